Context: an optimization exercise on an open-source flow, tuned for small area, a short achievable clock period and few clock cycles per item. The choices shown serve that exercise and are no tape-out recipe. RTL that was checked went through simulation tests only; none was proved equivalent to the original. Order is by start time. A run may have started before the one above it ended, and the first run may already hold edits. Not every run is shown, and edits may drop behaviour that the tests do not exercise. No functional check of the RTL was part of runs 2, 3, 6, 7 and 9.

**run.sh**
```bash
#!/bin/bash
# synth_recipe.tcl (not shown) runs the flow's synth.tcl, then flattens the netlist and writes it again
# the make line also repeats each setting of config.mk as NAME=value (left out here)
make -C /OpenROAD-flow-scripts/flow DESIGN_CONFIG=/design/flow/config.mk WORK_HOME=/design/flow/orfs CLKGATE_MAP_FILE= SYNTH_SCRIPT=/design/flow/synth_recipe.tcl finish
```
**config.mk**
```make
export PLATFORM = sky130hd
export DESIGN_NAME = cnn_layer_par
export DESIGN_NICKNAME = cnn_layer_par
export VERILOG_FILES = /design/flow/design.v
export SDC_FILE = /design/flow/constraint.sdc
export NUM_CORES = 4
export LEC_CHECK = 0
export CAP_MARGIN = 20
export CORE_MARGIN = 2
export CORE_UTILIZATION = 40
export SLEW_MARGIN = 20
```
**constraint.sdc**
```tcl
create_clock -name core_clock -period 11.0 [get_ports {clk}]
set_input_delay 2.2000 -clock core_clock [delete_from_list [all_inputs] [get_ports {clk}]]
set_output_delay 2.2000 -clock core_clock [all_outputs]
set_load 0.01 [all_outputs]
```
**design.v**
```verilog
package cnn_pkg;
  localparam int DEF_DATA_W = 16;
  localparam int DEF_FRAC   = 8;
  localparam int DEF_NUM_CH = 4;
  localparam int DEF_NUM_W  = 2;
  localparam int DEF_K_LEN  = 9;
  typedef enum logic [1:0] {
    ST_IDLE  = 2'd0,
    ST_RUN   = 2'd1,
    ST_SCALE = 2'd2,
    ST_DONE  = 2'd3
  } cnn_state_e;
  function automatic logic signed [63:0] sat_round(
    input logic signed [63:0] acc,
    input int                 frac,
    input int                 data_w
  );
    logic signed [63:0] r;
    logic signed [63:0] hi;
    logic signed [63:0] lo;
    r = acc;
    if (frac > 0) begin
      r = (acc + (64'sd1 <<< (frac - 1))) >>> frac;
    end
    hi = (64'sd1 <<< (data_w - 1)) - 64'sd1;
    lo = -hi - 64'sd1;
    if (r > hi) begin
      r = hi;
    end else if (r < lo) begin
      r = lo;
    end
    sat_round = r;
  endfunction
endpackage
module cnn_mac_lane
#(
  parameter int DATA_W = cnn_pkg::DEF_DATA_W,
  parameter int FRAC   = cnn_pkg::DEF_FRAC,
  parameter int ACC_W  = 2*cnn_pkg::DEF_DATA_W+4+1
) (
  input  logic              clk,
  input  logic              reset,
  input  logic              clear,
  input  logic              mac_en,
  input  logic              scale_en,
  input  logic              relu,
  input  logic [DATA_W-1:0] sample,
  input  logic [DATA_W-1:0] weight,
  output logic [DATA_W-1:0] out
);
  logic signed [ACC_W-1:0]    acc_q;
  logic signed [ACC_W-1:0]    acc_d;
  logic [DATA_W-1:0]          out_q;
  logic [DATA_W-1:0]          out_d;
  logic signed [2*DATA_W-1:0] prod;
  logic [DATA_W-1:0]          res;
  always_comb begin
    prod = $signed(sample) * $signed(weight);
    res  = DATA_W'(cnn_pkg::sat_round({{(64-ACC_W){acc_q[ACC_W-1]}}, acc_q}, FRAC, DATA_W));
    if (relu && res[DATA_W-1]) begin
      res = '0;
    end
    acc_d = acc_q;
    out_d = out_q;
    if (clear) begin
      acc_d = '0;
      out_d = '0;
    end else begin
      if (mac_en) begin
        acc_d = acc_q + {{(ACC_W-2*DATA_W){prod[2*DATA_W-1]}}, prod};
      end
      if (scale_en) begin
        out_d = res;
      end
    end
  end
  always_ff @(posedge clk) begin
    if (reset) begin
      acc_q <= '0;
      out_q <= '0;
    end else begin
      acc_q <= acc_d;
      out_q <= out_d;
    end
  end
  assign out = out_q;
endmodule
module cnn_layer_par
#(
  parameter int DATA_W = cnn_pkg::DEF_DATA_W,
  parameter int FRAC   = cnn_pkg::DEF_FRAC,
  parameter int NUM_CH = cnn_pkg::DEF_NUM_CH,
  parameter int NUM_W  = cnn_pkg::DEF_NUM_W,
  parameter int K_LEN  = cnn_pkg::DEF_K_LEN,
  parameter int ACC_W  = 2*DATA_W+$clog2(K_LEN)+1,
  localparam int CH_IW = (NUM_CH > 1) ? $clog2(NUM_CH) : 1,
  localparam int W_IW  = (NUM_W > 1) ? $clog2(NUM_W) : 1,
  localparam int TAP_W = (K_LEN > 1) ? $clog2(K_LEN) : 1
) (
  input  logic                           clk,
  input  logic                           reset,
  input  logic                           start,
  input  logic [NUM_CH-1:0]              ch_en,
  input  logic                           relu_en,
  input  logic                           wt_we,
  input  logic [CH_IW-1:0]               wt_ch,
  input  logic [W_IW-1:0]                wt_w,
  input  logic [TAP_W-1:0]               wt_tap,
  input  logic [DATA_W-1:0]              wt_data,
  input  logic                           in_valid,
  output logic                           in_ready,
  input  logic [NUM_CH*DATA_W-1:0]       in_data,
  output logic [NUM_CH*NUM_W*DATA_W-1:0] out_data,
  output logic [NUM_CH-1:0]              finished
);
  localparam int NWT = NUM_CH*NUM_W*K_LEN;
  cnn_pkg::cnn_state_e        state_q, state_d;
  logic [TAP_W-1:0]  tap_q, tap_d;
  logic [NUM_CH-1:0] ch_en_q, ch_en_d;
  logic [NUM_CH-1:0] fin_q, fin_d;
  logic              relu_q, relu_d;
  logic              rdy_q, rdy_d;
  logic [NWT*DATA_W-1:0] wt_q;
  logic              idle_like, go, hs, last, wt_ok;
  always_comb begin
    idle_like = (state_q == cnn_pkg::ST_IDLE) || (state_q == cnn_pkg::ST_DONE);
    go        = idle_like && start;
    hs        = (state_q == cnn_pkg::ST_RUN) && rdy_q && in_valid;
    last      = (tap_q == TAP_W'(K_LEN - 1));
    state_d   = state_q;
    tap_d     = tap_q;
    ch_en_d   = ch_en_q;
    relu_d    = relu_q;
    fin_d     = fin_q;
    if (idle_like) begin
      if (start) begin
        state_d = cnn_pkg::ST_RUN;
        tap_d   = '0;
        ch_en_d = ch_en;
        relu_d  = relu_en;
        fin_d   = '0;
      end
    end else if (state_q == cnn_pkg::ST_RUN) begin
      fin_d = fin_q | ~ch_en_q;
      if (hs) begin
        tap_d = last ? '0 : tap_q + TAP_W'(1);
        if (last) begin
          state_d = cnn_pkg::ST_SCALE;
        end
      end
    end else if (state_q == cnn_pkg::ST_SCALE) begin
      fin_d   = '1;
      state_d = cnn_pkg::ST_DONE;
    end
    rdy_d = (state_d == cnn_pkg::ST_RUN);
  end
  assign wt_ok = wt_we && idle_like
              && (32'(wt_ch) < NUM_CH)
              && (32'(wt_w) < NUM_W)
              && (32'(wt_tap) < K_LEN);
  always_ff @(posedge clk) begin
    if (reset) begin
      state_q <= cnn_pkg::ST_IDLE;
      tap_q   <= '0;
      ch_en_q <= '0;
      relu_q  <= 1'b0;
      fin_q   <= '0;
      rdy_q   <= 1'b0;
    end else begin
      state_q <= state_d;
      tap_q   <= tap_d;
      ch_en_q <= ch_en_d;
      relu_q  <= relu_d;
      fin_q   <= fin_d;
      rdy_q   <= rdy_d;
    end
  end
  for (genvar c = 0; c < NUM_CH; c++) begin : g_wc
    for (genvar w = 0; w < NUM_W; w++) begin : g_ww
      for (genvar t = 0; t < K_LEN; t++) begin : g_wt
        localparam int IDX = (c*NUM_W + w)*K_LEN + t;
        always_ff @(posedge clk) begin
          if (reset) begin
            wt_q[IDX*DATA_W +: DATA_W] <= '0;
          end else if (wt_ok && (32'(wt_ch) == c) && (32'(wt_w) == w)
                       && (32'(wt_tap) == t)) begin
            wt_q[IDX*DATA_W +: DATA_W] <= wt_data;
          end
        end
      end
    end
  end
  for (genvar c = 0; c < NUM_CH; c++) begin : g_ch
    for (genvar w = 0; w < NUM_W; w++) begin : g_w
      logic [DATA_W-1:0] wsel;
      always_comb begin
        wsel = '0;
        for (int t = 0; t < K_LEN; t++) begin
          if (32'(tap_q) == t) begin
            wsel = wt_q[((c*NUM_W + w)*K_LEN + t)*DATA_W +: DATA_W];
          end
        end
      end
      cnn_mac_lane #(
        .DATA_W (DATA_W),
        .FRAC   (FRAC),
        .ACC_W  (ACC_W)
      ) u_lane (
        .clk      (clk),
        .reset    (reset),
        .clear    (go),
        .mac_en   (hs && ch_en_q[c]),
        .scale_en ((state_q == cnn_pkg::ST_SCALE) && ch_en_q[c]),
        .relu     (relu_q),
        .sample   (in_data[c*DATA_W +: DATA_W]),
        .weight   (wsel),
        .out      (out_data[(c*NUM_W+w)*DATA_W +: DATA_W])
      );
    end
  end
  assign in_ready = rdy_q;
  assign finished = fin_q;
endmodule
```
==> results of run 1 <==
-- worst max path at each step --
stage | slack, ps | endpoint | cells after the start
6_report | 400 | g_ch[2].g_w[1].u_lane.acc_q[36] | 44
5_1_grt | -90 | g_ch[1].g_w[1].u_lane.acc_q[36] | 46
4_1_cts | 3 | g_ch[0].g_w[0].u_lane.acc_q[36] | 44
3_5_place_dp | -140 | g_ch[2].g_w[0].u_lane.acc_q[36] | 43
3_3_place_gp | -130 | g_ch[2].g_w[0].u_lane.acc_q[36] | 44
2_1_floorplan | 710 | g_ch[0].g_w[0].u_lane.acc_q[36] | 50
-- layout by cell type, fill, tap and decap left out, drive strengths merged, types with 200 or more instances in the layout --
cell           synthesis  routed
nor2                 936     936
inv                 2413    2418
buf                  156     611
clkbuf               965     252
dfxtp               1592    1592
o21ai                431     431
xnor2                471     471
a211oi               309     309
fa                  2104    2104
and2                1064    1068
ha                   965     965
xor2                 200     200
nor3                 282     282
clkdlybuf4s50          0     212
a221oi               282     282
nand3                221     221
nand2               4166    4166
a21oi               1827    1827
a21o                 235     235
-- what timing repair did --
action | 4_1_cts | 5_1_grt
gates cloned | 5 | 5
endpoints found under the hold margin | 0 | 0
pin swaps | 3 | 46
setup buffers | 1 | 47
hold buffers | 0 | 0
resized for setup | 12 | 253
endpoints found under the setup margin | 8 | 79
-- logic make-up after synthesis --
kind of cell | count (synthesis) | synth area share [%]
AOI/OAI and AO/OA | 3694 | 14.2
buffers and inverters | 3534 | 8.35
and+or+nand+nor | 7230 | 20.0
DFF | 1592 | 19.9
muxes | 23 | 0.150
xor gates and xnor gates | 672 | 3.68
adders and majority gates | 3070 | 33.8
-- metrics by stage --
step / cell area [um2] / setup slack [ps] / hold slack, ps / setup TNS, ps
after floorplan: 161000 / 713 / 436 / 0
after global placement: 170000 / -134 / 436 / -171
after detailed placement: 170000 / -136 / 446 / -495
after CTS: 176000 / 3.46 / 454 / 0
after global routing: 178000 / -92.3 / 468 / -416
final: 178000 / 397 / 449 / 0
-- state kept, by name (all words and copies together) (netlist names) --
signal	count
ch_en_q	4
fin_q	4
g_ch.g_w.u_lane.acc_q	296
g_ch.g_w.u_lane.out_q	128
rdy_q	1
relu_q	1
state_q	2
tap_q	4
wt_q	1152
-- per-layer routing --
layer  wire length, um  GRT usage (%)
met5               133              0
met2            214000           36.6
met4             10900           5.39
met1            207000           31.1
met3             23700           2.28
-- layout make-up --
cell class                 count  share of cell area (%)
multi-input combinational  14693                    65.5
sequential                  1592                    17.9
inverter                    2413                    5.09
timing repair buffer         824                    4.32
tap                         5265                    3.70
clock buffer                 251                    2.90
clock inverter                66                   0.544
antenna                       12                  0.0169
-- worst min-delay path: stages (launching register included) --
cell and delay [ps]:
dfxtp_1 310, nand2_1 50, o21ai_1 50
==> out/results.ini, run 1 <==
[outcome]
status=finished clean

[worst_setup_path]
critical_path_class=register to register
cp_slowest_cell=fa_1
r2r-end=g_ch[2].g_w[1].u_lane.acc_q[36]
path_buf_inv=8
crit_fanout=16
crit_start=tap_q[1]
worst_setup_path_start_kind=register
r2r_setup_slack_ps=400
required_ps=11810
rr_startpoint=tap_q[1]
arrival_ps=11410
worstRegToRegCells=44
cp_top_family=compound AO/OA/AOI/OAI gates
cpPeakStageDelay_ps=580
cp-end-kind=register
path_common_cell=fa_1

[sta]
hold_violations=0
fin_skew_ps=87.3
fin_crit_sh_pct=96.4
slew_viol_final=0
worst_slew_pin_slew_ps=1240
max_freq_ghz=0.0943
slew-limit-headroom_pct=16.8
period_minus_slack_ps=10600
setup_viol_count_final=0
rsz0062_at_grt=yes

[clock_tree]
cts-htree-levels=4
worst_skew_pair.late_latency_ps=930
cts_tree=built
cts_buffers=182
clockRootBuffer=clkbuf_16
cts.clk_slew.worst_paths_ps=60
clock_sinks=1592
max-clock-path-buffers=4

[logic_synthesis]
ys_warn_count=2
synth_common_cells=nand2_1, inv_1, fa_1
synth_area_um2=161000
ys.flop_type=dfxtp_1
synth_area_leader_cell=fa_1
yosysTopAreaCellShare_pct=26.2
synth_cell_type_count=102
seq_area_frac_synth_pct=19.9
post-synth-top-count-cell=nand2_1
synthArstFlopShare_pct=0
synth_edf_count=0
netlist_top_cells_area=fa_1, dfxtp_1, nand2_1, ha_1, a21oi_1
ys_seq_elements=1592
synth.avg_cell_area_um2=8.10
syn-num-nets=22981
synth_cells=19815

[hold_path]
hp-class=register to register
whs_endpoint=g_ch[2].g_w[1].u_lane.out_q[0]
hold_depth=2
hold_start=g_ch[2].g_w[1].u_lane.out_q[0]

[floorplanning]
rows=232
die_h_um=637
die_area_um2=406000
ios=230
initial_core_util_pct=40.2
die_w_um=637
core-area_um2=399000

[finish]
final_nets=22872
drive_above_1_share_pct=6.66
area_delta_synth_final_pct=11.0
regArea_um2=31900
multi_input_comb_area_um2=117000
fin_cells=25116
fill_cells=39380
fin_util_pct=44.6

[detailed_routing]
drt_first_iter_violations=10108
wl_um=457000
drc=0
dr.pass1.iters=6
via_per_inst=5.28
ant_nets=0
wire_per_inst_um=18.2
num_vias=132563

[global_route]
grtUsageTotal_pct=22.2
grt_max_degree=224
grt-ovfl-total=0
grt_pass1_vias=130928
antenna_found_initial=33
grt_pass1_wl_um=732000

[placement]
dp_hpwl_um=335000
dp.cells=24729
gp_congestion=0.867
port_buffers=229

[job]
max-cap-violations=0

Testbench counts, summed over its fixed seeds: cycles 2,816, passes 256.
Power of run 1 is not shown: the default activity estimate is doubtful for this run.
==> inputs of run 2 (changes only) <==
==> design.v (replaced) <==
package cnn_pkg;
  localparam int ACC_W = 35;
  function automatic logic [15:0] sat_relu(input logic [ACC_W-1:0] acc,
                                           input logic relu);
    logic hi_ones, hi_zeros;
    logic [15:0] r;
    hi_ones  = &acc[ACC_W-1:23];
    hi_zeros = ~|acc[ACC_W-1:23];
    if (hi_ones || hi_zeros) r = acc[23:8];
    else if (acc[ACC_W-1]) r = 16'h8000;
    else r = 16'h7fff;
    if (relu && acc[ACC_W-1]) r = 16'h0000;
    sat_relu = r;
  endfunction
endpackage
module cnn_mac_lane (
  input  logic        clk,
  input  logic        clr,      
  input  logic        take,     
  input  logic [7:0]  one,      
  input  logic [7:0]  two,      
  input  logic [7:0]  neg,      
  input  logic [15:0] w,        
  input  logic        relu,
  input  logic        en,
  output logic [15:0] out
);
  logic [34:0] s_q, c_q, s_d, c_d;
  wire pp0_0 = (one[0] & w[0]) ^ neg[0];
  wire pp0_1 = ((one[0] & w[1]) | (two[0] & w[0])) ^ neg[0];
  wire pp0_2 = ((one[0] & w[2]) | (two[0] & w[1])) ^ neg[0];
  wire pp0_3 = ((one[0] & w[3]) | (two[0] & w[2])) ^ neg[0];
  wire pp0_4 = ((one[0] & w[4]) | (two[0] & w[3])) ^ neg[0];
  wire pp0_5 = ((one[0] & w[5]) | (two[0] & w[4])) ^ neg[0];
  wire pp0_6 = ((one[0] & w[6]) | (two[0] & w[5])) ^ neg[0];
  wire pp0_7 = ((one[0] & w[7]) | (two[0] & w[6])) ^ neg[0];
  wire pp0_8 = ((one[0] & w[8]) | (two[0] & w[7])) ^ neg[0];
  wire pp0_9 = ((one[0] & w[9]) | (two[0] & w[8])) ^ neg[0];
  wire pp0_10 = ((one[0] & w[10]) | (two[0] & w[9])) ^ neg[0];
  wire pp0_11 = ((one[0] & w[11]) | (two[0] & w[10])) ^ neg[0];
  wire pp0_12 = ((one[0] & w[12]) | (two[0] & w[11])) ^ neg[0];
  wire pp0_13 = ((one[0] & w[13]) | (two[0] & w[12])) ^ neg[0];
  wire pp0_14 = ((one[0] & w[14]) | (two[0] & w[13])) ^ neg[0];
  wire pp0_15 = ((one[0] & w[15]) | (two[0] & w[14])) ^ neg[0];
  wire pp0_16 = ~(((one[0] & w[15]) | (two[0] & w[15])) ^ neg[0]);
  wire pp1_0 = (one[1] & w[0]) ^ neg[1];
  wire pp1_1 = ((one[1] & w[1]) | (two[1] & w[0])) ^ neg[1];
  wire pp1_2 = ((one[1] & w[2]) | (two[1] & w[1])) ^ neg[1];
  wire pp1_3 = ((one[1] & w[3]) | (two[1] & w[2])) ^ neg[1];
  wire pp1_4 = ((one[1] & w[4]) | (two[1] & w[3])) ^ neg[1];
  wire pp1_5 = ((one[1] & w[5]) | (two[1] & w[4])) ^ neg[1];
  wire pp1_6 = ((one[1] & w[6]) | (two[1] & w[5])) ^ neg[1];
  wire pp1_7 = ((one[1] & w[7]) | (two[1] & w[6])) ^ neg[1];
  wire pp1_8 = ((one[1] & w[8]) | (two[1] & w[7])) ^ neg[1];
  wire pp1_9 = ((one[1] & w[9]) | (two[1] & w[8])) ^ neg[1];
  wire pp1_10 = ((one[1] & w[10]) | (two[1] & w[9])) ^ neg[1];
  wire pp1_11 = ((one[1] & w[11]) | (two[1] & w[10])) ^ neg[1];
  wire pp1_12 = ((one[1] & w[12]) | (two[1] & w[11])) ^ neg[1];
  wire pp1_13 = ((one[1] & w[13]) | (two[1] & w[12])) ^ neg[1];
  wire pp1_14 = ((one[1] & w[14]) | (two[1] & w[13])) ^ neg[1];
  wire pp1_15 = ((one[1] & w[15]) | (two[1] & w[14])) ^ neg[1];
  wire pp1_16 = ~(((one[1] & w[15]) | (two[1] & w[15])) ^ neg[1]);
  wire pp2_0 = (one[2] & w[0]) ^ neg[2];
  wire pp2_1 = ((one[2] & w[1]) | (two[2] & w[0])) ^ neg[2];
  wire pp2_2 = ((one[2] & w[2]) | (two[2] & w[1])) ^ neg[2];
  wire pp2_3 = ((one[2] & w[3]) | (two[2] & w[2])) ^ neg[2];
  wire pp2_4 = ((one[2] & w[4]) | (two[2] & w[3])) ^ neg[2];
  wire pp2_5 = ((one[2] & w[5]) | (two[2] & w[4])) ^ neg[2];
  wire pp2_6 = ((one[2] & w[6]) | (two[2] & w[5])) ^ neg[2];
  wire pp2_7 = ((one[2] & w[7]) | (two[2] & w[6])) ^ neg[2];
  wire pp2_8 = ((one[2] & w[8]) | (two[2] & w[7])) ^ neg[2];
  wire pp2_9 = ((one[2] & w[9]) | (two[2] & w[8])) ^ neg[2];
  wire pp2_10 = ((one[2] & w[10]) | (two[2] & w[9])) ^ neg[2];
  wire pp2_11 = ((one[2] & w[11]) | (two[2] & w[10])) ^ neg[2];
  wire pp2_12 = ((one[2] & w[12]) | (two[2] & w[11])) ^ neg[2];
  wire pp2_13 = ((one[2] & w[13]) | (two[2] & w[12])) ^ neg[2];
  wire pp2_14 = ((one[2] & w[14]) | (two[2] & w[13])) ^ neg[2];
  wire pp2_15 = ((one[2] & w[15]) | (two[2] & w[14])) ^ neg[2];
  wire pp2_16 = ~(((one[2] & w[15]) | (two[2] & w[15])) ^ neg[2]);
  wire pp3_0 = (one[3] & w[0]) ^ neg[3];
  wire pp3_1 = ((one[3] & w[1]) | (two[3] & w[0])) ^ neg[3];
  wire pp3_2 = ((one[3] & w[2]) | (two[3] & w[1])) ^ neg[3];
  wire pp3_3 = ((one[3] & w[3]) | (two[3] & w[2])) ^ neg[3];
  wire pp3_4 = ((one[3] & w[4]) | (two[3] & w[3])) ^ neg[3];
  wire pp3_5 = ((one[3] & w[5]) | (two[3] & w[4])) ^ neg[3];
  wire pp3_6 = ((one[3] & w[6]) | (two[3] & w[5])) ^ neg[3];
  wire pp3_7 = ((one[3] & w[7]) | (two[3] & w[6])) ^ neg[3];
  wire pp3_8 = ((one[3] & w[8]) | (two[3] & w[7])) ^ neg[3];
  wire pp3_9 = ((one[3] & w[9]) | (two[3] & w[8])) ^ neg[3];
  wire pp3_10 = ((one[3] & w[10]) | (two[3] & w[9])) ^ neg[3];
  wire pp3_11 = ((one[3] & w[11]) | (two[3] & w[10])) ^ neg[3];
  wire pp3_12 = ((one[3] & w[12]) | (two[3] & w[11])) ^ neg[3];
  wire pp3_13 = ((one[3] & w[13]) | (two[3] & w[12])) ^ neg[3];
  wire pp3_14 = ((one[3] & w[14]) | (two[3] & w[13])) ^ neg[3];
  wire pp3_15 = ((one[3] & w[15]) | (two[3] & w[14])) ^ neg[3];
  wire pp3_16 = ~(((one[3] & w[15]) | (two[3] & w[15])) ^ neg[3]);
  wire pp4_0 = (one[4] & w[0]) ^ neg[4];
  wire pp4_1 = ((one[4] & w[1]) | (two[4] & w[0])) ^ neg[4];
  wire pp4_2 = ((one[4] & w[2]) | (two[4] & w[1])) ^ neg[4];
  wire pp4_3 = ((one[4] & w[3]) | (two[4] & w[2])) ^ neg[4];
  wire pp4_4 = ((one[4] & w[4]) | (two[4] & w[3])) ^ neg[4];
  wire pp4_5 = ((one[4] & w[5]) | (two[4] & w[4])) ^ neg[4];
  wire pp4_6 = ((one[4] & w[6]) | (two[4] & w[5])) ^ neg[4];
  wire pp4_7 = ((one[4] & w[7]) | (two[4] & w[6])) ^ neg[4];
  wire pp4_8 = ((one[4] & w[8]) | (two[4] & w[7])) ^ neg[4];
  wire pp4_9 = ((one[4] & w[9]) | (two[4] & w[8])) ^ neg[4];
  wire pp4_10 = ((one[4] & w[10]) | (two[4] & w[9])) ^ neg[4];
  wire pp4_11 = ((one[4] & w[11]) | (two[4] & w[10])) ^ neg[4];
  wire pp4_12 = ((one[4] & w[12]) | (two[4] & w[11])) ^ neg[4];
  wire pp4_13 = ((one[4] & w[13]) | (two[4] & w[12])) ^ neg[4];
  wire pp4_14 = ((one[4] & w[14]) | (two[4] & w[13])) ^ neg[4];
  wire pp4_15 = ((one[4] & w[15]) | (two[4] & w[14])) ^ neg[4];
  wire pp4_16 = ~(((one[4] & w[15]) | (two[4] & w[15])) ^ neg[4]);
  wire pp5_0 = (one[5] & w[0]) ^ neg[5];
  wire pp5_1 = ((one[5] & w[1]) | (two[5] & w[0])) ^ neg[5];
  wire pp5_2 = ((one[5] & w[2]) | (two[5] & w[1])) ^ neg[5];
  wire pp5_3 = ((one[5] & w[3]) | (two[5] & w[2])) ^ neg[5];
  wire pp5_4 = ((one[5] & w[4]) | (two[5] & w[3])) ^ neg[5];
  wire pp5_5 = ((one[5] & w[5]) | (two[5] & w[4])) ^ neg[5];
  wire pp5_6 = ((one[5] & w[6]) | (two[5] & w[5])) ^ neg[5];
  wire pp5_7 = ((one[5] & w[7]) | (two[5] & w[6])) ^ neg[5];
  wire pp5_8 = ((one[5] & w[8]) | (two[5] & w[7])) ^ neg[5];
  wire pp5_9 = ((one[5] & w[9]) | (two[5] & w[8])) ^ neg[5];
  wire pp5_10 = ((one[5] & w[10]) | (two[5] & w[9])) ^ neg[5];
  wire pp5_11 = ((one[5] & w[11]) | (two[5] & w[10])) ^ neg[5];
  wire pp5_12 = ((one[5] & w[12]) | (two[5] & w[11])) ^ neg[5];
  wire pp5_13 = ((one[5] & w[13]) | (two[5] & w[12])) ^ neg[5];
  wire pp5_14 = ((one[5] & w[14]) | (two[5] & w[13])) ^ neg[5];
  wire pp5_15 = ((one[5] & w[15]) | (two[5] & w[14])) ^ neg[5];
  wire pp5_16 = ~(((one[5] & w[15]) | (two[5] & w[15])) ^ neg[5]);
  wire pp6_0 = (one[6] & w[0]) ^ neg[6];
  wire pp6_1 = ((one[6] & w[1]) | (two[6] & w[0])) ^ neg[6];
  wire pp6_2 = ((one[6] & w[2]) | (two[6] & w[1])) ^ neg[6];
  wire pp6_3 = ((one[6] & w[3]) | (two[6] & w[2])) ^ neg[6];
  wire pp6_4 = ((one[6] & w[4]) | (two[6] & w[3])) ^ neg[6];
  wire pp6_5 = ((one[6] & w[5]) | (two[6] & w[4])) ^ neg[6];
  wire pp6_6 = ((one[6] & w[6]) | (two[6] & w[5])) ^ neg[6];
  wire pp6_7 = ((one[6] & w[7]) | (two[6] & w[6])) ^ neg[6];
  wire pp6_8 = ((one[6] & w[8]) | (two[6] & w[7])) ^ neg[6];
  wire pp6_9 = ((one[6] & w[9]) | (two[6] & w[8])) ^ neg[6];
  wire pp6_10 = ((one[6] & w[10]) | (two[6] & w[9])) ^ neg[6];
  wire pp6_11 = ((one[6] & w[11]) | (two[6] & w[10])) ^ neg[6];
  wire pp6_12 = ((one[6] & w[12]) | (two[6] & w[11])) ^ neg[6];
  wire pp6_13 = ((one[6] & w[13]) | (two[6] & w[12])) ^ neg[6];
  wire pp6_14 = ((one[6] & w[14]) | (two[6] & w[13])) ^ neg[6];
  wire pp6_15 = ((one[6] & w[15]) | (two[6] & w[14])) ^ neg[6];
  wire pp6_16 = ~(((one[6] & w[15]) | (two[6] & w[15])) ^ neg[6]);
  wire pp7_0 = (one[7] & w[0]) ^ neg[7];
  wire pp7_1 = ((one[7] & w[1]) | (two[7] & w[0])) ^ neg[7];
  wire pp7_2 = ((one[7] & w[2]) | (two[7] & w[1])) ^ neg[7];
  wire pp7_3 = ((one[7] & w[3]) | (two[7] & w[2])) ^ neg[7];
  wire pp7_4 = ((one[7] & w[4]) | (two[7] & w[3])) ^ neg[7];
  wire pp7_5 = ((one[7] & w[5]) | (two[7] & w[4])) ^ neg[7];
  wire pp7_6 = ((one[7] & w[6]) | (two[7] & w[5])) ^ neg[7];
  wire pp7_7 = ((one[7] & w[7]) | (two[7] & w[6])) ^ neg[7];
  wire pp7_8 = ((one[7] & w[8]) | (two[7] & w[7])) ^ neg[7];
  wire pp7_9 = ((one[7] & w[9]) | (two[7] & w[8])) ^ neg[7];
  wire pp7_10 = ((one[7] & w[10]) | (two[7] & w[9])) ^ neg[7];
  wire pp7_11 = ((one[7] & w[11]) | (two[7] & w[10])) ^ neg[7];
  wire pp7_12 = ((one[7] & w[12]) | (two[7] & w[11])) ^ neg[7];
  wire pp7_13 = ((one[7] & w[13]) | (two[7] & w[12])) ^ neg[7];
  wire pp7_14 = ((one[7] & w[14]) | (two[7] & w[13])) ^ neg[7];
  wire pp7_15 = ((one[7] & w[15]) | (two[7] & w[14])) ^ neg[7];
  wire pp7_16 = ~(((one[7] & w[15]) | (two[7] & w[15])) ^ neg[7]);
  wire hs0 = s_q[12] ^ c_q[12];
  wire hc0 = s_q[12] & c_q[12];
  wire hs1 = s_q[13] ^ c_q[13];
  wire hc1 = s_q[13] & c_q[13];
  wire fs0 = s_q[14] ^ c_q[14] ^ neg[7];
  wire fc0 = (s_q[14] & c_q[14]) | (s_q[14] & neg[7]) | (c_q[14] & neg[7]);
  wire hs2 = pp0_14 ^ pp1_12;
  wire hc2 = pp0_14 & pp1_12;
  wire fs1 = s_q[15] ^ c_q[15] ^ pp0_15;
  wire fc1 = (s_q[15] & c_q[15]) | (s_q[15] & pp0_15) | (c_q[15] & pp0_15);
  wire hs3 = pp1_13 ^ pp2_11;
  wire hc3 = pp1_13 & pp2_11;
  wire fs2 = 1'b1 ^ s_q[16] ^ c_q[16];
  wire fc2 = (1'b1 & s_q[16]) | (1'b1 & c_q[16]) | (s_q[16] & c_q[16]);
  wire fs3 = pp0_16 ^ pp1_14 ^ pp2_12;
  wire fc3 = (pp0_16 & pp1_14) | (pp0_16 & pp2_12) | (pp1_14 & pp2_12);
  wire fs4 = 1'b1 ^ s_q[17] ^ c_q[17];
  wire fc4 = (1'b1 & s_q[17]) | (1'b1 & c_q[17]) | (s_q[17] & c_q[17]);
  wire hs4 = pp1_15 ^ pp2_13;
  wire hc4 = pp1_15 & pp2_13;
  wire fs5 = s_q[18] ^ c_q[18] ^ pp1_16;
  wire fc5 = (s_q[18] & c_q[18]) | (s_q[18] & pp1_16) | (c_q[18] & pp1_16);
  wire hs5 = 1'b1 ^ s_q[19];
  wire hc5 = 1'b1 & s_q[19];
  wire hs6 = s_q[6] ^ c_q[6];
  wire hc6 = s_q[6] & c_q[6];
  wire hs7 = s_q[7] ^ c_q[7];
  wire hc7 = s_q[7] & c_q[7];
  wire fs6 = s_q[8] ^ c_q[8] ^ neg[4];
  wire fc6 = (s_q[8] & c_q[8]) | (s_q[8] & neg[4]) | (c_q[8] & neg[4]);
  wire hs8 = pp0_8 ^ pp1_6;
  wire hc8 = pp0_8 & pp1_6;
  wire fs7 = s_q[9] ^ c_q[9] ^ pp0_9;
  wire fc7 = (s_q[9] & c_q[9]) | (s_q[9] & pp0_9) | (c_q[9] & pp0_9);
  wire hs9 = pp1_7 ^ pp2_5;
  wire hc9 = pp1_7 & pp2_5;
  wire fs8 = s_q[10] ^ c_q[10] ^ neg[5];
  wire fc8 = (s_q[10] & c_q[10]) | (s_q[10] & neg[5]) | (c_q[10] & neg[5]);
  wire fs9 = pp0_10 ^ pp1_8 ^ pp2_6;
  wire fc9 = (pp0_10 & pp1_8) | (pp0_10 & pp2_6) | (pp1_8 & pp2_6);
  wire hs10 = pp3_4 ^ pp4_2;
  wire hc10 = pp3_4 & pp4_2;
  wire fs10 = s_q[11] ^ c_q[11] ^ pp0_11;
  wire fc10 = (s_q[11] & c_q[11]) | (s_q[11] & pp0_11) | (c_q[11] & pp0_11);
  wire fs11 = pp1_9 ^ pp2_7 ^ pp3_5;
  wire fc11 = (pp1_9 & pp2_7) | (pp1_9 & pp3_5) | (pp2_7 & pp3_5);
  wire hs11 = pp4_3 ^ pp5_1;
  wire hc11 = pp4_3 & pp5_1;
  wire fs12 = neg[6] ^ hs0 ^ pp0_12;
  wire fc12 = (neg[6] & hs0) | (neg[6] & pp0_12) | (hs0 & pp0_12);
  wire fs13 = pp1_10 ^ pp2_8 ^ pp3_6;
  wire fc13 = (pp1_10 & pp2_8) | (pp1_10 & pp3_6) | (pp2_8 & pp3_6);
  wire fs14 = pp4_4 ^ pp5_2 ^ pp6_0;
  wire fc14 = (pp4_4 & pp5_2) | (pp4_4 & pp6_0) | (pp5_2 & pp6_0);
  wire fs15 = hc0 ^ hs1 ^ pp0_13;
  wire fc15 = (hc0 & hs1) | (hc0 & pp0_13) | (hs1 & pp0_13);
  wire fs16 = pp1_11 ^ pp2_9 ^ pp3_7;
  wire fc16 = (pp1_11 & pp2_9) | (pp1_11 & pp3_7) | (pp2_9 & pp3_7);
  wire fs17 = pp4_5 ^ pp5_3 ^ pp6_1;
  wire fc17 = (pp4_5 & pp5_3) | (pp4_5 & pp6_1) | (pp5_3 & pp6_1);
  wire fs18 = hc1 ^ fs0 ^ pp2_10;
  wire fc18 = (hc1 & fs0) | (hc1 & pp2_10) | (fs0 & pp2_10);
  wire fs19 = pp3_8 ^ pp4_6 ^ pp5_4;
  wire fc19 = (pp3_8 & pp4_6) | (pp3_8 & pp5_4) | (pp4_6 & pp5_4);
  wire fs20 = pp6_2 ^ pp7_0 ^ hs2;
  wire fc20 = (pp6_2 & pp7_0) | (pp6_2 & hs2) | (pp7_0 & hs2);
  wire fs21 = fc0 ^ pp3_9 ^ pp4_7;
  wire fc21 = (fc0 & pp3_9) | (fc0 & pp4_7) | (pp3_9 & pp4_7);
  wire fs22 = pp5_5 ^ pp6_3 ^ pp7_1;
  wire fc22 = (pp5_5 & pp6_3) | (pp5_5 & pp7_1) | (pp6_3 & pp7_1);
  wire fs23 = hc2 ^ hs3 ^ fs1;
  wire fc23 = (hc2 & hs3) | (hc2 & fs1) | (hs3 & fs1);
  wire fs24 = fs2 ^ pp3_10 ^ pp4_8;
  wire fc24 = (fs2 & pp3_10) | (fs2 & pp4_8) | (pp3_10 & pp4_8);
  wire fs25 = pp5_6 ^ pp6_4 ^ pp7_2;
  wire fc25 = (pp5_6 & pp6_4) | (pp5_6 & pp7_2) | (pp6_4 & pp7_2);
  wire fs26 = hc3 ^ fc1 ^ fs3;
  wire fc26 = (hc3 & fc1) | (hc3 & fs3) | (fc1 & fs3);
  wire fs27 = fc2 ^ fs4 ^ pp3_11;
  wire fc27 = (fc2 & fs4) | (fc2 & pp3_11) | (fs4 & pp3_11);
  wire fs28 = pp4_9 ^ pp5_7 ^ pp6_5;
  wire fc28 = (pp4_9 & pp5_7) | (pp4_9 & pp6_5) | (pp5_7 & pp6_5);
  wire fs29 = pp7_3 ^ hs4 ^ fc3;
  wire fc29 = (pp7_3 & hs4) | (pp7_3 & fc3) | (hs4 & fc3);
  wire fs30 = fc4 ^ pp2_14 ^ pp3_12;
  wire fc30 = (fc4 & pp2_14) | (fc4 & pp3_12) | (pp2_14 & pp3_12);
  wire fs31 = pp4_10 ^ pp5_8 ^ pp6_6;
  wire fc31 = (pp4_10 & pp5_8) | (pp4_10 & pp6_6) | (pp5_8 & pp6_6);
  wire fs32 = pp7_4 ^ hc4 ^ fs5;
  wire fc32 = (pp7_4 & hc4) | (pp7_4 & fs5) | (hc4 & fs5);
  wire fs33 = c_q[19] ^ hs5 ^ pp2_15;
  wire fc33 = (c_q[19] & hs5) | (c_q[19] & pp2_15) | (hs5 & pp2_15);
  wire fs34 = pp3_13 ^ pp4_11 ^ pp5_9;
  wire fc34 = (pp3_13 & pp4_11) | (pp3_13 & pp5_9) | (pp4_11 & pp5_9);
  wire fs35 = pp6_7 ^ pp7_5 ^ fc5;
  wire fc35 = (pp6_7 & pp7_5) | (pp6_7 & fc5) | (pp7_5 & fc5);
  wire fs36 = s_q[20] ^ c_q[20] ^ hc5;
  wire fc36 = (s_q[20] & c_q[20]) | (s_q[20] & hc5) | (c_q[20] & hc5);
  wire fs37 = pp2_16 ^ pp3_14 ^ pp4_12;
  wire fc37 = (pp2_16 & pp3_14) | (pp2_16 & pp4_12) | (pp3_14 & pp4_12);
  wire fs38 = pp5_10 ^ pp6_8 ^ pp7_6;
  wire fc38 = (pp5_10 & pp6_8) | (pp5_10 & pp7_6) | (pp6_8 & pp7_6);
  wire fs39 = 1'b1 ^ s_q[21] ^ c_q[21];
  wire fc39 = (1'b1 & s_q[21]) | (1'b1 & c_q[21]) | (s_q[21] & c_q[21]);
  wire fs40 = pp3_15 ^ pp4_13 ^ pp5_11;
  wire fc40 = (pp3_15 & pp4_13) | (pp3_15 & pp5_11) | (pp4_13 & pp5_11);
  wire hs12 = pp6_9 ^ pp7_7;
  wire hc12 = pp6_9 & pp7_7;
  wire fs41 = s_q[22] ^ c_q[22] ^ pp3_16;
  wire fc41 = (s_q[22] & c_q[22]) | (s_q[22] & pp3_16) | (c_q[22] & pp3_16);
  wire fs42 = pp4_14 ^ pp5_12 ^ pp6_10;
  wire fc42 = (pp4_14 & pp5_12) | (pp4_14 & pp6_10) | (pp5_12 & pp6_10);
  wire fs43 = 1'b1 ^ s_q[23] ^ c_q[23];
  wire fc43 = (1'b1 & s_q[23]) | (1'b1 & c_q[23]) | (s_q[23] & c_q[23]);
  wire hs13 = pp4_15 ^ pp5_13;
  wire hc13 = pp4_15 & pp5_13;
  wire fs44 = s_q[24] ^ c_q[24] ^ pp4_16;
  wire fc44 = (s_q[24] & c_q[24]) | (s_q[24] & pp4_16) | (c_q[24] & pp4_16);
  wire hs14 = 1'b1 ^ s_q[25];
  wire hc14 = 1'b1 & s_q[25];
  wire hs15 = s_q[2] ^ c_q[2];
  wire hc15 = s_q[2] & c_q[2];
  wire hs16 = s_q[3] ^ c_q[3];
  wire hc16 = s_q[3] & c_q[3];
  wire fs45 = s_q[4] ^ c_q[4] ^ neg[2];
  wire fc45 = (s_q[4] & c_q[4]) | (s_q[4] & neg[2]) | (c_q[4] & neg[2]);
  wire hs17 = pp0_4 ^ pp1_2;
  wire hc17 = pp0_4 & pp1_2;
  wire fs46 = s_q[5] ^ c_q[5] ^ pp0_5;
  wire fc46 = (s_q[5] & c_q[5]) | (s_q[5] & pp0_5) | (c_q[5] & pp0_5);
  wire hs18 = pp1_3 ^ pp2_1;
  wire hc18 = pp1_3 & pp2_1;
  wire fs47 = neg[3] ^ hs6 ^ pp0_6;
  wire fc47 = (neg[3] & hs6) | (neg[3] & pp0_6) | (hs6 & pp0_6);
  wire fs48 = pp1_4 ^ pp2_2 ^ pp3_0;
  wire fc48 = (pp1_4 & pp2_2) | (pp1_4 & pp3_0) | (pp2_2 & pp3_0);
  wire fs49 = hc6 ^ hs7 ^ pp0_7;
  wire fc49 = (hc6 & hs7) | (hc6 & pp0_7) | (hs7 & pp0_7);
  wire fs50 = pp1_5 ^ pp2_3 ^ pp3_1;
  wire fc50 = (pp1_5 & pp2_3) | (pp1_5 & pp3_1) | (pp2_3 & pp3_1);
  wire fs51 = hc7 ^ fs6 ^ pp2_4;
  wire fc51 = (hc7 & fs6) | (hc7 & pp2_4) | (fs6 & pp2_4);
  wire fs52 = pp3_2 ^ pp4_0 ^ hs8;
  wire fc52 = (pp3_2 & pp4_0) | (pp3_2 & hs8) | (pp4_0 & hs8);
  wire fs53 = fc6 ^ pp3_3 ^ pp4_1;
  wire fc53 = (fc6 & pp3_3) | (fc6 & pp4_1) | (pp3_3 & pp4_1);
  wire fs54 = hc8 ^ hs9 ^ fs7;
  wire fc54 = (hc8 & hs9) | (hc8 & fs7) | (hs9 & fs7);
  wire fs55 = fs8 ^ pp5_0 ^ hc9;
  wire fc55 = (fs8 & pp5_0) | (fs8 & hc9) | (pp5_0 & hc9);
  wire fs56 = hs10 ^ fc7 ^ fs9;
  wire fc56 = (hs10 & fc7) | (hs10 & fs9) | (fc7 & fs9);
  wire fs57 = fc8 ^ hc10 ^ hs11;
  wire fc57 = (fc8 & hc10) | (fc8 & hs11) | (hc10 & hs11);
  wire fs58 = fc9 ^ fs10 ^ fs11;
  wire fc58 = (fc9 & fs10) | (fc9 & fs11) | (fs10 & fs11);
  wire fs59 = hc11 ^ fc10 ^ fc11;
  wire fc59 = (hc11 & fc10) | (hc11 & fc11) | (fc10 & fc11);
  wire fs60 = fs12 ^ fs13 ^ fs14;
  wire fc60 = (fs12 & fs13) | (fs12 & fs14) | (fs13 & fs14);
  wire fs61 = fc12 ^ fc13 ^ fc14;
  wire fc61 = (fc12 & fc13) | (fc12 & fc14) | (fc13 & fc14);
  wire fs62 = fs15 ^ fs16 ^ fs17;
  wire fc62 = (fs15 & fs16) | (fs15 & fs17) | (fs16 & fs17);
  wire fs63 = fc15 ^ fc16 ^ fc17;
  wire fc63 = (fc15 & fc16) | (fc15 & fc17) | (fc16 & fc17);
  wire fs64 = fs18 ^ fs19 ^ fs20;
  wire fc64 = (fs18 & fs19) | (fs18 & fs20) | (fs19 & fs20);
  wire fs65 = fc18 ^ fc19 ^ fs21;
  wire fc65 = (fc18 & fc19) | (fc18 & fs21) | (fc19 & fs21);
  wire fs66 = fs22 ^ fc20 ^ fs23;
  wire fc66 = (fs22 & fc20) | (fs22 & fs23) | (fc20 & fs23);
  wire fs67 = fc21 ^ fc22 ^ fs24;
  wire fc67 = (fc21 & fc22) | (fc21 & fs24) | (fc22 & fs24);
  wire fs68 = fs25 ^ fc23 ^ fs26;
  wire fc68 = (fs25 & fc23) | (fs25 & fs26) | (fc23 & fs26);
  wire fs69 = fc24 ^ fc25 ^ fs27;
  wire fc69 = (fc24 & fc25) | (fc24 & fs27) | (fc25 & fs27);
  wire fs70 = fs28 ^ fs29 ^ fc26;
  wire fc70 = (fs28 & fs29) | (fs28 & fc26) | (fs29 & fc26);
  wire fs71 = fc27 ^ fc28 ^ fs30;
  wire fc71 = (fc27 & fc28) | (fc27 & fs30) | (fc28 & fs30);
  wire fs72 = fs31 ^ fc29 ^ fs32;
  wire fc72 = (fs31 & fc29) | (fs31 & fs32) | (fc29 & fs32);
  wire fs73 = fc30 ^ fc31 ^ fs33;
  wire fc73 = (fc30 & fc31) | (fc30 & fs33) | (fc31 & fs33);
  wire fs74 = fs34 ^ fs35 ^ fc32;
  wire fc74 = (fs34 & fs35) | (fs34 & fc32) | (fs35 & fc32);
  wire fs75 = fs36 ^ fc33 ^ fc34;
  wire fc75 = (fs36 & fc33) | (fs36 & fc34) | (fc33 & fc34);
  wire fs76 = fs37 ^ fs38 ^ fc35;
  wire fc76 = (fs37 & fs38) | (fs37 & fc35) | (fs38 & fc35);
  wire fs77 = fs39 ^ fc36 ^ hs12;
  wire fc77 = (fs39 & fc36) | (fs39 & hs12) | (fc36 & hs12);
  wire fs78 = fc37 ^ fc38 ^ fs40;
  wire fc78 = (fc37 & fc38) | (fc37 & fs40) | (fc38 & fs40);
  wire fs79 = fc39 ^ pp7_8 ^ hc12;
  wire fc79 = (fc39 & pp7_8) | (fc39 & hc12) | (pp7_8 & hc12);
  wire fs80 = fc40 ^ fs41 ^ fs42;
  wire fc80 = (fc40 & fs41) | (fc40 & fs42) | (fs41 & fs42);
  wire fs81 = fs43 ^ pp6_11 ^ pp7_9;
  wire fc81 = (fs43 & pp6_11) | (fs43 & pp7_9) | (pp6_11 & pp7_9);
  wire fs82 = hs13 ^ fc41 ^ fc42;
  wire fc82 = (hs13 & fc41) | (hs13 & fc42) | (fc41 & fc42);
  wire fs83 = fc43 ^ pp5_14 ^ pp6_12;
  wire fc83 = (fc43 & pp5_14) | (fc43 & pp6_12) | (pp5_14 & pp6_12);
  wire fs84 = pp7_10 ^ hc13 ^ fs44;
  wire fc84 = (pp7_10 & hc13) | (pp7_10 & fs44) | (hc13 & fs44);
  wire fs85 = c_q[25] ^ hs14 ^ pp5_15;
  wire fc85 = (c_q[25] & hs14) | (c_q[25] & pp5_15) | (hs14 & pp5_15);
  wire fs86 = pp6_13 ^ pp7_11 ^ fc44;
  wire fc86 = (pp6_13 & pp7_11) | (pp6_13 & fc44) | (pp7_11 & fc44);
  wire fs87 = s_q[26] ^ c_q[26] ^ hc14;
  wire fc87 = (s_q[26] & c_q[26]) | (s_q[26] & hc14) | (c_q[26] & hc14);
  wire fs88 = pp5_16 ^ pp6_14 ^ pp7_12;
  wire fc88 = (pp5_16 & pp6_14) | (pp5_16 & pp7_12) | (pp6_14 & pp7_12);
  wire fs89 = 1'b1 ^ s_q[27] ^ c_q[27];
  wire fc89 = (1'b1 & s_q[27]) | (1'b1 & c_q[27]) | (s_q[27] & c_q[27]);
  wire hs19 = pp6_15 ^ pp7_13;
  wire hc19 = pp6_15 & pp7_13;
  wire fs90 = s_q[28] ^ c_q[28] ^ pp6_16;
  wire fc90 = (s_q[28] & c_q[28]) | (s_q[28] & pp6_16) | (c_q[28] & pp6_16);
  wire hs20 = 1'b1 ^ s_q[29];
  wire hc20 = 1'b1 & s_q[29];
  wire hs21 = s_q[0] ^ c_q[0];
  wire hc21 = s_q[0] & c_q[0];
  wire hs22 = s_q[1] ^ c_q[1];
  wire hc22 = s_q[1] & c_q[1];
  wire fs91 = neg[1] ^ hs15 ^ pp0_2;
  wire fc91 = (neg[1] & hs15) | (neg[1] & pp0_2) | (hs15 & pp0_2);
  wire fs92 = hc15 ^ hs16 ^ pp0_3;
  wire fc92 = (hc15 & hs16) | (hc15 & pp0_3) | (hs16 & pp0_3);
  wire fs93 = hc16 ^ fs45 ^ pp2_0;
  wire fc93 = (hc16 & fs45) | (hc16 & pp2_0) | (fs45 & pp2_0);
  wire fs94 = fc45 ^ hc17 ^ hs18;
  wire fc94 = (fc45 & hc17) | (fc45 & hs18) | (hc17 & hs18);
  wire fs95 = hc18 ^ fc46 ^ fs47;
  wire fc95 = (hc18 & fc46) | (hc18 & fs47) | (fc46 & fs47);
  wire fs96 = fc47 ^ fc48 ^ fs49;
  wire fc96 = (fc47 & fc48) | (fc47 & fs49) | (fc48 & fs49);
  wire fs97 = fc49 ^ fc50 ^ fs51;
  wire fc97 = (fc49 & fc50) | (fc49 & fs51) | (fc50 & fs51);
  wire fs98 = fc51 ^ fs53 ^ fc52;
  wire fc98 = (fc51 & fs53) | (fc51 & fc52) | (fs53 & fc52);
  wire fs99 = fc53 ^ fs55 ^ fc54;
  wire fc99 = (fc53 & fs55) | (fc53 & fc54) | (fs55 & fc54);
  wire fs100 = fc55 ^ fs57 ^ fc56;
  wire fc100 = (fc55 & fs57) | (fc55 & fc56) | (fs57 & fc56);
  wire fs101 = fc57 ^ fs59 ^ fc58;
  wire fc101 = (fc57 & fs59) | (fc57 & fc58) | (fs59 & fc58);
  wire fs102 = fc59 ^ fs61 ^ fc60;
  wire fc102 = (fc59 & fs61) | (fc59 & fc60) | (fs61 & fc60);
  wire fs103 = fc61 ^ fs63 ^ fc62;
  wire fc103 = (fc61 & fs63) | (fc61 & fc62) | (fs63 & fc62);
  wire fs104 = fc63 ^ fs65 ^ fc64;
  wire fc104 = (fc63 & fs65) | (fc63 & fc64) | (fs65 & fc64);
  wire fs105 = fc65 ^ fs67 ^ fc66;
  wire fc105 = (fc65 & fs67) | (fc65 & fc66) | (fs67 & fc66);
  wire fs106 = fc67 ^ fs69 ^ fc68;
  wire fc106 = (fc67 & fs69) | (fc67 & fc68) | (fs69 & fc68);
  wire fs107 = fc69 ^ fs71 ^ fc70;
  wire fc107 = (fc69 & fs71) | (fc69 & fc70) | (fs71 & fc70);
  wire fs108 = fc71 ^ fs73 ^ fc72;
  wire fc108 = (fc71 & fs73) | (fc71 & fc72) | (fs73 & fc72);
  wire fs109 = fs75 ^ fc73 ^ fc74;
  wire fc109 = (fs75 & fc73) | (fs75 & fc74) | (fc73 & fc74);
  wire fs110 = fs77 ^ fc75 ^ fs78;
  wire fc110 = (fs77 & fc75) | (fs77 & fs78) | (fc75 & fs78);
  wire fs111 = fs79 ^ fc77 ^ fc78;
  wire fc111 = (fs79 & fc77) | (fs79 & fc78) | (fc77 & fc78);
  wire fs112 = fs81 ^ fc79 ^ fs82;
  wire fc112 = (fs81 & fc79) | (fs81 & fs82) | (fc79 & fs82);
  wire fs113 = fc81 ^ fs83 ^ fc82;
  wire fc113 = (fc81 & fs83) | (fc81 & fc82) | (fs83 & fc82);
  wire fs114 = fc83 ^ fs85 ^ fs86;
  wire fc114 = (fc83 & fs85) | (fc83 & fs86) | (fs85 & fs86);
  wire fs115 = fs87 ^ fc85 ^ fs88;
  wire fc115 = (fs87 & fc85) | (fs87 & fs88) | (fc85 & fs88);
  wire fs116 = fs89 ^ fc87 ^ hs19;
  wire fc116 = (fs89 & fc87) | (fs89 & hs19) | (fc87 & hs19);
  wire fs117 = fc89 ^ pp7_14 ^ hc19;
  wire fc117 = (fc89 & pp7_14) | (fc89 & hc19) | (pp7_14 & hc19);
  wire fs118 = c_q[29] ^ hs20 ^ pp7_15;
  wire fc118 = (c_q[29] & hs20) | (c_q[29] & pp7_15) | (hs20 & pp7_15);
  wire fs119 = s_q[30] ^ c_q[30] ^ hc20;
  wire fc119 = (s_q[30] & c_q[30]) | (s_q[30] & hc20) | (c_q[30] & hc20);
  wire hs23 = 1'b1 ^ s_q[31];
  wire hc23 = 1'b1 & s_q[31];
  wire hs24 = 1'b1 ^ s_q[32];
  wire hc24 = 1'b1 & s_q[32];
  wire hs25 = 1'b1 ^ s_q[33];
  wire hc25 = 1'b1 & s_q[33];
  wire hs26 = 1'b1 ^ s_q[34];
  wire hs27 = neg[0] ^ hs21;
  wire hc27 = neg[0] & hs21;
  wire fs120 = hc21 ^ hs22 ^ pp0_1;
  wire fc120 = (hc21 & hs22) | (hc21 & pp0_1) | (hs22 & pp0_1);
  wire fs121 = hc22 ^ pp1_0 ^ fs91;
  wire fc121 = (hc22 & pp1_0) | (hc22 & fs91) | (pp1_0 & fs91);
  wire fs122 = pp1_1 ^ fc91 ^ fs92;
  wire fc122 = (pp1_1 & fc91) | (pp1_1 & fs92) | (fc91 & fs92);
  wire fs123 = hs17 ^ fc92 ^ fs93;
  wire fc123 = (hs17 & fc92) | (hs17 & fs93) | (fc92 & fs93);
  wire fs124 = fc93 ^ fs46 ^ fs94;
  wire fc124 = (fc93 & fs46) | (fc93 & fs94) | (fs46 & fs94);
  wire fs125 = fs48 ^ fc94 ^ fs95;
  wire fc125 = (fs48 & fc94) | (fs48 & fs95) | (fc94 & fs95);
  wire fs126 = fs50 ^ fc95 ^ fs96;
  wire fc126 = (fs50 & fc95) | (fs50 & fs96) | (fc95 & fs96);
  wire fs127 = fs52 ^ fc96 ^ fs97;
  wire fc127 = (fs52 & fc96) | (fs52 & fs97) | (fc96 & fs97);
  wire fs128 = fc97 ^ fs54 ^ fs98;
  wire fc128 = (fc97 & fs54) | (fc97 & fs98) | (fs54 & fs98);
  wire fs129 = fs56 ^ fc98 ^ fs99;
  wire fc129 = (fs56 & fc98) | (fs56 & fs99) | (fc98 & fs99);
  wire fs130 = fs58 ^ fc99 ^ fs100;
  wire fc130 = (fs58 & fc99) | (fs58 & fs100) | (fc99 & fs100);
  wire fs131 = fs60 ^ fc100 ^ fs101;
  wire fc131 = (fs60 & fc100) | (fs60 & fs101) | (fc100 & fs101);
  wire fs132 = fs62 ^ fc101 ^ fs102;
  wire fc132 = (fs62 & fc101) | (fs62 & fs102) | (fc101 & fs102);
  wire fs133 = fs64 ^ fc102 ^ fs103;
  wire fc133 = (fs64 & fc102) | (fs64 & fs103) | (fc102 & fs103);
  wire fs134 = fc103 ^ fs66 ^ fs104;
  wire fc134 = (fc103 & fs66) | (fc103 & fs104) | (fs66 & fs104);
  wire fs135 = fs68 ^ fc104 ^ fs105;
  wire fc135 = (fs68 & fc104) | (fs68 & fs105) | (fc104 & fs105);
  wire fs136 = fs70 ^ fc105 ^ fs106;
  wire fc136 = (fs70 & fc105) | (fs70 & fs106) | (fc105 & fs106);
  wire fs137 = fs72 ^ fc106 ^ fs107;
  wire fc137 = (fs72 & fc106) | (fs72 & fs107) | (fc106 & fs107);
  wire fs138 = fs74 ^ fc107 ^ fs108;
  wire fc138 = (fs74 & fc107) | (fs74 & fs108) | (fc107 & fs108);
  wire fs139 = fs76 ^ fc108 ^ fs109;
  wire fc139 = (fs76 & fc108) | (fs76 & fs109) | (fc108 & fs109);
  wire fs140 = fc76 ^ fs110 ^ fc109;
  wire fc140 = (fc76 & fs110) | (fc76 & fc109) | (fs110 & fc109);
  wire fs141 = fs80 ^ fc110 ^ fs111;
  wire fc141 = (fs80 & fc110) | (fs80 & fs111) | (fc110 & fs111);
  wire fs142 = fc80 ^ fc111 ^ fs112;
  wire fc142 = (fc80 & fc111) | (fc80 & fs112) | (fc111 & fs112);
  wire fs143 = fs84 ^ fc112 ^ fs113;
  wire fc143 = (fs84 & fc112) | (fs84 & fs113) | (fc112 & fs113);
  wire fs144 = fc84 ^ fc113 ^ fs114;
  wire fc144 = (fc84 & fc113) | (fc84 & fs114) | (fc113 & fs114);
  wire fs145 = fc86 ^ fs115 ^ fc114;
  wire fc145 = (fc86 & fs115) | (fc86 & fc114) | (fs115 & fc114);
  wire fs146 = fc88 ^ fs116 ^ fc115;
  wire fc146 = (fc88 & fs116) | (fc88 & fc115) | (fs116 & fc115);
  wire fs147 = fs90 ^ fs117 ^ fc116;
  wire fc147 = (fs90 & fs117) | (fs90 & fc116) | (fs117 & fc116);
  wire fs148 = fc90 ^ fs118 ^ fc117;
  wire fc148 = (fc90 & fs118) | (fc90 & fc117) | (fs118 & fc117);
  wire fs149 = fs119 ^ pp7_16 ^ fc118;
  wire fc149 = (fs119 & pp7_16) | (fs119 & fc118) | (pp7_16 & fc118);
  wire fs150 = c_q[31] ^ hs23 ^ fc119;
  wire fc150 = (c_q[31] & hs23) | (c_q[31] & fc119) | (hs23 & fc119);
  wire fs151 = c_q[32] ^ hc23 ^ hs24;
  wire fc151 = (c_q[32] & hc23) | (c_q[32] & hs24) | (hc23 & hs24);
  wire fs152 = c_q[33] ^ hc24 ^ hs25;
  wire fc152 = (c_q[33] & hc24) | (c_q[33] & hs25) | (hc24 & hs25);
  wire fs153 = c_q[34] ^ hc25 ^ hs26;
  assign s_d = {fc152, fc151, fs151, fs150, fs149, fc147, fs147, fs146, fc144, fc143, fc142, fc141, fs141, fc139, fc138, fc137, fc136, fc135, fc134, fc133, fc132, fc131, fc130, fc129, fc128, fc127, fc126, fc125, fc124, fc123, fc122, fc121, fc120, hc27, hs27};
  assign c_d = {fs153, fs152, fc150, fc149, fc148, fs148, fc146, fc145, fs145, fs144, fs143, fs142, fc140, fs140, fs139, fs138, fs137, fs136, fs135, fs134, fs133, fs132, fs131, fs130, fs129, fs128, fs127, fs126, fs125, fs124, fs123, fs122, fs121, fs120, pp0_0};
  always_ff @(posedge clk) begin
    if (clr) begin
      s_q <= 35'd128;
      c_q <= '0;
    end else begin
      s_q <= s_d;
      c_q <= c_d;
    end
  end
  logic [34:0] v;
  logic [15:0] res;
  assign v = s_q + c_q;
  always_comb begin
    res = cnn_pkg::sat_relu(v, relu);
    if (!en) res = '0;
  end
  always_ff @(posedge clk) if (take) out <= res;
endmodule
module cnn_layer_par (
  input  logic         clk,
  input  logic         reset,
  input  logic         start,
  input  logic [3:0]   ch_en,
  input  logic         relu_en,
  input  logic         wt_we,
  input  logic [1:0]   wt_ch,
  input  logic [0:0]   wt_w,
  input  logic [3:0]   wt_tap,
  input  logic [15:0]  wt_data,
  input  logic         in_valid,
  output logic         in_ready,
  input  logic [63:0]  in_data,
  output logic [127:0] out_data,
  output logic [3:0]   finished
);
  logic       busy_q;      
  logic [8:0] tap_q;       
  logic       rdy_q;
  logic [3:0] en_q, fin_q;
  logic       relu_q;
  logic       first_q;     
  logic       p1_q;        
  logic       p2_q;        
  logic       clr_q;       
  logic       go, hs;
  assign go = start & ~busy_q;
  assign hs = in_valid & rdy_q & (busy_q | start);
  always_ff @(posedge clk) begin
    if (reset) begin
      busy_q  <= 1'b0;
      tap_q   <= 9'd1;
      rdy_q   <= 1'b1;
      en_q    <= '0;
      relu_q  <= 1'b0;
      fin_q   <= '0;
      first_q <= 1'b0;
      p1_q    <= 1'b0;
      p2_q    <= 1'b0;
      clr_q   <= 1'b1;
    end else begin
      clr_q   <= p2_q;
      first_q <= hs & tap_q[0];
      p1_q    <= hs & tap_q[8];
      p2_q    <= p1_q;
      if (go) begin
        busy_q <= 1'b1;
        en_q   <= ch_en;
        relu_q <= relu_en;
        fin_q  <= '0;
      end else if (p2_q) begin
        busy_q <= 1'b0;
        fin_q  <= '1;
      end
      if (p2_q) begin
        tap_q <= 9'd1;
        rdy_q <= 1'b1;
      end else if (hs) begin
        tap_q <= tap_q << 1;
        rdy_q <= ~tap_q[8];
      end
    end
  end
  logic [15:0] wt_q [72];
  logic [15:0] wdat;
  logic        wt_ok;
  assign wt_ok = wt_we & ~busy_q & (wt_tap < 4'd9);
  assign wdat  = reset ? 16'd0 : wt_data;
  for (genvar i = 0; i < 72; i++) begin : g_wt
    localparam int C = i / 18;
    localparam int W = (i / 9) % 2;
    localparam int T = i % 9;
    wire wen = reset | (wt_ok && wt_ch == C && wt_w == W && wt_tap == T);
    always_ff @(posedge clk) begin
      if (wen) wt_q[i] <= wdat;
    end
  end
  logic [7:0]  one_q [4];
  logic [7:0]  two_q [4];
  logic [7:0]  neg_q [4];
  logic [15:0] w_q   [8];
  for (genvar c = 0; c < 4; c++) begin : g_enc
    logic [16:0] xe;
    logic [7:0] one_d, two_d, neg_d;
    assign xe = {in_data[16*c +: 16], 1'b0};
    always_comb begin
      for (int j = 0; j < 8; j++) begin
        one_d[j] = hs & (xe[2*j+1] ^ xe[2*j]);
        two_d[j] = hs & ((xe[2*j+2] & ~xe[2*j+1] & ~xe[2*j]) | (~xe[2*j+2] & xe[2*j+1] & xe[2*j]));
        neg_d[j] = xe[2*j+2];
      end
    end
    always_ff @(posedge clk) begin
      one_q[c] <= one_d;
      two_q[c] <= two_d;
      neg_q[c] <= neg_d;
    end
  end
  for (genvar l = 0; l < 8; l++) begin : g_wsel
    logic [15:0] ws;
    always_comb begin
      ws = '0;
      for (int t = 0; t < 9; t++) begin
        ws = ws | (wt_q[l*9 + t] & {16{tap_q[t]}});
      end
    end
    always_ff @(posedge clk) w_q[l] <= ws;
  end
  for (genvar l = 0; l < 8; l++) begin : g_lane
    cnn_mac_lane u_lane (
      .clk   (clk),
      .clr (clr_q), .take (p2_q),
      .one   (one_q[l/2]),
      .two   (two_q[l/2]),
      .neg   (neg_q[l/2]),
      .w     (w_q[l]),
      .relu  (relu_q),
      .en    (en_q[l/2]),
      .out   (out_data[16*l +: 16])
    );
  end
  assign in_ready = rdy_q;
  assign finished = fin_q;
endmodule
==> run 2 against run 1 <==
Compared with the run above: fmax up 110%; critical path depth down 31; still clean on timing, DRC and antenna; critical path type unchanged; via count is 32% lower; utilization shrank 0.42 points; largest cell class unchanged; die area shrank 17%; setup slack better by 5600 ps; area after synthesis decreased by 17%; synthesized cell count is 40% lower; critical endpoint is now g_lane[3].u_lane.out[6]; clock skew increased by 18 ps; design area shrank 17%; first-iteration DRC count decreased by 10%; non-clock buffer count down 426.
==> out/results.ini, run 2 <==
[logic_synthesis]
synthArstFlopShare_pct=0
synth_cells=11856
netlist_top_cells_area=edfxtp_1, fa_1, dfxtp_1, xnor2_1, a22oi_1
yosysTopAreaCellShare_pct=28.8
ys.flop_type=edfxtp_1
synth_area_leader_cell=edfxtp_1
seq_area_frac_synth_pct=40.9
synth_area_um2=133000
synth_cell_type_count=101
syn-num-nets=13625
ys_warn_count=12
synth.avg_cell_area_um2=11.3
ys_seq_elements=2084
post-synth-top-count-cell=inv_1
synth_common_cells=inv_1, edfxtp_1, fa_1
synth_edf_count=1280

[worst_setup_path]
cp_slowest_cell=xnor2_1
arrival_ps=5680
path_buf_inv=0
cpPeakStageDelay_ps=710
crit_fanout=17
r2r-end=g_lane[3].u_lane.out[6]
r2r_setup_slack_ps=6010
rr_startpoint=g_lane[3].u_lane.s_q[0]
path_common_cell=a41oi_1
critical_path_class=register to register
required_ps=11690
crit_chain=ha_1 -> fa_1 -> nand4_1 -> a211oi_1 -> o21a_1 -> a41oi_1 -> a31o_2 -> o21bai_1 -> a41oi_1 -> xnor2_1 -> and2_1 -> o21ai_1 -> o2111ai_1
cp-end-kind=register
worstRegToRegCells=13
cp_top_family=compound AO/OA/AOI/OAI gates
worst_setup_path_start_kind=register

[detailed_routing]
dr.pass1.iters=9
num_vias=90412
drt_first_iter_violations=9078
drc=0
wl_um=375000
ant_nets=0
wire_per_inst_um=23.2
via_per_inst=5.59

[sta]
slew_viol_final=0
max_freq_ghz=0.201
worst_slew_pin_slew_ps=1150
fin_skew_ps=105
period_minus_slack_ps=4990
rsz0062_at_grt=no
slew-limit-headroom_pct=23.6
setup_viol_count_final=0
fin_crit_sh_pct=45.3
hold_violations=0
setup_tns_ps=0

[placement]
gp_congestion=0.870
dp_hpwl_um=250000
dp.cells=15743
port_buffers=229

[finish]
final_common_cell=inv_1
final_nets=13359
regArea_um2=54600
largest_reg_flops=1152
drive_above_1_share_pct=5.61
largestRegisters=wt_q: 1152 flops, g_lane.u_lane.c_q: 280 flops, g_lane.u_lane.s_q: 280 flops
layout_common_cells=inv_1, edfxtp_1, fa_1
area_delta_synth_final_pct=10.2
fill_cells=30511
top_register=wt_q
fin_cells=16186
multi_input_comb_area_um2=69900

[clock_tree]
clockRootBuffer=clkbuf_16
cts_setup_buffers=0
clock_sinks=2084
cts.clk_slew.worst_paths_ps=60
cts_buffers=231
post_cts_resized=0
worst_skew_pair.late_latency_ps=970
cts-htree-levels=4
cts_hold_buf=0
max-clock-path-buffers=4
cts_tree=built

[global_route]
grt-ovfl-total=0
grt_max_degree=193
grt_pass1_vias=94663
grt_pass1_wl_um=578000
antenna_found_initial=17
grtUsageTotal_pct=21.9

[floorplanning]
initial_core_util_pct=40.1
core-area_um2=333000
die_w_um=582
rows=212
die_h_um=582
ios=230
die_area_um2=338000

[hold_path]
hp-class=register to register
hold_start=p1_q
whs_endpoint=p2_q
hold_depth=1

[outcome]
status=finished clean

[job]
max-cap-violations=0

-- run 2: metrics by stage --
stage	worst slack, ps	util [%]	instance area [um2]	hold slack (ps)
floorplan	6090	-	133000	414
global placement	5270	41.9	139000	428
detailed placement	5220	41.9	139000	426
CTS	6020	44.2	147000	327
global route	5700	44.2	147000	366
finish	6010	44.2	147000	335
-- run 2: worst max-delay path by stage --
stage	endpoint	cells past startpoint	from
floorplan	wt_q[0][10]	3	reset
global placement	wt_q[34][15]	7	wt_tap[0]
detailed placement	wt_q[34][11]	7	wt_tap[0]
CTS	g_lane[3].u_lane.out[6]	13	g_lane[3].u_lane.s_q[0]
global route	g_lane[0].u_lane.out[7]	13	g_lane[0].u_lane.c_q[6]
finish	g_lane[3].u_lane.out[6]	13	g_lane[3].u_lane.s_q[0]
-- run 2: cell families after synthesis --
family | synth area share (%)
AO/OA/AOI/OAI | 14.0
buffers and inverters | 6.92
flip-flops | 40.9
AND/OR/NAND/NOR | 6.78
multiplexers | 0.0684
adder cells (fa/ha/maj) | 22.5
XOR/XNOR | 8.87
-- run 2: final cells by class --
class,count,share of cell area [%]
diodes,8,0.0136
clock buffers,304,4.31
clock inverters,130,0.869
inverters,1547,3.95
multi-input cells,7328,47.5
flip-flops and latches,2084,37.1
well taps,4387,3.73
repair buffers,398,2.46
-- run 2: worst reg2reg max path: stages, from the launching register on --
cell	delay, ps
dfxtp_1	310
ha_1	230
fa_1	220
nand4_1	200
a211oi_1	340
o21a_1	270
a41oi_1	230
a31o_2	360
o21bai_1	360
a41oi_1	210
xnor2_1	710
and2_1	600
o21ai_1	510
o2111ai_1	240
-- run 2: layer usage --
metal,vias up,GRT usage (%),share of wire (%)
met3,696,3.92,7.9
met2,3852,35.6,47
met5,-,0,0.025
met4,16,6.87,3.1
li1,39973,-,-
met1,45875,29.6,42
Power of run 2 is not shown: the default activity estimate is doubtful for this run.
==> inputs of run 3 (changes only) <==
==> flow/run.sh (new file) <==
#!/bin/bash
set -euo pipefail
MARGIN=${MARGIN:-7.5}
bash standard.sh SETUP_SLACK_MARGIN=$MARGIN finish > standard_flow.log 2>&1
==> standard.sh (new file) <==
#!/bin/bash
# synth_recipe.tcl (not shown) runs the flow's synth.tcl, then flattens the netlist and writes it again
# the make line also repeats each setting of config.mk as NAME=value (left out here)
make -C /OpenROAD-flow-scripts/flow DESIGN_CONFIG=/design/flow/config.mk WORK_HOME=/design/flow/orfs CLKGATE_MAP_FILE= SYNTH_SCRIPT=/design/flow/synth_recipe.tcl "${@:-finish}"
removed: run.sh
==> run 3 against run 2 <==
Compared with the run above: highest routed layer unchanged; global-route usage up 1.8 points; still clean on timing, DRC and antenna; via count is 5.1% higher; critical endpoint is now out_data[11]; non-clock buffer count increased by 543.
==> out/results.ini, run 3 <==
[logic_synthesis]
synth_common_cells=inv_1, edfxtp_1, fa_1
synth_area_um2=133000
synth_cells=11856
ys_seq_elements=2084
synth_cell_type_count=101
synth_area_leader_cell=edfxtp_1
netlist_top_cells_area=edfxtp_1, fa_1, dfxtp_1, xnor2_1, a22oi_1
synthArstFlopShare_pct=0
synth.avg_cell_area_um2=11.3
syn-num-nets=13625
post-synth-top-count-cell=inv_1
synth_edf_count=1280
ys.flop_type=edfxtp_1
seq_area_frac_synth_pct=40.9
yosysTopAreaCellShare_pct=28.8
ys_warn_count=12

[detailed_routing]
wire_per_inst_um=24.9
via_per_inst=5.68
dr.pass1.iters=18
drc=0
num_vias=95031
ant_nets=0
drt_first_iter_violations=10982
wl_um=417000

[worst_setup_path]
cp_slowest_cell=edfxtp_1
required_ps=8800
crit_chain=buf_6
path_depth=1
critical_path_class=register to primary output
cp_top_family=flip-flops
crit_start=g_lane[0].u_lane.out[11]
worstRegToRegCells=14
cpPeakStageDelay_ps=470
r2r-end=g_lane[1].u_lane.out[14]
cp-end-kind=primary output
r2r_setup_slack_ps=7250
path_buf_inv=1
rr_startpoint=g_lane[1].u_lane.s_q[4]
arrival_ps=1590
worst_setup_path_start_kind=register
critPathCapture=out_data[11]
crit_fanout=1

[clock_tree]
max-clock-path-buffers=4
cts-htree-levels=4
clockRootBuffer=clkbuf_16
cts_hold_buf=0
worst_skew_pair.late_latency_ps=980
cts_tree=built
cts_buffers=227
cts.clk_slew.worst_paths_ps=60
clock_sinks=2084

[floorplanning]
core-area_um2=333000
ios=230
die_w_um=582
die_h_um=582
initial_core_util_pct=40.1
rows=212
die_area_um2=338000

[sta]
slew_viol_final=0
fin_crit_sh_pct=34.5
max_freq_ghz=0.264
setup_tns_ps=0
setup_viol_count_final=0
rsz0062_at_grt=yes
slew-limit-headroom_pct=21.1
fin_skew_ps=84.3
worst_slew_pin_slew_ps=1180
hold_violations=0
period_minus_slack_ps=3790

[job]
max-cap-violations=0

[global_route]
grt_pass1_vias=98022
grtUsageTotal_pct=23.7
grt_pass1_wl_um=618000
antenna_found_initial=19
grt-ovfl-total=0
grt_max_degree=171

[finish]
final_common_cell=inv_1
final_nets=13909
layout_common_cells=inv_1, edfxtp_1, fa_1
fin_util_pct=48.3
top_register=wt_q
drive_above_1_share_pct=20.3
area_delta_synth_final_pct=20.5
largest_reg_flops=1152
largestRegisters=wt_q: 1152 flops, g_lane.u_lane.c_q: 280 flops, g_lane.u_lane.s_q: 280 flops

[placement]
gp_congestion=0.873
port_buffers=229
dp_hpwl_um=250000

[outcome]
status=finished clean

[hold_path]
hold_depth=2
hp-class=register to register

-- run 3: worst min-delay path by stage --
stage,from,to,slack (ps)
floorplan,p1_q,p2_q,410
global placement,p1_q,p2_q,420
detailed placement,p1_q,p2_q,430
CTS,wt_q[10][5],w_q[1][5],430
global route,p1_q,p2_q,450
finish,wt_q[10][5],w_q[1][5],420
-- run 3: per-layer routing --
metal  vias to the layer above  global-route usage [%]  wire length (um)
met5                         -                       0                21
met4                         4                    9.19             18600
met3                      1079                    4.47             37300
met2                      4745                    37.9            191000
met1                     48046                    31.9            170000
li1                      41157                       -                 -
-- run 3: metrics by stage --
stage	setup slack (ps)	instance area, um2	cells	hold WS, ps
2_1_floorplan	6630	135000	11856	414
5_1_grt	7140	161000	16731	445
6_report	7210	161000	16736	422
3_3_place_gp	5200	140000	15703	423
4_1_cts	7100	156000	16514	431
3_5_place_dp	5230	140000	15704	428
-- run 3: cell families after synthesis --
| group | synth area share (%) |
|---|---|
| adder cells (fa/ha/maj) | 22.5 |
| buffers and inverters | 6.92 |
| XOR/XNOR | 8.87 |
| AND/OR/NAND/NOR | 6.78 |
| AO/OA/AOI/OAI | 14.0 |
| flip-flops | 40.9 |
| multiplexers | 0.0684 |
-- run 3: area by class of cell --
type | instances | area (um2)
Fill cell | 28983 | 172000
Inverter | 1547 | 5990
Antenna cell | 14 | 35.0
Clock inverter | 140 | 1450
Sequential cell | 2084 | 55200
Tap cell | 4387 | 5490
Clock buffer | 284 | 6070
Timing Repair Buffer | 941 | 10800
Multi-Input combinational cell | 7339 | 75700
-- run 3: what timing repair did --
item / in CTS / in global routing
resized for setup: 1646 / 762
setup endpoints to repair: 1777 / 1691
setup buffers: 343 / 187
cloned: 43 / 20
pin swaps: 325 / 467
Power of run 3 is not shown: the default activity estimate is doubtful for this run.
==> inputs of run 4 (changes only) <==
==> design.v (replaced) <==
package cnn_pkg;
  localparam int ACC_W = 35;
  function automatic logic [15:0] sat_relu(input logic [ACC_W-1:0] acc,
                                           input logic relu);
    logic hi_ones, hi_zeros;
    logic [15:0] r;
    hi_ones  = &acc[ACC_W-1:23];
    hi_zeros = ~|acc[ACC_W-1:23];
    if (hi_ones || hi_zeros) r = acc[23:8];
    else if (acc[ACC_W-1]) r = 16'h8000;
    else r = 16'h7fff;
    if (relu && acc[ACC_W-1]) r = 16'h0000;
    sat_relu = r;
  endfunction
endpackage
module cnn_mac_lane (
  input  logic        clk,
  input  logic        first,    
  input  logic [7:0]  one,      
  input  logic [7:0]  two,      
  input  logic [7:0]  neg,      
  input  logic [15:0] w,        
  input  logic        relu,
  input  logic        en,
  output logic [15:0] out
);
  logic [34:0] s_q, c_q, s_d, c_d;
  wire pp0_0 = (one[0] & w[0]) ^ neg[0];
  wire pp0_1 = ((one[0] & w[1]) | (two[0] & w[0])) ^ neg[0];
  wire pp0_2 = ((one[0] & w[2]) | (two[0] & w[1])) ^ neg[0];
  wire pp0_3 = ((one[0] & w[3]) | (two[0] & w[2])) ^ neg[0];
  wire pp0_4 = ((one[0] & w[4]) | (two[0] & w[3])) ^ neg[0];
  wire pp0_5 = ((one[0] & w[5]) | (two[0] & w[4])) ^ neg[0];
  wire pp0_6 = ((one[0] & w[6]) | (two[0] & w[5])) ^ neg[0];
  wire pp0_7 = ((one[0] & w[7]) | (two[0] & w[6])) ^ neg[0];
  wire pp0_8 = ((one[0] & w[8]) | (two[0] & w[7])) ^ neg[0];
  wire pp0_9 = ((one[0] & w[9]) | (two[0] & w[8])) ^ neg[0];
  wire pp0_10 = ((one[0] & w[10]) | (two[0] & w[9])) ^ neg[0];
  wire pp0_11 = ((one[0] & w[11]) | (two[0] & w[10])) ^ neg[0];
  wire pp0_12 = ((one[0] & w[12]) | (two[0] & w[11])) ^ neg[0];
  wire pp0_13 = ((one[0] & w[13]) | (two[0] & w[12])) ^ neg[0];
  wire pp0_14 = ((one[0] & w[14]) | (two[0] & w[13])) ^ neg[0];
  wire pp0_15 = ((one[0] & w[15]) | (two[0] & w[14])) ^ neg[0];
  wire pp0_16 = ~(((one[0] & w[15]) | (two[0] & w[15])) ^ neg[0]);
  wire pp1_0 = (one[1] & w[0]) ^ neg[1];
  wire pp1_1 = ((one[1] & w[1]) | (two[1] & w[0])) ^ neg[1];
  wire pp1_2 = ((one[1] & w[2]) | (two[1] & w[1])) ^ neg[1];
  wire pp1_3 = ((one[1] & w[3]) | (two[1] & w[2])) ^ neg[1];
  wire pp1_4 = ((one[1] & w[4]) | (two[1] & w[3])) ^ neg[1];
  wire pp1_5 = ((one[1] & w[5]) | (two[1] & w[4])) ^ neg[1];
  wire pp1_6 = ((one[1] & w[6]) | (two[1] & w[5])) ^ neg[1];
  wire pp1_7 = ((one[1] & w[7]) | (two[1] & w[6])) ^ neg[1];
  wire pp1_8 = ((one[1] & w[8]) | (two[1] & w[7])) ^ neg[1];
  wire pp1_9 = ((one[1] & w[9]) | (two[1] & w[8])) ^ neg[1];
  wire pp1_10 = ((one[1] & w[10]) | (two[1] & w[9])) ^ neg[1];
  wire pp1_11 = ((one[1] & w[11]) | (two[1] & w[10])) ^ neg[1];
  wire pp1_12 = ((one[1] & w[12]) | (two[1] & w[11])) ^ neg[1];
  wire pp1_13 = ((one[1] & w[13]) | (two[1] & w[12])) ^ neg[1];
  wire pp1_14 = ((one[1] & w[14]) | (two[1] & w[13])) ^ neg[1];
  wire pp1_15 = ((one[1] & w[15]) | (two[1] & w[14])) ^ neg[1];
  wire pp1_16 = ~(((one[1] & w[15]) | (two[1] & w[15])) ^ neg[1]);
  wire pp2_0 = (one[2] & w[0]) ^ neg[2];
  wire pp2_1 = ((one[2] & w[1]) | (two[2] & w[0])) ^ neg[2];
  wire pp2_2 = ((one[2] & w[2]) | (two[2] & w[1])) ^ neg[2];
  wire pp2_3 = ((one[2] & w[3]) | (two[2] & w[2])) ^ neg[2];
  wire pp2_4 = ((one[2] & w[4]) | (two[2] & w[3])) ^ neg[2];
  wire pp2_5 = ((one[2] & w[5]) | (two[2] & w[4])) ^ neg[2];
  wire pp2_6 = ((one[2] & w[6]) | (two[2] & w[5])) ^ neg[2];
  wire pp2_7 = ((one[2] & w[7]) | (two[2] & w[6])) ^ neg[2];
  wire pp2_8 = ((one[2] & w[8]) | (two[2] & w[7])) ^ neg[2];
  wire pp2_9 = ((one[2] & w[9]) | (two[2] & w[8])) ^ neg[2];
  wire pp2_10 = ((one[2] & w[10]) | (two[2] & w[9])) ^ neg[2];
  wire pp2_11 = ((one[2] & w[11]) | (two[2] & w[10])) ^ neg[2];
  wire pp2_12 = ((one[2] & w[12]) | (two[2] & w[11])) ^ neg[2];
  wire pp2_13 = ((one[2] & w[13]) | (two[2] & w[12])) ^ neg[2];
  wire pp2_14 = ((one[2] & w[14]) | (two[2] & w[13])) ^ neg[2];
  wire pp2_15 = ((one[2] & w[15]) | (two[2] & w[14])) ^ neg[2];
  wire pp2_16 = ~(((one[2] & w[15]) | (two[2] & w[15])) ^ neg[2]);
  wire pp3_0 = (one[3] & w[0]) ^ neg[3];
  wire pp3_1 = ((one[3] & w[1]) | (two[3] & w[0])) ^ neg[3];
  wire pp3_2 = ((one[3] & w[2]) | (two[3] & w[1])) ^ neg[3];
  wire pp3_3 = ((one[3] & w[3]) | (two[3] & w[2])) ^ neg[3];
  wire pp3_4 = ((one[3] & w[4]) | (two[3] & w[3])) ^ neg[3];
  wire pp3_5 = ((one[3] & w[5]) | (two[3] & w[4])) ^ neg[3];
  wire pp3_6 = ((one[3] & w[6]) | (two[3] & w[5])) ^ neg[3];
  wire pp3_7 = ((one[3] & w[7]) | (two[3] & w[6])) ^ neg[3];
  wire pp3_8 = ((one[3] & w[8]) | (two[3] & w[7])) ^ neg[3];
  wire pp3_9 = ((one[3] & w[9]) | (two[3] & w[8])) ^ neg[3];
  wire pp3_10 = ((one[3] & w[10]) | (two[3] & w[9])) ^ neg[3];
  wire pp3_11 = ((one[3] & w[11]) | (two[3] & w[10])) ^ neg[3];
  wire pp3_12 = ((one[3] & w[12]) | (two[3] & w[11])) ^ neg[3];
  wire pp3_13 = ((one[3] & w[13]) | (two[3] & w[12])) ^ neg[3];
  wire pp3_14 = ((one[3] & w[14]) | (two[3] & w[13])) ^ neg[3];
  wire pp3_15 = ((one[3] & w[15]) | (two[3] & w[14])) ^ neg[3];
  wire pp3_16 = ~(((one[3] & w[15]) | (two[3] & w[15])) ^ neg[3]);
  wire pp4_0 = (one[4] & w[0]) ^ neg[4];
  wire pp4_1 = ((one[4] & w[1]) | (two[4] & w[0])) ^ neg[4];
  wire pp4_2 = ((one[4] & w[2]) | (two[4] & w[1])) ^ neg[4];
  wire pp4_3 = ((one[4] & w[3]) | (two[4] & w[2])) ^ neg[4];
  wire pp4_4 = ((one[4] & w[4]) | (two[4] & w[3])) ^ neg[4];
  wire pp4_5 = ((one[4] & w[5]) | (two[4] & w[4])) ^ neg[4];
  wire pp4_6 = ((one[4] & w[6]) | (two[4] & w[5])) ^ neg[4];
  wire pp4_7 = ((one[4] & w[7]) | (two[4] & w[6])) ^ neg[4];
  wire pp4_8 = ((one[4] & w[8]) | (two[4] & w[7])) ^ neg[4];
  wire pp4_9 = ((one[4] & w[9]) | (two[4] & w[8])) ^ neg[4];
  wire pp4_10 = ((one[4] & w[10]) | (two[4] & w[9])) ^ neg[4];
  wire pp4_11 = ((one[4] & w[11]) | (two[4] & w[10])) ^ neg[4];
  wire pp4_12 = ((one[4] & w[12]) | (two[4] & w[11])) ^ neg[4];
  wire pp4_13 = ((one[4] & w[13]) | (two[4] & w[12])) ^ neg[4];
  wire pp4_14 = ((one[4] & w[14]) | (two[4] & w[13])) ^ neg[4];
  wire pp4_15 = ((one[4] & w[15]) | (two[4] & w[14])) ^ neg[4];
  wire pp4_16 = ~(((one[4] & w[15]) | (two[4] & w[15])) ^ neg[4]);
  wire pp5_0 = (one[5] & w[0]) ^ neg[5];
  wire pp5_1 = ((one[5] & w[1]) | (two[5] & w[0])) ^ neg[5];
  wire pp5_2 = ((one[5] & w[2]) | (two[5] & w[1])) ^ neg[5];
  wire pp5_3 = ((one[5] & w[3]) | (two[5] & w[2])) ^ neg[5];
  wire pp5_4 = ((one[5] & w[4]) | (two[5] & w[3])) ^ neg[5];
  wire pp5_5 = ((one[5] & w[5]) | (two[5] & w[4])) ^ neg[5];
  wire pp5_6 = ((one[5] & w[6]) | (two[5] & w[5])) ^ neg[5];
  wire pp5_7 = ((one[5] & w[7]) | (two[5] & w[6])) ^ neg[5];
  wire pp5_8 = ((one[5] & w[8]) | (two[5] & w[7])) ^ neg[5];
  wire pp5_9 = ((one[5] & w[9]) | (two[5] & w[8])) ^ neg[5];
  wire pp5_10 = ((one[5] & w[10]) | (two[5] & w[9])) ^ neg[5];
  wire pp5_11 = ((one[5] & w[11]) | (two[5] & w[10])) ^ neg[5];
  wire pp5_12 = ((one[5] & w[12]) | (two[5] & w[11])) ^ neg[5];
  wire pp5_13 = ((one[5] & w[13]) | (two[5] & w[12])) ^ neg[5];
  wire pp5_14 = ((one[5] & w[14]) | (two[5] & w[13])) ^ neg[5];
  wire pp5_15 = ((one[5] & w[15]) | (two[5] & w[14])) ^ neg[5];
  wire pp5_16 = ~(((one[5] & w[15]) | (two[5] & w[15])) ^ neg[5]);
  wire pp6_0 = (one[6] & w[0]) ^ neg[6];
  wire pp6_1 = ((one[6] & w[1]) | (two[6] & w[0])) ^ neg[6];
  wire pp6_2 = ((one[6] & w[2]) | (two[6] & w[1])) ^ neg[6];
  wire pp6_3 = ((one[6] & w[3]) | (two[6] & w[2])) ^ neg[6];
  wire pp6_4 = ((one[6] & w[4]) | (two[6] & w[3])) ^ neg[6];
  wire pp6_5 = ((one[6] & w[5]) | (two[6] & w[4])) ^ neg[6];
  wire pp6_6 = ((one[6] & w[6]) | (two[6] & w[5])) ^ neg[6];
  wire pp6_7 = ((one[6] & w[7]) | (two[6] & w[6])) ^ neg[6];
  wire pp6_8 = ((one[6] & w[8]) | (two[6] & w[7])) ^ neg[6];
  wire pp6_9 = ((one[6] & w[9]) | (two[6] & w[8])) ^ neg[6];
  wire pp6_10 = ((one[6] & w[10]) | (two[6] & w[9])) ^ neg[6];
  wire pp6_11 = ((one[6] & w[11]) | (two[6] & w[10])) ^ neg[6];
  wire pp6_12 = ((one[6] & w[12]) | (two[6] & w[11])) ^ neg[6];
  wire pp6_13 = ((one[6] & w[13]) | (two[6] & w[12])) ^ neg[6];
  wire pp6_14 = ((one[6] & w[14]) | (two[6] & w[13])) ^ neg[6];
  wire pp6_15 = ((one[6] & w[15]) | (two[6] & w[14])) ^ neg[6];
  wire pp6_16 = ~(((one[6] & w[15]) | (two[6] & w[15])) ^ neg[6]);
  wire pp7_0 = (one[7] & w[0]) ^ neg[7];
  wire pp7_1 = ((one[7] & w[1]) | (two[7] & w[0])) ^ neg[7];
  wire pp7_2 = ((one[7] & w[2]) | (two[7] & w[1])) ^ neg[7];
  wire pp7_3 = ((one[7] & w[3]) | (two[7] & w[2])) ^ neg[7];
  wire pp7_4 = ((one[7] & w[4]) | (two[7] & w[3])) ^ neg[7];
  wire pp7_5 = ((one[7] & w[5]) | (two[7] & w[4])) ^ neg[7];
  wire pp7_6 = ((one[7] & w[6]) | (two[7] & w[5])) ^ neg[7];
  wire pp7_7 = ((one[7] & w[7]) | (two[7] & w[6])) ^ neg[7];
  wire pp7_8 = ((one[7] & w[8]) | (two[7] & w[7])) ^ neg[7];
  wire pp7_9 = ((one[7] & w[9]) | (two[7] & w[8])) ^ neg[7];
  wire pp7_10 = ((one[7] & w[10]) | (two[7] & w[9])) ^ neg[7];
  wire pp7_11 = ((one[7] & w[11]) | (two[7] & w[10])) ^ neg[7];
  wire pp7_12 = ((one[7] & w[12]) | (two[7] & w[11])) ^ neg[7];
  wire pp7_13 = ((one[7] & w[13]) | (two[7] & w[12])) ^ neg[7];
  wire pp7_14 = ((one[7] & w[14]) | (two[7] & w[13])) ^ neg[7];
  wire pp7_15 = ((one[7] & w[15]) | (two[7] & w[14])) ^ neg[7];
  wire pp7_16 = ~(((one[7] & w[15]) | (two[7] & w[15])) ^ neg[7]);
  wire as0 = s_q[0] & ~first;
  wire ac0 = c_q[0] & ~first;
  wire as1 = s_q[1] & ~first;
  wire ac1 = c_q[1] & ~first;
  wire as2 = s_q[2] & ~first;
  wire ac2 = c_q[2] & ~first;
  wire as3 = s_q[3] & ~first;
  wire ac3 = c_q[3] & ~first;
  wire as4 = s_q[4] & ~first;
  wire ac4 = c_q[4] & ~first;
  wire as5 = s_q[5] & ~first;
  wire ac5 = c_q[5] & ~first;
  wire as6 = s_q[6] & ~first;
  wire ac6 = c_q[6] & ~first;
  wire as7 = s_q[7] & ~first;
  wire ac7 = c_q[7] & ~first;
  wire as8 = s_q[8] & ~first;
  wire ac8 = c_q[8] & ~first;
  wire as9 = s_q[9] & ~first;
  wire ac9 = c_q[9] & ~first;
  wire as10 = s_q[10] & ~first;
  wire ac10 = c_q[10] & ~first;
  wire as11 = s_q[11] & ~first;
  wire ac11 = c_q[11] & ~first;
  wire as12 = s_q[12] & ~first;
  wire ac12 = c_q[12] & ~first;
  wire as13 = s_q[13] & ~first;
  wire ac13 = c_q[13] & ~first;
  wire as14 = s_q[14] & ~first;
  wire ac14 = c_q[14] & ~first;
  wire as15 = s_q[15] & ~first;
  wire ac15 = c_q[15] & ~first;
  wire as16 = s_q[16] & ~first;
  wire ac16 = c_q[16] & ~first;
  wire as17 = s_q[17] & ~first;
  wire ac17 = c_q[17] & ~first;
  wire as18 = s_q[18] & ~first;
  wire ac18 = c_q[18] & ~first;
  wire as19 = s_q[19] & ~first;
  wire ac19 = c_q[19] & ~first;
  wire as20 = s_q[20] & ~first;
  wire ac20 = c_q[20] & ~first;
  wire as21 = s_q[21] & ~first;
  wire ac21 = c_q[21] & ~first;
  wire as22 = s_q[22] & ~first;
  wire ac22 = c_q[22] & ~first;
  wire as23 = s_q[23] & ~first;
  wire ac23 = c_q[23] & ~first;
  wire as24 = s_q[24] & ~first;
  wire ac24 = c_q[24] & ~first;
  wire as25 = s_q[25] & ~first;
  wire ac25 = c_q[25] & ~first;
  wire as26 = s_q[26] & ~first;
  wire ac26 = c_q[26] & ~first;
  wire as27 = s_q[27] & ~first;
  wire ac27 = c_q[27] & ~first;
  wire as28 = s_q[28] & ~first;
  wire ac28 = c_q[28] & ~first;
  wire as29 = s_q[29] & ~first;
  wire ac29 = c_q[29] & ~first;
  wire as30 = s_q[30] & ~first;
  wire ac30 = c_q[30] & ~first;
  wire as31 = s_q[31] & ~first;
  wire ac31 = c_q[31] & ~first;
  wire as32 = s_q[32] & ~first;
  wire ac32 = c_q[32] & ~first;
  wire as33 = s_q[33] & ~first;
  wire ac33 = c_q[33] & ~first;
  wire as34 = s_q[34] & ~first;
  wire ac34 = c_q[34] & ~first;
  wire hs0 = neg[6] ^ as12;
  wire hc0 = neg[6] & as12;
  wire hs1 = as13 ^ ac13;
  wire hc1 = as13 & ac13;
  wire fs0 = neg[7] ^ as14 ^ ac14;
  wire fc0 = (neg[7] & as14) | (neg[7] & ac14) | (as14 & ac14);
  wire hs2 = pp0_14 ^ pp1_12;
  wire hc2 = pp0_14 & pp1_12;
  wire fs1 = as15 ^ ac15 ^ pp0_15;
  wire fc1 = (as15 & ac15) | (as15 & pp0_15) | (ac15 & pp0_15);
  wire hs3 = pp1_13 ^ pp2_11;
  wire hc3 = pp1_13 & pp2_11;
  wire fs2 = 1'b1 ^ as16 ^ ac16;
  wire fc2 = (1'b1 & as16) | (1'b1 & ac16) | (as16 & ac16);
  wire fs3 = pp0_16 ^ pp1_14 ^ pp2_12;
  wire fc3 = (pp0_16 & pp1_14) | (pp0_16 & pp2_12) | (pp1_14 & pp2_12);
  wire fs4 = 1'b1 ^ as17 ^ ac17;
  wire fc4 = (1'b1 & as17) | (1'b1 & ac17) | (as17 & ac17);
  wire hs4 = pp1_15 ^ pp2_13;
  wire hc4 = pp1_15 & pp2_13;
  wire fs5 = as18 ^ ac18 ^ pp1_16;
  wire fc5 = (as18 & ac18) | (as18 & pp1_16) | (ac18 & pp1_16);
  wire hs5 = 1'b1 ^ as19;
  wire hc5 = 1'b1 & as19;
  wire hs6 = neg[3] ^ as6;
  wire hc6 = neg[3] & as6;
  wire fs6 = as7 ^ ac7 ^ first;
  wire fc6 = (as7 & ac7) | (as7 & first) | (ac7 & first);
  wire fs7 = neg[4] ^ as8 ^ ac8;
  wire fc7 = (neg[4] & as8) | (neg[4] & ac8) | (as8 & ac8);
  wire hs7 = pp0_8 ^ pp1_6;
  wire hc7 = pp0_8 & pp1_6;
  wire fs8 = as9 ^ ac9 ^ pp0_9;
  wire fc8 = (as9 & ac9) | (as9 & pp0_9) | (ac9 & pp0_9);
  wire hs8 = pp1_7 ^ pp2_5;
  wire hc8 = pp1_7 & pp2_5;
  wire fs9 = neg[5] ^ as10 ^ ac10;
  wire fc9 = (neg[5] & as10) | (neg[5] & ac10) | (as10 & ac10);
  wire fs10 = pp0_10 ^ pp1_8 ^ pp2_6;
  wire fc10 = (pp0_10 & pp1_8) | (pp0_10 & pp2_6) | (pp1_8 & pp2_6);
  wire hs9 = pp3_4 ^ pp4_2;
  wire hc9 = pp3_4 & pp4_2;
  wire fs11 = as11 ^ ac11 ^ pp0_11;
  wire fc11 = (as11 & ac11) | (as11 & pp0_11) | (ac11 & pp0_11);
  wire fs12 = pp1_9 ^ pp2_7 ^ pp3_5;
  wire fc12 = (pp1_9 & pp2_7) | (pp1_9 & pp3_5) | (pp2_7 & pp3_5);
  wire hs10 = pp4_3 ^ pp5_1;
  wire hc10 = pp4_3 & pp5_1;
  wire fs13 = ac12 ^ hs0 ^ pp0_12;
  wire fc13 = (ac12 & hs0) | (ac12 & pp0_12) | (hs0 & pp0_12);
  wire fs14 = pp1_10 ^ pp2_8 ^ pp3_6;
  wire fc14 = (pp1_10 & pp2_8) | (pp1_10 & pp3_6) | (pp2_8 & pp3_6);
  wire fs15 = pp4_4 ^ pp5_2 ^ pp6_0;
  wire fc15 = (pp4_4 & pp5_2) | (pp4_4 & pp6_0) | (pp5_2 & pp6_0);
  wire fs16 = hc0 ^ hs1 ^ pp0_13;
  wire fc16 = (hc0 & hs1) | (hc0 & pp0_13) | (hs1 & pp0_13);
  wire fs17 = pp1_11 ^ pp2_9 ^ pp3_7;
  wire fc17 = (pp1_11 & pp2_9) | (pp1_11 & pp3_7) | (pp2_9 & pp3_7);
  wire fs18 = pp4_5 ^ pp5_3 ^ pp6_1;
  wire fc18 = (pp4_5 & pp5_3) | (pp4_5 & pp6_1) | (pp5_3 & pp6_1);
  wire fs19 = hc1 ^ fs0 ^ pp2_10;
  wire fc19 = (hc1 & fs0) | (hc1 & pp2_10) | (fs0 & pp2_10);
  wire fs20 = pp3_8 ^ pp4_6 ^ pp5_4;
  wire fc20 = (pp3_8 & pp4_6) | (pp3_8 & pp5_4) | (pp4_6 & pp5_4);
  wire fs21 = pp6_2 ^ pp7_0 ^ hs2;
  wire fc21 = (pp6_2 & pp7_0) | (pp6_2 & hs2) | (pp7_0 & hs2);
  wire fs22 = fc0 ^ pp3_9 ^ pp4_7;
  wire fc22 = (fc0 & pp3_9) | (fc0 & pp4_7) | (pp3_9 & pp4_7);
  wire fs23 = pp5_5 ^ pp6_3 ^ pp7_1;
  wire fc23 = (pp5_5 & pp6_3) | (pp5_5 & pp7_1) | (pp6_3 & pp7_1);
  wire fs24 = hc2 ^ hs3 ^ fs1;
  wire fc24 = (hc2 & hs3) | (hc2 & fs1) | (hs3 & fs1);
  wire fs25 = fs2 ^ pp3_10 ^ pp4_8;
  wire fc25 = (fs2 & pp3_10) | (fs2 & pp4_8) | (pp3_10 & pp4_8);
  wire fs26 = pp5_6 ^ pp6_4 ^ pp7_2;
  wire fc26 = (pp5_6 & pp6_4) | (pp5_6 & pp7_2) | (pp6_4 & pp7_2);
  wire fs27 = hc3 ^ fc1 ^ fs3;
  wire fc27 = (hc3 & fc1) | (hc3 & fs3) | (fc1 & fs3);
  wire fs28 = fc2 ^ fs4 ^ pp3_11;
  wire fc28 = (fc2 & fs4) | (fc2 & pp3_11) | (fs4 & pp3_11);
  wire fs29 = pp4_9 ^ pp5_7 ^ pp6_5;
  wire fc29 = (pp4_9 & pp5_7) | (pp4_9 & pp6_5) | (pp5_7 & pp6_5);
  wire fs30 = pp7_3 ^ hs4 ^ fc3;
  wire fc30 = (pp7_3 & hs4) | (pp7_3 & fc3) | (hs4 & fc3);
  wire fs31 = fc4 ^ pp2_14 ^ pp3_12;
  wire fc31 = (fc4 & pp2_14) | (fc4 & pp3_12) | (pp2_14 & pp3_12);
  wire fs32 = pp4_10 ^ pp5_8 ^ pp6_6;
  wire fc32 = (pp4_10 & pp5_8) | (pp4_10 & pp6_6) | (pp5_8 & pp6_6);
  wire fs33 = pp7_4 ^ hc4 ^ fs5;
  wire fc33 = (pp7_4 & hc4) | (pp7_4 & fs5) | (hc4 & fs5);
  wire fs34 = ac19 ^ hs5 ^ pp2_15;
  wire fc34 = (ac19 & hs5) | (ac19 & pp2_15) | (hs5 & pp2_15);
  wire fs35 = pp3_13 ^ pp4_11 ^ pp5_9;
  wire fc35 = (pp3_13 & pp4_11) | (pp3_13 & pp5_9) | (pp4_11 & pp5_9);
  wire fs36 = pp6_7 ^ pp7_5 ^ fc5;
  wire fc36 = (pp6_7 & pp7_5) | (pp6_7 & fc5) | (pp7_5 & fc5);
  wire fs37 = as20 ^ ac20 ^ hc5;
  wire fc37 = (as20 & ac20) | (as20 & hc5) | (ac20 & hc5);
  wire fs38 = pp2_16 ^ pp3_14 ^ pp4_12;
  wire fc38 = (pp2_16 & pp3_14) | (pp2_16 & pp4_12) | (pp3_14 & pp4_12);
  wire fs39 = pp5_10 ^ pp6_8 ^ pp7_6;
  wire fc39 = (pp5_10 & pp6_8) | (pp5_10 & pp7_6) | (pp6_8 & pp7_6);
  wire fs40 = 1'b1 ^ as21 ^ ac21;
  wire fc40 = (1'b1 & as21) | (1'b1 & ac21) | (as21 & ac21);
  wire fs41 = pp3_15 ^ pp4_13 ^ pp5_11;
  wire fc41 = (pp3_15 & pp4_13) | (pp3_15 & pp5_11) | (pp4_13 & pp5_11);
  wire hs11 = pp6_9 ^ pp7_7;
  wire hc11 = pp6_9 & pp7_7;
  wire fs42 = as22 ^ ac22 ^ pp3_16;
  wire fc42 = (as22 & ac22) | (as22 & pp3_16) | (ac22 & pp3_16);
  wire fs43 = pp4_14 ^ pp5_12 ^ pp6_10;
  wire fc43 = (pp4_14 & pp5_12) | (pp4_14 & pp6_10) | (pp5_12 & pp6_10);
  wire fs44 = 1'b1 ^ as23 ^ ac23;
  wire fc44 = (1'b1 & as23) | (1'b1 & ac23) | (as23 & ac23);
  wire hs12 = pp4_15 ^ pp5_13;
  wire hc12 = pp4_15 & pp5_13;
  wire fs45 = as24 ^ ac24 ^ pp4_16;
  wire fc45 = (as24 & ac24) | (as24 & pp4_16) | (ac24 & pp4_16);
  wire hs13 = 1'b1 ^ as25;
  wire hc13 = 1'b1 & as25;
  wire hs14 = neg[1] ^ as2;
  wire hc14 = neg[1] & as2;
  wire hs15 = as3 ^ ac3;
  wire hc15 = as3 & ac3;
  wire fs46 = neg[2] ^ as4 ^ ac4;
  wire fc46 = (neg[2] & as4) | (neg[2] & ac4) | (as4 & ac4);
  wire hs16 = pp0_4 ^ pp1_2;
  wire hc16 = pp0_4 & pp1_2;
  wire fs47 = as5 ^ ac5 ^ pp0_5;
  wire fc47 = (as5 & ac5) | (as5 & pp0_5) | (ac5 & pp0_5);
  wire hs17 = pp1_3 ^ pp2_1;
  wire hc17 = pp1_3 & pp2_1;
  wire fs48 = ac6 ^ hs6 ^ pp0_6;
  wire fc48 = (ac6 & hs6) | (ac6 & pp0_6) | (hs6 & pp0_6);
  wire fs49 = pp1_4 ^ pp2_2 ^ pp3_0;
  wire fc49 = (pp1_4 & pp2_2) | (pp1_4 & pp3_0) | (pp2_2 & pp3_0);
  wire fs50 = hc6 ^ fs6 ^ pp0_7;
  wire fc50 = (hc6 & fs6) | (hc6 & pp0_7) | (fs6 & pp0_7);
  wire fs51 = pp1_5 ^ pp2_3 ^ pp3_1;
  wire fc51 = (pp1_5 & pp2_3) | (pp1_5 & pp3_1) | (pp2_3 & pp3_1);
  wire fs52 = fc6 ^ fs7 ^ pp2_4;
  wire fc52 = (fc6 & fs7) | (fc6 & pp2_4) | (fs7 & pp2_4);
  wire fs53 = pp3_2 ^ pp4_0 ^ hs7;
  wire fc53 = (pp3_2 & pp4_0) | (pp3_2 & hs7) | (pp4_0 & hs7);
  wire fs54 = fc7 ^ pp3_3 ^ pp4_1;
  wire fc54 = (fc7 & pp3_3) | (fc7 & pp4_1) | (pp3_3 & pp4_1);
  wire fs55 = hc7 ^ hs8 ^ fs8;
  wire fc55 = (hc7 & hs8) | (hc7 & fs8) | (hs8 & fs8);
  wire fs56 = fs9 ^ pp5_0 ^ hc8;
  wire fc56 = (fs9 & pp5_0) | (fs9 & hc8) | (pp5_0 & hc8);
  wire fs57 = hs9 ^ fc8 ^ fs10;
  wire fc57 = (hs9 & fc8) | (hs9 & fs10) | (fc8 & fs10);
  wire fs58 = fc9 ^ hc9 ^ hs10;
  wire fc58 = (fc9 & hc9) | (fc9 & hs10) | (hc9 & hs10);
  wire fs59 = fc10 ^ fs11 ^ fs12;
  wire fc59 = (fc10 & fs11) | (fc10 & fs12) | (fs11 & fs12);
  wire fs60 = hc10 ^ fc11 ^ fc12;
  wire fc60 = (hc10 & fc11) | (hc10 & fc12) | (fc11 & fc12);
  wire fs61 = fs13 ^ fs14 ^ fs15;
  wire fc61 = (fs13 & fs14) | (fs13 & fs15) | (fs14 & fs15);
  wire fs62 = fc13 ^ fc14 ^ fc15;
  wire fc62 = (fc13 & fc14) | (fc13 & fc15) | (fc14 & fc15);
  wire fs63 = fs16 ^ fs17 ^ fs18;
  wire fc63 = (fs16 & fs17) | (fs16 & fs18) | (fs17 & fs18);
  wire fs64 = fc16 ^ fc17 ^ fc18;
  wire fc64 = (fc16 & fc17) | (fc16 & fc18) | (fc17 & fc18);
  wire fs65 = fs19 ^ fs20 ^ fs21;
  wire fc65 = (fs19 & fs20) | (fs19 & fs21) | (fs20 & fs21);
  wire fs66 = fc19 ^ fc20 ^ fs22;
  wire fc66 = (fc19 & fc20) | (fc19 & fs22) | (fc20 & fs22);
  wire fs67 = fs23 ^ fc21 ^ fs24;
  wire fc67 = (fs23 & fc21) | (fs23 & fs24) | (fc21 & fs24);
  wire fs68 = fc22 ^ fc23 ^ fs25;
  wire fc68 = (fc22 & fc23) | (fc22 & fs25) | (fc23 & fs25);
  wire fs69 = fs26 ^ fc24 ^ fs27;
  wire fc69 = (fs26 & fc24) | (fs26 & fs27) | (fc24 & fs27);
  wire fs70 = fc25 ^ fc26 ^ fs28;
  wire fc70 = (fc25 & fc26) | (fc25 & fs28) | (fc26 & fs28);
  wire fs71 = fs29 ^ fs30 ^ fc27;
  wire fc71 = (fs29 & fs30) | (fs29 & fc27) | (fs30 & fc27);
  wire fs72 = fc28 ^ fc29 ^ fs31;
  wire fc72 = (fc28 & fc29) | (fc28 & fs31) | (fc29 & fs31);
  wire fs73 = fs32 ^ fc30 ^ fs33;
  wire fc73 = (fs32 & fc30) | (fs32 & fs33) | (fc30 & fs33);
  wire fs74 = fc31 ^ fc32 ^ fs34;
  wire fc74 = (fc31 & fc32) | (fc31 & fs34) | (fc32 & fs34);
  wire fs75 = fs35 ^ fs36 ^ fc33;
  wire fc75 = (fs35 & fs36) | (fs35 & fc33) | (fs36 & fc33);
  wire fs76 = fs37 ^ fc34 ^ fc35;
  wire fc76 = (fs37 & fc34) | (fs37 & fc35) | (fc34 & fc35);
  wire fs77 = fs38 ^ fs39 ^ fc36;
  wire fc77 = (fs38 & fs39) | (fs38 & fc36) | (fs39 & fc36);
  wire fs78 = fs40 ^ fc37 ^ hs11;
  wire fc78 = (fs40 & fc37) | (fs40 & hs11) | (fc37 & hs11);
  wire fs79 = fc38 ^ fc39 ^ fs41;
  wire fc79 = (fc38 & fc39) | (fc38 & fs41) | (fc39 & fs41);
  wire fs80 = fc40 ^ pp7_8 ^ hc11;
  wire fc80 = (fc40 & pp7_8) | (fc40 & hc11) | (pp7_8 & hc11);
  wire fs81 = fc41 ^ fs42 ^ fs43;
  wire fc81 = (fc41 & fs42) | (fc41 & fs43) | (fs42 & fs43);
  wire fs82 = fs44 ^ pp6_11 ^ pp7_9;
  wire fc82 = (fs44 & pp6_11) | (fs44 & pp7_9) | (pp6_11 & pp7_9);
  wire fs83 = hs12 ^ fc42 ^ fc43;
  wire fc83 = (hs12 & fc42) | (hs12 & fc43) | (fc42 & fc43);
  wire fs84 = fc44 ^ pp5_14 ^ pp6_12;
  wire fc84 = (fc44 & pp5_14) | (fc44 & pp6_12) | (pp5_14 & pp6_12);
  wire fs85 = pp7_10 ^ hc12 ^ fs45;
  wire fc85 = (pp7_10 & hc12) | (pp7_10 & fs45) | (hc12 & fs45);
  wire fs86 = ac25 ^ hs13 ^ pp5_15;
  wire fc86 = (ac25 & hs13) | (ac25 & pp5_15) | (hs13 & pp5_15);
  wire fs87 = pp6_13 ^ pp7_11 ^ fc45;
  wire fc87 = (pp6_13 & pp7_11) | (pp6_13 & fc45) | (pp7_11 & fc45);
  wire fs88 = as26 ^ ac26 ^ hc13;
  wire fc88 = (as26 & ac26) | (as26 & hc13) | (ac26 & hc13);
  wire fs89 = pp5_16 ^ pp6_14 ^ pp7_12;
  wire fc89 = (pp5_16 & pp6_14) | (pp5_16 & pp7_12) | (pp6_14 & pp7_12);
  wire fs90 = 1'b1 ^ as27 ^ ac27;
  wire fc90 = (1'b1 & as27) | (1'b1 & ac27) | (as27 & ac27);
  wire hs18 = pp6_15 ^ pp7_13;
  wire hc18 = pp6_15 & pp7_13;
  wire fs91 = as28 ^ ac28 ^ pp6_16;
  wire fc91 = (as28 & ac28) | (as28 & pp6_16) | (ac28 & pp6_16);
  wire hs19 = 1'b1 ^ as29;
  wire hc19 = 1'b1 & as29;
  wire hs20 = neg[0] ^ as0;
  wire hc20 = neg[0] & as0;
  wire hs21 = as1 ^ ac1;
  wire hc21 = as1 & ac1;
  wire fs92 = ac2 ^ hs14 ^ pp0_2;
  wire fc92 = (ac2 & hs14) | (ac2 & pp0_2) | (hs14 & pp0_2);
  wire fs93 = hc14 ^ hs15 ^ pp0_3;
  wire fc93 = (hc14 & hs15) | (hc14 & pp0_3) | (hs15 & pp0_3);
  wire fs94 = hc15 ^ fs46 ^ pp2_0;
  wire fc94 = (hc15 & fs46) | (hc15 & pp2_0) | (fs46 & pp2_0);
  wire fs95 = fc46 ^ hc16 ^ hs17;
  wire fc95 = (fc46 & hc16) | (fc46 & hs17) | (hc16 & hs17);
  wire fs96 = hc17 ^ fc47 ^ fs48;
  wire fc96 = (hc17 & fc47) | (hc17 & fs48) | (fc47 & fs48);
  wire fs97 = fc48 ^ fc49 ^ fs50;
  wire fc97 = (fc48 & fc49) | (fc48 & fs50) | (fc49 & fs50);
  wire fs98 = fc50 ^ fc51 ^ fs52;
  wire fc98 = (fc50 & fc51) | (fc50 & fs52) | (fc51 & fs52);
  wire fs99 = fc52 ^ fs54 ^ fc53;
  wire fc99 = (fc52 & fs54) | (fc52 & fc53) | (fs54 & fc53);
  wire fs100 = fc54 ^ fs56 ^ fc55;
  wire fc100 = (fc54 & fs56) | (fc54 & fc55) | (fs56 & fc55);
  wire fs101 = fc56 ^ fs58 ^ fc57;
  wire fc101 = (fc56 & fs58) | (fc56 & fc57) | (fs58 & fc57);
  wire fs102 = fc58 ^ fs60 ^ fc59;
  wire fc102 = (fc58 & fs60) | (fc58 & fc59) | (fs60 & fc59);
  wire fs103 = fc60 ^ fs62 ^ fc61;
  wire fc103 = (fc60 & fs62) | (fc60 & fc61) | (fs62 & fc61);
  wire fs104 = fc62 ^ fs64 ^ fc63;
  wire fc104 = (fc62 & fs64) | (fc62 & fc63) | (fs64 & fc63);
  wire fs105 = fc64 ^ fs66 ^ fc65;
  wire fc105 = (fc64 & fs66) | (fc64 & fc65) | (fs66 & fc65);
  wire fs106 = fc66 ^ fs68 ^ fc67;
  wire fc106 = (fc66 & fs68) | (fc66 & fc67) | (fs68 & fc67);
  wire fs107 = fc68 ^ fs70 ^ fc69;
  wire fc107 = (fc68 & fs70) | (fc68 & fc69) | (fs70 & fc69);
  wire fs108 = fc70 ^ fs72 ^ fc71;
  wire fc108 = (fc70 & fs72) | (fc70 & fc71) | (fs72 & fc71);
  wire fs109 = fc72 ^ fs74 ^ fc73;
  wire fc109 = (fc72 & fs74) | (fc72 & fc73) | (fs74 & fc73);
  wire fs110 = fs76 ^ fc74 ^ fc75;
  wire fc110 = (fs76 & fc74) | (fs76 & fc75) | (fc74 & fc75);
  wire fs111 = fs78 ^ fc76 ^ fs79;
  wire fc111 = (fs78 & fc76) | (fs78 & fs79) | (fc76 & fs79);
  wire fs112 = fs80 ^ fc78 ^ fc79;
  wire fc112 = (fs80 & fc78) | (fs80 & fc79) | (fc78 & fc79);
  wire fs113 = fs82 ^ fc80 ^ fs83;
  wire fc113 = (fs82 & fc80) | (fs82 & fs83) | (fc80 & fs83);
  wire fs114 = fc82 ^ fs84 ^ fc83;
  wire fc114 = (fc82 & fs84) | (fc82 & fc83) | (fs84 & fc83);
  wire fs115 = fc84 ^ fs86 ^ fs87;
  wire fc115 = (fc84 & fs86) | (fc84 & fs87) | (fs86 & fs87);
  wire fs116 = fs88 ^ fc86 ^ fs89;
  wire fc116 = (fs88 & fc86) | (fs88 & fs89) | (fc86 & fs89);
  wire fs117 = fs90 ^ fc88 ^ hs18;
  wire fc117 = (fs90 & fc88) | (fs90 & hs18) | (fc88 & hs18);
  wire fs118 = fc90 ^ pp7_14 ^ hc18;
  wire fc118 = (fc90 & pp7_14) | (fc90 & hc18) | (pp7_14 & hc18);
  wire fs119 = ac29 ^ hs19 ^ pp7_15;
  wire fc119 = (ac29 & hs19) | (ac29 & pp7_15) | (hs19 & pp7_15);
  wire fs120 = as30 ^ ac30 ^ hc19;
  wire fc120 = (as30 & ac30) | (as30 & hc19) | (ac30 & hc19);
  wire hs22 = 1'b1 ^ as31;
  wire hc22 = 1'b1 & as31;
  wire hs23 = 1'b1 ^ as32;
  wire hc23 = 1'b1 & as32;
  wire hs24 = 1'b1 ^ as33;
  wire hc24 = 1'b1 & as33;
  wire hs25 = 1'b1 ^ as34;
  wire hs26 = ac0 ^ hs20;
  wire hc26 = ac0 & hs20;
  wire fs121 = hc20 ^ hs21 ^ pp0_1;
  wire fc121 = (hc20 & hs21) | (hc20 & pp0_1) | (hs21 & pp0_1);
  wire fs122 = hc21 ^ pp1_0 ^ fs92;
  wire fc122 = (hc21 & pp1_0) | (hc21 & fs92) | (pp1_0 & fs92);
  wire fs123 = pp1_1 ^ fc92 ^ fs93;
  wire fc123 = (pp1_1 & fc92) | (pp1_1 & fs93) | (fc92 & fs93);
  wire fs124 = hs16 ^ fc93 ^ fs94;
  wire fc124 = (hs16 & fc93) | (hs16 & fs94) | (fc93 & fs94);
  wire fs125 = fc94 ^ fs47 ^ fs95;
  wire fc125 = (fc94 & fs47) | (fc94 & fs95) | (fs47 & fs95);
  wire fs126 = fs49 ^ fc95 ^ fs96;
  wire fc126 = (fs49 & fc95) | (fs49 & fs96) | (fc95 & fs96);
  wire fs127 = fs51 ^ fc96 ^ fs97;
  wire fc127 = (fs51 & fc96) | (fs51 & fs97) | (fc96 & fs97);
  wire fs128 = fs53 ^ fc97 ^ fs98;
  wire fc128 = (fs53 & fc97) | (fs53 & fs98) | (fc97 & fs98);
  wire fs129 = fc98 ^ fs55 ^ fs99;
  wire fc129 = (fc98 & fs55) | (fc98 & fs99) | (fs55 & fs99);
  wire fs130 = fs57 ^ fc99 ^ fs100;
  wire fc130 = (fs57 & fc99) | (fs57 & fs100) | (fc99 & fs100);
  wire fs131 = fs59 ^ fc100 ^ fs101;
  wire fc131 = (fs59 & fc100) | (fs59 & fs101) | (fc100 & fs101);
  wire fs132 = fs61 ^ fc101 ^ fs102;
  wire fc132 = (fs61 & fc101) | (fs61 & fs102) | (fc101 & fs102);
  wire fs133 = fs63 ^ fc102 ^ fs103;
  wire fc133 = (fs63 & fc102) | (fs63 & fs103) | (fc102 & fs103);
  wire fs134 = fs65 ^ fc103 ^ fs104;
  wire fc134 = (fs65 & fc103) | (fs65 & fs104) | (fc103 & fs104);
  wire fs135 = fc104 ^ fs67 ^ fs105;
  wire fc135 = (fc104 & fs67) | (fc104 & fs105) | (fs67 & fs105);
  wire fs136 = fs69 ^ fc105 ^ fs106;
  wire fc136 = (fs69 & fc105) | (fs69 & fs106) | (fc105 & fs106);
  wire fs137 = fs71 ^ fc106 ^ fs107;
  wire fc137 = (fs71 & fc106) | (fs71 & fs107) | (fc106 & fs107);
  wire fs138 = fs73 ^ fc107 ^ fs108;
  wire fc138 = (fs73 & fc107) | (fs73 & fs108) | (fc107 & fs108);
  wire fs139 = fs75 ^ fc108 ^ fs109;
  wire fc139 = (fs75 & fc108) | (fs75 & fs109) | (fc108 & fs109);
  wire fs140 = fs77 ^ fc109 ^ fs110;
  wire fc140 = (fs77 & fc109) | (fs77 & fs110) | (fc109 & fs110);
  wire fs141 = fc77 ^ fs111 ^ fc110;
  wire fc141 = (fc77 & fs111) | (fc77 & fc110) | (fs111 & fc110);
  wire fs142 = fs81 ^ fc111 ^ fs112;
  wire fc142 = (fs81 & fc111) | (fs81 & fs112) | (fc111 & fs112);
  wire fs143 = fc81 ^ fc112 ^ fs113;
  wire fc143 = (fc81 & fc112) | (fc81 & fs113) | (fc112 & fs113);
  wire fs144 = fs85 ^ fc113 ^ fs114;
  wire fc144 = (fs85 & fc113) | (fs85 & fs114) | (fc113 & fs114);
  wire fs145 = fc85 ^ fc114 ^ fs115;
  wire fc145 = (fc85 & fc114) | (fc85 & fs115) | (fc114 & fs115);
  wire fs146 = fc87 ^ fs116 ^ fc115;
  wire fc146 = (fc87 & fs116) | (fc87 & fc115) | (fs116 & fc115);
  wire fs147 = fc89 ^ fs117 ^ fc116;
  wire fc147 = (fc89 & fs117) | (fc89 & fc116) | (fs117 & fc116);
  wire fs148 = fs91 ^ fs118 ^ fc117;
  wire fc148 = (fs91 & fs118) | (fs91 & fc117) | (fs118 & fc117);
  wire fs149 = fc91 ^ fs119 ^ fc118;
  wire fc149 = (fc91 & fs119) | (fc91 & fc118) | (fs119 & fc118);
  wire fs150 = pp7_16 ^ fs120 ^ fc119;
  wire fc150 = (pp7_16 & fs120) | (pp7_16 & fc119) | (fs120 & fc119);
  wire fs151 = ac31 ^ hs22 ^ fc120;
  wire fc151 = (ac31 & hs22) | (ac31 & fc120) | (hs22 & fc120);
  wire fs152 = ac32 ^ hc22 ^ hs23;
  wire fc152 = (ac32 & hc22) | (ac32 & hs23) | (hc22 & hs23);
  wire fs153 = ac33 ^ hc23 ^ hs24;
  wire fc153 = (ac33 & hc23) | (ac33 & hs24) | (hc23 & hs24);
  wire fs154 = ac34 ^ hc24 ^ hs25;
  assign s_d = {fc153, fc152, fs152, fs151, fs150, fc148, fs148, fs147, fc145, fc144, fc143, fc142, fs142, fc140, fc139, fc138, fc137, fc136, fc135, fc134, fc133, fc132, fc131, fc130, fc129, fc128, fc127, fc126, fc125, fc124, fc123, fc122, fc121, hc26, hs26};
  assign c_d = {fs154, fs153, fc151, fc150, fc149, fs149, fc147, fc146, fs146, fs145, fs144, fs143, fc141, fs141, fs140, fs139, fs138, fs137, fs136, fs135, fs134, fs133, fs132, fs131, fs130, fs129, fs128, fs127, fs126, fs125, fs124, fs123, fs122, fs121, pp0_0};
  always_ff @(posedge clk) begin
    s_q <= s_d;
    c_q <= c_d;
  end
  logic [34:0] v;
  logic [15:0] res;
  assign v = s_q + c_q;
  always_comb begin
    res = cnn_pkg::sat_relu(v, relu);
    if (!en) res = '0;
  end
  always_ff @(posedge clk) out <= res;
endmodule
module cnn_layer_par (
  input  logic         clk,
  input  logic         reset,
  input  logic         start,
  input  logic [3:0]   ch_en,
  input  logic         relu_en,
  input  logic         wt_we,
  input  logic [1:0]   wt_ch,
  input  logic [0:0]   wt_w,
  input  logic [3:0]   wt_tap,
  input  logic [15:0]  wt_data,
  input  logic         in_valid,
  output logic         in_ready,
  input  logic [63:0]  in_data,
  output logic [127:0] out_data,
  output logic [3:0]   finished
);
  logic       busy_q;      
  logic [8:0] tap_q;       
  logic       rdy_q;
  logic [3:0] en_q, fin_q;
  logic       relu_q;
  logic       first_q;     
  logic       p1_q;        
  logic       p2_q;        
  logic       clr_q;       
  logic       go, hs;
  assign go = start & ~busy_q;
  assign hs = in_valid & rdy_q & (busy_q | start);
  always_ff @(posedge clk) begin
    if (reset) begin
      busy_q  <= 1'b0;
      tap_q   <= 9'd1;
      rdy_q   <= 1'b1;
      en_q    <= '0;
      relu_q  <= 1'b0;
      fin_q   <= '0;
      first_q <= 1'b0;
      p1_q    <= 1'b0;
      p2_q    <= 1'b0;
      clr_q   <= 1'b1;
    end else begin
      clr_q   <= p2_q;
      first_q <= hs & tap_q[0];
      p1_q    <= hs & tap_q[8];
      p2_q    <= p1_q;
      if (go) begin
        busy_q <= 1'b1;
        en_q   <= ch_en;
        relu_q <= relu_en;
        fin_q  <= '0;
      end else if (p2_q) begin
        busy_q <= 1'b0;
        fin_q  <= '1;
      end
      if (p2_q) begin
        tap_q <= 9'd1;
        rdy_q <= 1'b1;
      end else if (hs) begin
        tap_q <= tap_q << 1;
        rdy_q <= ~tap_q[8];
      end
    end
  end
  logic [15:0] wt_q [72];
  logic        wv_q;         
  logic        wclr_q;       
  logic [2:0]  wl_q;         
  logic [8:0]  wt1_q;        
  logic [15:0] wd_q;         
  logic        wt_ok;
  assign wt_ok = wt_we & ~busy_q & (wt_tap < 4'd9);
  always_ff @(posedge clk) begin
    wclr_q <= reset;
    wv_q   <= ~reset & wt_ok;
    wl_q   <= {wt_ch, wt_w};
    wd_q   <= wt_data;
    for (int t = 0; t < 9; t++) wt1_q[t] <= (wt_tap == 4'(t));
  end
  for (genvar i = 0; i < 72; i++) begin : g_wt
    localparam int L = i / 9;
    localparam int T = i % 9;
    wire wen = wclr_q | (wv_q && wl_q == 3'(L) && wt1_q[T]);
    always_ff @(posedge clk) begin
      if (wen) wt_q[i] <= wclr_q ? 16'd0 : wd_q;
    end
  end
  logic [7:0]  one_q [4];
  logic [7:0]  two_q [4];
  logic [7:0]  neg_q [4];
  logic [15:0] w_q   [8];
  for (genvar c = 0; c < 4; c++) begin : g_enc
    logic [16:0] xe;
    logic [7:0] one_d, two_d, neg_d;
    assign xe = {in_data[16*c +: 16], 1'b0};
    always_comb begin
      for (int j = 0; j < 8; j++) begin
        one_d[j] = hs & (xe[2*j+1] ^ xe[2*j]);
        two_d[j] = hs & ((xe[2*j+2] & ~xe[2*j+1] & ~xe[2*j]) | (~xe[2*j+2] & xe[2*j+1] & xe[2*j]));
        neg_d[j] = xe[2*j+2];
      end
    end
    always_ff @(posedge clk) begin
      one_q[c] <= one_d;
      two_q[c] <= two_d;
      neg_q[c] <= neg_d;
    end
  end
  for (genvar l = 0; l < 8; l++) begin : g_wsel
    logic [15:0] ws;
    always_comb begin
      ws = '0;
      for (int t = 0; t < 9; t++) begin
        ws = ws | (wt_q[l*9 + t] & {16{tap_q[t]}});
      end
    end
    wire hit = wclr_q | (wv_q && wl_q == 3'(l) && |(wt1_q & tap_q));
    always_ff @(posedge clk) w_q[l] <= hit ? (wclr_q ? 16'd0 : wd_q) : ws;
  end
  for (genvar l = 0; l < 8; l++) begin : g_lane
    cnn_mac_lane u_lane (
      .clk   (clk),
      .first (first_q),
      .one   (one_q[l/2]),
      .two   (two_q[l/2]),
      .neg   (neg_q[l/2]),
      .w     (w_q[l]),
      .relu  (relu_q),
      .en    (en_q[l/2]),
      .out   (out_data[16*l +: 16])
    );
  end
  assign in_ready = rdy_q;
  assign finished = fin_q;
endmodule
==> run 4 against run 3 <==
Compared with the run above: utilization fell by 1.1 points; cell count is 2.4% lower; highest routed layer unchanged; via count rose by 0.79%; register-to-register slack gained 50 ps; clock skew fell by 31 ps; non-clock buffer count shrank 251; clock-buffer cell count rose by 6; critical endpoint is now g_lane[1].u_lane.c_q[16].
==> out/results.ini, run 4 <==
[global_route]
antenna_found_initial=30
grt-ovfl-total=0
grt_pass1_vias=98718
grtUsageTotal_pct=25.2
grt_max_degree=94
grt_pass1_wl_um=638000

[hold_path]
hp-class=register to register
hold_start=p1_q

[logic_synthesis]
ys_warn_count=12
synthArstFlopShare_pct=0
synth.avg_cell_area_um2=11.2
ys_seq_elements=2114
synth_area_um2=132000
netlist_top_cells_area=edfxtp_1, fa_1, dfxtp_1, a22oi_1, xnor2_1
syn-num-nets=13540
synth_cell_type_count=95
seq_area_frac_synth_pct=40.7
post-synth-top-count-cell=inv_1
ys.flop_type=edfxtp_1
synth_cells=11787
yosysTopAreaCellShare_pct=26.1
synth_edf_count=1152
synth_common_cells=inv_1, a22oi_1, fa_1
synth_area_leader_cell=edfxtp_1

[detailed_routing]
ant_nets=0
drc=0
route.met2.wl_um=199000
via_per_inst=5.86
dr.pass1.iters=9
drt_first_iter_violations=10306
met1_length_um=176000
wl_um=437000
num_vias=95780
dr_wl_met3_um=44100
top_layer_used=met5
wire_per_inst_um=26.7

[outcome]
status=finished clean

[sta]
slew_viol_final=0
hold_violations=0
fin_crit_sh_pct=33.6
rsz0062_at_grt=yes
worst_slew_pin_slew_ps=1110
slew-limit-headroom_pct=25.3
setup_viol_count_final=0
setup_tns_ps=0
whs_ps=431
period_minus_slack_ps=3700
fin_skew_ps=53.5
max_freq_ghz=0.270

[floorplanning]
core-area_um2=330000
die_h_um=579
initial_core_util_pct=40.1
ios=230
die_w_um=579
rows=211
die_area_um2=335000

[clock_tree]
cts_tree=built
clock_sinks=2114
cts-htree-levels=4
clockRootBuffer=clkbuf_16
cts.clk_slew.worst_paths_ps=60
worst_skew_pair.late_latency_ps=960
max-clock-path-buffers=4
cts_buffers=237

[worst_setup_path]
worst_setup_path_start_kind=register
cpPeakStageDelay_ps=520
path_common_cell=fa_2
crit_fanout=7
critical_path_class=register to register
required_ps=11780
crit_chain=buf_16 -> buf_12 -> buf_16 -> nand2b_4 -> fa_2 -> inv_1 -> fa_1 -> fa_2 -> inv_1 -> fa_2 -> inv_2 -> fa_2
crit_start=first_q
r2r_setup_slack_ps=7300
cp_slowest_cell=fa_2
rr_startpoint=first_q
cp-end-kind=register
arrival_ps=4480

[placement]
port_buffers=229
gp_congestion=0.892
dp_hpwl_um=260000

[finish]
drive_above_1_share_pct=18.6
final_nets=13504
fill_cells=29220
largestRegisters=wt_q: 1152 flops, g_lane.u_lane.c_q: 280 flops, g_lane.u_lane.s_q: 280 flops
final_common_cell=a22oi_1
top_register=wt_q
layout_common_cells=a22oi_1, edfxtp_1, inv_1
largest_reg_flops=1152
area_delta_synth_final_pct=17.7

[job]
max-cap-violations=0

run 4: stage by stage:
| step | utilization [%] | instance area, um2 | std cells | setup slack [ps] |
|---|---|---|---|---|
| 2_1_floorplan | - | 133000 | 11787 | 7460 |
| 3_3_place_gp | 41.9 | 138000 | 15573 | 6250 |
| 3_5_place_dp | 41.9 | 138000 | 15573 | 6260 |
| 4_1_cts | 46.0 | 152000 | 16203 | 7260 |
| 5_1_grt | 47.2 | 156000 | 16325 | 7220 |
| 6_report | 47.2 | 156000 | 16335 | 7300 |
run 4: area by class of cell:
cell class	count	area (um2)	area share (%)
multi-input cells	7462	74500	47.8
flip-flops and latches	2114	54600	35.1
repair buffers	690	8480	5.44
clock buffers	290	6400	4.11
well taps	4366	5460	3.51
inverters	1246	4740	3.04
clock inverters	154	1480	0.953
diodes	13	32.5	0.0209
run 4: routing by layer:
layer / up-vias / track usage (%)
met5: - / 0
met3: 1026 / 5.60
li1: 40813 / -
met1: 48868 / 33.7
met2: 5047 / 40.1
met4: 26 / 8.67
run 4: kinds of logic after synthesis:
| family | Yosys count | synth area share, % |
|---|---|---|
| flops | 2114 | 40.7 |
| compound gates | 2701 | 14.8 |
| xor+xnor | 1327 | 8.78 |
| fa+ha+maj | 1656 | 22.4 |
| mux | 10 | 0.0766 |
| buf+inv | 2215 | 6.34 |
| simple gates | 1764 | 6.88 |
run 4: final timing paths:
check                           cells after the start                  endpoint
worst max-delay path                               12  g_lane[1].u_lane.c_q[16]
worst min-delay path                                1                      p2_q
worst max register to register                     12  g_lane[1].u_lane.c_q[16]
worst min register to register                      1                      p2_q
run 4: worst max-delay path, delay by kind of cell, from the launching register on:
family	cells	cell delay [ps]
flops	1	390
fa+ha+maj	5	2220
buf+inv	6	710
simple gates	1	150
run 4: timing repair:
item,in CTS,in global routing
setup endpoints to repair,793,461
resized for setup,1597,739
cloned,53,17
pin swaps,186,382
hold buffers,0,0
setup buffers,133,102
Testbench counts for the RTL of run 4, summed over its fixed seeds: cycles 2,816, passes 256.
Power of run 4 is not shown: the default activity estimate is doubtful for this run.
==> inputs of run 5 (changes only) <==
==> design.v (replaced) <==
package cnn_pkg;
  localparam int ACC_W = 35;
  function automatic logic [15:0] sat_relu(input logic [ACC_W-1:0] acc,
                                           input logic relu);
    logic hi_ones, hi_zeros;
    logic [15:0] r;
    hi_ones  = &acc[ACC_W-1:23];
    hi_zeros = ~|acc[ACC_W-1:23];
    if (hi_ones || hi_zeros) r = acc[23:8];
    else if (acc[ACC_W-1]) r = 16'h8000;
    else r = 16'h7fff;
    if (relu && acc[ACC_W-1]) r = 16'h0000;
    sat_relu = r;
  endfunction
  function automatic logic [15:0] sat_relu_cs(input logic [ACC_W-1:0] s,
                                              input logic [ACC_W-1:0] c,
                                              input logic [ACC_W-1:0] v,
                                              input logic relu);
    localparam int N = ACC_W - 23;
    logic [N-1:0] a, b, x;
    logic ok0, ok1, cin, fits, neg;
    logic [15:0] r;
    a = s[ACC_W-1:23];
    b = c[ACC_W-1:23];
    x = a ^ b;
    ok0 = 1'b1;
    ok1 = 1'b1;
    for (int i = 0; i < N - 1; i++) begin
      ok0 = ok0 & (x[i+1] == (a[i] | b[i]));
      ok1 = ok1 & (x[i+1] != (a[i] & b[i]));
    end
    cin  = v[23] ^ x[0];
    fits = (ok0 & (x[0] == cin)) | (ok1 & (x[0] != cin));
    neg  = v[ACC_W-1];
    if (fits) r = v[23:8];
    else if (neg) r = 16'h8000;
    else r = 16'h7fff;
    if (relu && neg) r = 16'h0000;
    sat_relu_cs = r;
  endfunction
endpackage
module cnn_mac_lane (
  input  logic        clk,
  input  logic        clr,      
  input  logic [7:0]  one,      
  input  logic [7:0]  two,      
  input  logic [7:0]  neg,      
  input  logic [15:0] w,        
  input  logic        relu,
  input  logic        en,
  output logic [15:0] out
);
  logic [34:0] s_q, c_q, s_d, c_d;
  wire pp0_0 = (one[0] & w[0]) ^ neg[0];
  wire pp0_1 = ((one[0] & w[1]) | (two[0] & w[0])) ^ neg[0];
  wire pp0_2 = ((one[0] & w[2]) | (two[0] & w[1])) ^ neg[0];
  wire pp0_3 = ((one[0] & w[3]) | (two[0] & w[2])) ^ neg[0];
  wire pp0_4 = ((one[0] & w[4]) | (two[0] & w[3])) ^ neg[0];
  wire pp0_5 = ((one[0] & w[5]) | (two[0] & w[4])) ^ neg[0];
  wire pp0_6 = ((one[0] & w[6]) | (two[0] & w[5])) ^ neg[0];
  wire pp0_7 = ((one[0] & w[7]) | (two[0] & w[6])) ^ neg[0];
  wire pp0_8 = ((one[0] & w[8]) | (two[0] & w[7])) ^ neg[0];
  wire pp0_9 = ((one[0] & w[9]) | (two[0] & w[8])) ^ neg[0];
  wire pp0_10 = ((one[0] & w[10]) | (two[0] & w[9])) ^ neg[0];
  wire pp0_11 = ((one[0] & w[11]) | (two[0] & w[10])) ^ neg[0];
  wire pp0_12 = ((one[0] & w[12]) | (two[0] & w[11])) ^ neg[0];
  wire pp0_13 = ((one[0] & w[13]) | (two[0] & w[12])) ^ neg[0];
  wire pp0_14 = ((one[0] & w[14]) | (two[0] & w[13])) ^ neg[0];
  wire pp0_15 = ((one[0] & w[15]) | (two[0] & w[14])) ^ neg[0];
  wire pp0_16 = ~(((one[0] & w[15]) | (two[0] & w[15])) ^ neg[0]);
  wire pp1_0 = (one[1] & w[0]) ^ neg[1];
  wire pp1_1 = ((one[1] & w[1]) | (two[1] & w[0])) ^ neg[1];
  wire pp1_2 = ((one[1] & w[2]) | (two[1] & w[1])) ^ neg[1];
  wire pp1_3 = ((one[1] & w[3]) | (two[1] & w[2])) ^ neg[1];
  wire pp1_4 = ((one[1] & w[4]) | (two[1] & w[3])) ^ neg[1];
  wire pp1_5 = ((one[1] & w[5]) | (two[1] & w[4])) ^ neg[1];
  wire pp1_6 = ((one[1] & w[6]) | (two[1] & w[5])) ^ neg[1];
  wire pp1_7 = ((one[1] & w[7]) | (two[1] & w[6])) ^ neg[1];
  wire pp1_8 = ((one[1] & w[8]) | (two[1] & w[7])) ^ neg[1];
  wire pp1_9 = ((one[1] & w[9]) | (two[1] & w[8])) ^ neg[1];
  wire pp1_10 = ((one[1] & w[10]) | (two[1] & w[9])) ^ neg[1];
  wire pp1_11 = ((one[1] & w[11]) | (two[1] & w[10])) ^ neg[1];
  wire pp1_12 = ((one[1] & w[12]) | (two[1] & w[11])) ^ neg[1];
  wire pp1_13 = ((one[1] & w[13]) | (two[1] & w[12])) ^ neg[1];
  wire pp1_14 = ((one[1] & w[14]) | (two[1] & w[13])) ^ neg[1];
  wire pp1_15 = ((one[1] & w[15]) | (two[1] & w[14])) ^ neg[1];
  wire pp1_16 = ~(((one[1] & w[15]) | (two[1] & w[15])) ^ neg[1]);
  wire pp2_0 = (one[2] & w[0]) ^ neg[2];
  wire pp2_1 = ((one[2] & w[1]) | (two[2] & w[0])) ^ neg[2];
  wire pp2_2 = ((one[2] & w[2]) | (two[2] & w[1])) ^ neg[2];
  wire pp2_3 = ((one[2] & w[3]) | (two[2] & w[2])) ^ neg[2];
  wire pp2_4 = ((one[2] & w[4]) | (two[2] & w[3])) ^ neg[2];
  wire pp2_5 = ((one[2] & w[5]) | (two[2] & w[4])) ^ neg[2];
  wire pp2_6 = ((one[2] & w[6]) | (two[2] & w[5])) ^ neg[2];
  wire pp2_7 = ((one[2] & w[7]) | (two[2] & w[6])) ^ neg[2];
  wire pp2_8 = ((one[2] & w[8]) | (two[2] & w[7])) ^ neg[2];
  wire pp2_9 = ((one[2] & w[9]) | (two[2] & w[8])) ^ neg[2];
  wire pp2_10 = ((one[2] & w[10]) | (two[2] & w[9])) ^ neg[2];
  wire pp2_11 = ((one[2] & w[11]) | (two[2] & w[10])) ^ neg[2];
  wire pp2_12 = ((one[2] & w[12]) | (two[2] & w[11])) ^ neg[2];
  wire pp2_13 = ((one[2] & w[13]) | (two[2] & w[12])) ^ neg[2];
  wire pp2_14 = ((one[2] & w[14]) | (two[2] & w[13])) ^ neg[2];
  wire pp2_15 = ((one[2] & w[15]) | (two[2] & w[14])) ^ neg[2];
  wire pp2_16 = ~(((one[2] & w[15]) | (two[2] & w[15])) ^ neg[2]);
  wire pp3_0 = (one[3] & w[0]) ^ neg[3];
  wire pp3_1 = ((one[3] & w[1]) | (two[3] & w[0])) ^ neg[3];
  wire pp3_2 = ((one[3] & w[2]) | (two[3] & w[1])) ^ neg[3];
  wire pp3_3 = ((one[3] & w[3]) | (two[3] & w[2])) ^ neg[3];
  wire pp3_4 = ((one[3] & w[4]) | (two[3] & w[3])) ^ neg[3];
  wire pp3_5 = ((one[3] & w[5]) | (two[3] & w[4])) ^ neg[3];
  wire pp3_6 = ((one[3] & w[6]) | (two[3] & w[5])) ^ neg[3];
  wire pp3_7 = ((one[3] & w[7]) | (two[3] & w[6])) ^ neg[3];
  wire pp3_8 = ((one[3] & w[8]) | (two[3] & w[7])) ^ neg[3];
  wire pp3_9 = ((one[3] & w[9]) | (two[3] & w[8])) ^ neg[3];
  wire pp3_10 = ((one[3] & w[10]) | (two[3] & w[9])) ^ neg[3];
  wire pp3_11 = ((one[3] & w[11]) | (two[3] & w[10])) ^ neg[3];
  wire pp3_12 = ((one[3] & w[12]) | (two[3] & w[11])) ^ neg[3];
  wire pp3_13 = ((one[3] & w[13]) | (two[3] & w[12])) ^ neg[3];
  wire pp3_14 = ((one[3] & w[14]) | (two[3] & w[13])) ^ neg[3];
  wire pp3_15 = ((one[3] & w[15]) | (two[3] & w[14])) ^ neg[3];
  wire pp3_16 = ~(((one[3] & w[15]) | (two[3] & w[15])) ^ neg[3]);
  wire pp4_0 = (one[4] & w[0]) ^ neg[4];
  wire pp4_1 = ((one[4] & w[1]) | (two[4] & w[0])) ^ neg[4];
  wire pp4_2 = ((one[4] & w[2]) | (two[4] & w[1])) ^ neg[4];
  wire pp4_3 = ((one[4] & w[3]) | (two[4] & w[2])) ^ neg[4];
  wire pp4_4 = ((one[4] & w[4]) | (two[4] & w[3])) ^ neg[4];
  wire pp4_5 = ((one[4] & w[5]) | (two[4] & w[4])) ^ neg[4];
  wire pp4_6 = ((one[4] & w[6]) | (two[4] & w[5])) ^ neg[4];
  wire pp4_7 = ((one[4] & w[7]) | (two[4] & w[6])) ^ neg[4];
  wire pp4_8 = ((one[4] & w[8]) | (two[4] & w[7])) ^ neg[4];
  wire pp4_9 = ((one[4] & w[9]) | (two[4] & w[8])) ^ neg[4];
  wire pp4_10 = ((one[4] & w[10]) | (two[4] & w[9])) ^ neg[4];
  wire pp4_11 = ((one[4] & w[11]) | (two[4] & w[10])) ^ neg[4];
  wire pp4_12 = ((one[4] & w[12]) | (two[4] & w[11])) ^ neg[4];
  wire pp4_13 = ((one[4] & w[13]) | (two[4] & w[12])) ^ neg[4];
  wire pp4_14 = ((one[4] & w[14]) | (two[4] & w[13])) ^ neg[4];
  wire pp4_15 = ((one[4] & w[15]) | (two[4] & w[14])) ^ neg[4];
  wire pp4_16 = ~(((one[4] & w[15]) | (two[4] & w[15])) ^ neg[4]);
  wire pp5_0 = (one[5] & w[0]) ^ neg[5];
  wire pp5_1 = ((one[5] & w[1]) | (two[5] & w[0])) ^ neg[5];
  wire pp5_2 = ((one[5] & w[2]) | (two[5] & w[1])) ^ neg[5];
  wire pp5_3 = ((one[5] & w[3]) | (two[5] & w[2])) ^ neg[5];
  wire pp5_4 = ((one[5] & w[4]) | (two[5] & w[3])) ^ neg[5];
  wire pp5_5 = ((one[5] & w[5]) | (two[5] & w[4])) ^ neg[5];
  wire pp5_6 = ((one[5] & w[6]) | (two[5] & w[5])) ^ neg[5];
  wire pp5_7 = ((one[5] & w[7]) | (two[5] & w[6])) ^ neg[5];
  wire pp5_8 = ((one[5] & w[8]) | (two[5] & w[7])) ^ neg[5];
  wire pp5_9 = ((one[5] & w[9]) | (two[5] & w[8])) ^ neg[5];
  wire pp5_10 = ((one[5] & w[10]) | (two[5] & w[9])) ^ neg[5];
  wire pp5_11 = ((one[5] & w[11]) | (two[5] & w[10])) ^ neg[5];
  wire pp5_12 = ((one[5] & w[12]) | (two[5] & w[11])) ^ neg[5];
  wire pp5_13 = ((one[5] & w[13]) | (two[5] & w[12])) ^ neg[5];
  wire pp5_14 = ((one[5] & w[14]) | (two[5] & w[13])) ^ neg[5];
  wire pp5_15 = ((one[5] & w[15]) | (two[5] & w[14])) ^ neg[5];
  wire pp5_16 = ~(((one[5] & w[15]) | (two[5] & w[15])) ^ neg[5]);
  wire pp6_0 = (one[6] & w[0]) ^ neg[6];
  wire pp6_1 = ((one[6] & w[1]) | (two[6] & w[0])) ^ neg[6];
  wire pp6_2 = ((one[6] & w[2]) | (two[6] & w[1])) ^ neg[6];
  wire pp6_3 = ((one[6] & w[3]) | (two[6] & w[2])) ^ neg[6];
  wire pp6_4 = ((one[6] & w[4]) | (two[6] & w[3])) ^ neg[6];
  wire pp6_5 = ((one[6] & w[5]) | (two[6] & w[4])) ^ neg[6];
  wire pp6_6 = ((one[6] & w[6]) | (two[6] & w[5])) ^ neg[6];
  wire pp6_7 = ((one[6] & w[7]) | (two[6] & w[6])) ^ neg[6];
  wire pp6_8 = ((one[6] & w[8]) | (two[6] & w[7])) ^ neg[6];
  wire pp6_9 = ((one[6] & w[9]) | (two[6] & w[8])) ^ neg[6];
  wire pp6_10 = ((one[6] & w[10]) | (two[6] & w[9])) ^ neg[6];
  wire pp6_11 = ((one[6] & w[11]) | (two[6] & w[10])) ^ neg[6];
  wire pp6_12 = ((one[6] & w[12]) | (two[6] & w[11])) ^ neg[6];
  wire pp6_13 = ((one[6] & w[13]) | (two[6] & w[12])) ^ neg[6];
  wire pp6_14 = ((one[6] & w[14]) | (two[6] & w[13])) ^ neg[6];
  wire pp6_15 = ((one[6] & w[15]) | (two[6] & w[14])) ^ neg[6];
  wire pp6_16 = ~(((one[6] & w[15]) | (two[6] & w[15])) ^ neg[6]);
  wire pp7_0 = (one[7] & w[0]) ^ neg[7];
  wire pp7_1 = ((one[7] & w[1]) | (two[7] & w[0])) ^ neg[7];
  wire pp7_2 = ((one[7] & w[2]) | (two[7] & w[1])) ^ neg[7];
  wire pp7_3 = ((one[7] & w[3]) | (two[7] & w[2])) ^ neg[7];
  wire pp7_4 = ((one[7] & w[4]) | (two[7] & w[3])) ^ neg[7];
  wire pp7_5 = ((one[7] & w[5]) | (two[7] & w[4])) ^ neg[7];
  wire pp7_6 = ((one[7] & w[6]) | (two[7] & w[5])) ^ neg[7];
  wire pp7_7 = ((one[7] & w[7]) | (two[7] & w[6])) ^ neg[7];
  wire pp7_8 = ((one[7] & w[8]) | (two[7] & w[7])) ^ neg[7];
  wire pp7_9 = ((one[7] & w[9]) | (two[7] & w[8])) ^ neg[7];
  wire pp7_10 = ((one[7] & w[10]) | (two[7] & w[9])) ^ neg[7];
  wire pp7_11 = ((one[7] & w[11]) | (two[7] & w[10])) ^ neg[7];
  wire pp7_12 = ((one[7] & w[12]) | (two[7] & w[11])) ^ neg[7];
  wire pp7_13 = ((one[7] & w[13]) | (two[7] & w[12])) ^ neg[7];
  wire pp7_14 = ((one[7] & w[14]) | (two[7] & w[13])) ^ neg[7];
  wire pp7_15 = ((one[7] & w[15]) | (two[7] & w[14])) ^ neg[7];
  wire pp7_16 = ~(((one[7] & w[15]) | (two[7] & w[15])) ^ neg[7]);
  wire hs0 = s_q[12] ^ c_q[12];
  wire hc0 = s_q[12] & c_q[12];
  wire hs1 = s_q[13] ^ c_q[13];
  wire hc1 = s_q[13] & c_q[13];
  wire fs0 = s_q[14] ^ c_q[14] ^ neg[7];
  wire fc0 = (s_q[14] & c_q[14]) | (s_q[14] & neg[7]) | (c_q[14] & neg[7]);
  wire hs2 = pp0_14 ^ pp1_12;
  wire hc2 = pp0_14 & pp1_12;
  wire fs1 = s_q[15] ^ c_q[15] ^ pp0_15;
  wire fc1 = (s_q[15] & c_q[15]) | (s_q[15] & pp0_15) | (c_q[15] & pp0_15);
  wire hs3 = pp1_13 ^ pp2_11;
  wire hc3 = pp1_13 & pp2_11;
  wire fs2 = 1'b1 ^ s_q[16] ^ c_q[16];
  wire fc2 = (1'b1 & s_q[16]) | (1'b1 & c_q[16]) | (s_q[16] & c_q[16]);
  wire fs3 = pp0_16 ^ pp1_14 ^ pp2_12;
  wire fc3 = (pp0_16 & pp1_14) | (pp0_16 & pp2_12) | (pp1_14 & pp2_12);
  wire fs4 = 1'b1 ^ s_q[17] ^ c_q[17];
  wire fc4 = (1'b1 & s_q[17]) | (1'b1 & c_q[17]) | (s_q[17] & c_q[17]);
  wire hs4 = pp1_15 ^ pp2_13;
  wire hc4 = pp1_15 & pp2_13;
  wire fs5 = s_q[18] ^ c_q[18] ^ pp1_16;
  wire fc5 = (s_q[18] & c_q[18]) | (s_q[18] & pp1_16) | (c_q[18] & pp1_16);
  wire hs5 = 1'b1 ^ s_q[19];
  wire hc5 = 1'b1 & s_q[19];
  wire hs6 = s_q[6] ^ c_q[6];
  wire hc6 = s_q[6] & c_q[6];
  wire hs7 = s_q[7] ^ c_q[7];
  wire hc7 = s_q[7] & c_q[7];
  wire fs6 = s_q[8] ^ c_q[8] ^ neg[4];
  wire fc6 = (s_q[8] & c_q[8]) | (s_q[8] & neg[4]) | (c_q[8] & neg[4]);
  wire hs8 = pp0_8 ^ pp1_6;
  wire hc8 = pp0_8 & pp1_6;
  wire fs7 = s_q[9] ^ c_q[9] ^ pp0_9;
  wire fc7 = (s_q[9] & c_q[9]) | (s_q[9] & pp0_9) | (c_q[9] & pp0_9);
  wire hs9 = pp1_7 ^ pp2_5;
  wire hc9 = pp1_7 & pp2_5;
  wire fs8 = s_q[10] ^ c_q[10] ^ neg[5];
  wire fc8 = (s_q[10] & c_q[10]) | (s_q[10] & neg[5]) | (c_q[10] & neg[5]);
  wire fs9 = pp0_10 ^ pp1_8 ^ pp2_6;
  wire fc9 = (pp0_10 & pp1_8) | (pp0_10 & pp2_6) | (pp1_8 & pp2_6);
  wire hs10 = pp3_4 ^ pp4_2;
  wire hc10 = pp3_4 & pp4_2;
  wire fs10 = s_q[11] ^ c_q[11] ^ pp0_11;
  wire fc10 = (s_q[11] & c_q[11]) | (s_q[11] & pp0_11) | (c_q[11] & pp0_11);
  wire fs11 = pp1_9 ^ pp2_7 ^ pp3_5;
  wire fc11 = (pp1_9 & pp2_7) | (pp1_9 & pp3_5) | (pp2_7 & pp3_5);
  wire hs11 = pp4_3 ^ pp5_1;
  wire hc11 = pp4_3 & pp5_1;
  wire fs12 = neg[6] ^ hs0 ^ pp0_12;
  wire fc12 = (neg[6] & hs0) | (neg[6] & pp0_12) | (hs0 & pp0_12);
  wire fs13 = pp1_10 ^ pp2_8 ^ pp3_6;
  wire fc13 = (pp1_10 & pp2_8) | (pp1_10 & pp3_6) | (pp2_8 & pp3_6);
  wire fs14 = pp4_4 ^ pp5_2 ^ pp6_0;
  wire fc14 = (pp4_4 & pp5_2) | (pp4_4 & pp6_0) | (pp5_2 & pp6_0);
  wire fs15 = hc0 ^ hs1 ^ pp0_13;
  wire fc15 = (hc0 & hs1) | (hc0 & pp0_13) | (hs1 & pp0_13);
  wire fs16 = pp1_11 ^ pp2_9 ^ pp3_7;
  wire fc16 = (pp1_11 & pp2_9) | (pp1_11 & pp3_7) | (pp2_9 & pp3_7);
  wire fs17 = pp4_5 ^ pp5_3 ^ pp6_1;
  wire fc17 = (pp4_5 & pp5_3) | (pp4_5 & pp6_1) | (pp5_3 & pp6_1);
  wire fs18 = hc1 ^ fs0 ^ pp2_10;
  wire fc18 = (hc1 & fs0) | (hc1 & pp2_10) | (fs0 & pp2_10);
  wire fs19 = pp3_8 ^ pp4_6 ^ pp5_4;
  wire fc19 = (pp3_8 & pp4_6) | (pp3_8 & pp5_4) | (pp4_6 & pp5_4);
  wire fs20 = pp6_2 ^ pp7_0 ^ hs2;
  wire fc20 = (pp6_2 & pp7_0) | (pp6_2 & hs2) | (pp7_0 & hs2);
  wire fs21 = fc0 ^ pp3_9 ^ pp4_7;
  wire fc21 = (fc0 & pp3_9) | (fc0 & pp4_7) | (pp3_9 & pp4_7);
  wire fs22 = pp5_5 ^ pp6_3 ^ pp7_1;
  wire fc22 = (pp5_5 & pp6_3) | (pp5_5 & pp7_1) | (pp6_3 & pp7_1);
  wire fs23 = hc2 ^ hs3 ^ fs1;
  wire fc23 = (hc2 & hs3) | (hc2 & fs1) | (hs3 & fs1);
  wire fs24 = fs2 ^ pp3_10 ^ pp4_8;
  wire fc24 = (fs2 & pp3_10) | (fs2 & pp4_8) | (pp3_10 & pp4_8);
  wire fs25 = pp5_6 ^ pp6_4 ^ pp7_2;
  wire fc25 = (pp5_6 & pp6_4) | (pp5_6 & pp7_2) | (pp6_4 & pp7_2);
  wire fs26 = hc3 ^ fc1 ^ fs3;
  wire fc26 = (hc3 & fc1) | (hc3 & fs3) | (fc1 & fs3);
  wire fs27 = fc2 ^ fs4 ^ pp3_11;
  wire fc27 = (fc2 & fs4) | (fc2 & pp3_11) | (fs4 & pp3_11);
  wire fs28 = pp4_9 ^ pp5_7 ^ pp6_5;
  wire fc28 = (pp4_9 & pp5_7) | (pp4_9 & pp6_5) | (pp5_7 & pp6_5);
  wire fs29 = pp7_3 ^ hs4 ^ fc3;
  wire fc29 = (pp7_3 & hs4) | (pp7_3 & fc3) | (hs4 & fc3);
  wire fs30 = fc4 ^ pp2_14 ^ pp3_12;
  wire fc30 = (fc4 & pp2_14) | (fc4 & pp3_12) | (pp2_14 & pp3_12);
  wire fs31 = pp4_10 ^ pp5_8 ^ pp6_6;
  wire fc31 = (pp4_10 & pp5_8) | (pp4_10 & pp6_6) | (pp5_8 & pp6_6);
  wire fs32 = pp7_4 ^ hc4 ^ fs5;
  wire fc32 = (pp7_4 & hc4) | (pp7_4 & fs5) | (hc4 & fs5);
  wire fs33 = c_q[19] ^ hs5 ^ pp2_15;
  wire fc33 = (c_q[19] & hs5) | (c_q[19] & pp2_15) | (hs5 & pp2_15);
  wire fs34 = pp3_13 ^ pp4_11 ^ pp5_9;
  wire fc34 = (pp3_13 & pp4_11) | (pp3_13 & pp5_9) | (pp4_11 & pp5_9);
  wire fs35 = pp6_7 ^ pp7_5 ^ fc5;
  wire fc35 = (pp6_7 & pp7_5) | (pp6_7 & fc5) | (pp7_5 & fc5);
  wire fs36 = s_q[20] ^ c_q[20] ^ hc5;
  wire fc36 = (s_q[20] & c_q[20]) | (s_q[20] & hc5) | (c_q[20] & hc5);
  wire fs37 = pp2_16 ^ pp3_14 ^ pp4_12;
  wire fc37 = (pp2_16 & pp3_14) | (pp2_16 & pp4_12) | (pp3_14 & pp4_12);
  wire fs38 = pp5_10 ^ pp6_8 ^ pp7_6;
  wire fc38 = (pp5_10 & pp6_8) | (pp5_10 & pp7_6) | (pp6_8 & pp7_6);
  wire fs39 = 1'b1 ^ s_q[21] ^ c_q[21];
  wire fc39 = (1'b1 & s_q[21]) | (1'b1 & c_q[21]) | (s_q[21] & c_q[21]);
  wire fs40 = pp3_15 ^ pp4_13 ^ pp5_11;
  wire fc40 = (pp3_15 & pp4_13) | (pp3_15 & pp5_11) | (pp4_13 & pp5_11);
  wire hs12 = pp6_9 ^ pp7_7;
  wire hc12 = pp6_9 & pp7_7;
  wire fs41 = s_q[22] ^ c_q[22] ^ pp3_16;
  wire fc41 = (s_q[22] & c_q[22]) | (s_q[22] & pp3_16) | (c_q[22] & pp3_16);
  wire fs42 = pp4_14 ^ pp5_12 ^ pp6_10;
  wire fc42 = (pp4_14 & pp5_12) | (pp4_14 & pp6_10) | (pp5_12 & pp6_10);
  wire fs43 = 1'b1 ^ s_q[23] ^ c_q[23];
  wire fc43 = (1'b1 & s_q[23]) | (1'b1 & c_q[23]) | (s_q[23] & c_q[23]);
  wire hs13 = pp4_15 ^ pp5_13;
  wire hc13 = pp4_15 & pp5_13;
  wire fs44 = s_q[24] ^ c_q[24] ^ pp4_16;
  wire fc44 = (s_q[24] & c_q[24]) | (s_q[24] & pp4_16) | (c_q[24] & pp4_16);
  wire hs14 = 1'b1 ^ s_q[25];
  wire hc14 = 1'b1 & s_q[25];
  wire hs15 = s_q[2] ^ c_q[2];
  wire hc15 = s_q[2] & c_q[2];
  wire hs16 = s_q[3] ^ c_q[3];
  wire hc16 = s_q[3] & c_q[3];
  wire fs45 = s_q[4] ^ c_q[4] ^ neg[2];
  wire fc45 = (s_q[4] & c_q[4]) | (s_q[4] & neg[2]) | (c_q[4] & neg[2]);
  wire hs17 = pp0_4 ^ pp1_2;
  wire hc17 = pp0_4 & pp1_2;
  wire fs46 = s_q[5] ^ c_q[5] ^ pp0_5;
  wire fc46 = (s_q[5] & c_q[5]) | (s_q[5] & pp0_5) | (c_q[5] & pp0_5);
  wire hs18 = pp1_3 ^ pp2_1;
  wire hc18 = pp1_3 & pp2_1;
  wire fs47 = neg[3] ^ hs6 ^ pp0_6;
  wire fc47 = (neg[3] & hs6) | (neg[3] & pp0_6) | (hs6 & pp0_6);
  wire fs48 = pp1_4 ^ pp2_2 ^ pp3_0;
  wire fc48 = (pp1_4 & pp2_2) | (pp1_4 & pp3_0) | (pp2_2 & pp3_0);
  wire fs49 = hc6 ^ hs7 ^ pp0_7;
  wire fc49 = (hc6 & hs7) | (hc6 & pp0_7) | (hs7 & pp0_7);
  wire fs50 = pp1_5 ^ pp2_3 ^ pp3_1;
  wire fc50 = (pp1_5 & pp2_3) | (pp1_5 & pp3_1) | (pp2_3 & pp3_1);
  wire fs51 = hc7 ^ fs6 ^ pp2_4;
  wire fc51 = (hc7 & fs6) | (hc7 & pp2_4) | (fs6 & pp2_4);
  wire fs52 = pp3_2 ^ pp4_0 ^ hs8;
  wire fc52 = (pp3_2 & pp4_0) | (pp3_2 & hs8) | (pp4_0 & hs8);
  wire fs53 = fc6 ^ pp3_3 ^ pp4_1;
  wire fc53 = (fc6 & pp3_3) | (fc6 & pp4_1) | (pp3_3 & pp4_1);
  wire fs54 = hc8 ^ hs9 ^ fs7;
  wire fc54 = (hc8 & hs9) | (hc8 & fs7) | (hs9 & fs7);
  wire fs55 = fs8 ^ pp5_0 ^ hc9;
  wire fc55 = (fs8 & pp5_0) | (fs8 & hc9) | (pp5_0 & hc9);
  wire fs56 = hs10 ^ fc7 ^ fs9;
  wire fc56 = (hs10 & fc7) | (hs10 & fs9) | (fc7 & fs9);
  wire fs57 = fc8 ^ hc10 ^ hs11;
  wire fc57 = (fc8 & hc10) | (fc8 & hs11) | (hc10 & hs11);
  wire fs58 = fc9 ^ fs10 ^ fs11;
  wire fc58 = (fc9 & fs10) | (fc9 & fs11) | (fs10 & fs11);
  wire fs59 = hc11 ^ fc10 ^ fc11;
  wire fc59 = (hc11 & fc10) | (hc11 & fc11) | (fc10 & fc11);
  wire fs60 = fs12 ^ fs13 ^ fs14;
  wire fc60 = (fs12 & fs13) | (fs12 & fs14) | (fs13 & fs14);
  wire fs61 = fc12 ^ fc13 ^ fc14;
  wire fc61 = (fc12 & fc13) | (fc12 & fc14) | (fc13 & fc14);
  wire fs62 = fs15 ^ fs16 ^ fs17;
  wire fc62 = (fs15 & fs16) | (fs15 & fs17) | (fs16 & fs17);
  wire fs63 = fc15 ^ fc16 ^ fc17;
  wire fc63 = (fc15 & fc16) | (fc15 & fc17) | (fc16 & fc17);
  wire fs64 = fs18 ^ fs19 ^ fs20;
  wire fc64 = (fs18 & fs19) | (fs18 & fs20) | (fs19 & fs20);
  wire fs65 = fc18 ^ fc19 ^ fs21;
  wire fc65 = (fc18 & fc19) | (fc18 & fs21) | (fc19 & fs21);
  wire fs66 = fs22 ^ fc20 ^ fs23;
  wire fc66 = (fs22 & fc20) | (fs22 & fs23) | (fc20 & fs23);
  wire fs67 = fc21 ^ fc22 ^ fs24;
  wire fc67 = (fc21 & fc22) | (fc21 & fs24) | (fc22 & fs24);
  wire fs68 = fs25 ^ fc23 ^ fs26;
  wire fc68 = (fs25 & fc23) | (fs25 & fs26) | (fc23 & fs26);
  wire fs69 = fc24 ^ fc25 ^ fs27;
  wire fc69 = (fc24 & fc25) | (fc24 & fs27) | (fc25 & fs27);
  wire fs70 = fs28 ^ fs29 ^ fc26;
  wire fc70 = (fs28 & fs29) | (fs28 & fc26) | (fs29 & fc26);
  wire fs71 = fc27 ^ fc28 ^ fs30;
  wire fc71 = (fc27 & fc28) | (fc27 & fs30) | (fc28 & fs30);
  wire fs72 = fs31 ^ fc29 ^ fs32;
  wire fc72 = (fs31 & fc29) | (fs31 & fs32) | (fc29 & fs32);
  wire fs73 = fc30 ^ fc31 ^ fs33;
  wire fc73 = (fc30 & fc31) | (fc30 & fs33) | (fc31 & fs33);
  wire fs74 = fs34 ^ fs35 ^ fc32;
  wire fc74 = (fs34 & fs35) | (fs34 & fc32) | (fs35 & fc32);
  wire fs75 = fs36 ^ fc33 ^ fc34;
  wire fc75 = (fs36 & fc33) | (fs36 & fc34) | (fc33 & fc34);
  wire fs76 = fs37 ^ fs38 ^ fc35;
  wire fc76 = (fs37 & fs38) | (fs37 & fc35) | (fs38 & fc35);
  wire fs77 = fs39 ^ fc36 ^ hs12;
  wire fc77 = (fs39 & fc36) | (fs39 & hs12) | (fc36 & hs12);
  wire fs78 = fc37 ^ fc38 ^ fs40;
  wire fc78 = (fc37 & fc38) | (fc37 & fs40) | (fc38 & fs40);
  wire fs79 = fc39 ^ pp7_8 ^ hc12;
  wire fc79 = (fc39 & pp7_8) | (fc39 & hc12) | (pp7_8 & hc12);
  wire fs80 = fc40 ^ fs41 ^ fs42;
  wire fc80 = (fc40 & fs41) | (fc40 & fs42) | (fs41 & fs42);
  wire fs81 = fs43 ^ pp6_11 ^ pp7_9;
  wire fc81 = (fs43 & pp6_11) | (fs43 & pp7_9) | (pp6_11 & pp7_9);
  wire fs82 = hs13 ^ fc41 ^ fc42;
  wire fc82 = (hs13 & fc41) | (hs13 & fc42) | (fc41 & fc42);
  wire fs83 = fc43 ^ pp5_14 ^ pp6_12;
  wire fc83 = (fc43 & pp5_14) | (fc43 & pp6_12) | (pp5_14 & pp6_12);
  wire fs84 = pp7_10 ^ hc13 ^ fs44;
  wire fc84 = (pp7_10 & hc13) | (pp7_10 & fs44) | (hc13 & fs44);
  wire fs85 = c_q[25] ^ hs14 ^ pp5_15;
  wire fc85 = (c_q[25] & hs14) | (c_q[25] & pp5_15) | (hs14 & pp5_15);
  wire fs86 = pp6_13 ^ pp7_11 ^ fc44;
  wire fc86 = (pp6_13 & pp7_11) | (pp6_13 & fc44) | (pp7_11 & fc44);
  wire fs87 = s_q[26] ^ c_q[26] ^ hc14;
  wire fc87 = (s_q[26] & c_q[26]) | (s_q[26] & hc14) | (c_q[26] & hc14);
  wire fs88 = pp5_16 ^ pp6_14 ^ pp7_12;
  wire fc88 = (pp5_16 & pp6_14) | (pp5_16 & pp7_12) | (pp6_14 & pp7_12);
  wire fs89 = 1'b1 ^ s_q[27] ^ c_q[27];
  wire fc89 = (1'b1 & s_q[27]) | (1'b1 & c_q[27]) | (s_q[27] & c_q[27]);
  wire hs19 = pp6_15 ^ pp7_13;
  wire hc19 = pp6_15 & pp7_13;
  wire fs90 = s_q[28] ^ c_q[28] ^ pp6_16;
  wire fc90 = (s_q[28] & c_q[28]) | (s_q[28] & pp6_16) | (c_q[28] & pp6_16);
  wire hs20 = 1'b1 ^ s_q[29];
  wire hc20 = 1'b1 & s_q[29];
  wire hs21 = s_q[0] ^ c_q[0];
  wire hc21 = s_q[0] & c_q[0];
  wire hs22 = s_q[1] ^ c_q[1];
  wire hc22 = s_q[1] & c_q[1];
  wire fs91 = neg[1] ^ hs15 ^ pp0_2;
  wire fc91 = (neg[1] & hs15) | (neg[1] & pp0_2) | (hs15 & pp0_2);
  wire fs92 = hc15 ^ hs16 ^ pp0_3;
  wire fc92 = (hc15 & hs16) | (hc15 & pp0_3) | (hs16 & pp0_3);
  wire fs93 = hc16 ^ fs45 ^ pp2_0;
  wire fc93 = (hc16 & fs45) | (hc16 & pp2_0) | (fs45 & pp2_0);
  wire fs94 = fc45 ^ hc17 ^ hs18;
  wire fc94 = (fc45 & hc17) | (fc45 & hs18) | (hc17 & hs18);
  wire fs95 = hc18 ^ fc46 ^ fs47;
  wire fc95 = (hc18 & fc46) | (hc18 & fs47) | (fc46 & fs47);
  wire fs96 = fc47 ^ fc48 ^ fs49;
  wire fc96 = (fc47 & fc48) | (fc47 & fs49) | (fc48 & fs49);
  wire fs97 = fc49 ^ fc50 ^ fs51;
  wire fc97 = (fc49 & fc50) | (fc49 & fs51) | (fc50 & fs51);
  wire fs98 = fc51 ^ fs53 ^ fc52;
  wire fc98 = (fc51 & fs53) | (fc51 & fc52) | (fs53 & fc52);
  wire fs99 = fc53 ^ fs55 ^ fc54;
  wire fc99 = (fc53 & fs55) | (fc53 & fc54) | (fs55 & fc54);
  wire fs100 = fc55 ^ fs57 ^ fc56;
  wire fc100 = (fc55 & fs57) | (fc55 & fc56) | (fs57 & fc56);
  wire fs101 = fc57 ^ fs59 ^ fc58;
  wire fc101 = (fc57 & fs59) | (fc57 & fc58) | (fs59 & fc58);
  wire fs102 = fc59 ^ fs61 ^ fc60;
  wire fc102 = (fc59 & fs61) | (fc59 & fc60) | (fs61 & fc60);
  wire fs103 = fc61 ^ fs63 ^ fc62;
  wire fc103 = (fc61 & fs63) | (fc61 & fc62) | (fs63 & fc62);
  wire fs104 = fc63 ^ fs65 ^ fc64;
  wire fc104 = (fc63 & fs65) | (fc63 & fc64) | (fs65 & fc64);
  wire fs105 = fc65 ^ fs67 ^ fc66;
  wire fc105 = (fc65 & fs67) | (fc65 & fc66) | (fs67 & fc66);
  wire fs106 = fc67 ^ fs69 ^ fc68;
  wire fc106 = (fc67 & fs69) | (fc67 & fc68) | (fs69 & fc68);
  wire fs107 = fc69 ^ fs71 ^ fc70;
  wire fc107 = (fc69 & fs71) | (fc69 & fc70) | (fs71 & fc70);
  wire fs108 = fc71 ^ fs73 ^ fc72;
  wire fc108 = (fc71 & fs73) | (fc71 & fc72) | (fs73 & fc72);
  wire fs109 = fs75 ^ fc73 ^ fc74;
  wire fc109 = (fs75 & fc73) | (fs75 & fc74) | (fc73 & fc74);
  wire fs110 = fs77 ^ fc75 ^ fs78;
  wire fc110 = (fs77 & fc75) | (fs77 & fs78) | (fc75 & fs78);
  wire fs111 = fs79 ^ fc77 ^ fc78;
  wire fc111 = (fs79 & fc77) | (fs79 & fc78) | (fc77 & fc78);
  wire fs112 = fs81 ^ fc79 ^ fs82;
  wire fc112 = (fs81 & fc79) | (fs81 & fs82) | (fc79 & fs82);
  wire fs113 = fc81 ^ fs83 ^ fc82;
  wire fc113 = (fc81 & fs83) | (fc81 & fc82) | (fs83 & fc82);
  wire fs114 = fc83 ^ fs85 ^ fs86;
  wire fc114 = (fc83 & fs85) | (fc83 & fs86) | (fs85 & fs86);
  wire fs115 = fs87 ^ fc85 ^ fs88;
  wire fc115 = (fs87 & fc85) | (fs87 & fs88) | (fc85 & fs88);
  wire fs116 = fs89 ^ fc87 ^ hs19;
  wire fc116 = (fs89 & fc87) | (fs89 & hs19) | (fc87 & hs19);
  wire fs117 = fc89 ^ pp7_14 ^ hc19;
  wire fc117 = (fc89 & pp7_14) | (fc89 & hc19) | (pp7_14 & hc19);
  wire fs118 = c_q[29] ^ hs20 ^ pp7_15;
  wire fc118 = (c_q[29] & hs20) | (c_q[29] & pp7_15) | (hs20 & pp7_15);
  wire fs119 = s_q[30] ^ c_q[30] ^ hc20;
  wire fc119 = (s_q[30] & c_q[30]) | (s_q[30] & hc20) | (c_q[30] & hc20);
  wire hs23 = 1'b1 ^ s_q[31];
  wire hc23 = 1'b1 & s_q[31];
  wire hs24 = 1'b1 ^ s_q[32];
  wire hc24 = 1'b1 & s_q[32];
  wire hs25 = 1'b1 ^ s_q[33];
  wire hc25 = 1'b1 & s_q[33];
  wire hs26 = 1'b1 ^ s_q[34];
  wire hs27 = neg[0] ^ hs21;
  wire hc27 = neg[0] & hs21;
  wire fs120 = hc21 ^ hs22 ^ pp0_1;
  wire fc120 = (hc21 & hs22) | (hc21 & pp0_1) | (hs22 & pp0_1);
  wire fs121 = hc22 ^ pp1_0 ^ fs91;
  wire fc121 = (hc22 & pp1_0) | (hc22 & fs91) | (pp1_0 & fs91);
  wire fs122 = pp1_1 ^ fc91 ^ fs92;
  wire fc122 = (pp1_1 & fc91) | (pp1_1 & fs92) | (fc91 & fs92);
  wire fs123 = hs17 ^ fc92 ^ fs93;
  wire fc123 = (hs17 & fc92) | (hs17 & fs93) | (fc92 & fs93);
  wire fs124 = fc93 ^ fs46 ^ fs94;
  wire fc124 = (fc93 & fs46) | (fc93 & fs94) | (fs46 & fs94);
  wire fs125 = fs48 ^ fc94 ^ fs95;
  wire fc125 = (fs48 & fc94) | (fs48 & fs95) | (fc94 & fs95);
  wire fs126 = fs50 ^ fc95 ^ fs96;
  wire fc126 = (fs50 & fc95) | (fs50 & fs96) | (fc95 & fs96);
  wire fs127 = fs52 ^ fc96 ^ fs97;
  wire fc127 = (fs52 & fc96) | (fs52 & fs97) | (fc96 & fs97);
  wire fs128 = fc97 ^ fs54 ^ fs98;
  wire fc128 = (fc97 & fs54) | (fc97 & fs98) | (fs54 & fs98);
  wire fs129 = fs56 ^ fc98 ^ fs99;
  wire fc129 = (fs56 & fc98) | (fs56 & fs99) | (fc98 & fs99);
  wire fs130 = fs58 ^ fc99 ^ fs100;
  wire fc130 = (fs58 & fc99) | (fs58 & fs100) | (fc99 & fs100);
  wire fs131 = fs60 ^ fc100 ^ fs101;
  wire fc131 = (fs60 & fc100) | (fs60 & fs101) | (fc100 & fs101);
  wire fs132 = fs62 ^ fc101 ^ fs102;
  wire fc132 = (fs62 & fc101) | (fs62 & fs102) | (fc101 & fs102);
  wire fs133 = fs64 ^ fc102 ^ fs103;
  wire fc133 = (fs64 & fc102) | (fs64 & fs103) | (fc102 & fs103);
  wire fs134 = fc103 ^ fs66 ^ fs104;
  wire fc134 = (fc103 & fs66) | (fc103 & fs104) | (fs66 & fs104);
  wire fs135 = fs68 ^ fc104 ^ fs105;
  wire fc135 = (fs68 & fc104) | (fs68 & fs105) | (fc104 & fs105);
  wire fs136 = fs70 ^ fc105 ^ fs106;
  wire fc136 = (fs70 & fc105) | (fs70 & fs106) | (fc105 & fs106);
  wire fs137 = fs72 ^ fc106 ^ fs107;
  wire fc137 = (fs72 & fc106) | (fs72 & fs107) | (fc106 & fs107);
  wire fs138 = fs74 ^ fc107 ^ fs108;
  wire fc138 = (fs74 & fc107) | (fs74 & fs108) | (fc107 & fs108);
  wire fs139 = fs76 ^ fc108 ^ fs109;
  wire fc139 = (fs76 & fc108) | (fs76 & fs109) | (fc108 & fs109);
  wire fs140 = fc76 ^ fs110 ^ fc109;
  wire fc140 = (fc76 & fs110) | (fc76 & fc109) | (fs110 & fc109);
  wire fs141 = fs80 ^ fc110 ^ fs111;
  wire fc141 = (fs80 & fc110) | (fs80 & fs111) | (fc110 & fs111);
  wire fs142 = fc80 ^ fc111 ^ fs112;
  wire fc142 = (fc80 & fc111) | (fc80 & fs112) | (fc111 & fs112);
  wire fs143 = fs84 ^ fc112 ^ fs113;
  wire fc143 = (fs84 & fc112) | (fs84 & fs113) | (fc112 & fs113);
  wire fs144 = fc84 ^ fc113 ^ fs114;
  wire fc144 = (fc84 & fc113) | (fc84 & fs114) | (fc113 & fs114);
  wire fs145 = fc86 ^ fs115 ^ fc114;
  wire fc145 = (fc86 & fs115) | (fc86 & fc114) | (fs115 & fc114);
  wire fs146 = fc88 ^ fs116 ^ fc115;
  wire fc146 = (fc88 & fs116) | (fc88 & fc115) | (fs116 & fc115);
  wire fs147 = fs90 ^ fs117 ^ fc116;
  wire fc147 = (fs90 & fs117) | (fs90 & fc116) | (fs117 & fc116);
  wire fs148 = fc90 ^ fs118 ^ fc117;
  wire fc148 = (fc90 & fs118) | (fc90 & fc117) | (fs118 & fc117);
  wire fs149 = fs119 ^ pp7_16 ^ fc118;
  wire fc149 = (fs119 & pp7_16) | (fs119 & fc118) | (pp7_16 & fc118);
  wire fs150 = c_q[31] ^ hs23 ^ fc119;
  wire fc150 = (c_q[31] & hs23) | (c_q[31] & fc119) | (hs23 & fc119);
  wire fs151 = c_q[32] ^ hc23 ^ hs24;
  wire fc151 = (c_q[32] & hc23) | (c_q[32] & hs24) | (hc23 & hs24);
  wire fs152 = c_q[33] ^ hc24 ^ hs25;
  wire fc152 = (c_q[33] & hc24) | (c_q[33] & hs25) | (hc24 & hs25);
  wire fs153 = c_q[34] ^ hc25 ^ hs26;
  assign s_d = {fc152, fc151, fs151, fs150, fs149, fc147, fs147, fs146, fc144, fc143, fc142, fc141, fs141, fc139, fc138, fc137, fc136, fc135, fc134, fc133, fc132, fc131, fc130, fc129, fc128, fc127, fc126, fc125, fc124, fc123, fc122, fc121, fc120, hc27, hs27};
  assign c_d = {fs153, fs152, fc150, fc149, fc148, fs148, fc146, fc145, fs145, fs144, fs143, fs142, fc140, fs140, fs139, fs138, fs137, fs136, fs135, fs134, fs133, fs132, fs131, fs130, fs129, fs128, fs127, fs126, fs125, fs124, fs123, fs122, fs121, fs120, pp0_0};
  always_ff @(posedge clk) begin
    if (clr) begin
      s_q <= 35'd128;
      c_q <= '0;
    end else begin
      s_q <= s_d;
      c_q <= c_d;
    end
  end
  logic [34:0] v;
  logic [15:0] res;
  assign v = s_q + c_q;
  always_comb begin
    res = cnn_pkg::sat_relu_cs(s_q, c_q, v, relu);
    if (!en) res = '0;
  end
  always_ff @(posedge clk) out <= res;
endmodule
module cnn_layer_par (
  input  logic         clk,
  input  logic         reset,
  input  logic         start,
  input  logic [3:0]   ch_en,
  input  logic         relu_en,
  input  logic         wt_we,
  input  logic [1:0]   wt_ch,
  input  logic [0:0]   wt_w,
  input  logic [3:0]   wt_tap,
  input  logic [15:0]  wt_data,
  input  logic         in_valid,
  output logic         in_ready,
  input  logic [63:0]  in_data,
  output logic [127:0] out_data,
  output logic [3:0]   finished
);
  logic       busy_q;      
  logic [8:0] tap_q;       
  logic       rdy_q;
  logic [3:0] en_q, fin_q;
  logic       relu_q;
  logic       first_q;     
  logic       p1_q;        
  logic       p2_q;        
  logic       clr_q;       
  logic       go, hs;
  assign go = start & ~busy_q;
  assign hs = in_valid & rdy_q & (busy_q | start);
  always_ff @(posedge clk) begin
    if (reset) begin
      busy_q  <= 1'b0;
      tap_q   <= 9'd1;
      rdy_q   <= 1'b1;
      en_q    <= '0;
      relu_q  <= 1'b0;
      fin_q   <= '0;
      first_q <= 1'b0;
      p1_q    <= 1'b0;
      p2_q    <= 1'b0;
      clr_q   <= 1'b1;
    end else begin
      clr_q   <= p2_q;
      first_q <= hs & tap_q[0];
      p1_q    <= hs & tap_q[8];
      p2_q    <= p1_q;
      if (go) begin
        busy_q <= 1'b1;
        en_q   <= ch_en;
        relu_q <= relu_en;
        fin_q  <= '0;
      end else if (p2_q) begin
        busy_q <= 1'b0;
        fin_q  <= '1;
      end
      if (p2_q) begin
        tap_q <= 9'd1;
        rdy_q <= 1'b1;
      end else if (hs) begin
        tap_q <= tap_q << 1;
        rdy_q <= ~tap_q[8];
      end
    end
  end
  logic [15:0] wt_q [72];
  logic        wv_q;         
  logic        wclr_q;       
  logic [2:0]  wl_q;         
  logic [8:0]  wt1_q;        
  logic [15:0] wd_q;         
  logic        wt_ok;
  assign wt_ok = wt_we & ~busy_q & (wt_tap < 4'd9);
  always_ff @(posedge clk) begin
    wclr_q <= reset;
    wv_q   <= ~reset & wt_ok;
    wl_q   <= {wt_ch, wt_w};
    wd_q   <= wt_data;
    for (int t = 0; t < 9; t++) wt1_q[t] <= (wt_tap == 4'(t));
  end
  for (genvar i = 0; i < 72; i++) begin : g_wt
    localparam int L = i / 9;
    localparam int T = i % 9;
    wire wen = wclr_q | (wv_q && wl_q == 3'(L) && wt1_q[T]);
    always_ff @(posedge clk) begin
      if (wen) wt_q[i] <= wclr_q ? 16'd0 : wd_q;
    end
  end
  logic [7:0]  one_q [4];
  logic [7:0]  two_q [4];
  logic [7:0]  neg_q [4];
  logic [15:0] w_q   [8];
  for (genvar c = 0; c < 4; c++) begin : g_enc
    logic [16:0] xe;
    logic [7:0] one_d, two_d, neg_d;
    assign xe = {in_data[16*c +: 16], 1'b0};
    always_comb begin
      for (int j = 0; j < 8; j++) begin
        one_d[j] = hs & (xe[2*j+1] ^ xe[2*j]);
        two_d[j] = hs & ((xe[2*j+2] & ~xe[2*j+1] & ~xe[2*j]) | (~xe[2*j+2] & xe[2*j+1] & xe[2*j]));
        neg_d[j] = xe[2*j+2];
      end
    end
    always_ff @(posedge clk) begin
      one_q[c] <= one_d;
      two_q[c] <= two_d;
      neg_q[c] <= neg_d;
    end
  end
  for (genvar l = 0; l < 8; l++) begin : g_wsel
    logic [15:0] ws;
    always_comb begin
      ws = '0;
      for (int t = 0; t < 9; t++) begin
        ws = ws | (wt_q[l*9 + t] & {16{tap_q[t]}});
      end
    end
    wire hit = wclr_q | (wv_q && wl_q == 3'(l) && |(wt1_q & tap_q));
    always_ff @(posedge clk) w_q[l] <= hit ? (wclr_q ? 16'd0 : wd_q) : ws;
  end
  for (genvar l = 0; l < 8; l++) begin : g_lane
    cnn_mac_lane u_lane (
      .clk   (clk),
      .clr (go),
      .one   (one_q[l/2]),
      .two   (two_q[l/2]),
      .neg   (neg_q[l/2]),
      .w     (w_q[l]),
      .relu  (relu_q),
      .en    (en_q[l/2]),
      .out   (out_data[16*l +: 16])
    );
  end
  assign in_ready = rdy_q;
  assign finished = fin_q;
endmodule
--- a/config.mk
+++ b/config.mk
@@ -7,5 +7,8 @@
 export LEC_CHECK = 0
 export CAP_MARGIN = 20
 export CORE_MARGIN = 2
-export CORE_UTILIZATION = 40
+export CORE_UTILIZATION = 55
+export CTS_CLUSTER_DIAMETER = 60
+export CTS_CLUSTER_SIZE = 30
 export SLEW_MARGIN = 20
+export TNS_END_PERCENT = 20
==> run 5 against run 4 <==
Compared with the run above: sequential cell count is 1 lower; die area is 27% lower; sequential share of layout area is 1.8 points higher; largest cell class unchanged; clock skew is 21 ps higher; hold slack better by 14 ps; critical path type unchanged; critical endpoint is now w_q[4][14]; global-route usage is 8.2 points higher; synthesized cell count is 0.75% lower; clock-buffer cell count is 109 lower; register-to-register slack worse by 100 ps; fmax is 2.6% lower; still clean; setup slack worse by 100 ps; routed wire length is 6.1% lower.
==> out/results.ini, run 5 <==
[worst_setup_path]
required_ps=11640
worst_setup_path_start_kind=register
worstRegToRegCells=6
arrival_ps=4440
cp-end-kind=register
critical_path_class=register to register
crit_fanout=56

[logic_synthesis]
netlist_top_cells_area=edfxtp_1, fa_1, dfxtp_1, xnor2_1, a22oi_1
synth_cells=11699
synth_common_cells=inv_1, fa_1, a22oi_1
yosysTopAreaCellShare_pct=26.2
ys.flop_type=edfxtp_1
synth_cell_type_count=87
synthArstFlopShare_pct=0
synth_edf_count=1152
syn-num-nets=13548
ys_seq_elements=2113
synth_area_um2=132000
synth_area_leader_cell=edfxtp_1
synth.avg_cell_area_um2=11.3
seq_area_frac_synth_pct=40.8
post-synth-top-count-cell=inv_1
ys_warn_count=12

[clock_tree]
clockRootBuffer=clkbuf_16
cts_hold_buf=0
cts_buffers=165
clock_sinks=2113
cts-htree-levels=4
cts_tree=built
worst_skew_pair.late_latency_ps=880
cts.clk_slew.worst_paths_ps=110
max-clock-path-buffers=3

[floorplanning]
initial_core_util_pct=55.4
rows=179
die_area_um2=244000
core-area_um2=238000
die_w_um=494
die_h_um=494
ios=230

[placement]
gp_congestion=0.896
dp_hpwl_um=250000
port_buffers=229

[sta]
period_minus_slack_ps=3800
rsz0062_at_grt=yes
hold_violations=0
setup_tns_ps=0
max_freq_ghz=0.263
setup_viol_count_final=0
slew_viol_final=0
fin_skew_ps=74.0
worst_slew_pin_slew_ps=1130
fin_crit_sh_pct=34.5
slew-limit-headroom_pct=24.4

[finish]
final_common_cell=inv_1
layout_common_cells=inv_1, fa_1, a22oi_1
area_delta_synth_final_pct=11.7
top_register=wt_q
largest_reg_flops=1152
largestRegisters=wt_q: 1152 flops, g_lane.u_lane.c_q: 280 flops, g_lane.u_lane.s_q: 280 flops
drive_above_1_share_pct=9.81
final_nets=13433

[global_route]
grt_util_met2_pct=54.5
antenna_found_initial=13
grt_pass1_vias=94736
busiest_layer=met2
grt_pass1_wl_um=611000
grt-ovfl-total=0
grtUsageTotal_pct=33.4
use_met3_pct=6.19
use_met1_pct=43.6
grt_max_degree=144

[detailed_routing]
drc=0
drt_first_iter_violations=9570
num_vias=90942
wl_um=410000
via_per_inst=6.10
ant_nets=0
dr.pass1.iters=7
wire_per_inst_um=27.5

[job]
max-cap-violations=0

[outcome]
status=finished clean

[hold_path]
hold_depth=1
hp-class=register to register

==> run 5: cell types whose count changed in the layout (fill, tap and decap cells not counted), moves of 133 or more <==
cell / before / now
inv_1: 1105 / 1518
dfxtp_1: 586 / 769
nand2b_1: 248 / 31
xnor2_1: 925 / 1058
fa_1: 1043 / 1210
and2_1: 20 / 495
dfxtp_2: 263 / 80
nor2b_1: 236 / 15
==> run 5: metal layers <==
| layer | wire [um] | part of all wire (%) |
|---|---|---|
| met5 | 37 | 0.0090 |
| met4 | 21100 | 5.1 |
| met3 | 37500 | 9.1 |
| met2 | 192000 | 47 |
| met1 | 159000 | 39 |
==> run 5: cell families after synthesis <==
| group | after synthesis | synth area share (%) |
|---|---|---|
| xor gates and xnor gates | 1392 | 9.23 |
| AOI/OAI and AO/OA | 2369 | 13.1 |
| DFF | 2113 | 40.8 |
| and+or+nand+nor | 1610 | 6.17 |
| adders and majority gates | 1752 | 23.7 |
| buffers and inverters | 2459 | 7.01 |
| muxes | 4 | 0.0341 |
==> run 5: final timing paths <==
check	start	end	slack, ps
max reg2reg	tap_q[8]	w_q[4][14]	7200
min	p1_q	p2_q	450
min reg2reg	p1_q	p2_q	450
max	tap_q[8]	w_q[4][14]	7200
==> run 5: layout make-up <==
type                       count  area, um2
sequential                  2113      54400
clock buffer                 181       4330
multi-input combinational   7132      70100
timing repair buffer         626       6930
clock inverter               129       1830
antenna                       10       25.0
fill                       19032      90800
inverter                    1546       5930
tap                         3167       3960
==> run 5: worst max-delay path, cell delays in order (launching register included) <==
cell and delay, ps:
dfxtp_4 800, buf_4 660, buf_6 630, a222oi_1 160, nand3_1 200, a221oi_1 80, a211oi_1 930
==> run 5: timing repair <==
item                                    in CTS  in global routing
pin swaps                                   62                 82
gates resized for setup                    621                180
cloned                                      34                 10
setup buffers                              121                 61
endpoints found under the setup margin     848                503
==> run 5: metrics by stage <==
stage                     cells  hold slack [ps]  worst slack [ps]  area, um2  util, %
after CTS                 14823              457              7260     146000     61.3
after global placement    14357              418              5660     137000     57.3
after detailed placement  14358              443              5660     137000     57.3
final                     14904              446              7200     147000     61.9
after floorplan           11699              414              7320     133000        -
after global routing      14899              468              7220     147000     61.9
Testbench counts for the RTL of run 5, summed over its fixed seeds: cycles 2,816, passes 256.
Power of run 5 is not shown: the default activity estimate is doubtful for this run.
==> inputs of run 6 (changes only) <==
--- a/design.v
+++ b/design.v
@@ -588,6 +588,7 @@
 );
   logic       busy_q;      
   logic [8:0] tap_q;       
+  logic [8:0] tapc_q [4];  
   logic       rdy_q;
   logic [3:0] en_q, fin_q;
   logic       relu_q;
@@ -610,6 +611,7 @@
       p1_q    <= 1'b0;
       p2_q    <= 1'b0;
       clr_q   <= 1'b1;
+      for (int c = 0; c < 4; c++) tapc_q[c] <= 9'd1;
     end else begin
       clr_q   <= p2_q;
       first_q <= hs & tap_q[0];
@@ -623,13 +625,17 @@
       end else if (p2_q) begin
         busy_q <= 1'b0;
         fin_q  <= '1;
+      end else if (busy_q) begin
+        fin_q  <= fin_q | ~en_q;    
       end
       if (p2_q) begin
         tap_q <= 9'd1;
         rdy_q <= 1'b1;
+        for (int c = 0; c < 4; c++) tapc_q[c] <= 9'd1;
       end else if (hs) begin
         tap_q <= tap_q << 1;
         rdy_q <= ~tap_q[8];
+        for (int c = 0; c < 4; c++) tapc_q[c] <= (busy_q & ~en_q[c]) ? 9'd0 : tapc_q[c] << 1;
       end
     end
   end
@@ -682,10 +688,10 @@
     always_comb begin
       ws = '0;
       for (int t = 0; t < 9; t++) begin
-        ws = ws | (wt_q[l*9 + t] & {16{tap_q[t]}});
+        ws = ws | (wt_q[l*9 + t] & {16{tapc_q[l/2][t]}});
       end
     end
-    wire hit = wclr_q | (wv_q && wl_q == 3'(l) && |(wt1_q & tap_q));
+    wire hit = wclr_q | (wv_q && wl_q == 3'(l) && |(wt1_q & tapc_q[l/2]));
     always_ff @(posedge clk) w_q[l] <= hit ? (wclr_q ? 16'd0 : wd_q) : ws;
   end
   for (genvar l = 0; l < 8; l++) begin : g_lane
--- a/config.mk
+++ b/config.mk
@@ -11,4 +11,3 @@
 export CTS_CLUSTER_DIAMETER = 60
 export CTS_CLUSTER_SIZE = 30
 export SLEW_MARGIN = 20
-export TNS_END_PERCENT = 20
==> run 6 against run 5 <==
Compared with the run above: global-route usage shrank 0.57 points; clock-buffer cell count is 5 higher; hold slack improved by 16 ps; utilization increased by 0.76 points; critical path depth shrank 5; design area increased by 3.3%; die area rose by 1.9%; fmax is 3.9% higher; synthesized cell count grew 2.7%; via count grew 3.9%; critical endpoint is now finished[3]; highest routed layer unchanged.
==> out/results.ini, run 6 <==
[outcome]
status=finished clean

[floorplanning]
rows=181
core-area_um2=243000
die_area_um2=249000
die_h_um=499
die_w_um=499
ios=230
initial_core_util_pct=55.4

[sta]
slew_viol_final=0
fin_crit_sh_pct=33.2
setup_viol_count_final=0
worst_slew_pin_slew_ps=1320
setup_tns_ps=0
period_minus_slack_ps=3660
slew-limit-headroom_pct=11.6
fin_skew_ps=60.5
rsz0062_at_grt=yes
hold_violations=0
max_freq_ghz=0.274

[worst_setup_path]
worst_setup_path_start_kind=register
cp_slowest_cell=dfxtp_4
worstRegToRegCells=9
rr_startpoint=w_q[1][12]
arrival_ps=1460
crit_fanout=2
critical_path_class=register to primary output
r2r-end=g_lane[1].u_lane.c_q[17]
required_ps=8800
path_buf_inv=1
cp-end-kind=primary output
cp_top_family=flip-flops
r2r_setup_slack_ps=7410
crit_chain=buf_6
cpPeakStageDelay_ps=440

[finish]
final_nets=13843
largest_reg_flops=1152
fin_cells=15354
area_delta_synth_final_pct=13.2
top_register=wt_q
largestRegisters=wt_q: 1152 flops, g_lane.u_lane.c_q: 280 flops, g_lane.u_lane.s_q: 280 flops
final_common_cell=inv_1
layout_common_cells=inv_1, fa_1, edfxtp_1
drive_above_1_share_pct=14.1

[detailed_routing]
wl_um=414000
via_per_inst=6.15
ant_nets=0
drt_first_iter_violations=10278
wire_per_inst_um=26.9
drc=0
dr.pass1.iters=9
num_vias=94468

[logic_synthesis]
post-synth-top-count-cell=inv_1
synth_area_leader_cell=edfxtp_1
syn-num-nets=13869
synth_cell_type_count=100
synth_area_um2=135000
synth_edf_count=1152
ys_seq_elements=2148
synthArstFlopShare_pct=0
ys_warn_count=14
seq_area_frac_synth_pct=40.5
synth.avg_cell_area_um2=11.2
netlist_top_cells_area=edfxtp_1, fa_1, dfxtp_1, xnor2_1, a22oi_1
synth_cells=12020
ys.flop_type=edfxtp_1
synth_common_cells=inv_1, fa_1, a22oi_1
yosysTopAreaCellShare_pct=25.7

[clock_tree]
max-clock-path-buffers=3
clock_sinks=2148
cts_buffers=173
worst_skew_pair.late_latency_ps=900
cts.clk_slew.worst_paths_ps=100
cts-htree-levels=4
cts_tree=built
clockRootBuffer=clkbuf_16

[global_route]
antenna_found_initial=13
grt_max_degree=131
grtUsageTotal_pct=32.8
grt-ovfl-total=0
grt_pass1_vias=96416
grt_pass1_wl_um=617000

[hold_path]
hold_start=tap_q[2]
hold_depth=2
hp-class=register to register
whs_endpoint=tap_q[3]

[placement]
port_buffers=229
dp.cells=14683
dp_hpwl_um=251000
gp_congestion=0.877

[job]
max-cap-violations=0

-- run 6: cell count changes in the layout (fill, tap and decap cells not counted), sizes merged, moves of 33 or more --
cell         delta
a21oi          +41
buf           +230
dfxtp          +35
dlygate4sd2   -125
nand2          +62
nand3          +33
-- run 6: logic make-up after synthesis --
logic type	count (synthesis)	synth area share, %
buf+inv	2498	7.01
compound gates	2480	13.6
flops	2148	40.5
simple gates	1751	6.58
fa+ha+maj	1752	23.3
xor+xnor	1383	9.01
mux	8	0.0650
-- run 6: metal layers --
layer,GRT usage (%),vias to the layer above,routed length (um)
li1,-,40744,-
met1,46.3,47833,170000
met2,50.8,4990,186000
met3,6.75,899,42200
met4,10.8,2,14900
met5,0,-,13
-- run 6: cell type report --
cell class / instances / area [um2]
clock inverters: 141 / 2040
clock buffers: 186 / 4490
diodes: 6 / 15.0
flip-flops and latches: 2148 / 55300
fillers: 19243 / 90800
multi-input cells: 7382 / 72200
well taps: 3202 / 4010
inverters: 1559 / 6020
repair buffers: 730 / 8350
-- run 6: worst max-delay path by stage --
stage	startpoint	endpoint	slack [ps]	cells past startpoint
2_1_floorplan	w_q[2][12]	g_lane[2].u_lane.c_q[17]	7450	11
3_3_place_gp	start	g_lane[6].u_lane.c_q[5]	5460	5
3_5_place_dp	start	g_lane[7].u_lane.s_q[18]	5430	5
4_1_cts	fin_q[2]	finished[2]	7300	1
5_1_grt	fin_q[2]	finished[2]	7300	1
6_report	fin_q[3]	finished[3]	7340	1
-- run 6: timing repair --
| action | CTS | global route |
|---|---|---|
| hold buffers | 0 | 0 |
| gates resized for setup | 1249 | 426 |
| pin swaps | 102 | 241 |
| gates cloned | 38 | 5 |
| setup buffers | 176 | 118 |
| setup endpoints to repair | 1475 | 472 |
-- run 6: stage by stage --
step	util (%)	hold slack, ps	worst slack (ps)	instance area, um2
floorplan	-	414	7450	135000
global placement	57.1	430	5460	139000
detailed placement	57.1	446	5430	139000
CTS	61.6	463	7300	150000
global route	62.7	483	7300	152000
finish	62.7	462	7340	152000
Power of run 6 is not shown: the default activity estimate is doubtful for this run.
==> inputs of run 7 (changes only) <==
--- a/config.mk
+++ b/config.mk
@@ -7,7 +7,7 @@
 export LEC_CHECK = 0
 export CAP_MARGIN = 20
 export CORE_MARGIN = 2
-export CORE_UTILIZATION = 55
+export CORE_UTILIZATION = 65
 export CTS_CLUSTER_DIAMETER = 60
 export CTS_CLUSTER_SIZE = 30
 export SLEW_MARGIN = 20
==> run 7 against run 6 <==
Compared with the run above: non-clock buffer count decreased by 29; largest cell class unchanged; critical path depth up 3; still clean on timing, DRC and antenna; sequential cell count unchanged; routed wire length is 2.9% lower; setup slack better by 0.65 ps; cell count shrank 3.6%; critical endpoint is now g_lane[1].u_lane.c_q[4]; highest routed layer unchanged; register-to-register slack better by 70 ps; first-iteration DRC count increased by 18%; area after synthesis unchanged.
==> out/results.ini, run 7 <==
[outcome]
status=finished clean

[clock_tree]
cts.clk_slew.worst_paths_ps=100
max-clock-path-buffers=3
clock_sinks=2148
cts_tree=built
cts-htree-levels=4
clockRootBuffer=clkbuf_16
worst_skew_pair.late_latency_ps=890
cts_hold_buf=0
cts_buffers=161

[finish]
layout_common_cells=inv_1, fa_1, edfxtp_1
largestRegisters=wt_q: 1152 flops, g_lane.u_lane.c_q: 280 flops, g_lane.u_lane.s_q: 280 flops
final_common_cell=inv_1
multi_input_comb_area_um2=72200
top_register=wt_q
drive_above_1_share_pct=13.4
fill_cells=14169
fin_cells=14807
final_nets=13803
area_delta_synth_final_pct=12.0
regArea_um2=55200
largest_reg_flops=1152

[global_route]
antenna_found_initial=16
grt_max_degree=215
grt_pass1_wl_um=598000
grt_pass1_vias=97442
grt-ovfl-total=0
grtUsageTotal_pct=37.5

[placement]
dp_hpwl_um=240000
port_buffers=229
gp_congestion=0.895
pre_cts_ws_ps=5740
dp.cells=14175

[worst_setup_path]
required_ps=11720
worst_setup_path_start_kind=input port
critical_path_class=input port to register
crit_fanout=210
arrival_ps=4380
cp-end-kind=register

[sta]
setup_tns_ps=0
period_minus_slack_ps=3650
setup_viol_count_final=0
hold_violations=0
max_freq_ghz=0.274
slew_viol_final=0
whs_ps=455
fin_skew_ps=57.6
rsz0062_at_grt=yes
fin_crit_sh_pct=33.2
slew-limit-headroom_pct=9.77
worst_slew_pin_slew_ps=1350
worst_slack_ps=7350

[detailed_routing]
wl_um=402000
drc=0
num_vias=95317
dr.pass1.iters=8
drt_first_iter_violations=12168
via_per_inst=6.44
wire_per_inst_um=27.1
ant_nets=0

[logic_synthesis]
ys.flop_type=edfxtp_1
synth_cell_type_count=100
seq_area_frac_synth_pct=40.5
synth_common_cells=inv_1, fa_1, a22oi_1
ys_warn_count=14
ys_seq_elements=2148
synthArstFlopShare_pct=0
synth_cells=12020
syn-num-nets=13869
synth.avg_cell_area_um2=11.2
post-synth-top-count-cell=inv_1
yosysTopAreaCellShare_pct=25.7
synth_edf_count=1152
synth_area_leader_cell=edfxtp_1
netlist_top_cells_area=edfxtp_1, fa_1, dfxtp_1, xnor2_1, a22oi_1
synth_area_um2=135000

[floorplanning]
die_area_um2=211000
ios=230
initial_core_util_pct=65.2
die_h_um=459
core-area_um2=206000
die_w_um=459
rows=167

[job]
max-cap-violations=0

[hold_path]
hp-class=register to register

## run 7: changes by cell type in the layout (fill, tap and decap cells not counted), sizes merged, moves of 2 or more
| cell | previous run | this run |
|---|---|---|
| buf | 595 | 568 |
| inv | 1625 | 1610 |
| clkbuf | 194 | 186 |
| bufinv | 5 | 9 |
| bufbuf | 32 | 29 |
| clkinv | 63 | 60 |
| diode | 6 | 9 |
| clkinvlp | 7 | 5 |
## run 7: worst max-delay path: stages
cell	delay [ps]
clkdlybuf4s15_2	500
nand2b_4	280
buf_16	290
and2_1	550
## run 7: cell type report
class | count | share of cell area, %
antenna | 9 | 0.0149
clock buffer | 178 | 2.81
clock inverter | 125 | 1.19
inverter | 1559 | 3.99
multi-input combinational | 7383 | 47.8
sequential | 2148 | 36.6
tap | 2704 | 2.24
timing repair buffer | 701 | 5.29
## run 7: metal layers
layer,wire length [um],up-vias,part of all wire [%],GRT usage (%)
met2,180000,6020,45,57.7
met5,16,-,0.0040,0
met4,19100,2,4.8,15.2
met1,154000,47505,38,51.5
li1,-,40663,-,-
met3,48100,1127,12,9.08
## run 7: cells by family after synthesis
kind of cell,after synthesis,synth area share [%]
compound gates,2480,13.6
xor+xnor,1383,9.01
fa+ha+maj,1752,23.3
buf+inv,2498,7.01
flops,2148,40.5
mux,8,0.0650
simple gates,1751,6.58
## run 7: metrics by stage
stage / area [um2] / util [%]
after global routing: 151000 / 73.1
after floorplan: 135000 / -
after global placement: 138000 / 67.0
after detailed placement: 138000 / 67.0
final: 151000 / 73.1
after CTS: 148000 / 71.7
## run 7: worst paths after layout
path,start,to,slack (ps),depth (start not counted)
max,start,g_lane[1].u_lane.c_q[4],7350,4
min,p1_q,p2_q,460,1
max reg2reg,g_lane[2].u_lane.c_q[6],g_lane[2].u_lane.out[6],7480,11
min reg2reg,p1_q,p2_q,460,1
## run 7: timing repair
item | CTS | global route
setup endpoints to repair | 1136 | 451
pin swaps | 84 | 212
gates resized for setup | 1225 | 397
gates cloned | 38 | 8
setup buffers | 145 | 125
Power of run 7 is not shown: the default activity estimate is doubtful for this run.
==> inputs of run 8 (changes only) <==
--- a/design.v
+++ b/design.v
@@ -588,7 +588,6 @@
 );
   logic       busy_q;      
   logic [8:0] tap_q;       
-  logic [8:0] tapc_q [4];  
   logic       rdy_q;
   logic [3:0] en_q, fin_q;
   logic       relu_q;
@@ -611,7 +610,6 @@
       p1_q    <= 1'b0;
       p2_q    <= 1'b0;
       clr_q   <= 1'b1;
-      for (int c = 0; c < 4; c++) tapc_q[c] <= 9'd1;
     end else begin
       clr_q   <= p2_q;
       first_q <= hs & tap_q[0];
@@ -625,17 +623,13 @@
       end else if (p2_q) begin
         busy_q <= 1'b0;
         fin_q  <= '1;
-      end else if (busy_q) begin
-        fin_q  <= fin_q | ~en_q;    
       end
       if (p2_q) begin
         tap_q <= 9'd1;
         rdy_q <= 1'b1;
-        for (int c = 0; c < 4; c++) tapc_q[c] <= 9'd1;
       end else if (hs) begin
         tap_q <= tap_q << 1;
         rdy_q <= ~tap_q[8];
-        for (int c = 0; c < 4; c++) tapc_q[c] <= (busy_q & ~en_q[c]) ? 9'd0 : tapc_q[c] << 1;
       end
     end
   end
@@ -688,10 +682,10 @@
     always_comb begin
       ws = '0;
       for (int t = 0; t < 9; t++) begin
-        ws = ws | (wt_q[l*9 + t] & {16{tapc_q[l/2][t]}});
+        ws = ws | (wt_q[l*9 + t] & {16{tap_q[t]}});
       end
     end
-    wire hit = wclr_q | (wv_q && wl_q == 3'(l) && |(wt1_q & tapc_q[l/2]));
+    wire hit = wclr_q | (wv_q && wl_q == 3'(l) && |(wt1_q & tap_q));
     always_ff @(posedge clk) w_q[l] <= hit ? (wclr_q ? 16'd0 : wd_q) : ws;
   end
   for (genvar l = 0; l < 8; l++) begin : g_lane
--- a/config.mk
+++ b/config.mk
@@ -7,7 +7,7 @@
 export LEC_CHECK = 0
 export CAP_MARGIN = 20
 export CORE_MARGIN = 2
-export CORE_UTILIZATION = 65
+export CORE_UTILIZATION = 55
 export CTS_CLUSTER_DIAMETER = 60
 export CTS_CLUSTER_SIZE = 30
 export SLEW_MARGIN = 20
==> run 8 against run 7 <==
Compared with the run above: still clean; fmax hardly changed; global-route usage down 4.3 points; setup slack improved by 2.8 ps; largest cell class unchanged.
==> out/results.ini, run 8 <==
[outcome]
status=finished clean

[detailed_routing]
via_per_inst=6.12
wire_per_inst_um=27.3
wl_um=411000
dr.pass1.iters=7
drc=0
drt_first_iter_violations=9720
ant_nets=0
num_vias=91962

[sta]
rsz0062_at_grt=yes
slew-limit-headroom_pct=19.6
fin_crit_sh_pct=33.2
slew_viol_final=0
setup_tns_ps=0
whs_ps=455
period_minus_slack_ps=3650
setup_viol_count_final=0
fin_skew_ps=69.2
worst_slew_pin_slew_ps=1200
max_freq_ghz=0.274
hold_violations=0

[worst_setup_path]
worst_setup_path_start_kind=register
critical_path_class=register to primary output
crit_fanout=4
r2r-end=w_q[7][7]
cp-end-kind=primary output
required_ps=8800
arrival_ps=1450
worstRegToRegCells=4
rr_startpoint=tap_q[6]
r2r_setup_slack_ps=7390

[placement]
dp_hpwl_um=247000
gp_congestion=0.889
port_buffers=229

[logic_synthesis]
synth_area_um2=132000
synth_cell_type_count=87
ys_seq_elements=2113
synth_cells=11699
ys_warn_count=12
synth_common_cells=inv_1, fa_1, a22oi_1
netlist_top_cells_area=edfxtp_1, fa_1, dfxtp_1, xnor2_1, a22oi_1
synth.avg_cell_area_um2=11.3
synth_area_leader_cell=edfxtp_1
yosysTopAreaCellShare_pct=26.2
syn-num-nets=13548
synth_edf_count=1152
ys.flop_type=edfxtp_1
seq_area_frac_synth_pct=40.8
post-synth-top-count-cell=inv_1
synthArstFlopShare_pct=0

[finish]
top_register=wt_q
final_common_cell=inv_1
largestRegisters=wt_q: 1152 flops, g_lane.u_lane.c_q: 280 flops, g_lane.u_lane.s_q: 280 flops
fin_util_pct=62.9
final_nets=13558
area_delta_synth_final_pct=13.5
layout_common_cells=inv_1, fa_1, edfxtp_1
drive_above_1_share_pct=13.9
largest_reg_flops=1152

[clock_tree]
max-clock-path-buffers=3
clock_sinks=2113
cts-htree-levels=4
cts_buffers=166
clockRootBuffer=clkbuf_16
worst_skew_pair.late_latency_ps=890
cts_hold_buf=0
cts_tree=built
cts.clk_slew.worst_paths_ps=80

[global_route]
grt-ovfl-total=0
grt_max_degree=169
grt_pass1_vias=95104
grtUsageTotal_pct=33.2
antenna_found_initial=18
grt_pass1_wl_um=608000

[floorplanning]
ios=230
die_w_um=494
initial_core_util_pct=55.4
rows=179
core-area_um2=238000
die_area_um2=244000
die_h_um=494

[job]
max-cap-violations=0

[hold_path]
whs_endpoint=p2_q
hp-class=register to register
hold_start=p1_q
hold_depth=1

## run 8: cell count changes in the layout (fill, tap and decap cells not counted), moves of 18 or more
cell	before	now
a21o_1	123	99
a21oi_1	255	232
buf_4	293	327
dfxtp_2	179	119
dfxtp_4	127	145
nand2_1	349	282
nand3_1	203	168
o21ai_1	15	38
## run 8: cell families (layout without fill, tap and decap cells)
kind of cell,count (synthesis),in the layout,share of synthesized area (%)
xor+xnor,1392,1392,9.23
other cells,0,11,0
flops,2113,2113,40.8
mux,4,4,0.0341
simple gates,1610,1613,6.17
fa+ha+maj,1752,1752,23.7
compound gates,2369,2370,13.1
buf+inv,2459,2609,7.01
## run 8: metal layers
metal  track usage, %  wire length, um  up-vias
met5           0.0783               62        -
met4             14.5            20300       10
met3             6.43            38000      990
met2             53.5           192000     4670
met1             43.7           161000    46711
li1                 -                -    39581
## run 8: worst max path at each step
stage	end	from
after floorplan	g_lane[4].u_lane.c_q[17]	w_q[4][12]
after global placement	g_lane[2].u_lane.c_q[5]	start
after detailed placement	g_lane[2].u_lane.c_q[4]	start
after CTS	finished[3]	fin_q[0]
after global routing	finished[3]	fin_q[0]
final	finished[3]	fin_q[0]
## run 8: critical path, cell delays in order (launching register included)
cell	delay (ps)
dfxtp_4	370
buf_6	120
buf_6	110
## run 8: what timing repair did
| action | CTS | global route |
|---|---|---|
| pin swaps | 131 | 285 |
| gates resized for setup | 1227 | 429 |
| hold endpoints to repair | 0 | 0 |
| setup endpoints to repair | 739 | 608 |
| setup buffers | 180 | 125 |
| gates cloned | 42 | 8 |
## run 8: layout make-up
class	count	area (um2)
inverter	1546	5980
timing repair buffer	751	8500
sequential	2113	54500
clock buffer	175	4270
antenna	11	27.5
fill	18807	88400
clock inverter	137	1910
multi-input combinational	7131	70700
tap	3167	3960
## run 8: stage by stage
stage          cells  area [um2]  setup slack (ps)
3_3_place_gp   14352      137000              5610
2_1_floorplan  11699      133000              7450
6_report       15031      150000              7350
4_1_cts        14886      147000              7270
5_1_grt        15022      150000              7290
3_5_place_dp   14352      137000              5540
Testbench counts for the RTL of run 8, summed over its fixed seeds: cycles 2,816, passes 256.
Power of run 8 is not shown: the default activity estimate is doubtful for this run.
==> inputs of run 9 (changes only) <==
==> design.v (replaced) <==
package cnn_pkg;
  localparam int ACC_W = 35;
  function automatic logic [15:0] sat_relu(input logic [ACC_W-1:0] acc,
                                           input logic relu);
    logic hi_ones, hi_zeros;
    logic [15:0] r;
    hi_ones  = &acc[ACC_W-1:23];
    hi_zeros = ~|acc[ACC_W-1:23];
    if (hi_ones || hi_zeros) r = acc[23:8];
    else if (acc[ACC_W-1]) r = 16'h8000;
    else r = 16'h7fff;
    if (relu && acc[ACC_W-1]) r = 16'h0000;
    sat_relu = r;
  endfunction
  function automatic logic [15:0] sat_relu_cs(input logic [ACC_W-1:0] s,
                                              input logic [ACC_W-1:0] c,
                                              input logic [ACC_W-1:0] v,
                                              input logic relu);
    localparam int N = ACC_W - 23;
    logic [N-1:0] a, b, x;
    logic ok0, ok1, cin, fits, neg;
    logic [15:0] r;
    a = s[ACC_W-1:23];
    b = c[ACC_W-1:23];
    x = a ^ b;
    ok0 = 1'b1;
    ok1 = 1'b1;
    for (int i = 0; i < N - 1; i++) begin
      ok0 = ok0 & (x[i+1] == (a[i] | b[i]));
      ok1 = ok1 & (x[i+1] != (a[i] & b[i]));
    end
    cin  = v[23] ^ x[0];
    fits = (ok0 & (x[0] == cin)) | (ok1 & (x[0] != cin));
    neg  = v[ACC_W-1];
    if (fits) r = v[23:8];
    else if (neg) r = 16'h8000;
    else r = 16'h7fff;
    if (relu && neg) r = 16'h0000;
    sat_relu_cs = r;
  endfunction
endpackage
module cnn_mac_lane (
  input  logic        clk,
  input  logic        clr,      
  input  logic [7:0]  one,      
  input  logic [7:0]  two,      
  input  logic [7:0]  neg,      
  input  logic [7:0]  negv,     
  input  logic [15:0] w,        
  input  logic        relu,
  input  logic        en,
  output logic [15:0] out
);
  logic [34:0] s_q, c_q, s_d, c_d;
  wire pp0_0 = (one[0] & w[0]) ^ neg[0];
  wire pp0_1 = ((one[0] & w[1]) | (two[0] & w[0])) ^ neg[0];
  wire pp0_2 = ((one[0] & w[2]) | (two[0] & w[1])) ^ neg[0];
  wire pp0_3 = ((one[0] & w[3]) | (two[0] & w[2])) ^ neg[0];
  wire pp0_4 = ((one[0] & w[4]) | (two[0] & w[3])) ^ neg[0];
  wire pp0_5 = ((one[0] & w[5]) | (two[0] & w[4])) ^ neg[0];
  wire pp0_6 = ((one[0] & w[6]) | (two[0] & w[5])) ^ neg[0];
  wire pp0_7 = ((one[0] & w[7]) | (two[0] & w[6])) ^ neg[0];
  wire pp0_8 = ((one[0] & w[8]) | (two[0] & w[7])) ^ neg[0];
  wire pp0_9 = ((one[0] & w[9]) | (two[0] & w[8])) ^ neg[0];
  wire pp0_10 = ((one[0] & w[10]) | (two[0] & w[9])) ^ neg[0];
  wire pp0_11 = ((one[0] & w[11]) | (two[0] & w[10])) ^ neg[0];
  wire pp0_12 = ((one[0] & w[12]) | (two[0] & w[11])) ^ neg[0];
  wire pp0_13 = ((one[0] & w[13]) | (two[0] & w[12])) ^ neg[0];
  wire pp0_14 = ((one[0] & w[14]) | (two[0] & w[13])) ^ neg[0];
  wire pp0_15 = ((one[0] & w[15]) | (two[0] & w[14])) ^ neg[0];
  wire pp0_16 = ((one[0] & w[15]) | (two[0] & w[15])) ^ negv[0];
  wire pp1_0 = (one[1] & w[0]) ^ neg[1];
  wire pp1_1 = ((one[1] & w[1]) | (two[1] & w[0])) ^ neg[1];
  wire pp1_2 = ((one[1] & w[2]) | (two[1] & w[1])) ^ neg[1];
  wire pp1_3 = ((one[1] & w[3]) | (two[1] & w[2])) ^ neg[1];
  wire pp1_4 = ((one[1] & w[4]) | (two[1] & w[3])) ^ neg[1];
  wire pp1_5 = ((one[1] & w[5]) | (two[1] & w[4])) ^ neg[1];
  wire pp1_6 = ((one[1] & w[6]) | (two[1] & w[5])) ^ neg[1];
  wire pp1_7 = ((one[1] & w[7]) | (two[1] & w[6])) ^ neg[1];
  wire pp1_8 = ((one[1] & w[8]) | (two[1] & w[7])) ^ neg[1];
  wire pp1_9 = ((one[1] & w[9]) | (two[1] & w[8])) ^ neg[1];
  wire pp1_10 = ((one[1] & w[10]) | (two[1] & w[9])) ^ neg[1];
  wire pp1_11 = ((one[1] & w[11]) | (two[1] & w[10])) ^ neg[1];
  wire pp1_12 = ((one[1] & w[12]) | (two[1] & w[11])) ^ neg[1];
  wire pp1_13 = ((one[1] & w[13]) | (two[1] & w[12])) ^ neg[1];
  wire pp1_14 = ((one[1] & w[14]) | (two[1] & w[13])) ^ neg[1];
  wire pp1_15 = ((one[1] & w[15]) | (two[1] & w[14])) ^ neg[1];
  wire pp1_16 = ((one[1] & w[15]) | (two[1] & w[15])) ^ negv[1];
  wire pp2_0 = (one[2] & w[0]) ^ neg[2];
  wire pp2_1 = ((one[2] & w[1]) | (two[2] & w[0])) ^ neg[2];
  wire pp2_2 = ((one[2] & w[2]) | (two[2] & w[1])) ^ neg[2];
  wire pp2_3 = ((one[2] & w[3]) | (two[2] & w[2])) ^ neg[2];
  wire pp2_4 = ((one[2] & w[4]) | (two[2] & w[3])) ^ neg[2];
  wire pp2_5 = ((one[2] & w[5]) | (two[2] & w[4])) ^ neg[2];
  wire pp2_6 = ((one[2] & w[6]) | (two[2] & w[5])) ^ neg[2];
  wire pp2_7 = ((one[2] & w[7]) | (two[2] & w[6])) ^ neg[2];
  wire pp2_8 = ((one[2] & w[8]) | (two[2] & w[7])) ^ neg[2];
  wire pp2_9 = ((one[2] & w[9]) | (two[2] & w[8])) ^ neg[2];
  wire pp2_10 = ((one[2] & w[10]) | (two[2] & w[9])) ^ neg[2];
  wire pp2_11 = ((one[2] & w[11]) | (two[2] & w[10])) ^ neg[2];
  wire pp2_12 = ((one[2] & w[12]) | (two[2] & w[11])) ^ neg[2];
  wire pp2_13 = ((one[2] & w[13]) | (two[2] & w[12])) ^ neg[2];
  wire pp2_14 = ((one[2] & w[14]) | (two[2] & w[13])) ^ neg[2];
  wire pp2_15 = ((one[2] & w[15]) | (two[2] & w[14])) ^ neg[2];
  wire pp2_16 = ((one[2] & w[15]) | (two[2] & w[15])) ^ negv[2];
  wire pp3_0 = (one[3] & w[0]) ^ neg[3];
  wire pp3_1 = ((one[3] & w[1]) | (two[3] & w[0])) ^ neg[3];
  wire pp3_2 = ((one[3] & w[2]) | (two[3] & w[1])) ^ neg[3];
  wire pp3_3 = ((one[3] & w[3]) | (two[3] & w[2])) ^ neg[3];
  wire pp3_4 = ((one[3] & w[4]) | (two[3] & w[3])) ^ neg[3];
  wire pp3_5 = ((one[3] & w[5]) | (two[3] & w[4])) ^ neg[3];
  wire pp3_6 = ((one[3] & w[6]) | (two[3] & w[5])) ^ neg[3];
  wire pp3_7 = ((one[3] & w[7]) | (two[3] & w[6])) ^ neg[3];
  wire pp3_8 = ((one[3] & w[8]) | (two[3] & w[7])) ^ neg[3];
  wire pp3_9 = ((one[3] & w[9]) | (two[3] & w[8])) ^ neg[3];
  wire pp3_10 = ((one[3] & w[10]) | (two[3] & w[9])) ^ neg[3];
  wire pp3_11 = ((one[3] & w[11]) | (two[3] & w[10])) ^ neg[3];
  wire pp3_12 = ((one[3] & w[12]) | (two[3] & w[11])) ^ neg[3];
  wire pp3_13 = ((one[3] & w[13]) | (two[3] & w[12])) ^ neg[3];
  wire pp3_14 = ((one[3] & w[14]) | (two[3] & w[13])) ^ neg[3];
  wire pp3_15 = ((one[3] & w[15]) | (two[3] & w[14])) ^ neg[3];
  wire pp3_16 = ((one[3] & w[15]) | (two[3] & w[15])) ^ negv[3];
  wire pp4_0 = (one[4] & w[0]) ^ neg[4];
  wire pp4_1 = ((one[4] & w[1]) | (two[4] & w[0])) ^ neg[4];
  wire pp4_2 = ((one[4] & w[2]) | (two[4] & w[1])) ^ neg[4];
  wire pp4_3 = ((one[4] & w[3]) | (two[4] & w[2])) ^ neg[4];
  wire pp4_4 = ((one[4] & w[4]) | (two[4] & w[3])) ^ neg[4];
  wire pp4_5 = ((one[4] & w[5]) | (two[4] & w[4])) ^ neg[4];
  wire pp4_6 = ((one[4] & w[6]) | (two[4] & w[5])) ^ neg[4];
  wire pp4_7 = ((one[4] & w[7]) | (two[4] & w[6])) ^ neg[4];
  wire pp4_8 = ((one[4] & w[8]) | (two[4] & w[7])) ^ neg[4];
  wire pp4_9 = ((one[4] & w[9]) | (two[4] & w[8])) ^ neg[4];
  wire pp4_10 = ((one[4] & w[10]) | (two[4] & w[9])) ^ neg[4];
  wire pp4_11 = ((one[4] & w[11]) | (two[4] & w[10])) ^ neg[4];
  wire pp4_12 = ((one[4] & w[12]) | (two[4] & w[11])) ^ neg[4];
  wire pp4_13 = ((one[4] & w[13]) | (two[4] & w[12])) ^ neg[4];
  wire pp4_14 = ((one[4] & w[14]) | (two[4] & w[13])) ^ neg[4];
  wire pp4_15 = ((one[4] & w[15]) | (two[4] & w[14])) ^ neg[4];
  wire pp4_16 = ((one[4] & w[15]) | (two[4] & w[15])) ^ negv[4];
  wire pp5_0 = (one[5] & w[0]) ^ neg[5];
  wire pp5_1 = ((one[5] & w[1]) | (two[5] & w[0])) ^ neg[5];
  wire pp5_2 = ((one[5] & w[2]) | (two[5] & w[1])) ^ neg[5];
  wire pp5_3 = ((one[5] & w[3]) | (two[5] & w[2])) ^ neg[5];
  wire pp5_4 = ((one[5] & w[4]) | (two[5] & w[3])) ^ neg[5];
  wire pp5_5 = ((one[5] & w[5]) | (two[5] & w[4])) ^ neg[5];
  wire pp5_6 = ((one[5] & w[6]) | (two[5] & w[5])) ^ neg[5];
  wire pp5_7 = ((one[5] & w[7]) | (two[5] & w[6])) ^ neg[5];
  wire pp5_8 = ((one[5] & w[8]) | (two[5] & w[7])) ^ neg[5];
  wire pp5_9 = ((one[5] & w[9]) | (two[5] & w[8])) ^ neg[5];
  wire pp5_10 = ((one[5] & w[10]) | (two[5] & w[9])) ^ neg[5];
  wire pp5_11 = ((one[5] & w[11]) | (two[5] & w[10])) ^ neg[5];
  wire pp5_12 = ((one[5] & w[12]) | (two[5] & w[11])) ^ neg[5];
  wire pp5_13 = ((one[5] & w[13]) | (two[5] & w[12])) ^ neg[5];
  wire pp5_14 = ((one[5] & w[14]) | (two[5] & w[13])) ^ neg[5];
  wire pp5_15 = ((one[5] & w[15]) | (two[5] & w[14])) ^ neg[5];
  wire pp5_16 = ((one[5] & w[15]) | (two[5] & w[15])) ^ negv[5];
  wire pp6_0 = (one[6] & w[0]) ^ neg[6];
  wire pp6_1 = ((one[6] & w[1]) | (two[6] & w[0])) ^ neg[6];
  wire pp6_2 = ((one[6] & w[2]) | (two[6] & w[1])) ^ neg[6];
  wire pp6_3 = ((one[6] & w[3]) | (two[6] & w[2])) ^ neg[6];
  wire pp6_4 = ((one[6] & w[4]) | (two[6] & w[3])) ^ neg[6];
  wire pp6_5 = ((one[6] & w[5]) | (two[6] & w[4])) ^ neg[6];
  wire pp6_6 = ((one[6] & w[6]) | (two[6] & w[5])) ^ neg[6];
  wire pp6_7 = ((one[6] & w[7]) | (two[6] & w[6])) ^ neg[6];
  wire pp6_8 = ((one[6] & w[8]) | (two[6] & w[7])) ^ neg[6];
  wire pp6_9 = ((one[6] & w[9]) | (two[6] & w[8])) ^ neg[6];
  wire pp6_10 = ((one[6] & w[10]) | (two[6] & w[9])) ^ neg[6];
  wire pp6_11 = ((one[6] & w[11]) | (two[6] & w[10])) ^ neg[6];
  wire pp6_12 = ((one[6] & w[12]) | (two[6] & w[11])) ^ neg[6];
  wire pp6_13 = ((one[6] & w[13]) | (two[6] & w[12])) ^ neg[6];
  wire pp6_14 = ((one[6] & w[14]) | (two[6] & w[13])) ^ neg[6];
  wire pp6_15 = ((one[6] & w[15]) | (two[6] & w[14])) ^ neg[6];
  wire pp6_16 = ((one[6] & w[15]) | (two[6] & w[15])) ^ negv[6];
  wire pp7_0 = (one[7] & w[0]) ^ neg[7];
  wire pp7_1 = ((one[7] & w[1]) | (two[7] & w[0])) ^ neg[7];
  wire pp7_2 = ((one[7] & w[2]) | (two[7] & w[1])) ^ neg[7];
  wire pp7_3 = ((one[7] & w[3]) | (two[7] & w[2])) ^ neg[7];
  wire pp7_4 = ((one[7] & w[4]) | (two[7] & w[3])) ^ neg[7];
  wire pp7_5 = ((one[7] & w[5]) | (two[7] & w[4])) ^ neg[7];
  wire pp7_6 = ((one[7] & w[6]) | (two[7] & w[5])) ^ neg[7];
  wire pp7_7 = ((one[7] & w[7]) | (two[7] & w[6])) ^ neg[7];
  wire pp7_8 = ((one[7] & w[8]) | (two[7] & w[7])) ^ neg[7];
  wire pp7_9 = ((one[7] & w[9]) | (two[7] & w[8])) ^ neg[7];
  wire pp7_10 = ((one[7] & w[10]) | (two[7] & w[9])) ^ neg[7];
  wire pp7_11 = ((one[7] & w[11]) | (two[7] & w[10])) ^ neg[7];
  wire pp7_12 = ((one[7] & w[12]) | (two[7] & w[11])) ^ neg[7];
  wire pp7_13 = ((one[7] & w[13]) | (two[7] & w[12])) ^ neg[7];
  wire pp7_14 = ((one[7] & w[14]) | (two[7] & w[13])) ^ neg[7];
  wire pp7_15 = ((one[7] & w[15]) | (two[7] & w[14])) ^ neg[7];
  wire pp7_16 = ((one[7] & w[15]) | (two[7] & w[15])) ^ negv[7];
  wire hs0, hc0;
  assign {hc0, hs0} = {1'b0, s_q[12]} + {1'b0, c_q[12]};
  wire hs1, hc1;
  assign {hc1, hs1} = {1'b0, s_q[13]} + {1'b0, c_q[13]};
  wire fs0, fc0;
  assign {fc0, fs0} = {1'b0, s_q[14]} + {1'b0, c_q[14]} + {1'b0, neg[7]};
  wire hs2, hc2;
  assign {hc2, hs2} = {1'b0, pp0_14} + {1'b0, pp1_12};
  wire fs1, fc1;
  assign {fc1, fs1} = {1'b0, s_q[15]} + {1'b0, c_q[15]} + {1'b0, pp0_15};
  wire hs3, hc3;
  assign {hc3, hs3} = {1'b0, pp1_13} + {1'b0, pp2_11};
  wire fs2, fc2;
  assign {fc2, fs2} = {1'b0, s_q[16]} + {1'b0, c_q[16]} + {1'b0, pp0_16};
  wire hs4, hc4;
  assign {hc4, hs4} = {1'b0, pp1_14} + {1'b0, pp2_12};
  wire fs3, fc3;
  assign {fc3, fs3} = {1'b0, s_q[17]} + {1'b0, c_q[17]} + {1'b0, pp1_15};
  wire hs5, hc5;
  assign {hc5, hs5} = {1'b0, s_q[18]} + {1'b0, c_q[18]};
  wire hs6, hc6;
  assign {hc6, hs6} = {1'b0, s_q[6]} + {1'b0, c_q[6]};
  wire hs7, hc7;
  assign {hc7, hs7} = {1'b0, s_q[7]} + {1'b0, c_q[7]};
  wire fs4, fc4;
  assign {fc4, fs4} = {1'b0, s_q[8]} + {1'b0, c_q[8]} + {1'b0, neg[4]};
  wire hs8, hc8;
  assign {hc8, hs8} = {1'b0, pp0_8} + {1'b0, pp1_6};
  wire fs5, fc5;
  assign {fc5, fs5} = {1'b0, s_q[9]} + {1'b0, c_q[9]} + {1'b0, pp0_9};
  wire hs9, hc9;
  assign {hc9, hs9} = {1'b0, pp1_7} + {1'b0, pp2_5};
  wire fs6, fc6;
  assign {fc6, fs6} = {1'b0, s_q[10]} + {1'b0, c_q[10]} + {1'b0, neg[5]};
  wire fs7, fc7;
  assign {fc7, fs7} = {1'b0, pp0_10} + {1'b0, pp1_8} + {1'b0, pp2_6};
  wire hs10, hc10;
  assign {hc10, hs10} = {1'b0, pp3_4} + {1'b0, pp4_2};
  wire fs8, fc8;
  assign {fc8, fs8} = {1'b0, s_q[11]} + {1'b0, c_q[11]} + {1'b0, pp0_11};
  wire fs9, fc9;
  assign {fc9, fs9} = {1'b0, pp1_9} + {1'b0, pp2_7} + {1'b0, pp3_5};
  wire hs11, hc11;
  assign {hc11, hs11} = {1'b0, pp4_3} + {1'b0, pp5_1};
  wire fs10, fc10;
  assign {fc10, fs10} = {1'b0, neg[6]} + {1'b0, hs0} + {1'b0, pp0_12};
  wire fs11, fc11;
  assign {fc11, fs11} = {1'b0, pp1_10} + {1'b0, pp2_8} + {1'b0, pp3_6};
  wire fs12, fc12;
  assign {fc12, fs12} = {1'b0, pp4_4} + {1'b0, pp5_2} + {1'b0, pp6_0};
  wire fs13, fc13;
  assign {fc13, fs13} = {1'b0, hc0} + {1'b0, hs1} + {1'b0, pp0_13};
  wire fs14, fc14;
  assign {fc14, fs14} = {1'b0, pp1_11} + {1'b0, pp2_9} + {1'b0, pp3_7};
  wire fs15, fc15;
  assign {fc15, fs15} = {1'b0, pp4_5} + {1'b0, pp5_3} + {1'b0, pp6_1};
  wire fs16, fc16;
  assign {fc16, fs16} = {1'b0, hc1} + {1'b0, fs0} + {1'b0, pp2_10};
  wire fs17, fc17;
  assign {fc17, fs17} = {1'b0, pp3_8} + {1'b0, pp4_6} + {1'b0, pp5_4};
  wire fs18, fc18;
  assign {fc18, fs18} = {1'b0, pp6_2} + {1'b0, pp7_0} + {1'b0, hs2};
  wire fs19, fc19;
  assign {fc19, fs19} = {1'b0, fc0} + {1'b0, pp3_9} + {1'b0, pp4_7};
  wire fs20, fc20;
  assign {fc20, fs20} = {1'b0, pp5_5} + {1'b0, pp6_3} + {1'b0, pp7_1};
  wire fs21, fc21;
  assign {fc21, fs21} = {1'b0, hc2} + {1'b0, hs3} + {1'b0, fs1};
  wire fs22, fc22;
  assign {fc22, fs22} = {1'b0, pp3_10} + {1'b0, pp4_8} + {1'b0, pp5_6};
  wire fs23, fc23;
  assign {fc23, fs23} = {1'b0, pp6_4} + {1'b0, pp7_2} + {1'b0, hc3};
  wire fs24, fc24;
  assign {fc24, fs24} = {1'b0, hs4} + {1'b0, fc1} + {1'b0, fs2};
  wire fs25, fc25;
  assign {fc25, fs25} = {1'b0, pp2_13} + {1'b0, pp3_11} + {1'b0, pp4_9};
  wire fs26, fc26;
  assign {fc26, fs26} = {1'b0, pp5_7} + {1'b0, pp6_5} + {1'b0, pp7_3};
  wire fs27, fc27;
  assign {fc27, fs27} = {1'b0, hc4} + {1'b0, fc2} + {1'b0, fs3};
  wire fs28, fc28;
  assign {fc28, fs28} = {1'b0, hs5} + {1'b0, pp1_16} + {1'b0, pp2_14};
  wire fs29, fc29;
  assign {fc29, fs29} = {1'b0, pp3_12} + {1'b0, pp4_10} + {1'b0, pp5_8};
  wire fs30, fc30;
  assign {fc30, fs30} = {1'b0, pp6_6} + {1'b0, pp7_4} + {1'b0, fc3};
  wire fs31, fc31;
  assign {fc31, fs31} = {1'b0, s_q[19]} + {1'b0, c_q[19]} + {1'b0, hc5};
  wire fs32, fc32;
  assign {fc32, fs32} = {1'b0, pp2_15} + {1'b0, pp3_13} + {1'b0, pp4_11};
  wire fs33, fc33;
  assign {fc33, fs33} = {1'b0, pp5_9} + {1'b0, pp6_7} + {1'b0, pp7_5};
  wire fs34, fc34;
  assign {fc34, fs34} = {1'b0, s_q[20]} + {1'b0, c_q[20]} + {1'b0, pp2_16};
  wire fs35, fc35;
  assign {fc35, fs35} = {1'b0, pp3_14} + {1'b0, pp4_12} + {1'b0, pp5_10};
  wire hs12, hc12;
  assign {hc12, hs12} = {1'b0, pp6_8} + {1'b0, pp7_6};
  wire fs36, fc36;
  assign {fc36, fs36} = {1'b0, s_q[21]} + {1'b0, c_q[21]} + {1'b0, pp3_15};
  wire fs37, fc37;
  assign {fc37, fs37} = {1'b0, pp4_13} + {1'b0, pp5_11} + {1'b0, pp6_9};
  wire fs38, fc38;
  assign {fc38, fs38} = {1'b0, s_q[22]} + {1'b0, c_q[22]} + {1'b0, pp3_16};
  wire hs13, hc13;
  assign {hc13, hs13} = {1'b0, pp4_14} + {1'b0, pp5_12};
  wire fs39, fc39;
  assign {fc39, fs39} = {1'b0, s_q[23]} + {1'b0, c_q[23]} + {1'b0, pp4_15};
  wire hs14, hc14;
  assign {hc14, hs14} = {1'b0, s_q[24]} + {1'b0, c_q[24]};
  wire hs15, hc15;
  assign {hc15, hs15} = {1'b0, s_q[2]} + {1'b0, c_q[2]};
  wire hs16, hc16;
  assign {hc16, hs16} = {1'b0, s_q[3]} + {1'b0, c_q[3]};
  wire fs40, fc40;
  assign {fc40, fs40} = {1'b0, s_q[4]} + {1'b0, c_q[4]} + {1'b0, neg[2]};
  wire hs17, hc17;
  assign {hc17, hs17} = {1'b0, pp0_4} + {1'b0, pp1_2};
  wire fs41, fc41;
  assign {fc41, fs41} = {1'b0, s_q[5]} + {1'b0, c_q[5]} + {1'b0, pp0_5};
  wire hs18, hc18;
  assign {hc18, hs18} = {1'b0, pp1_3} + {1'b0, pp2_1};
  wire fs42, fc42;
  assign {fc42, fs42} = {1'b0, neg[3]} + {1'b0, hs6} + {1'b0, pp0_6};
  wire fs43, fc43;
  assign {fc43, fs43} = {1'b0, pp1_4} + {1'b0, pp2_2} + {1'b0, pp3_0};
  wire fs44, fc44;
  assign {fc44, fs44} = {1'b0, hc6} + {1'b0, hs7} + {1'b0, pp0_7};
  wire fs45, fc45;
  assign {fc45, fs45} = {1'b0, pp1_5} + {1'b0, pp2_3} + {1'b0, pp3_1};
  wire fs46, fc46;
  assign {fc46, fs46} = {1'b0, hc7} + {1'b0, fs4} + {1'b0, pp2_4};
  wire fs47, fc47;
  assign {fc47, fs47} = {1'b0, pp3_2} + {1'b0, pp4_0} + {1'b0, hs8};
  wire fs48, fc48;
  assign {fc48, fs48} = {1'b0, fc4} + {1'b0, pp3_3} + {1'b0, pp4_1};
  wire fs49, fc49;
  assign {fc49, fs49} = {1'b0, hc8} + {1'b0, hs9} + {1'b0, fs5};
  wire fs50, fc50;
  assign {fc50, fs50} = {1'b0, fs6} + {1'b0, pp5_0} + {1'b0, hc9};
  wire fs51, fc51;
  assign {fc51, fs51} = {1'b0, hs10} + {1'b0, fc5} + {1'b0, fs7};
  wire fs52, fc52;
  assign {fc52, fs52} = {1'b0, fc6} + {1'b0, hc10} + {1'b0, hs11};
  wire fs53, fc53;
  assign {fc53, fs53} = {1'b0, fc7} + {1'b0, fs8} + {1'b0, fs9};
  wire fs54, fc54;
  assign {fc54, fs54} = {1'b0, hc11} + {1'b0, fc8} + {1'b0, fc9};
  wire fs55, fc55;
  assign {fc55, fs55} = {1'b0, fs10} + {1'b0, fs11} + {1'b0, fs12};
  wire fs56, fc56;
  assign {fc56, fs56} = {1'b0, fc10} + {1'b0, fc11} + {1'b0, fc12};
  wire fs57, fc57;
  assign {fc57, fs57} = {1'b0, fs13} + {1'b0, fs14} + {1'b0, fs15};
  wire fs58, fc58;
  assign {fc58, fs58} = {1'b0, fc13} + {1'b0, fc14} + {1'b0, fc15};
  wire fs59, fc59;
  assign {fc59, fs59} = {1'b0, fs16} + {1'b0, fs17} + {1'b0, fs18};
  wire fs60, fc60;
  assign {fc60, fs60} = {1'b0, fc16} + {1'b0, fc17} + {1'b0, fs19};
  wire fs61, fc61;
  assign {fc61, fs61} = {1'b0, fs20} + {1'b0, fc18} + {1'b0, fs21};
  wire fs62, fc62;
  assign {fc62, fs62} = {1'b0, fc19} + {1'b0, fc20} + {1'b0, fs22};
  wire fs63, fc63;
  assign {fc63, fs63} = {1'b0, fs23} + {1'b0, fc21} + {1'b0, fs24};
  wire fs64, fc64;
  assign {fc64, fs64} = {1'b0, fc22} + {1'b0, fs25} + {1'b0, fs26};
  wire fs65, fc65;
  assign {fc65, fs65} = {1'b0, fc23} + {1'b0, fc24} + {1'b0, fs27};
  wire fs66, fc66;
  assign {fc66, fs66} = {1'b0, fc25} + {1'b0, fc26} + {1'b0, fs28};
  wire fs67, fc67;
  assign {fc67, fs67} = {1'b0, fs29} + {1'b0, fs30} + {1'b0, fc27};
  wire fs68, fc68;
  assign {fc68, fs68} = {1'b0, fs31} + {1'b0, fc28} + {1'b0, fc29};
  wire fs69, fc69;
  assign {fc69, fs69} = {1'b0, fs32} + {1'b0, fs33} + {1'b0, fc30};
  wire fs70, fc70;
  assign {fc70, fs70} = {1'b0, fc31} + {1'b0, hs12} + {1'b0, fc32};
  wire fs71, fc71;
  assign {fc71, fs71} = {1'b0, fc33} + {1'b0, fs34} + {1'b0, fs35};
  wire fs72, fc72;
  assign {fc72, fs72} = {1'b0, pp7_7} + {1'b0, hc12} + {1'b0, fc34};
  wire fs73, fc73;
  assign {fc73, fs73} = {1'b0, fc35} + {1'b0, fs36} + {1'b0, fs37};
  wire fs74, fc74;
  assign {fc74, fs74} = {1'b0, pp6_10} + {1'b0, pp7_8} + {1'b0, hs13};
  wire fs75, fc75;
  assign {fc75, fs75} = {1'b0, fc36} + {1'b0, fc37} + {1'b0, fs38};
  wire fs76, fc76;
  assign {fc76, fs76} = {1'b0, pp5_13} + {1'b0, pp6_11} + {1'b0, pp7_9};
  wire fs77, fc77;
  assign {fc77, fs77} = {1'b0, hc13} + {1'b0, fc38} + {1'b0, fs39};
  wire fs78, fc78;
  assign {fc78, fs78} = {1'b0, hs14} + {1'b0, pp4_16} + {1'b0, pp5_14};
  wire fs79, fc79;
  assign {fc79, fs79} = {1'b0, pp6_12} + {1'b0, pp7_10} + {1'b0, fc39};
  wire fs80, fc80;
  assign {fc80, fs80} = {1'b0, s_q[25]} + {1'b0, c_q[25]} + {1'b0, hc14};
  wire fs81, fc81;
  assign {fc81, fs81} = {1'b0, pp5_15} + {1'b0, pp6_13} + {1'b0, pp7_11};
  wire fs82, fc82;
  assign {fc82, fs82} = {1'b0, s_q[26]} + {1'b0, c_q[26]} + {1'b0, pp5_16};
  wire hs19, hc19;
  assign {hc19, hs19} = {1'b0, pp6_14} + {1'b0, pp7_12};
  wire fs83, fc83;
  assign {fc83, fs83} = {1'b0, s_q[27]} + {1'b0, c_q[27]} + {1'b0, pp6_15};
  wire hs20, hc20;
  assign {hc20, hs20} = {1'b0, s_q[28]} + {1'b0, c_q[28]};
  wire hs21, hc21;
  assign {hc21, hs21} = {1'b0, s_q[0]} + {1'b0, c_q[0]};
  wire hs22, hc22;
  assign {hc22, hs22} = {1'b0, s_q[1]} + {1'b0, c_q[1]};
  wire fs84, fc84;
  assign {fc84, fs84} = {1'b0, neg[1]} + {1'b0, hs15} + {1'b0, pp0_2};
  wire fs85, fc85;
  assign {fc85, fs85} = {1'b0, hc15} + {1'b0, hs16} + {1'b0, pp0_3};
  wire fs86, fc86;
  assign {fc86, fs86} = {1'b0, hc16} + {1'b0, fs40} + {1'b0, pp2_0};
  wire fs87, fc87;
  assign {fc87, fs87} = {1'b0, fc40} + {1'b0, hc17} + {1'b0, hs18};
  wire fs88, fc88;
  assign {fc88, fs88} = {1'b0, hc18} + {1'b0, fc41} + {1'b0, fs42};
  wire fs89, fc89;
  assign {fc89, fs89} = {1'b0, fc42} + {1'b0, fc43} + {1'b0, fs44};
  wire fs90, fc90;
  assign {fc90, fs90} = {1'b0, fc44} + {1'b0, fc45} + {1'b0, fs46};
  wire fs91, fc91;
  assign {fc91, fs91} = {1'b0, fc46} + {1'b0, fs48} + {1'b0, fc47};
  wire fs92, fc92;
  assign {fc92, fs92} = {1'b0, fc48} + {1'b0, fs50} + {1'b0, fc49};
  wire fs93, fc93;
  assign {fc93, fs93} = {1'b0, fc50} + {1'b0, fs52} + {1'b0, fc51};
  wire fs94, fc94;
  assign {fc94, fs94} = {1'b0, fc52} + {1'b0, fs54} + {1'b0, fc53};
  wire fs95, fc95;
  assign {fc95, fs95} = {1'b0, fc54} + {1'b0, fs56} + {1'b0, fc55};
  wire fs96, fc96;
  assign {fc96, fs96} = {1'b0, fc56} + {1'b0, fs58} + {1'b0, fc57};
  wire fs97, fc97;
  assign {fc97, fs97} = {1'b0, fc58} + {1'b0, fs60} + {1'b0, fc59};
  wire fs98, fc98;
  assign {fc98, fs98} = {1'b0, fc60} + {1'b0, fs62} + {1'b0, fc61};
  wire fs99, fc99;
  assign {fc99, fs99} = {1'b0, fc62} + {1'b0, fs64} + {1'b0, fc63};
  wire fs100, fc100;
  assign {fc100, fs100} = {1'b0, fc64} + {1'b0, fs66} + {1'b0, fc65};
  wire fs101, fc101;
  assign {fc101, fs101} = {1'b0, fs68} + {1'b0, fc66} + {1'b0, fc67};
  wire fs102, fc102;
  assign {fc102, fs102} = {1'b0, fc68} + {1'b0, fs70} + {1'b0, fs71};
  wire fs103, fc103;
  assign {fc103, fs103} = {1'b0, fc70} + {1'b0, fs72} + {1'b0, fc71};
  wire fs104, fc104;
  assign {fc104, fs104} = {1'b0, fs74} + {1'b0, fc72} + {1'b0, fc73};
  wire fs105, fc105;
  assign {fc105, fs105} = {1'b0, fs76} + {1'b0, fc74} + {1'b0, fc75};
  wire fs106, fc106;
  assign {fc106, fs106} = {1'b0, fc76} + {1'b0, fs78} + {1'b0, fs79};
  wire fs107, fc107;
  assign {fc107, fs107} = {1'b0, fs80} + {1'b0, fc78} + {1'b0, fs81};
  wire fs108, fc108;
  assign {fc108, fs108} = {1'b0, fc80} + {1'b0, hs19} + {1'b0, fc81};
  wire fs109, fc109;
  assign {fc109, fs109} = {1'b0, pp7_13} + {1'b0, hc19} + {1'b0, fc82};
  wire fs110, fc110;
  assign {fc110, fs110} = {1'b0, hs20} + {1'b0, pp6_16} + {1'b0, pp7_14};
  wire fs111, fc111;
  assign {fc111, fs111} = {1'b0, s_q[29]} + {1'b0, c_q[29]} + {1'b0, hc20};
  wire hs23, hc23;
  assign {hc23, hs23} = {1'b0, s_q[30]} + {1'b0, c_q[30]};
  wire hs24, hc24;
  assign {hc24, hs24} = {1'b0, neg[0]} + {1'b0, hs21};
  wire fs112, fc112;
  assign {fc112, fs112} = {1'b0, hc21} + {1'b0, hs22} + {1'b0, pp0_1};
  wire fs113, fc113;
  assign {fc113, fs113} = {1'b0, hc22} + {1'b0, pp1_0} + {1'b0, fs84};
  wire fs114, fc114;
  assign {fc114, fs114} = {1'b0, pp1_1} + {1'b0, fc84} + {1'b0, fs85};
  wire fs115, fc115;
  assign {fc115, fs115} = {1'b0, hs17} + {1'b0, fc85} + {1'b0, fs86};
  wire fs116, fc116;
  assign {fc116, fs116} = {1'b0, fc86} + {1'b0, fs41} + {1'b0, fs87};
  wire fs117, fc117;
  assign {fc117, fs117} = {1'b0, fs43} + {1'b0, fc87} + {1'b0, fs88};
  wire fs118, fc118;
  assign {fc118, fs118} = {1'b0, fs45} + {1'b0, fc88} + {1'b0, fs89};
  wire fs119, fc119;
  assign {fc119, fs119} = {1'b0, fs47} + {1'b0, fc89} + {1'b0, fs90};
  wire fs120, fc120;
  assign {fc120, fs120} = {1'b0, fc90} + {1'b0, fs49} + {1'b0, fs91};
  wire fs121, fc121;
  assign {fc121, fs121} = {1'b0, fs51} + {1'b0, fc91} + {1'b0, fs92};
  wire fs122, fc122;
  assign {fc122, fs122} = {1'b0, fs53} + {1'b0, fc92} + {1'b0, fs93};
  wire fs123, fc123;
  assign {fc123, fs123} = {1'b0, fs55} + {1'b0, fc93} + {1'b0, fs94};
  wire fs124, fc124;
  assign {fc124, fs124} = {1'b0, fs57} + {1'b0, fc94} + {1'b0, fs95};
  wire fs125, fc125;
  assign {fc125, fs125} = {1'b0, fs59} + {1'b0, fc95} + {1'b0, fs96};
  wire fs126, fc126;
  assign {fc126, fs126} = {1'b0, fc96} + {1'b0, fs61} + {1'b0, fs97};
  wire fs127, fc127;
  assign {fc127, fs127} = {1'b0, fs63} + {1'b0, fc97} + {1'b0, fs98};
  wire fs128, fc128;
  assign {fc128, fs128} = {1'b0, fs65} + {1'b0, fc98} + {1'b0, fs99};
  wire fs129, fc129;
  assign {fc129, fs129} = {1'b0, fs67} + {1'b0, fc99} + {1'b0, fs100};
  wire fs130, fc130;
  assign {fc130, fs130} = {1'b0, fs69} + {1'b0, fc100} + {1'b0, fs101};
  wire fs131, fc131;
  assign {fc131, fs131} = {1'b0, fc69} + {1'b0, fs102} + {1'b0, fc101};
  wire fs132, fc132;
  assign {fc132, fs132} = {1'b0, fs73} + {1'b0, fc102} + {1'b0, fs103};
  wire fs133, fc133;
  assign {fc133, fs133} = {1'b0, fs75} + {1'b0, fc103} + {1'b0, fs104};
  wire fs134, fc134;
  assign {fc134, fs134} = {1'b0, fs77} + {1'b0, fc104} + {1'b0, fs105};
  wire fs135, fc135;
  assign {fc135, fs135} = {1'b0, fc77} + {1'b0, fc105} + {1'b0, fs106};
  wire fs136, fc136;
  assign {fc136, fs136} = {1'b0, fc79} + {1'b0, fs107} + {1'b0, fc106};
  wire fs137, fc137;
  assign {fc137, fs137} = {1'b0, fs82} + {1'b0, fs108} + {1'b0, fc107};
  wire fs138, fc138;
  assign {fc138, fs138} = {1'b0, fs83} + {1'b0, fc108} + {1'b0, fs109};
  wire fs139, fc139;
  assign {fc139, fs139} = {1'b0, fc83} + {1'b0, fs110} + {1'b0, fc109};
  wire fs140, fc140;
  assign {fc140, fs140} = {1'b0, fs111} + {1'b0, pp7_15} + {1'b0, fc110};
  wire fs141, fc141;
  assign {fc141, fs141} = {1'b0, hs23} + {1'b0, fc111} + {1'b0, pp7_16};
  wire fs142, fc142;
  assign {fc142, fs142} = {1'b0, s_q[31]} + {1'b0, c_q[31]} + {1'b0, hc23};
  wire hs25, hc25;
  assign {hc25, hs25} = {1'b0, s_q[32]} + {1'b0, c_q[32]};
  wire hs26, hc26;
  assign {hc26, hs26} = {1'b0, s_q[33]} + {1'b0, c_q[33]};
  wire hs27, hc27;
  assign {hc27, hs27} = {1'b0, s_q[34]} + {1'b0, c_q[34]};
  assign s_d = {hc26, hc25, hs25, fs142, fs141, fs140, fc138, fc137, fs137, fc135, fc134, fc133, fc132, fs132, fc130, fc129, fc128, fc127, fc126, fc125, fc124, fc123, fc122, fc121, fc120, fc119, fc118, fc117, fc116, fc115, fc114, fc113, fc112, hc24, hs24};
  assign c_d = {hs27, hs26, fc142, fc141, fc140, fc139, fs139, fs138, fc136, fs136, fs135, fs134, fs133, fc131, fs131, fs130, fs129, fs128, fs127, fs126, fs125, fs124, fs123, fs122, fs121, fs120, fs119, fs118, fs117, fs116, fs115, fs114, fs113, fs112, pp0_0};
  always_ff @(posedge clk) begin
    if (clr) begin
      s_q <= 35'h500030080;   
      c_q <= '0;
    end else begin
      s_q <= s_d;
      c_q <= c_d;
    end
  end
  logic [34:0] v;
  logic [15:0] res;
  assign v = s_q + c_q;
  always_comb begin
    res = cnn_pkg::sat_relu_cs(s_q, c_q, v, relu);
    if (!en) res = '0;
  end
  always_ff @(posedge clk) out <= res;
endmodule
module cnn_layer_par (
  input  logic         clk,
  input  logic         reset,
  input  logic         start,
  input  logic [3:0]   ch_en,
  input  logic         relu_en,
  input  logic         wt_we,
  input  logic [1:0]   wt_ch,
  input  logic [0:0]   wt_w,
  input  logic [3:0]   wt_tap,
  input  logic [15:0]  wt_data,
  input  logic         in_valid,
  output logic         in_ready,
  input  logic [63:0]  in_data,
  output logic [127:0] out_data,
  output logic [3:0]   finished
);
  logic       busy_q;      
  logic [8:0] tap_q;       
  logic       rdy_q;
  logic [3:0] en_q, fin_q;
  logic       relu_q;
  logic       first_q;     
  logic       p1_q;        
  logic       p2_q;        
  logic       clr_q;       
  logic       go, hs;
  assign go = start & ~busy_q;
  assign hs = in_valid & rdy_q & (busy_q | start);
  always_ff @(posedge clk) begin
    if (reset) begin
      busy_q  <= 1'b0;
      tap_q   <= 9'd1;
      rdy_q   <= 1'b1;
      en_q    <= '0;
      relu_q  <= 1'b0;
      fin_q   <= '0;
      first_q <= 1'b0;
      p1_q    <= 1'b0;
      p2_q    <= 1'b0;
      clr_q   <= 1'b1;
    end else begin
      clr_q   <= p2_q;
      first_q <= hs & tap_q[0];
      p1_q    <= hs & tap_q[8];
      p2_q    <= p1_q;
      if (go) begin
        busy_q <= 1'b1;
        en_q   <= ch_en;
        relu_q <= relu_en;
        fin_q  <= '0;
      end else if (p2_q) begin
        busy_q <= 1'b0;
        fin_q  <= '1;
      end
      if (p2_q) begin
        tap_q <= 9'd1;
        rdy_q <= 1'b1;
      end else if (hs) begin
        tap_q <= tap_q << 1;
        rdy_q <= ~tap_q[8];
      end
    end
  end
  logic [15:0] wt_q [72];
  logic        wv_q;         
  logic        wclr_q;       
  logic [2:0]  wl_q;         
  logic [8:0]  wt1_q;        
  logic [15:0] wd_q;         
  logic        wt_ok;
  assign wt_ok = wt_we & ~busy_q & (wt_tap < 4'd9);
  always_ff @(posedge clk) begin
    wclr_q <= reset;
    wv_q   <= ~reset & wt_ok;
    wl_q   <= {wt_ch, wt_w};
    wd_q   <= wt_data;
    for (int t = 0; t < 9; t++) wt1_q[t] <= (wt_tap == 4'(t));
  end
  for (genvar i = 0; i < 72; i++) begin : g_wt
    localparam int L = i / 9;
    localparam int T = i % 9;
    wire wen = wclr_q | (wv_q && wl_q == 3'(L) && wt1_q[T]);
    always_ff @(posedge clk) begin
      if (wen) wt_q[i] <= wclr_q ? 16'd0 : wd_q;
    end
  end
  logic [7:0]  one_q [4];
  logic [7:0]  two_q [4];
  logic [7:0]  neg_q [4];
  logic [7:0]  negv_q [4];
  logic [15:0] w_q   [8];
  for (genvar c = 0; c < 4; c++) begin : g_enc
    logic [16:0] xe;
    logic [7:0] one_d, two_d, neg_d, negv_d;
    assign xe = {in_data[16*c +: 16], 1'b0};
    always_comb begin
      for (int j = 0; j < 8; j++) begin
        one_d[j] = hs & (xe[2*j+1] ^ xe[2*j]);
        two_d[j] = hs & ((xe[2*j+2] & ~xe[2*j+1] & ~xe[2*j]) | (~xe[2*j+2] & xe[2*j+1] & xe[2*j]));
        neg_d[j] = hs & xe[2*j+2];
        negv_d[j] = hs & ~xe[2*j+2];
      end
    end
    always_ff @(posedge clk) begin
      one_q[c] <= one_d;
      two_q[c] <= two_d;
      neg_q[c] <= neg_d;
      negv_q[c] <= negv_d;
    end
  end
  for (genvar l = 0; l < 8; l++) begin : g_wsel
    logic [15:0] ws;
    always_comb begin
      ws = '0;
      for (int t = 0; t < 9; t++) begin
        ws = ws | (wt_q[l*9 + t] & {16{tap_q[t]}});
      end
    end
    wire hit = wclr_q | (wv_q && wl_q == 3'(l) && |(wt1_q & tap_q));
    always_ff @(posedge clk) w_q[l] <= hit ? (wclr_q ? 16'd0 : wd_q) : ws;
  end
  for (genvar l = 0; l < 8; l++) begin : g_lane
    cnn_mac_lane u_lane (
      .clk   (clk),
      .clr (go),
      .one   (one_q[l/2]),
      .two   (two_q[l/2]),
      .neg   (neg_q[l/2]),
      .negv  (negv_q[l/2]),
      .w     (w_q[l]),
      .relu  (relu_q),
      .en    (en_q[l/2]),
      .out   (out_data[16*l +: 16])
    );
  end
  assign in_ready = rdy_q;
  assign finished = fin_q;
endmodule
==> run 9 against run 8 <==
Compared with the run above: still clean on timing, DRC and antenna; design area shrank 4.0%; synthesized cell count shrank 2.0%; routed wire length shrank 5.0%; register-to-register slack gained 60 ps; utilization shrank 1.7 points; clock-buffer cell count grew 3; via count shrank 2.9%; area after synthesis shrank 1.8%; non-clock buffer count shrank 208; die area shrank 1.7%; sequential cell count grew 32; sequential share of layout area grew 1.9 points; critical endpoint is now finished[2].
==> out/results.ini, run 9 <==
[outcome]
status=finished clean

[clock_tree]
cts_tree=built
clockRootBuffer=clkbuf_16
cts-htree-levels=4
cts.clk_slew.worst_paths_ps=90
max-clock-path-buffers=3
cts_buffers=162
cts_hold_buf=0
clock_sinks=2145
worst_skew_pair.late_latency_ps=860

[worst_setup_path]
r2r_setup_slack_ps=7450
rr_startpoint=tap_q[4]
arrival_ps=1490
worst_setup_path_start_kind=register
worstRegToRegCells=6
cp-end-kind=primary output
crit_chain=buf_12 -> buf_6
crit_fanout=4
cp_slowest_cell=dfxtp_4
cpPeakStageDelay_ps=360
required_ps=8800
critical_path_class=register to primary output
r2r-end=w_q[3][13]

[logic_synthesis]
synth_area_um2=130000
synth_cells=11460
synth_edf_count=1152
post-synth-top-count-cell=inv_1
seq_area_frac_synth_pct=42.0
ys.flop_type=edfxtp_1
yosys.area_share.simple_pct=6.18
synth_comb_area_leader=adder cells
synth-compound-area-share_pct=13.6
synth_cell_type_count=101
synth_common_cells=inv_1, a22oi_1, fa_1
ys_warn_count=14
synthArstFlopShare_pct=0
synth.avg_cell_area_um2=11.3
ys_seq_elements=2145
synth_area_leader_cell=edfxtp_1
syn-num-nets=13182
synth_xor_area_share_pct=9.29
synthAdderAreaFrac_pct=22.4
synthMuxAreaShare_pct=0.0820
yosysTopAreaCellShare_pct=26.7
netlist_top_cells_area=edfxtp_1, fa_1, dfxtp_1, a22oi_1, xor2_1

[floorplanning]
die_area_um2=240000
ios=230
die_w_um=490
core-area_um2=235000
die_h_um=490
initial_core_util_pct=55.2
rows=178

[finish]
area_delta_synth_final_pct=10.9
drive_above_1_share_pct=11.4
largestRegisters=wt_q: 1152 flops, g_lane.u_lane.c_q: 280 flops, g_lane.u_lane.s_q: 280 flops
final_common_cell=inv_1
regArea_um2=55100
fill_cells=18962
top_register=wt_q
multi_input_comb_area_um2=68100
largest_reg_flops=1152
fin_area_um2=144000
final_nets=12950
layout_common_cells=inv_1, a22oi_1, edfxtp_1

[detailed_routing]
dr.pass1.iters=8
ant_nets=0
wire_per_inst_um=26.8
wl_um=390000
num_vias=89288
via_per_inst=6.15
drt_first_iter_violations=10467
drc=0

[sta]
whs_ps=450
fin_crit_sh_pct=33.6
worst_slew_pin_slew_ps=1130
slew-limit-headroom_pct=24.5
setup_viol_count_final=0
rsz0062_at_grt=yes
hold_violations=0
slew_viol_final=0
period_minus_slack_ps=3690
setup_tns_ps=0
fin_skew_ps=62.4
worst_slack_ps=7310
max_freq_ghz=0.271

[placement]
dp_hpwl_um=248000
gp_congestion=0.899
port_buffers=229
pre_cts_ws_ps=5750
placed_area_um2=134000

[global_route]
grt_pass1_vias=89600
grt-ovfl-total=0
grt_max_degree=122
grtUsageTotal_pct=32.3
antenna_found_initial=22
grt_pass1_wl_um=579000

[hold_path]
hold_depth=1
hold_start=p1_q
hp-class=register to register
whs_endpoint=p2_q

[job]
max-cap-violations=0

run 9: routing by layer:
layer  up-vias  track usage, %  part of all wire [%]
met5         -           0.141                0.0077
li1      38719               -                     -
met1     45527            46.6                    42
met2      4373            49.2                    45
met3       665            5.98                   9.4
met4         4            10.5                   3.6
run 9: stage by stage:
stage / cells / util, %
2_1_floorplan: 11460 / -
3_3_place_gp: 14078 / 57.1
3_5_place_dp: 14078 / 57.1
4_1_cts: 14467 / 60.4
5_1_grt: 14523 / 61.2
6_report: 14529 / 61.2
run 9: final cells by class:
class	instances	share of cell area (%)
timing repair buffer	543	4.04
multi-input combinational	7088	47.3
antenna	11	0.0191
sequential	2145	38.3
inverter	1288	3.38
clock inverter	126	1.30
clock buffer	178	2.92
tap	3150	2.74
run 9: worst max-delay path: cells and delay by family, from the launching register on:
kind | cells | cell delay (ps)
buffers and inverters | 2 | 280
DFF | 1 | 360
run 9: cell families after synthesis:
family | Yosys count
muxes | 9
and+or+nand+nor | 1673
xor gates and xnor gates | 1375
adders and majority gates | 1625
AOI/OAI and AO/OA | 2404
buffers and inverters | 2229
DFF | 2145
run 9: worst max-delay path by stage:
| stage | startpoint | depth (start not counted) | slack, ps | to |
|---|---|---|---|---|
| floorplan | neg_q[3][1] | 11 | 7460 | g_lane[7].u_lane.c_q[18] |
| global placement | start | 5 | 5790 | g_lane[6].u_lane.s_q[7] |
| detailed placement | start | 5 | 5750 | g_lane[6].u_lane.c_q[23] |
| CTS | fin_q[0] | 2 | 7220 | finished[2] |
| global route | fin_q[0] | 2 | 7250 | finished[2] |
| finish | fin_q[0] | 2 | 7310 | finished[2] |
run 9: repair_timing:
item | 4_1_cts | 5_1_grt
gates resized for setup | 1049 | 348
gates cloned | 10 | 6
pin swaps | 96 | 172
setup buffers | 75 | 45
setup endpoints to repair | 1602 | 774
Power of run 9 is not shown: the default activity estimate is doubtful for this run.
==> inputs of run 10 (changes only) <==
--- a/design.v
+++ b/design.v
@@ -604,6 +604,8 @@
       end else if (p2_q) begin
         busy_q <= 1'b0;
         fin_q  <= '1;
+      end else if (busy_q) begin
+        fin_q  <= fin_q | ~en_q;    
       end
       if (p2_q) begin
         tap_q <= 9'd1;
--- a/config.mk
+++ b/config.mk
@@ -10,4 +10,5 @@
 export CORE_UTILIZATION = 55
 export CTS_CLUSTER_DIAMETER = 60
 export CTS_CLUSTER_SIZE = 30
+export PLACE_DENSITY = 0.72
 export SLEW_MARGIN = 20
==> run 10 against run 9 <==
Compared with the run above: still clean on timing, DRC and antenna; via count rose by 1.6%; sequential cell count up 3; design area barely moved; non-clock buffer count rose by 4; hold slack lost 4.5 ps; die area barely moved; utilization about the same; clock skew increased by 5.7 ps; setup slack gained 68 ps; register-to-register slack barely moved; routed wire length down 4.5%; largest cell class unchanged; highest routed layer unchanged.
==> out/results.ini, run 10 <==
[finish]
final_common_cell=inv_1
top_register=wt_q
fin_cells=14535
layout_common_cells=inv_1, a22oi_1, edfxtp_1
area_delta_synth_final_pct=10.8
drive_above_1_share_pct=11.6
largestRegisters=wt_q: 1152 flops, g_lane.u_lane.c_q: 280 flops, g_lane.u_lane.s_q: 280 flops
final_nets=12964
fill_cells=17944
largest_reg_flops=1152
fin_util_pct=61.2

[clock_tree]
cts_buffers=161
cts-htree-levels=4
cts.clk_slew.worst_paths_ps=90
clock_sinks=2148
cts_tree=built
worst_skew_pair.late_latency_ps=910
max-clock-path-buffers=3
clockRootBuffer=clkbuf_16

[worst_setup_path]
cp_top_family=flip-flops
critPathCapture=finished[3]
cp-end-kind=primary output
cpPeakStageDelay_ps=430
path_depth=1
cp_slowest_cell=dfxtp_4
required_ps=8800
crit_start=fin_q[3]
rr_startpoint=one_q[2][0]
critical_path_class=register to primary output
crit_chain=buf_6
worst_setup_path_start_kind=register
r2r_setup_slack_ps=7440
worstRegToRegCells=12
path_buf_inv=1
r2r-end=g_lane[4].u_lane.c_q[16]
crit_fanout=2
arrival_ps=1420

[global_route]
grt_pass1_wl_um=561000
grt_pass1_vias=92399
grtUsageTotal_pct=30.6
grt_max_degree=130
antenna_found_initial=28
grt-ovfl-total=0

[hold_path]
hp-class=register to register

[logic_synthesis]
ys.flop_type=edfxtp_1
yosysTopAreaCellShare_pct=26.7
synth_common_cells=inv_1, a22oi_1, fa_1
syn-num-nets=13187
synth.avg_cell_area_um2=11.3
ys_warn_count=14
netlist_top_cells_area=edfxtp_1, fa_1, dfxtp_1, a22oi_1, xor2_1
post-synth-top-count-cell=inv_1
ys_seq_elements=2148
synth_cell_type_count=97
synth_area_um2=130000
synth_edf_count=1152
synth_area_leader_cell=edfxtp_1
synth_cells=11465
synthArstFlopShare_pct=0
seq_area_frac_synth_pct=42.0

[placement]
gp_congestion=0.912
dp_hpwl_um=232000
dp.cells=14059
port_buffers=229

[sta]
hold_violations=0
rsz0062_at_grt=yes
max_freq_ghz=0.276
slew-limit-headroom_pct=26.6
slew_viol_final=0
fin_crit_sh_pct=32.9
period_minus_slack_ps=3620
setup_viol_count_final=0
fin_skew_ps=68.1
setup_tns_ps=0
worst_slew_pin_slew_ps=1100

[floorplanning]
initial_core_util_pct=55.2
die_h_um=490
core-area_um2=235000
die_w_um=490
ios=230
die_area_um2=240000
rows=178

[outcome]
status=finished clean

[detailed_routing]
dr.pass1.iters=10
drc=0
num_vias=90722
wire_per_inst_um=25.6
drt_first_iter_violations=12264
via_per_inst=6.24
ant_nets=0
wl_um=372000

[job]
max-cap-violations=0

run 10: changes by cell type after synthesis, moves of 10 or more:
cell and delta:
xnor2_1 +35, nor2_1 +33, xor2_1 -29, nand2_1 +26, a21oi_1 -16, a21boi_1 -13
clkbuf_1 -10
run 10: metrics by stage:
stage / worst slack (ps) / cell area, um2 / hold slack (ps)
final: 7380 / 144000 / 445
after global routing: 7340 / 144000 / 483
after CTS: 7320 / 142000 / 451
after detailed placement: 5380 / 134000 / 430
after global placement: 5420 / 134000 / 418
after floorplan: 7440 / 130000 / 414
run 10: layout make-up:
cell class              count  area [um2]  share of cell area, %
diodes                      8        20.0                 0.0139
inverters                1280        4850                   3.38
clock inverters           111        1520                   1.06
flip-flops and latches   2148       55100                   38.4
clock buffers             187        4410                   3.07
repair buffers            547        6050                   4.21
well taps                3150        3940                   2.74
multi-input cells        7104       67800                   47.2
run 10: routing by layer:
metal | global-route usage [%] | vias to the layer above | routed length [um]
met5 | 0 | - | 69
met4 | 11.5 | 10 | 14900
met3 | 7.32 | 1052 | 45100
met2 | 47.4 | 5889 | 170000
met1 | 41.8 | 45085 | 143000
li1 | - | 38686 | -
run 10: logic make-up (layout without fill, tap and decap cells):
group,count (synthesis),after routing,synth area share [%]
buf+inv,2217,2125,6.46
fa+ha+maj,1625,1625,22.4
flops,2148,2148,42.0
xor+xnor,1381,1381,9.34
compound gates,2375,2375,13.4
other cells,0,8,0
simple gates,1706,1710,6.24
mux,13,13,0.122
run 10: worst min path at each step:
stage,start,end,slack (ps),cells after the start
after global routing,p1_q,p2_q,480,1
after detailed placement,p1_q,p2_q,430,1
after global placement,p1_q,p2_q,420,1
after CTS,p1_q,p2_q,450,1
after floorplan,p1_q,p2_q,410,1
final,p1_q,p2_q,450,1
run 10: what timing repair did:
item	in CTS	in global routing
gates cloned	17	5
resized for setup	1121	299
hold buffers	0	0
pin swaps	102	170
setup buffers	93	54
setup endpoints to repair	1203	388
Testbench counts for the RTL of run 10, summed over its fixed seeds: cycles 2,816, passes 256.
Power of run 10 is not shown: the default activity estimate is doubtful for this run.
==> inputs of run 11 (changes only) <==
--- a/config.mk
+++ b/config.mk
@@ -10,5 +10,4 @@
 export CORE_UTILIZATION = 55
 export CTS_CLUSTER_DIAMETER = 60
 export CTS_CLUSTER_SIZE = 30
-export PLACE_DENSITY = 0.72
 export SLEW_MARGIN = 20
==> run 11 against run 10 <==
Compared with the run above: global-route usage rose by 1.9 points; non-clock buffer count rose by 22; first-iteration DRC count fell by 20%; critical path type unchanged; critical endpoint is now finished[0].
==> out/results.ini, run 11 <==
[finish]
largest_reg_flops=1152
final_common_cell=inv_1
area_delta_synth_final_pct=11.3
layout_common_cells=inv_1, a22oi_1, edfxtp_1
drive_above_1_share_pct=11.7
fin_cells=14558
top_register=wt_q
fin_area_um2=144000
largestRegisters=wt_q: 1152 flops, g_lane.u_lane.c_q: 280 flops, g_lane.u_lane.s_q: 280 flops
final_nets=12984

[placement]
dp_hpwl_um=245000
gp_congestion=0.897
placed_area_um2=134000
port_buffers=229
dp.cells=14067

[sta]
slew-limit-headroom_pct=24.8
hold_violations=0
fin_crit_sh_pct=32.8
period_minus_slack_ps=3610
slew_viol_final=0
whs_ps=457
worst_slew_pin_slew_ps=1130
setup_viol_count_final=0
max_freq_ghz=0.277
fin_skew_ps=54.1
setup_tns_ps=0
rsz0062_at_grt=yes

[logic_synthesis]
netlist_top_cells_area=edfxtp_1, fa_1, dfxtp_1, a22oi_1, xor2_1
yosysTopAreaCellShare_pct=26.7
synth.avg_cell_area_um2=11.3
synth_edf_count=1152
synth_area_um2=130000
post-synth-top-count-cell=inv_1
synth_area_leader_cell=edfxtp_1
synth_cell_type_count=97
syn-num-nets=13187
ys_seq_elements=2148
ys_warn_count=14
seq_area_frac_synth_pct=42.0
synth_common_cells=inv_1, a22oi_1, fa_1
synthArstFlopShare_pct=0
ys.flop_type=edfxtp_1
synth_cells=11465

[clock_tree]
cts_buffers=162
clock_sinks=2148
cts.clk_slew.worst_paths_ps=100
worst_skew_pair.late_latency_ps=890
max-clock-path-buffers=3
cts-htree-levels=4
clockRootBuffer=clkbuf_16
cts_tree=built

[worst_setup_path]
cpPeakStageDelay_ps=420
worst_setup_path_start_kind=register
required_ps=8800
critical_path_class=register to primary output
cp_top_family=flip-flops
arrival_ps=1410
crit_fanout=2
cp_slowest_cell=dfxtp_4
crit_chain=buf_6
path_buf_inv=1
cp-end-kind=primary output

[detailed_routing]
drc=0
wire_per_inst_um=27.0
num_vias=89071
ant_nets=0
wl_um=393000
dr.pass1.iters=8
via_per_inst=6.12
drt_first_iter_violations=9838

[hold_path]
hp-class=register to register

[floorplanning]
ios=230
core-area_um2=235000
rows=178
die_area_um2=240000
die_h_um=490
die_w_um=490
initial_core_util_pct=55.2

[global_route]
grtUsageTotal_pct=32.5
grt_max_degree=198
antenna_found_initial=21
grt-ovfl-total=0
grt_pass1_wl_um=584000
grt_pass1_vias=90375

[job]
max-cap-violations=0

[outcome]
status=finished clean

## run 11: stage by stage
step / utilization (%) / setup slack [ps]
after floorplan: - / 7440
after global placement: 57.0 / 5780
after detailed placement: 57.0 / 5790
after CTS: 60.7 / 7330
after global routing: 61.5 / 7350
final: 61.5 / 7390
## run 11: cell type report
type | count | area [um2]
Antenna cell | 7 | 17.5
Clock buffer | 179 | 4240
Clock inverter | 124 | 2020
Fill cell | 18832 | 90400
Inverter | 1280 | 4850
Multi-Input combinational cell | 7101 | 67900
Sequential cell | 2148 | 55200
Tap cell | 3150 | 3940
Timing Repair Buffer | 569 | 6190
## run 11: path summary, 6_finish.rpt
kind                    start                       end  slack [ps]  depth (start not counted)
setup / recovery     fin_q[0]               finished[0]        7390                          1
hold / removal           p1_q                      p2_q         460                          1
setup reg to reg  two_q[1][0]  g_lane[3].u_lane.c_q[16]        7530                         11
hold reg to reg          p1_q                      p2_q         460                          1
## run 11: repair_timing
action / in CTS / in global routing
setup buffers: 106 / 54
resized for setup: 1091 / 345
hold buffers: 0 / 0
cloned: 16 / 5
pin swaps: 91 / 206
setup endpoints to repair: 837 / 449
## run 11: logic make-up (layout without fill, tap and decap cells)
logic type	Yosys count	after routing	synth area share (%)
AO/OA/AOI/OAI	2375	2375	13.4
flip-flops	2148	2148	42.0
XOR/XNOR	1381	1381	9.34
AND/OR/NAND/NOR	1706	1707	6.24
multiplexers	13	13	0.122
adder cells (fa/ha/maj)	1625	1625	22.4
other	0	7	0
buffers and inverters	2217	2152	6.46
## run 11: routing by layer
layer / track usage [%] / vias to the layer above / wire [um]
met1: 46.7 / 45192 / 164000
met3: 6.59 / 749 / 39100
met4: 10.4 / 12 / 13400
met5: 0 / - / 79
li1: - / 38717 / -
met2: 49.6 / 4401 / 176000
Power of run 11 is not shown: the default activity estimate is doubtful for this run.
==> inputs of run 12 (changes only) <==
==> flow/run.sh (replaced) <==
#!/bin/bash
set -euo pipefail
MARGIN=${MARGIN:-8}
bash standard.sh SETUP_SLACK_MARGIN=$MARGIN finish > standard_flow.log 2>&1
==> run 12 against run 11 <==
Compared with the run above: synthesized cell count stayed put; sequential share of layout area decreased by 2.6 points; utilization up 4.7 points; routed wire length grew 7.3%; hold slack worse by 14 ps; via count is 4.0% higher; design area grew 7.7%; non-clock buffer count increased by 413; critical path depth unchanged; area after synthesis is the same.
==> out/results.ini, run 12 <==
[outcome]
status=finished clean

[hold_path]
whs_endpoint=p2_q
hp-class=register to register
hold_depth=1
hold_start=p1_q

[finish]
largest_reg_flops=1152
fin_cells=14995
final_nets=13415
final_common_cell=edfxtp_1
multi_input_comb_area_um2=73400
largestRegisters=wt_q: 1152 flops, g_lane.u_lane.c_q: 280 flops, g_lane.u_lane.s_q: 280 flops
layout_common_cells=edfxtp_1, inv_1, a22oi_1
regArea_um2=55300
fill_cells=17557
area_delta_synth_final_pct=19.9
top_register=wt_q
drive_above_1_share_pct=26.6

[detailed_routing]
wire_per_inst_um=28.1
drc=0
num_vias=92609
drt_first_iter_violations=10378
dr.pass1.iters=9
ant_nets=0
via_per_inst=6.18
wl_um=421000

[floorplanning]
initial_core_util_pct=55.2
rows=178
die_w_um=490
die_h_um=490
core-area_um2=235000
ios=230
die_area_um2=240000

[global_route]
grt_pass1_wl_um=616000
antenna_found_initial=17
grtUsageTotal_pct=34.6
grt_pass1_vias=93734
grt-ovfl-total=0
grt_max_degree=118

[logic_synthesis]
netlist_top_cells_area=edfxtp_1, fa_1, dfxtp_1, a22oi_1, xor2_1
synth_cells=11465
synth_area_um2=130000
ys.flop_type=edfxtp_1
syn-num-nets=13187
yosysTopAreaCellShare_pct=26.7
synth.avg_cell_area_um2=11.3
ys_warn_count=14
ys_seq_elements=2148
synth_common_cells=inv_1, a22oi_1, fa_1
synth_area_leader_cell=edfxtp_1
seq_area_frac_synth_pct=42.0
synth_edf_count=1152
synth_cell_type_count=97
post-synth-top-count-cell=inv_1
synthArstFlopShare_pct=0

[sta]
period_minus_slack_ps=3540
setup_viol_count_final=0
hold_violations=0
slew_viol_final=0
fin_crit_sh_pct=32.2
whs_ps=443
setup_tns_ps=0
rsz0062_at_grt=yes
slew-limit-headroom_pct=26.0
max_freq_ghz=0.282
fin_skew_ps=59.6
worst_slew_pin_slew_ps=1110

[placement]
gp_congestion=0.895
port_buffers=229
dp_hpwl_um=247000
dp.cells=14092

[worst_setup_path]
cp_top_family=flip-flops
worstRegToRegCells=12
r2r_setup_slack_ps=7520
cp_slowest_cell=dfxtp_2
path_depth=1
path_buf_inv=1
crit_fanout=1
worst_setup_path_start_kind=register
critical_path_class=register to primary output
cpPeakStageDelay_ps=360
arrival_ps=1340
crit_start=g_lane[3].u_lane.out[4]
crit_chain=buf_6
cp-end-kind=primary output
rr_startpoint=one_q[0][0]
required_ps=8800
r2r-end=g_lane[0].u_lane.c_q[16]

[clock_tree]
worst_skew_pair.late_latency_ps=900
cts.clk_slew.worst_paths_ps=70
cts_buffers=165
max-clock-path-buffers=3
clockRootBuffer=clkbuf_16
clock_sinks=2148
cts_tree=built
cts-htree-levels=4

[job]
max-cap-violations=0

-- run 12: cell types whose count changed in the layout (fill, tap and decap cells not counted), sizes merged, moves of 2 or more --
| cell | change |
|---|---|
| clkbuf | +7 |
| or2 | +2 |
| buf | +413 |
| inv | -5 |
| nand2b | +2 |
| bufinv | -6 |
| nand2 | +2 |
| clkinvlp | +3 |
| clkinv | +13 |
| mux2 | +2 |
| nor2b | +3 |
-- run 12: area by class of cell --
cell class                      instances  area share, %
Clock buffer                          184           2.75
Inverter                             1280           3.14
Tap cell                             3150           2.53
Clock inverter                        127           1.11
Antenna cell                            8         0.0129
Multi-Input combinational cell       7114           47.2
Timing Repair inverter                  2         0.0209
Sequential cell                      2148           35.6
Timing Repair Buffer                  982           7.63
-- run 12: worst max-delay path by stage --
stage / end / slack [ps]
after detailed placement: g_lane[6].u_lane.c_q[27] / 5510
final: out_data[52] / 7460
after global routing: g_lane[2].u_lane.c_q[18] / 7420
after CTS: in_ready / 7400
after floorplan: g_lane[1].u_lane.c_q[19] / 7640
after global placement: g_lane[6].u_lane.c_q[34] / 5570
-- run 12: metal layers --
metal	vias up	global-route usage (%)	wire [um]
li1	39589	-	-
met1	47179	49.6	175000
met2	5014	51.9	187000
met3	825	7.82	44800
met4	2	11.8	15100
met5	-	0.201	15
-- run 12: cell families after synthesis --
group	Yosys count	share of synthesized area, %
DFF	2148	42.0
xor gates and xnor gates	1381	9.34
muxes	13	0.122
buffers and inverters	2217	6.46
AOI/OAI and AO/OA	2375	13.4
and+or+nand+nor	1706	6.24
adders and majority gates	1625	22.4
-- run 12: repair_timing --
item	in CTS	in global routing
cloned	70	20
setup buffers	352	142
hold buffers	0	0
pin swaps	676	662
endpoints found under the setup margin	2611	1289
gates resized for setup	2162	806
-- run 12: per-stage QoR --
| stage | worst slack [ps] | utilization (%) | cell area [um2] |
|---|---|---|---|
| after floorplan | 7640 | - | 135000 |
| after global placement | 5570 | 57.7 | 135000 |
| after detailed placement | 5510 | 57.7 | 135000 |
| after CTS | 7400 | 64.4 | 151000 |
| after global routing | 7420 | 66.2 | 155000 |
| final | 7460 | 66.2 | 155000 |
Power of run 12 is not shown: the default activity estimate is doubtful for this run.
==> inputs of run 13 (changes only) <==
==> flow/run.sh (replaced) <==
#!/bin/bash
set -euo pipefail
MARGIN=${MARGIN:-7.5}
bash standard.sh SETUP_SLACK_MARGIN=$MARGIN finish > standard_flow.log 2>&1
--- a/config.mk
+++ b/config.mk
@@ -8,6 +8,6 @@
 export CAP_MARGIN = 20
 export CORE_MARGIN = 2
 export CORE_UTILIZATION = 55
-export CTS_CLUSTER_DIAMETER = 60
-export CTS_CLUSTER_SIZE = 30
+export CTS_CLUSTER_DIAMETER = 70
+export CTS_CLUSTER_SIZE = 36
 export SLEW_MARGIN = 20
==> run 13 against run 12 <==
Compared with the run above: still clean on timing, DRC and antenna; area after synthesis unchanged; synthesized cell count stayed put; hold slack better by 16 ps; cell count fell by 3.3%; global-route usage down 2.1 points; die area unchanged; fmax decreased by 1.7%; design area decreased by 8.0%; clock skew grew 13 ps; clock-buffer cell count shrank 29; non-clock buffer count shrank 434; largest cell class unchanged; highest routed layer unchanged.
==> out/results.ini, run 13 <==
[outcome]
status=finished clean

[worst_setup_path]
worst_setup_path_start_kind=register
required_ps=8800
crit_fanout=2
cp_top_family=flip-flops
arrival_ps=1410
path_buf_inv=1
worstRegToRegCells=10
path_depth=1
critical_path_class=register to primary output
cp_slowest_cell=dfxtp_4
crit_chain=buf_6
cpPeakStageDelay_ps=430
cp-end-kind=primary output

[placement]
port_buffers=229
dp_hpwl_um=245000
gp_congestion=0.897
pre_cts_ws_ps=5790

[finish]
fin_util_pct=60.9
final_common_cell=inv_1
final_nets=12942
largestRegisters=wt_q: 1152 flops, g_lane.u_lane.c_q: 280 flops, g_lane.u_lane.s_q: 280 flops
drive_above_1_share_pct=11.1
top_register=wt_q
layout_common_cells=inv_1, a22oi_1, edfxtp_1
area_delta_synth_final_pct=10.3
largest_reg_flops=1152

[logic_synthesis]
synth_comb_area_leader=adder cells
synth_common_cells=inv_1, a22oi_1, fa_1
ys_seq_elements=2148
yosys.area_share.simple_pct=6.24
netlist_top_cells_area=edfxtp_1, fa_1, dfxtp_1, a22oi_1, xor2_1
seq_area_frac_synth_pct=42.0
ys_warn_count=14
yosysTopAreaCellShare_pct=26.7
synthAdderAreaFrac_pct=22.4
post-synth-top-count-cell=inv_1
ys.flop_type=edfxtp_1
synth_area_leader_cell=edfxtp_1
synth_xor_area_share_pct=9.34
synthMuxAreaShare_pct=0.122
synth_edf_count=1152
syn-num-nets=13187
synth_cell_type_count=97
synth-compound-area-share_pct=13.4
synthArstFlopShare_pct=0
synth_area_um2=130000
synth.avg_cell_area_um2=11.3
synth_cells=11465

[sta]
slew-limit-headroom_pct=22.0
worst_slew_pin_slew_ps=1170
setup_viol_count_final=0
fin_skew_ps=72.5
setup_tns_ps=0
rsz0062_at_grt=yes
fin_crit_sh_pct=32.8
max_freq_ghz=0.277
period_minus_slack_ps=3610
hold_violations=0
slew_viol_final=0
worst_slack_ps=7390

[global_route]
grt-ovfl-total=0
grt_max_degree=198
grtUsageTotal_pct=32.5
antenna_found_initial=24
use_met1_pct=46.6
use_met3_pct=6.59
grt_pass1_vias=90138
busiest_layer=met2
grt_util_met2_pct=49.7
grt_pass1_wl_um=583000

[job]
max-cap-violations=0

[floorplanning]
die_w_um=490
initial_core_util_pct=55.2
core-area_um2=235000
rows=178
die_area_um2=240000
die_h_um=490
ios=230

[clock_tree]
cts_buffers=141
cts.clk_slew.worst_paths_ps=120
worst_skew_pair.late_latency_ps=880
max-clock-path-buffers=3
cts_hold_buf=0
cts-htree-levels=4
clock_sinks=2148
clockRootBuffer=clkbuf_16
cts_tree=built

[hold_path]
hp-class=register to register
hold_depth=1

[detailed_routing]
drt_first_iter_violations=9973
wire_per_inst_um=26.9
dr.pass1.iters=8
ant_nets=0
via_per_inst=6.12
drc=0
num_vias=88733
wl_um=390000

[run 13: final timing paths]
kind | endpoint | slack, ps | start
worst min register to register | p2_q | 460 | p1_q
worst max-delay path | finished[0] | 7390 | fin_q[0]
worst min-delay path | p2_q | 460 | p1_q
worst max register to register | g_lane[6].u_lane.c_q[18] | 7470 | w_q[6][15]
[run 13: cell families after synthesis]
logic type | Yosys count
buffers and inverters | 2217
DFF | 2148
muxes | 13
adders and majority gates | 1625
and+or+nand+nor | 1706
AOI/OAI and AO/OA | 2375
xor gates and xnor gates | 1381
[run 13: what timing repair did]
item                                    4_1_cts  5_1_grt
pin swaps                                    88      187
cloned                                       16        1
setup buffers                               104       39
endpoints found under the hold margin         0        0
endpoints found under the setup margin      841      414
gates resized for setup                    1097      299
[run 13: stage by stage]
stage / instance area [um2] / hold WS [ps] / cells
6_report: 143000 / 459 / 14496
5_1_grt: 143000 / 476 / 14491
4_1_cts: 142000 / 458 / 14446
3_5_place_dp: 134000 / 434 / 14067
3_3_place_gp: 134000 / 419 / 14067
2_1_floorplan: 130000 / 414 / 11465
[run 13: final cells by class]
| type | instances | area, um2 |
|---|---|---|
| antenna | 10 | 25.0 |
| clock buffer | 155 | 3740 |
| clock inverter | 104 | 1520 |
| fill | 18961 | 91700 |
| inverter | 1280 | 4850 |
| multi-input combinational | 7101 | 67800 |
| sequential | 2148 | 55200 |
| tap | 3150 | 3940 |
| timing repair buffer | 548 | 5940 |
[run 13: metal layers]
layer | vias to the layer above | wire length, um
met5 | - | 90
met2 | 4323 | 174000
met3 | 649 | 37700
li1 | 38618 | -
met1 | 45129 | 165000
met4 | 14 | 12800
Power of run 13 is not shown: the default activity estimate is doubtful for this run.
==> inputs of run 14 (changes only) <==
==> flow/run.sh (replaced) <==
#!/bin/bash
set -euo pipefail
MARGIN=${MARGIN:-7.2}
bash standard.sh SETUP_SLACK_MARGIN=$MARGIN finish > standard_flow.log 2>&1
--- a/config.mk
+++ b/config.mk
@@ -8,6 +8,6 @@
 export CAP_MARGIN = 20
 export CORE_MARGIN = 2
 export CORE_UTILIZATION = 55
-export CTS_CLUSTER_DIAMETER = 70
-export CTS_CLUSTER_SIZE = 36
+export CTS_CLUSTER_DIAMETER = 60
+export CTS_CLUSTER_SIZE = 30
 export SLEW_MARGIN = 20
==> run 14 against run 13 <==
Compared with the run above: critical path depth increased by 5; setup slack worse by 200 ps; synthesized cell count stayed put; fmax fell by 5.2%; clock-buffer cell count increased by 23; routed wire length shrank 2.3%; global-route usage shrank 0.68 points; first-iteration DRC count shrank 4.5%; sequential share of layout area is 0.34 points higher; cell count is 0.47% lower; non-clock buffer count is 114 lower; hold slack worse by 3.7 ps.
==> out/results.ini, run 14 <==
[detailed_routing]
num_vias=87952
via_per_inst=6.10
wire_per_inst_um=26.4
drc=0
wl_um=380000
dr.pass1.iters=9
drt_first_iter_violations=9524
ant_nets=0

[sta]
setup_viol_count_final=0
slew_viol_final=0
rsz0062_at_grt=yes
setup_tns_ps=0
fin_crit_sh_pct=34.6
max_freq_ghz=0.263
worst_slew_pin_slew_ps=1130
hold_violations=0
fin_skew_ps=56.3
slew-limit-headroom_pct=24.3
period_minus_slack_ps=3800

[finish]
drive_above_1_share_pct=6.72
multi_input_comb_area_um2=67200
fill_cells=19347
layout_common_cells=inv_1, a22oi_1, fa_1
final_common_cell=inv_1
final_nets=12851
largestRegisters=wt_q: 1152 flops, g_lane.u_lane.c_q: 280 flops, g_lane.u_lane.s_q: 280 flops
largest_reg_flops=1152
regArea_um2=54800
top_register=wt_q
area_delta_synth_final_pct=8.66
fin_cells=14428

[floorplanning]
die_h_um=490
ios=230
rows=178
core-area_um2=235000
die_area_um2=240000
initial_core_util_pct=55.2
die_w_um=490

[outcome]
status=finished clean

[hold_path]
hold_start=p1_q
hp-class=register to register

[placement]
gp_congestion=0.899
port_buffers=229
dp.cells=14076
dp_hpwl_um=245000

[logic_synthesis]
yosysTopAreaCellShare_pct=26.7
synth.avg_cell_area_um2=11.3
synth_edf_count=1152
synth_cell_type_count=97
ys_seq_elements=2148
post-synth-top-count-cell=inv_1
synth_cells=11465
synth_area_leader_cell=edfxtp_1
ys_warn_count=14
netlist_top_cells_area=edfxtp_1, fa_1, dfxtp_1, a22oi_1, xor2_1
synth_common_cells=inv_1, a22oi_1, fa_1
seq_area_frac_synth_pct=42.0
synthArstFlopShare_pct=0
syn-num-nets=13187
synth_area_um2=130000
ys.flop_type=edfxtp_1

[clock_tree]
cts.clk_slew.worst_paths_ps=100
clock_sinks=2148
cts-htree-levels=4
clockRootBuffer=clkbuf_16
cts_buffers=163
worst_skew_pair.late_latency_ps=890
cts_hold_buf=0
max-clock-path-buffers=3
cts_tree=built

[worst_setup_path]
arrival_ps=4460
crit_fanout=55
rr_startpoint=tap_q[5]
worst_setup_path_start_kind=register
crit_chain=buf_4 -> buf_4 -> a222oi_1 -> nand3_1 -> a221oi_1 -> a211oi_1
critical_path_class=register to register
cp_slowest_cell=a211oi_1
path_buf_inv=2
cp-end-kind=register
cpPeakStageDelay_ps=820
cp_top_family=buffers and inverters
path_common_cell=buf_4
crit_start=tap_q[5]
required_ps=11660

[global_route]
grt_pass1_wl_um=576000
grt_max_degree=157
grt-ovfl-total=0
grt_pass1_vias=90567
use_met3_pct=5.86
antenna_found_initial=17
grtUsageTotal_pct=31.8
use_met1_pct=45.5
busiest_layer=met2
grt_util_met2_pct=49.8

[job]
max-cap-violations=0

[run 14: cell counts after synthesis]
No cell type changed its count.
[run 14: cell type report]
type / instances / area share [%]
Clock inverter: 127 / 1.24
Inverter: 1280 / 3.43
Antenna cell: 9 / 0.0160
Tap cell: 3150 / 2.80
Clock buffer: 178 / 3.01
Timing Repair Buffer: 434 / 2.93
Multi-Input combinational cell: 7102 / 47.7
Sequential cell: 2148 / 38.9
[run 14: worst paths after layout]
kind | endpoint | slack [ps] | depth (start not counted)
min | p2_q | 460 | 1
max reg2reg | w_q[1][14] | 7200 | 6
max | w_q[1][14] | 7200 | 6
min reg2reg | p2_q | 460 | 1
[run 14: kinds of logic (layout without fill, tap and decap cells)]
group | count (synthesis) | in the layout | synth area share, %
buffers and inverters | 2217 | 2019 | 6.46
AND/OR/NAND/NOR | 1706 | 1708 | 6.24
adder cells (fa/ha/maj) | 1625 | 1625 | 22.4
AO/OA/AOI/OAI | 2375 | 2375 | 13.4
other | 0 | 9 | 0
multiplexers | 13 | 13 | 0.122
flip-flops | 2148 | 2148 | 42.0
XOR/XNOR | 1381 | 1381 | 9.34
[run 14: routing by layer]
layer  vias up  share of wire (%)
met4         6                2.6
met5         -              0.011
met3       533                9.2
met2      4168                 46
met1     44797                 42
li1      38448                  -
[run 14: worst register-to-register path: cells and delay by family, from the launching register on]
kind,cells,cell delay [ps]
AND/OR/NAND/NOR,1,140
AO/OA/AOI/OAI,3,1140
buffers and inverters,2,1500
flip-flops,1,800
[run 14: what timing repair did]
item	in CTS	in global routing
pin swaps	3	21
resized for setup	238	176
gates cloned	2	8
endpoints found under the setup margin	544	304
setup buffers	0	28
[run 14: through the flow]
| stage | hold slack, ps | util (%) | setup slack (ps) | area (um2) |
|---|---|---|---|---|
| finish | 455 | 60.0 | 7200 | 141000 |
| global route | 468 | 60.0 | 7120 | 141000 |
| CTS | 446 | 59.6 | 6960 | 140000 |
| detailed placement | 427 | 57.0 | 5400 | 134000 |
| global placement | 421 | 57.0 | 5460 | 134000 |
| floorplan | 414 | - | 7210 | 130000 |
Power of run 14 is not shown: the default activity estimate is doubtful for this run.
==> inputs of run 15 (changes only) <==
--- a/design.v
+++ b/design.v
@@ -617,26 +617,17 @@
     end
   end
   logic [15:0] wt_q [72];
-  logic        wv_q;         
-  logic        wclr_q;       
-  logic [2:0]  wl_q;         
-  logic [8:0]  wt1_q;        
-  logic [15:0] wd_q;         
+  logic [15:0] wdat;
   logic        wt_ok;
   assign wt_ok = wt_we & ~busy_q & (wt_tap < 4'd9);
-  always_ff @(posedge clk) begin
-    wclr_q <= reset;
-    wv_q   <= ~reset & wt_ok;
-    wl_q   <= {wt_ch, wt_w};
-    wd_q   <= wt_data;
-    for (int t = 0; t < 9; t++) wt1_q[t] <= (wt_tap == 4'(t));
-  end
+  assign wdat  = reset ? 16'd0 : wt_data;
   for (genvar i = 0; i < 72; i++) begin : g_wt
-    localparam int L = i / 9;
+    localparam int C = i / 18;
+    localparam int W = (i / 9) % 2;
     localparam int T = i % 9;
-    wire wen = wclr_q | (wv_q && wl_q == 3'(L) && wt1_q[T]);
+    wire wen = reset | (wt_ok && wt_ch == C && wt_w == W && wt_tap == T);
     always_ff @(posedge clk) begin
-      if (wen) wt_q[i] <= wclr_q ? 16'd0 : wd_q;
+      if (wen) wt_q[i] <= wdat;
     end
   end
   logic [7:0]  one_q [4];
@@ -671,8 +662,7 @@
         ws = ws | (wt_q[l*9 + t] & {16{tap_q[t]}});
       end
     end
-    wire hit = wclr_q | (wv_q && wl_q == 3'(l) && |(wt1_q & tap_q));
-    always_ff @(posedge clk) w_q[l] <= hit ? (wclr_q ? 16'd0 : wd_q) : ws;
+    always_ff @(posedge clk) w_q[l] <= ws;
   end
   for (genvar l = 0; l < 8; l++) begin : g_lane
     cnn_mac_lane u_lane (
==> flow/run.sh (replaced) <==
#!/bin/bash
set -euo pipefail
MARGIN=${MARGIN:-7.5}
bash standard.sh SETUP_SLACK_MARGIN=$MARGIN finish > standard_flow.log 2>&1
==> run 15 against run 14 <==
Compared with the run above: clock-buffer cell count shrank 8; first-iteration DRC count shrank 4.5%; still clean; non-clock buffer count grew 139; sequential cell count shrank 30; highest routed layer unchanged; largest cell class unchanged; design area grew 1.8%; critical path depth shrank 5; fmax grew 6.6%; area after synthesis shrank 1.6%; register-to-register slack gained 300 ps.
==> out/results.ini, run 15 <==
[hold_path]
hp-class=register to register
hold_start=p1_q
hold_depth=1
whs_endpoint=p2_q

[logic_synthesis]
synth_area_um2=128000
ys.flop_type=edfxtp_1
ys_seq_elements=2118
synth.avg_cell_area_um2=11.5
synthArstFlopShare_pct=0
synth_cells=11114
netlist_top_cells_area=edfxtp_1, fa_1, dfxtp_1, a22oi_1, xnor2_1
synth_common_cells=inv_1, fa_1, edfxtp_1
seq_area_frac_synth_pct=42.3
synth_cell_type_count=90
synth_area_leader_cell=edfxtp_1
yosysTopAreaCellShare_pct=27.1
ys_warn_count=14
syn-num-nets=12835
post-synth-top-count-cell=inv_1
synth_edf_count=1152

[sta]
period_minus_slack_ps=3570
max_freq_ghz=0.280
setup_tns_ps=0
fin_crit_sh_pct=32.4
hold_violations=0
worst_slack_ps=7430
slew_viol_final=0
slew-limit-headroom_pct=26.0
setup_viol_count_final=0
fin_skew_ps=57.8
worst_slew_pin_slew_ps=1110
rsz0062_at_grt=yes

[global_route]
grt-ovfl-total=0
grt_pass1_wl_um=559000
grt_pass1_vias=89037
antenna_found_initial=13
grtUsageTotal_pct=31.0
grt_max_degree=148

[clock_tree]
max-clock-path-buffers=3
cts_buffers=164
cts-htree-levels=4
clock_sinks=2118
cts.clk_slew.worst_paths_ps=90
worst_skew_pair.late_latency_ps=900
cts_tree=built
clockRootBuffer=clkbuf_16
cts_hold_buf=0

[placement]
port_buffers=229
pre_cts_ws_ps=5390
dp_hpwl_um=231000
gp_congestion=0.855

[finish]
drive_above_1_share_pct=12.9
final_common_cell=inv_1
largest_reg_flops=1152
final_nets=12711
largestRegisters=wt_q: 1152 flops, g_lane.u_lane.c_q: 280 flops, g_lane.u_lane.s_q: 280 flops
layout_common_cells=inv_1, edfxtp_1, fa_1
area_delta_synth_final_pct=12.5
top_register=wt_q

[detailed_routing]
num_vias=86047
drc=0
via_per_inst=6.08
drt_first_iter_violations=9095
met1_length_um=155000
wl_um=368000
top_layer_used=met5
wire_per_inst_um=26.0
dr_wl_met3_um=30500
ant_nets=0
dr.pass1.iters=8
route.met2.wl_um=170000

[floorplanning]
ios=230
core-area_um2=230000
die_area_um2=236000
die_h_um=486
initial_core_util_pct=55.4
die_w_um=486
rows=176

[worst_setup_path]
r2r_setup_slack_ps=7500
critical_path_class=register to primary output
cp-end-kind=primary output
path_buf_inv=1
crit_start=g_lane[2].u_lane.out[15]
rr_startpoint=w_q[6][15]
cpPeakStageDelay_ps=370
worst_setup_path_start_kind=register
cp_slowest_cell=dfxtp_4
r2r-end=g_lane[6].u_lane.c_q[16]
arrival_ps=1370
required_ps=8800
worstRegToRegCells=10
crit_fanout=1
cp_top_family=flip-flops
crit_chain=buf_6

[job]
max-cap-violations=0

[outcome]
status=finished clean

## run 15: cell count changes in the layout (fill, tap and decap cells not counted), sizes merged, moves of 29 or more
cell | previous run | this run
a211oi | 165 | 22
a21o | 122 | 80
a22o | 1 | 129
a22oi | 1220 | 1090
buf | 198 | 451
dfxtp | 996 | 966
dlygate4sd2 | 131 | 1
inv | 1341 | 1370
nor2 | 639 | 484
o21bai | 18 | 52
xnor2 | 686 | 741
xor2 | 695 | 632
## run 15: layer usage
| layer | track usage [%] | vias to the layer above |
|---|---|---|
| met3 | 5.09 | 704 |
| met5 | 0 | - |
| met2 | 48.7 | 3865 |
| met4 | 11.1 | 2 |
| li1 | - | 37713 |
| met1 | 43.8 | 43763 |
## run 15: worst max path at each step
stage | to | slack (ps) | depth (start not counted)
finish | out_data[47] | 7430 | 1
global route | out_data[69] | 7380 | 1
floorplan | wt_q[27][0] | 6750 | 7
CTS | g_lane[1].u_lane.c_q[0] | 7370 | 5
global placement | wt_q[34][2] | 5450 | 7
detailed placement | wt_q[27][1] | 5390 | 7
## run 15: cell type report
type,instances,area [um2]
clock buffer,170,4180
multi-input combinational,6840,67300
fill,18243,86900
tap,3026,3790
timing repair buffer,573,6790
sequential,2118,54500
clock inverter,133,1980
inverter,1293,4910
antenna,10,25.0
## run 15: cell families after synthesis
logic type / count (synthesis) / synth area share (%)
DFF: 2118 / 42.3
xor gates and xnor gates: 1373 / 9.43
and+or+nand+nor: 1576 / 6.02
adders and majority gates: 1624 / 22.8
AOI/OAI and AO/OA: 2257 / 13.1
muxes: 7 / 0.0598
buffers and inverters: 2159 / 6.39
## run 15: per-stage QoR
step | hold WS, ps | instance area [um2] | util (%) | instances
after CTS | 450 | 142000 | 61.5 | 14095
after detailed placement | 427 | 132000 | 57.3 | 13631
after global routing | 464 | 143000 | 62.3 | 14161
after floorplan | 414 | 128000 | - | 11114
final | 445 | 143000 | 62.3 | 14163
after global placement | 418 | 132000 | 57.3 | 13630
## run 15: worst reg2reg max path, cell delays in order, from the launching register on
cell     delay (ps)
dfxtp_2         330
buf_12          140
a22oi_2         190
xor2_1          110
fa_1            590
fa_2            480
fa_2            370
inv_2            70
fa_2            470
fa_2            580
and2_4          130
## run 15: repair_timing
item                                     CTS  global route
setup buffers                            140            53
endpoints found under the setup margin  2239          1692
pin swaps                                146           180
gates cloned                              21             4
endpoints found under the hold margin      0             0
gates resized for setup                 1121           352
Testbench counts for the RTL of run 15, summed over its fixed seeds: cycles 2,816, passes 256.
Power of run 15 is not shown: the default activity estimate is doubtful for this run.
==> inputs of run 16 (changes only) <==
--- a/design.v
+++ b/design.v
@@ -617,17 +617,26 @@
     end
   end
   logic [15:0] wt_q [72];
-  logic [15:0] wdat;
+  logic        wv_q;         
+  logic        wclr_q;       
+  logic [2:0]  wl_q;         
+  logic [8:0]  wt1_q;        
+  logic [15:0] wd_q;         
   logic        wt_ok;
   assign wt_ok = wt_we & ~busy_q & (wt_tap < 4'd9);
-  assign wdat  = reset ? 16'd0 : wt_data;
+  always_ff @(posedge clk) begin
+    wclr_q <= reset;
+    wv_q   <= ~reset & wt_ok;
+    wl_q   <= {wt_ch, wt_w};
+    wd_q   <= wt_data;
+    for (int t = 0; t < 9; t++) wt1_q[t] <= (wt_tap == 4'(t));
+  end
   for (genvar i = 0; i < 72; i++) begin : g_wt
-    localparam int C = i / 18;
-    localparam int W = (i / 9) % 2;
+    localparam int L = i / 9;
     localparam int T = i % 9;
-    wire wen = reset | (wt_ok && wt_ch == C && wt_w == W && wt_tap == T);
+    wire wen = wclr_q | (wv_q && wl_q == 3'(L) && wt1_q[T]);
     always_ff @(posedge clk) begin
-      if (wen) wt_q[i] <= wdat;
+      if (wen) wt_q[i] <= wclr_q ? 16'd0 : wd_q;
     end
   end
   logic [7:0]  one_q [4];
@@ -662,7 +671,8 @@
         ws = ws | (wt_q[l*9 + t] & {16{tap_q[t]}});
       end
     end
-    always_ff @(posedge clk) w_q[l] <= ws;
+    wire hit = wclr_q | (wv_q && wl_q == 3'(l) && |(wt1_q & tap_q));
+    always_ff @(posedge clk) w_q[l] <= hit ? (wclr_q ? 16'd0 : wd_q) : ws;
   end
   for (genvar l = 0; l < 8; l++) begin : g_lane
     cnn_mac_lane u_lane (
==> flow/run.sh (replaced) <==
#!/bin/bash
set -euo pipefail
MARGIN=${MARGIN:-7.5}
bash standard.sh SETUP_SLACK_MARGIN=$MARGIN \
  "BUFFER_PORTS_ARGS=-buffer_cell sky130_fd_sc_hd__buf_4" finish > standard_flow.log 2>&1
==> run 16 against run 15 <==
Compared with the run above: fmax fell by 0.42%; die area grew 1.7%; global-route usage rose by 1.4 points; non-clock buffer count down 15; hold slack improved by 15 ps; critical path type unchanged; routed wire length is 6.3% higher; cell count up 2.8%; largest cell class unchanged; still clean on timing, DRC and antenna; via count rose by 3.3%; utilization decreased by 0.75 points.
==> out/results.ini, run 16 <==
[outcome]
status=finished clean

[logic_synthesis]
synth_common_cells=inv_1, a22oi_1, fa_1
synth_area_leader_cell=edfxtp_1
seq_area_frac_synth_pct=42.0
synth_area_um2=130000
synthArstFlopShare_pct=0
ys.flop_type=edfxtp_1
post-synth-top-count-cell=inv_1
syn-num-nets=13187
synth_edf_count=1152
synth_cell_type_count=97
ys_seq_elements=2148
synth_cells=11465
ys_warn_count=14
yosysTopAreaCellShare_pct=26.7
netlist_top_cells_area=edfxtp_1, fa_1, dfxtp_1, a22oi_1, xor2_1
synth.avg_cell_area_um2=11.3

[detailed_routing]
drc=0
ant_nets=0
num_vias=88874
wl_um=392000
drt_first_iter_violations=9778
wire_per_inst_um=26.9
dr.pass1.iters=9
via_per_inst=6.10

[sta]
fin_crit_sh_pct=32.6
setup_viol_count_final=0
slew-limit-headroom_pct=23.0
whs_ps=460
worst_slack_ps=7420
period_minus_slack_ps=3580
rsz0062_at_grt=yes
fin_skew_ps=63.0
hold_violations=0
setup_tns_ps=0
worst_slew_pin_slew_ps=1150
slew_viol_final=0
max_freq_ghz=0.279

[global_route]
grt-ovfl-total=0
grt_pass1_vias=89989
grt_pass1_wl_um=584000
antenna_found_initial=15
grtUsageTotal_pct=32.5
grt_max_degree=159

[worst_setup_path]
r2r_setup_slack_ps=7490
cp_top_family=flip-flops
cp_slowest_cell=dfxtp_4
worst_setup_path_start_kind=register
crit_fanout=2
crit_chain=buf_6
path_depth=1
arrival_ps=1380
rr_startpoint=w_q[7][14]
r2r-end=g_lane[7].u_lane.c_q[16]
worstRegToRegCells=10
cpPeakStageDelay_ps=400
cp-end-kind=primary output
required_ps=8800
critical_path_class=register to primary output
path_buf_inv=1

[clock_tree]
cts-htree-levels=4
cts_hold_buf=0
clock_sinks=2148
max-clock-path-buffers=3
clockRootBuffer=clkbuf_16
cts.clk_slew.worst_paths_ps=100
worst_skew_pair.late_latency_ps=900
cts_tree=built
cts_buffers=168

[finish]
area_delta_synth_final_pct=11.4
layout_common_cells=inv_1, a22oi_1, edfxtp_1
top_register=wt_q
largestRegisters=wt_q: 1152 flops, g_lane.u_lane.c_q: 280 flops, g_lane.u_lane.s_q: 280 flops
drive_above_1_share_pct=13.0
largest_reg_flops=1152
final_common_cell=inv_1
final_nets=12980

[placement]
gp_congestion=0.918
dp_hpwl_um=244000
pre_cts_ws_ps=5850
port_buffers=229

[job]
max-cap-violations=0

[floorplanning]
rows=178
core-area_um2=235000
die_w_um=490
die_area_um2=240000
ios=230
die_h_um=490
initial_core_util_pct=55.2

[hold_path]
hold_start=p1_q
whs_endpoint=p2_q
hp-class=register to register
hold_depth=1

-- run 16: metal layers --
| metal | vias to the layer above | GRT usage [%] | wire length [um] |
|---|---|---|---|
| li1 | 38707 | - | - |
| met1 | 45121 | 46.7 | 164000 |
| met2 | 4392 | 49.5 | 176000 |
| met3 | 648 | 6.72 | 39700 |
| met4 | 6 | 10.2 | 12700 |
| met5 | - | 0 | 74 |
-- run 16: layout make-up --
| class | instances | area, um2 |
|---|---|---|
| clock buffer | 183 | 4370 |
| fill | 18818 | 90300 |
| tap | 3150 | 3940 |
| inverter | 1280 | 4840 |
| clock inverter | 129 | 1920 |
| sequential | 2148 | 55200 |
| multi-input combinational | 7102 | 67800 |
| timing repair buffer | 558 | 6250 |
| antenna | 8 | 20.0 |
-- run 16: kinds of logic (layout without fill, tap and decap cells) --
kind of cell / count (synthesis) / after routing / synth area share [%]
AO/OA/AOI/OAI: 2375 / 2375 / 13.4
XOR/XNOR: 1381 / 1381 / 9.34
adder cells (fa/ha/maj): 1625 / 1625 / 22.4
buffers and inverters: 2217 / 2150 / 6.46
flip-flops: 2148 / 2148 / 42.0
multiplexers: 13 / 13 / 0.122
other: 0 / 8 / 0
AND/OR/NAND/NOR: 1706 / 1708 / 6.24
-- run 16: what timing repair did --
action	CTS	global route
pin swaps	83	180
setup buffers	89	66
endpoints found under the hold margin	0	0
endpoints found under the setup margin	698	534
gates cloned	20	2
resized for setup	677	285
-- run 16: worst max path at each step --
stage	slack, ps	end	startpoint
floorplan	7440	g_lane[7].u_lane.c_q[18]	w_q[7][14]
global placement	5830	en_q[3]	start
detailed placement	5850	en_q[3]	start
CTS	7300	w_q[1][11]	tap_q[3]
global route	7390	finished[3]	fin_q[3]
finish	7420	finished[3]	fin_q[3]
-- run 16: through the flow --
stage / cell area, um2 / instances / utilization [%]
2_1_floorplan: 130000 / 11465 / -
3_3_place_gp: 133000 / 14060 / 56.8
3_5_place_dp: 133000 / 14061 / 56.8
4_1_cts: 143000 / 14482 / 60.8
5_1_grt: 144000 / 14554 / 61.5
6_report: 144000 / 14558 / 61.5
Testbench counts for the RTL of run 16, summed over its fixed seeds: cycles 2,816, passes 256.
Power of run 16 is not shown: the default activity estimate is doubtful for this run.
==> inputs of run 17 (changes only) <==
--- a/design.v
+++ b/design.v
@@ -617,26 +617,17 @@
     end
   end
   logic [15:0] wt_q [72];
-  logic        wv_q;         
-  logic        wclr_q;       
-  logic [2:0]  wl_q;         
-  logic [8:0]  wt1_q;        
-  logic [15:0] wd_q;         
+  logic [15:0] wdat;
   logic        wt_ok;
   assign wt_ok = wt_we & ~busy_q & (wt_tap < 4'd9);
-  always_ff @(posedge clk) begin
-    wclr_q <= reset;
-    wv_q   <= ~reset & wt_ok;
-    wl_q   <= {wt_ch, wt_w};
-    wd_q   <= wt_data;
-    for (int t = 0; t < 9; t++) wt1_q[t] <= (wt_tap == 4'(t));
-  end
+  assign wdat  = reset ? 16'd0 : wt_data;
   for (genvar i = 0; i < 72; i++) begin : g_wt
-    localparam int L = i / 9;
+    localparam int C = i / 18;
+    localparam int W = (i / 9) % 2;
     localparam int T = i % 9;
-    wire wen = wclr_q | (wv_q && wl_q == 3'(L) && wt1_q[T]);
+    wire wen = reset | (wt_ok && wt_ch == C && wt_w == W && wt_tap == T);
     always_ff @(posedge clk) begin
-      if (wen) wt_q[i] <= wclr_q ? 16'd0 : wd_q;
+      if (wen) wt_q[i] <= wdat;
     end
   end
   logic [7:0]  one_q [4];
@@ -671,8 +662,7 @@
         ws = ws | (wt_q[l*9 + t] & {16{tap_q[t]}});
       end
     end
-    wire hit = wclr_q | (wv_q && wl_q == 3'(l) && |(wt1_q & tap_q));
-    always_ff @(posedge clk) w_q[l] <= hit ? (wclr_q ? 16'd0 : wd_q) : ws;
+    always_ff @(posedge clk) w_q[l] <= ws;
   end
   for (genvar l = 0; l < 8; l++) begin : g_lane
     cnn_mac_lane u_lane (
==> run 17 against run 16 <==
Compared with the run above: still clean; routed wire length decreased by 7.1%; die area decreased by 1.6%; sequential share of layout area about the same; hold slack got worse by 19 ps; clock skew decreased by 4.4 ps; register-to-register slack about the same; cell count decreased by 2.9%; critical path type is now input port to register; largest cell class unchanged.
==> out/results.ini, run 17 <==
[logic_synthesis]
yosys.area_share.simple_pct=6.02
synthAdderAreaFrac_pct=22.8
seq_area_frac_synth_pct=42.3
synth_area_um2=128000
synth_comb_area_leader=adder cells
synth_common_cells=inv_1, fa_1, edfxtp_1
synthMuxAreaShare_pct=0.0598
synth.avg_cell_area_um2=11.5
synthArstFlopShare_pct=0
netlist_top_cells_area=edfxtp_1, fa_1, dfxtp_1, a22oi_1, xnor2_1
ys_warn_count=14
synth_edf_count=1152
yosysTopAreaCellShare_pct=27.1
synth_area_leader_cell=edfxtp_1
ys.flop_type=edfxtp_1
synth_xor_area_share_pct=9.43
ys_seq_elements=2118
post-synth-top-count-cell=inv_1
synth_cells=11114
synth-compound-area-share_pct=13.1
synth_cell_type_count=90
syn-num-nets=12835

[detailed_routing]
drc=0
num_vias=85586
wl_um=364000
ant_nets=0
dr.pass1.iters=9
wire_per_inst_um=25.8
via_per_inst=6.06
drt_first_iter_violations=9347

[worst_setup_path]
required_ps=11540
cp_slowest_cell=nor2_1
r2r-end=g_lane[3].u_lane.c_q[16]
arrival_ps=4110
cp_top_family=simple AND/OR/NAND/NOR gates
crit_fanout=16
worst_setup_path_start_kind=input port
worstRegToRegCells=11
path_common_cell=buf_4
crit_chain=buf_4 -> nand2b_1 -> nor2_1 -> buf_4 -> a21o_4
critical_path_class=input port to register
path_buf_inv=2
rr_startpoint=one_q[1][0]
cp-end-kind=register
r2r_setup_slack_ps=7480
cpPeakStageDelay_ps=860

[outcome]
status=finished clean

[job]
max-cap-violations=0

[sta]
whs_ps=441
rsz0062_at_grt=yes
setup_viol_count_final=0
worst_slew_pin_slew_ps=1160
fin_skew_ps=58.7
max_freq_ghz=0.280
fin_crit_sh_pct=32.4
period_minus_slack_ps=3570
hold_violations=0
slew-limit-headroom_pct=22.9
slew_viol_final=0
setup_tns_ps=0

[clock_tree]
cts.clk_slew.worst_paths_ps=80
clockRootBuffer=clkbuf_16
clock_sinks=2118
cts_hold_buf=0
cts_tree=built
cts-htree-levels=4
max-clock-path-buffers=3
cts_buffers=159
worst_skew_pair.late_latency_ps=880

[floorplanning]
die_w_um=486
core-area_um2=230000
rows=176
die_area_um2=236000
initial_core_util_pct=55.4
die_h_um=486
ios=230

[finish]
area_delta_synth_final_pct=12.0
final_nets=12684
layout_common_cells=inv_1, edfxtp_1, fa_1
largest_reg_flops=1152
largestRegisters=wt_q: 1152 flops, g_lane.u_lane.c_q: 280 flops, g_lane.u_lane.s_q: 280 flops
drive_above_1_share_pct=13.6
final_common_cell=inv_1
top_register=wt_q
fin_area_um2=143000

[hold_path]
hold_depth=1
whs_endpoint=p2_q
hp-class=register to register
hold_start=p1_q

[placement]
dp_hpwl_um=231000
port_buffers=229
placed_area_um2=131000
gp_congestion=0.871

[global_route]
antenna_found_initial=13
grtUsageTotal_pct=30.6
grt_pass1_vias=88505
grt-ovfl-total=0
grt_pass1_wl_um=552000
grt_max_degree=94

-- run 17: changes by cell type in the layout (fill, tap and decap cells not counted), sizes merged, moves of 17 or more --
| cell | delta |
|---|---|
| a211oi | -143 |
| a21o | -43 |
| a21oi | -17 |
| a22o | +128 |
| a22oi | -130 |
| dfxtp | -30 |
| nand2 | -18 |
| nand3 | +18 |
| nor2 | -155 |
| o21ai | +28 |
| o21bai | +34 |
| xnor2 | +55 |
| xor2 | -63 |
-- run 17: worst max-delay path by stage --
stage	endpoint	depth (start not counted)	slack, ps	from
2_1_floorplan	wt_q[27][0]	7	6750	wt_tap[3]
3_3_place_gp	wt_q[27][9]	7	5820	wt_tap[2]
3_5_place_dp	wt_q[34][10]	7	5910	wt_tap[2]
4_1_cts	in_ready	1	7390	rdy_q
5_1_grt	g_lane[3].u_lane.c_q[16]	11	7380	one_q[1][0]
6_report	wt_q[7][7]	5	7430	wt_tap[3]
-- run 17: kinds of logic after synthesis --
family,Yosys count
AOI/OAI and AO/OA,2257
buffers and inverters,2159
DFF,2118
adders and majority gates,1624
and+or+nand+nor,1576
xor gates and xnor gates,1373
muxes,7
-- run 17: metal layers --
layer	global-route usage, %	wire [um]	vias to the layer above
met2	49.0	170000	3781
met4	9.26	11200	0
met5	0	0	-
li1	-	-	37618
met1	43.1	154000	43567
met3	5.03	29000	620
-- run 17: through the flow --
stage | worst slack, ps | instances | utilization (%)
after floorplan | 6750 | 11114 | -
after CTS | 7390 | 14066 | 61.3
after detailed placement | 5910 | 13633 | 57.1
after global routing | 7380 | 14128 | 62.0
final | 7430 | 14130 | 62.0
after global placement | 5820 | 13633 | 57.1
-- run 17: layout make-up --
class | instances | area [um2]
antenna | 9 | 22.5
clock buffer | 188 | 4370
clock inverter | 105 | 1570
fill | 18321 | 87500
inverter | 1293 | 4920
multi-input combinational | 6838 | 67200
sequential | 2118 | 54600
tap | 3026 | 3790
timing repair buffer | 553 | 6410
-- run 17: timing repair --
item	CTS	global route
resized for setup	696	267
endpoints found under the setup margin	2063	1448
setup buffers	124	52
cloned	16	3
pin swaps	112	168
Testbench counts for the RTL of run 17, summed over its fixed seeds: cycles 2,816, passes 256.
Power of run 17 is not shown: the default activity estimate is doubtful for this run.
==> inputs of run 18 (changes only) <==
--- a/design.v
+++ b/design.v
@@ -617,17 +617,26 @@
     end
   end
   logic [15:0] wt_q [72];
-  logic [15:0] wdat;
+  logic        wv_q;         
+  logic        wclr_q;       
+  logic [2:0]  wl_q;         
+  logic [8:0]  wt1_q;        
+  logic [15:0] wd_q;         
   logic        wt_ok;
   assign wt_ok = wt_we & ~busy_q & (wt_tap < 4'd9);
-  assign wdat  = reset ? 16'd0 : wt_data;
+  always_ff @(posedge clk) begin
+    wclr_q <= reset;
+    wv_q   <= ~reset & wt_ok;
+    wl_q   <= {wt_ch, wt_w};
+    wd_q   <= wt_data;
+    for (int t = 0; t < 9; t++) wt1_q[t] <= (wt_tap == 4'(t));
+  end
   for (genvar i = 0; i < 72; i++) begin : g_wt
-    localparam int C = i / 18;
-    localparam int W = (i / 9) % 2;
+    localparam int L = i / 9;
     localparam int T = i % 9;
-    wire wen = reset | (wt_ok && wt_ch == C && wt_w == W && wt_tap == T);
+    wire wen = wclr_q | (wv_q && wl_q == 3'(L) && wt1_q[T]);
     always_ff @(posedge clk) begin
-      if (wen) wt_q[i] <= wdat;
+      if (wen) wt_q[i] <= wclr_q ? 16'd0 : wd_q;
     end
   end
   logic [7:0]  one_q [4];
@@ -662,7 +671,8 @@
         ws = ws | (wt_q[l*9 + t] & {16{tap_q[t]}});
       end
     end
-    always_ff @(posedge clk) w_q[l] <= ws;
+    wire hit = wclr_q | (wv_q && wl_q == 3'(l) && |(wt1_q & tap_q));
+    always_ff @(posedge clk) w_q[l] <= hit ? (wclr_q ? 16'd0 : wd_q) : ws;
   end
   for (genvar l = 0; l < 8; l++) begin : g_lane
     cnn_mac_lane u_lane (
==> flow/run.sh (replaced) <==
#!/bin/bash
set -euo pipefail
MARGIN=${MARGIN:-7.65}
bash standard.sh SETUP_SLACK_MARGIN=$MARGIN \
  "BUFFER_PORTS_ARGS=-buffer_cell sky130_fd_sc_hd__buf_4" finish > standard_flow.log 2>&1
==> run 18 against run 17 <==
Compared with the run above: clock skew is 1.8 ps lower; clock-buffer cell count is 13 lower; sequential share of layout area is 0.79 points lower; via count is 6.1% higher; routed wire length is 12% higher; utilization is 1.0 points higher; critical endpoint is now finished[0]; highest routed layer is now met5.
==> out/results.ini, run 18 <==
[floorplanning]
initial_core_util_pct=55.2
die_w_um=490
core-area_um2=235000
die_area_um2=240000
ios=230
die_h_um=490
rows=178

[detailed_routing]
num_vias=90811
ant_nets=0
wl_um=407000
via_per_inst=6.17
dr.pass1.iters=8
wire_per_inst_um=27.6
drc=0
drt_first_iter_violations=10423

[worst_setup_path]
crit_fanout=2
worstRegToRegCells=12
cp_slowest_cell=dfxtp_4
rr_startpoint=one_q[0][0]
cp-end-kind=primary output
r2r-end=g_lane[0].u_lane.c_q[16]
crit_start=fin_q[0]
cpPeakStageDelay_ps=460
critPathCapture=finished[0]
r2r_setup_slack_ps=7510
path_depth=1
cp_top_family=flip-flops
critical_path_class=register to primary output
arrival_ps=1460
path_buf_inv=1
worst_setup_path_start_kind=register
crit_chain=buf_6
required_ps=8800

[logic_synthesis]
post-synth-top-count-cell=inv_1
yosys.area_share.simple_pct=6.24
synth_common_cells=inv_1, a22oi_1, fa_1
synth.avg_cell_area_um2=11.3
seq_area_frac_synth_pct=42.0
ys.flop_type=edfxtp_1
synthArstFlopShare_pct=0
synth_cell_type_count=97
synth_edf_count=1152
synth_cells=11465
yosysTopAreaCellShare_pct=26.7
synth_comb_area_leader=adder cells
synth-compound-area-share_pct=13.4
synth_area_leader_cell=edfxtp_1
ys_seq_elements=2148
synth_xor_area_share_pct=9.34
netlist_top_cells_area=edfxtp_1, fa_1, dfxtp_1, a22oi_1, xor2_1
syn-num-nets=13187
synthAdderAreaFrac_pct=22.4
synth_area_um2=130000
synthMuxAreaShare_pct=0.122
ys_warn_count=14

[global_route]
grtUsageTotal_pct=33.4
grt_pass1_vias=91839
grt_pass1_wl_um=596000
grt-ovfl-total=0
antenna_found_initial=25
grt_max_degree=160

[clock_tree]
clock_sinks=2148
clockRootBuffer=clkbuf_16
cts_buffers=164
cts.clk_slew.worst_paths_ps=70
worst_skew_pair.late_latency_ps=890
max-clock-path-buffers=3
cts_tree=built
cts-htree-levels=4

[finish]
fin_cells=14710
final_nets=13134
largest_reg_flops=1152
layout_common_cells=inv_1, edfxtp_1, a22oi_1
largestRegisters=wt_q: 1152 flops, g_lane.u_lane.c_q: 280 flops, g_lane.u_lane.s_q: 280 flops
area_delta_synth_final_pct=14.1
top_register=wt_q
final_common_cell=inv_1
fin_util_pct=63.0
drive_above_1_share_pct=17.1

[sta]
fin_skew_ps=56.8
rsz0062_at_grt=yes
whs_ps=451
worst_slew_pin_slew_ps=1290
slew_viol_final=0
fin_crit_sh_pct=33.3
period_minus_slack_ps=3660
slew-limit-headroom_pct=14.2
setup_viol_count_final=0
setup_tns_ps=0
hold_violations=0
max_freq_ghz=0.273

[placement]
gp_congestion=0.884
dp_hpwl_um=245000
dp.cells=14077
port_buffers=229

[job]
max-cap-violations=0

[outcome]
status=finished clean

[hold_path]
hp-class=register to register

[run 18: per-layer routing]
metal,part of all wire [%],wire length [um],up-vias,GRT usage [%]
met5,0.0086,35,-,0
met4,3.6,14600,6,10.9
met3,10,42700,778,6.93
met2,44,180000,4806,50.8
met1,42,169000,46173,47.9
li1,-,-,39048,-
[run 18: final cells by class]
class	instances	area, um2
clock inverters	127	1770
well taps	3150	3940
repair buffers	715	8620
flip-flops and latches	2148	55400
diodes	12	30.0
fillers	18416	86700
multi-input cells	7103	69100
clock buffers	175	4260
inverters	1280	4870
[run 18: what timing repair did]
action                                  in CTS  in global routing
gates resized for setup                    877                587
hold endpoints to repair                     0                  0
hold buffers                                 0                  0
pin swaps                                  190                328
setup buffers                              147                127
gates cloned                                26                 18
endpoints found under the setup margin     659                626
[run 18: worst min-delay path by stage]
| stage | endpoint | startpoint | slack, ps | depth (start not counted) |
|---|---|---|---|---|
| after global routing | p2_q | p1_q | 470 | 1 |
| after CTS | p2_q | p1_q | 450 | 1 |
| after detailed placement | p2_q | p1_q | 440 | 1 |
| after floorplan | p2_q | p1_q | 410 | 1 |
| final | p2_q | p1_q | 450 | 1 |
| after global placement | p2_q | p1_q | 430 | 1 |
[run 18: through the flow]
step	setup slack (ps)	area (um2)
final	7340	148000
after global placement	6090	133000
after floorplan	7530	131000
after detailed placement	6040	133000
after global routing	7310	148000
after CTS	7270	144000
[run 18: cells by family after synthesis]
| kind of cell | Yosys count |
|---|---|
| flops | 2148 |
| simple gates | 1706 |
| fa+ha+maj | 1625 |
| xor+xnor | 1381 |
| mux | 13 |
| buf+inv | 2217 |
| compound gates | 2375 |
Testbench counts for the RTL of run 18, summed over its fixed seeds: cycles 2,816, passes 256.
Power of run 18 is not shown: the default activity estimate is doubtful for this run.

==> separate check: timing with driven ports <==
Ports are ideal in the flow. The routed layouts listed here were re-timed in OpenROAD.
Step 1 assumes that a clkbuf_16 drives the clock port and a buf_2 every other input.
Step 2 adds t to the input delays and takes it off the output delays; t is the mean of the earliest and latest rising clock arrival at the registers after step 1. Input paths then give back, and output paths get back, about the clock's delay inside the block.
Three values: ideal ports, drivers, drivers and shift; two values: the first two.
run	t, ns	setup slack, ns	worst setup path at the end	clock arrival spread, ns	slew at the worst register clock pin (ns)
run 1	0.995	0.397 / 0.397 / -0.015	input to register	0.088 / 0.088	0.07 / 0.07
run 2	1.008	6.013 / 6.013 / 5.065	input to register	0.110 / 0.110	0.07 / 0.07
run 3	1.020	7.209 / 7.113 / 6.392	input to register	0.104 / 0.103	0.08 / 0.08
run 4	1.026	7.301 / 7.220 / 6.767	input to register	0.061 / 0.061	0.07 / 0.07
run 5	0.946	7.201 / 7.184 / 6.693	input to register	0.078 / 0.079	0.11 / 0.11
run 6	0.964	7.345 / 7.249 / 6.623	input to register	0.067 / 0.067	0.11 / 0.11
run 7	0.943	7.345 / 7.290 / 6.467	input to register	0.065 / 0.066	0.11 / 0.11
run 8	0.959	7.348 / 7.249 / 6.939	input to register	0.085 / 0.086	0.12 / 0.12
run 9	0.934	7.308 / 7.208 / 6.643	input to register	0.066 / 0.067	0.11 / 0.11
run 10	0.948	7.376 / 7.294 / 6.690	input to register	0.083 / 0.083	0.11 / 0.11
run 11	0.954	7.392 / 7.299 / 6.648	input to register	0.066 / 0.065	0.11 / 0.11
run 12	0.958	7.458 / 7.368 / 7.103	input to register	0.065 / 0.065	0.11 / 0.11
run 13	0.945	7.395 / 7.298 / 6.591	input to register	0.074 / 0.073	0.12 / 0.12
run 14	0.955	7.199 / 7.196 / 6.657	input to register	0.065 / 0.066	0.11 / 0.11
run 15	0.952	7.433 / 7.343 / 6.521	input to register	0.066 / 0.066	0.11 / 0.11
run 16	0.956	7.418 / 7.328 / 6.758	input to register	0.070 / 0.070	0.12 / 0.12
run 17	0.939	7.434 / 7.382 / 6.514	input to register	0.060 / 0.060	0.11 / 0.11
run 18	0.951	7.340 / 7.248 / 6.582	input to register	0.065 / 0.064	0.11 / 0.11
With both steps, setup timing fails in run 1, where it was met with ideal ports. For run 2, which loses most, drivers alone change the setup slack by 0.000 ns; drivers and shift together by -0.948 ns.
